From an optimization exercise on the open Yosys and OpenROAD flow, aimed at small area, a short achievable clock period and few clock cycles per item; shortcuts taken in it are not production practice.
At most, simulation tests tie the RTL to the original design; equivalence was not proved.
Order is by start time. A run may have started before the one above it ended, and the first run may already hold edits.
Some runs may be left out. An edit can pass the tests and still lose a function that they never use.
Function not checked in runs 6, 7, 11, 12, 14, 15, 23 to 26, 31, 33 to 35, 41, 43 and 44: the RTL went through the layout flow alone.

==> flow/design.v <==
`default_nettype none
package gemm_pkg;
  typedef logic [32-1:0] beat_t;
  typedef logic [2*4*8-1:0] a_tile_t;
  typedef logic [2*4*4-1:0] b_tile_t;
  typedef logic signed [32-1:0] res_t;
  typedef logic [2*2*32-1:0] res_tile_t;
  typedef struct packed {
    a_tile_t a;
    b_tile_t b;
  } operand_t;
  typedef enum logic [2:0] {IDLE, LOAD, COMPUTE, DRAIN, DONE} ctrl_state_t;
endpackage
`default_nettype wire
`timescale 1ns/1ps
`default_nettype none
module tile_loader #(
  parameter int BEATS = 1
) (
  input  wire                         ap_clk,
  input  wire                         areset,
  input  wire                         load_en,
  input  wire                         clear,
  input  wire                         req,
  input  wire gemm_pkg::beat_t        data,
  output logic                        ack,
  output logic                        full,
  output gemm_pkg::beat_t [BEATS-1:0] tile
);
  localparam int               CNT_W    = $clog2(BEATS + 1);
  localparam logic [CNT_W-1:0] CNT_FULL = CNT_W'(BEATS);
  logic [CNT_W-1:0] cnt;
  logic             take;
  assign take = req && !ack && load_en && !full && (cnt != CNT_FULL);
  always_ff @(posedge ap_clk) begin
    if (areset) begin
      ack  <= 1'b0;
      full <= 1'b0;
      cnt  <= '0;
    end else begin
      if (take) begin
        ack <= 1'b1;
        cnt <= cnt + 1'b1;
      end else if (ack && !req) begin
        ack <= 1'b0;
        if (cnt == CNT_FULL) begin
          full <= 1'b1;
        end
      end
      if (clear) begin
        full <= 1'b0;
        cnt  <= '0;
      end
    end
  end
  always_ff @(posedge ap_clk) begin
    if (take) begin
      tile[cnt] <= data;
    end
  end
endmodule
`default_nettype wire
`timescale 1ns/1ps
`default_nettype none
module tile_mac (
  input  wire                      ap_clk,
  input  wire                      areset,
  input  wire                      mac_start,
  input  wire gemm_pkg::operand_t  operands,
  output logic                     res_valid,
  output gemm_pkg::res_tile_t      res
);
  localparam int             ELEMS  = 2 * 2;
  localparam int             K_W    = $clog2(4);
  localparam logic [K_W-1:0] K_LAST = K_W'(4 - 1);
  logic           busy;
  logic [K_W-1:0] k_cnt;
  gemm_pkg::res_t           acc  [ELEMS];
  gemm_pkg::res_t           term [ELEMS];
  logic signed [8-1:0] a_el [ELEMS];
  logic signed [4-1:0] b_el [ELEMS];
  gemm_pkg::a_tile_t          a_op;
  gemm_pkg::b_tile_t          b_op;
  localparam int A_TILE_W = 2 * 4 * 8;
  localparam int B_TILE_W = 2 * 4 * 4;
  assign a_op = operands[A_TILE_W + B_TILE_W - 1 : B_TILE_W];
  assign b_op = operands[B_TILE_W - 1 : 0];
  always_comb begin
    for (int m = 0; m < 2; m++) begin
      for (int n = 0; n < 2; n++) begin
        a_el[m * 2 + n] = a_op[(m * 4 + k_cnt) * 8 +: 8];
        b_el[m * 2 + n] = b_op[(n * 4 + k_cnt) * 4 +: 4];
        term[m * 2 + n] = a_el[m * 2 + n] * b_el[m * 2 + n];
      end
    end
  end
  always_ff @(posedge ap_clk) begin
    if (areset) begin
      busy      <= 1'b0;
      k_cnt     <= '0;
      res_valid <= 1'b0;
    end else begin
      res_valid <= 1'b0;
      if (mac_start) begin
        busy  <= 1'b1;
        k_cnt <= '0;
      end else if (busy) begin
        k_cnt <= k_cnt + 1'b1;
        if (k_cnt == K_LAST) begin
          busy      <= 1'b0;
          res_valid <= 1'b1;
        end
      end
    end
  end
  always_ff @(posedge ap_clk) begin
    for (int i = 0; i < ELEMS; i++) begin
      if (mac_start) acc[i] <= '0;
      else if (busy) acc[i] <= acc[i] + term[i];
    end
  end
  always_comb begin
    for (int i = 0; i < ELEMS; i++) begin
      res[i * 32 +: 32] = acc[i];
    end
  end
endmodule
`default_nettype wire
`timescale 1ns/1ps
`default_nettype none
module gemm_ctrl (
  input  wire  ap_clk,
  input  wire  areset,
  input  wire  ap_start,
  input  wire  write_result,
  input  wire  a_full,
  input  wire  b_full,
  input  wire  res_valid,
  input  wire  drain_done,
  output logic load_en,
  output logic clear,
  output logic mac_start,
  output logic drain_en,
  output logic ap_idle,
  output logic ap_done,
  output logic ap_ready
);
  gemm_pkg::ctrl_state_t state;
  logic        start_q;
  logic        start_pulse;
  logic        wr_q;
  assign start_pulse = ap_start & ~start_q;
  always_ff @(posedge ap_clk) begin
    if (areset) begin
      state     <= gemm_pkg::IDLE;
      start_q   <= 1'b0;
      wr_q      <= 1'b0;
      mac_start <= 1'b0;
    end else begin
      start_q   <= ap_start;
      mac_start <= 1'b0;
      case (state)
        gemm_pkg::IDLE: begin
          if (start_pulse) begin
            state <= gemm_pkg::LOAD;
            wr_q  <= write_result;
          end
        end
        gemm_pkg::LOAD: begin
          if (a_full && b_full) begin
            state     <= gemm_pkg::COMPUTE;
            mac_start <= 1'b1;
          end
        end
        gemm_pkg::COMPUTE: if (res_valid) state <= wr_q ? gemm_pkg::DRAIN : gemm_pkg::DONE;
        gemm_pkg::DRAIN:   if (drain_done) state <= gemm_pkg::DONE;
        default: state <= gemm_pkg::IDLE;
      endcase
    end
  end
  assign load_en  = (state == gemm_pkg::LOAD);
  assign drain_en = (state == gemm_pkg::COMPUTE) && wr_q;
  assign clear    = (state == gemm_pkg::DONE);
  assign ap_done  = (state == gemm_pkg::DONE);
  assign ap_ready = ap_done;
  assign ap_idle  = (state == gemm_pkg::IDLE) || (state == gemm_pkg::DONE);
endmodule
`default_nettype wire
`timescale 1ns/1ps
`default_nettype none
module result_drain (
  input  wire                      ap_clk,
  input  wire                      areset,
  input  wire                      drain_en,
  input  wire                      res_valid,
  input  wire gemm_pkg::res_tile_t res,
  input  wire                      out_ready,
  output logic                     out_valid,
  output gemm_pkg::res_t           out_data,
  output logic                     drain_done
);
  localparam int               ELEMS    = 2 * 2;
  localparam int               IDX_W    = $clog2(ELEMS);
  localparam logic [IDX_W-1:0] IDX_LAST = IDX_W'(ELEMS - 1);
  gemm_pkg::res_tile_t        hold;
  logic [IDX_W-1:0] idx;
  logic             capture;
  logic             xfer;
  assign capture    = drain_en && res_valid;
  assign xfer       = out_valid && out_ready;
  assign drain_done = xfer && (idx == IDX_LAST);
  assign out_data = hold[idx * 32 +: 32];
  always_ff @(posedge ap_clk) begin
    if (areset) begin
      out_valid <= 1'b0;
      idx       <= '0;
    end else if (capture) begin
      out_valid <= 1'b1;
      idx       <= '0;
    end else if (xfer) begin
      if (idx == IDX_LAST) begin
        out_valid <= 1'b0;
      end else begin
        idx <= idx + 1'b1;
      end
    end
  end
  always_ff @(posedge ap_clk) begin
    if (capture) begin
      hold <= res;
    end
  end
endmodule
`default_nettype wire
`timescale 1ns/1ps
`default_nettype none
module w4a8_gemm_top (
  input  wire                  ap_clk,
  input  wire                  areset,
  input  wire                  ap_start,
  input  wire                  write_result,
  input  wire                  a_req,
  input  wire gemm_pkg::beat_t a_data,
  input  wire                  b_req,
  input  wire gemm_pkg::beat_t b_data,
  input  wire                  out_ready,
  output wire                  ap_idle,
  output wire                  ap_done,
  output wire                  ap_ready,
  output wire                  a_ack,
  output wire                  b_ack,
  output wire                  out_valid,
  output wire gemm_pkg::res_t  out_data
);
  logic      load_en;
  logic      clear;
  logic      mac_start;
  logic      drain_en;
  logic      a_full;
  logic      b_full;
  logic      res_valid;
  logic      drain_done;
  gemm_pkg::a_tile_t   a_tile;
  gemm_pkg::b_tile_t   b_tile;
  gemm_pkg::operand_t  operands;
  gemm_pkg::res_tile_t res_tile;
  assign operands.a = a_tile;
  assign operands.b = b_tile;
  gemm_ctrl ctrl0 (
    .ap_clk       (ap_clk),
    .areset       (areset),
    .ap_start     (ap_start),
    .write_result (write_result),
    .a_full       (a_full),
    .b_full       (b_full),
    .res_valid    (res_valid),
    .drain_done   (drain_done),
    .load_en      (load_en),
    .clear        (clear),
    .mac_start    (mac_start),
    .drain_en     (drain_en),
    .ap_idle      (ap_idle),
    .ap_done      (ap_done),
    .ap_ready     (ap_ready)
  );
  tile_loader #(.BEATS(2)) a_loader (
    .ap_clk  (ap_clk),
    .areset  (areset),
    .load_en (load_en),
    .clear   (clear),
    .req     (a_req),
    .data    (a_data),
    .ack     (a_ack),
    .full    (a_full),
    .tile    (a_tile)
  );
  tile_loader #(.BEATS(1)) b_loader (
    .ap_clk  (ap_clk),
    .areset  (areset),
    .load_en (load_en),
    .clear   (clear),
    .req     (b_req),
    .data    (b_data),
    .ack     (b_ack),
    .full    (b_full),
    .tile    (b_tile)
  );
  tile_mac mac0 (
    .ap_clk    (ap_clk),
    .areset    (areset),
    .mac_start (mac_start),
    .operands  (operands),
    .res_valid (res_valid),
    .res       (res_tile)
  );
  result_drain drain0 (
    .ap_clk     (ap_clk),
    .areset     (areset),
    .drain_en   (drain_en),
    .res_valid  (res_valid),
    .res        (res_tile),
    .out_ready  (out_ready),
    .out_valid  (out_valid),
    .out_data   (out_data),
    .drain_done (drain_done)
  );
endmodule
`default_nettype wire
==> flow/run.sh <==
#!/bin/bash
# synth_recipe.tcl (not shown) runs the flow's synth.tcl, then flattens the netlist and writes it again
# the make line also repeats each setting of config.mk as NAME=value (left out here)
make -C /OpenROAD-flow-scripts/flow DESIGN_CONFIG=/design/flow/config.mk WORK_HOME=/design/flow/orfs CLKGATE_MAP_FILE= SYNTH_SCRIPT=/design/flow/synth_recipe.tcl finish
==> flow/config.mk <==
export PLATFORM = sky130hd
export DESIGN_NAME = w4a8_gemm_top
export DESIGN_NICKNAME = w4a8_gemm_top
export VERILOG_FILES = /design/flow/design.v
export SDC_FILE = /design/flow/constraint.sdc
export NUM_CORES = 4
export LEC_CHECK = 0
export CAP_MARGIN = 20
export CORE_MARGIN = 2
export CORE_UTILIZATION = 40
export SLEW_MARGIN = 20
==> flow/constraint.sdc <==
create_clock -name core_clock -period 8.0 [get_ports {ap_clk}]
set_input_delay 1.6000 -clock core_clock [delete_from_list [all_inputs] [get_ports {ap_clk}]]
set_output_delay 1.6000 -clock core_clock [all_outputs]
set_load 0.01 [all_outputs]
==> flow_summary.toml, run 1 <==
[status]
status = "no timing/DRC/antenna violations"

[setup_path]
worstSetupStartpointType = "flip-flop"
worstPathRequired_ns = 8.47
r2r_slack_ns = 0.52
path_class = "flip-flop to flip-flop"
worstPathArrival_ns = 7.95
slowest_stage = "mux4_2"
crit_path_frequent_cell = "fa_1"
end_kind = "flip-flop"
cp_max_fo = 16
r2r_cells = 29
critical_path.max_stage_delay_ns = 0.68

[global_route]
grt-ovfl-total = 0
grt_pass1_vias = 17500
grt.total_usage = 0.1876
grt_pass1_wl_mm = 94.03
grt_max_degree = 92
antenna_found_initial = 0

[clock_network]
cts-buffers-inserted = 43
cts_tree = "built"
cts.htree.levels = 2
clock-sinks = 372
clockBufferDepth = 3
cts_root_buf = "clkbuf_16"
clkTransAtPathRegs_ns = 0.06
insertion_delay_ns = 0.58
cts_hold_buf = 0

[timing]
setup_viol = 0
relSlewSlack = 0.3102
fin_ws_ns = 0.5201
fin_crit_sh = 0.9350
tightest_slew_ns = 1.035
rsz0062_at_grt = "no"
maxSlewViolCount = 0
final-hold-violation-count = 0
final.setup_skew_ns = 0.03112
fin_setup_tns_ns = 0
fmax_mhz = 133.7
fin_crit_ns = 7.480

[min_path]
hold_path.class = "flip-flop to flip-flop"
hold_depth = 0

[routing]
drc = 0
drt_pass1_iterations = 6
avgRoutedWirePerCell_um = 18.46
viasPerCell = 5.386
routed-via-count = 17350
postRouteAntennaNets = 0
drtIter0Drc = 980
wl_mm = 59.45

[floorplanning]
die_area_mm2 = 0.06258
die_y_um = 250.2
fp.dieW_um = 250.2
ios = 109
fp.coreArea_mm2 = 0.06013
start_util = 0.4030
rows = 90

[finish]
antenna_cells = 0
fin_nets = 2761
stdcell_count = 3221
final_core_util = 0.4612
area_delta_synth_final_pct = 14.42
n_fill_cell = 5615
final_layout_size_suffix_gt1_frac = 0.08815

[yosys]
synth_largest_area_cell = "edfxtp_1"
synth_area_mm2 = 0.02424
synth_ff_type = "edfxtp_1"
ys_top_cells_by_area = "edfxtp_1, dfxtp_1, ha_1"
synth-edff-count = 224
synth_top_area_share = 0.2775
yosysMostFrequentCell = "edfxtp_1"
yosysSeqAreaShare = 0.3998
synth.top_cells.by_count = "edfxtp_1, ha_1, nor2_1"
yosysWarnings = 9
syn_nets = 2661
synthesis.instances = 2305
ys_ff_latch = 372
async_reset_ff_frac = 0
synth_area_per_cell_um2 = 10.51
ys_types = 89

[placed_design]
dp_slack_ns = 0.1825
hpwl_mm = 43.94
port_buffers = 108
dp.cells = 3136
routabilityCongestion = 0.8906

[flow_run]
maxCapViolCount = 0
==> registers in the layout, indices dropped and copies added, names as in the netlist, named ones only <==
name,flops
a_loader.ack,1
a_loader.cnt,2
a_loader.full,1
a_loader.tile,64
b_loader.ack,1
b_loader.cnt,1
b_loader.full,1
ctrl0.mac_start,1
ctrl0.start_q,1
ctrl0.state,3
ctrl0.wr_q,1
drain0.hold,128
drain0.idx,2
drain0.out_valid,1
mac0.acc,128
mac0.busy,1
mac0.k_cnt,2
mac0.res_valid,1
==> kinds of logic (layout without fill, tap and decap cells) <==
kind of cell | after synthesis | count (layout) | synth area share
AO/OA/AOI/OAI | 512 | 512 | 0.1358
XOR/XNOR | 146 | 147 | 0.05416
adder cells (fa/ha/maj) | 285 | 285 | 0.1694
buffers and inverters | 236 | 369 | 0.03738
flip-flops | 372 | 372 | 0.3998
multiplexers | 128 | 128 | 0.08147
AND/OR/NAND/NOR | 626 | 626 | 0.1219
==> placed cells by master (no fill, tap or decap), types with 44 or more instances in the layout <==
cell type / netlist / final
o21ai_0: 148 / 147
ha_1: 213 / 212
mux4_2: 52 / 53
a21oi_1: 131 / 131
nor2_1: 204 / 201
xnor2_1: 102 / 101
and2_1: 84 / 84
a21o_1: 63 / 63
edfxtp_1: 224 / 224
inv_1: 151 / 150
clkbuf_16: 0 / 44
fa_1: 72 / 72
clkdlybuf4s50_1: 0 / 108
dfxtp_1: 148 / 144
mux2i_1: 69 / 69
nand2_1: 177 / 177
==> worst paths after layout <==
path                           startpoint                           end
max            mac0.k_cnt[0]$_SDFFE_PP0P_  mac0.acc[2][31]$_SDFFE_PP0P_
min          mac0.acc[1][31]$_SDFFE_PP0P_     drain0.hold[63]$_DFFE_PP_
max reg2reg    mac0.k_cnt[0]$_SDFFE_PP0P_  mac0.acc[2][31]$_SDFFE_PP0P_
min reg2reg  mac0.acc[1][31]$_SDFFE_PP0P_     drain0.hold[63]$_DFFE_PP_
==> through the flow <==
step / hold WS [ns] / area (µm²)
floorplan: 0.4231 / 24240
global placement: 0.4474 / 26230
detailed placement: 0.4454 / 26230
CTS: 0.4656 / 27680
global route: 0.4723 / 27730
finish: 0.4646 / 27730
==> metal layers <==
layer / vias to the layer above / wire length [µm] / global-route usage
met1: 8385 / 26200 / 0.2423
met5: - / 0 / 0
li1: 8470 / - / -
met3: 79 / 2648 / 0.02276
met4: 0 / 1358 / 0.05150
met2: 415 / 29240 / 0.3312
==> layout make-up <==
cell class	count	area, µm²	share of cell area
repair buffers	139	1339	0.04828
multi-input cells	1698	13700	0.4939
well taps	782	978.4	0.03528
flip-flops and latches	372	9702	0.3499
inverters	151	566.8	0.02044
clock buffers	59	1221	0.04404
clock inverters	20	227.7	0.008212
==> worst max-delay path: cells and delay by family, from the launching register on <==
kind	cells	cell delay (ns)
muxes	3	1.21
buffers and inverters	5	0.67
and+or+nand+nor	4	0.61
DFF	1	0.49
AOI/OAI and AO/OA	10	1.83
xor gates and xnor gates	1	0.22
adders and majority gates	6	2.35
==> repair_timing <==
| action | in CTS | in global routing |
|---|---|---|
| endpoints found under the setup margin | 0 | 2 |
| resized for setup | 0 | 4 |
| setup buffers | 0 | 5 |
| endpoints found under the hold margin | 0 | 0 |
Testbench counts, summed over its fixed seeds: cycles 56,100, jobs 3,200.
Power of run 1 is not shown: default switching activity piles up to over one toggle a cycle in this logic, so the estimate is an artifact.
==> run 2, diff against run 1 <==
==> flow/design.v (replaced) <==
`default_nettype none
package gemm_pkg;
  typedef logic [32-1:0] beat_t;
  typedef logic [2*4*8-1:0] a_tile_t;
  typedef logic [2*4*4-1:0] b_tile_t;
  typedef logic signed [32-1:0] res_t;
  typedef logic [2*2*32-1:0] res_tile_t;
  typedef struct packed {
    a_tile_t a;
    b_tile_t b;
  } operand_t;
  typedef enum logic [2:0] {IDLE, LOAD, COMPUTE, DRAIN, DONE} ctrl_state_t;
endpackage
`default_nettype wire
`timescale 1ns/1ps
`default_nettype none
module tile_mac (
  input  wire  [31:0] a_row,    
  input  wire  [15:0] b_row,    
  output logic [13:0] dot
);
  logic signed [7:0]  a_el [4];
  logic signed [3:0]  b_el [4];
  logic signed [13:0] sum;
  always_comb begin
    sum = '0;
    for (int k = 0; k < 4; k++) begin
      a_el[k] = a_row[8*k +: 8];
      b_el[k] = b_row[4*k +: 4];
      sum = sum + a_el[k] * b_el[k];
    end
    dot = sum;
  end
endmodule
`default_nettype wire
`timescale 1ns/1ps
`default_nettype none
module w4a8_gemm_top (
  input  wire         ap_clk,
  input  wire         areset,
  input  wire         ap_start,
  input  wire         write_result,
  input  wire         a_req,
  input  wire  [31:0] a_data,
  input  wire         b_req,
  input  wire  [31:0] b_data,
  input  wire         out_ready,
  output wire         ap_idle,
  output wire         ap_done,
  output wire         ap_ready,
  output wire         a_ack,
  output wire         b_ack,
  output wire         out_valid,
  output wire  [31:0] out_data
);
  logic        run;        
  logic        done_q;
  logic        wr_q;
  logic        ack_a, ack_b;
  logic [1:0]  a_cnt;      
  logic        b_got;      
  logic [2:0]  wcnt;       
  logic        ov;
  logic [13:0] oreg;
  logic [31:0] areg;
  logic [31:0] breg;
  logic [13:0] dot;
  wire xfer    = ov & out_ready;
  wire take_a  = run & a_req & ~ack_a & (a_cnt == 2'd0 | (a_cnt == 2'd1 & (~wr_q | wcnt[1])));
  wire take_b  = run & b_req & ~ack_b & ~b_got;
  wire row_in  = wcnt[1] ? (a_cnt == 2'd2) : (a_cnt == 2'd1);
  wire load    = run & wr_q & ~wcnt[2] & b_got & row_in & (~ov | out_ready);
  wire tiles   = (a_cnt == 2'd2) & ~ack_a & b_got & ~ack_b;
  wire fin     = run & tiles & (~wr_q | (wcnt[2] & (~ov | out_ready)));
  tile_mac mac0 (
    .a_row (areg),
    .b_row (wcnt[0] ? breg[31:16] : breg[15:0]),
    .dot   (dot)
  );
  always_ff @(posedge ap_clk) begin
    if (areset) begin
      run    <= 1'b0;
      done_q <= 1'b0;
      wr_q   <= 1'b0;
      ack_a  <= 1'b0;
      ack_b  <= 1'b0;
      a_cnt  <= '0;
      b_got  <= 1'b0;
      wcnt   <= '0;
      ov     <= 1'b0;
    end else begin
      done_q <= fin;
      if (~run) begin
        if (ap_start & ~done_q) begin
          run   <= 1'b1;
          wr_q  <= write_result;
          a_cnt <= '0;
          b_got <= 1'b0;
          wcnt  <= '0;
        end
      end else if (fin) begin
        run <= 1'b0;
      end
      if (take_a) begin
        ack_a <= 1'b1;
        a_cnt <= a_cnt + 2'd1;
      end else if (~a_req) begin
        ack_a <= 1'b0;
      end
      if (take_b) begin
        ack_b <= 1'b1;
        b_got <= 1'b1;
      end else if (~b_req) begin
        ack_b <= 1'b0;
      end
      if (load) begin
        ov   <= 1'b1;
        wcnt <= wcnt + 3'd1;
      end else if (xfer) begin
        ov   <= 1'b0;
      end
    end
  end
  always_ff @(posedge ap_clk) begin
    if (take_a) areg <= a_data;
    if (take_b) breg <= b_data;
    if (load)   oreg <= dot;
  end
  assign ap_idle   = ~run;
  assign ap_done   = done_q;
  assign ap_ready  = done_q;
  assign a_ack     = ack_a;
  assign b_ack     = ack_b;
  assign out_valid = ov;
  assign out_data  = {{18{oreg[13]}}, oreg};
endmodule
`default_nettype wire
==> run 2 against run 1 <==
  * Non-clock buffer count fell by 20
  * Still clean on timing, DRC and antenna
  * Clock skew fell by 0.019 ns
  * Critical path type unchanged
  * Via count fell by 68%
  * Largest cell class unchanged
  * Register-to-register slack improved by 0.30 ns
  * Setup slack improved by 0.30 ns
  * Area after synthesis fell by 64%
  * Die area fell by 64%
  * Routed wire length fell by 73%
  * Sequential cell count fell by 282
  * Clock-buffer cell count fell by 50
  * Maximum frequency rose by 4.2%
  * Critical path depth fell by 8
==> flow_summary.toml, run 2 <==
[clock_network]
cts_tree = "built"
clockBufferDepth = 2
cts_setup_buffers = 0
clock-sinks = 90
cts_root_buf = "clkbuf_16"
cts-resized-gates = 0
cts-buffers-inserted = 9
insertion_delay_ns = 0.36
cts.htree.levels = 3
cts_hold_buf = 0
clkTransAtPathRegs_ns = 0.08

[floorplanning]
die_y_um = 150.9
start_util = 0.4092
die_area_mm2 = 0.02276
rows = 53
fp.coreArea_mm2 = 0.02109
fp.dieW_um = 150.9
ios = 109

[setup_path]
critPathBufInv = 2
crit_family = "adder cells"
slowest_stage = "mux2i_1"
crit_path_frequent_cell = "fa_1"
end_kind = "flip-flop"
worstPathRequired_ns = 8.10
worstPathArrival_ns = 7.28
path_class = "flip-flop to flip-flop"
cp_max_fo = 9
worstSetupStartpointType = "flip-flop"
path_cells = "mux2i_1 -> or2_1 -> fa_1 -> fa_1 -> fa_1 -> inv_1 -> ha_1 -> fa_1 -> a211oi_1 -> o21bai_1 -> a21oi_1 -> xor2_1 -> fa_1 -> fa_1 -> inv_1 -> ha_1 -> nand3_1 -> o22ai_1 -> nand3_1 -> o311ai_0 -> nor3_1"
critical_path.max_stage_delay_ns = 0.79

[timing]
fmax_mhz = 139.3
fin_crit_sh = 0.8975
final.setup_skew_ns = 0.01244
setup_viol = 0
finalHoldWorstSlack_ns = 0.5178
tightest_slew_ns = 1.066
rsz0062_at_grt = "no"
relSlewSlack = 0.2875
fin_crit_ns = 7.180
final-hold-violation-count = 0
fin_setup_tns_ns = 0
maxSlewViolCount = 0

[finish]
final_common_cell = "inv_1"
mostFrequentLayoutCells = "inv_1, clkdlybuf4s50_1, ha_1, fa_1, edfxtp_1"
fin_nets = 1150
final_core_util = 0.4878
final_layout_size_suffix_gt1_frac = 0.04922
antenna_cells = 0
area_delta_synth_final_pct = 19.20

[routing]
wl_mm = 16.14
drt_pass1_iterations = 4
avgRoutedWirePerCell_um = 13.81
routed-via-count = 5529
postRouteAntennaNets = 0
drc = 0
drtIter0Drc = 160
viasPerCell = 4.730

[yosys]
yosysSeqAreaShare = 0.2993
synthAdderAreaFrac = 0.3564
yosysMostFrequentCell = "inv_1"
synth-compound-area-share = 0.06989
syn_nets = 1043
synth.top_cells.by_count = "inv_1, ha_1, fa_1"
synth_area_per_cell_um2 = 11.04
synth_largest_area_cell = "edfxtp_1"
synth_comb_area_leader = "adder cells"
yosys.area_share.simple = 0.1279
async_reset_ff_frac = 0
synth_ff_type = "edfxtp_1"
synth_top_area_share = 0.2714
ys_types = 53
yosysWarnings = 4
synth_area_mm2 = 0.008630
synth-edff-count = 78
muxShareOfSynthArea = 0.02813
synth_xor_area_frac = 0.05075
ys_top_cells_by_area = "edfxtp_1, fa_1, ha_1"
ys_ff_latch = 90
synthesis.instances = 782

[placed_design]
routabilityCongestion = 0.8188
port_buffers = 108
hpwl_mm = 13.27

[global_route]
grt_pass1_vias = 5754
antenna_found_initial = 0
grt_pass1_wl_mm = 27.92
grt_max_degree = 37
grt-ovfl-total = 0
grt.total_usage = 0.1561

[flow_run]
maxCapViolCount = 0

[min_path]
hold_path.class = "flip-flop to flip-flop"

[status]
status = "no timing/DRC/antenna violations"
## run 2: logic make-up (layout without fill, tap and decap cells)
family,after synthesis,after routing
fa+ha+maj,190,190
simple gates,200,200
buf+inv,136,248
flops,90,90
compound gates,93,93
xor+xnor,50,50
mux,23,23
## run 2: path summary, 6_finish.rpt
check                        from                  to  slack (ns)  depth (start not counted)
max          wcnt[0]$_SDFFE_PP0P_  oreg[13]$_DFFE_PP_        0.82                         21
min                run$_SDFF_PP0_      run$_SDFF_PP0_        0.52                          2
max reg2reg  wcnt[0]$_SDFFE_PP0P_  oreg[13]$_DFFE_PP_        0.82                         21
min reg2reg        run$_SDFF_PP0_      run$_SDFF_PP0_        0.52                          2
## run 2: through the flow
step / setup slack, ns / area, µm² / instances
floorplan: 1.307 / 8630 / 782
global placement: 1.016 / 9992 / 1153
detailed placement: 0.8520 / 9992 / 1153
CTS: 0.8612 / 10290 / 1169
global route: 0.3661 / 10290 / 1169
finish: 0.8201 / 10290 / 1169
## run 2: cell type report
| cell class | instances | area, µm² |
|---|---|---|
| inverter | 113 | 424.2 |
| multi-input combinational | 556 | 5478 |
| sequential | 90 | 2582 |
| fill | 1958 | 10800 |
| timing repair buffer | 119 | 1164 |
| tap | 275 | 344.1 |
| clock inverter | 7 | 68.82 |
| clock buffer | 9 | 225.2 |
## run 2: worst reg2reg max path: stages, from the launching register on
cell and delay (ns):
dfxtp_1 0.72, mux2i_1 0.80, or2_1 0.21, fa_1 0.43, fa_1 0.47, fa_1 0.51, inv_1 0.05, ha_1 0.21
fa_1 0.49, a211oi_1 0.33, o21bai_1 0.11, a21oi_1 0.18, xor2_1 0.21, fa_1 0.47, fa_1 0.54, inv_1 0.04
ha_1 0.40, nand3_1 0.20, o22ai_1 0.25, nand3_1 0.11, o311ai_0 0.13, nor3_1 0.08
## run 2: per-layer routing
layer  global-route usage  wire length (µm)  vias to the layer above  share of wire
met2               0.2489              7260                       79           0.45
met3              0.02319               452                       12          0.028
li1                     -                 -                     2791              -
met1               0.2241              8232                     2647           0.51
met4              0.03925               198                        0          0.012
met5                    0                 0                        -              0
Testbench counts for the RTL of run 2, summed over its fixed seeds: cycles 28,425, jobs 3,200.
Power of run 2 is not shown: the default activity estimate is doubtful for this run.
==> run 3, diff against run 2 <==
--- a/flow/config.mk
+++ b/flow/config.mk
@@ -10,2 +10,3 @@
 export CORE_UTILIZATION = 40
+export SETUP_SLACK_MARGIN = 3
 export SLEW_MARGIN = 20
==> run 3 against run 2 <==
  * Still clean
  * Setup slack gained 1.1 ns
  * Non-clock buffer count grew 29
  * Area after synthesis is the same
  * Design area grew 8.2%
  * Clock skew shrank 0.0020 ns
  * Register-to-register slack gained 1.1 ns
  * Die area is the same
  * Cell count grew 2.5%
  * Routed wire length grew 9.1%
  * Via count grew 4.6%
  * Synthesized cell count is the same
  * Largest cell class unchanged
==> flow_summary.toml, run 3 <==
[status]
status = "no timing/DRC/antenna violations"

[timing]
tightest_slew_ns = 0.7021
fin_crit_sh = 0.7589
final.setup_skew_ns = 0.01048
fin_setup_tns_ns = 0
rsz0062_at_grt = "yes"
fin_crit_ns = 6.071
fmax_mhz = 164.7
final-hold-violation-count = 0
setup_viol = 0
relSlewSlack = 0.5300
maxSlewViolCount = 0

[finish]
final_layout_size_suffix_gt1_frac = 0.1636
regArea_mm2 = 0.002586
final_common_cell = "clkdlybuf4s50_1"
mostFrequentLayoutCells = "clkdlybuf4s50_1, inv_1, fa_1, ha_1, edfxtp_1"
fin_nets = 1179
area_delta_synth_final_pct = 28.95
antenna_cells = 0
n_fill_cell = 1941
multi_input_area_mm2 = 0.006062

[routing]
drtIter0Drc = 148
avgRoutedWirePerCell_um = 14.70
viasPerCell = 4.829
postRouteAntennaNets = 0
dr_wl_met3_um = 504
top_layer = "met4"
m1WireLength_mm = 8.267
wl_mm = 17.61
drc = 0
drt_pass1_iterations = 4
met2WireLength_mm = 8.582
routed-via-count = 5785

[yosys]
synth-edff-count = 78
synthesis.instances = 782
synth_area_mm2 = 0.008630
synth_area_per_cell_um2 = 11.04
yosysSeqAreaShare = 0.2993
async_reset_ff_frac = 0
synth_top_area_share = 0.2714
syn_nets = 1043
synth_ff_type = "edfxtp_1"
ys_types = 53
ys_top_cells_by_area = "edfxtp_1, fa_1, ha_1"
ys_ff_latch = 90
synth_largest_area_cell = "edfxtp_1"
yosysWarnings = 4
synth.top_cells.by_count = "inv_1, ha_1, fa_1"
yosysMostFrequentCell = "inv_1"

[flow_run]
maxCapViolCount = 0

[floorplanning]
die_area_mm2 = 0.02276
die_y_um = 150.9
rows = 53
fp.coreArea_mm2 = 0.02109
start_util = 0.4092
ios = 109
fp.dieW_um = 150.9

[setup_path]
worstPathArrival_ns = 6.28
worstSetupStartpointType = "flip-flop"
end_kind = "flip-flop"
worstPathRequired_ns = 8.21
cp_max_fo = 6
path_class = "flip-flop to flip-flop"

[clock_network]
insertion_delay_ns = 0.35
clockBufferDepth = 2
cts_root_buf = "clkbuf_16"
cts-buffers-inserted = 9
clkTransAtPathRegs_ns = 0.07
cts.htree.levels = 3
clock-sinks = 90
cts_hold_buf = 0
cts_tree = "built"

[global_route]
antenna_found_initial = 0
grt-ovfl-total = 0
grt_max_degree = 34
grt.total_usage = 0.1657
grt_pass1_vias = 6036
grt_pass1_wl_mm = 29.56

[placed_design]
port_buffers = 108
routabilityCongestion = 0.7918
hpwl_mm = 14.03

[min_path]
hold_path.class = "flip-flop to flip-flop"
run 3: cell counts after synthesis:
No cell type changed its count.
run 3: what timing repair did:
item	in CTS	in global routing
pin swaps	24	16
endpoints found under the setup margin	11	10
setup buffers	28	9
resized for setup	41	20
run 3: layout make-up:
class,count,area share
multi-input combinational,556,0.5447
sequential,90,0.2324
timing repair buffer,148,0.1266
inverter,113,0.03812
tap,275,0.03092
clock buffer,11,0.02372
clock inverter,5,0.003485
run 3: cells by family (layout without fill, tap and decap cells):
kind of cell,Yosys count,count (layout),share of synthesized area
flip-flops,90,90,0.2993
buffers and inverters,136,277,0.06771
adder cells (fa/ha/maj),190,190,0.3564
AND/OR/NAND/NOR,200,200,0.1279
multiplexers,23,23,0.02813
AO/OA/AOI/OAI,93,93,0.06989
XOR/XNOR,50,50,0.05075
run 3: worst max-delay path: stages (launching register included):
cell and delay [ns]:
dfxtp_4 0.39, buf_12 0.14, mux2i_4 0.17, or2_1 0.22, fa_1 0.47, fa_1 0.51, inv_2 0.04, fa_1 0.45
ha_2 0.20, inv_2 0.06, fa_2 0.22, nor2b_4 0.04, o31a_1 0.25, or4_4 0.43, a31oi_4 0.19, xnor2_2 0.15
fa_1 0.48, fa_1 0.51, inv_2 0.05, ha_4 0.28, nand3_4 0.08, or4b_1 0.50, nand4_1 0.10
run 3: worst paths after layout:
kind,start,to,slack (ns),depth (start not counted)
min,run$_SDFF_PP0_,run$_SDFF_PP0_,0.51,2
max reg2reg,wcnt[0]$_SDFFE_PP0P_,oreg[12]$_DFFE_PP_,1.93,22
max,wcnt[0]$_SDFFE_PP0P_,oreg[12]$_DFFE_PP_,1.93,22
min reg2reg,run$_SDFF_PP0_,run$_SDFF_PP0_,0.51,2
run 3: metrics by stage:
stage | setup slack, ns | std cells | instance area [µm²] | hold slack, ns | util
after floorplan | 1.838 | 782 | 8937 | 0.4735 | -
after global placement | 1.314 | 1145 | 10210 | 0.4935 | 0.4840
after detailed placement | 1.171 | 1145 | 10210 | 0.4926 | 0.4840
after CTS | 1.925 | 1189 | 10960 | 0.5043 | 0.5198
after global routing | 1.715 | 1198 | 11130 | 0.5363 | 0.5277
final | 1.929 | 1198 | 11130 | 0.5068 | 0.5277
run 3: metal layers:
| layer | up-vias | track usage |
|---|---|---|
| li1 | 2859 | - |
| met1 | 2811 | 0.2211 |
| met2 | 100 | 0.2843 |
| met3 | 15 | 0.02500 |
| met4 | 0 | 0.04112 |
| met5 | - | 0 |
Power of run 3 is not shown: the default activity estimate is doubtful for this run.
==> run 4, diff against run 3 <==
--- a/flow/config.mk
+++ b/flow/config.mk
@@ -10,3 +10,3 @@
 export CORE_UTILIZATION = 40
-export SETUP_SLACK_MARGIN = 3
+export SETUP_SLACK_MARGIN = 4.5
 export SLEW_MARGIN = 20
==> run 4 against run 3 <==
  * Still clean on timing, DRC and antenna
  * Sequential cell count stayed put
  * First-iteration DRC count rose by 30%
  * Synthesized cell count unchanged
  * Critical path type unchanged
  * Design area is 0.87% higher
==> flow_summary.toml, run 4 <==
[clock_network]
clkTransAtPathRegs_ns = 0.09
cts_tree = "built"
cts-buffers-inserted = 9
insertion_delay_ns = 0.37
clock-sinks = 90
cts.htree.levels = 3
clockBufferDepth = 2
cts_hold_buf = 0
cts_root_buf = "clkbuf_16"

[global_route]
grt_pass1_wl_mm = 28.86
antenna_found_initial = 0
grt-ovfl-total = 0
grt_max_degree = 28
grt_pass1_vias = 5808
grt.total_usage = 0.1624

[floorplanning]
die_area_mm2 = 0.02276
fp.coreArea_mm2 = 0.02109
ios = 109
start_util = 0.4092
fp.dieW_um = 150.9
die_y_um = 150.9
rows = 53

[routing]
wl_mm = 17.55
routed-via-count = 5768
avgRoutedWirePerCell_um = 14.61
drtIter0Drc = 192
postRouteAntennaNets = 0
drc = 0
drt_pass1_iterations = 4
viasPerCell = 4.803

[yosys]
ys_top_cells_by_area = "edfxtp_1, fa_1, ha_1"
synthesis.instances = 782
syn_nets = 1043
async_reset_ff_frac = 0
yosysWarnings = 4
yosysMostFrequentCell = "inv_1"
synth_area_mm2 = 0.008630
synth.top_cells.by_count = "inv_1, ha_1, fa_1"
ys_types = 53
synth-edff-count = 78
synth_ff_type = "edfxtp_1"
synth_top_area_share = 0.2714
yosysSeqAreaShare = 0.2993
synth_largest_area_cell = "edfxtp_1"
synth_area_per_cell_um2 = 11.04
ys_ff_latch = 90

[timing]
fin_crit_sh = 0.7660
fin_setup_tns_ns = 0
relSlewSlack = 0.4846
setup_viol = 0
fin_ws_ns = 1.872
finalHoldWorstSlack_ns = 0.5148
fin_crit_ns = 6.128
tightest_slew_ns = 0.7698
rsz0062_at_grt = "yes"
fmax_mhz = 163.2
final.setup_skew_ns = 0.02033
final-hold-violation-count = 0
maxSlewViolCount = 0

[finish]
antenna_cells = 0
final_common_cell = "clkdlybuf4s50_1"
fin_nets = 1182
area_delta_synth_final_pct = 30.07
final_area_mm2 = 0.01122
mostFrequentLayoutCells = "clkdlybuf4s50_1, inv_1, fa_1, ha_1, edfxtp_1"
final_layout_size_suffix_gt1_frac = 0.1728

[setup_path]
path_class = "flip-flop to flip-flop"
cp_max_fo = 5
end_kind = "flip-flop"
worstPathRequired_ns = 8.11
worstSetupStartpointType = "flip-flop"
worstPathArrival_ns = 6.24

[flow_run]
maxCapViolCount = 0

[placed_design]
routabilityCongestion = 0.8064
port_buffers = 108
place_area_mm2 = 0.01026
hpwl_mm = 13.78
dp_slack_ns = 1.198

[min_path]
hold_path.class = "flip-flop to flip-flop"

[status]
status = "no timing/DRC/antenna violations"
run 4: changes by cell type in the layout (fill, tap and decap cells not counted), sizes merged:
| cell | before | now |
|---|---|---|
| buf | 40 | 43 |
| clkbuf | 11 | 9 |
| clkinv | 0 | 1 |
| inv | 118 | 119 |
run 4: cell families after synthesis:
kind of cell    Yosys count  synth area share
xor+xnor                 50           0.05075
flops                    90            0.2993
fa+ha+maj               190            0.3564
simple gates            200            0.1279
buf+inv                 136           0.06771
compound gates           93           0.06989
mux                      23           0.02813
run 4: area by class of cell:
type,instances,area (µm²)
Fill cell,1887,9863
Clock buffer,9,225.2
Clock inverter,7,66.31
Sequential cell,90,2586
Multi-Input combinational cell,556,6096
Timing Repair Buffer,151,1483
Tap cell,275,344.1
Inverter,113,424.2
run 4: repair_timing:
item                                    in CTS  in global routing
pin swaps                                   31                 25
gates cloned                                 1                  0
endpoints found under the setup margin      12                 12
setup buffers                               32                  6
resized for setup                           48                 20
run 4: path summary, 6_finish.rpt:
kind                        endpoint  cells past startpoint  slack (ns)                 start
setup reg to reg  oreg[13]$_DFFE_PP_                     24        1.87  wcnt[0]$_SDFFE_PP0P_
hold / removal        run$_SDFF_PP0_                      2        0.51        run$_SDFF_PP0_
hold reg to reg       run$_SDFF_PP0_                      2        0.51        run$_SDFF_PP0_
setup / recovery  oreg[13]$_DFFE_PP_                     24        1.87  wcnt[0]$_SDFFE_PP0P_
run 4: per-layer routing:
metal,up-vias,wire length [µm],track usage
met4,0,206,0.04766
li1,2865,-,-
met5,-,0,0
met2,96,8455,0.2695
met3,11,513,0.02018
met1,2796,8377,0.2242
run 4: critical path: stages (launching register included):
cell and delay (ns):
dfxtp_4 0.37, buf_12 0.15, mux2i_4 0.19, or2_1 0.23, fa_1 0.46, fa_1 0.51, inv_2 0.04, fa_1 0.46
ha_2 0.20, inv_2 0.05, fa_2 0.22, nor2b_4 0.04, o31a_1 0.25, or4_4 0.43, a31oi_4 0.19, xnor2_2 0.13
fa_1 0.48, fa_1 0.52, inv_2 0.05, ha_4 0.29, inv_2 0.06, o22ai_2 0.21, nand3_1 0.12, o311ai_1 0.13
nor3_1 0.10
run 4: metrics by stage:
step                      instances  utilization
final                          1201       0.5323
after floorplan                 782            -
after global placement         1146       0.4865
after CTS                      1195       0.5265
after detailed placement       1146       0.4865
after global routing           1201       0.5323
Power of run 4 is not shown: the default activity estimate is doubtful for this run.
==> run 5, diff against run 4 <==
--- a/flow/design.v
+++ b/flow/design.v
@@ -17,18 +17,237 @@
 module tile_mac (
-  input  wire  [31:0] a_row,    
-  input  wire  [15:0] b_row,    
-  output logic [13:0] dot
+  input  wire  [31:0] a_row,
+  input  wire  [15:0] b_row,
+  output wire  [13:0] dot
 );
-  logic signed [7:0]  a_el [4];
-  logic signed [3:0]  b_el [4];
-  logic signed [13:0] sum;
-  always_comb begin
-    sum = '0;
-    for (int k = 0; k < 4; k++) begin
-      a_el[k] = a_row[8*k +: 8];
-      b_el[k] = b_row[4*k +: 4];
-      sum = sum + a_el[k] * b_el[k];
-    end
-    dot = sum;
-  end
+  wire e0 = 1'b0 ^ b_row[0];
+  wire e1 = (b_row[1] & ~b_row[0] & ~1'b0) | (~b_row[1] & b_row[0] & 1'b0);
+  wire p2 = ((e0 & a_row[0])) ^ b_row[1];
+  wire p3 = ((e0 & a_row[1]) | (e1 & a_row[0])) ^ b_row[1];
+  wire p4 = ((e0 & a_row[2]) | (e1 & a_row[1])) ^ b_row[1];
+  wire p5 = ((e0 & a_row[3]) | (e1 & a_row[2])) ^ b_row[1];
+  wire p6 = ((e0 & a_row[4]) | (e1 & a_row[3])) ^ b_row[1];
+  wire p7 = ((e0 & a_row[5]) | (e1 & a_row[4])) ^ b_row[1];
+  wire p8 = ((e0 & a_row[6]) | (e1 & a_row[5])) ^ b_row[1];
+  wire p9 = ((e0 & a_row[7]) | (e1 & a_row[6])) ^ b_row[1];
+  wire p10 = ((e0 & a_row[7]) | (e1 & a_row[7])) ^ b_row[1];
+  wire p11 = ~p10;
+  wire e12 = b_row[1] ^ b_row[2];
+  wire e13 = (b_row[3] & ~b_row[2] & ~b_row[1]) | (~b_row[3] & b_row[2] & b_row[1]);
+  wire p14 = ((e12 & a_row[0])) ^ b_row[3];
+  wire p15 = ((e12 & a_row[1]) | (e13 & a_row[0])) ^ b_row[3];
+  wire p16 = ((e12 & a_row[2]) | (e13 & a_row[1])) ^ b_row[3];
+  wire p17 = ((e12 & a_row[3]) | (e13 & a_row[2])) ^ b_row[3];
+  wire p18 = ((e12 & a_row[4]) | (e13 & a_row[3])) ^ b_row[3];
+  wire p19 = ((e12 & a_row[5]) | (e13 & a_row[4])) ^ b_row[3];
+  wire p20 = ((e12 & a_row[6]) | (e13 & a_row[5])) ^ b_row[3];
+  wire p21 = ((e12 & a_row[7]) | (e13 & a_row[6])) ^ b_row[3];
+  wire p22 = ((e12 & a_row[7]) | (e13 & a_row[7])) ^ b_row[3];
+  wire p23 = ~p22;
+  wire e24 = 1'b0 ^ b_row[4];
+  wire e25 = (b_row[5] & ~b_row[4] & ~1'b0) | (~b_row[5] & b_row[4] & 1'b0);
+  wire p26 = ((e24 & a_row[8])) ^ b_row[5];
+  wire p27 = ((e24 & a_row[9]) | (e25 & a_row[8])) ^ b_row[5];
+  wire p28 = ((e24 & a_row[10]) | (e25 & a_row[9])) ^ b_row[5];
+  wire p29 = ((e24 & a_row[11]) | (e25 & a_row[10])) ^ b_row[5];
+  wire p30 = ((e24 & a_row[12]) | (e25 & a_row[11])) ^ b_row[5];
+  wire p31 = ((e24 & a_row[13]) | (e25 & a_row[12])) ^ b_row[5];
+  wire p32 = ((e24 & a_row[14]) | (e25 & a_row[13])) ^ b_row[5];
+  wire p33 = ((e24 & a_row[15]) | (e25 & a_row[14])) ^ b_row[5];
+  wire p34 = ((e24 & a_row[15]) | (e25 & a_row[15])) ^ b_row[5];
+  wire p35 = ~p34;
+  wire e36 = b_row[5] ^ b_row[6];
+  wire e37 = (b_row[7] & ~b_row[6] & ~b_row[5]) | (~b_row[7] & b_row[6] & b_row[5]);
+  wire p38 = ((e36 & a_row[8])) ^ b_row[7];
+  wire p39 = ((e36 & a_row[9]) | (e37 & a_row[8])) ^ b_row[7];
+  wire p40 = ((e36 & a_row[10]) | (e37 & a_row[9])) ^ b_row[7];
+  wire p41 = ((e36 & a_row[11]) | (e37 & a_row[10])) ^ b_row[7];
+  wire p42 = ((e36 & a_row[12]) | (e37 & a_row[11])) ^ b_row[7];
+  wire p43 = ((e36 & a_row[13]) | (e37 & a_row[12])) ^ b_row[7];
+  wire p44 = ((e36 & a_row[14]) | (e37 & a_row[13])) ^ b_row[7];
+  wire p45 = ((e36 & a_row[15]) | (e37 & a_row[14])) ^ b_row[7];
+  wire p46 = ((e36 & a_row[15]) | (e37 & a_row[15])) ^ b_row[7];
+  wire p47 = ~p46;
+  wire e48 = 1'b0 ^ b_row[8];
+  wire e49 = (b_row[9] & ~b_row[8] & ~1'b0) | (~b_row[9] & b_row[8] & 1'b0);
+  wire p50 = ((e48 & a_row[16])) ^ b_row[9];
+  wire p51 = ((e48 & a_row[17]) | (e49 & a_row[16])) ^ b_row[9];
+  wire p52 = ((e48 & a_row[18]) | (e49 & a_row[17])) ^ b_row[9];
+  wire p53 = ((e48 & a_row[19]) | (e49 & a_row[18])) ^ b_row[9];
+  wire p54 = ((e48 & a_row[20]) | (e49 & a_row[19])) ^ b_row[9];
+  wire p55 = ((e48 & a_row[21]) | (e49 & a_row[20])) ^ b_row[9];
+  wire p56 = ((e48 & a_row[22]) | (e49 & a_row[21])) ^ b_row[9];
+  wire p57 = ((e48 & a_row[23]) | (e49 & a_row[22])) ^ b_row[9];
+  wire p58 = ((e48 & a_row[23]) | (e49 & a_row[23])) ^ b_row[9];
+  wire p59 = ~p58;
+  wire e60 = b_row[9] ^ b_row[10];
+  wire e61 = (b_row[11] & ~b_row[10] & ~b_row[9]) | (~b_row[11] & b_row[10] & b_row[9]);
+  wire p62 = ((e60 & a_row[16])) ^ b_row[11];
+  wire p63 = ((e60 & a_row[17]) | (e61 & a_row[16])) ^ b_row[11];
+  wire p64 = ((e60 & a_row[18]) | (e61 & a_row[17])) ^ b_row[11];
+  wire p65 = ((e60 & a_row[19]) | (e61 & a_row[18])) ^ b_row[11];
+  wire p66 = ((e60 & a_row[20]) | (e61 & a_row[19])) ^ b_row[11];
+  wire p67 = ((e60 & a_row[21]) | (e61 & a_row[20])) ^ b_row[11];
+  wire p68 = ((e60 & a_row[22]) | (e61 & a_row[21])) ^ b_row[11];
+  wire p69 = ((e60 & a_row[23]) | (e61 & a_row[22])) ^ b_row[11];
+  wire p70 = ((e60 & a_row[23]) | (e61 & a_row[23])) ^ b_row[11];
+  wire p71 = ~p70;
+  wire e72 = 1'b0 ^ b_row[12];
+  wire e73 = (b_row[13] & ~b_row[12] & ~1'b0) | (~b_row[13] & b_row[12] & 1'b0);
+  wire p74 = ((e72 & a_row[24])) ^ b_row[13];
+  wire p75 = ((e72 & a_row[25]) | (e73 & a_row[24])) ^ b_row[13];
+  wire p76 = ((e72 & a_row[26]) | (e73 & a_row[25])) ^ b_row[13];
+  wire p77 = ((e72 & a_row[27]) | (e73 & a_row[26])) ^ b_row[13];
+  wire p78 = ((e72 & a_row[28]) | (e73 & a_row[27])) ^ b_row[13];
+  wire p79 = ((e72 & a_row[29]) | (e73 & a_row[28])) ^ b_row[13];
+  wire p80 = ((e72 & a_row[30]) | (e73 & a_row[29])) ^ b_row[13];
+  wire p81 = ((e72 & a_row[31]) | (e73 & a_row[30])) ^ b_row[13];
+  wire p82 = ((e72 & a_row[31]) | (e73 & a_row[31])) ^ b_row[13];
+  wire p83 = ~p82;
+  wire e84 = b_row[13] ^ b_row[14];
+  wire e85 = (b_row[15] & ~b_row[14] & ~b_row[13]) | (~b_row[15] & b_row[14] & b_row[13]);
+  wire p86 = ((e84 & a_row[24])) ^ b_row[15];
+  wire p87 = ((e84 & a_row[25]) | (e85 & a_row[24])) ^ b_row[15];
+  wire p88 = ((e84 & a_row[26]) | (e85 & a_row[25])) ^ b_row[15];
+  wire p89 = ((e84 & a_row[27]) | (e85 & a_row[26])) ^ b_row[15];
+  wire p90 = ((e84 & a_row[28]) | (e85 & a_row[27])) ^ b_row[15];
+  wire p91 = ((e84 & a_row[29]) | (e85 & a_row[28])) ^ b_row[15];
+  wire p92 = ((e84 & a_row[30]) | (e85 & a_row[29])) ^ b_row[15];
+  wire p93 = ((e84 & a_row[31]) | (e85 & a_row[30])) ^ b_row[15];
+  wire p94 = ((e84 & a_row[31]) | (e85 & a_row[31])) ^ b_row[15];
+  wire p95 = ~p94;
+  wire s96 = b_row[13] ^ b_row[1] ^ b_row[5];
+  wire c97 = (b_row[13] & b_row[1]) | (b_row[5] & (b_row[13] ^ b_row[1]));
+  wire s98 = b_row[9] ^ s96 ^ p2;
+  wire c99 = (b_row[9] & s96) | (p2 & (b_row[9] ^ s96));
+  wire s100 = p26 ^ p50 ^ p74;
+  wire c101 = (p26 & p50) | (p74 & (p26 ^ p50));
+  wire s102 = c97 ^ p27 ^ p3;
+  wire c103 = (c97 & p27) | (p3 & (c97 ^ p27));
+  wire s104 = p51 ^ p75 ^ c101;
+  wire c105 = (p51 & p75) | (c101 & (p51 ^ p75));
+  wire s106 = c99 ^ s102;
+  wire c107 = c99 & s102;
+  wire s108 = b_row[11] ^ b_row[15] ^ b_row[3];
+  wire c109 = (b_row[11] & b_row[15]) | (b_row[3] & (b_row[11] ^ b_row[15]));
+  wire s110 = b_row[7] ^ s108 ^ p14;
+  wire c111 = (b_row[7] & s108) | (p14 & (b_row[7] ^ s108));
+  wire s112 = p28 ^ p38 ^ p4;
+  wire c113 = (p28 & p38) | (p4 & (p28 ^ p38));
+  wire s114 = p52 ^ p62 ^ p76;
+  wire c115 = (p52 & p62) | (p76 & (p52 ^ p62));
+  wire s116 = p86 ^ c103 ^ s110;
+  wire c117 = (p86 & c103) | (s110 & (p86 ^ c103));
+  wire s118 = s112 ^ s114 ^ c107;
+  wire c119 = (s112 & s114) | (c107 & (s112 ^ s114));
+  wire s120 = c105 ^ s116;
+  wire c121 = c105 & s116;
+  wire s122 = c109 ^ p15 ^ p29;
+  wire c123 = (c109 & p15) | (p29 & (c109 ^ p15));
+  wire s124 = p39 ^ p5 ^ p53;
+  wire c125 = (p39 & p5) | (p53 & (p39 ^ p5));
+  wire s126 = p63 ^ p77 ^ p87;
+  wire c127 = (p63 & p77) | (p87 & (p63 ^ p77));
+  wire s128 = c111 ^ c113 ^ c115;
+  wire c129 = (c111 & c113) | (c115 & (c111 ^ c113));
+  wire s130 = s122 ^ s124 ^ s126;
+  wire c131 = (s122 & s124) | (s126 & (s122 ^ s124));
+  wire s132 = s128 ^ c117 ^ s130;
+  wire c133 = (s128 & c117) | (s130 & (s128 ^ c117));
+  wire s134 = c119 ^ c121;
+  wire c135 = c119 & c121;
+  wire s136 = p16 ^ p30 ^ p40;
+  wire c137 = (p16 & p30) | (p40 & (p16 ^ p30));
+  wire s138 = p54 ^ p6 ^ p64;
+  wire c139 = (p54 & p6) | (p64 & (p54 ^ p6));
+  wire s140 = p78 ^ p88 ^ c123;
+  wire c141 = (p78 & p88) | (c123 & (p78 ^ p88));
+  wire s142 = c125 ^ c127 ^ s136;
+  wire c143 = (c125 & c127) | (s136 & (c125 ^ c127));
+  wire s144 = s138 ^ c129 ^ s140;
+  wire c145 = (s138 & c129) | (s140 & (s138 ^ c129));
+  wire s146 = c131 ^ s142 ^ c133;
+  wire c147 = (c131 & s142) | (c133 & (c131 ^ s142));
+  wire s148 = s144 ^ c135;
+  wire c149 = s144 & c135;
+  wire s150 = p17 ^ p31 ^ p41;
+  wire c151 = (p17 & p31) | (p41 & (p17 ^ p31));
+  wire s152 = p55 ^ p65 ^ p7;
+  wire c153 = (p55 & p65) | (p7 & (p55 ^ p65));
+  wire s154 = p79 ^ p89 ^ c137;
+  wire c155 = (p79 & p89) | (c137 & (p79 ^ p89));
+  wire s156 = c139 ^ s150 ^ s152;
+  wire c157 = (c139 & s150) | (s152 & (c139 ^ s150));
+  wire s158 = c141 ^ s154 ^ c143;
+  wire c159 = (c141 & s154) | (c143 & (c141 ^ s154));
+  wire s160 = s156 ^ c145 ^ s158;
+  wire c161 = (s156 & c145) | (s158 & (s156 ^ c145));
+  wire s162 = c149 ^ c147;
+  wire c163 = c149 & c147;
+  wire s164 = p18 ^ p32 ^ p42;
+  wire c165 = (p18 & p32) | (p42 & (p18 ^ p32));
+  wire s166 = p56 ^ p66 ^ p8;
+  wire c167 = (p56 & p66) | (p8 & (p56 ^ p66));
+  wire s168 = p80 ^ p90 ^ c151;
+  wire c169 = (p80 & p90) | (c151 & (p80 ^ p90));
+  wire s170 = c153 ^ s164 ^ s166;
+  wire c171 = (c153 & s164) | (s166 & (c153 ^ s164));
+  wire s172 = c155 ^ s168 ^ c157;
+  wire c173 = (c155 & s168) | (c157 & (c155 ^ s168));
+  wire s174 = s170 ^ c159 ^ s172;
+  wire c175 = (s170 & c159) | (s172 & (s170 ^ c159));
+  wire s176 = c161 ^ s174;
+  wire c177 = c161 & s174;
+  wire s178 = p19 ^ p33 ^ p43;
+  wire c179 = (p19 & p33) | (p43 & (p19 ^ p33));
+  wire s180 = p57 ^ p67 ^ p81;
+  wire c181 = (p57 & p67) | (p81 & (p57 ^ p67));
+  wire s182 = p9 ^ p91 ^ c165;
+  wire c183 = (p9 & p91) | (c165 & (p9 ^ p91));
+  wire s184 = c167 ^ s178 ^ s180;
+  wire c185 = (c167 & s178) | (s180 & (c167 ^ s178));
+  wire s186 = c169 ^ s182 ^ c171;
+  wire c187 = (c169 & s182) | (c171 & (c169 ^ s182));
+  wire s188 = s184 ^ c173 ^ s186;
+  wire c189 = (s184 & c173) | (s186 & (s184 ^ c173));
+  wire s190 = c175 ^ s188;
+  wire c191 = c175 & s188;
+  wire s192 = p11 ^ p20 ^ p35;
+  wire c193 = (p11 & p20) | (p35 & (p11 ^ p20));
+  wire s194 = p44 ^ p59 ^ p68;
+  wire c195 = (p44 & p59) | (p68 & (p44 ^ p59));
+  wire s196 = p83 ^ p92 ^ c179;
+  wire c197 = (p83 & p92) | (c179 & (p83 ^ p92));
+  wire s198 = c181 ^ s192 ^ s194;
+  wire c199 = (c181 & s192) | (s194 & (c181 ^ s192));
+  wire s200 = c183 ^ s196 ^ c185;
+  wire c201 = (c183 & s196) | (c185 & (c183 ^ s196));
+  wire s202 = s198 ^ c187 ^ s200;
+  wire c203 = (s198 & c187) | (s200 & (s198 ^ c187));
+  wire s204 = c189 ^ s202;
+  wire c205 = c189 & s202;
+  wire s206 = p21 ^ p45 ^ p69;
+  wire c207 = (p21 & p45) | (p69 & (p21 ^ p45));
+  wire s208 = p93 ^ c193 ^ c195;
+  wire c209 = (p93 & c193) | (c195 & (p93 ^ c193));
+  wire s210 = s206 ^ c197 ^ s208;
+  wire c211 = (s206 & c197) | (s208 & (s206 ^ c197));
+  wire s212 = c199 ^ c201 ^ s210;
+  wire c213 = (c199 & c201) | (s210 & (c199 ^ c201));
+  wire s214 = c203 ^ s212;
+  wire c215 = c203 & s212;
+  wire s216 = 1'b1 ^ p23 ^ p47;
+  wire c217 = (1'b1 & p23) | (p47 & (1'b1 ^ p23));
+  wire s218 = p71 ^ p95 ^ c207;
+  wire c219 = (p71 & p95) | (c207 & (p71 ^ p95));
+  wire s220 = s216 ^ c209 ^ s218;
+  wire c221 = (s216 & c209) | (s218 & (s216 ^ c209));
+  wire s222 = c211 ^ s220 ^ c213;
+  wire c223 = (c211 & s220) | (c213 & (c211 ^ s220));
+  wire s224 = 1'b1 ^ c217 ^ c219;
+  wire c225 = (1'b1 & c217) | (c219 & (1'b1 ^ c217));
+  wire s226 = c221 ^ s224;
+  wire c227 = c221 & s224;
+  wire [13:0] row_x = {1'b1, c225, s226, c215, c205, c191, c177, c163, s160, s148, s132, s118, s106, s100};
+  wire [13:0] row_y = {1'b0, c227, c223, s222, s214, s204, s190, s176, s162, s146, s134, s120, s104, s98};
+  assign dot = row_x + row_y;
 endmodule
--- a/flow/config.mk
+++ b/flow/config.mk
@@ -10,3 +10,3 @@
 export CORE_UTILIZATION = 40
-export SETUP_SLACK_MARGIN = 4.5
+export SETUP_SLACK_MARGIN = 3
 export SLEW_MARGIN = 20
==> run 5 against run 4 <==
  * Routed wire length is 1.8% lower
  * Via count is 8.9% lower
  * Critical path depth is 6 lower
  * Synthesized cell count is 20% lower
  * Still clean
  * Clock-buffer cell count is 2 higher
  * Setup slack better by 1.1 ns
  * Area after synthesis is 17% lower
  * Highest routed layer unchanged
  * Clock skew is 0.013 ns lower
  * Global-route usage is 2.0 points higher
  * Register-to-register slack better by 1.1 ns
==> flow_summary.toml, run 5 <==
[yosys]
synthAdderAreaFrac = 0.2049
yosysSeqAreaShare = 0.3590
ys_ff_latch = 90
ys_top_cells_by_area = "edfxtp_1, fa_1, mux2i_1"
synth_area_per_cell_um2 = 11.57
muxShareOfSynthArea = 0.1299
yosysWarnings = 1
yosysMostFrequentCell = "edfxtp_1"
ys_types = 62
synth_largest_area_cell = "edfxtp_1"
synthesis.instances = 622
syn_nets = 777
synth.top_cells.by_count = "edfxtp_1, inv_1, fa_1"
async_reset_ff_frac = 0
synth_ff_type = "edfxtp_1"
synth_comb_area_leader = "adder cells"
synth_xor_area_frac = 0.02313
synth-compound-area-share = 0.1320
synth_area_mm2 = 0.007194
synth-edff-count = 78
synth_top_area_share = 0.3256
yosys.area_share.simple = 0.07635

[global_route]
grt_pass1_vias = 5298
grt_max_degree = 36
grt-ovfl-total = 0
grt.total_usage = 0.1822
antenna_found_initial = 0
grt_pass1_wl_mm = 27.71

[setup_path]
path_cells = "mux2i_4 -> inv_6 -> xnor2_2 -> and2_4 -> a22oi_2 -> o21ai_2 -> fa_1 -> inv_1 -> fa_1 -> fa_1 -> fa_2 -> fa_2 -> ha_4 -> and3_4 -> a31oi_1 -> o21ai_1 -> and2_1 -> a211oi_2"
end_kind = "flip-flop"
worstSetupStartpointType = "flip-flop"
slowest_stage = "fa_2"
crit_path_frequent_cell = "fa_1"
worstPathRequired_ns = 8.19
worstPathArrival_ns = 5.17
crit_family = "adder cells"
path_class = "flip-flop to flip-flop"
critical_path.max_stage_delay_ns = 0.59
critPathBufInv = 2
cp_max_fo = 6

[floorplanning]
die_y_um = 138.1
ios = 109
die_area_mm2 = 0.01907
fp.dieW_um = 138.1
fp.coreArea_mm2 = 0.01778
rows = 49
start_util = 0.4046

[timing]
fin_crit_ns = 4.980
final-hold-violation-count = 0
fin_setup_tns_ns = 0
fin_crit_sh = 0.6225
setup_viol = 0
fmax_mhz = 200.8
relSlewSlack = 0.3325
final.setup_skew_ns = 0.007279
maxSlewViolCount = 0
tightest_slew_ns = 0.9968
rsz0062_at_grt = "yes"

[routing]
routed-via-count = 5256
drt_pass1_iterations = 5
avgRoutedWirePerCell_um = 17.18
postRouteAntennaNets = 0
wl_mm = 17.24
drc = 0
drtIter0Drc = 279
viasPerCell = 5.235

[clock_network]
clockBufferDepth = 2
cts_tree = "built"
insertion_delay_ns = 0.35
clkTransAtPathRegs_ns = 0.07
clock-sinks = 90
cts.htree.levels = 3
cts_root_buf = "clkbuf_16"
cts-buffers-inserted = 9

[flow_run]
maxCapViolCount = 0

[placed_design]
hpwl_mm = 12.97
dp.cells = 928
port_buffers = 108
routabilityCongestion = 0.9423

[finish]
final_layout_size_suffix_gt1_frac = 0.2529
antenna_cells = 0
area_delta_synth_final_pct = 34.33
fin_nets = 925
final_common_cell = "clkdlybuf4s50_1"
mostFrequentLayoutCells = "clkdlybuf4s50_1, edfxtp_1, inv_1, buf_4, fa_1"
stdcell_count = 1004

[status]
status = "no timing/DRC/antenna violations"

[min_path]
hold_path.class = "flip-flop to flip-flop"
## run 5: per-layer routing
layer,global-route usage,routed length [µm]
met4,0.05478,307
met5,0,0
met2,0.3197,8929
met3,0.03325,684
met1,0.2300,7322
## run 5: final timing paths
| path | to | slack [ns] | cells after the start | from |
|---|---|---|---|---|
| worst max-delay path | oreg[12]$_DFFE_PP_ | 3.02 | 18 | wcnt[0]$_SDFFE_PP0P_ |
| worst max register to register | oreg[12]$_DFFE_PP_ | 3.02 | 18 | wcnt[0]$_SDFFE_PP0P_ |
| worst min register to register | ack_a$_SDFFE_PP0P_ | 0.50 | 2 | ack_a$_SDFFE_PP0P_ |
| worst min-delay path | ack_a$_SDFFE_PP0P_ | 0.50 | 2 | ack_a$_SDFFE_PP0P_ |
## run 5: layout make-up
class | instances | area [µm²]
Clock buffer | 11 | 242.7
Clock inverter | 5 | 43.79
Fill cell | 1506 | 8115
Inverter | 76 | 305.3
Multi-Input combinational cell | 423 | 4572
Sequential cell | 90 | 2586
Tap cell | 229 | 286.5
Timing Repair Buffer | 170 | 1628
## run 5: per-stage QoR
stage                     utilization  setup slack, ns  hold WS [ns]  instance area [µm²]
after floorplan                     -            3.000        0.4636                 7238
after global placement         0.4721            2.130        0.4808                 8394
after detailed placement       0.4721            2.022        0.4920                 8394
after CTS                      0.5246            2.959        0.5024                 9328
after global routing           0.5436            2.827        0.5198                 9664
final                          0.5436            3.020        0.4994                 9664
## run 5: cell families after synthesis
logic type / after synthesis
compound gates: 141
buf+inv: 109
simple gates: 102
flops: 90
fa+ha+maj: 85
mux: 76
xor+xnor: 19
## run 5: worst register-to-register path, stage by stage, from the launching register on
cell and delay, ns:
dfxtp_4 0.45, mux2i_4 0.38, inv_6 0.06, xnor2_2 0.14, and2_4 0.19, a22oi_2 0.13
o21ai_2 0.10, fa_1 0.42, inv_1 0.08, fa_1 0.43, fa_1 0.48, fa_2 0.37
fa_2 0.59, ha_4 0.22, and3_4 0.19, a31oi_1 0.14, o21ai_1 0.12, and2_1 0.18
a211oi_2 0.14
## run 5: repair_timing
action / 4_1_cts / 5_1_grt
pin swaps: 26 / 32
setup buffers: 34 / 26
hold buffers: 0 / 0
endpoints found under the setup margin: 10 / 8
gates resized for setup: 70 / 33
Testbench counts for the RTL of run 5, summed over its fixed seeds: cycles 28,425, jobs 3,200.
Power of run 5 is not shown: the default activity estimate is doubtful for this run.
## Run 6: large edit since run 5, in outline
flow/design.v: 356 -> 377 lines; modules unchanged: 0
  tile_mac_s1: new, 189 lines, not shown
  tile_mac_s2: new, 54 lines, not shown
  w4a8_gemm_top: edited, 99 -> 114 lines, not shown
  removed: tile_mac
--- a/flow/config.mk
+++ b/flow/config.mk
@@ -10,3 +10,3 @@
 export CORE_UTILIZATION = 40
-export SETUP_SLACK_MARGIN = 3
+export SETUP_SLACK_MARGIN = 5
 export SLEW_MARGIN = 20
==> run 6 against run 5 <==
  * Still clean on timing, DRC and antenna
  * Cell count grew 9.3%
  * Clock-buffer cell count grew 11
  * Die area grew 18%
  * Non-clock buffer count shrank 17
  * Critical path depth shrank 8
  * Sequential cell count grew 47
  * Synthesized cell count grew 7.7%
  * Setup slack gained 2.0 ns
  * Utilization shrank 0.95 points
  * Sequential share of layout area grew 8.9 points
  * Largest cell class unchanged
==> flow_summary.toml, run 6 <==
[status]
status = "no timing/DRC/antenna violations"

[setup_path]
path_class = "flip-flop to flip-flop"
timing.rr.start = "mac_s2.part[8]$_DFFE_PP_"
critical_path.max_stage_delay_ns = 0.52
r2r_cells = 10
r2r_slack_ns = 4.98
worstSetupStartpointType = "flip-flop"
crit_path_frequent_cell = "fa_1"
end_kind = "flip-flop"
cp_max_fo = 4
r2r_end = "oreg[11]$_DFFE_PP_"
path_cells = "inv_2 -> fa_1 -> inv_1 -> fa_1 -> ha_4 -> a211oi_2 -> nor2_2 -> o41a_1 -> a31o_4 -> xor2_1"
worstPathArrival_ns = 3.19
worstPathRequired_ns = 8.17
slowest_stage = "fa_1"

[min_path]
min_to = "ack_a$_SDFFE_PP0P_"
hold_path.class = "flip-flop to flip-flop"
hold_depth = 2
min-delay-start = "ack_a$_SDFFE_PP0P_"

[yosys]
synthesis.instances = 670
synth_top_area_share = 0.4384
synth_largest_area_cell = "edfxtp_1"
synth-edff-count = 124
synth_area_per_cell_um2 = 12.68
syn_nets = 825
ys_types = 55
yosysSeqAreaShare = 0.4691
yosysWarnings = 1
async_reset_ff_frac = 0
ys_ff_latch = 137
ys_top_cells_by_area = "edfxtp_1, fa_1, mux2i_1"
synth.top_cells.by_count = "edfxtp_1, inv_1, fa_1"
synth_ff_type = "edfxtp_1"
yosysMostFrequentCell = "edfxtp_1"
synth_area_mm2 = 0.008493

[finish]
final_common_cell = "edfxtp_1"
multi_input_area_mm2 = 0.004415
fin_nets = 964
antenna_cells = 0
stdcell_count = 1097
regArea_mm2 = 0.003991
mostFrequentLayoutCells = "edfxtp_1, clkdlybuf4s50_1, inv_1, fa_1, mux2i_1"
final_area_mm2 = 0.01119
area_delta_synth_final_pct = 31.78
largest_reg_flops = 46
final_core_util = 0.5341
n_fill_cell = 1794
final_layout_size_suffix_gt1_frac = 0.2311

[placed_design]
dp.cells = 1024
place_area_mm2 = 0.009782
hpwl_mm = 13.84
routabilityCongestion = 0.8335
port_buffers = 108

[routing]
wl_mm = 18.52
drc = 0
drtIter0Drc = 334
viasPerCell = 5.116
drt_pass1_iterations = 5
routed-via-count = 5612
avgRoutedWirePerCell_um = 16.88
postRouteAntennaNets = 0

[global_route]
grt.total_usage = 0.1731
antenna_found_initial = 1
top_usage_layer = "met2"
grt_util_met3 = 0.03598
grt_pass1_vias = 5644
grt-ovfl-total = 0
grt_use_met2 = 0.2823
met1_usage = 0.2259
grt_max_degree = 53
grt_pass1_wl_mm = 29.35

[clock_network]
insertion_delay_ns = 0.42
clock-sinks = 137
cts_root_buf = "clkbuf_16"
cts_hold_buf = 0
clockBufferDepth = 2
cts.htree.levels = 4
cts-buffers-inserted = 17
cts_tree = "built"
clkTransAtPathRegs_ns = 0.06

[timing]
relSlewSlack = 0.6276
fin_crit_sh = 0.3773
final.setup_skew_ns = 0.008217
fin_setup_tns_ns = 0
fin_crit_ns = 3.018
setup_viol = 0
maxSlewViolCount = 0
fmax_mhz = 331.3
rsz0062_at_grt = "yes"
final-hold-violation-count = 0
tightest_slew_ns = 0.5560

[floorplanning]
die_y_um = 149.7
fp.dieW_um = 149.7
die_area_mm2 = 0.02241
rows = 53
ios = 109
fp.coreArea_mm2 = 0.02096
start_util = 0.4053

[flow_run]
maxCapViolCount = 0
-- run 6: cell families (layout without fill, tap and decap cells) --
group,after synthesis,after routing,share of synthesized area
flip-flops,137,137,0.4691
buffers and inverters,120,272,0.06585
adder cells (fa/ha/maj),85,85,0.1735
AND/OR/NAND/NOR,98,98,0.05834
XOR/XNOR,21,21,0.02166
AO/OA/AOI/OAI,134,134,0.1068
multiplexers,75,75,0.1047
-- run 6: worst max-delay path: cells and delay by family (launching register included) --
family | cells | cell delay [ns]
compound gates | 3 | 0.95
simple gates | 1 | 0.07
xor+xnor | 1 | 0.13
buf+inv | 2 | 0.09
flops | 1 | 0.34
fa+ha+maj | 3 | 1.20
-- run 6: stage by stage --
step,hold WS (ns),setup WS (ns)
after global placement,0.4809,4.392
after detailed placement,0.4880,4.317
final,0.4897,4.982
after CTS,0.4928,4.971
after global routing,0.5233,4.871
after floorplan,0.4632,4.547
-- run 6: what timing repair did --
action	in CTS	in global routing
setup endpoints to repair	66	31
gates resized for setup	62	63
pin swaps	12	12
hold endpoints to repair	0	0
setup buffers	24	17
-- run 6: routing by layer --
layer / routed length (µm) / part of all wire
met1: 8103 / 0.44
met2: 9104 / 0.49
met3: 806 / 0.044
met4: 486 / 0.026
met5: 13 / 0.00070
-- run 6: area by class of cell --
type,instances,share of cell area
Multi-Input combinational cell,413,0.3945
Sequential cell,137,0.3566
Timing Repair Buffer,153,0.1344
Clock buffer,22,0.04718
Tap cell,275,0.03074
Inverter,87,0.02996
Clock inverter,10,0.006596
-- run 6: worst max path at each step --
stage	slack [ns]	cells past startpoint	startpoint	endpoint
floorplan	4.55	2	out_ready	mac_s2.part[0]$_DFFE_PP_
global placement	4.39	9	wcnt[0]$_SDFFE_PP0P_	mac_s2.part[23]$_DFFE_PP_
CTS	4.97	8	wcnt[0]$_SDFFE_PP0P_	mac_s2.part[23]$_DFFE_PP_
finish	4.98	10	mac_s2.part[8]$_DFFE_PP_	oreg[11]$_DFFE_PP_
detailed placement	4.32	9	wcnt[0]$_SDFFE_PP0P_	mac_s2.part[23]$_DFFE_PP_
global route	4.87	10	mac_s2.part[8]$_DFFE_PP_	oreg[11]$_DFFE_PP_
Power of run 6 is not shown: the default activity estimate is doubtful for this run.
==> run 7, diff against run 6 <==
--- a/flow/config.mk
+++ b/flow/config.mk
@@ -10,2 +10,3 @@
 export CORE_UTILIZATION = 40
+export CTS_BUF_LIST = sky130_fd_sc_hd__clkbuf_4
 export SETUP_SLACK_MARGIN = 5
==> run 7 against run 6 <==
  * Sequential share of layout area grew 1.3 points
  * Die area unchanged
  * Setup slack gained 0.017 ns
  * Maximum frequency grew 0.57%
  * Cell count shrank 0.18%
  * Via count fell by 1.5%
  * Clock-buffer cell count fell by 5
  * Non-clock buffer count shrank 3
  * Sequential cell count unchanged
  * Highest routed layer unchanged
==> flow_summary.toml, run 7 <==
[yosys]
synth-edff-count = 124
synth_largest_area_cell = "edfxtp_1"
async_reset_ff_frac = 0
ys_types = 55
ys_top_cells_by_area = "edfxtp_1, fa_1, mux2i_1"
synth_ff_type = "edfxtp_1"
ys_ff_latch = 137
synth_comb_area_leader = "adder cells"
synth_area_mm2 = 0.008493
yosysWarnings = 1
muxShareOfSynthArea = 0.1047
synth_xor_area_frac = 0.02166
synth-compound-area-share = 0.1068
yosys.area_share.simple = 0.05834
synthAdderAreaFrac = 0.1735
synthesis.instances = 670
syn_nets = 825
synth.top_cells.by_count = "edfxtp_1, inv_1, fa_1"
synth_top_area_share = 0.4384
synth_area_per_cell_um2 = 12.68
yosysSeqAreaShare = 0.4691
yosysMostFrequentCell = "edfxtp_1"

[timing]
setup_viol = 0
fin_setup_tns_ns = 0
fin_ws_ns = 4.999
tightest_slew_ns = 0.6475
fin_crit_sh = 0.3752
maxSlewViolCount = 0
finalHoldWorstSlack_ns = 0.5056
fmax_mhz = 333.2
relSlewSlack = 0.5684
fin_crit_ns = 3.001
final.setup_skew_ns = 0.01394
final-hold-violation-count = 0
rsz0062_at_grt = "yes"

[routing]
drtIter0Drc = 414
viasPerCell = 5.050
wl_mm = 18.42
drt_pass1_iterations = 5
postRouteAntennaNets = 0
routed-via-count = 5530
avgRoutedWirePerCell_um = 16.82
drc = 0

[floorplanning]
fp.coreArea_mm2 = 0.02096
start_util = 0.4053
die_area_mm2 = 0.02241
fp.dieW_um = 149.7
die_y_um = 149.7
rows = 53
ios = 109

[setup_path]
r2r_slack_ns = 5.00
cp-startpoint = "mac_s2.part[8]$_DFFE_PP_"
cp.depth = 10
timing.rr.start = "mac_s2.part[8]$_DFFE_PP_"
critical_path.max_stage_delay_ns = 0.52
worstSetupStartpointType = "flip-flop"
worstPathRequired_ns = 8.30
r2r_end = "oreg[11]$_DFFE_PP_"
crit_family = "adder cells"
path_cells = "inv_2 -> fa_1 -> inv_1 -> fa_1 -> ha_4 -> a211oi_2 -> nor2_2 -> o41a_1 -> a31o_4 -> xor2_1"
path_class = "flip-flop to flip-flop"
crit_end = "oreg[11]$_DFFE_PP_"
r2r_cells = 10
worstPathArrival_ns = 3.30
critPathBufInv = 2
crit_path_frequent_cell = "fa_1"
end_kind = "flip-flop"
slowest_stage = "fa_1"
cp_max_fo = 4

[clock_network]
clockBufferDepth = 2
insertion_delay_ns = 0.53
cts-buffers-inserted = 17
cts_tree = "built"
cts_hold_buf = 0
cts_root_buf = "clkbuf_4"
cts.htree.levels = 4
clock-sinks = 137
clkTransAtPathRegs_ns = 0.12

[finish]
fin_nets = 961
area_delta_synth_final_pct = 27.28
final_area_mm2 = 0.01081
largest_reg_flops = 46
final_common_cell = "edfxtp_1"
mostFrequentLayoutCells = "edfxtp_1, inv_1, clkdlybuf4s50_1, fa_1, mux2i_1"
n_fill_cell = 1866
final_layout_size_suffix_gt1_frac = 0.2247

[status]
status = "no timing/DRC/antenna violations"

[global_route]
grt_max_degree = 53
grt.total_usage = 0.1693
antenna_found_initial = 2
grt-ovfl-total = 0
grt_pass1_vias = 5577
grt_pass1_wl_mm = 28.84

[placed_design]
place_area_mm2 = 0.009782
dp_slack_ns = 4.317
port_buffers = 108
routabilityCongestion = 0.8335
hpwl_mm = 13.84

[min_path]
hold_path.class = "flip-flop to flip-flop"

[flow_run]
maxCapViolCount = 0
==> run 7: cell counts after synthesis <==
No cell type changed its count.
==> run 7: logic make-up after synthesis <==
kind of cell | after synthesis
AO/OA/AOI/OAI | 134
XOR/XNOR | 21
adder cells (fa/ha/maj) | 85
buffers and inverters | 120
flip-flops | 137
multiplexers | 75
AND/OR/NAND/NOR | 98
==> run 7: area by class of cell <==
| type | instances | area [µm²] | area share |
|---|---|---|---|
| diodes | 1 | 2.502 | 0.0002315 |
| clock buffers | 17 | 127.6 | 0.01181 |
| clock inverters | 15 | 171.4 | 0.01586 |
| inverters | 87 | 336.6 | 0.03113 |
| multi-input cells | 413 | 4405 | 0.4075 |
| flip-flops and latches | 137 | 3996 | 0.3697 |
| well taps | 275 | 344.1 | 0.03183 |
| repair buffers | 150 | 1426 | 0.1319 |
==> run 7: through the flow <==
step / std cells / util
after floorplan: 670 / -
after global placement: 1024 / 0.4668
after detailed placement: 1024 / 0.4668
after CTS: 1078 / 0.4985
after global routing: 1095 / 0.5159
final: 1095 / 0.5159
==> run 7: how the worst min path moves through the flow <==
stage | from | to | slack, ns | depth (start not counted)
final | wr_q$_SDFFE_PP0P_ | wr_q$_SDFFE_PP0P_ | 0.51 | 2
after global routing | wr_q$_SDFFE_PP0P_ | wr_q$_SDFFE_PP0P_ | 0.53 | 2
after CTS | wr_q$_SDFFE_PP0P_ | wr_q$_SDFFE_PP0P_ | 0.51 | 2
after detailed placement | wr_q$_SDFFE_PP0P_ | wr_q$_SDFFE_PP0P_ | 0.49 | 2
after global placement | wr_q$_SDFFE_PP0P_ | wr_q$_SDFFE_PP0P_ | 0.48 | 2
after floorplan | wr_q$_SDFFE_PP0P_ | wr_q$_SDFFE_PP0P_ | 0.46 | 2
==> run 7: worst reg2reg max path, cell delays in order (launching register included) <==
cell and delay (ns):
edfxtp_1 0.36, inv_2 0.04, fa_1 0.52, inv_1 0.05, fa_1 0.48, ha_4 0.20
a211oi_2 0.21, nor2_2 0.07, o41a_1 0.45, a31o_4 0.26, xor2_1 0.13
==> run 7: per-layer routing <==
layer  routed length (µm)  up-vias  global-route usage  part of all wire
met1                 8127     2694              0.2233              0.44
met3                  795       29             0.03963             0.043
met4                  427        2             0.05425             0.023
met2                 9060      148              0.2778              0.49
met5                    9        -                   0           0.00049
li1                     -     2657                   -                 -
==> run 7: what timing repair did <==
| item | in CTS | in global routing |
|---|---|---|
| hold endpoints to repair | 0 | 0 |
| resized for setup | 86 | 65 |
| pin swaps | 10 | 12 |
| setup buffers | 22 | 16 |
| setup endpoints to repair | 81 | 46 |
Power of run 7 is not shown: the default activity estimate is doubtful for this run.
==> run 8, diff against run 7 <==
--- a/flow/design.v
+++ b/flow/design.v
@@ -286,3 +286,5 @@
   logic        b_got;      
-  logic [2:0]  wcnt;       
+  logic [2:0]  cur;        
+  logic [2:0]  sq;         
+  logic [2:0]  pw;         
   logic        pv;         
@@ -296,12 +298,17 @@
   wire xfer    = ov & out_ready;
-  wire adv     = pv & (~ov | out_ready);
-  wire take_a  = run & a_req & ~ack_a & (a_cnt == 2'd0 | (a_cnt == 2'd1 & (~wr_q | wcnt[1])));
+  function automatic logic ok(input logic [2:0] w);
+    ok = run & wr_q & b_got & ~w[2] & (w[1] ? (a_cnt == 2'd2) : (a_cnt == 2'd1));
+  endfunction
+  wire load    = run & wr_q & pv & (pw == cur) & (~ov | out_ready);
+  wire [2:0] cur_n = cur + {2'b0, load};
+  wire sq_ok   = ok(sq);
+  wire [2:0] sq_n  = (sq_ok & (sq == cur_n)) ? cur_n + 3'd1 : cur_n;
+  wire take_a  = run & a_req & ~ack_a &
+                 (a_cnt == 2'd0 | (a_cnt == 2'd1 & (~wr_q | cur[1] | (cur[0] & load))));
   wire take_b  = run & b_req & ~ack_b & ~b_got;
-  wire row_in  = wcnt[1] ? (a_cnt == 2'd2) : (a_cnt == 2'd1);
-  wire issue   = run & wr_q & ~wcnt[2] & b_got & row_in & (~pv | adv);
   wire tiles   = (a_cnt == 2'd2) & ~ack_a & b_got & ~ack_b;
-  wire fin     = run & tiles & (~wr_q | (wcnt[2] & ~pv & (~ov | out_ready)));
+  wire fin     = run & tiles & (~wr_q | (cur[2] & (~ov | out_ready)));
   tile_mac_s1 mac_s1 (
     .a_row (areg),
-    .b_row (wcnt[0] ? breg[31:16] : breg[15:0]),
+    .b_row (sq[0] ? breg[31:16] : breg[15:0]),
     .part  (part)
@@ -321,3 +328,5 @@
       b_got  <= 1'b0;
-      wcnt   <= '0;
+      cur    <= '0;
+      sq     <= '0;
+      pw     <= '0;
       pv     <= 1'b0;
@@ -332,3 +341,4 @@
           b_got <= 1'b0;
-          wcnt  <= '0;
+          cur   <= '0;
+          sq    <= '0;
         end
@@ -349,9 +359,9 @@
       end
-      if (issue) begin
-        pv   <= 1'b1;
-        wcnt <= wcnt + 3'd1;
-      end else if (adv) begin
-        pv   <= 1'b0;
+      if (run) begin
+        cur  <= cur_n;
+        sq   <= sq_n;
       end
-      if (adv) begin
+      pw   <= sq;
+      pv   <= sq_ok;
+      if (load) begin
         ov   <= 1'b1;
@@ -365,4 +375,4 @@
     if (take_b) breg <= b_data;
-    if (issue)  preg <= part;
-    if (adv)    oreg <= dot;
+    preg <= part;
+    if (load)   oreg <= dot;
   end
==> flow/flow/run.sh (new file) <==
#!/bin/bash
# standard layout, logged
set -e
cp standard.sh standard.sh.txt 2>/dev/null || true
bash standard.sh > standard.log 2>&1
==> flow/standard.sh (new file) <==
#!/bin/bash
# synth_recipe.tcl (not shown) runs the flow's synth.tcl, then flattens the netlist and writes it again
# the make line also repeats each setting of config.mk as NAME=value (left out here)
make -C /OpenROAD-flow-scripts/flow DESIGN_CONFIG=/design/flow/config.mk WORK_HOME=/design/flow/orfs CLKGATE_MAP_FILE= SYNTH_SCRIPT=/design/flow/synth_recipe.tcl "${@:-finish}"
--- a/flow/config.mk
+++ b/flow/config.mk
@@ -10,3 +10,3 @@
 export CORE_UTILIZATION = 40
-export CTS_BUF_LIST = sky130_fd_sc_hd__clkbuf_4
+export CTS_BUF_LIST = sky130_fd_sc_hd__clkbuf_4 sky130_fd_sc_hd__clkbuf_8
 export SETUP_SLACK_MARGIN = 5
removed: flow/run.sh
==> run 8 against run 7 <==
  * Still clean
  * Routed wire length is 1.0% higher
  * Critical path depth unchanged
  * Setup slack worse by 0.013 ns
  * Global-route usage increased by 0.15 points
  * Utilization down 0.11 points
  * Register-to-register slack is essentially flat
  * Clock-buffer cell count stayed put
  * Area after synthesis shrank 0.82%
==> flow_summary.toml, run 8 <==
[status]
status = "no timing/DRC/antenna violations"

[finish]
final_layout_size_suffix_gt1_frac = 0.1909
fin_nets = 1003
mostFrequentLayoutCells = "inv_1, clkdlybuf4s50_1, edfxtp_1, dfxtp_1, fa_1"
final_area_mm2 = 0.01072
area_delta_synth_final_pct = 27.26
final_common_cell = "inv_1"
antenna_cells = 0
largest_reg_flops = 46

[yosys]
yosysSeqAreaShare = 0.4326
synth_xor_area_frac = 0.02807
synth_top_area_share = 0.2781
synthesis.instances = 716
ys_top_cells_by_area = "edfxtp_1, dfxtp_1, fa_1"
synthAdderAreaFrac = 0.1780
synth_ff_type = "edfxtp_1"
synth-compound-area-share = 0.1113
synth_largest_area_cell = "edfxtp_1"
muxShareOfSynthArea = 0.1095
synth_comb_area_leader = "adder cells"
synth.top_cells.by_count = "inv_1, edfxtp_1, dfxtp_1"
synth-edff-count = 78
ys_ff_latch = 143
yosysWarnings = 1
synth_area_mm2 = 0.008423
yosys.area_share.simple = 0.07041
ys_types = 51
async_reset_ff_frac = 0
yosysMostFrequentCell = "inv_1"
syn_nets = 873
synth_area_per_cell_um2 = 11.76

[timing]
final-hold-violation-count = 0
relSlewSlack = 0.5719
setup_viol = 0
tightest_slew_ns = 0.6402
fin_crit_ns = 3.014
final.setup_skew_ns = 0.01443
rsz0062_at_grt = "yes"
maxSlewViolCount = 0
fin_ws_ns = 4.986
fin_crit_sh = 0.3768
fin_setup_tns_ns = 0
fmax_mhz = 331.8

[routing]
routed-via-count = 5563
drt_pass1_iterations = 5
avgRoutedWirePerCell_um = 16.41
postRouteAntennaNets = 0
drtIter0Drc = 261
drc = 0
viasPerCell = 4.906
wl_mm = 18.61

[clock_network]
cts_tree = "built"
clockBufferDepth = 2
insertion_delay_ns = 0.45
clock-sinks = 143
cts.htree.levels = 4
clkTransAtPathRegs_ns = 0.08
cts-buffers-inserted = 17
cts_root_buf = "clkbuf_8"

[setup_path]
path_cells = "buf_6 -> nand2b_4 -> nor2b_4 -> ha_4 -> ha_4 -> or3b_4 -> a211oi_4 -> o21ai_2 -> mux2i_1 -> o21ai_1"
end_kind = "flip-flop"
worstSetupStartpointType = "input port"
crit_path_frequent_cell = "ha_4"
worstPathArrival_ns = 3.35
r2r_cells = 11
cp_max_fo = 3
path_class = "input port to flip-flop"
critical_path.max_stage_delay_ns = 0.39
slowest_stage = "or3b_4"
worstPathRequired_ns = 8.34

[placed_design]
hpwl_mm = 14.11
place_area_mm2 = 0.009716
dp_slack_ns = 3.695
port_buffers = 108
routabilityCongestion = 0.8345

[floorplanning]
fp.coreArea_mm2 = 0.02082
rows = 53
ios = 109
die_y_um = 149.1
fp.dieW_um = 149.1
start_util = 0.4045
die_area_mm2 = 0.02223

[flow_run]
maxCapViolCount = 0

[min_path]
hold_path.class = "flip-flop to flip-flop"
hold_depth = 2

[global_route]
grt_pass1_wl_mm = 28.97
antenna_found_initial = 0
grt_pass1_vias = 5625
grt.total_usage = 0.1709
grt_max_degree = 32
grt-ovfl-total = 0
## run 8: worst paths after layout
check,from,end,slack (ns)
setup reg to reg,sq[0]$_SDFFE_PP0P_,mac_s2.part[27]$_DFF_P_,5.01
setup / recovery,out_ready,sq[1]$_SDFFE_PP0P_,4.99
hold / removal,sq[2]$_SDFFE_PP0P_,sq[2]$_SDFFE_PP0P_,0.50
hold reg to reg,sq[2]$_SDFFE_PP0P_,sq[2]$_SDFFE_PP0P_,0.50
## run 8: per-stage QoR
step           std cells  hold slack (ns)  utilization
2_1_floorplan        716           0.4524            -
3_3_place_gp        1067           0.4917       0.4666
3_5_place_dp        1067           0.4882       0.4666
4_1_cts             1118           0.5032       0.5008
5_1_grt             1134           0.5397       0.5148
6_report            1134           0.5048       0.5148
## run 8: final cells by class
| type | count | area, µm² |
|---|---|---|
| clock buffers | 17 | 234.0 |
| flip-flops and latches | 143 | 3655 |
| inverters | 96 | 370.4 |
| repair buffers | 145 | 1428 |
| clock inverters | 15 | 138.9 |
| multi-input cells | 443 | 4549 |
| well taps | 275 | 344.1 |
| fillers | 1883 | 10100 |
## run 8: kinds of logic (layout without fill, tap and decap cells)
kind of cell    after synthesis  after routing
flops                       143            143
compound gates              138            138
buf+inv                     130            273
simple gates                113            113
fa+ha+maj                    87             87
mux                          78             78
xor+xnor                     27             27
## run 8: timing repair
| action | 4_1_cts | 5_1_grt |
|---|---|---|
| hold endpoints to repair | 0 | 0 |
| pin swaps | 9 | 16 |
| gates cloned | 1 | 0 |
| setup endpoints to repair | 106 | 21 |
| setup buffers | 18 | 16 |
| hold buffers | 0 | 0 |
| gates resized for setup | 67 | 35 |
## run 8: per-layer routing
layer / wire [µm] / track usage / up-vias / share of wire
met2: 9269 / 0.2952 / 123 / 0.50
met3: 619 / 0.03180 / 18 / 0.033
li1: - / - / 2753 / -
met5: 0 / 0 / - / 0
met1: 8416 / 0.2163 / 2669 / 0.45
met4: 301 / 0.05714 / 0 / 0.016
## run 8: critical path, delay by kind of cell
| kind | cells | cell delay, ns |
|---|---|---|
| compound gates | 3 | 0.47 |
| fa+ha+maj | 2 | 0.38 |
| buf+inv | 1 | 0.09 |
| mux | 1 | 0.16 |
| simple gates | 3 | 0.65 |
Testbench counts for the RTL of run 8, summed over its fixed seeds: cycles 31,250, jobs 3,200.
Power of run 8 is not shown: the default activity estimate is doubtful for this run.
==> run 9, diff against run 8 <==
==> flow/flow/run.sh (replaced) <==
#!/bin/bash
set -euo pipefail
D=$PWD
SETUP_MARGIN=${SETUP_MARGIN:-5.4}
bash standard.sh synth > synth.log 2>&1
make -C "$FLOW_HOME" DESIGN_CONFIG=$D/config.mk WORK_HOME=$D/orfs CLKGATE_MAP_FILE= \
  SYNTH_SCRIPT=$D/synth_recipe.tcl \
  BUFFER_PORTS_ARGS="-buffer_cell sky130_fd_sc_hd__buf_2" \
  CTS_ARGS="-sink_clustering_enable -repair_clock_nets -dont_use_dummy_load -buf_list {sky130_fd_sc_hd__clkbuf_4 sky130_fd_sc_hd__clkbuf_8}" \
  SETUP_SLACK_MARGIN=$SETUP_MARGIN finish > layout.log 2>&1
R=$D/orfs/results/sky130hd/w4a8_gemm_top/base
: # left out here: write the final layout as DEF
--- a/flow/config.mk
+++ b/flow/config.mk
@@ -11,3 +11,2 @@
 export CTS_BUF_LIST = sky130_fd_sc_hd__clkbuf_4 sky130_fd_sc_hd__clkbuf_8
-export SETUP_SLACK_MARGIN = 5
 export SLEW_MARGIN = 20
==> run 9 against run 8 <==
  * Still clean
  * Register-to-register slack gained 0.02 ns
  * Critical endpoint is now areg[7]$_DFFE_PP_
  * Hold slack gained 0.016 ns
  * Critical path depth unchanged
  * Non-clock buffer count up 70
  * First-iteration DRC count increased by 2.7%
  * Via count increased by 5.3%
==> flow_summary.toml, run 9 <==
[finish]
mostFrequentLayoutCells = "buf_2, edfxtp_1, inv_1, buf_4, dfxtp_1"
n_fill_cell = 1761
fin_nets = 1073
stdcell_count = 1189
final_layout_size_suffix_gt1_frac = 0.4683
area_delta_synth_final_pct = 36.82
final_core_util = 0.5535
antenna_cells = 0
final_common_cell = "buf_2"
largest_reg_flops = 46

[setup_path]
cp_max_fo = 6
r2r_slack_ns = 5.03
slowest_stage = "or3b_4"
worstPathArrival_ns = 3.20
r2r_end = "mac_s2.part[35]$_DFF_P_"
r2r_cells = 12
end_kind = "flip-flop"
worstPathRequired_ns = 8.22
crit_path_frequent_cell = "buf_12"
worstSetupStartpointType = "input port"
path_cells = "buf_6 -> nand2b_4 -> nor2b_4 -> ha_4 -> or3b_4 -> a21oi_4 -> nor3_4 -> buf_12 -> buf_12 -> clkbuf_16"
cp-startpoint = "out_ready"
path_class = "input port to flip-flop"
timing.rr.start = "sq[0]$_SDFFE_PP0P_"
critical_path.max_stage_delay_ns = 0.41

[timing]
relSlewSlack = 0.6304
final.setup_skew_ns = 0.03163
tightest_slew_ns = 0.5405
fin_crit_sh = 0.3720
fin_crit_ns = 2.976
maxSlewViolCount = 0
rsz0062_at_grt = "yes"
setup_viol = 0
fin_setup_tns_ns = 0
fin_ws_ns = 5.024
final-hold-violation-count = 0
fmax_mhz = 336.1

[clock_network]
cts.htree.levels = 4
cts_hold_buf = 0
clockBufferDepth = 2
clkTransAtPathRegs_ns = 0.09
cts_tree = "built"
insertion_delay_ns = 0.46
cts-buffers-inserted = 17
clock-sinks = 143
cts_root_buf = "clkbuf_8"

[yosys]
yosysMostFrequentCell = "inv_1"
synth-edff-count = 78
synth_ff_type = "edfxtp_1"
ys_types = 51
synth_largest_area_cell = "edfxtp_1"
synth_xor_area_frac = 0.02807
synth_area_per_cell_um2 = 11.76
syn_nets = 873
synth-compound-area-share = 0.1113
yosysSeqAreaShare = 0.4326
yosysWarnings = 1
synth_top_area_share = 0.2781
synthAdderAreaFrac = 0.1780
synth.top_cells.by_count = "inv_1, edfxtp_1, dfxtp_1"
ys_ff_latch = 143
muxShareOfSynthArea = 0.1095
yosys.area_share.simple = 0.07041
synth_area_mm2 = 0.008423
synthesis.instances = 716
async_reset_ff_frac = 0
ys_top_cells_by_area = "edfxtp_1, dfxtp_1, fa_1"
synth_comb_area_leader = "adder cells"

[global_route]
grt-ovfl-total = 0
grt_pass1_vias = 5783
antenna_found_initial = 0
grt.total_usage = 0.1837
grt_pass1_wl_mm = 31.06
grt_max_degree = 23

[floorplanning]
die_y_um = 149.1
fp.dieW_um = 149.1
die_area_mm2 = 0.02223
ios = 109
fp.coreArea_mm2 = 0.02082
start_util = 0.4045
rows = 53

[flow_run]
maxCapViolCount = 0

[routing]
routed-via-count = 5859
drtIter0Drc = 268
drc = 0
drt_pass1_iterations = 4
wl_mm = 20.34
avgRoutedWirePerCell_um = 17.11
postRouteAntennaNets = 0
viasPerCell = 4.928

[placed_design]
dp_slack_ns = 3.973
dp.cells = 1068
routabilityCongestion = 0.8268
hpwl_mm = 13.35
port_buffers = 108

[min_path]
hold_path.class = "flip-flop to flip-flop"
min_to = "sq[1]$_SDFFE_PP0P_"
min-delay-start = "sq[1]$_SDFFE_PP0P_"
hold_depth = 2

[status]
status = "no timing/DRC/antenna violations"
## run 9: cells by family (layout without fill, tap and decap cells)
family	count (synthesis)	after routing
flip-flops	143	143
AO/OA/AOI/OAI	138	138
buffers and inverters	130	328
AND/OR/NAND/NOR	113	113
adder cells (fa/ha/maj)	87	87
multiplexers	78	78
XOR/XNOR	27	27
## run 9: layer usage
metal,wire length (µm),up-vias,track usage
li1,-,2881,-
met1,9227,2823,0.2451
met2,10140,137,0.3085
met3,732,18,0.03303
met4,247,0,0.05143
met5,0,-,0
## run 9: what timing repair did
| action | in CTS | in global routing |
|---|---|---|
| setup buffers | 77 | 22 |
| resized for setup | 150 | 69 |
| endpoints found under the setup margin | 128 | 105 |
| pin swaps | 64 | 48 |
| gates cloned | 4 | 1 |
## run 9: worst max-delay path: cells and delay by family
| kind | cells | cell delay, ns |
|---|---|---|
| AND/OR/NAND/NOR | 4 | 0.75 |
| buffers and inverters | 4 | 0.51 |
| adder cells (fa/ha/maj) | 1 | 0.17 |
| AO/OA/AOI/OAI | 1 | 0.17 |
## run 9: how the worst max path moves through the flow
stage,cells past startpoint,to
finish,10,areg[7]$_DFFE_PP_
global route,12,mac_s2.part[35]$_DFF_P_
CTS,10,sq[0]$_SDFFE_PP0P_
detailed placement,8,areg[24]$_DFFE_PP_
global placement,8,areg[25]$_DFFE_PP_
floorplan,8,a_cnt[0]$_SDFFE_PP0P_
## run 9: layout make-up
class                   count  area (µm²)  share of cell area
clock buffers              17       234.0             0.02030
inverters                  96       391.6             0.03398
multi-input cells         443        5164              0.4481
flip-flops and latches    143        3661              0.3177
well taps                 275       344.1             0.02986
repair buffers            215        1730              0.1501
## run 9: per-stage QoR
| stage | hold WS (ns) | instance area, µm² |
|---|---|---|
| finish | 0.5206 | 11520 |
| global route | 0.5478 | 11520 |
| CTS | 0.5093 | 11040 |
| detailed placement | 0.5006 | 9438 |
| global placement | 0.4954 | 9438 |
| floorplan | 0.4524 | 8791 |
Power of run 9 is not shown: the default activity estimate is doubtful for this run.
==> run 10, diff against run 9 <==
==> flow/run.sh (new file) <==
#!/bin/bash
# synth_recipe.tcl (not shown) runs the flow's synth.tcl, then flattens the netlist and writes it again
# the make line also repeats each setting of config.mk as NAME=value (left out here)
make -C /OpenROAD-flow-scripts/flow DESIGN_CONFIG=/design/flow/config.mk WORK_HOME=/design/flow/orfs CLKGATE_MAP_FILE= SYNTH_SCRIPT=/design/flow/synth_recipe.tcl finish
--- a/flow/config.mk
+++ b/flow/config.mk
@@ -11,2 +11,3 @@
 export CTS_BUF_LIST = sky130_fd_sc_hd__clkbuf_4 sky130_fd_sc_hd__clkbuf_8
+export SETUP_SLACK_MARGIN = 5
 export SLEW_MARGIN = 20
removed: flow/flow/run.sh
removed: flow/standard.sh
==> run 10 against run 9 <==
  * Utilization is 3.9 points lower
  * Non-clock buffer count shrank 70
  * Area after synthesis unchanged
  * Register-to-register slack got worse by 0.02 ns
  * Die area stayed put
  * First-iteration DRC count decreased by 2.6%
  * Cell count fell by 4.6%
  * Sequential cell count is the same
  * Global-route usage decreased by 1.3 points
  * Maximum frequency is 1.3% lower
  * Clock skew decreased by 0.017 ns
  * Setup slack got worse by 0.038 ns
  * Highest routed layer unchanged
==> flow_summary.toml, run 10 <==
[status]
status = "no timing/DRC/antenna violations"

[timing]
relSlewSlack = 0.5719
fmax_mhz = 331.8
final.setup_skew_ns = 0.01443
tightest_slew_ns = 0.6402
rsz0062_at_grt = "yes"
fin_setup_tns_ns = 0
fin_crit_sh = 0.3768
setup_viol = 0
maxSlewViolCount = 0
finalHoldWorstSlack_ns = 0.5048
fin_crit_ns = 3.014
final-hold-violation-count = 0

[global_route]
grt_pass1_wl_mm = 28.97
antenna_found_initial = 0
grt_max_degree = 32
grt_pass1_vias = 5625
grt.total_usage = 0.1709
grt-ovfl-total = 0

[clock_network]
cts_root_buf = "clkbuf_8"
clkTransAtPathRegs_ns = 0.08
cts.htree.levels = 4
cts-buffers-inserted = 17
clock-sinks = 143
cts_hold_buf = 0
clockBufferDepth = 2
insertion_delay_ns = 0.45
cts_tree = "built"

[setup_path]
worstPathArrival_ns = 3.35
path_class = "input port to flip-flop"
cp_max_fo = 3
worstPathRequired_ns = 8.34
r2r_end = "mac_s2.part[27]$_DFF_P_"
r2r_slack_ns = 5.01
r2r_cells = 11
end_kind = "flip-flop"
worstSetupStartpointType = "input port"
timing.rr.start = "sq[0]$_SDFFE_PP0P_"
crit_end = "sq[1]$_SDFFE_PP0P_"
cp-startpoint = "out_ready"

[finish]
largest_reg_flops = 46
multi_input_area_mm2 = 0.004549
final_area_mm2 = 0.01072
regArea_mm2 = 0.003655
n_fill_cell = 1883
antenna_cells = 0
final_layout_size_suffix_gt1_frac = 0.1909
mostFrequentLayoutCells = "inv_1, clkdlybuf4s50_1, edfxtp_1, dfxtp_1, fa_1"
final_common_cell = "inv_1"
area_delta_synth_final_pct = 27.26
final_core_util = 0.5148
fin_nets = 1003

[yosys]
synth_area_per_cell_um2 = 11.76
synth_ff_type = "edfxtp_1"
synthesis.instances = 716
synth_largest_area_cell = "edfxtp_1"
yosysWarnings = 1
yosysMostFrequentCell = "inv_1"
synth.top_cells.by_count = "inv_1, edfxtp_1, dfxtp_1"
syn_nets = 873
async_reset_ff_frac = 0
synth_top_area_share = 0.2781
synth-edff-count = 78
synth_area_mm2 = 0.008423
ys_ff_latch = 143
ys_top_cells_by_area = "edfxtp_1, dfxtp_1, fa_1"
ys_types = 51
yosysSeqAreaShare = 0.4326

[placed_design]
routabilityCongestion = 0.8345
port_buffers = 108
hpwl_mm = 14.11
place_area_mm2 = 0.009716

[routing]
drtIter0Drc = 261
routed-via-count = 5563
viasPerCell = 4.906
drc = 0
wl_mm = 18.61
postRouteAntennaNets = 0
avgRoutedWirePerCell_um = 16.41
drt_pass1_iterations = 5

[floorplanning]
rows = 53
start_util = 0.4045
die_area_mm2 = 0.02223
die_y_um = 149.1
fp.coreArea_mm2 = 0.02082
ios = 109
fp.dieW_um = 149.1

[min_path]
hold_depth = 2
hold_path.class = "flip-flop to flip-flop"

[flow_run]
maxCapViolCount = 0
## run 10: cell counts after synthesis
No cell type changed its count.
## run 10: worst min-delay path by stage
| stage | end | slack, ns | start |
|---|---|---|---|
| 3_3_place_gp | sq[2]$_SDFFE_PP0P_ | 0.49 | sq[2]$_SDFFE_PP0P_ |
| 5_1_grt | sq[2]$_SDFFE_PP0P_ | 0.54 | sq[2]$_SDFFE_PP0P_ |
| 4_1_cts | sq[2]$_SDFFE_PP0P_ | 0.50 | sq[2]$_SDFFE_PP0P_ |
| 2_1_floorplan | sq[2]$_SDFFE_PP0P_ | 0.45 | sq[2]$_SDFFE_PP0P_ |
| 3_5_place_dp | sq[2]$_SDFFE_PP0P_ | 0.49 | sq[2]$_SDFFE_PP0P_ |
| 6_report | sq[2]$_SDFFE_PP0P_ | 0.50 | sq[2]$_SDFFE_PP0P_ |
## run 10: kinds of logic (layout without fill, tap and decap cells)
logic type                 after synthesis  in the layout  synth area share
buffers and inverters                  130            273           0.07026
muxes                                   78             78            0.1095
adders and majority gates               87             87            0.1780
AOI/OAI and AO/OA                      138            138            0.1113
DFF                                    143            143            0.4326
and+or+nand+nor                        113            113           0.07041
xor gates and xnor gates                27             27           0.02808
## run 10: worst max-delay path, stage by stage
cell and delay [ns]:
buf_6 0.09, nand2b_4 0.13, nor2b_4 0.13, ha_4 0.17, ha_4 0.21, or3b_4 0.39, a211oi_4 0.27, o21ai_2 0.12
mux2i_1 0.16, o21ai_1 0.08
## run 10: area by class of cell
class,instances,area share
timing repair buffer,145,0.1332
sequential,143,0.3410
multi-input combinational,443,0.4244
clock inverter,15,0.01296
clock buffer,17,0.02183
tap,275,0.03210
inverter,96,0.03455
## run 10: timing repair
action	4_1_cts	5_1_grt
setup endpoints to repair	106	21
gates resized for setup	67	35
cloned	1	0
setup buffers	18	16
pin swaps	9	16
## run 10: per-stage QoR
| step | instances | setup slack, ns |
|---|---|---|
| finish | 1134 | 4.986 |
| global route | 1134 | 4.904 |
| CTS | 1118 | 4.967 |
| detailed placement | 1067 | 3.695 |
| global placement | 1067 | 3.780 |
| floorplan | 716 | 4.247 |
## run 10: routing by layer
layer | vias up | wire length, µm | track usage
li1 | 2753 | - | -
met1 | 2669 | 8416 | 0.2163
met2 | 123 | 9269 | 0.2952
met3 | 18 | 619 | 0.03180
met4 | 0 | 301 | 0.05714
met5 | - | 0 | 0
Power of run 10 is not shown: the default activity estimate is doubtful for this run.
==> run 11, diff against run 10 <==
--- a/flow/design.v
+++ b/flow/design.v
@@ -298,4 +298,4 @@
   wire xfer    = ov & out_ready;
-  function automatic logic ok(input logic [2:0] w);
-    ok = run & wr_q & b_got & ~w[2] & (w[1] ? (a_cnt == 2'd2) : (a_cnt == 2'd1));
+  function automatic logic ok(input logic [2:0] w, input logic a1_in);
+    ok = run & wr_q & b_got & ~w[2] & (w[1] ? (a_cnt == 2'd2 | a1_in) : (a_cnt == 2'd1));
   endfunction
@@ -303,6 +303,6 @@
   wire [2:0] cur_n = cur + {2'b0, load};
-  wire sq_ok   = ok(sq);
-  wire [2:0] sq_n  = (sq_ok & (sq == cur_n)) ? cur_n + 3'd1 : cur_n;
   wire take_a  = run & a_req & ~ack_a &
                  (a_cnt == 2'd0 | (a_cnt == 2'd1 & (~wr_q | cur[1] | (cur[0] & load))));
+  wire sq_ok   = ok(sq, take_a);
+  wire [2:0] sq_n  = (sq_ok & (sq == cur_n)) ? cur_n + 3'd1 : cur_n;
   wire take_b  = run & b_req & ~ack_b & ~b_got;
@@ -311,3 +311,3 @@
   tile_mac_s1 mac_s1 (
-    .a_row (areg),
+    .a_row ((sq[1] & (a_cnt == 2'd1)) ? a_data : areg),
     .b_row (sq[0] ? breg[31:16] : breg[15:0]),
==> run 11 against run 10 <==
  * Global-route usage increased by 2.5 points
  * Via count increased by 24%
  * First-iteration DRC count increased by 120%
  * Utilization increased by 6.4 points
  * Highest routed layer unchanged
  * Sequential share of layout area decreased by 5.4 points
  * Non-clock buffer count increased by 65
==> flow_summary.toml, run 11 <==
[status]
status = "no timing/DRC/antenna violations"

[setup_path]
crit_family = "adder cells"
worstPathRequired_ns = 8.35
worstPathArrival_ns = 3.49
path_class = "input port to flip-flop"
worstSetupStartpointType = "input port"
cp_max_fo = 5
end_kind = "flip-flop"
r2r_slack_ns = 4.92
slowest_stage = "fa_2"
path_cells = "buf_8 -> mux2i_4 -> buf_12 -> o22ai_4 -> a22oi_2 -> o21ai_2 -> fa_2 -> inv_2 -> ha_4 -> ha_4 -> ha_4"
crit_path_frequent_cell = "ha_4"
critical_path.max_stage_delay_ns = 0.53
critPathBufInv = 3

[yosys]
syn_nets = 968
synthesis.instances = 811
synth.top_cells.by_count = "inv_1, edfxtp_1, dfxtp_1"
synth_ff_type = "edfxtp_1"
yosysWarnings = 1
ys_top_cells_by_area = "edfxtp_1, dfxtp_1, fa_1"
synth_area_mm2 = 0.009029
ys_ff_latch = 143
synth_largest_area_cell = "edfxtp_1"
synth_area_per_cell_um2 = 11.13
synth-edff-count = 78
synth_top_area_share = 0.2594
yosysMostFrequentCell = "inv_1"
ys_types = 65
yosysSeqAreaShare = 0.4035
async_reset_ff_frac = 0

[routing]
drc = 0
drt_pass1_iterations = 5
postRouteAntennaNets = 0
viasPerCell = 5.342
avgRoutedWirePerCell_um = 17.74
wl_mm = 22.95
drtIter0Drc = 570
routed-via-count = 6913

[min_path]
hold_path.class = "flip-flop to flip-flop"

[finish]
largest_reg_flops = 46
n_fill_cell = 1805
multi_input_area_mm2 = 0.005889
mostFrequentLayoutCells = "inv_1, buf_4, edfxtp_1, dfxtp_1, clkdlybuf4s50_1"
antenna_cells = 0
area_delta_synth_final_pct = 40.73
final_common_cell = "inv_1"
final_layout_size_suffix_gt1_frac = 0.3619
fin_nets = 1158
regArea_mm2 = 0.003652

[floorplanning]
ios = 109
rows = 54
die_y_um = 154.2
die_area_mm2 = 0.02379
fp.dieW_um = 154.2
fp.coreArea_mm2 = 0.02196
start_util = 0.4112

[global_route]
grt_pass1_wl_mm = 35.86
grt_pass1_vias = 6700
grt.total_usage = 0.1956
grt_max_degree = 26
antenna_found_initial = 0
grt-ovfl-total = 0

[clock_network]
cts-buffers-inserted = 17
cts_hold_buf = 0
insertion_delay_ns = 0.45
clockBufferDepth = 2
clock-sinks = 143
cts.htree.levels = 4
cts_tree = "built"
clkTransAtPathRegs_ns = 0.09
cts_root_buf = "clkbuf_8"

[flow_run]
maxCapViolCount = 0

[timing]
rsz0062_at_grt = "yes"
fmax_mhz = 318.8
relSlewSlack = 0.3803
fin_crit_ns = 3.137
final-hold-violation-count = 0
fin_setup_tns_ns = 0
final.setup_skew_ns = 0.01432
finalHoldWorstSlack_ns = 0.4861
tightest_slew_ns = 0.9116
fin_crit_sh = 0.3921
setup_viol = 0
maxSlewViolCount = 0

[placed_design]
hpwl_mm = 15.34
port_buffers = 108
routabilityCongestion = 0.8700
## run 11: tightest hold or removal path: cells and delay by family (launching register included)
kind	cells	cell delay, ns
DFF	1	0.33
and+or+nand+nor	1	0.06
AOI/OAI and AO/OA	1	0.06
## run 11: final timing paths
path,from,to,depth (start not counted)
min,ack_a$_SDFFE_PP0P_,ack_a$_SDFFE_PP0P_,2
min reg2reg,ack_a$_SDFFE_PP0P_,ack_a$_SDFFE_PP0P_,2
max reg2reg,a_cnt[1]$_SDFFE_PP0P_,mac_s2.part[23]$_DFF_P_,14
max,a_data[1],mac_s2.part[23]$_DFF_P_,11
## run 11: routing by layer
| metal | wire length [µm] | global-route usage | share of wire |
|---|---|---|---|
| met5 | 0 | 0 | 0 |
| met2 | 10800 | 0.3107 | 0.47 |
| met3 | 1434 | 0.03923 | 0.062 |
| met4 | 653 | 0.07655 | 0.028 |
| met1 | 10060 | 0.2648 | 0.44 |
## run 11: logic make-up after synthesis
logic type      count (synthesis)  synth area share
mux                            80            0.1038
xor+xnor                       37           0.03672
simple gates                  125           0.06680
flops                         143            0.4035
buf+inv                       144           0.07608
compound gates                183            0.1337
fa+ha+maj                      99            0.1793
## run 11: area by class of cell
class,instances,area share
Timing Repair Buffer,210,0.1566
Inverter,102,0.03072
Multi-Input combinational cell,526,0.4635
Clock buffer,20,0.02117
Tap cell,280,0.02757
Sequential cell,143,0.2874
Timing Repair inverter,1,0.0005908
Clock inverter,12,0.01241
## run 11: per-stage QoR
stage	util	instance area (µm²)	worst slack [ns]	instances
final	0.5786	12710	4.863	1294
after global routing	0.5786	12710	4.764	1294
after CTS	0.5511	12100	4.869	1261
after detailed placement	0.4852	10660	3.540	1162
after global placement	0.4852	10660	3.574	1162
after floorplan	-	9485	4.449	811
## run 11: repair_timing
action,CTS,global route
endpoints found under the setup margin,111,30
resized for setup,237,70
pin swaps,71,65
setup buffers,62,33
cloned,5,0
Power of run 11 is not shown: the default activity estimate is doubtful for this run.
==> run 12, diff against run 11 <==
--- a/flow/design.v
+++ b/flow/design.v
@@ -19,3 +19,3 @@
   input  wire  [15:0] b_row,
-  output wire  [47:0] part
+  output wire  [66:0] part
 );
@@ -119,90 +119,50 @@
   wire c97 = (b_row[13] & b_row[1]) | (b_row[5] & (b_row[13] ^ b_row[1]));
-  wire s98 = b_row[9] ^ s96 ^ p2;
-  wire c99 = (b_row[9] & s96) | (p2 & (b_row[9] ^ s96));
-  wire s100 = c97 ^ p27 ^ p3;
-  wire c101 = (c97 & p27) | (p3 & (c97 ^ p27));
-  wire s102 = b_row[11] ^ b_row[15] ^ b_row[3];
-  wire c103 = (b_row[11] & b_row[15]) | (b_row[3] & (b_row[11] ^ b_row[15]));
-  wire s104 = b_row[7] ^ s102 ^ p14;
-  wire c105 = (b_row[7] & s102) | (p14 & (b_row[7] ^ s102));
-  wire s106 = p28 ^ p38 ^ p4;
-  wire c107 = (p28 & p38) | (p4 & (p28 ^ p38));
-  wire s108 = p52 ^ p62 ^ p76;
-  wire c109 = (p52 & p62) | (p76 & (p52 ^ p62));
-  wire s110 = p86 ^ c101;
-  wire c111 = p86 & c101;
-  wire s112 = c103 ^ p15 ^ p29;
-  wire c113 = (c103 & p15) | (p29 & (c103 ^ p15));
-  wire s114 = p39 ^ p5 ^ p53;
-  wire c115 = (p39 & p5) | (p53 & (p39 ^ p5));
-  wire s116 = p63 ^ p77 ^ p87;
-  wire c117 = (p63 & p77) | (p87 & (p63 ^ p77));
-  wire s118 = c105 ^ c107 ^ c109;
-  wire c119 = (c105 & c107) | (c109 & (c105 ^ c107));
-  wire s120 = s112 ^ s114;
-  wire c121 = s112 & s114;
-  wire s122 = p16 ^ p30 ^ p40;
-  wire c123 = (p16 & p30) | (p40 & (p16 ^ p30));
-  wire s124 = p54 ^ p6 ^ p64;
-  wire c125 = (p54 & p6) | (p64 & (p54 ^ p6));
-  wire s126 = p78 ^ p88 ^ c113;
-  wire c127 = (p78 & p88) | (c113 & (p78 ^ p88));
-  wire s128 = c115 ^ c117 ^ s122;
-  wire c129 = (c115 & c117) | (s122 & (c115 ^ c117));
-  wire s130 = s124 ^ c121;
-  wire c131 = s124 & c121;
-  wire s132 = p17 ^ p31 ^ p41;
-  wire c133 = (p17 & p31) | (p41 & (p17 ^ p31));
-  wire s134 = p55 ^ p65 ^ p7;
-  wire c135 = (p55 & p65) | (p7 & (p55 ^ p65));
-  wire s136 = p79 ^ p89 ^ c123;
-  wire c137 = (p79 & p89) | (c123 & (p79 ^ p89));
-  wire s138 = c125 ^ s132 ^ s134;
-  wire c139 = (c125 & s132) | (s134 & (c125 ^ s132));
-  wire s140 = c127 ^ c131;
-  wire c141 = c127 & c131;
-  wire s142 = p18 ^ p32 ^ p42;
-  wire c143 = (p18 & p32) | (p42 & (p18 ^ p32));
-  wire s144 = p56 ^ p66 ^ p8;
-  wire c145 = (p56 & p66) | (p8 & (p56 ^ p66));
-  wire s146 = p80 ^ p90 ^ c133;
-  wire c147 = (p80 & p90) | (c133 & (p80 ^ p90));
-  wire s148 = c135 ^ s142 ^ s144;
-  wire c149 = (c135 & s142) | (s144 & (c135 ^ s142));
-  wire s150 = c137 ^ s146;
-  wire c151 = c137 & s146;
-  wire s152 = p19 ^ p33 ^ p43;
-  wire c153 = (p19 & p33) | (p43 & (p19 ^ p33));
-  wire s154 = p57 ^ p67 ^ p81;
-  wire c155 = (p57 & p67) | (p81 & (p57 ^ p67));
-  wire s156 = p9 ^ p91 ^ c143;
-  wire c157 = (p9 & p91) | (c143 & (p9 ^ p91));
-  wire s158 = c145 ^ s152 ^ s154;
-  wire c159 = (c145 & s152) | (s154 & (c145 ^ s152));
-  wire s160 = c147 ^ s156;
-  wire c161 = c147 & s156;
-  wire s162 = p11 ^ p20 ^ p35;
-  wire c163 = (p11 & p20) | (p35 & (p11 ^ p20));
-  wire s164 = p44 ^ p59 ^ p68;
-  wire c165 = (p44 & p59) | (p68 & (p44 ^ p59));
-  wire s166 = p83 ^ p92 ^ c153;
-  wire c167 = (p83 & p92) | (c153 & (p83 ^ p92));
-  wire s168 = c155 ^ s162 ^ s164;
-  wire c169 = (c155 & s162) | (s164 & (c155 ^ s162));
-  wire s170 = c157 ^ s166;
-  wire c171 = c157 & s166;
-  wire s172 = p21 ^ p45 ^ p69;
-  wire c173 = (p21 & p45) | (p69 & (p21 ^ p45));
-  wire s174 = p93 ^ c163 ^ c165;
-  wire c175 = (p93 & c163) | (c165 & (p93 ^ c163));
-  wire s176 = s172 ^ c167;
-  wire c177 = s172 & c167;
-  wire s178 = 1'b1 ^ p23 ^ p47;
-  wire c179 = (1'b1 & p23) | (p47 & (1'b1 ^ p23));
-  wire s180 = p71 ^ p95 ^ c173;
-  wire c181 = (p71 & p95) | (c173 & (p71 ^ p95));
-  assign part = {1'b1, c181, c179, 1'b1, c177, s180, c175, s178, s176, c171, c169, s174, s170, c161, s168, c159, s160, c151, s158, c149, s150, c141, s148, c139, s140, s138, c129, s136, s130, s128, s126, c119, s118, s120, c111, s116, s110, s108, s106, s104, s100, c99, p75, p51, s98, p74, p50, p26};
+  wire s98 = b_row[11] ^ b_row[15] ^ b_row[3];
+  wire c99 = (b_row[11] & b_row[15]) | (b_row[3] & (b_row[11] ^ b_row[15]));
+  wire s100 = b_row[7] ^ s98 ^ p14;
+  wire c101 = (b_row[7] & s98) | (p14 & (b_row[7] ^ s98));
+  wire s102 = p28 ^ p38 ^ p4;
+  wire c103 = (p28 & p38) | (p4 & (p28 ^ p38));
+  wire s104 = c99 ^ p15 ^ p29;
+  wire c105 = (c99 & p15) | (p29 & (c99 ^ p15));
+  wire s106 = p39 ^ p5 ^ p53;
+  wire c107 = (p39 & p5) | (p53 & (p39 ^ p5));
+  wire s108 = p63 ^ p77;
+  wire c109 = p63 & p77;
+  wire s110 = p16 ^ p30 ^ p40;
+  wire c111 = (p16 & p30) | (p40 & (p16 ^ p30));
+  wire s112 = p54 ^ p6 ^ p64;
+  wire c113 = (p54 & p6) | (p64 & (p54 ^ p6));
+  wire s114 = p78 ^ p88;
+  wire c115 = p78 & p88;
+  wire s116 = p17 ^ p31 ^ p41;
+  wire c117 = (p17 & p31) | (p41 & (p17 ^ p31));
+  wire s118 = p55 ^ p65 ^ p7;
+  wire c119 = (p55 & p65) | (p7 & (p55 ^ p65));
+  wire s120 = p79 ^ p89;
+  wire c121 = p79 & p89;
+  wire s122 = p18 ^ p32 ^ p42;
+  wire c123 = (p18 & p32) | (p42 & (p18 ^ p32));
+  wire s124 = p56 ^ p66 ^ p8;
+  wire c125 = (p56 & p66) | (p8 & (p56 ^ p66));
+  wire s126 = p80 ^ p90;
+  wire c127 = p80 & p90;
+  wire s128 = p19 ^ p33 ^ p43;
+  wire c129 = (p19 & p33) | (p43 & (p19 ^ p33));
+  wire s130 = p57 ^ p67 ^ p81;
+  wire c131 = (p57 & p67) | (p81 & (p57 ^ p67));
+  wire s132 = p9 ^ p91;
+  wire c133 = p9 & p91;
+  wire s134 = p11 ^ p20 ^ p35;
+  wire c135 = (p11 & p20) | (p35 & (p11 ^ p20));
+  wire s136 = p44 ^ p59 ^ p68;
+  wire c137 = (p44 & p59) | (p68 & (p44 ^ p59));
+  wire s138 = p83 ^ p92;
+  wire c139 = p83 & p92;
+  wire s140 = p21 ^ p45;
+  wire c141 = p21 & p45;
+  assign part = {1'b1, 1'b1, c141, p95, p71, p47, p23, 1'b1, c137, c135, s140, c139, p93, p69, s136, s134, c131, c129, s138, c133, s130, s128, c125, c123, s132, c127, s124, s122, c119, c117, s126, c121, s118, s116, c113, c111, s120, c115, s112, s110, c107, c105, s114, c109, s106, s104, c103, c101, s108, p87, s102, s100, p86, p76, p62, p52, p75, p51, p3, p27, c97, p74, p50, p26, p2, s96, b_row[9]};
 endmodule
 module tile_mac_s2 (
-  input  wire  [47:0] part,
+  input  wire  [66:0] part,
   output wire  [13:0] dot
@@ -211,48 +171,88 @@
   wire c1 = (part[0] & part[1]) | (part[2] & (part[0] ^ part[1]));
-  wire s2 = part[4] ^ part[5] ^ part[6];
-  wire c3 = (part[4] & part[5]) | (part[6] & (part[4] ^ part[5]));
-  wire s4 = part[7] ^ c1;
-  wire c5 = part[7] & c1;
-  wire s6 = part[10] ^ part[11] ^ part[8];
-  wire c7 = (part[10] & part[11]) | (part[8] & (part[10] ^ part[11]));
-  wire s8 = part[9] ^ c3 ^ s6;
-  wire c9 = (part[9] & c3) | (s6 & (part[9] ^ c3));
-  wire s10 = part[12] ^ part[13] ^ part[14];
-  wire c11 = (part[12] & part[13]) | (part[14] & (part[12] ^ part[13]));
-  wire s12 = part[15] ^ c7 ^ s10;
-  wire c13 = (part[15] & c7) | (s10 & (part[15] ^ c7));
-  wire s14 = part[16] ^ part[17] ^ part[18];
-  wire c15 = (part[16] & part[17]) | (part[18] & (part[16] ^ part[17]));
-  wire s16 = part[19] ^ c11 ^ s14;
-  wire c17 = (part[19] & c11) | (s14 & (part[19] ^ c11));
-  wire s18 = part[20] ^ part[21] ^ part[22];
-  wire c19 = (part[20] & part[21]) | (part[22] & (part[20] ^ part[21]));
-  wire s20 = part[23] ^ c15 ^ s18;
-  wire c21 = (part[23] & c15) | (s18 & (part[23] ^ c15));
-  wire s22 = part[24] ^ part[25] ^ part[26];
-  wire c23 = (part[24] & part[25]) | (part[26] & (part[24] ^ part[25]));
-  wire s24 = part[27] ^ c19 ^ s22;
-  wire c25 = (part[27] & c19) | (s22 & (part[27] ^ c19));
-  wire s26 = part[28] ^ part[29] ^ part[30];
-  wire c27 = (part[28] & part[29]) | (part[30] & (part[28] ^ part[29]));
-  wire s28 = part[31] ^ c23 ^ s26;
-  wire c29 = (part[31] & c23) | (s26 & (part[31] ^ c23));
-  wire s30 = part[32] ^ part[33] ^ part[34];
-  wire c31 = (part[32] & part[33]) | (part[34] & (part[32] ^ part[33]));
-  wire s32 = part[35] ^ c27 ^ s30;
-  wire c33 = (part[35] & c27) | (s30 & (part[35] ^ c27));
-  wire s34 = part[36] ^ part[37] ^ part[38];
-  wire c35 = (part[36] & part[37]) | (part[38] & (part[36] ^ part[37]));
-  wire s36 = part[39] ^ c31 ^ s34;
-  wire c37 = (part[39] & c31) | (s34 & (part[39] ^ c31));
-  wire s38 = part[40] ^ part[41] ^ part[42];
-  wire c39 = (part[40] & part[41]) | (part[42] & (part[40] ^ part[41]));
-  wire s40 = part[43] ^ c35 ^ s38;
-  wire c41 = (part[43] & c35) | (s38 & (part[43] ^ c35));
-  wire s42 = part[44] ^ part[45] ^ part[46];
-  wire c43 = (part[44] & part[45]) | (part[46] & (part[44] ^ part[45]));
-  wire s44 = c39 ^ s42;
-  wire c45 = c39 & s42;
-  wire [13:0] row_x = {part[47], c43, s44, c37, c33, c29, c25, c21, c17, c13, c9, c5, s2, part[3]};
-  wire [13:0] row_y = {1'b0, c45, c41, s40, s36, s32, s28, s24, s20, s16, s12, s8, s4, s0};
+  wire s2 = part[3] ^ part[4] ^ part[5];
+  wire c3 = (part[3] & part[4]) | (part[5] & (part[3] ^ part[4]));
+  wire s4 = part[10] ^ part[6] ^ part[7];
+  wire c5 = (part[10] & part[6]) | (part[7] & (part[10] ^ part[6]));
+  wire s6 = part[8] ^ part[9] ^ c1;
+  wire c7 = (part[8] & part[9]) | (c1 & (part[8] ^ part[9]));
+  wire s8 = c3 ^ s4;
+  wire c9 = c3 & s4;
+  wire s10 = part[11] ^ part[12] ^ part[13];
+  wire c11 = (part[11] & part[12]) | (part[13] & (part[11] ^ part[12]));
+  wire s12 = part[14] ^ part[15] ^ part[16];
+  wire c13 = (part[14] & part[15]) | (part[16] & (part[14] ^ part[15]));
+  wire s14 = c5 ^ s10 ^ s12;
+  wire c15 = (c5 & s10) | (s12 & (c5 ^ s10));
+  wire s16 = c9 ^ c7;
+  wire c17 = c9 & c7;
+  wire s18 = part[17] ^ part[18] ^ part[19];
+  wire c19 = (part[17] & part[18]) | (part[19] & (part[17] ^ part[18]));
+  wire s20 = part[20] ^ part[21] ^ part[22];
+  wire c21 = (part[20] & part[21]) | (part[22] & (part[20] ^ part[21]));
+  wire s22 = c11 ^ c13 ^ s18;
+  wire c23 = (c11 & c13) | (s18 & (c11 ^ c13));
+  wire s24 = s20 ^ c15 ^ s22;
+  wire c25 = (s20 & c15) | (s22 & (s20 ^ c15));
+  wire s26 = part[23] ^ part[24] ^ part[25];
+  wire c27 = (part[23] & part[24]) | (part[25] & (part[23] ^ part[24]));
+  wire s28 = part[26] ^ part[27] ^ part[28];
+  wire c29 = (part[26] & part[27]) | (part[28] & (part[26] ^ part[27]));
+  wire s30 = c19 ^ c21 ^ s26;
+  wire c31 = (c19 & c21) | (s26 & (c19 ^ c21));
+  wire s32 = s28 ^ c23 ^ s30;
+  wire c33 = (s28 & c23) | (s30 & (s28 ^ c23));
+  wire s34 = part[29] ^ part[30] ^ part[31];
+  wire c35 = (part[29] & part[30]) | (part[31] & (part[29] ^ part[30]));
+  wire s36 = part[32] ^ part[33] ^ part[34];
+  wire c37 = (part[32] & part[33]) | (part[34] & (part[32] ^ part[33]));
+  wire s38 = c27 ^ c29 ^ s34;
+  wire c39 = (c27 & c29) | (s34 & (c27 ^ c29));
+  wire s40 = s36 ^ c31 ^ s38;
+  wire c41 = (s36 & c31) | (s38 & (s36 ^ c31));
+  wire s42 = part[35] ^ part[36] ^ part[37];
+  wire c43 = (part[35] & part[36]) | (part[37] & (part[35] ^ part[36]));
+  wire s44 = part[38] ^ part[39] ^ part[40];
+  wire c45 = (part[38] & part[39]) | (part[40] & (part[38] ^ part[39]));
+  wire s46 = c35 ^ c37 ^ s42;
+  wire c47 = (c35 & c37) | (s42 & (c35 ^ c37));
+  wire s48 = s44 ^ c39 ^ s46;
+  wire c49 = (s44 & c39) | (s46 & (s44 ^ c39));
+  wire s50 = part[41] ^ part[42] ^ part[43];
+  wire c51 = (part[41] & part[42]) | (part[43] & (part[41] ^ part[42]));
+  wire s52 = part[44] ^ part[45] ^ part[46];
+  wire c53 = (part[44] & part[45]) | (part[46] & (part[44] ^ part[45]));
+  wire s54 = c43 ^ c45 ^ s50;
+  wire c55 = (c43 & c45) | (s50 & (c43 ^ c45));
+  wire s56 = s52 ^ c47 ^ s54;
+  wire c57 = (s52 & c47) | (s54 & (s52 ^ c47));
+  wire s58 = part[47] ^ part[48] ^ part[49];
+  wire c59 = (part[47] & part[48]) | (part[49] & (part[47] ^ part[48]));
+  wire s60 = part[50] ^ part[51] ^ part[52];
+  wire c61 = (part[50] & part[51]) | (part[52] & (part[50] ^ part[51]));
+  wire s62 = c51 ^ c53 ^ s58;
+  wire c63 = (c51 & c53) | (s58 & (c51 ^ c53));
+  wire s64 = s60 ^ c55 ^ s62;
+  wire c65 = (s60 & c55) | (s62 & (s60 ^ c55));
+  wire s66 = part[53] ^ part[54] ^ part[55];
+  wire c67 = (part[53] & part[54]) | (part[55] & (part[53] ^ part[54]));
+  wire s68 = part[56] ^ part[57] ^ part[58];
+  wire c69 = (part[56] & part[57]) | (part[58] & (part[56] ^ part[57]));
+  wire s70 = c59 ^ c61 ^ s66;
+  wire c71 = (c59 & c61) | (s66 & (c59 ^ c61));
+  wire s72 = s68 ^ c63 ^ s70;
+  wire c73 = (s68 & c63) | (s70 & (s68 ^ c63));
+  wire s74 = part[59] ^ part[60] ^ part[61];
+  wire c75 = (part[59] & part[60]) | (part[61] & (part[59] ^ part[60]));
+  wire s76 = part[62] ^ part[63] ^ part[64];
+  wire c77 = (part[62] & part[63]) | (part[64] & (part[62] ^ part[63]));
+  wire s78 = c67 ^ c69 ^ s74;
+  wire c79 = (c67 & c69) | (s74 & (c67 ^ c69));
+  wire s80 = s76 ^ c71 ^ s78;
+  wire c81 = (s76 & c71) | (s78 & (s76 ^ c71));
+  wire s82 = part[65] ^ c75 ^ c77;
+  wire c83 = (part[65] & c75) | (c77 & (part[65] ^ c75));
+  wire s84 = c79 ^ s82;
+  wire c85 = c79 & s82;
+  wire [13:0] row_x = {part[66], c83, s84, c73, c65, c57, c49, c41, c33, c25, c17, s14, s8, s0};
+  wire [13:0] row_y = {1'b0, c85, c81, s80, s72, s64, s56, s48, s40, s32, s24, s16, s6, s2};
   assign dot = row_x + row_y;
@@ -291,3 +291,3 @@
   logic        ov;         
-  logic [48-1:0] preg;
+  logic [67-1:0] preg;
   logic [13:0] oreg;
@@ -295,3 +295,3 @@
   logic [31:0] breg;
-  logic [48-1:0] part;
+  logic [67-1:0] part;
   logic [13:0] dot;
==> run 12 against run 11 <==
  * Still clean on timing, DRC and antenna
  * Maximum frequency decreased by 6.4%
  * Via count decreased by 7.9%
  * Hold slack worse by 0.0012 ns
  * Clock-buffer cell count down 1
  * Register-to-register slack worse by 0.27 ns
  * Sequential share of layout area is 6.3 points higher
  * Non-clock buffer count decreased by 74
  * Area after synthesis grew 2.8%
  * Sequential cell count rose by 18
  * Synthesized cell count grew 0.49%
  * First-iteration DRC count fell by 39%
==> flow_summary.toml, run 12 <==
[status]
status = "no timing/DRC/antenna violations"

[yosys]
async_reset_ff_frac = 0
synth_top_area_share = 0.2525
synth-compound-area-share = 0.1349
syn_nets = 972
synth.top_cells.by_count = "dfxtp_1, edfxtp_1, inv_1"
synth_comb_area_leader = "adder cells"
synth_area_mm2 = 0.009278
synth_area_per_cell_um2 = 11.38
yosysMostFrequentCell = "dfxtp_1"
synth_largest_area_cell = "edfxtp_1"
ys_types = 69
synthesis.instances = 815
synth_ff_type = "dfxtp_1"
yosysSeqAreaShare = 0.4316
yosysWarnings = 1
ys_ff_latch = 161
yosys.area_share.simple = 0.06959
synthAdderAreaFrac = 0.1672
synth-edff-count = 78
muxShareOfSynthArea = 0.09670
ys_top_cells_by_area = "edfxtp_1, dfxtp_1, fa_1"
synth_xor_area_frac = 0.03479

[timing]
maxSlewViolCount = 0
final-hold-violation-count = 0
fin_crit_sh = 0.4190
relSlewSlack = 0.3745
final.setup_skew_ns = 0.01548
fmax_mhz = 298.3
fin_crit_ns = 3.352
fin_setup_tns_ns = 0
tightest_slew_ns = 0.9122
setup_viol = 0
rsz0062_at_grt = "yes"

[setup_path]
r2r_cells = 8
crit_path_frequent_cell = "fa_1"
cp-startpoint = "mac_s2.part[35]$_DFF_P_"
crit_end = "oreg[10]$_DFFE_PN_"
path_class = "flip-flop to flip-flop"
timing.rr.start = "mac_s2.part[35]$_DFF_P_"
cp.depth = 8
worstSetupStartpointType = "flip-flop"
cp_max_fo = 4
worstPathRequired_ns = 8.27
path_cells = "fa_1 -> fa_1 -> fa_1 -> ha_4 -> or3_1 -> o221a_4 -> or4_1 -> o311ai_1"
slowest_stage = "fa_1"
critical_path.max_stage_delay_ns = 0.56
critPathBufInv = 0
end_kind = "flip-flop"
r2r_slack_ns = 4.65
r2r_end = "oreg[10]$_DFFE_PN_"
worstPathArrival_ns = 3.62
crit_family = "adder cells"

[clock_network]
clock-sinks = 161
clockBufferDepth = 2
cts-buffers-inserted = 17
cts_hold_buf = 0
cts_tree = "built"
cts_root_buf = "clkbuf_8"
insertion_delay_ns = 0.46
cts.htree.levels = 4
clkTransAtPathRegs_ns = 0.10

[placed_design]
hpwl_mm = 14.66
routabilityCongestion = 0.8314
port_buffers = 108

[flow_run]
maxCapViolCount = 0

[routing]
postRouteAntennaNets = 0
drtIter0Drc = 347
drc = 0
viasPerCell = 5.248
avgRoutedWirePerCell_um = 16.25
wl_mm = 19.72
drt_pass1_iterations = 5
routed-via-count = 6366

[finish]
antenna_cells = 0
largest_reg_flops = 64
final_common_cell = "edfxtp_1"
fin_nets = 1072
area_delta_synth_final_pct = 23.41
mostFrequentLayoutCells = "edfxtp_1, clkdlybuf4s50_1, dfxtp_1, inv_1, a21oi_1"
final_layout_size_suffix_gt1_frac = 0.1778

[floorplanning]
die_y_um = 156.3
fp.dieW_um = 156.3
die_area_mm2 = 0.02443
rows = 55
start_util = 0.4085
ios = 109
fp.coreArea_mm2 = 0.02271

[global_route]
grt_pass1_vias = 6227
grt.total_usage = 0.1674
grt_pass1_wl_mm = 31.88
antenna_found_initial = 0
grt-ovfl-total = 0
grt_max_degree = 43

[min_path]
min-delay-start = "ack_a$_SDFFE_PP0P_"
hold_path.class = "flip-flop to flip-flop"
==> run 12: cell count changes after synthesis, moves of 7 or more <==
cell,change
a22oi_1,-7
mux2i_2,+7
maj3_1,-9
mux2i_1,-8
a21oi_1,+11
dfxtp_1,+18
inv_1,-35
nand3_1,+7
nand2_1,-11
clkbuf_1,+8
==> run 12: per-layer routing <==
metal | vias up | global-route usage | wire [µm]
met2 | 141 | 0.2773 | 9415
met4 | 0 | 0.04150 | 177
met3 | 13 | 0.03185 | 743
met1 | 3079 | 0.2270 | 9380
li1 | 3133 | - | -
met5 | - | 0 | 0
==> run 12: cell families (layout without fill, tap and decap cells) <==
group | Yosys count | after routing
AND/OR/NAND/NOR | 131 | 131
buffers and inverters | 122 | 235
flip-flops | 161 | 161
XOR/XNOR | 36 | 36
AO/OA/AOI/OAI | 194 | 194
multiplexers | 79 | 79
adder cells (fa/ha/maj) | 92 | 92
==> run 12: metrics by stage <==
| stage | instance area [µm²] | setup WS [ns] | hold slack, ns | utilization | std cells |
|---|---|---|---|---|---|
| 2_1_floorplan | 9380 | 4.402 | 0.4517 | - | 815 |
| 3_3_place_gp | 10550 | 3.833 | 0.4766 | 0.4646 | 1164 |
| 3_5_place_dp | 10550 | 3.830 | 0.4822 | 0.4646 | 1164 |
| 4_1_cts | 11200 | 4.652 | 0.4971 | 0.4933 | 1206 |
| 5_1_grt | 11450 | 4.557 | 0.5345 | 0.5042 | 1213 |
| 6_report | 11450 | 4.648 | 0.4848 | 0.5042 | 1213 |
==> run 12: how the worst min path moves through the flow <==
stage | endpoint | cells after the start
2_1_floorplan | pw[2]$_SDFF_PP0_ | 1
3_3_place_gp | ack_a$_SDFFE_PP0P_ | 2
3_5_place_dp | ack_a$_SDFFE_PP0P_ | 2
4_1_cts | ack_a$_SDFFE_PP0P_ | 2
5_1_grt | pw[2]$_SDFF_PP0_ | 1
6_report | ack_a$_SDFFE_PP0P_ | 2
==> run 12: layout make-up <==
class,instances,area (µm²)
multi-input cells,532,5097
clock inverters,13,185.2
well taps,285,356.6
clock buffers,19,255.2
fillers,2042,11260
flip-flops and latches,161,4018
inverters,67,254.0
repair buffers,136,1284
==> run 12: tightest hold or removal path: stages, from the launching register on <==
cell and delay [ns]:
dfxtp_1 0.34, nand2_1 0.06, a21oi_1 0.05
==> run 12: timing repair <==
item	4_1_cts	5_1_grt
setup buffers	10	7
setup endpoints to repair	91	29
pin swaps	18	12
resized for setup	70	39
Power of run 12 is not shown: the default activity estimate is doubtful for this run.
==> run 13, diff against run 12 <==
==> flow/design.v: back to that of run 8 <==
==> flow/flow/run.sh (new file) <==
#!/bin/bash
set -euo pipefail
D=$PWD
SETUP_MARGIN=${SETUP_MARGIN:-5}
bash standard.sh synth > synth.log 2>&1
make -C "$FLOW_HOME" DESIGN_CONFIG=$D/config.mk WORK_HOME=$D/orfs CLKGATE_MAP_FILE= \
  SYNTH_SCRIPT=$D/synth_recipe.tcl \
  BUFFER_PORTS_ARGS="-buffer_cell sky130_fd_sc_hd__buf_2" \
  CTS_ARGS="-sink_clustering_enable -repair_clock_nets -dont_use_dummy_load -buf_list {sky130_fd_sc_hd__clkbuf_4 sky130_fd_sc_hd__clkbuf_8}" \
  SETUP_SLACK_MARGIN=$SETUP_MARGIN finish > layout.log 2>&1
R=$D/orfs/results/sky130hd/w4a8_gemm_top/base
: # left out here: write the final layout as DEF
==> flow/standard.sh (new file) <==
#!/bin/bash
# synth_recipe.tcl (not shown) runs the flow's synth.tcl, then flattens the netlist and writes it again
# the make line also repeats each setting of config.mk as NAME=value (left out here)
make -C /OpenROAD-flow-scripts/flow DESIGN_CONFIG=/design/flow/config.mk WORK_HOME=/design/flow/orfs CLKGATE_MAP_FILE= SYNTH_SCRIPT=/design/flow/synth_recipe.tcl "${@:-finish}"
--- a/flow/config.mk
+++ b/flow/config.mk
@@ -11,3 +11,2 @@
 export CTS_BUF_LIST = sky130_fd_sc_hd__clkbuf_4 sky130_fd_sc_hd__clkbuf_8
-export SETUP_SLACK_MARGIN = 5
 export SLEW_MARGIN = 20
removed: flow/run.sh
==> run 13 against run 12 <==
  * Still clean on timing, DRC and antenna
  * Hold slack gained 0.022 ns
  * Area after synthesis shrank 9.2%
  * Utilization shrank 2.7 points
  * Via count shrank 13%
  * Maximum frequency grew 11%
  * First-iteration DRC count shrank 30%
  * Critical path type is now input port to flip-flop
  * Highest routed layer unchanged
==> flow_summary.toml, run 13 <==
[yosys]
ys_types = 51
synth_top_area_share = 0.2781
synth_largest_area_cell = "edfxtp_1"
synth_area_mm2 = 0.008423
ys_top_cells_by_area = "edfxtp_1, dfxtp_1, fa_1"
yosysWarnings = 1
synth_area_per_cell_um2 = 11.76
synth-edff-count = 78
synthesis.instances = 716
ys_ff_latch = 143
synth_ff_type = "edfxtp_1"
syn_nets = 873
yosysSeqAreaShare = 0.4326
synth.top_cells.by_count = "inv_1, edfxtp_1, dfxtp_1"
async_reset_ff_frac = 0
yosysMostFrequentCell = "inv_1"

[setup_path]
slowest_stage = "or3b_4"
worstPathRequired_ns = 8.36
path_cells = "buf_6 -> nand2b_4 -> nor2b_4 -> ha_4 -> ha_4 -> or3b_4 -> a211oi_4 -> o21ai_2 -> mux2i_1 -> o21ai_1"
crit_path_frequent_cell = "ha_4"
worstPathArrival_ns = 3.36
cp_max_fo = 3
path_class = "input port to flip-flop"
crit_family = "simple AND/OR/NAND/NOR gates"
critical_path.max_stage_delay_ns = 0.40
worstSetupStartpointType = "input port"
end_kind = "flip-flop"
critPathBufInv = 1

[finish]
final_common_cell = "buf_2"
final_layout_size_suffix_gt1_frac = 0.2911
fin_nets = 1004
mostFrequentLayoutCells = "buf_2, inv_1, edfxtp_1, dfxtp_1, fa_1"
largest_reg_flops = 46
area_delta_synth_final_pct = 17.88
n_fill_cell = 1937
antenna_cells = 0

[min_path]
hold_path.class = "flip-flop to flip-flop"

[routing]
wl_mm = 17.81
avgRoutedWirePerCell_um = 15.90
drt_pass1_iterations = 5
viasPerCell = 4.945
postRouteAntennaNets = 0
drtIter0Drc = 243
drc = 0
routed-via-count = 5538

[placed_design]
dp_slack_ns = 4.120
routabilityCongestion = 0.8363
port_buffers = 108
hpwl_mm = 13.32

[global_route]
grt_max_degree = 32
grt-ovfl-total = 0
top_usage_layer = "met2"
antenna_found_initial = 0
grt_pass1_vias = 5318
grt_pass1_wl_mm = 27.76
grt_util_met3 = 0.04037
grt_use_met2 = 0.2571
met1_usage = 0.2267
grt.total_usage = 0.1638

[timing]
fmax_mhz = 332.5
fin_crit_sh = 0.3759
fin_ws_ns = 4.993
setup_viol = 0
fin_crit_ns = 3.007
relSlewSlack = 0.5841
rsz0062_at_grt = "yes"
tightest_slew_ns = 0.6238
final-hold-violation-count = 0
fin_setup_tns_ns = 0
maxSlewViolCount = 0
final.setup_skew_ns = 0.02954
finalHoldWorstSlack_ns = 0.5064

[floorplanning]
start_util = 0.4045
rows = 53
die_area_mm2 = 0.02223
ios = 109
fp.coreArea_mm2 = 0.02082
fp.dieW_um = 149.1
die_y_um = 149.1

[clock_network]
cts-buffers-inserted = 17
cts_tree = "built"
clockBufferDepth = 2
clock-sinks = 143
insertion_delay_ns = 0.46
clkTransAtPathRegs_ns = 0.09
cts_root_buf = "clkbuf_8"
cts.htree.levels = 4

[status]
status = "no timing/DRC/antenna violations"

[flow_run]
maxCapViolCount = 0
-- run 13: kinds of logic (layout without fill, tap and decap cells) --
family                     Yosys count  in the layout  synth area share
xor gates and xnor gates            27             27           0.02808
and+or+nand+nor                    113            113           0.07041
muxes                               78             78            0.1095
DFF                                143            143            0.4326
AOI/OAI and AO/OA                  138            138            0.1113
buffers and inverters              130            259           0.07026
adders and majority gates           87             87            0.1780
-- run 13: metrics by stage --
step,utilization,cells,cell area [µm²]
2_1_floorplan,-,716,8501
6_report,0.4769,1120,9930
4_1_cts,0.4578,1096,9533
5_1_grt,0.4769,1120,9930
3_3_place_gp,0.4406,1067,9175
3_5_place_dp,0.4406,1067,9175
-- run 13: final timing paths --
check | cells past startpoint | end | start | slack (ns)
setup reg to reg | 7 | mac_s2.part[39]$_DFF_P_ | sq[0]$_SDFFE_PP0P_ | 5.02
setup / recovery | 10 | sq[1]$_SDFFE_PP0P_ | out_ready | 4.99
hold / removal | 2 | sq[2]$_SDFFE_PP0P_ | sq[2]$_SDFFE_PP0P_ | 0.51
hold reg to reg | 2 | sq[2]$_SDFFE_PP0P_ | sq[2]$_SDFFE_PP0P_ | 0.51
-- run 13: layout make-up --
cell class                 instances  area, µm²  area share
inverter                          96      367.9     0.03705
timing repair buffer             146      865.8     0.08720
tap                              275      344.1     0.03465
sequential                       143       3649      0.3674
clock buffer                      17      234.0     0.02356
multi-input combinational        443       4469      0.4501
-- run 13: tightest hold or removal path, cell delays in order (launching register included) --
cell and delay (ns):
dfxtp_1 0.35, nand2_1 0.07, o21ai_1 0.05
-- run 13: metal layers --
metal | share of wire | wire, µm | up-vias
met5 | 0 | 0 | -
met4 | 0.011 | 196 | 0
met3 | 0.042 | 750 | 16
met2 | 0.47 | 8428 | 142
met1 | 0.47 | 8435 | 2639
li1 | - | - | 2741
-- run 13: repair_timing --
| action | CTS | global route |
|---|---|---|
| gates resized for setup | 14 | 42 |
| endpoints found under the setup margin | 73 | 33 |
| cloned | 0 | 1 |
| hold buffers | 0 | 0 |
| setup buffers | 12 | 23 |
| pin swaps | 1 | 17 |
Testbench counts for the RTL of run 13, summed over its fixed seeds: cycles 31,250, jobs 3,200.
Power of run 13 is not shown: the default activity estimate is doubtful for this run.
--- run 14: outline of the changes from run 13 ---
flow/design.v: 387 -> 391 lines; modules unchanged: 0
  tile_mac_s1: edited, 189 -> 171 lines, not shown
  tile_mac_s2: edited, 54 -> 76 lines, not shown
  w4a8_gemm_top: edited, 124 -> 124 lines, not shown
==> run 14 against run 13 <==
  * Routed wire length grew 20%
  * Critical path depth is the same
  * Non-clock buffer count shrank 3
  * Setup slack lost 0.10 ns
  * Critical path type is now flip-flop to flip-flop
==> flow_summary.toml, run 14 <==
[status]
status = "no timing/DRC/antenna violations"

[global_route]
grt.total_usage = 0.1734
antenna_found_initial = 0
grt_pass1_wl_mm = 33.02
grt_max_degree = 27
grt-ovfl-total = 0
grt_pass1_vias = 6174

[finish]
largest_reg_flops = 56
final_layout_size_suffix_gt1_frac = 0.3181
final_common_cell = "buf_2"
mostFrequentLayoutCells = "buf_2, inv_1, edfxtp_1, dfxtp_1, a21oi_1"
antenna_cells = 0
area_delta_synth_final_pct = 17.59
n_fill_cell = 2179
stdcell_count = 1281
fin_nets = 1123

[floorplanning]
ios = 109
fp.coreArea_mm2 = 0.02326
start_util = 0.4046
fp.dieW_um = 157.4
rows = 56
die_area_mm2 = 0.02477
die_y_um = 157.4

[yosys]
synth_top_area_share = 0.2489
async_reset_ff_frac = 0
yosysWarnings = 1
yosysSeqAreaShare = 0.4084
synth_largest_area_cell = "edfxtp_1"
synthesis.instances = 850
ys_top_cells_by_area = "edfxtp_1, dfxtp_1, fa_1"
syn_nets = 1009
ys_ff_latch = 153
yosysMostFrequentCell = "inv_1"
synth_ff_type = "edfxtp_1"
ys_types = 65
synth_area_per_cell_um2 = 11.07
synth-edff-count = 78
synth_area_mm2 = 0.009412
synth.top_cells.by_count = "inv_1, edfxtp_1, dfxtp_1"

[clock_network]
insertion_delay_ns = 0.45
clkTransAtPathRegs_ns = 0.09
cts_tree = "built"
clock-sinks = 153
cts.htree.levels = 4
clockBufferDepth = 2
cts-buffers-inserted = 17
cts_root_buf = "clkbuf_8"

[timing]
fin_crit_ns = 3.110
final.setup_skew_ns = 0.03130
rsz0062_at_grt = "yes"
relSlewSlack = 0.3811
tightest_slew_ns = 0.9244
setup_viol = 0
fin_crit_sh = 0.3887
maxSlewViolCount = 0
fin_setup_tns_ns = 0
fmax_mhz = 321.6
final-hold-violation-count = 0

[routing]
top_layer = "met4"
viasPerCell = 5.153
routed-via-count = 6601
drtIter0Drc = 471
dr_wl_met3_um = 833
drc = 0
avgRoutedWirePerCell_um = 16.63
wl_mm = 21.30
postRouteAntennaNets = 0
met2WireLength_mm = 10.19
m1WireLength_mm = 10.02
drt_pass1_iterations = 8

[setup_path]
worstSetupStartpointType = "flip-flop"
path_class = "flip-flop to flip-flop"
worstPathArrival_ns = 3.29
cp_max_fo = 5
end_kind = "flip-flop"
worstPathRequired_ns = 8.18

[placed_design]
dp.cells = 1230
port_buffers = 108
routabilityCongestion = 0.8260
hpwl_mm = 15.26

[flow_run]
maxCapViolCount = 0

[min_path]
hold_path.class = "flip-flop to flip-flop"
run 14: cell types whose count changed in the layout (fill, tap and decap cells not counted), sizes merged, moves of 14 or more:
| cell | previous run | this run |
|---|---|---|
| a21oi | 30 | 50 |
| a22oi | 26 | 10 |
| maj3 | 1 | 18 |
| o221ai | 0 | 14 |
| o22ai | 0 | 38 |
run 14: through the flow:
stage | hold slack (ns) | setup slack (ns) | instance area (µm²) | util
floorplan | 0.4517 | 4.388 | 9716 | -
global placement | 0.4848 | 4.022 | 10300 | 0.4429
detailed placement | 0.4761 | 3.948 | 10300 | 0.4429
CTS | 0.4966 | 4.843 | 10760 | 0.4625
global route | 0.5095 | 4.771 | 11070 | 0.4757
finish | 0.4957 | 4.890 | 11070 | 0.4757
run 14: timing repair:
item	in CTS	in global routing
endpoints found under the setup margin	82	27
setup buffers	11	19
hold buffers	0	0
gates cloned	3	1
pin swaps	19	19
resized for setup	32	44
run 14: per-layer routing:
| layer | global-route usage | vias up |
|---|---|---|
| met5 | 0 | - |
| met4 | 0.04242 | 0 |
| met3 | 0.02478 | 17 |
| met2 | 0.2890 | 180 |
| met1 | 0.2386 | 3162 |
| li1 | - | 3242 |
run 14: final timing paths:
kind	slack [ns]	depth (start not counted)	endpoint	startpoint
min	0.50	1	pw[2]$_SDFF_PP0_	sq[2]$_SDFFE_PP0P_
max reg2reg	4.89	10	oreg[12]$_DFFE_PN_	mac_s2.part[45]$_DFF_P_
min reg2reg	0.50	1	pw[2]$_SDFF_PP0_	sq[2]$_SDFFE_PP0P_
max	4.89	10	oreg[12]$_DFFE_PN_	mac_s2.part[45]$_DFF_P_
run 14: worst max-delay path, stage by stage, from the launching register on:
cell and delay [ns]:
dfxtp_1 0.32, fa_1 0.42, inv_1 0.10, fa_1 0.40, inv_1 0.09, fa_1 0.44
ha_2 0.35, or3_1 0.37, o21ai_0 0.12, a31oi_2 0.08, xor2_1 0.16
run 14: cell type report:
type / instances / area, µm² / share of cell area
Timing Repair inverter: 1 / 5.005 / 0.0004522
Clock buffer: 17 / 234.0 / 0.02114
Timing Repair Buffer: 143 / 815.8 / 0.07371
Sequential cell: 153 / 3861 / 0.3489
Tap cell: 319 / 399.1 / 0.03607
Inverter: 102 / 392.9 / 0.03550
Multi-Input combinational cell: 546 / 5359 / 0.4842
run 14: logic make-up after synthesis:
family	after synthesis	synth area share
compound gates	197	0.1356
xor+xnor	27	0.02513
fa+ha+maj	106	0.1800
buf+inv	154	0.08243
flops	153	0.4084
mux	82	0.1018
simple gates	131	0.06661
Power of run 14 is not shown: the default activity estimate is doubtful for this run.
==> run 15, diff against run 14 <==
==> flow/design.v: back to that of run 11 <==
==> run 15 against run 14 <==
  * Register-to-register slack gained 0.08 ns
  * Die area down 4.0%
  * First-iteration DRC count fell by 3.4%
  * Maximum frequency decreased by 1.3%
  * Sequential share of layout area shrank 3.2 points
  * Design area is 3.9% higher
  * Synthesized cell count fell by 4.6%
  * Clock-buffer cell count is the same
  * Routed wire length grew 0.70%
  * Utilization increased by 4.8 points
==> flow_summary.toml, run 15 <==
[status]
status = "no timing/DRC/antenna violations"

[timing]
fin_setup_tns_ns = 0
fmax_mhz = 317.3
tightest_slew_ns = 0.7436
rsz0062_at_grt = "yes"
finalHoldWorstSlack_ns = 0.4892
final-hold-violation-count = 0
maxSlewViolCount = 0
relSlewSlack = 0.4945
setup_viol = 0
final.setup_skew_ns = 0.02754
fin_crit_ns = 3.151
fin_crit_sh = 0.3939

[yosys]
synth_area_per_cell_um2 = 11.13
ys_top_cells_by_area = "edfxtp_1, dfxtp_1, fa_1"
syn_nets = 968
synth_largest_area_cell = "edfxtp_1"
yosysMostFrequentCell = "inv_1"
yosysWarnings = 1
synthesis.instances = 811
ys_ff_latch = 143
yosysSeqAreaShare = 0.4035
synth_ff_type = "edfxtp_1"
async_reset_ff_frac = 0
ys_types = 65
synth.top_cells.by_count = "inv_1, edfxtp_1, dfxtp_1"
synth-edff-count = 78
synth_area_mm2 = 0.009029
synth_top_area_share = 0.2594

[floorplanning]
die_y_um = 154.2
rows = 54
fp.coreArea_mm2 = 0.02196
ios = 109
start_util = 0.4112
fp.dieW_um = 154.2
die_area_mm2 = 0.02379

[routing]
routed-via-count = 6564
wl_mm = 21.45
drtIter0Drc = 455
drt_pass1_iterations = 5
viasPerCell = 5.324
avgRoutedWirePerCell_um = 17.40
drc = 0
postRouteAntennaNets = 0

[clock_network]
clkTransAtPathRegs_ns = 0.08
clock-sinks = 143
cts_tree = "built"
cts-buffers-inserted = 17
cts.htree.levels = 4
clockBufferDepth = 2
cts_root_buf = "clkbuf_8"
insertion_delay_ns = 0.45

[global_route]
grt_max_degree = 28
grt-ovfl-total = 0
grt.total_usage = 0.1823
grt_pass1_vias = 6111
grt_pass1_wl_mm = 33.38
antenna_found_initial = 0

[finish]
antenna_cells = 0
n_fill_cell = 1949
largest_reg_flops = 46
mostFrequentLayoutCells = "buf_2, inv_1, edfxtp_1, dfxtp_1, buf_4"
final_layout_size_suffix_gt1_frac = 0.3820
final_common_cell = "buf_2"
area_delta_synth_final_pct = 27.38
fin_nets = 1112

[flow_run]
maxCapViolCount = 0

[placed_design]
hpwl_mm = 15.22
port_buffers = 108
routabilityCongestion = 0.8575

[setup_path]
worstPathArrival_ns = 3.50
r2r_slack_ns = 4.97
cp_max_fo = 4
worstPathRequired_ns = 8.35
worstSetupStartpointType = "input port"
path_class = "input port to flip-flop"
end_kind = "flip-flop"

[min_path]
hold_path.class = "flip-flop to flip-flop"
[run 15: critical path, cell delays in order]
cell and delay [ns]:
buf_8 0.08, mux2i_4 0.07, maj3_2 0.31, nand2_1 0.07, o211ai_1 0.15, fa_2 0.45
fa_2 0.54, inv_2 0.04, ha_4 0.19
[run 15: path summary, 6_finish.rpt]
path	cells after the start	start	to
min reg2reg	1	sq[2]$_SDFFE_PP0P_	pw[2]$_SDFF_PP0_
max reg2reg	12	a_cnt[1]$_SDFFE_PP0P_	mac_s2.part[35]$_DFF_P_
max	9	a_data[5]	mac_s2.part[35]$_DFF_P_
min	1	sq[2]$_SDFFE_PP0P_	pw[2]$_SDFF_PP0_
[run 15: final cells by class]
type | instances | area [µm²] | area share
Timing Repair Buffer | 166 | 1225 | 0.1065
Clock buffer | 17 | 234.0 | 0.02034
Sequential cell | 143 | 3649 | 0.3172
Tap cell | 280 | 350.3 | 0.03046
Timing Repair inverter | 1 | 7.507 | 0.0006527
Inverter | 102 | 394.1 | 0.03427
Multi-Input combinational cell | 524 | 5642 | 0.4905
[run 15: through the flow]
| stage | cell area (µm²) | worst slack (ns) | cells | util |
|---|---|---|---|---|
| finish | 11500 | 4.849 | 1233 | 0.5238 |
| global route | 11500 | 4.822 | 1233 | 0.5238 |
| CTS | 10990 | 4.857 | 1214 | 0.5003 |
| detailed placement | 10140 | 3.900 | 1165 | 0.4617 |
| global placement | 10140 | 3.896 | 1165 | 0.4617 |
| floorplan | 9485 | 4.449 | 811 | - |
[run 15: per-layer routing]
metal / vias to the layer above / wire (µm) / global-route usage
met5: - / 0 / 0
met4: 0 / 354 / 0.05385
met3: 15 / 1044 / 0.03530
met2: 199 / 10320 / 0.2889
met1: 3192 / 9732 / 0.2551
li1: 3158 / - / -
[run 15: repair_timing]
| item | in CTS | in global routing |
|---|---|---|
| pin swaps | 24 | 33 |
| hold buffers | 0 | 0 |
| resized for setup | 58 | 73 |
| endpoints found under the setup margin | 80 | 33 |
| setup buffers | 30 | 18 |
| cloned | 2 | 1 |
[run 15: cell families after synthesis]
| family | share of synthesized area |
|---|---|
| AOI/OAI and AO/OA | 0.1337 |
| xor gates and xnor gates | 0.03672 |
| adders and majority gates | 0.1793 |
| buffers and inverters | 0.07608 |
| DFF | 0.4035 |
| muxes | 0.1038 |
| and+or+nand+nor | 0.06680 |
Power of run 15 is not shown: the default activity estimate is doubtful for this run.
==> run 16, diff against run 15 <==
--- a/flow/design.v
+++ b/flow/design.v
@@ -298,4 +298,4 @@
   wire xfer    = ov & out_ready;
-  function automatic logic ok(input logic [2:0] w, input logic a1_in);
-    ok = run & wr_q & b_got & ~w[2] & (w[1] ? (a_cnt == 2'd2 | a1_in) : (a_cnt == 2'd1));
+  function automatic logic ok(input logic [2:0] w);
+    ok = run & wr_q & b_got & ~w[2] & (w[1] ? (a_cnt == 2'd2) : (a_cnt == 2'd1));
   endfunction
@@ -303,6 +303,6 @@
   wire [2:0] cur_n = cur + {2'b0, load};
+  wire sq_ok   = ok(sq);
+  wire [2:0] sq_n  = (sq_ok & (sq == cur_n)) ? cur_n + 3'd1 : cur_n;
   wire take_a  = run & a_req & ~ack_a &
                  (a_cnt == 2'd0 | (a_cnt == 2'd1 & (~wr_q | cur[1] | (cur[0] & load))));
-  wire sq_ok   = ok(sq, take_a);
-  wire [2:0] sq_n  = (sq_ok & (sq == cur_n)) ? cur_n + 3'd1 : cur_n;
   wire take_b  = run & b_req & ~ack_b & ~b_got;
@@ -311,3 +311,3 @@
   tile_mac_s1 mac_s1 (
-    .a_row ((sq[1] & (a_cnt == 2'd1)) ? a_data : areg),
+    .a_row (areg),
     .b_row (sq[0] ? breg[31:16] : breg[15:0]),
--- a/flow/flow/run.sh
+++ b/flow/flow/run.sh
@@ -7,3 +7,3 @@
   SYNTH_SCRIPT=$D/synth_recipe.tcl \
-  BUFFER_PORTS_ARGS="-buffer_cell sky130_fd_sc_hd__buf_2" \
+  BUFFER_PORTS_ARGS="-buffer_cell sky130_fd_sc_hd__buf_1" \
   CTS_ARGS="-sink_clustering_enable -repair_clock_nets -dont_use_dummy_load -buf_list {sky130_fd_sc_hd__clkbuf_4 sky130_fd_sc_hd__clkbuf_8}" \
--- a/flow/config.mk
+++ b/flow/config.mk
@@ -9,3 +9,3 @@
 export CORE_MARGIN = 2
-export CORE_UTILIZATION = 40
+export CORE_UTILIZATION = 55
 export CTS_BUF_LIST = sky130_fd_sc_hd__clkbuf_4 sky130_fd_sc_hd__clkbuf_8
==> run 16 against run 15 <==
  * Setup slack improved by 0.12 ns
  * Critical path type unchanged
  * Utilization increased by 13 points
  * Critical path depth rose by 1
  * Sequential share of layout area up 5.3 points
  * Hold slack improved by 0.034 ns
  * Non-clock buffer count shrank 18
  * Design area down 14%
  * Global-route usage grew 3.7 points
  * Area after synthesis shrank 6.7%
  * Critical endpoint is now sq[0]$_SDFFE_PP0P_
  * Routed wire length decreased by 19%
  * Synthesized cell count fell by 12%
==> flow_summary.toml, run 16 <==
[clock_network]
cts.htree.levels = 4
cts-buffers-inserted = 17
cts_tree = "built"
cts_root_buf = "clkbuf_8"
clock-sinks = 143
cts_hold_buf = 0
insertion_delay_ns = 0.45
clkTransAtPathRegs_ns = 0.08
clockBufferDepth = 2

[finish]
fin_nets = 1006
final_area_mm2 = 0.009839
final_layout_size_suffix_gt1_frac = 0.1795
mostFrequentLayoutCells = "buf_1, inv_1, edfxtp_1, dfxtp_1, fa_1"
antenna_cells = 0
final_common_cell = "buf_1"
area_delta_synth_final_pct = 16.82
largest_reg_flops = 46

[timing]
final.setup_skew_ns = 0.02388
fin_crit_sh = 0.3787
fmax_mhz = 330.1
maxSlewViolCount = 0
setup_viol = 0
relSlewSlack = 0.5039
fin_crit_ns = 3.029
tightest_slew_ns = 0.7442
final-hold-violation-count = 0
fin_ws_ns = 4.971
rsz0062_at_grt = "yes"
finalHoldWorstSlack_ns = 0.5235
fin_setup_tns_ns = 0

[yosys]
ys_types = 51
yosysSeqAreaShare = 0.4326
yosysWarnings = 1
synth_largest_area_cell = "edfxtp_1"
synthesis.instances = 716
synth_ff_type = "edfxtp_1"
async_reset_ff_frac = 0
ys_ff_latch = 143
synth_area_mm2 = 0.008423
yosysMostFrequentCell = "inv_1"
ys_top_cells_by_area = "edfxtp_1, dfxtp_1, fa_1"
synth_area_per_cell_um2 = 11.76
synth.top_cells.by_count = "inv_1, edfxtp_1, dfxtp_1"
syn_nets = 873
synth_top_area_share = 0.2781
synth-edff-count = 78

[setup_path]
r2r_slack_ns = 4.99
timing.rr.start = "sq[0]$_SDFFE_PP0P_"
end_kind = "flip-flop"
worstPathArrival_ns = 3.41
path_class = "input port to flip-flop"
cp_max_fo = 4
r2r_end = "mac_s2.part[22]$_DFF_P_"
worstSetupStartpointType = "input port"
r2r_cells = 10
worstPathRequired_ns = 8.38

[routing]
wl_mm = 17.44
drt_pass1_iterations = 5
viasPerCell = 5.379
avgRoutedWirePerCell_um = 16.85
routed-via-count = 5567
postRouteAntennaNets = 0
drc = 0
drtIter0Drc = 281

[placed_design]
port_buffers = 108
hpwl_mm = 13.04
routabilityCongestion = 0.8836
place_area_mm2 = 0.008931
dp_slack_ns = 4.209

[min_path]
hold_depth = 2
min-delay-start = "sq[2]$_SDFFE_PP0P_"
min_to = "sq[2]$_SDFFE_PP0P_"
hold_path.class = "flip-flop to flip-flop"

[global_route]
grt.total_usage = 0.2195
antenna_found_initial = 0
grt_pass1_vias = 5369
grt-ovfl-total = 0
grt_pass1_wl_mm = 27.18
grt_max_degree = 36

[floorplanning]
fp.dieW_um = 127.8
rows = 45
fp.coreArea_mm2 = 0.01509
start_util = 0.5582
die_y_um = 127.8
die_area_mm2 = 0.01632
ios = 109

[status]
status = "no timing/DRC/antenna violations"

[flow_run]
maxCapViolCount = 0
[run 16: cell count changes after synthesis, sizes merged, moves of 8 or more]
cell	previous run	this run
inv	102	94
o22ai	36	0
a221oi	3	14
a22oi	13	26
nand2	39	26
nor2b	6	16
a22o	5	17
buf	37	26
maj3	13	1
mux2i	69	61
a21oi	47	30
xnor2	30	18
[run 16: routing by layer]
layer,routed length [µm],vias up,track usage
met5,0,-,0
met4,383,0,0.07951
met3,668,27,0.04674
met2,8614,142,0.3775
met1,7775,2654,0.2749
li1,-,2744,-
[run 16: worst max-delay path, cell delays in order]
cell and delay [ns]:
buf_1 0.07, nand2b_4 0.14, nor2b_4 0.14, ha_4 0.16, ha_4 0.22, or3b_4 0.40, a211oi_4 0.27, o21ai_2 0.12
xor2_1 0.16, o21ai_1 0.13
[run 16: cell families after synthesis]
group,after synthesis,synth area share
AOI/OAI and AO/OA,138,0.1113
xor gates and xnor gates,27,0.02808
adders and majority gates,87,0.1780
buffers and inverters,130,0.07026
DFF,143,0.4326
muxes,78,0.1095
and+or+nand+nor,113,0.07041
[run 16: layout make-up]
class | instances | area [µm²]
Clock buffer | 17 | 234.0
Fill cell | 1211 | 5250
Tap cell | 188 | 235.2
Timing Repair Buffer | 148 | 758.2
Multi-Input combinational cell | 443 | 4594
Sequential cell | 143 | 3647
Inverter | 96 | 370.4
[run 16: how the worst max path moves through the flow]
stage / from / end / cells after the start
2_1_floorplan: out_ready / a_cnt[0]$_SDFFE_PP0P_ / 8
3_3_place_gp: out_ready / sq[0]$_SDFFE_PP0P_ / 10
3_5_place_dp: out_ready / sq[1]$_SDFFE_PP0P_ / 10
4_1_cts: mac_s2.part[12]$_DFF_P_ / oreg[11]$_DFFE_PP_ / 10
5_1_grt: sq[0]$_SDFFE_PP0P_ / mac_s2.part[22]$_DFF_P_ / 10
6_report: out_ready / sq[0]$_SDFFE_PP0P_ / 10
[run 16: through the flow]
step | utilization | instances
after floorplan | - | 716
after global placement | 0.5919 | 980
after detailed placement | 0.5919 | 980
after CTS | 0.6169 | 1008
after global routing | 0.6521 | 1035
final | 0.6521 | 1035
[run 16: what timing repair did]
action,in CTS,in global routing
setup endpoints to repair,79,43
pin swaps,3,20
setup buffers,11,27
resized for setup,16,60
Testbench counts for the RTL of run 16, summed over its fixed seeds: cycles 31,250, jobs 3,200.
Power of run 16 is not shown: the default activity estimate is doubtful for this run.
==> run 17, diff against run 16 <==
--- a/flow/flow/run.sh
+++ b/flow/flow/run.sh
@@ -3,3 +3,3 @@
 D=$PWD
-SETUP_MARGIN=${SETUP_MARGIN:-5}
+SETUP_MARGIN=${SETUP_MARGIN:-5.15}
 bash standard.sh synth > synth.log 2>&1
@@ -7,3 +7,3 @@
   SYNTH_SCRIPT=$D/synth_recipe.tcl \
-  BUFFER_PORTS_ARGS="-buffer_cell sky130_fd_sc_hd__buf_1" \
+  BUFFER_PORTS_ARGS="-buffer_cell sky130_fd_sc_hd__buf_2" \
   CTS_ARGS="-sink_clustering_enable -repair_clock_nets -dont_use_dummy_load -buf_list {sky130_fd_sc_hd__clkbuf_4 sky130_fd_sc_hd__clkbuf_8}" \
--- a/flow/config.mk
+++ b/flow/config.mk
@@ -9,3 +9,3 @@
 export CORE_MARGIN = 2
-export CORE_UTILIZATION = 55
+export CORE_UTILIZATION = 40
 export CTS_BUF_LIST = sky130_fd_sc_hd__clkbuf_4 sky130_fd_sc_hd__clkbuf_8
==> run 17 against run 16 <==
  * Still clean
  * Clock-buffer cell count did not move
  * Non-clock buffer count rose by 11
  * Routed wire length rose by 3.8%
  * Critical path depth did not move
  * Critical endpoint is now sq[1]$_SDFFE_PP0P_
  * Largest cell class unchanged
==> flow_summary.toml, run 17 <==
[status]
status = "no timing/DRC/antenna violations"

[floorplanning]
fp.coreArea_mm2 = 0.02082
fp.dieW_um = 149.1
ios = 109
die_y_um = 149.1
die_area_mm2 = 0.02223
start_util = 0.4045
rows = 53

[yosys]
ys_ff_latch = 143
async_reset_ff_frac = 0
yosysMostFrequentCell = "inv_1"
synth.top_cells.by_count = "inv_1, edfxtp_1, dfxtp_1"
synthesis.instances = 716
synth-edff-count = 78
ys_top_cells_by_area = "edfxtp_1, dfxtp_1, fa_1"
synth_area_per_cell_um2 = 11.76
syn_nets = 873
synth_xor_area_frac = 0.02807
synth_top_area_share = 0.2781
yosys.area_share.simple = 0.07041
synth_ff_type = "edfxtp_1"
yosysWarnings = 1
synth-compound-area-share = 0.1113
ys_types = 51
yosysSeqAreaShare = 0.4326
muxShareOfSynthArea = 0.1095
synth_comb_area_leader = "adder cells"
synth_largest_area_cell = "edfxtp_1"
synthAdderAreaFrac = 0.1780
synth_area_mm2 = 0.008423

[finish]
final_common_cell = "buf_2"
n_fill_cell = 1894
antenna_cells = 0
area_delta_synth_final_pct = 23.07
fin_nets = 1017
mostFrequentLayoutCells = "buf_2, inv_1, edfxtp_1, dfxtp_1, fa_1"
final_layout_size_suffix_gt1_frac = 0.3508
largest_reg_flops = 46

[flow_run]
maxCapViolCount = 0

[timing]
maxSlewViolCount = 0
fin_crit_ns = 2.967
fmax_mhz = 337.1
tightest_slew_ns = 0.5477
rsz0062_at_grt = "yes"
fin_setup_tns_ns = 0
final.setup_skew_ns = 0.03449
relSlewSlack = 0.6254
setup_viol = 0
fin_crit_sh = 0.3708
final-hold-violation-count = 0

[clock_network]
cts-buffers-inserted = 17
clock-sinks = 143
cts_root_buf = "clkbuf_8"
cts_tree = "built"
clockBufferDepth = 2
clkTransAtPathRegs_ns = 0.07
cts.htree.levels = 4
cts_hold_buf = 0
insertion_delay_ns = 0.46

[global_route]
grt.total_usage = 0.1667
grt_pass1_wl_mm = 28.32
grt_max_degree = 30
antenna_found_initial = 0
grt_pass1_vias = 5385
grt-ovfl-total = 0

[setup_path]
worstSetupStartpointType = "input port"
cp_max_fo = 2
worstPathRequired_ns = 8.32
path_class = "input port to flip-flop"
worstPathArrival_ns = 3.29
end_kind = "flip-flop"

[placed_design]
routabilityCongestion = 0.8564
hpwl_mm = 13.36
port_buffers = 108

[routing]
wl_mm = 18.11
drtIter0Drc = 247
routed-via-count = 5590
postRouteAntennaNets = 0
drt_pass1_iterations = 5
drc = 0
avgRoutedWirePerCell_um = 15.99
viasPerCell = 4.934

[min_path]
hold_path.class = "flip-flop to flip-flop"
-- run 17: what timing repair did --
| action | CTS | global route |
|---|---|---|
| setup buffers | 31 | 17 |
| endpoints found under the setup margin | 103 | 44 |
| gates resized for setup | 50 | 69 |
| pin swaps | 17 | 27 |
| gates cloned | 0 | 1 |
-- run 17: worst paths after layout --
path,startpoint,to,slack [ns],depth (start not counted)
max reg2reg,mac_s2.part[11]$_DFF_P_,oreg[10]$_DFFE_PP_,5.15,10
max,out_ready,sq[1]$_SDFFE_PP0P_,5.03,10
min reg2reg,sq[2]$_SDFFE_PP0P_,sq[2]$_SDFFE_PP0P_,0.50,2
min,sq[2]$_SDFFE_PP0P_,sq[2]$_SDFFE_PP0P_,0.50,2
-- run 17: cell families after synthesis --
group | count (synthesis)
and+or+nand+nor | 113
AOI/OAI and AO/OA | 138
DFF | 143
adders and majority gates | 87
buffers and inverters | 130
xor gates and xnor gates | 27
muxes | 78
-- run 17: final cells by class --
cell class	count	area [µm²]	share of cell area
multi-input cells	443	4740	0.4572
inverters	96	371.6	0.03585
repair buffers	159	1025	0.09885
clock buffers	17	234.0	0.02257
well taps	275	344.1	0.03319
flip-flops and latches	143	3652	0.3523
-- run 17: metrics by stage --
step / hold WS [ns] / instance area [µm²] / util / cells / worst slack, ns
after floorplan: 0.4524 / 8528 / - / 716 / 4.247
after global placement: 0.4868 / 9203 / 0.4420 / 1067 / 4.084
after detailed placement: 0.4858 / 9203 / 0.4420 / 1067 / 4.036
after CTS: 0.4957 / 9953 / 0.4780 / 1115 / 5.059
after global routing: 0.5418 / 10370 / 0.4978 / 1133 / 5.018
final: 0.4992 / 10370 / 0.4978 / 1133 / 5.033
-- run 17: routing by layer --
layer  global-route usage  vias to the layer above  wire, µm
li1                     -                     2772         -
met1               0.2297                     2667      8436
met2               0.2698                      141      8798
met3              0.03700                       10       752
met4              0.03857                        0       125
met5                    0                        -         0
-- run 17: worst max-delay path, stage by stage --
cell	delay, ns
buf_6	0.09
nand2b_4	0.13
nor2b_4	0.13
ha_4	0.16
ha_4	0.21
or3b_4	0.38
a211oi_4	0.25
o21ai_2	0.11
mux2i_1	0.16
o21ai_1	0.07
Power of run 17 is not shown: the default activity estimate is doubtful for this run.
==> run 18, diff against run 17 <==
--- a/flow/design.v
+++ b/flow/design.v
@@ -301,8 +301,15 @@
   endfunction
-  wire load    = run & wr_q & pv & (pw == cur) & (~ov | out_ready);
-  wire [2:0] cur_n = cur + {2'b0, load};
+  wire ld_rdy  = run & wr_q & pv & (pw == cur);
+  wire o_free  = ~ov | out_ready;
+  wire load    = ld_rdy & o_free;
+  wire [2:0] cur_p1 = cur + 3'd1;
+  wire [2:0] cur_p2 = cur + 3'd2;
+  wire [2:0] cur_n  = load ? cur_p1 : cur;
   wire sq_ok   = ok(sq);
-  wire [2:0] sq_n  = (sq_ok & (sq == cur_n)) ? cur_n + 3'd1 : cur_n;
-  wire take_a  = run & a_req & ~ack_a &
-                 (a_cnt == 2'd0 | (a_cnt == 2'd1 & (~wr_q | cur[1] | (cur[0] & load))));
+  wire [2:0] sq_n0  = (sq_ok & (sq == cur))    ? cur_p1 : cur;
+  wire [2:0] sq_n1  = (sq_ok & (sq == cur_p1)) ? cur_p2 : cur_p1;
+  wire [2:0] sq_n   = load ? sq_n1 : sq_n0;
+  wire a_free  = (a_cnt == 2'd0) | ((a_cnt == 2'd1) & (~wr_q | cur[1]));
+  wire a_free1 = (a_cnt == 2'd1) & cur[0] & ld_rdy;
+  wire take_a  = run & a_req & ~ack_a & (a_free | (a_free1 & o_free));
   wire take_b  = run & b_req & ~ack_b & ~b_got;
--- a/flow/flow/run.sh
+++ b/flow/flow/run.sh
@@ -3,3 +3,3 @@
 D=$PWD
-SETUP_MARGIN=${SETUP_MARGIN:-5.15}
+SETUP_MARGIN=${SETUP_MARGIN:-5}
 bash standard.sh synth > synth.log 2>&1
==> run 18 against run 17 <==
  * First-iteration DRC count increased by 18%
  * Setup slack got worse by 0.069 ns
  * Non-clock buffer count decreased by 21
  * Largest cell class unchanged
  * Hold slack improved by 0.0062 ns
  * Register-to-register slack got worse by 0.19 ns
  * Via count decreased by 0.93%
  * Area after synthesis decreased by 1.8%
  * Still clean on timing, DRC and antenna
  * Design area decreased by 5.1%
  * Clock skew decreased by 0.012 ns
==> flow_summary.toml, run 18 <==
[status]
status = "no timing/DRC/antenna violations"

[timing]
maxSlewViolCount = 0
final.setup_skew_ns = 0.02242
fin_crit_ns = 3.036
fin_setup_tns_ns = 0
relSlewSlack = 0.5584
tightest_slew_ns = 0.6457
final-hold-violation-count = 0
fin_crit_sh = 0.3795
finalHoldWorstSlack_ns = 0.5053
setup_viol = 0
rsz0062_at_grt = "yes"
fmax_mhz = 329.4

[clock_network]
clockBufferDepth = 2
cts_tree = "built"
clkTransAtPathRegs_ns = 0.07
insertion_delay_ns = 0.45
cts_root_buf = "clkbuf_8"
cts.htree.levels = 4
cts-buffers-inserted = 17
clock-sinks = 143
cts_hold_buf = 0

[placed_design]
port_buffers = 108
hpwl_mm = 13.14
place_area_mm2 = 0.009026
routabilityCongestion = 0.8580
dp.cells = 1075

[finish]
final_area_mm2 = 0.009833
stdcell_count = 1119
final_common_cell = "buf_2"
fin_nets = 1006
largest_reg_flops = 46
mostFrequentLayoutCells = "buf_2, inv_1, edfxtp_1, dfxtp_1, nor2_1"
area_delta_synth_final_pct = 18.90
antenna_cells = 0
final_layout_size_suffix_gt1_frac = 0.2756

[floorplanning]
die_area_mm2 = 0.02184
start_util = 0.4087
die_y_um = 147.8
fp.dieW_um = 147.8
rows = 52
fp.coreArea_mm2 = 0.02023
ios = 109

[yosys]
syn_nets = 894
synth_ff_type = "edfxtp_1"
ys_types = 51
yosysWarnings = 1
synth-edff-count = 78
ys_ff_latch = 143
synthesis.instances = 739
synth_top_area_share = 0.2832
yosysSeqAreaShare = 0.4405
synth_largest_area_cell = "edfxtp_1"
synth.top_cells.by_count = "inv_1, edfxtp_1, dfxtp_1"
async_reset_ff_frac = 0
ys_top_cells_by_area = "edfxtp_1, dfxtp_1, fa_1"
yosysMostFrequentCell = "inv_1"
synth_area_mm2 = 0.008270
synth_area_per_cell_um2 = 11.19

[global_route]
antenna_found_initial = 0
grt_pass1_vias = 5231
grt_pass1_wl_mm = 27.28
grt-ovfl-total = 0
grt.total_usage = 0.1626
grt_max_degree = 37

[routing]
drtIter0Drc = 292
postRouteAntennaNets = 0
avgRoutedWirePerCell_um = 15.80
viasPerCell = 4.949
drt_pass1_iterations = 5
drc = 0
routed-via-count = 5538
wl_mm = 17.68

[setup_path]
cp_max_fo = 3
end_kind = "flip-flop"
worstPathArrival_ns = 3.24
worstPathRequired_ns = 8.20
worstSetupStartpointType = "flip-flop"
path_class = "flip-flop to flip-flop"

[flow_run]
maxCapViolCount = 0

[min_path]
hold_path.class = "flip-flop to flip-flop"
run 18: metal layers:
metal  GRT usage  vias to the layer above  routed length [µm]  share of wire
li1            -                     2748                   -              -
met4     0.05337                        0                 258          0.015
met2      0.2477                      138                8172           0.46
met5           0                        -                   0              0
met3     0.02809                       20                 629          0.036
met1      0.2363                     2632                8621           0.49
run 18: critical path, stage by stage (launching register included):
cell      delay (ns)
dfxtp_2         0.33
inv_2           0.04
fa_1            0.52
inv_1           0.05
fa_1            0.47
ha_4            0.19
a211oi_2        0.19
o21ai_1         0.12
a2111o_1        0.33
a221oi_2        0.27
o21ai_1         0.12
xor2_1          0.15
run 18: path summary, 6_finish.rpt:
kind / start / to / slack, ns / depth (start not counted)
worst max-delay path: mac_s2.part[8]$_DFF_P_ / oreg[11]$_DFFE_PP_ / 4.96 / 11
worst max register to register: mac_s2.part[8]$_DFF_P_ / oreg[11]$_DFFE_PP_ / 4.96 / 11
worst min-delay path: ov$_SDFFE_PP0P_ / ov$_SDFFE_PP0P_ / 0.51 / 2
worst min register to register: ov$_SDFFE_PP0P_ / ov$_SDFFE_PP0P_ / 0.51 / 2
run 18: area by class of cell:
cell class / count / area (µm²)
timing repair buffer: 138 / 820.8
multi-input combinational: 456 / 4419
tap: 270 / 337.8
inverter: 95 / 370.4
fill: 1838 / 10400
sequential: 143 / 3651
clock buffer: 17 / 234.0
run 18: cell families after synthesis:
family,count (synthesis),synth area share
DFF,143,0.4405
buffers and inverters,140,0.07292
AOI/OAI and AO/OA,136,0.1103
and+or+nand+nor,131,0.07458
adders and majority gates,87,0.1806
muxes,70,0.08714
xor gates and xnor gates,32,0.03389
run 18: timing repair:
action                                  4_1_cts  5_1_grt
gates cloned                                  0        1
setup buffers                                11       15
endpoints found under the setup margin       40       33
pin swaps                                     5        7
gates resized for setup                      46       46
run 18: per-stage QoR:
stage,setup WS [ns],util
5_1_grt,4.833,0.4860
3_3_place_gp,4.522,0.4461
4_1_cts,4.949,0.4695
3_5_place_dp,4.490,0.4461
2_1_floorplan,4.849,-
6_report,4.964,0.4860
Testbench counts for the RTL of run 18, summed over its fixed seeds: cycles 31,250, jobs 3,200.
Power of run 18 is not shown: the default activity estimate is doubtful for this run.
==> run 19, diff against run 18 <==
--- a/flow/flow/run.sh
+++ b/flow/flow/run.sh
@@ -8,3 +8,3 @@
   BUFFER_PORTS_ARGS="-buffer_cell sky130_fd_sc_hd__buf_2" \
-  CTS_ARGS="-sink_clustering_enable -repair_clock_nets -dont_use_dummy_load -buf_list {sky130_fd_sc_hd__clkbuf_4 sky130_fd_sc_hd__clkbuf_8}" \
+  CTS_ARGS="-sink_clustering_enable -repair_clock_nets -dont_use_dummy_load -buf_list {sky130_fd_sc_hd__clkbuf_4}" \
   SETUP_SLACK_MARGIN=$SETUP_MARGIN finish > layout.log 2>&1
==> run 19 against run 18 <==
  * Routed wire length is 1.5% lower
  * Sequential cell count stayed put
  * First-iteration DRC count is 13% higher
  * Critical path depth stayed put
  * Die area stayed put
  * Hold slack better by 0.0043 ns
  * Setup slack worse by 0.0014 ns
  * Non-clock buffer count is 7 lower
  * Critical path type unchanged
  * Highest routed layer unchanged
==> flow_summary.toml, run 19 <==
[status]
status = "no timing/DRC/antenna violations"

[routing]
drtIter0Drc = 329
drt_pass1_iterations = 5
wl_mm = 17.41
viasPerCell = 4.964
avgRoutedWirePerCell_um = 15.64
drc = 0
postRouteAntennaNets = 0
routed-via-count = 5525

[timing]
setup_viol = 0
rsz0062_at_grt = "yes"
fin_setup_tns_ns = 0
fmax_mhz = 329.2
final.setup_skew_ns = 0.03855
fin_crit_sh = 0.3797
final-hold-violation-count = 0
relSlewSlack = 0.5496
fin_crit_ns = 3.037
maxSlewViolCount = 0
tightest_slew_ns = 0.6586

[setup_path]
end_kind = "flip-flop"
r2r_slack_ns = 4.96
worstSetupStartpointType = "flip-flop"
cp-startpoint = "mac_s2.part[8]$_DFF_P_"
timing.rr.start = "mac_s2.part[8]$_DFF_P_"
path_class = "flip-flop to flip-flop"
r2r_end = "oreg[11]$_DFFE_PP_"
r2r_cells = 11
worstPathArrival_ns = 3.35
worstPathRequired_ns = 8.31
crit_end = "oreg[11]$_DFFE_PP_"
cp_max_fo = 3

[floorplanning]
die_y_um = 147.8
ios = 109
fp.dieW_um = 147.8
die_area_mm2 = 0.02184
fp.coreArea_mm2 = 0.02023
start_util = 0.4087
rows = 52

[finish]
regArea_mm2 = 0.003654
largest_reg_flops = 46
final_layout_size_suffix_gt1_frac = 0.2696
mostFrequentLayoutCells = "buf_2, inv_1, edfxtp_1, dfxtp_1, nor2_1"
n_fill_cell = 1857
final_common_cell = "buf_2"
fin_nets = 999
multi_input_area_mm2 = 0.004429
area_delta_synth_final_pct = 17.31
final_area_mm2 = 0.009702

[yosys]
synthesis.instances = 739
synth_area_mm2 = 0.008270
async_reset_ff_frac = 0
synth-edff-count = 78
ys_types = 51
ys_top_cells_by_area = "edfxtp_1, dfxtp_1, fa_1"
synth_area_per_cell_um2 = 11.19
synth_top_area_share = 0.2832
synth.top_cells.by_count = "inv_1, edfxtp_1, dfxtp_1"
yosysMostFrequentCell = "inv_1"
synth_ff_type = "edfxtp_1"
yosysSeqAreaShare = 0.4405
syn_nets = 894
yosysWarnings = 1
synth_largest_area_cell = "edfxtp_1"
ys_ff_latch = 143

[clock_network]
cts.htree.levels = 4
clock-sinks = 143
clockBufferDepth = 2
clkTransAtPathRegs_ns = 0.11
cts_root_buf = "clkbuf_4"
cts-buffers-inserted = 17
cts_tree = "built"
insertion_delay_ns = 0.55
cts_hold_buf = 0

[placed_design]
routabilityCongestion = 0.8580
place_area_mm2 = 0.009026
port_buffers = 108
hpwl_mm = 13.14

[min_path]
hold_path.class = "flip-flop to flip-flop"
hold_depth = 2

[global_route]
grt-ovfl-total = 0
grt_max_degree = 37
grt_pass1_wl_mm = 27.09
antenna_found_initial = 1
grt.total_usage = 0.1620
grt_pass1_vias = 5226

[flow_run]
maxCapViolCount = 0
run 19: cell count changes in the layout (fill, tap and decap cells not counted), sizes merged:
cell	delta
diode	+1
buf	-7
run 19: how the worst min path moves through the flow:
stage                  startpoint               end  slack, ns
3_3_place_gp      ov$_SDFFE_PP0P_   ov$_SDFFE_PP0P_       0.49
3_5_place_dp      ov$_SDFFE_PP0P_   ov$_SDFFE_PP0P_       0.50
6_report          ov$_SDFFE_PP0P_   ov$_SDFFE_PP0P_       0.51
4_1_cts           ov$_SDFFE_PP0P_   ov$_SDFFE_PP0P_       0.52
5_1_grt           ov$_SDFFE_PP0P_   ov$_SDFFE_PP0P_       0.55
2_1_floorplan  sq[2]$_SDFFE_PP0P_  pw[2]$_SDFF_PP0_       0.49
run 19: what timing repair did:
item | CTS | global route
endpoints found under the hold margin | 0 | 0
resized for setup | 48 | 48
setup buffers | 12 | 7
gates cloned | 0 | 1
pin swaps | 5 | 5
endpoints found under the setup margin | 58 | 33
run 19: routing by layer:
layer / GRT usage / share of wire
met1: 0.2346 / 0.49
met5: 0 / 0
met3: 0.03241 / 0.040
met4: 0.04904 / 0.015
met2: 0.2465 / 0.46
run 19: cells by family after synthesis:
group,Yosys count,synth area share
flip-flops,143,0.4405
buffers and inverters,140,0.07292
AO/OA/AOI/OAI,136,0.1103
AND/OR/NAND/NOR,131,0.07458
adder cells (fa/ha/maj),87,0.1806
multiplexers,70,0.08714
XOR/XNOR,32,0.03389
run 19: metrics by stage:
| step | worst slack [ns] | utilization | std cells | hold WS [ns] |
|---|---|---|---|---|
| after global routing | 4.839 | 0.4795 | 1113 | 0.5505 |
| after detailed placement | 4.490 | 0.4461 | 1075 | 0.5002 |
| after global placement | 4.522 | 0.4461 | 1075 | 0.4933 |
| after floorplan | 4.849 | - | 739 | 0.4859 |
| final | 4.963 | 0.4795 | 1113 | 0.5096 |
| after CTS | 4.959 | 0.4654 | 1104 | 0.5165 |
run 19: area by class of cell:
type,count,share of cell area
multi-input cells,456,0.4565
flip-flops and latches,143,0.3766
repair buffers,131,0.08047
inverters,95,0.03817
well taps,270,0.03482
clock buffers,17,0.01315
diodes,1,0.0002579
run 19: worst max-delay path, stage by stage (launching register included):
cell and delay (ns):
dfxtp_2 0.34, inv_2 0.04, fa_1 0.52, inv_1 0.05
fa_1 0.47, ha_4 0.19, a211oi_2 0.20, o21ai_1 0.12
a2111o_1 0.33, a221oi_2 0.27, o21ai_1 0.12, xor2_1 0.15
Power of run 19 is not shown: the default activity estimate is doubtful for this run.
==> run 20, diff against run 19 <==
--- a/flow/flow/run.sh
+++ b/flow/flow/run.sh
@@ -8,3 +8,3 @@
   BUFFER_PORTS_ARGS="-buffer_cell sky130_fd_sc_hd__buf_2" \
-  CTS_ARGS="-sink_clustering_enable -repair_clock_nets -dont_use_dummy_load -buf_list {sky130_fd_sc_hd__clkbuf_4}" \
+  CTS_ARGS="-sink_clustering_enable -repair_clock_nets -dont_use_dummy_load -buf_list {sky130_fd_sc_hd__clkbuf_4 sky130_fd_sc_hd__clkbuf_8}" \
   SETUP_SLACK_MARGIN=$SETUP_MARGIN finish > layout.log 2>&1
--- a/flow/config.mk
+++ b/flow/config.mk
@@ -9,4 +9,5 @@
 export CORE_MARGIN = 2
-export CORE_UTILIZATION = 40
+export CORE_UTILIZATION = 60
 export CTS_BUF_LIST = sky130_fd_sc_hd__clkbuf_4 sky130_fd_sc_hd__clkbuf_8
+export GPL_TIMING_DRIVEN = 1
 export SLEW_MARGIN = 20
==> run 20 against run 19 <==
  * Hold slack got worse by 0.0049 ns
  * Sequential share of layout area decreased by 1.3 points
  * First-iteration DRC count increased by 19%
  * Die area decreased by 33%
  * Clock-buffer cell count unchanged
==> flow_summary.toml, run 20 <==
[setup_path]
worstPathRequired_ns = 8.20
crit_family = "adder cells"
path_class = "flip-flop to flip-flop"
end_kind = "flip-flop"
timing.rr.start = "mac_s2.part[8]$_DFF_P_"
critPathBufInv = 2
slowest_stage = "fa_1"
worstSetupStartpointType = "flip-flop"
r2r_slack_ns = 4.88
worstPathArrival_ns = 3.32
critical_path.max_stage_delay_ns = 0.53
cp_max_fo = 3
r2r_cells = 11
path_cells = "inv_2 -> fa_1 -> inv_1 -> fa_1 -> ha_4 -> o21ai_0 -> o21ai_2 -> a2111o_1 -> a221oi_4 -> o21ai_2 -> xor2_1"
r2r_end = "oreg[11]$_DFFE_PP_"

[floorplanning]
start_util = 0.6196
fp.coreArea_mm2 = 0.01335
die_y_um = 121.4
rows = 42
die_area_mm2 = 0.01474
fp.dieW_um = 121.4
ios = 109

[finish]
fin_nets = 1029
largest_reg_flops = 46
final_area_mm2 = 0.01004
n_fill_cell = 913
antenna_cells = 0
area_delta_synth_final_pct = 21.36
final_common_cell = "buf_2"
mostFrequentLayoutCells = "buf_2, inv_1, edfxtp_1, dfxtp_1, nor2_1"
final_layout_size_suffix_gt1_frac = 0.3142

[timing]
final.setup_skew_ns = 0.02226
fmax_mhz = 320.3
setup_viol = 0
fin_crit_ns = 3.122
fin_crit_sh = 0.3903
final-hold-violation-count = 0
maxSlewViolCount = 0
fin_setup_tns_ns = 0
tightest_slew_ns = 0.5733
rsz0062_at_grt = "yes"
relSlewSlack = 0.6178

[yosys]
async_reset_ff_frac = 0
ys_ff_latch = 143
synth_area_per_cell_um2 = 11.19
synth.top_cells.by_count = "inv_1, edfxtp_1, dfxtp_1"
ys_types = 51
synth_ff_type = "edfxtp_1"
ys_top_cells_by_area = "edfxtp_1, dfxtp_1, fa_1"
syn_nets = 894
synth-edff-count = 78
synth_largest_area_cell = "edfxtp_1"
synth_top_area_share = 0.2832
yosysWarnings = 1
yosysSeqAreaShare = 0.4405
yosysMostFrequentCell = "inv_1"
synth_area_mm2 = 0.008270
synthesis.instances = 739

[status]
status = "no timing/DRC/antenna violations"

[clock_network]
cts_hold_buf = 0
cts-buffers-inserted = 17
cts_tree = "built"
clock-sinks = 143
clkTransAtPathRegs_ns = 0.08
cts.htree.levels = 4
clockBufferDepth = 2
insertion_delay_ns = 0.45
cts_root_buf = "clkbuf_8"

[routing]
wl_mm = 18.56
avgRoutedWirePerCell_um = 17.71
m1WireLength_mm = 7.649
top_layer = "met4"
postRouteAntennaNets = 0
dr_wl_met3_mm = 1.007
met2WireLength_mm = 9.392
drt_pass1_iterations = 5
drc = 0
drtIter0Drc = 390
viasPerCell = 5.612
routed-via-count = 5881

[min_path]
min_to = "ov$_SDFFE_PP0P_"
hold_depth = 2
hold_path.class = "flip-flop to flip-flop"
min-delay-start = "ov$_SDFFE_PP0P_"

[global_route]
grt-ovfl-total = 0
grt_pass1_vias = 5714
grt.total_usage = 0.2595
grt_max_degree = 37
antenna_found_initial = 0
grt_pass1_wl_mm = 28.73

[placed_design]
port_buffers = 108
place_area_mm2 = 0.008909
routabilityCongestion = 0.8760
hpwl_mm = 13.32

[flow_run]
maxCapViolCount = 0
run 20: cell counts after synthesis:
No cell type changed its count.
run 20: worst reg2reg max path, delay by kind of cell (launching register included):
kind / cells / cell delay [ns]
flops: 1 / 0.33
fa+ha+maj: 3 / 1.27
buf+inv: 2 / 0.09
compound gates: 5 / 1.04
xor+xnor: 1 / 0.14
run 20: what timing repair did:
action	CTS	global route
cloned	1	1
resized for setup	61	56
setup buffers	17	30
setup endpoints to repair	39	28
pin swaps	6	14
run 20: cell families after synthesis:
| family | share of synthesized area |
|---|---|
| buffers and inverters | 0.07292 |
| xor gates and xnor gates | 0.03389 |
| muxes | 0.08714 |
| AOI/OAI and AO/OA | 0.1103 |
| and+or+nand+nor | 0.07458 |
| DFF | 0.4405 |
| adders and majority gates | 0.1806 |
run 20: stage by stage:
| step | hold slack [ns] | std cells | setup WS (ns) | utilization |
|---|---|---|---|---|
| 4_1_cts | 0.5105 | 1016 | 4.929 | 0.7135 |
| 6_report | 0.5047 | 1048 | 4.878 | 0.7520 |
| 2_1_floorplan | 0.4859 | 739 | 4.849 | - |
| 5_1_grt | 0.5348 | 1048 | 4.797 | 0.7520 |
| 3_3_place_gp | 0.4976 | 981 | 4.536 | 0.6674 |
| 3_5_place_dp | 0.4995 | 981 | 4.483 | 0.6674 |
run 20: area by class of cell:
type / count / area (µm²) / area share
multi-input cells: 457 / 4574 / 0.4557
flip-flops and latches: 143 / 3649 / 0.3635
repair buffers: 160 / 988.4 / 0.09848
inverters: 95 / 371.6 / 0.03702
clock buffers: 17 / 234.0 / 0.02331
well taps: 176 / 220.2 / 0.02194
run 20: worst max-delay path by stage:
stage	startpoint	end	slack, ns	cells past startpoint
after floorplan	b_req	breg[0]$_DFFE_PP_	4.85	1
after global placement	out_ready	a_cnt[0]$_SDFFE_PP0P_	4.54	7
after detailed placement	out_ready	a_cnt[0]$_SDFFE_PP0P_	4.48	7
after CTS	mac_s2.part[8]$_DFF_P_	oreg[11]$_DFFE_PP_	4.93	11
after global routing	mac_s2.part[8]$_DFF_P_	oreg[11]$_DFFE_PP_	4.80	11
final	mac_s2.part[8]$_DFF_P_	oreg[11]$_DFFE_PP_	4.88	11
run 20: routing by layer:
layer / vias up / global-route usage
met1: 2837 / 0.3332
met3: 39 / 0.04276
met5: - / 0
met2: 214 / 0.4449
li1: 2791 / -
met4: 0 / 0.09411
Power of run 20 is not shown: the default activity estimate is doubtful for this run.
==> run 21, diff against run 20 <==
--- a/flow/flow/run.sh
+++ b/flow/flow/run.sh
@@ -8,3 +8,3 @@
   BUFFER_PORTS_ARGS="-buffer_cell sky130_fd_sc_hd__buf_2" \
-  CTS_ARGS="-sink_clustering_enable -repair_clock_nets -dont_use_dummy_load -buf_list {sky130_fd_sc_hd__clkbuf_4 sky130_fd_sc_hd__clkbuf_8}" \
+  CTS_ARGS="-sink_clustering_enable -repair_clock_nets -dont_use_dummy_load -buf_list {sky130_fd_sc_hd__clkbuf_4}" \
   SETUP_SLACK_MARGIN=$SETUP_MARGIN finish > layout.log 2>&1
--- a/flow/config.mk
+++ b/flow/config.mk
@@ -9,3 +9,3 @@
 export CORE_MARGIN = 2
-export CORE_UTILIZATION = 60
+export CORE_UTILIZATION = 50
 export CTS_BUF_LIST = sky130_fd_sc_hd__clkbuf_4 sky130_fd_sc_hd__clkbuf_8
==> run 21 against run 20 <==
  * Die area rose by 19%
  * Hold slack improved by 0.0089 ns
  * Area after synthesis did not move
  * Still clean
  * First-iteration DRC count fell by 41%
  * Sequential cell count did not move
  * Critical path depth did not move
  * Register-to-register slack improved by 0.08 ns
==> flow_summary.toml, run 21 <==
[yosys]
synth-edff-count = 78
synth_top_area_share = 0.2832
synth_area_per_cell_um2 = 11.19
syn_nets = 894
yosysMostFrequentCell = "inv_1"
synth.top_cells.by_count = "inv_1, edfxtp_1, dfxtp_1"
async_reset_ff_frac = 0
synth_largest_area_cell = "edfxtp_1"
synthesis.instances = 739
ys_ff_latch = 143
ys_top_cells_by_area = "edfxtp_1, dfxtp_1, fa_1"
yosysWarnings = 1
ys_types = 51
yosysSeqAreaShare = 0.4405
synth_ff_type = "edfxtp_1"
synth_area_mm2 = 0.008270

[clock_network]
cts-buffers-inserted = 17
cts.htree.levels = 4
clockBufferDepth = 2
clkTransAtPathRegs_ns = 0.12
cts_tree = "built"
insertion_delay_ns = 0.56
cts_hold_buf = 0
clock-sinks = 143
cts_root_buf = "clkbuf_4"

[timing]
rsz0062_at_grt = "yes"
tightest_slew_ns = 0.5174
fmax_mhz = 328.6
setup_viol = 0
fin_ws_ns = 4.957
final-hold-violation-count = 0
finalHoldWorstSlack_ns = 0.5137
maxSlewViolCount = 0
final.setup_skew_ns = 0.03457
relSlewSlack = 0.6461
fin_setup_tns_ns = 0
fin_crit_ns = 3.043
fin_crit_sh = 0.3804

[floorplanning]
ios = 109
rows = 47
die_area_mm2 = 0.01759
start_util = 0.5059
die_y_um = 132.6
fp.dieW_um = 132.6
fp.coreArea_mm2 = 0.01635

[global_route]
grt_pass1_vias = 5557
grt_pass1_wl_mm = 28.84
grt-ovfl-total = 0
antenna_found_initial = 1
grt.total_usage = 0.2141
grt_max_degree = 37

[routing]
viasPerCell = 5.321
routed-via-count = 5630
drtIter0Drc = 229
avgRoutedWirePerCell_um = 17.34
drc = 0
postRouteAntennaNets = 0
drt_pass1_iterations = 5
wl_mm = 18.34

[setup_path]
crit_path_frequent_cell = "o21ai_2"
slowest_stage = "fa_1"
cp-startpoint = "mac_s2.part[8]$_DFF_P_"
critPathBufInv = 2
crit_family = "adder cells"
end_kind = "flip-flop"
path_class = "flip-flop to flip-flop"
worstPathArrival_ns = 3.32
r2r_slack_ns = 4.96
path_cells = "inv_2 -> fa_1 -> inv_1 -> fa_1 -> ha_4 -> o21ai_2 -> o21ai_2 -> a2111o_1 -> a221oi_4 -> o21ai_2 -> xor2_1"
worstPathRequired_ns = 8.28
timing.rr.start = "mac_s2.part[8]$_DFF_P_"
cp_max_fo = 3
worstSetupStartpointType = "flip-flop"
critical_path.max_stage_delay_ns = 0.52

[min_path]
hold_path.class = "flip-flop to flip-flop"
min-delay-start = "ov$_SDFFE_PP0P_"

[placed_design]
hpwl_mm = 13.98
port_buffers = 108
routabilityCongestion = 0.9028
dp.cells = 1026
dp_slack_ns = 4.250

[finish]
stdcell_count = 1058
largest_reg_flops = 46
mostFrequentLayoutCells = "buf_2, inv_1, edfxtp_1, dfxtp_1, nor2_1"
final_common_cell = "buf_2"
final_layout_size_suffix_gt1_frac = 0.2736
n_fill_cell = 1422
fin_nets = 994
area_delta_synth_final_pct = 15.85

[flow_run]
maxCapViolCount = 0

[status]
status = "no timing/DRC/antenna violations"
run 21: cell counts after synthesis:
No cell type changed its count.
run 21: timing repair:
item | 4_1_cts | 5_1_grt
endpoints found under the setup margin | 42 | 43
pin swaps | 7 | 2
setup buffers | 8 | 5
cloned | 0 | 1
gates resized for setup | 44 | 50
run 21: tightest hold or removal path, stage by stage (launching register included):
cell and delay (ns):
dfxtp_1 0.35, nand2b_4 0.08, a21oi_1 0.05
run 21: final cells by class:
type	count	area [µm²]	share of cell area
Sequential cell	143	3651	0.3810
Antenna cell	1	2.502	0.0002612
Tap cell	220	275.3	0.02873
Clock buffer	17	127.6	0.01332
Multi-Input combinational cell	456	4439	0.4633
Timing Repair Buffer	126	718.2	0.07495
Inverter	95	367.9	0.03839
run 21: layer usage:
layer  global-route usage  vias up  wire [µm]
met3              0.03716       23        851
li1                     -     2721          -
met1               0.2664     2714       7806
met4              0.08065        0        405
met5                    0        -          0
met2               0.3739      172       9278
run 21: path summary, 6_finish.rpt:
check / to / depth (start not counted)
setup / recovery: oreg[11]$_DFFE_PP_ / 11
setup reg to reg: oreg[11]$_DFFE_PP_ / 11
hold reg to reg: ov$_SDFFE_PP0P_ / 2
hold / removal: ov$_SDFFE_PP0P_ / 2
run 21: logic make-up after synthesis:
| group | count (synthesis) | share of synthesized area |
|---|---|---|
| DFF | 143 | 0.4405 |
| buffers and inverters | 140 | 0.07292 |
| AOI/OAI and AO/OA | 136 | 0.1103 |
| and+or+nand+nor | 131 | 0.07458 |
| adders and majority gates | 87 | 0.1806 |
| muxes | 70 | 0.08714 |
| xor gates and xnor gates | 32 | 0.03389 |
run 21: metrics by stage:
step,util,instance area [µm²]
2_1_floorplan,-,8378
3_3_place_gp,0.5488,8971
3_5_place_dp,0.5488,8971
4_1_cts,0.5688,9299
5_1_grt,0.5861,9582
6_report,0.5861,9582
Power of run 21 is not shown: the default activity estimate is doubtful for this run.
==> run 22, diff against run 21 <==
--- a/flow/flow/run.sh
+++ b/flow/flow/run.sh
@@ -8,3 +8,3 @@
   BUFFER_PORTS_ARGS="-buffer_cell sky130_fd_sc_hd__buf_2" \
-  CTS_ARGS="-sink_clustering_enable -repair_clock_nets -dont_use_dummy_load -buf_list {sky130_fd_sc_hd__clkbuf_4}" \
+  CTS_ARGS="-sink_clustering_enable -repair_clock_nets -dont_use_dummy_load -buf_list {sky130_fd_sc_hd__clkbuf_4 sky130_fd_sc_hd__clkbuf_8}" \
   SETUP_SLACK_MARGIN=$SETUP_MARGIN finish > layout.log 2>&1
==> run 22 against run 21 <==
  * Sequential cell count stayed put
  * Still clean on timing, DRC and antenna
  * Clock-buffer cell count unchanged
  * Critical path type unchanged
  * Highest routed layer unchanged
  * Register-to-register slack better by 0.03 ns
  * Synthesized cell count unchanged
  * Maximum frequency is 1.1% higher
  * First-iteration DRC count up 10%
  * Via count is 0.73% lower
==> flow_summary.toml, run 22 <==
[status]
status = "no timing/DRC/antenna violations"

[setup_path]
crit_family = "adder cells"
r2r_slack_ns = 4.99
worstPathArrival_ns = 3.18
path_class = "flip-flop to flip-flop"
crit_path_frequent_cell = "o21ai_2"
cp_max_fo = 3
path_cells = "inv_2 -> fa_1 -> inv_1 -> fa_1 -> ha_4 -> o21ai_2 -> o21ai_2 -> a2111o_1 -> a221oi_4 -> o21ai_2 -> xor2_1"
cp.depth = 11
worstPathRequired_ns = 8.17
critPathBufInv = 2
worstSetupStartpointType = "flip-flop"
cp-startpoint = "mac_s2.part[8]$_DFF_P_"
timing.rr.start = "mac_s2.part[8]$_DFF_P_"
critical_path.max_stage_delay_ns = 0.52
slowest_stage = "fa_1"
r2r_cells = 11
end_kind = "flip-flop"
r2r_end = "oreg[11]$_DFFE_PP_"
crit_end = "oreg[11]$_DFFE_PP_"

[min_path]
hold_depth = 2
hold_path.class = "flip-flop to flip-flop"

[yosys]
yosysMostFrequentCell = "inv_1"
synth_top_area_share = 0.2832
async_reset_ff_frac = 0
synth.top_cells.by_count = "inv_1, edfxtp_1, dfxtp_1"
yosysSeqAreaShare = 0.4405
synth_area_per_cell_um2 = 11.19
synth_area_mm2 = 0.008270
yosysWarnings = 1
ys_types = 51
synthesis.instances = 739
syn_nets = 894
ys_top_cells_by_area = "edfxtp_1, dfxtp_1, fa_1"
ys_ff_latch = 143
synth_largest_area_cell = "edfxtp_1"
synth_ff_type = "edfxtp_1"
synth-edff-count = 78

[routing]
routed-via-count = 5589
drt_pass1_iterations = 6
wl_mm = 18.28
postRouteAntennaNets = 0
avgRoutedWirePerCell_um = 17.31
drtIter0Drc = 253
viasPerCell = 5.293
drc = 0

[placed_design]
hpwl_mm = 13.98
routabilityCongestion = 0.9028
dp_slack_ns = 4.250
port_buffers = 108

[finish]
final_layout_size_suffix_gt1_frac = 0.2667
fin_nets = 993
final_common_cell = "buf_2"
largest_reg_flops = 46
regArea_mm2 = 0.003650
area_delta_synth_final_pct = 16.38
final_core_util = 0.5888
multi_input_area_mm2 = 0.004418
n_fill_cell = 1401
mostFrequentLayoutCells = "buf_2, inv_1, edfxtp_1, dfxtp_1, nor2_1"
antenna_cells = 0

[clock_network]
insertion_delay_ns = 0.44
clockBufferDepth = 2
clock-sinks = 143
clkTransAtPathRegs_ns = 0.08
cts_tree = "built"
cts-buffers-inserted = 17
cts.htree.levels = 4
cts_root_buf = "clkbuf_8"

[global_route]
grt.total_usage = 0.2142
grt_pass1_wl_mm = 28.86
grt_max_degree = 37
antenna_found_initial = 0
grt_pass1_vias = 5540
grt-ovfl-total = 0

[timing]
tightest_slew_ns = 0.5028
final.setup_skew_ns = 0.02150
fmax_mhz = 332.2
final-hold-violation-count = 0
fin_ws_ns = 4.990
fin_crit_sh = 0.3762
maxSlewViolCount = 0
finalHoldWorstSlack_ns = 0.5083
setup_viol = 0
fin_crit_ns = 3.010
relSlewSlack = 0.6561
rsz0062_at_grt = "yes"
fin_setup_tns_ns = 0

[floorplanning]
die_y_um = 132.6
start_util = 0.5059
ios = 109
die_area_mm2 = 0.01759
fp.dieW_um = 132.6
fp.coreArea_mm2 = 0.01635
rows = 47

[flow_run]
maxCapViolCount = 0
run 22: cell counts after synthesis:
Identical to the previous run, type by type.
run 22: kinds of logic after synthesis:
group	after synthesis	synth area share
flip-flops	143	0.4405
adder cells (fa/ha/maj)	87	0.1806
XOR/XNOR	32	0.03389
multiplexers	70	0.08714
AND/OR/NAND/NOR	131	0.07458
buffers and inverters	140	0.07292
AO/OA/AOI/OAI	136	0.1103
run 22: worst min-delay path by stage:
stage / from / endpoint / slack [ns]
2_1_floorplan: sq[2]$_SDFFE_PP0P_ / pw[2]$_SDFF_PP0_ / 0.49
3_3_place_gp: ov$_SDFFE_PP0P_ / ov$_SDFFE_PP0P_ / 0.49
3_5_place_dp: ov$_SDFFE_PP0P_ / ov$_SDFFE_PP0P_ / 0.50
4_1_cts: ov$_SDFFE_PP0P_ / ov$_SDFFE_PP0P_ / 0.51
5_1_grt: ov$_SDFFE_PP0P_ / ov$_SDFFE_PP0P_ / 0.53
6_report: ov$_SDFFE_PP0P_ / ov$_SDFFE_PP0P_ / 0.51
run 22: what timing repair did:
item | CTS | global route
gates resized for setup | 42 | 45
setup buffers | 8 | 5
endpoints found under the setup margin | 41 | 29
hold buffers | 0 | 0
pin swaps | 7 | 4
run 22: metal layers:
layer,vias up,wire length (µm),GRT usage
li1,2713,-,-
met1,2702,7755,0.2662
met2,149,9307,0.3719
met3,25,772,0.04100
met4,0,443,0.08005
met5,-,0,0
run 22: worst register-to-register path, stage by stage (launching register included):
cell,delay [ns]
dfxtp_2,0.33
inv_2,0.04
fa_1,0.52
inv_1,0.05
fa_1,0.52
ha_4,0.22
o21ai_2,0.12
o21ai_2,0.08
a2111o_1,0.35
a221oi_4,0.29
o21ai_2,0.09
xor2_1,0.14
run 22: through the flow:
| stage | std cells | cell area, µm² |
|---|---|---|
| 2_1_floorplan | 739 | 8378 |
| 3_3_place_gp | 1026 | 8971 |
| 3_5_place_dp | 1026 | 8971 |
| 4_1_cts | 1051 | 9392 |
| 5_1_grt | 1056 | 9625 |
| 6_report | 1056 | 9625 |
run 22: final cells by class:
type                    instances  share of cell area
well taps                     220             0.02860
repair buffers                125             0.07071
clock buffers                  17             0.02431
inverters                      95             0.03822
multi-input cells             456              0.4590
flip-flops and latches        143              0.3792
Power of run 22 is not shown: the default activity estimate is doubtful for this run.
==> run 23, diff against run 22 <==
--- a/flow/design.v
+++ b/flow/design.v
@@ -294,3 +294,4 @@
   logic [31:0] areg;
-  logic [31:0] breg;
+  logic [15:0] bcur;
+  logic [15:0] bnxt;
   logic [48-1:0] part;
@@ -315,2 +316,3 @@
   wire take_b  = run & b_req & ~ack_b & ~b_got;
+  wire b_swap  = run & (sq_n[0] ^ sq[0]);
   wire tiles   = (a_cnt == 2'd2) & ~ack_a & b_got & ~ack_b;
@@ -319,3 +321,3 @@
     .a_row (areg),
-    .b_row (sq[0] ? breg[31:16] : breg[15:0]),
+    .b_row (bcur),
     .part  (part)
@@ -381,3 +383,9 @@
     if (take_a) areg <= a_data;
-    if (take_b) breg <= b_data;
+    if (take_b) begin
+      bcur <= b_data[15:0];
+      bnxt <= b_data[31:16];
+    end else if (b_swap) begin
+      bcur <= bnxt;
+      bnxt <= bcur;
+    end
     preg <= part;
==> run 23 against run 22 <==
  * Clock skew grew 0.011 ns
  * Routed wire length grew 2.9%
  * Register-to-register slack gained 0.02 ns
  * Still clean
  * Critical path type unchanged
  * Critical path depth is the same
  * Sequential cell count is the same
  * Via count grew 14%
==> flow_summary.toml, run 23 <==
[global_route]
grt_max_degree = 55
grt_pass1_wl_mm = 30.19
grt.total_usage = 0.2113
grt_pass1_vias = 6145
antenna_found_initial = 0
grt-ovfl-total = 0

[floorplanning]
ios = 109
start_util = 0.5120
die_y_um = 137.1
fp.dieW_um = 137.1
die_area_mm2 = 0.01879
rows = 48
fp.coreArea_mm2 = 0.01730

[finish]
n_fill_cell = 1531
fin_nets = 1119
final_area_mm2 = 0.009864
stdcell_count = 1187
antenna_cells = 0
area_delta_synth_final_pct = 11.39
mostFrequentLayoutCells = "buf_2, inv_1, nor2_1, edfxtp_1, nand2_1"
final_layout_size_suffix_gt1_frac = 0.2089
final_common_cell = "buf_2"
largest_reg_flops = 46

[placed_design]
port_buffers = 108
hpwl_mm = 13.97
dp.cells = 1159
routabilityCongestion = 0.8783
place_area_mm2 = 0.009422
dp_slack_ns = 4.355

[yosys]
synth-edff-count = 78
ys_ff_latch = 143
synth_area_mm2 = 0.008856
synth_area_per_cell_um2 = 9.917
syn_nets = 1048
synthesis.instances = 893
synth_largest_area_cell = "edfxtp_1"
synth_ff_type = "edfxtp_1"
yosysWarnings = 1
async_reset_ff_frac = 0
yosysMostFrequentCell = "inv_1"
ys_top_cells_by_area = "edfxtp_1, dfxtp_1, fa_1"
yosysSeqAreaShare = 0.4114
ys_types = 52
synth_top_area_share = 0.2645
synth.top_cells.by_count = "inv_1, nor2_1, edfxtp_1"

[timing]
fin_crit_ns = 2.987
rsz0062_at_grt = "yes"
final.setup_skew_ns = 0.03280
fin_ws_ns = 5.013
fin_crit_sh = 0.3733
maxSlewViolCount = 0
fin_setup_tns_ns = 0
relSlewSlack = 0.3612
fmax_mhz = 334.8
tightest_slew_ns = 0.9582
final-hold-violation-count = 0
setup_viol = 0

[clock_network]
cts_hold_buf = 0
cts-buffers-inserted = 17
insertion_delay_ns = 0.46
clock-sinks = 143
clkTransAtPathRegs_ns = 0.09
cts_tree = "built"
clockBufferDepth = 2
cts_root_buf = "clkbuf_8"
cts.htree.levels = 4

[routing]
drt_pass1_iterations = 5
wl_mm = 18.80
drtIter0Drc = 273
avgRoutedWirePerCell_um = 15.84
postRouteAntennaNets = 0
drc = 0
viasPerCell = 5.382
routed-via-count = 6389

[setup_path]
path_class = "flip-flop to flip-flop"
worstPathArrival_ns = 3.16
end_kind = "flip-flop"
worstPathRequired_ns = 8.17
cp_max_fo = 4
worstSetupStartpointType = "flip-flop"

[min_path]
hold_path.class = "flip-flop to flip-flop"

[flow_run]
maxCapViolCount = 0

[status]
status = "no timing/DRC/antenna violations"
[run 23: worst max-delay path: stages, from the launching register on]
cell      delay [ns]
dfxtp_1         0.31
inv_1           0.05
fa_1            0.50
fa_1            0.51
inv_1           0.06
ha_4            0.29
nand2_1         0.06
o21bai_1        0.15
a21bo_2         0.24
a21oi_2         0.19
nor4_1          0.07
a311o_1         0.28
[run 23: cells by family (layout without fill, tap and decap cells)]
group,after synthesis,count (layout),share of synthesized area
AO/OA/AOI/OAI,192,195,0.1311
XOR/XNOR,31,31,0.03066
adder cells (fa/ha/maj),87,87,0.1687
buffers and inverters,162,228,0.07714
flip-flops,143,143,0.4114
multiplexers,48,48,0.05906
AND/OR/NAND/NOR,230,230,0.1219
[run 23: worst paths after layout]
| check | start | to | slack [ns] | cells after the start |
|---|---|---|---|---|
| setup / recovery | mac_s2.part[18]$_DFF_P_ | oreg[12]$_DFFE_PP_ | 5.01 | 11 |
| hold / removal | sq[0]$_SDFFE_PP0P_ | pw[0]$_SDFF_PP0_ | 0.48 | 1 |
| setup reg to reg | mac_s2.part[18]$_DFF_P_ | oreg[12]$_DFFE_PP_ | 5.01 | 11 |
| hold reg to reg | sq[0]$_SDFFE_PP0P_ | pw[0]$_SDFF_PP0_ | 0.48 | 1 |
[run 23: through the flow]
stage                     hold WS [ns]  utilization
after floorplan                 0.4760            -
after global placement          0.4996       0.5447
after detailed placement        0.5032       0.5447
after CTS                       0.4827       0.5639
after global routing            0.4981       0.5703
final                           0.4802       0.5703
[run 23: timing repair]
action | 4_1_cts | 5_1_grt
pin swaps | 3 | 3
gates resized for setup | 11 | 11
setup buffers | 3 | 5
setup endpoints to repair | 54 | 46
endpoints found under the hold margin | 0 | 0
gates cloned | 1 | 2
[run 23: layout make-up]
type,instances,area (µm²),share of cell area
Clock buffer,17,234.0,0.02372
Inverter,91,345.3,0.03501
Multi-Input combinational cell,591,4725,0.4789
Sequential cell,143,3645,0.3695
Tap cell,225,281.5,0.02854
Timing Repair Buffer,120,634.4,0.06431
[run 23: routing by layer]
layer | vias up | global-route usage | part of all wire
li1 | 3173 | - | -
met1 | 3035 | 0.2681 | 0.45
met2 | 161 | 0.3549 | 0.49
met3 | 20 | 0.05111 | 0.042
met4 | 0 | 0.06987 | 0.017
met5 | - | 0 | 0
Power of run 23 is not shown: the default activity estimate is doubtful for this run.
==> run 24, diff against run 23 <==
--- a/flow/flow/run.sh
+++ b/flow/flow/run.sh
@@ -3,3 +3,3 @@
 D=$PWD
-SETUP_MARGIN=${SETUP_MARGIN:-5}
+SETUP_MARGIN=${SETUP_MARGIN:-5.2}
 bash standard.sh synth > synth.log 2>&1
==> run 24 against run 23 <==
  * Still clean on timing, DRC and antenna
  * Non-clock buffer count grew 35
  * Sequential cell count is the same
  * Design area grew 5.5%
  * Global-route usage grew 1.2 points
==> flow_summary.toml, run 24 <==
[status]
status = "no timing/DRC/antenna violations"

[yosys]
synth_comb_area_leader = "adder cells"
synth_area_per_cell_um2 = 9.917
synthAdderAreaFrac = 0.1687
yosysWarnings = 1
async_reset_ff_frac = 0
syn_nets = 1048
yosysMostFrequentCell = "inv_1"
yosys.area_share.simple = 0.1219
yosysSeqAreaShare = 0.4114
synth-edff-count = 78
ys_types = 52
muxShareOfSynthArea = 0.05906
ys_ff_latch = 143
synth_top_area_share = 0.2645
synthesis.instances = 893
synth_ff_type = "edfxtp_1"
synth_largest_area_cell = "edfxtp_1"
synth-compound-area-share = 0.1311
synth_area_mm2 = 0.008856
synth_xor_area_frac = 0.03066
ys_top_cells_by_area = "edfxtp_1, dfxtp_1, fa_1"
synth.top_cells.by_count = "inv_1, nor2_1, edfxtp_1"

[timing]
final.setup_skew_ns = 0.02699
tightest_slew_ns = 0.8258
fin_setup_tns_ns = 0
fin_crit_ns = 3.062
fmax_mhz = 326.6
maxSlewViolCount = 0
setup_viol = 0
relSlewSlack = 0.4455
final-hold-violation-count = 0
fin_crit_sh = 0.3827
rsz0062_at_grt = "yes"

[placed_design]
hpwl_mm = 14.23
dp.cells = 1158
place_area_mm2 = 0.009490
routabilityCongestion = 0.8349
port_buffers = 108

[global_route]
grt_pass1_wl_mm = 31.78
grt_max_degree = 55
grt-ovfl-total = 0
grt_pass1_vias = 6446
antenna_found_initial = 0
grt.total_usage = 0.2237

[routing]
m1WireLength_mm = 8.789
viasPerCell = 5.409
routed-via-count = 6610
drtIter0Drc = 357
postRouteAntennaNets = 0
met2WireLength_mm = 10.13
drc = 0
avgRoutedWirePerCell_um = 16.73
top_layer = "met4"
dr_wl_met3_um = 911
drt_pass1_iterations = 5
wl_mm = 20.45

[clock_network]
cts_hold_buf = 0
cts.htree.levels = 4
insertion_delay_ns = 0.46
cts-buffers-inserted = 17
cts_tree = "built"
clock-sinks = 143
clockBufferDepth = 2
clkTransAtPathRegs_ns = 0.08
cts_root_buf = "clkbuf_8"

[floorplanning]
fp.coreArea_mm2 = 0.01730
ios = 109
fp.dieW_um = 137.1
start_util = 0.5120
die_y_um = 137.1
rows = 48
die_area_mm2 = 0.01879

[finish]
final_layout_size_suffix_gt1_frac = 0.2748
area_delta_synth_final_pct = 17.53
n_fill_cell = 1484
stdcell_count = 1222
final_common_cell = "buf_2"
final_area_mm2 = 0.01041
multi_input_area_mm2 = 0.004923
fin_nets = 1154
antenna_cells = 0
regArea_mm2 = 0.003656
mostFrequentLayoutCells = "buf_2, inv_1, nor2_1, edfxtp_1, nand2_1"
largest_reg_flops = 46

[setup_path]
end_kind = "flip-flop"
worstPathArrival_ns = 3.24
worstPathRequired_ns = 8.18
cp_max_fo = 5
worstSetupStartpointType = "flip-flop"
path_class = "flip-flop to flip-flop"

[min_path]
hold_path.class = "flip-flop to flip-flop"

[flow_run]
maxCapViolCount = 0
-- run 24: through the flow --
step,util,setup WS (ns),hold slack (ns)
floorplan,-,4.787,0.4760
global placement,0.5471,4.387,0.5007
detailed placement,0.5487,4.355,0.4910
CTS,0.5854,5.046,0.5014
global route,0.6018,4.889,0.5237
finish,0.6018,4.938,0.5040
-- run 24: per-layer routing --
metal | vias up | GRT usage
li1 | 3235 | -
met1 | 3154 | 0.2732
met2 | 181 | 0.3800
met3 | 40 | 0.04667
met4 | 0 | 0.1019
met5 | - | 0
-- run 24: cell type report --
type                    count  area share
inverters                  91     0.03318
flip-flops and latches    143      0.3512
well taps                 225     0.02705
repair buffers            155     0.09304
clock buffers              17     0.02248
multi-input cells         591      0.4730
-- run 24: what timing repair did --
action                                  in CTS  in global routing
pin swaps                                    7                 26
setup buffers                               27                 17
gates cloned                                 3                  0
endpoints found under the setup margin      89                 92
resized for setup                           29                 39
-- run 24: cells by family after synthesis --
family / after synthesis
AOI/OAI and AO/OA: 192
muxes: 48
and+or+nand+nor: 230
DFF: 143
adders and majority gates: 87
buffers and inverters: 162
xor gates and xnor gates: 31
-- run 24: worst paths after layout --
kind	slack, ns	from	cells past startpoint	end
worst max-delay path	4.94	mac_s2.part[26]$_DFF_P_	9	oreg[12]$_DFFE_PP_
worst min-delay path	0.50	sq[0]$_SDFFE_PP0P_	1	pw[0]$_SDFF_PP0_
worst max register to register	4.94	mac_s2.part[26]$_DFF_P_	9	oreg[12]$_DFFE_PP_
worst min register to register	0.50	sq[0]$_SDFFE_PP0P_	1	pw[0]$_SDFF_PP0_
-- run 24: critical path, stage by stage (launching register included) --
cell	delay [ns]
dfxtp_2	0.33
fa_1	0.51
fa_1	0.60
ha_4	0.23
or3_1	0.37
o21ai_2	0.14
a21oi_4	0.06
buf_4	0.15
buf_4	0.12
a311o_1	0.26
Power of run 24 is not shown: the default activity estimate is doubtful for this run.
==> run 25, diff against run 24 <==
--- a/flow/design.v
+++ b/flow/design.v
@@ -299,4 +299,4 @@
   wire xfer    = ov & out_ready;
-  function automatic logic ok(input logic [2:0] w);
-    ok = run & wr_q & b_got & ~w[2] & (w[1] ? (a_cnt == 2'd2) : (a_cnt == 2'd1));
+  function automatic logic ok(input logic [2:0] w, input logic a1_in);
+    ok = run & wr_q & b_got & ~w[2] & (w[1] ? (a_cnt == 2'd2 | a1_in) : (a_cnt == 2'd1));
   endfunction
@@ -308,6 +308,2 @@
   wire [2:0] cur_n  = load ? cur_p1 : cur;
-  wire sq_ok   = ok(sq);
-  wire [2:0] sq_n0  = (sq_ok & (sq == cur))    ? cur_p1 : cur;
-  wire [2:0] sq_n1  = (sq_ok & (sq == cur_p1)) ? cur_p2 : cur_p1;
-  wire [2:0] sq_n   = load ? sq_n1 : sq_n0;
   wire a_free  = (a_cnt == 2'd0) | ((a_cnt == 2'd1) & (~wr_q | cur[1]));
@@ -315,2 +311,6 @@
   wire take_a  = run & a_req & ~ack_a & (a_free | (a_free1 & o_free));
+  wire sq_ok   = ok(sq, take_a);
+  wire [2:0] sq_n0  = (sq_ok & (sq == cur))    ? cur_p1 : cur;
+  wire [2:0] sq_n1  = (sq_ok & (sq == cur_p1)) ? cur_p2 : cur_p1;
+  wire [2:0] sq_n   = load ? sq_n1 : sq_n0;
   wire take_b  = run & b_req & ~ack_b & ~b_got;
@@ -320,3 +320,3 @@
   tile_mac_s1 mac_s1 (
-    .a_row (areg),
+    .a_row ((sq[1] & (a_cnt == 2'd1)) ? a_data : areg),
     .b_row (bcur),
--- a/flow/flow/run.sh
+++ b/flow/flow/run.sh
@@ -3,3 +3,3 @@
 D=$PWD
-SETUP_MARGIN=${SETUP_MARGIN:-5.2}
+SETUP_MARGIN=${SETUP_MARGIN:-4.85}
 bash standard.sh synth > synth.log 2>&1
==> run 25 against run 24 <==
  * Synthesized cell count up 1.8%
  * Area after synthesis up 4.1%
  * Via count up 6.0%
  * Clock-buffer cell count unchanged
  * Hold slack better by 0.024 ns
  * Setup slack worse by 0.23 ns
  * Die area up 4.0%
  * Routed wire length up 12%
  * Utilization down 0.21 points
  * Critical endpoint is now mac_s2.part[27]$_DFF_P_
==> flow_summary.toml, run 25 <==
[routing]
viasPerCell = 5.736
m1WireLength_mm = 10.28
postRouteAntennaNets = 0
wl_mm = 22.96
top_layer = "met4"
drtIter0Drc = 394
drc = 0
routed-via-count = 7004
dr_wl_met3_mm = 1.245
drt_pass1_iterations = 5
avgRoutedWirePerCell_um = 18.81
met2WireLength_mm = 11.07

[clock_network]
cts_root_buf = "clkbuf_8"
insertion_delay_ns = 0.45
cts-buffers-inserted = 17
cts.htree.levels = 4
clockBufferDepth = 2
clkTransAtPathRegs_ns = 0.08
clock-sinks = 143
cts_tree = "built"

[setup_path]
cp.depth = 9
end_kind = "flip-flop"
timing.rr.start = "mac_s2.part[11]$_DFF_P_"
worstPathRequired_ns = 8.33
slowest_stage = "fa_1"
worstPathArrival_ns = 3.62
cp_max_fo = 7
r2r_slack_ns = 4.79
worstSetupStartpointType = "input port"
r2r_cells = 12
path_class = "input port to flip-flop"
r2r_end = "oreg[13]$_DFFE_PP_"
critPathBufInv = 4
critical_path.max_stage_delay_ns = 0.47
path_cells = "buf_6 -> mux2_4 -> buf_4 -> a221oi_2 -> fa_2 -> inv_2 -> fa_1 -> inv_1 -> ha_1"
crit_family = "adder cells"

[global_route]
grt-ovfl-total = 0
grt_pass1_vias = 6698
antenna_found_initial = 0
grt.total_usage = 0.2345
grt_pass1_wl_mm = 35.79
grt_max_degree = 42

[yosys]
synth_ff_type = "edfxtp_1"
synth_top_area_share = 0.2540
synth_area_per_cell_um2 = 10.14
ys_ff_latch = 143
ys_types = 58
synth_area_mm2 = 0.009220
synthesis.instances = 909
yosysSeqAreaShare = 0.3952
synth.top_cells.by_count = "edfxtp_1, nor2_1, inv_1"
synth_largest_area_cell = "edfxtp_1"
async_reset_ff_frac = 0
syn_nets = 1064
yosysMostFrequentCell = "edfxtp_1"
ys_top_cells_by_area = "edfxtp_1, dfxtp_1, fa_1"
yosysWarnings = 1
synth-edff-count = 78

[flow_run]
maxCapViolCount = 0

[min_path]
hold_path.class = "flip-flop to flip-flop"
min-delay-start = "mac_s2.part[3]$_DFF_P_"
hold_depth = 1
min_to = "oreg[0]$_DFFE_PP_"

[finish]
final_layout_size_suffix_gt1_frac = 0.3216
final_common_cell = "buf_2"
antenna_cells = 0
area_delta_synth_final_pct = 17.23
fin_nets = 1149
largest_reg_flops = 46
mostFrequentLayoutCells = "buf_2, edfxtp_1, nor2_1, inv_1, nand2_1"

[placed_design]
port_buffers = 108
hpwl_mm = 16.17
routabilityCongestion = 0.9449

[timing]
final.setup_skew_ns = 0.02673
fin_setup_tns_ns = 0
fin_crit_sh = 0.4109
final-hold-violation-count = 0
tightest_slew_ns = 1.086
relSlewSlack = 0.2758
maxSlewViolCount = 0
setup_viol = 0
fin_crit_ns = 3.287
rsz0062_at_grt = "yes"
fmax_mhz = 304.2

[floorplanning]
fp.dieW_um = 139.8
die_y_um = 139.8
start_util = 0.5115
die_area_mm2 = 0.01954
ios = 109
rows = 49
fp.coreArea_mm2 = 0.01802

[status]
status = "no timing/DRC/antenna violations"
## run 25: changes by cell type after synthesis, sizes merged, moves of 6 or more
cell / delta
a21oi: +7
a221oi: +8
a22oi: -10
buf: +7
clkbuf: -6
inv: -16
mux2: +30
mux2i: +12
nand2b: -14
o21ai: -10
o22ai: +12
o31ai: +7
## run 25: cells by family after synthesis
| group | share of synthesized area |
|---|---|
| compound gates | 0.1396 |
| simple gates | 0.1001 |
| buf+inv | 0.06934 |
| flops | 0.3952 |
| mux | 0.1064 |
| fa+ha+maj | 0.1599 |
| xor+xnor | 0.02945 |
## run 25: worst reg2reg max path, cell delays in order (launching register included)
cell      delay (ns)
dfxtp_2         0.33
inv_2           0.04
fa_2            0.57
inv_2           0.04
fa_1            0.55
ha_4            0.22
and3_4          0.14
a221o_1         0.33
nand2b_4        0.17
a221oi_4        0.26
o21ai_2         0.11
a21o_1          0.17
a21oi_2         0.12
## run 25: metrics by stage
step	hold slack, ns	utilization	area (µm²)	cells	setup slack [ns]
after floorplan	0.4764	-	9577	909	4.363
after global placement	0.5089	0.5596	10090	1178	4.268
after detailed placement	0.5095	0.5596	10090	1178	4.241
after CTS	0.5360	0.5881	10600	1209	4.762
after global routing	0.5476	0.5997	10810	1221	4.667
final	0.5276	0.5997	10810	1221	4.713
## run 25: per-layer routing
metal | vias to the layer above | track usage
met3 | 27 | 0.03716
met2 | 253 | 0.3884
met4 | 0 | 0.06684
met1 | 3385 | 0.3206
li1 | 3339 | -
met5 | - | 0
## run 25: how the worst max path moves through the flow
stage | startpoint | endpoint
floorplan | out_ready | bcur[0]$_DFFE_PP_
global placement | a_req | bcur[4]$_DFFE_PP_
detailed placement | a_req | bnxt[4]$_DFFE_PP_
CTS | mac_s2.part[11]$_DFF_P_ | oreg[13]$_DFFE_PP_
global route | a_data[4] | mac_s2.part[35]$_DFF_P_
finish | a_data[3] | mac_s2.part[27]$_DFF_P_
## run 25: cell type report
| type | count | area, µm² |
|---|---|---|
| flip-flops and latches | 143 | 3650 |
| repair buffers | 135 | 833.3 |
| multi-input cells | 621 | 5517 |
| inverters | 76 | 289.0 |
| well taps | 229 | 286.5 |
| clock buffers | 17 | 234.0 |
| fillers | 1537 | 7216 |
## run 25: what timing repair did
action,CTS,global route
setup buffers,11,11
gates cloned,3,1
endpoints found under the setup margin,66,76
pin swaps,24,23
resized for setup,37,23
hold buffers,0,0
Power of run 25 is not shown: the default activity estimate is doubtful for this run.
==> run 26, diff against run 25 <==
--- a/flow/flow/run.sh
+++ b/flow/flow/run.sh
@@ -3,3 +3,3 @@
 D=$PWD
-SETUP_MARGIN=${SETUP_MARGIN:-4.85}
+SETUP_MARGIN=${SETUP_MARGIN:-4.7}
 bash standard.sh synth > synth.log 2>&1
==> run 26 against run 25 <==
  * Global-route usage fell by 0.53 points
  * Synthesized cell count did not move
  * Hold slack got worse by 0.0085 ns
  * Clock-buffer cell count did not move
  * Clock skew rose by 0.0020 ns
  * Setup slack got worse by 0.0062 ns
  * Maximum frequency fell by 0.19%
  * Die area did not move
  * Sequential cell count did not move
  * Register-to-register slack barely moved
  * Critical path depth did not move
  * Via count fell by 0.44%
==> flow_summary.toml, run 26 <==
[yosys]
yosysSeqAreaShare = 0.3952
yosysMostFrequentCell = "edfxtp_1"
ys_top_cells_by_area = "edfxtp_1, dfxtp_1, fa_1"
ys_types = 58
synthesis.instances = 909
async_reset_ff_frac = 0
yosysWarnings = 1
synth_area_per_cell_um2 = 10.14
synth.top_cells.by_count = "edfxtp_1, nor2_1, inv_1"
synth_ff_type = "edfxtp_1"
synth_top_area_share = 0.2540
synth-edff-count = 78
synth_area_mm2 = 0.009220
ys_ff_latch = 143
syn_nets = 1064
synth_largest_area_cell = "edfxtp_1"

[finish]
antenna_cells = 0
final_common_cell = "buf_2"
area_delta_synth_final_pct = 14.93
final_layout_size_suffix_gt1_frac = 0.2893
fin_nets = 1142
mostFrequentLayoutCells = "buf_2, edfxtp_1, nor2_1, inv_1, nand2_1"
n_fill_cell = 1581
largest_reg_flops = 46

[clock_network]
cts_hold_buf = 0
clkTransAtPathRegs_ns = 0.09
cts-buffers-inserted = 17
cts.htree.levels = 4
cts_root_buf = "clkbuf_8"
insertion_delay_ns = 0.46
clock-sinks = 143
cts_tree = "built"
clockBufferDepth = 2

[setup_path]
r2r_cells = 12
worstSetupStartpointType = "input port"
r2r_end = "oreg[13]$_DFFE_PP_"
critPathBufInv = 4
critical_path.max_stage_delay_ns = 0.52
slowest_stage = "fa_1"
cp.depth = 9
path_cells = "buf_2 -> mux2_4 -> buf_4 -> a221oi_2 -> fa_2 -> inv_2 -> fa_1 -> inv_1 -> ha_2"
r2r_slack_ns = 4.79
end_kind = "flip-flop"
cp-startpoint = "a_data[3]"
worstPathArrival_ns = 3.69
timing.rr.start = "mac_s2.part[8]$_DFF_P_"
path_class = "input port to flip-flop"
crit_family = "adder cells"
worstPathRequired_ns = 8.39
cp_max_fo = 8
crit_end = "mac_s2.part[31]$_DFF_P_"

[routing]
postRouteAntennaNets = 0
avgRoutedWirePerCell_um = 18.46
viasPerCell = 5.744
drc = 0
wl_mm = 22.41
routed-via-count = 6973
drt_pass1_iterations = 5
drtIter0Drc = 401

[status]
status = "no timing/DRC/antenna violations"

[floorplanning]
die_y_um = 139.8
fp.dieW_um = 139.8
start_util = 0.5115
fp.coreArea_mm2 = 0.01802
rows = 49
ios = 109
die_area_mm2 = 0.01954

[placed_design]
port_buffers = 108
hpwl_mm = 15.78
routabilityCongestion = 0.9107

[timing]
fin_crit_sh = 0.4117
relSlewSlack = 0.3999
fin_setup_tns_ns = 0
finalHoldWorstSlack_ns = 0.5191
final-hold-violation-count = 0
setup_viol = 0
tightest_slew_ns = 0.8978
final.setup_skew_ns = 0.02870
fin_crit_ns = 3.293
rsz0062_at_grt = "yes"
maxSlewViolCount = 0
fmax_mhz = 303.6

[global_route]
grt_pass1_vias = 6605
antenna_found_initial = 0
grt.total_usage = 0.2291
grt-ovfl-total = 0
grt_pass1_wl_mm = 35.47
grt_max_degree = 42

[flow_run]
maxCapViolCount = 0

[min_path]
hold_path.class = "flip-flop to flip-flop"
[run 26: cell types whose count changed in the layout (fill, tap and decap cells not counted), sizes merged]
cell,delta
buf,-8
clkbuf,+1
[run 26: cell families after synthesis]
| family | synth area share |
|---|---|
| AO/OA/AOI/OAI | 0.1396 |
| XOR/XNOR | 0.02945 |
| adder cells (fa/ha/maj) | 0.1599 |
| buffers and inverters | 0.06934 |
| flip-flops | 0.3952 |
| multiplexers | 0.1064 |
| AND/OR/NAND/NOR | 0.1001 |
[run 26: layout make-up]
type / count / area, µm² / share of cell area
Multi-Input combinational cell: 621 / 5393 / 0.5089
Timing Repair Buffer: 128 / 745.7 / 0.07037
Inverter: 76 / 289.0 / 0.02728
Sequential cell: 143 / 3649 / 0.3443
Clock buffer: 17 / 234.0 / 0.02208
Tap cell: 229 / 286.5 / 0.02704
[run 26: worst reg2reg max path, stage by stage, from the launching register on]
cell      delay (ns)
dfxtp_1         0.31
inv_1           0.05
fa_2            0.56
inv_1           0.06
fa_1            0.54
ha_4            0.21
and3_1          0.14
a221o_1         0.32
nand2b_4        0.16
a221oi_4        0.28
o21ai_2         0.12
a21o_1          0.18
a21oi_2         0.13
[run 26: worst min-delay path by stage]
stage | endpoint | start | cells past startpoint | slack (ns)
6_report | bcur[2]$_DFFE_PP_ | bnxt[2]$_DFFE_PP_ | 1 | 0.52
2_1_floorplan | pw[2]$_SDFF_PP0_ | sq[2]$_SDFFE_PP0P_ | 1 | 0.48
5_1_grt | bcur[2]$_DFFE_PP_ | bnxt[2]$_DFFE_PP_ | 1 | 0.54
3_5_place_dp | ack_a$_SDFFE_PP0P_ | ack_a$_SDFFE_PP0P_ | 2 | 0.51
3_3_place_gp | oreg[0]$_DFFE_PP_ | mac_s2.part[3]$_DFF_P_ | 1 | 0.51
4_1_cts | bcur[2]$_DFFE_PP_ | bnxt[2]$_DFFE_PP_ | 1 | 0.52
[run 26: stage by stage]
stage | util | instance area (µm²) | setup slack, ns | instances
global route | 0.5879 | 10600 | 4.647 | 1214
global placement | 0.5533 | 9973 | 4.146 | 1178
detailed placement | 0.5533 | 9973 | 4.056 | 1178
CTS | 0.5737 | 10340 | 4.716 | 1198
finish | 0.5879 | 10600 | 4.707 | 1214
floorplan | - | 9463 | 4.362 | 909
[run 26: per-layer routing]
metal  GRT usage  wire length [µm]  vias up
met3     0.03613              1146       24
met2      0.3792             10980      252
met1      0.3169              9944     3373
met4     0.05842               342        0
li1            -                 -     3324
met5           0                 0        -
[run 26: repair_timing]
item	4_1_cts	5_1_grt
pin swaps	3	13
endpoints found under the setup margin	62	56
setup buffers	2	12
gates resized for setup	19	26
gates cloned	1	3
Power of run 26 is not shown: the default activity estimate is doubtful for this run.
==> run 27, diff against run 26 <==
--- a/flow/design.v
+++ b/flow/design.v
@@ -294,4 +294,3 @@
   logic [31:0] areg;
-  logic [15:0] bcur;
-  logic [15:0] bnxt;
+  logic [31:0] breg;
   logic [48-1:0] part;
@@ -299,4 +298,4 @@
   wire xfer    = ov & out_ready;
-  function automatic logic ok(input logic [2:0] w, input logic a1_in);
-    ok = run & wr_q & b_got & ~w[2] & (w[1] ? (a_cnt == 2'd2 | a1_in) : (a_cnt == 2'd1));
+  function automatic logic ok(input logic [2:0] w);
+    ok = run & wr_q & b_got & ~w[2] & (w[1] ? (a_cnt == 2'd2) : (a_cnt == 2'd1));
   endfunction
@@ -308,6 +307,3 @@
   wire [2:0] cur_n  = load ? cur_p1 : cur;
-  wire a_free  = (a_cnt == 2'd0) | ((a_cnt == 2'd1) & (~wr_q | cur[1]));
-  wire a_free1 = (a_cnt == 2'd1) & cur[0] & ld_rdy;
-  wire take_a  = run & a_req & ~ack_a & (a_free | (a_free1 & o_free));
-  wire sq_ok   = ok(sq, take_a);
+  wire sq_ok   = ok(sq);
   wire [2:0] sq_n0  = (sq_ok & (sq == cur))    ? cur_p1 : cur;
@@ -315,4 +311,6 @@
   wire [2:0] sq_n   = load ? sq_n1 : sq_n0;
+  wire a_free  = (a_cnt == 2'd0) | ((a_cnt == 2'd1) & (~wr_q | cur[1]));
+  wire a_free1 = (a_cnt == 2'd1) & cur[0] & ld_rdy;
+  wire take_a  = run & a_req & ~ack_a & (a_free | (a_free1 & o_free));
   wire take_b  = run & b_req & ~ack_b & ~b_got;
-  wire b_swap  = run & (sq_n[0] ^ sq[0]);
   wire tiles   = (a_cnt == 2'd2) & ~ack_a & b_got & ~ack_b;
@@ -320,4 +318,4 @@
   tile_mac_s1 mac_s1 (
-    .a_row ((sq[1] & (a_cnt == 2'd1)) ? a_data : areg),
-    .b_row (bcur),
+    .a_row (areg),
+    .b_row (sq[0] ? breg[31:16] : breg[15:0]),
     .part  (part)
@@ -383,9 +381,3 @@
     if (take_a) areg <= a_data;
-    if (take_b) begin
-      bcur <= b_data[15:0];
-      bnxt <= b_data[31:16];
-    end else if (b_swap) begin
-      bcur <= bnxt;
-      bnxt <= bcur;
-    end
+    if (take_b) breg <= b_data;
     preg <= part;
--- a/flow/flow/run.sh
+++ b/flow/flow/run.sh
@@ -3,3 +3,3 @@
 D=$PWD
-SETUP_MARGIN=${SETUP_MARGIN:-4.7}
+SETUP_MARGIN=${SETUP_MARGIN:-5}
 bash standard.sh synth > synth.log 2>&1
@@ -7,3 +7,3 @@
   SYNTH_SCRIPT=$D/synth_recipe.tcl \
-  BUFFER_PORTS_ARGS="-buffer_cell sky130_fd_sc_hd__buf_2" \
+  BUFFER_PORTS_ARGS="-buffer_cell sky130_fd_sc_hd__buf_1" \
   CTS_ARGS="-sink_clustering_enable -repair_clock_nets -dont_use_dummy_load -buf_list {sky130_fd_sc_hd__clkbuf_4 sky130_fd_sc_hd__clkbuf_8}" \
==> run 27 against run 26 <==
  * Die area is 10% lower
  * Clock skew is 0.0030 ns lower
  * Area after synthesis is 10% lower
  * First-iteration DRC count is 23% lower
  * Via count is 20% lower
  * Non-clock buffer count is 3 higher
  * Critical path type is now flip-flop to flip-flop
  * Register-to-register slack better by 0.15 ns
  * Routed wire length is 18% lower
  * Hold slack worse by 0.0064 ns
  * Maximum frequency is 7.6% higher
  * Critical path depth is 2 higher
  * Still clean on timing, DRC and antenna
  * Utilization is 0.12 points lower
==> flow_summary.toml, run 27 <==
[status]
status = "no timing/DRC/antenna violations"

[setup_path]
r2r_cells = 11
worstSetupStartpointType = "flip-flop"
end_kind = "flip-flop"
cp_max_fo = 4
path_class = "flip-flop to flip-flop"
r2r_end = "oreg[11]$_DFFE_PP_"
worstPathArrival_ns = 3.25
worstPathRequired_ns = 8.19
timing.rr.start = "mac_s2.part[8]$_DFF_P_"
r2r_slack_ns = 4.94

[yosys]
synth_area_per_cell_um2 = 11.19
synth.top_cells.by_count = "inv_1, edfxtp_1, dfxtp_1"
yosysWarnings = 1
yosysMostFrequentCell = "inv_1"
synth_area_mm2 = 0.008270
async_reset_ff_frac = 0
ys_ff_latch = 143
synth_ff_type = "edfxtp_1"
ys_top_cells_by_area = "edfxtp_1, dfxtp_1, fa_1"
synth-edff-count = 78
syn_nets = 894
synth_top_area_share = 0.2832
ys_types = 51
synthesis.instances = 739
synth_largest_area_cell = "edfxtp_1"
yosysSeqAreaShare = 0.4405

[clock_network]
cts_hold_buf = 0
cts.htree.levels = 4
clockBufferDepth = 2
insertion_delay_ns = 0.44
clkTransAtPathRegs_ns = 0.08
clock-sinks = 143
cts_root_buf = "clkbuf_8"
cts_tree = "built"
cts-buffers-inserted = 17

[routing]
drc = 0
postRouteAntennaNets = 0
wl_mm = 18.40
routed-via-count = 5609
drtIter0Drc = 309
drt_pass1_iterations = 4
avgRoutedWirePerCell_um = 17.33
viasPerCell = 5.282

[timing]
maxSlewViolCount = 0
tightest_slew_ns = 0.7461
setup_viol = 0
fin_setup_tns_ns = 0
final.setup_skew_ns = 0.02569
relSlewSlack = 0.5026
rsz0062_at_grt = "yes"
fmax_mhz = 326.7
fin_crit_ns = 3.061
fin_ws_ns = 4.939
fin_crit_sh = 0.3826
final-hold-violation-count = 0

[global_route]
antenna_found_initial = 0
grt_pass1_vias = 5538
grt_max_degree = 37
grt-ovfl-total = 0
grt_pass1_wl_mm = 29.26
grt.total_usage = 0.2166

[placed_design]
port_buffers = 108
routabilityCongestion = 0.8929
dp.cells = 1025
hpwl_mm = 13.73
dp_slack_ns = 4.266

[finish]
stdcell_count = 1062
final_common_cell = "buf_1"
area_delta_synth_final_pct = 15.98
mostFrequentLayoutCells = "buf_1, inv_1, edfxtp_1, dfxtp_1, nor2_1"
antenna_cells = 0
fin_nets = 999
largest_reg_flops = 46
final_layout_size_suffix_gt1_frac = 0.1425

[floorplanning]
rows = 47
ios = 109
start_util = 0.5059
fp.dieW_um = 132.6
die_y_um = 132.6
fp.coreArea_mm2 = 0.01635
die_area_mm2 = 0.01759

[min_path]
hold_path.class = "flip-flop to flip-flop"
min-delay-start = "ov$_SDFFE_PP0P_"
min_to = "ov$_SDFFE_PP0P_"
hold_depth = 2

[flow_run]
maxCapViolCount = 0
run 27: cell types whose count changed after synthesis, moves of 25 or more:
cell / change
a21oi_1: -39
o22ai_1: -34
a22oi_1: +25
mux2i_1: +34
nand2_1: -40
mux2_2: -57
run 27: cell type report:
type | instances | area [µm²]
fillers | 1390 | 6756
multi-input cells | 456 | 4446
flip-flops and latches | 143 | 3649
repair buffers | 131 | 618.1
inverters | 95 | 370.4
well taps | 220 | 275.3
clock buffers | 17 | 234.0
run 27: logic make-up (layout without fill, tap and decap cells):
logic type / Yosys count / in the layout / share of synthesized area
DFF: 143 / 143 / 0.4405
buffers and inverters: 140 / 243 / 0.07292
AOI/OAI and AO/OA: 136 / 136 / 0.1103
and+or+nand+nor: 131 / 131 / 0.07458
adders and majority gates: 87 / 87 / 0.1806
muxes: 70 / 70 / 0.08714
xor gates and xnor gates: 32 / 32 / 0.03389
run 27: routing by layer:
layer  wire, µm  GRT usage  up-vias  part of all wire
met3        837    0.04828       36             0.045
li1           -          -     2730                 -
met1       7834     0.2819     2684              0.43
met4        544    0.07527        0             0.030
met2       9187     0.3592      159              0.50
met5          0          0        -                 0
run 27: worst max path at each step:
stage,start,to,slack (ns),cells past startpoint
2_1_floorplan,b_req,breg[0]$_DFFE_PP_,4.85,1
3_3_place_gp,sq[0]$_SDFFE_PP0P_,mac_s2.part[31]$_DFF_P_,4.34,9
3_5_place_dp,sq[0]$_SDFFE_PP0P_,mac_s2.part[29]$_DFF_P_,4.27,7
4_1_cts,mac_s2.part[8]$_DFF_P_,oreg[11]$_DFFE_PP_,4.94,11
5_1_grt,mac_s2.part[8]$_DFF_P_,oreg[10]$_DFFE_PP_,4.81,11
6_report,mac_s2.part[8]$_DFF_P_,oreg[11]$_DFFE_PP_,4.94,11
run 27: metrics by stage:
step	hold slack [ns]	util	area [µm²]
2_1_floorplan	0.4859	-	8378
3_3_place_gp	0.4965	0.5400	8828
3_5_place_dp	0.5083	0.5400	8828
4_1_cts	0.5202	0.5671	9271
5_1_grt	0.5498	0.5867	9592
6_report	0.5127	0.5867	9592
run 27: what timing repair did:
| action | 4_1_cts | 5_1_grt |
|---|---|---|
| pin swaps | 6 | 6 |
| cloned | 0 | 1 |
| setup endpoints to repair | 42 | 27 |
| setup buffers | 7 | 12 |
| gates resized for setup | 43 | 49 |
run 27: worst max-delay path: stages, from the launching register on:
cell and delay, ns:
dfxtp_2 0.33, inv_2 0.03, fa_1 0.53, inv_1 0.05
fa_1 0.51, ha_4 0.22, o21ai_2 0.13, o21ai_2 0.09
a2111o_1 0.35, a221oi_4 0.31, o21ai_2 0.10, xor2_1 0.14
Testbench counts for the RTL of run 27, summed over its fixed seeds: cycles 31,250, jobs 3,200.
Power of run 27 is not shown: the default activity estimate is doubtful for this run.
==> run 28, diff against run 27 <==
--- a/flow/flow/run.sh
+++ b/flow/flow/run.sh
@@ -7,4 +7,4 @@
   SYNTH_SCRIPT=$D/synth_recipe.tcl \
-  BUFFER_PORTS_ARGS="-buffer_cell sky130_fd_sc_hd__buf_1" \
-  CTS_ARGS="-sink_clustering_enable -repair_clock_nets -dont_use_dummy_load -buf_list {sky130_fd_sc_hd__clkbuf_4 sky130_fd_sc_hd__clkbuf_8}" \
+  BUFFER_PORTS_ARGS="-buffer_cell sky130_fd_sc_hd__buf_2" \
+  CTS_ARGS="-sink_clustering_enable -sink_clustering_size 24 -repair_clock_nets -dont_use_dummy_load -buf_list {sky130_fd_sc_hd__clkbuf_4 sky130_fd_sc_hd__clkbuf_8}" \
   SETUP_SLACK_MARGIN=$SETUP_MARGIN finish > layout.log 2>&1
==> run 28 against run 27 <==
  * Still clean on timing, DRC and antenna
  * Design area grew 0.35%
  * Area after synthesis is the same
  * Cell count shrank 0.56%
  * First-iteration DRC count shrank 18%
  * Maximum frequency grew 1.7%
  * Die area is the same
  * Sequential share of layout area shrank 0.12 points
  * Clock skew shrank 0.0042 ns
  * Global-route usage shrank 0.24 points
  * Critical path type unchanged
  * Critical endpoint unchanged
  * Highest routed layer unchanged
==> flow_summary.toml, run 28 <==
[yosys]
synth.top_cells.by_count = "inv_1, edfxtp_1, dfxtp_1"
synthesis.instances = 739
synth-compound-area-share = 0.1103
yosys.area_share.simple = 0.07458
synth_ff_type = "edfxtp_1"
ys_top_cells_by_area = "edfxtp_1, dfxtp_1, fa_1"
synth_xor_area_frac = 0.03389
ys_types = 51
ys_ff_latch = 143
async_reset_ff_frac = 0
synth_area_per_cell_um2 = 11.19
muxShareOfSynthArea = 0.08714
yosysWarnings = 1
synth_top_area_share = 0.2832
yosysMostFrequentCell = "inv_1"
synth_area_mm2 = 0.008270
synthAdderAreaFrac = 0.1806
synth-edff-count = 78
yosysSeqAreaShare = 0.4405
syn_nets = 894
synth_largest_area_cell = "edfxtp_1"
synth_comb_area_leader = "adder cells"

[placed_design]
routabilityCongestion = 0.9028
port_buffers = 108
hpwl_mm = 13.98

[clock_network]
clkTransAtPathRegs_ns = 0.08
cts_tree = "built"
insertion_delay_ns = 0.44
cts-buffers-inserted = 17
clock-sinks = 143
cts_hold_buf = 0
cts.htree.levels = 4
clockBufferDepth = 2
cts_root_buf = "clkbuf_8"

[finish]
regArea_mm2 = 0.003650
multi_input_area_mm2 = 0.004418
largest_reg_flops = 46
fin_nets = 993
antenna_cells = 0
mostFrequentLayoutCells = "buf_2, inv_1, edfxtp_1, dfxtp_1, nor2_1"
final_layout_size_suffix_gt1_frac = 0.2667
n_fill_cell = 1401
area_delta_synth_final_pct = 16.38
final_common_cell = "buf_2"

[timing]
setup_viol = 0
fin_setup_tns_ns = 0
fin_crit_ns = 3.010
relSlewSlack = 0.6561
rsz0062_at_grt = "yes"
tightest_slew_ns = 0.5028
fin_crit_sh = 0.3762
final.setup_skew_ns = 0.02150
fmax_mhz = 332.2
final-hold-violation-count = 0
maxSlewViolCount = 0

[floorplanning]
start_util = 0.5059
ios = 109
fp.coreArea_mm2 = 0.01635
rows = 47
die_y_um = 132.6
die_area_mm2 = 0.01759
fp.dieW_um = 132.6

[setup_path]
r2r_end = "oreg[11]$_DFFE_PP_"
end_kind = "flip-flop"
worstPathRequired_ns = 8.17
worstPathArrival_ns = 3.18
r2r_slack_ns = 4.99
worstSetupStartpointType = "flip-flop"
critical_path.max_stage_delay_ns = 0.52
crit_path_frequent_cell = "o21ai_2"
path_cells = "inv_2 -> fa_1 -> inv_1 -> fa_1 -> ha_4 -> o21ai_2 -> o21ai_2 -> a2111o_1 -> a221oi_4 -> o21ai_2 -> xor2_1"
timing.rr.start = "mac_s2.part[8]$_DFF_P_"
cp_max_fo = 3
r2r_cells = 11
slowest_stage = "fa_1"
path_class = "flip-flop to flip-flop"

[status]
status = "no timing/DRC/antenna violations"

[min_path]
min-delay-start = "ov$_SDFFE_PP0P_"
hold_path.class = "flip-flop to flip-flop"
min_to = "ov$_SDFFE_PP0P_"
hold_depth = 2

[global_route]
antenna_found_initial = 0
grt-ovfl-total = 0
grt_util_met3 = 0.04100
grt.total_usage = 0.2142
grt_use_met2 = 0.3719
top_usage_layer = "met2"
grt_pass1_vias = 5540
grt_pass1_wl_mm = 28.86
met1_usage = 0.2662
grt_max_degree = 37

[routing]
postRouteAntennaNets = 0
drc = 0
drt_pass1_iterations = 6
routed-via-count = 5589
drtIter0Drc = 253
wl_mm = 18.28
avgRoutedWirePerCell_um = 17.31
viasPerCell = 5.293

[flow_run]
maxCapViolCount = 0
-- run 28: changes by cell type in the layout (fill, tap and decap cells not counted), sizes merged --
cell and delta:
buf -4, inv +1, clkbuf -2, clkinv -1
-- run 28: per-layer routing --
metal,vias up,part of all wire
li1,2713,-
met1,2702,0.42
met2,149,0.51
met3,25,0.042
met4,0,0.024
met5,-,0
-- run 28: cell type report --
cell class	instances	share of cell area
clock buffer	17	0.02431
inverter	95	0.03822
multi-input combinational	456	0.4590
sequential	143	0.3792
tap	220	0.02860
timing repair buffer	125	0.07071
-- run 28: worst max-delay path by stage --
stage          cells after the start  slack (ns)                      end              startpoint
6_report                          11        4.99       oreg[11]$_DFFE_PP_  mac_s2.part[8]$_DFF_P_
5_1_grt                           11        4.85       oreg[11]$_DFFE_PP_  mac_s2.part[8]$_DFF_P_
3_5_place_dp                      11        4.25  mac_s2.part[23]$_DFF_P_      sq[0]$_SDFFE_PP0P_
4_1_cts                           11        4.93       oreg[11]$_DFFE_PP_  mac_s2.part[8]$_DFF_P_
2_1_floorplan                      1        4.85        breg[0]$_DFFE_PP_                   b_req
3_3_place_gp                       9        4.33  mac_s2.part[31]$_DFF_P_      sq[0]$_SDFFE_PP0P_
-- run 28: logic make-up (layout without fill, tap and decap cells) --
group | count (synthesis) | count (layout)
muxes | 70 | 70
DFF | 143 | 143
and+or+nand+nor | 131 | 131
buffers and inverters | 140 | 237
AOI/OAI and AO/OA | 136 | 136
adders and majority gates | 87 | 87
xor gates and xnor gates | 32 | 32
-- run 28: per-stage QoR --
stage                     std cells  setup slack (ns)  cell area (µm²)  hold WS (ns)  utilization
after global placement         1026             4.334             8971        0.4948       0.5488
after floorplan                 739             4.849             8378        0.4859            -
after global routing           1056             4.854             9625        0.5318       0.5888
after CTS                      1051             4.934             9392        0.5114       0.5745
after detailed placement       1026             4.250             8971        0.4988       0.5488
final                          1056             4.990             9625        0.5083       0.5888
-- run 28: critical path: cells and delay by family, from the launching register on --
kind / cells / cell delay [ns]
xor gates and xnor gates: 1 / 0.14
buffers and inverters: 2 / 0.08
adders and majority gates: 3 / 1.26
AOI/OAI and AO/OA: 5 / 0.93
DFF: 1 / 0.33
-- run 28: timing repair --
| item | 4_1_cts | 5_1_grt |
|---|---|---|
| endpoints found under the setup margin | 41 | 29 |
| pin swaps | 7 | 4 |
| setup buffers | 8 | 5 |
| gates resized for setup | 42 | 45 |
Power of run 28 is not shown: the default activity estimate is doubtful for this run.
==> run 29, diff against run 28 <==
--- a/flow/flow/run.sh
+++ b/flow/flow/run.sh
@@ -8,3 +8,3 @@
   BUFFER_PORTS_ARGS="-buffer_cell sky130_fd_sc_hd__buf_2" \
-  CTS_ARGS="-sink_clustering_enable -sink_clustering_size 24 -repair_clock_nets -dont_use_dummy_load -buf_list {sky130_fd_sc_hd__clkbuf_4 sky130_fd_sc_hd__clkbuf_8}" \
+  CTS_ARGS="-sink_clustering_enable -repair_clock_nets -dont_use_dummy_load -buf_list {sky130_fd_sc_hd__clkbuf_4 sky130_fd_sc_hd__clkbuf_8}" \
   SETUP_SLACK_MARGIN=$SETUP_MARGIN finish > layout.log 2>&1
--- a/flow/config.mk
+++ b/flow/config.mk
@@ -9,3 +9,3 @@
 export CORE_MARGIN = 2
-export CORE_UTILIZATION = 50
+export CORE_UTILIZATION = 45
 export CTS_BUF_LIST = sky130_fd_sc_hd__clkbuf_4 sky130_fd_sc_hd__clkbuf_8
==> run 29 against run 28 <==
  * Still clean on timing, DRC and antenna
  * Cell count increased by 1.7%
  * Design area increased by 1.2%
  * Utilization decreased by 4.8 points
  * Area after synthesis unchanged
  * Clock-buffer cell count unchanged
  * Critical path type unchanged
==> flow_summary.toml, run 29 <==
[status]
status = "no timing/DRC/antenna violations"

[placed_design]
hpwl_mm = 13.25
routabilityCongestion = 0.8988
place_area_mm2 = 0.008982
port_buffers = 108
dp_slack_ns = 4.465

[clock_network]
cts.htree.levels = 4
clockBufferDepth = 2
clock-sinks = 143
insertion_delay_ns = 0.44
cts-buffers-inserted = 17
cts_root_buf = "clkbuf_8"
clkTransAtPathRegs_ns = 0.08
cts_tree = "built"

[finish]
fin_nets = 1002
area_delta_synth_final_pct = 17.76
final_common_cell = "buf_2"
mostFrequentLayoutCells = "buf_2, inv_1, edfxtp_1, dfxtp_1"
final_layout_size_suffix_gt1_frac = 0.2734
antenna_cells = 0
final_area_mm2 = 0.009739
largest_reg_flops = 46

[yosys]
ys_ff_latch = 143
synth_top_area_share = 0.2832
ys_top_cells_by_area = "edfxtp_1, dfxtp_1, fa_1"
syn_nets = 894
synth_largest_area_cell = "edfxtp_1"
synth_ff_type = "edfxtp_1"
synth_area_per_cell_um2 = 11.19
ys_types = 51
yosysWarnings = 1
synth-edff-count = 78
yosysSeqAreaShare = 0.4405
yosysMostFrequentCell = "inv_1"
synthesis.instances = 739
synth.top_cells.by_count = "inv_1, edfxtp_1, dfxtp_1"
async_reset_ff_frac = 0
synth_area_mm2 = 0.008270

[timing]
relSlewSlack = 0.6654
final.setup_skew_ns = 0.02515
fin_crit_ns = 3.075
final-hold-violation-count = 0
fin_setup_tns_ns = 0
fmax_mhz = 325.2
maxSlewViolCount = 0
fin_crit_sh = 0.3844
rsz0062_at_grt = "yes"
fin_ws_ns = 4.925
setup_viol = 0
tightest_slew_ns = 0.4893

[floorplanning]
die_area_mm2 = 0.01948
ios = 109
start_util = 0.4588
die_y_um = 139.6
rows = 49
fp.dieW_um = 139.6
fp.coreArea_mm2 = 0.01802

[routing]
avgRoutedWirePerCell_um = 16.58
viasPerCell = 5.182
drtIter0Drc = 331
routed-via-count = 5566
postRouteAntennaNets = 0
wl_mm = 17.81
drt_pass1_iterations = 5
drc = 0

[setup_path]
cp_max_fo = 3
end_kind = "flip-flop"
worstSetupStartpointType = "flip-flop"
worstPathArrival_ns = 3.27
worstPathRequired_ns = 8.20
path_class = "flip-flop to flip-flop"

[flow_run]
maxCapViolCount = 0

[global_route]
grt_max_degree = 37
grt-ovfl-total = 0
grt_pass1_wl_mm = 27.64
grt.total_usage = 0.1822
antenna_found_initial = 0
grt_pass1_vias = 5372

[min_path]
hold_path.class = "flip-flop to flip-flop"
==> run 29: cell counts after synthesis <==
No cell type changed its count.
==> run 29: layout make-up <==
type / count / area (µm²)
Clock buffer: 17 / 234.0
Fill cell: 1559 / 8285
Inverter: 95 / 372.9
Multi-Input combinational cell: 457 / 4427
Sequential cell: 143 / 3649
Tap cell: 229 / 286.5
Timing Repair Buffer: 133 / 770.7
==> run 29: cell families after synthesis <==
group | after synthesis | share of synthesized area
flip-flops | 143 | 0.4405
adder cells (fa/ha/maj) | 87 | 0.1806
buffers and inverters | 140 | 0.07292
multiplexers | 70 | 0.08714
XOR/XNOR | 32 | 0.03389
AO/OA/AOI/OAI | 136 | 0.1103
AND/OR/NAND/NOR | 131 | 0.07458
==> run 29: final timing paths <==
path	start	endpoint	cells past startpoint	slack, ns
worst max-delay path	mac_s2.part[8]$_DFF_P_	oreg[11]$_DFFE_PP_	11	4.92
worst min-delay path	ov$_SDFFE_PP0P_	ov$_SDFFE_PP0P_	2	0.50
worst max register to register	mac_s2.part[8]$_DFF_P_	oreg[11]$_DFFE_PP_	11	4.92
worst min register to register	ov$_SDFFE_PP0P_	ov$_SDFFE_PP0P_	2	0.50
==> run 29: timing repair <==
item	CTS	global route
resized for setup	44	51
setup buffers	11	9
pin swaps	5	6
endpoints found under the setup margin	38	27
cloned	0	2
hold buffers	0	0
==> run 29: per-stage QoR <==
stage	util	hold slack, ns	instances
finish	0.5403	0.5026	1074
global route	0.5403	0.5392	1074
CTS	0.5239	0.5076	1063
detailed placement	0.4983	0.4980	1035
global placement	0.4983	0.4882	1035
floorplan	-	0.4859	739
==> run 29: layer usage <==
metal / GRT usage / vias up / routed length, µm
li1: - / 2738 / -
met1: 0.2512 / 2647 / 8294
met2: 0.2908 / 154 / 8332
met3: 0.03957 / 27 / 777
met4: 0.05579 / 0 / 408
met5: 0 / - / 0
==> run 29: worst max-delay path: stages, from the launching register on <==
cell	delay, ns
dfxtp_2	0.34
inv_2	0.04
fa_1	0.52
inv_1	0.05
fa_1	0.48
ha_4	0.19
a211oi_2	0.23
o21ai_2	0.10
a2111o_1	0.33
a221oi_2	0.31
o21ai_2	0.10
xor2_1	0.15
Power of run 29 is not shown: the default activity estimate is doubtful for this run.
==> run 30, diff against run 29 <==
--- a/flow/design.v
+++ b/flow/design.v
@@ -19,3 +19,3 @@
   input  wire  [15:0] b_row,
-  output wire  [47:0] part
+  output wire  [43:0] part
 );
@@ -121,138 +121,142 @@
   wire c99 = (b_row[9] & s96) | (p2 & (b_row[9] ^ s96));
-  wire s100 = c97 ^ p27 ^ p3;
-  wire c101 = (c97 & p27) | (p3 & (c97 ^ p27));
-  wire s102 = b_row[11] ^ b_row[15] ^ b_row[3];
-  wire c103 = (b_row[11] & b_row[15]) | (b_row[3] & (b_row[11] ^ b_row[15]));
-  wire s104 = b_row[7] ^ s102 ^ p14;
-  wire c105 = (b_row[7] & s102) | (p14 & (b_row[7] ^ s102));
-  wire s106 = p28 ^ p38 ^ p4;
-  wire c107 = (p28 & p38) | (p4 & (p28 ^ p38));
-  wire s108 = p52 ^ p62 ^ p76;
-  wire c109 = (p52 & p62) | (p76 & (p52 ^ p62));
-  wire s110 = p86 ^ c101;
-  wire c111 = p86 & c101;
-  wire s112 = c103 ^ p15 ^ p29;
-  wire c113 = (c103 & p15) | (p29 & (c103 ^ p15));
-  wire s114 = p39 ^ p5 ^ p53;
-  wire c115 = (p39 & p5) | (p53 & (p39 ^ p5));
-  wire s116 = p63 ^ p77 ^ p87;
-  wire c117 = (p63 & p77) | (p87 & (p63 ^ p77));
-  wire s118 = c105 ^ c107 ^ c109;
-  wire c119 = (c105 & c107) | (c109 & (c105 ^ c107));
-  wire s120 = s112 ^ s114;
-  wire c121 = s112 & s114;
-  wire s122 = p16 ^ p30 ^ p40;
-  wire c123 = (p16 & p30) | (p40 & (p16 ^ p30));
-  wire s124 = p54 ^ p6 ^ p64;
-  wire c125 = (p54 & p6) | (p64 & (p54 ^ p6));
-  wire s126 = p78 ^ p88 ^ c113;
-  wire c127 = (p78 & p88) | (c113 & (p78 ^ p88));
-  wire s128 = c115 ^ c117 ^ s122;
-  wire c129 = (c115 & c117) | (s122 & (c115 ^ c117));
-  wire s130 = s124 ^ c121;
-  wire c131 = s124 & c121;
-  wire s132 = p17 ^ p31 ^ p41;
-  wire c133 = (p17 & p31) | (p41 & (p17 ^ p31));
-  wire s134 = p55 ^ p65 ^ p7;
-  wire c135 = (p55 & p65) | (p7 & (p55 ^ p65));
-  wire s136 = p79 ^ p89 ^ c123;
-  wire c137 = (p79 & p89) | (c123 & (p79 ^ p89));
-  wire s138 = c125 ^ s132 ^ s134;
-  wire c139 = (c125 & s132) | (s134 & (c125 ^ s132));
-  wire s140 = c127 ^ c131;
-  wire c141 = c127 & c131;
-  wire s142 = p18 ^ p32 ^ p42;
-  wire c143 = (p18 & p32) | (p42 & (p18 ^ p32));
-  wire s144 = p56 ^ p66 ^ p8;
-  wire c145 = (p56 & p66) | (p8 & (p56 ^ p66));
-  wire s146 = p80 ^ p90 ^ c133;
-  wire c147 = (p80 & p90) | (c133 & (p80 ^ p90));
-  wire s148 = c135 ^ s142 ^ s144;
-  wire c149 = (c135 & s142) | (s144 & (c135 ^ s142));
-  wire s150 = c137 ^ s146;
-  wire c151 = c137 & s146;
-  wire s152 = p19 ^ p33 ^ p43;
-  wire c153 = (p19 & p33) | (p43 & (p19 ^ p33));
-  wire s154 = p57 ^ p67 ^ p81;
-  wire c155 = (p57 & p67) | (p81 & (p57 ^ p67));
-  wire s156 = p9 ^ p91 ^ c143;
-  wire c157 = (p9 & p91) | (c143 & (p9 ^ p91));
-  wire s158 = c145 ^ s152 ^ s154;
-  wire c159 = (c145 & s152) | (s154 & (c145 ^ s152));
-  wire s160 = c147 ^ s156;
-  wire c161 = c147 & s156;
-  wire s162 = p11 ^ p20 ^ p35;
-  wire c163 = (p11 & p20) | (p35 & (p11 ^ p20));
-  wire s164 = p44 ^ p59 ^ p68;
-  wire c165 = (p44 & p59) | (p68 & (p44 ^ p59));
-  wire s166 = p83 ^ p92 ^ c153;
-  wire c167 = (p83 & p92) | (c153 & (p83 ^ p92));
-  wire s168 = c155 ^ s162 ^ s164;
-  wire c169 = (c155 & s162) | (s164 & (c155 ^ s162));
-  wire s170 = c157 ^ s166;
-  wire c171 = c157 & s166;
-  wire s172 = p21 ^ p45 ^ p69;
-  wire c173 = (p21 & p45) | (p69 & (p21 ^ p45));
-  wire s174 = p93 ^ c163 ^ c165;
-  wire c175 = (p93 & c163) | (c165 & (p93 ^ c163));
-  wire s176 = s172 ^ c167;
-  wire c177 = s172 & c167;
-  wire s178 = 1'b1 ^ p23 ^ p47;
-  wire c179 = (1'b1 & p23) | (p47 & (1'b1 ^ p23));
-  wire s180 = p71 ^ p95 ^ c173;
-  wire c181 = (p71 & p95) | (c173 & (p71 ^ p95));
-  assign part = {1'b1, c181, c179, 1'b1, c177, s180, c175, s178, s176, c171, c169, s174, s170, c161, s168, c159, s160, c151, s158, c149, s150, c141, s148, c139, s140, s138, c129, s136, s130, s128, s126, c119, s118, s120, c111, s116, s110, s108, s106, s104, s100, c99, p75, p51, s98, p74, p50, p26};
+  wire s100 = p26 ^ p50;
+  wire c101 = p26 & p50;
+  wire s102 = p74 ^ s100;
+  wire c103 = p74 & s100;
+  wire s104 = c97 ^ p27 ^ p3;
+  wire c105 = (c97 & p27) | (p3 & (c97 ^ p27));
+  wire s106 = p51 ^ p75 ^ c101;
+  wire c107 = (p51 & p75) | (c101 & (p51 ^ p75));
+  wire s108 = c99 ^ c103;
+  wire c109 = c99 & c103;
+  wire s110 = s104 ^ s106;
+  wire c111 = s104 & s106;
+  wire s112 = b_row[11] ^ b_row[15] ^ b_row[3];
+  wire c113 = (b_row[11] & b_row[15]) | (b_row[3] & (b_row[11] ^ b_row[15]));
+  wire s114 = b_row[7] ^ s112 ^ p14;
+  wire c115 = (b_row[7] & s112) | (p14 & (b_row[7] ^ s112));
+  wire s116 = p28 ^ p38 ^ p4;
+  wire c117 = (p28 & p38) | (p4 & (p28 ^ p38));
+  wire s118 = p52 ^ p62 ^ p76;
+  wire c119 = (p52 & p62) | (p76 & (p52 ^ p62));
+  wire s120 = p86 ^ c105 ^ s114;
+  wire c121 = (p86 & c105) | (s114 & (p86 ^ c105));
+  wire s122 = s116 ^ s118 ^ c107;
+  wire c123 = (s116 & s118) | (c107 & (s116 ^ s118));
+  wire s124 = c113 ^ p15 ^ p29;
+  wire c125 = (c113 & p15) | (p29 & (c113 ^ p15));
+  wire s126 = p39 ^ p5 ^ p53;
+  wire c127 = (p39 & p5) | (p53 & (p39 ^ p5));
+  wire s128 = p63 ^ p77 ^ p87;
+  wire c129 = (p63 & p77) | (p87 & (p63 ^ p77));
+  wire s130 = c115 ^ c117 ^ c119;
+  wire c131 = (c115 & c117) | (c119 & (c115 ^ c117));
+  wire s132 = s124 ^ s126 ^ s128;
+  wire c133 = (s124 & s126) | (s128 & (s124 ^ s126));
+  wire s134 = p16 ^ p30 ^ p40;
+  wire c135 = (p16 & p30) | (p40 & (p16 ^ p30));
+  wire s136 = p54 ^ p6 ^ p64;
+  wire c137 = (p54 & p6) | (p64 & (p54 ^ p6));
+  wire s138 = p78 ^ p88 ^ c125;
+  wire c139 = (p78 & p88) | (c125 & (p78 ^ p88));
+  wire s140 = c127 ^ c129 ^ s134;
+  wire c141 = (c127 & c129) | (s134 & (c127 ^ c129));
+  wire s142 = s136 ^ c131;
+  wire c143 = s136 & c131;
+  wire s144 = p17 ^ p31 ^ p41;
+  wire c145 = (p17 & p31) | (p41 & (p17 ^ p31));
+  wire s146 = p55 ^ p65 ^ p7;
+  wire c147 = (p55 & p65) | (p7 & (p55 ^ p65));
+  wire s148 = p79 ^ p89 ^ c135;
+  wire c149 = (p79 & p89) | (c135 & (p79 ^ p89));
+  wire s150 = c137 ^ s144 ^ s146;
+  wire c151 = (c137 & s144) | (s146 & (c137 ^ s144));
+  wire s152 = c139 ^ s148;
+  wire c153 = c139 & s148;
+  wire s154 = p18 ^ p32 ^ p42;
+  wire c155 = (p18 & p32) | (p42 & (p18 ^ p32));
+  wire s156 = p56 ^ p66 ^ p8;
+  wire c157 = (p56 & p66) | (p8 & (p56 ^ p66));
+  wire s158 = p80 ^ p90 ^ c145;
+  wire c159 = (p80 & p90) | (c145 & (p80 ^ p90));
+  wire s160 = c147 ^ s154 ^ s156;
+  wire c161 = (c147 & s154) | (s156 & (c147 ^ s154));
+  wire s162 = c149 ^ s158;
+  wire c163 = c149 & s158;
+  wire s164 = p19 ^ p33 ^ p43;
+  wire c165 = (p19 & p33) | (p43 & (p19 ^ p33));
+  wire s166 = p57 ^ p67 ^ p81;
+  wire c167 = (p57 & p67) | (p81 & (p57 ^ p67));
+  wire s168 = p9 ^ p91 ^ c155;
+  wire c169 = (p9 & p91) | (c155 & (p9 ^ p91));
+  wire s170 = c157 ^ s164 ^ s166;
+  wire c171 = (c157 & s164) | (s166 & (c157 ^ s164));
+  wire s172 = c159 ^ s168;
+  wire c173 = c159 & s168;
+  wire s174 = p11 ^ p20 ^ p35;
+  wire c175 = (p11 & p20) | (p35 & (p11 ^ p20));
+  wire s176 = p44 ^ p59 ^ p68;
+  wire c177 = (p44 & p59) | (p68 & (p44 ^ p59));
+  wire s178 = p83 ^ p92 ^ c165;
+  wire c179 = (p83 & p92) | (c165 & (p83 ^ p92));
+  wire s180 = c167 ^ s174 ^ s176;
+  wire c181 = (c167 & s174) | (s176 & (c167 ^ s174));
+  wire s182 = c169 ^ s178;
+  wire c183 = c169 & s178;
+  wire s184 = p21 ^ p45 ^ p69;
+  wire c185 = (p21 & p45) | (p69 & (p21 ^ p45));
+  wire s186 = p93 ^ c175 ^ c177;
+  wire c187 = (p93 & c175) | (c177 & (p93 ^ c175));
+  wire s188 = s184 ^ c179;
+  wire c189 = s184 & c179;
+  wire s190 = 1'b1 ^ p23 ^ p47;
+  wire c191 = (1'b1 & p23) | (p47 & (1'b1 ^ p23));
+  wire s192 = p71 ^ p95 ^ c185;
+  wire c193 = (p71 & p95) | (c185 & (p71 ^ p95));
+  assign part = {1'b1, c193, c191, 1'b1, c189, s192, c187, s190, s188, c183, c181, s186, s182, c173, s180, c171, s172, c163, s170, c161, s162, c153, s160, c151, s152, c143, s150, c141, s142, s140, c133, s138, c123, s132, c121, s130, s122, s120, c111, c109, s110, s108, s102, s98};
 endmodule
 module tile_mac_s2 (
-  input  wire  [47:0] part,
+  input  wire  [43:0] part,
   output wire  [13:0] dot
 );
-  wire s0 = part[0] ^ part[1] ^ part[2];
-  wire c1 = (part[0] & part[1]) | (part[2] & (part[0] ^ part[1]));
-  wire s2 = part[4] ^ part[5] ^ part[6];
-  wire c3 = (part[4] & part[5]) | (part[6] & (part[4] ^ part[5]));
-  wire s4 = part[7] ^ c1;
-  wire c5 = part[7] & c1;
-  wire s6 = part[10] ^ part[11] ^ part[8];
-  wire c7 = (part[10] & part[11]) | (part[8] & (part[10] ^ part[11]));
-  wire s8 = part[9] ^ c3 ^ s6;
-  wire c9 = (part[9] & c3) | (s6 & (part[9] ^ c3));
-  wire s10 = part[12] ^ part[13] ^ part[14];
-  wire c11 = (part[12] & part[13]) | (part[14] & (part[12] ^ part[13]));
-  wire s12 = part[15] ^ c7 ^ s10;
-  wire c13 = (part[15] & c7) | (s10 & (part[15] ^ c7));
-  wire s14 = part[16] ^ part[17] ^ part[18];
-  wire c15 = (part[16] & part[17]) | (part[18] & (part[16] ^ part[17]));
-  wire s16 = part[19] ^ c11 ^ s14;
-  wire c17 = (part[19] & c11) | (s14 & (part[19] ^ c11));
-  wire s18 = part[20] ^ part[21] ^ part[22];
-  wire c19 = (part[20] & part[21]) | (part[22] & (part[20] ^ part[21]));
-  wire s20 = part[23] ^ c15 ^ s18;
-  wire c21 = (part[23] & c15) | (s18 & (part[23] ^ c15));
-  wire s22 = part[24] ^ part[25] ^ part[26];
-  wire c23 = (part[24] & part[25]) | (part[26] & (part[24] ^ part[25]));
-  wire s24 = part[27] ^ c19 ^ s22;
-  wire c25 = (part[27] & c19) | (s22 & (part[27] ^ c19));
-  wire s26 = part[28] ^ part[29] ^ part[30];
-  wire c27 = (part[28] & part[29]) | (part[30] & (part[28] ^ part[29]));
-  wire s28 = part[31] ^ c23 ^ s26;
-  wire c29 = (part[31] & c23) | (s26 & (part[31] ^ c23));
-  wire s30 = part[32] ^ part[33] ^ part[34];
-  wire c31 = (part[32] & part[33]) | (part[34] & (part[32] ^ part[33]));
-  wire s32 = part[35] ^ c27 ^ s30;
-  wire c33 = (part[35] & c27) | (s30 & (part[35] ^ c27));
-  wire s34 = part[36] ^ part[37] ^ part[38];
-  wire c35 = (part[36] & part[37]) | (part[38] & (part[36] ^ part[37]));
-  wire s36 = part[39] ^ c31 ^ s34;
-  wire c37 = (part[39] & c31) | (s34 & (part[39] ^ c31));
-  wire s38 = part[40] ^ part[41] ^ part[42];
-  wire c39 = (part[40] & part[41]) | (part[42] & (part[40] ^ part[41]));
-  wire s40 = part[43] ^ c35 ^ s38;
-  wire c41 = (part[43] & c35) | (s38 & (part[43] ^ c35));
-  wire s42 = part[44] ^ part[45] ^ part[46];
-  wire c43 = (part[44] & part[45]) | (part[46] & (part[44] ^ part[45]));
-  wire s44 = c39 ^ s42;
-  wire c45 = c39 & s42;
-  wire [13:0] row_x = {part[47], c43, s44, c37, c33, c29, c25, c21, c17, c13, c9, c5, s2, part[3]};
-  wire [13:0] row_y = {1'b0, c45, c41, s40, s36, s32, s28, s24, s20, s16, s12, s8, s4, s0};
+  wire s0 = part[4] ^ part[5] ^ part[6];
+  wire c1 = (part[4] & part[5]) | (part[6] & (part[4] ^ part[5]));
+  wire s2 = part[10] ^ part[11] ^ part[8];
+  wire c3 = (part[10] & part[11]) | (part[8] & (part[10] ^ part[11]));
+  wire s4 = part[9] ^ c1;
+  wire c5 = part[9] & c1;
+  wire s6 = part[12] ^ part[13] ^ part[14];
+  wire c7 = (part[12] & part[13]) | (part[14] & (part[12] ^ part[13]));
+  wire s8 = part[15] ^ c3 ^ s6;
+  wire c9 = (part[15] & c3) | (s6 & (part[15] ^ c3));
+  wire s10 = part[16] ^ part[17] ^ part[18];
+  wire c11 = (part[16] & part[17]) | (part[18] & (part[16] ^ part[17]));
+  wire s12 = part[19] ^ c7 ^ s10;
+  wire c13 = (part[19] & c7) | (s10 & (part[19] ^ c7));
+  wire s14 = part[20] ^ part[21] ^ part[22];
+  wire c15 = (part[20] & part[21]) | (part[22] & (part[20] ^ part[21]));
+  wire s16 = part[23] ^ c11 ^ s14;
+  wire c17 = (part[23] & c11) | (s14 & (part[23] ^ c11));
+  wire s18 = part[24] ^ part[25] ^ part[26];
+  wire c19 = (part[24] & part[25]) | (part[26] & (part[24] ^ part[25]));
+  wire s20 = part[27] ^ c15 ^ s18;
+  wire c21 = (part[27] & c15) | (s18 & (part[27] ^ c15));
+  wire s22 = part[28] ^ part[29] ^ part[30];
+  wire c23 = (part[28] & part[29]) | (part[30] & (part[28] ^ part[29]));
+  wire s24 = part[31] ^ c19 ^ s22;
+  wire c25 = (part[31] & c19) | (s22 & (part[31] ^ c19));
+  wire s26 = part[32] ^ part[33] ^ part[34];
+  wire c27 = (part[32] & part[33]) | (part[34] & (part[32] ^ part[33]));
+  wire s28 = part[35] ^ c23 ^ s26;
+  wire c29 = (part[35] & c23) | (s26 & (part[35] ^ c23));
+  wire s30 = part[36] ^ part[37] ^ part[38];
+  wire c31 = (part[36] & part[37]) | (part[38] & (part[36] ^ part[37]));
+  wire s32 = part[39] ^ c27 ^ s30;
+  wire c33 = (part[39] & c27) | (s30 & (part[39] ^ c27));
+  wire s34 = part[40] ^ part[41] ^ part[42];
+  wire c35 = (part[40] & part[41]) | (part[42] & (part[40] ^ part[41]));
+  wire s36 = c31 ^ s34;
+  wire c37 = c31 & s34;
+  wire [13:0] row_x = {part[43], c35, s36, c29, c25, c21, c17, c13, c9, c5, s2, part[7], part[2], part[0]};
+  wire [13:0] row_y = {1'b0, c37, c33, s32, s28, s24, s20, s16, s12, s8, s4, s0, part[3], part[1]};
   assign dot = row_x + row_y;
@@ -291,3 +295,3 @@
   logic        ov;         
-  logic [48-1:0] preg;
+  logic [44-1:0] preg;
   logic [13:0] oreg;
@@ -295,3 +299,3 @@
   logic [31:0] breg;
-  logic [48-1:0] part;
+  logic [44-1:0] part;
   logic [13:0] dot;
--- a/flow/config.mk
+++ b/flow/config.mk
@@ -9,3 +9,3 @@
 export CORE_MARGIN = 2
-export CORE_UTILIZATION = 45
+export CORE_UTILIZATION = 50
 export CTS_BUF_LIST = sky130_fd_sc_hd__clkbuf_4 sky130_fd_sc_hd__clkbuf_8
==> run 30 against run 29 <==
  * Hold slack improved by 0.015 ns
  * Non-clock buffer count increased by 1
  * Area after synthesis decreased by 0.59%
  * Clock skew increased by 0.0026 ns
  * First-iteration DRC count decreased by 9.1%
  * Maximum frequency increased by 5.7%
  * Still clean
==> flow_summary.toml, run 30 <==
[setup_path]
worstSetupStartpointType = "flip-flop"
r2r_slack_ns = 5.09
end_kind = "flip-flop"
worstPathArrival_ns = 3.19
worstPathRequired_ns = 8.28
path_class = "flip-flop to flip-flop"
timing.rr.start = "mac_s2.part[12]$_DFF_P_"
cp_max_fo = 5
r2r_cells = 11
r2r_end = "oreg[13]$_DFFE_PP_"

[clock_network]
clockBufferDepth = 2
cts_hold_buf = 0
cts_root_buf = "clkbuf_8"
cts-buffers-inserted = 17
cts.htree.levels = 4
insertion_delay_ns = 0.44
cts_tree = "built"
clkTransAtPathRegs_ns = 0.07
clock-sinks = 139

[yosys]
synth_area_per_cell_um2 = 11.22
yosysMostFrequentCell = "inv_1"
ys_top_cells_by_area = "edfxtp_1, dfxtp_1, fa_1"
yosysWarnings = 1
synth_ff_type = "edfxtp_1"
muxShareOfSynthArea = 0.09466
synth_comb_area_leader = "adder cells"
synth-edff-count = 78
syn_nets = 890
async_reset_ff_frac = 0
synthAdderAreaFrac = 0.1848
synthesis.instances = 733
synth.top_cells.by_count = "inv_1, edfxtp_1, mux2i_1"
yosysSeqAreaShare = 0.4334
synth_top_area_share = 0.2849
synth_largest_area_cell = "edfxtp_1"
synth_xor_area_frac = 0.03409
yosys.area_share.simple = 0.07944
ys_types = 50
ys_ff_latch = 139
synth_area_mm2 = 0.008222
synth-compound-area-share = 0.1030

[placed_design]
port_buffers = 108
dp_slack_ns = 4.191
hpwl_mm = 14.02
routabilityCongestion = 0.8823

[timing]
final.setup_skew_ns = 0.02778
rsz0062_at_grt = "yes"
fmax_mhz = 343.7
maxSlewViolCount = 0
relSlewSlack = 0.5818
fin_ws_ns = 5.090
setup_viol = 0
final-hold-violation-count = 0
finalHoldWorstSlack_ns = 0.5181
fin_crit_sh = 0.3637
fin_setup_tns_ns = 0
tightest_slew_ns = 0.6274
fin_crit_ns = 2.910

[global_route]
grt-ovfl-total = 0
grt_pass1_vias = 5606
grt.total_usage = 0.2132
antenna_found_initial = 0
grt_max_degree = 37
grt_pass1_wl_mm = 28.91

[floorplanning]
fp.coreArea_mm2 = 0.01600
die_y_um = 132.2
fp.dieW_um = 132.2
ios = 109
die_area_mm2 = 0.01748
rows = 46
start_util = 0.5138

[finish]
n_fill_cell = 1367
area_delta_synth_final_pct = 16.33
largest_reg_flops = 42
mostFrequentLayoutCells = "buf_2, inv_1, edfxtp_1, nor2_1, dfxtp_1"
antenna_cells = 0
final_layout_size_suffix_gt1_frac = 0.2542
fin_nets = 997
final_common_cell = "buf_2"

[routing]
avgRoutedWirePerCell_um = 17.04
routed-via-count = 5558
drtIter0Drc = 301
viasPerCell = 5.273
postRouteAntennaNets = 0
drt_pass1_iterations = 5
drc = 0
wl_mm = 17.96

[flow_run]
maxCapViolCount = 0

[status]
status = "no timing/DRC/antenna violations"

[min_path]
hold_depth = 1
min_to = "oreg[0]$_DFFE_PP_"
hold_path.class = "flip-flop to flip-flop"
min-delay-start = "mac_s2.part[1]$_DFF_P_"
-- run 30: changes by cell type after synthesis, moves of 3 or more --
cell / change
o21ai_0: -23
dfxtp_1: -4
nand2_1: -5
inv_1: -8
nor2_1: +10
a21oi_1: -9
a22oi_1: +6
mux2i_2: -3
mux2i_1: +11
a221oi_1: -6
o21ai_1: +18
-- run 30: critical path, cell delays in order, from the launching register on --
cell and delay [ns]:
dfxtp_1 0.30, inv_1 0.05, fa_2 0.58, inv_1 0.05, fa_1 0.49, ha_4 0.29
nor2_1 0.11, o21ai_1 0.10, a41oi_2 0.23, nor2_1 0.09, or3_1 0.33, a21oi_2 0.14
-- run 30: worst max-delay path by stage --
stage,start,to,cells after the start
after CTS,sq[0]$_SDFFE_PP0P_,mac_s2.part[19]$_DFF_P_,10
after global placement,sq[0]$_SDFFE_PP0P_,mac_s2.part[10]$_DFF_P_,10
final,mac_s2.part[12]$_DFF_P_,oreg[13]$_DFFE_PP_,11
after floorplan,b_req,breg[0]$_DFFE_PP_,1
after global routing,sq[0]$_SDFFE_PP0P_,mac_s2.part[19]$_DFF_P_,11
after detailed placement,sq[0]$_SDFFE_PP0P_,mac_s2.part[10]$_DFF_P_,10
-- run 30: cell type report --
type,count,area [µm²],area share
flip-flops and latches,139,3567,0.3730
multi-input cells,460,4403,0.4604
well taps,216,270.3,0.02826
repair buffers,134,748.2,0.07823
inverters,88,341.6,0.03571
clock buffers,17,234.0,0.02446
-- run 30: metrics by stage --
stage | util | area, µm² | instances
floorplan | - | 8312 | 733
global placement | 0.5556 | 8890 | 1014
detailed placement | 0.5556 | 8890 | 1014
CTS | 0.5823 | 9316 | 1038
global route | 0.5977 | 9564 | 1054
finish | 0.5977 | 9564 | 1054
-- run 30: repair_timing --
item                                    in CTS  in global routing
setup buffers                                7                 16
pin swaps                                    1                 11
endpoints found under the setup margin      39                 33
resized for setup                           28                 37
-- run 30: per-layer routing --
| layer | share of wire | track usage |
|---|---|---|
| met1 | 0.45 | 0.2770 |
| met2 | 0.50 | 0.3675 |
| met3 | 0.035 | 0.03845 |
| met4 | 0.016 | 0.06033 |
| met5 | 0 | 0 |
-- run 30: kinds of logic after synthesis --
logic type               count (synthesis)
flip-flops                             139
AND/OR/NAND/NOR                        138
buffers and inverters                  134
AO/OA/AOI/OAI                          124
adder cells (fa/ha/maj)                 89
multiplexers                            77
XOR/XNOR                                32
Testbench counts for the RTL of run 30, summed over its fixed seeds: cycles 31,250, jobs 3,200.
Power of run 30 is not shown: the default activity estimate is doubtful for this run.
==> run 31, diff against run 30 <==
--- a/flow/design.v
+++ b/flow/design.v
@@ -19,3 +19,3 @@
   input  wire  [15:0] b_row,
-  output wire  [43:0] part
+  output wire  [42:0] part
 );
@@ -145,118 +145,128 @@
   wire c123 = (s116 & s118) | (c107 & (s116 ^ s118));
-  wire s124 = c113 ^ p15 ^ p29;
-  wire c125 = (c113 & p15) | (p29 & (c113 ^ p15));
-  wire s126 = p39 ^ p5 ^ p53;
-  wire c127 = (p39 & p5) | (p53 & (p39 ^ p5));
-  wire s128 = p63 ^ p77 ^ p87;
-  wire c129 = (p63 & p77) | (p87 & (p63 ^ p77));
-  wire s130 = c115 ^ c117 ^ c119;
-  wire c131 = (c115 & c117) | (c119 & (c115 ^ c117));
-  wire s132 = s124 ^ s126 ^ s128;
-  wire c133 = (s124 & s126) | (s128 & (s124 ^ s126));
-  wire s134 = p16 ^ p30 ^ p40;
-  wire c135 = (p16 & p30) | (p40 & (p16 ^ p30));
-  wire s136 = p54 ^ p6 ^ p64;
-  wire c137 = (p54 & p6) | (p64 & (p54 ^ p6));
-  wire s138 = p78 ^ p88 ^ c125;
-  wire c139 = (p78 & p88) | (c125 & (p78 ^ p88));
-  wire s140 = c127 ^ c129 ^ s134;
-  wire c141 = (c127 & c129) | (s134 & (c127 ^ c129));
-  wire s142 = s136 ^ c131;
-  wire c143 = s136 & c131;
-  wire s144 = p17 ^ p31 ^ p41;
-  wire c145 = (p17 & p31) | (p41 & (p17 ^ p31));
-  wire s146 = p55 ^ p65 ^ p7;
-  wire c147 = (p55 & p65) | (p7 & (p55 ^ p65));
-  wire s148 = p79 ^ p89 ^ c135;
-  wire c149 = (p79 & p89) | (c135 & (p79 ^ p89));
-  wire s150 = c137 ^ s144 ^ s146;
-  wire c151 = (c137 & s144) | (s146 & (c137 ^ s144));
-  wire s152 = c139 ^ s148;
-  wire c153 = c139 & s148;
-  wire s154 = p18 ^ p32 ^ p42;
-  wire c155 = (p18 & p32) | (p42 & (p18 ^ p32));
-  wire s156 = p56 ^ p66 ^ p8;
-  wire c157 = (p56 & p66) | (p8 & (p56 ^ p66));
-  wire s158 = p80 ^ p90 ^ c145;
-  wire c159 = (p80 & p90) | (c145 & (p80 ^ p90));
-  wire s160 = c147 ^ s154 ^ s156;
-  wire c161 = (c147 & s154) | (s156 & (c147 ^ s154));
-  wire s162 = c149 ^ s158;
-  wire c163 = c149 & s158;
-  wire s164 = p19 ^ p33 ^ p43;
-  wire c165 = (p19 & p33) | (p43 & (p19 ^ p33));
-  wire s166 = p57 ^ p67 ^ p81;
-  wire c167 = (p57 & p67) | (p81 & (p57 ^ p67));
-  wire s168 = p9 ^ p91 ^ c155;
-  wire c169 = (p9 & p91) | (c155 & (p9 ^ p91));
-  wire s170 = c157 ^ s164 ^ s166;
-  wire c171 = (c157 & s164) | (s166 & (c157 ^ s164));
-  wire s172 = c159 ^ s168;
-  wire c173 = c159 & s168;
-  wire s174 = p11 ^ p20 ^ p35;
-  wire c175 = (p11 & p20) | (p35 & (p11 ^ p20));
-  wire s176 = p44 ^ p59 ^ p68;
-  wire c177 = (p44 & p59) | (p68 & (p44 ^ p59));
-  wire s178 = p83 ^ p92 ^ c165;
-  wire c179 = (p83 & p92) | (c165 & (p83 ^ p92));
-  wire s180 = c167 ^ s174 ^ s176;
-  wire c181 = (c167 & s174) | (s176 & (c167 ^ s174));
-  wire s182 = c169 ^ s178;
-  wire c183 = c169 & s178;
-  wire s184 = p21 ^ p45 ^ p69;
-  wire c185 = (p21 & p45) | (p69 & (p21 ^ p45));
-  wire s186 = p93 ^ c175 ^ c177;
-  wire c187 = (p93 & c175) | (c177 & (p93 ^ c175));
-  wire s188 = s184 ^ c179;
-  wire c189 = s184 & c179;
-  wire s190 = 1'b1 ^ p23 ^ p47;
-  wire c191 = (1'b1 & p23) | (p47 & (1'b1 ^ p23));
-  wire s192 = p71 ^ p95 ^ c185;
-  wire c193 = (p71 & p95) | (c185 & (p71 ^ p95));
-  assign part = {1'b1, c193, c191, 1'b1, c189, s192, c187, s190, s188, c183, c181, s186, s182, c173, s180, c171, s172, c163, s170, c161, s162, c153, s160, c151, s152, c143, s150, c141, s142, s140, c133, s138, c123, s132, c121, s130, s122, s120, c111, c109, s110, s108, s102, s98};
+  wire s124 = c109 ^ c111;
+  wire c125 = c109 & c111;
+  wire s126 = c113 ^ p15 ^ p29;
+  wire c127 = (c113 & p15) | (p29 & (c113 ^ p15));
+  wire s128 = p39 ^ p5 ^ p53;
+  wire c129 = (p39 & p5) | (p53 & (p39 ^ p5));
+  wire s130 = p63 ^ p77 ^ p87;
+  wire c131 = (p63 & p77) | (p87 & (p63 ^ p77));
+  wire s132 = c115 ^ c117 ^ c119;
+  wire c133 = (c115 & c117) | (c119 & (c115 ^ c117));
+  wire s134 = s126 ^ s128 ^ s130;
+  wire c135 = (s126 & s128) | (s130 & (s126 ^ s128));
+  wire s136 = s132 ^ c121;
+  wire c137 = s132 & c121;
+  wire s138 = p16 ^ p30 ^ p40;
+  wire c139 = (p16 & p30) | (p40 & (p16 ^ p30));
+  wire s140 = p54 ^ p6 ^ p64;
+  wire c141 = (p54 & p6) | (p64 & (p54 ^ p6));
+  wire s142 = p78 ^ p88 ^ c127;
+  wire c143 = (p78 & p88) | (c127 & (p78 ^ p88));
+  wire s144 = c129 ^ c131 ^ s138;
+  wire c145 = (c129 & c131) | (s138 & (c129 ^ c131));
+  wire s146 = s140 ^ c133 ^ s142;
+  wire c147 = (s140 & c133) | (s142 & (s140 ^ c133));
+  wire s148 = p17 ^ p31 ^ p41;
+  wire c149 = (p17 & p31) | (p41 & (p17 ^ p31));
+  wire s150 = p55 ^ p65 ^ p7;
+  wire c151 = (p55 & p65) | (p7 & (p55 ^ p65));
+  wire s152 = p79 ^ p89 ^ c139;
+  wire c153 = (p79 & p89) | (c139 & (p79 ^ p89));
+  wire s154 = c141 ^ s148 ^ s150;
+  wire c155 = (c141 & s148) | (s150 & (c141 ^ s148));
+  wire s156 = c143 ^ s152;
+  wire c157 = c143 & s152;
+  wire s158 = p18 ^ p32 ^ p42;
+  wire c159 = (p18 & p32) | (p42 & (p18 ^ p32));
+  wire s160 = p56 ^ p66 ^ p8;
+  wire c161 = (p56 & p66) | (p8 & (p56 ^ p66));
+  wire s162 = p80 ^ p90 ^ c149;
+  wire c163 = (p80 & p90) | (c149 & (p80 ^ p90));
+  wire s164 = c151 ^ s158 ^ s160;
+  wire c165 = (c151 & s158) | (s160 & (c151 ^ s158));
+  wire s166 = c153 ^ s162;
+  wire c167 = c153 & s162;
+  wire s168 = p19 ^ p33 ^ p43;
+  wire c169 = (p19 & p33) | (p43 & (p19 ^ p33));
+  wire s170 = p57 ^ p67 ^ p81;
+  wire c171 = (p57 & p67) | (p81 & (p57 ^ p67));
+  wire s172 = p9 ^ p91 ^ c159;
+  wire c173 = (p9 & p91) | (c159 & (p9 ^ p91));
+  wire s174 = c161 ^ s168 ^ s170;
+  wire c175 = (c161 & s168) | (s170 & (c161 ^ s168));
+  wire s176 = c163 ^ s172;
+  wire c177 = c163 & s172;
+  wire s178 = p11 ^ p20 ^ p35;
+  wire c179 = (p11 & p20) | (p35 & (p11 ^ p20));
+  wire s180 = p44 ^ p59 ^ p68;
+  wire c181 = (p44 & p59) | (p68 & (p44 ^ p59));
+  wire s182 = p83 ^ p92 ^ c169;
+  wire c183 = (p83 & p92) | (c169 & (p83 ^ p92));
+  wire s184 = c171 ^ s178 ^ s180;
+  wire c185 = (c171 & s178) | (s180 & (c171 ^ s178));
+  wire s186 = c173 ^ s182;
+  wire c187 = c173 & s182;
+  wire s188 = p21 ^ p45 ^ p69;
+  wire c189 = (p21 & p45) | (p69 & (p21 ^ p45));
+  wire s190 = p93 ^ c179 ^ c181;
+  wire c191 = (p93 & c179) | (c181 & (p93 ^ c179));
+  wire s192 = s188 ^ c183;
+  wire c193 = s188 & c183;
+  wire s194 = 1'b1 ^ p23 ^ p47;
+  wire c195 = (1'b1 & p23) | (p47 & (1'b1 ^ p23));
+  wire s196 = p71 ^ p95 ^ c189;
+  wire c197 = (p71 & p95) | (c189 & (p71 ^ p95));
+  wire s198 = s194 ^ c191;
+  wire c199 = s194 & c191;
+  wire s200 = 1'b1 ^ c195;
+  wire c201 = 1'b1 & c195;
+  assign part = {1'b1, c201, c199, c197, s200, s198, c193, s196, s192, c187, c185, s190, s186, c177, s184, c175, s176, c167, s174, c165, s166, c157, s164, c155, c147, s156, s154, c145, s146, c137, s144, c135, s136, c125, c123, s134, s124, s122, s120, s110, s108, s102, s98};
 endmodule
 module tile_mac_s2 (
-  input  wire  [43:0] part,
+  input  wire  [42:0] part,
   output wire  [13:0] dot
 );
-  wire s0 = part[4] ^ part[5] ^ part[6];
-  wire c1 = (part[4] & part[5]) | (part[6] & (part[4] ^ part[5]));
-  wire s2 = part[10] ^ part[11] ^ part[8];
-  wire c3 = (part[10] & part[11]) | (part[8] & (part[10] ^ part[11]));
+  wire s0 = part[4] ^ part[5];
+  wire c1 = part[4] & part[5];
+  wire s2 = part[10] ^ part[7] ^ part[8];
+  wire c3 = (part[10] & part[7]) | (part[8] & (part[10] ^ part[7]));
   wire s4 = part[9] ^ c1;
   wire c5 = part[9] & c1;
-  wire s6 = part[12] ^ part[13] ^ part[14];
-  wire c7 = (part[12] & part[13]) | (part[14] & (part[12] ^ part[13]));
-  wire s8 = part[15] ^ c3 ^ s6;
-  wire c9 = (part[15] & c3) | (s6 & (part[15] ^ c3));
-  wire s10 = part[16] ^ part[17] ^ part[18];
-  wire c11 = (part[16] & part[17]) | (part[18] & (part[16] ^ part[17]));
-  wire s12 = part[19] ^ c7 ^ s10;
-  wire c13 = (part[19] & c7) | (s10 & (part[19] ^ c7));
-  wire s14 = part[20] ^ part[21] ^ part[22];
-  wire c15 = (part[20] & part[21]) | (part[22] & (part[20] ^ part[21]));
-  wire s16 = part[23] ^ c11 ^ s14;
-  wire c17 = (part[23] & c11) | (s14 & (part[23] ^ c11));
-  wire s18 = part[24] ^ part[25] ^ part[26];
-  wire c19 = (part[24] & part[25]) | (part[26] & (part[24] ^ part[25]));
-  wire s20 = part[27] ^ c15 ^ s18;
-  wire c21 = (part[27] & c15) | (s18 & (part[27] ^ c15));
-  wire s22 = part[28] ^ part[29] ^ part[30];
-  wire c23 = (part[28] & part[29]) | (part[30] & (part[28] ^ part[29]));
-  wire s24 = part[31] ^ c19 ^ s22;
-  wire c25 = (part[31] & c19) | (s22 & (part[31] ^ c19));
-  wire s26 = part[32] ^ part[33] ^ part[34];
-  wire c27 = (part[32] & part[33]) | (part[34] & (part[32] ^ part[33]));
-  wire s28 = part[35] ^ c23 ^ s26;
-  wire c29 = (part[35] & c23) | (s26 & (part[35] ^ c23));
-  wire s30 = part[36] ^ part[37] ^ part[38];
-  wire c31 = (part[36] & part[37]) | (part[38] & (part[36] ^ part[37]));
-  wire s32 = part[39] ^ c27 ^ s30;
-  wire c33 = (part[39] & c27) | (s30 & (part[39] ^ c27));
-  wire s34 = part[40] ^ part[41] ^ part[42];
-  wire c35 = (part[40] & part[41]) | (part[42] & (part[40] ^ part[41]));
+  wire s6 = part[11] ^ part[12] ^ part[13];
+  wire c7 = (part[11] & part[12]) | (part[13] & (part[11] ^ part[12]));
+  wire s8 = part[14] ^ c3 ^ c5;
+  wire c9 = (part[14] & c3) | (c5 & (part[14] ^ c3));
+  wire s10 = part[15] ^ part[16] ^ part[17];
+  wire c11 = (part[15] & part[16]) | (part[17] & (part[15] ^ part[16]));
+  wire s12 = part[18] ^ c7 ^ s10;
+  wire c13 = (part[18] & c7) | (s10 & (part[18] ^ c7));
+  wire s14 = part[19] ^ part[20] ^ part[21];
+  wire c15 = (part[19] & part[20]) | (part[21] & (part[19] ^ part[20]));
+  wire s16 = part[22] ^ c11 ^ s14;
+  wire c17 = (part[22] & c11) | (s14 & (part[22] ^ c11));
+  wire s18 = part[23] ^ part[24] ^ part[25];
+  wire c19 = (part[23] & part[24]) | (part[25] & (part[23] ^ part[24]));
+  wire s20 = part[26] ^ c15 ^ s18;
+  wire c21 = (part[26] & c15) | (s18 & (part[26] ^ c15));
+  wire s22 = part[27] ^ part[28] ^ part[29];
+  wire c23 = (part[27] & part[28]) | (part[29] & (part[27] ^ part[28]));
+  wire s24 = part[30] ^ c19 ^ s22;
+  wire c25 = (part[30] & c19) | (s22 & (part[30] ^ c19));
+  wire s26 = part[31] ^ part[32] ^ part[33];
+  wire c27 = (part[31] & part[32]) | (part[33] & (part[31] ^ part[32]));
+  wire s28 = part[34] ^ c23 ^ s26;
+  wire c29 = (part[34] & c23) | (s26 & (part[34] ^ c23));
+  wire s30 = part[35] ^ part[36] ^ part[37];
+  wire c31 = (part[35] & part[36]) | (part[37] & (part[35] ^ part[36]));
+  wire s32 = c27 ^ s30;
+  wire c33 = c27 & s30;
+  wire s34 = part[38] ^ part[39] ^ part[40];
+  wire c35 = (part[38] & part[39]) | (part[40] & (part[38] ^ part[39]));
   wire s36 = c31 ^ s34;
   wire c37 = c31 & s34;
-  wire [13:0] row_x = {part[43], c35, s36, c29, c25, c21, c17, c13, c9, c5, s2, part[7], part[2], part[0]};
-  wire [13:0] row_y = {1'b0, c37, c33, s32, s28, s24, s20, s16, s12, s8, s4, s0, part[3], part[1]};
+  wire s38 = part[41] ^ c35;
+  wire c39 = part[41] & c35;
+  wire [13:0] row_x = {part[42], c37, c33, s32, c25, c21, c17, c13, c9, s6, s2, part[6], part[2], part[0]};
+  wire [13:0] row_y = {c39, s38, s36, c29, s28, s24, s20, s16, s12, s8, s4, s0, part[3], part[1]};
   assign dot = row_x + row_y;
@@ -295,3 +305,3 @@
   logic        ov;         
-  logic [44-1:0] preg;
+  logic [43-1:0] preg;
   logic [13:0] oreg;
@@ -299,3 +309,3 @@
   logic [31:0] breg;
-  logic [44-1:0] part;
+  logic [43-1:0] part;
   logic [13:0] dot;
==> run 31 against run 30 <==
  * Design area up 3.0%
  * Largest cell class unchanged
  * Sequential cell count unchanged
  * Routed wire length up 2.6%
  * Critical endpoint is now preg[14]$_DFF_P_
==> flow_summary.toml, run 31 <==
[setup_path]
worstPathArrival_ns = 3.31
path_cells = "buf_12 -> mux2_2 -> inv_4 -> fa_1 -> fa_2 -> fa_1 -> inv_1 -> fa_1"
critical_path.max_stage_delay_ns = 0.45
worstPathRequired_ns = 8.29
crit_path_frequent_cell = "fa_1"
path_class = "flip-flop to flip-flop"
cp_max_fo = 8
slowest_stage = "fa_1"
end_kind = "flip-flop"
worstSetupStartpointType = "flip-flop"

[global_route]
grt_max_degree = 37
antenna_found_initial = 0
grt_pass1_wl_mm = 29.41
grt.total_usage = 0.2171
grt-ovfl-total = 0
grt_pass1_vias = 5766

[finish]
mostFrequentLayoutCells = "buf_2, inv_1, edfxtp_1, mux2i_1, dfxtp_1"
largest_reg_flops = 42
final_common_cell = "buf_2"
area_delta_synth_final_pct = 18.70
final_core_util = 0.6007
final_layout_size_suffix_gt1_frac = 0.2684
antenna_cells = 0
fin_nets = 1031

[floorplanning]
fp.dieW_um = 132.9
fp.coreArea_mm2 = 0.01641
rows = 47
die_area_mm2 = 0.01765
ios = 109
start_util = 0.5061
die_y_um = 132.9

[placed_design]
hpwl_mm = 14.37
routabilityCongestion = 0.9025
port_buffers = 108

[yosys]
async_reset_ff_frac = 0
synth_ff_type = "edfxtp_1"
synthesis.instances = 745
synth_area_mm2 = 0.008303
synth_area_per_cell_um2 = 11.14
synth.top_cells.by_count = "inv_1, edfxtp_1, mux2i_1"
yosysSeqAreaShare = 0.4292
synth_largest_area_cell = "edfxtp_1"
synth-edff-count = 78
ys_top_cells_by_area = "edfxtp_1, dfxtp_1, fa_1"
yosysWarnings = 1
yosysMostFrequentCell = "inv_1"
ys_ff_latch = 139
synth_top_area_share = 0.2821
ys_types = 53
syn_nets = 906

[timing]
tightest_slew_ns = 0.5703
fin_setup_tns_ns = 0
fmax_mhz = 330.7
maxSlewViolCount = 0
rsz0062_at_grt = "yes"
relSlewSlack = 0.6198
final.setup_skew_ns = 0.03804
setup_viol = 0
fin_crit_ns = 3.024
fin_crit_sh = 0.3780
final-hold-violation-count = 0

[clock_network]
clkTransAtPathRegs_ns = 0.08
cts_tree = "built"
cts-buffers-inserted = 17
insertion_delay_ns = 0.46
clock-sinks = 139
cts_root_buf = "clkbuf_8"
clockBufferDepth = 2
cts.htree.levels = 4

[routing]
wl_mm = 18.43
postRouteAntennaNets = 0
drc = 0
viasPerCell = 5.276
avgRoutedWirePerCell_um = 16.94
drtIter0Drc = 294
drt_pass1_iterations = 5
routed-via-count = 5740

[min_path]
hold_path.class = "flip-flop to flip-flop"

[status]
status = "no timing/DRC/antenna violations"

[flow_run]
maxCapViolCount = 0
[run 31: cell count changes after synthesis, moves of 7 or more]
cell / change
nand2_1: +18
clkbuf_1: -7
nor2_1: -13
o21ai_1: -18
o21ai_0: +23
[run 31: cell type report]
class | instances | area (µm²)
timing repair buffer | 145 | 899.6
tap | 220 | 275.3
sequential | 139 | 3567
fill | 1377 | 6551
multi-input combinational | 475 | 4508
inverter | 92 | 371.6
clock buffer | 17 | 234.0
[run 31: kinds of logic (layout without fill, tap and decap cells)]
group           Yosys count  after routing  share of synthesized area
simple gates            148            148                    0.08364
flops                   139            139                     0.4292
buf+inv                 131            254                    0.06826
compound gates          128            128                     0.1046
fa+ha+maj                92             92                     0.1878
mux                      77             77                    0.09494
xor+xnor                 30             30                    0.03165
[run 31: worst paths after layout]
kind	cells after the start	to	startpoint	slack (ns)
worst max-delay path	8	preg[14]$_DFF_P_	sq[0]$_SDFFE_PP0P_	4.98
worst min register to register	2	ov$_SDFFE_PP0P_	ov$_SDFFE_PP0P_	0.51
worst max register to register	8	preg[14]$_DFF_P_	sq[0]$_SDFFE_PP0P_	4.98
worst min-delay path	2	ov$_SDFFE_PP0P_	ov$_SDFFE_PP0P_	0.51
[run 31: routing by layer]
metal  wire length (µm)  GRT usage  up-vias
li1                   -          -     2802
met1               8223     0.2783     2760
met2               9118     0.3719      158
met3                768    0.04713       20
met4                316    0.06272        0
met5                  0          0        -
[run 31: through the flow]
stage / worst slack [ns] / instances / cell area (µm²) / hold WS [ns]
2_1_floorplan: 4.849 / 745 / 8396 / 0.4859
3_3_place_gp: 4.380 / 1037 / 8996 / 0.4776
3_5_place_dp: 4.230 / 1037 / 8996 / 0.4961
4_1_cts: 4.888 / 1066 / 9560 / 0.5101
5_1_grt: 4.911 / 1088 / 9856 / 0.5233
6_report: 4.976 / 1088 / 9856 / 0.5054
[run 31: worst max-delay path: cells and delay by family, from the launching register on]
kind | cells | cell delay [ns]
DFF | 1 | 0.39
adders and majority gates | 4 | 1.68
buffers and inverters | 3 | 0.37
muxes | 1 | 0.44
[run 31: what timing repair did]
action	CTS	global route
hold buffers	0	0
pin swaps	8	16
setup endpoints to repair	40	32
resized for setup	51	36
endpoints found under the hold margin	0	0
setup buffers	11	21
cloned	1	0
Power of run 31 is not shown: the default activity estimate is doubtful for this run.
==> run 32, diff against run 31 <==
==> flow/design.v: back to that of run 30 <==
--- a/flow/flow/run.sh
+++ b/flow/flow/run.sh
@@ -3,3 +3,3 @@
 D=$PWD
-SETUP_MARGIN=${SETUP_MARGIN:-5}
+SETUP_MARGIN=${SETUP_MARGIN:-5.1}
 bash standard.sh synth > synth.log 2>&1
==> run 32 against run 31 <==
  * Sequential share of layout area decreased by 0.78 points
  * Global-route usage increased by 1.2 points
  * Die area decreased by 0.95%
  * Area after synthesis decreased by 0.98%
  * Design area increased by 2.3%
  * Sequential cell count unchanged
  * Routed wire length increased by 3.8%
  * Via count increased by 0.44%
  * Critical endpoint is now oreg[13]$_DFFE_PP_
==> flow_summary.toml, run 32 <==
[status]
status = "no timing/DRC/antenna violations"

[clock_network]
cts_root_buf = "clkbuf_8"
cts_hold_buf = 0
cts-buffers-inserted = 17
clkTransAtPathRegs_ns = 0.08
insertion_delay_ns = 0.44
cts.htree.levels = 4
clock-sinks = 139
clockBufferDepth = 2
cts_tree = "built"

[setup_path]
end_kind = "flip-flop"
worstSetupStartpointType = "flip-flop"
path_class = "flip-flop to flip-flop"
worstPathRequired_ns = 8.29
cp_max_fo = 4
worstPathArrival_ns = 3.16
r2r_cells = 9

[timing]
relSlewSlack = 0.3194
maxSlewViolCount = 0
rsz0062_at_grt = "yes"
tightest_slew_ns = 1.010
setup_viol = 0
fin_crit_sh = 0.3591
final-hold-violation-count = 0
fmax_mhz = 348.1
fin_setup_tns_ns = 0
fin_crit_ns = 2.873
final.setup_skew_ns = 0.01857

[global_route]
grt_pass1_vias = 5890
grt.total_usage = 0.2290
antenna_found_initial = 0
grt_pass1_wl_mm = 30.78
grt-ovfl-total = 0
grt_max_degree = 35

[yosys]
syn_nets = 890
synth_ff_type = "edfxtp_1"
synth_area_per_cell_um2 = 11.22
yosysSeqAreaShare = 0.4334
yosysWarnings = 1
yosysMostFrequentCell = "inv_1"
synth-edff-count = 78
ys_types = 50
synth_top_area_share = 0.2849
async_reset_ff_frac = 0
ys_top_cells_by_area = "edfxtp_1, dfxtp_1, fa_1"
ys_ff_latch = 139
synth.top_cells.by_count = "inv_1, edfxtp_1, mux2i_1"
synth_largest_area_cell = "edfxtp_1"
synth_area_mm2 = 0.008222
synthesis.instances = 733

[routing]
drtIter0Drc = 281
postRouteAntennaNets = 0
avgRoutedWirePerCell_um = 17.73
wl_mm = 19.13
drc = 0
viasPerCell = 5.343
drt_pass1_iterations = 5
routed-via-count = 5765

[floorplanning]
rows = 46
die_area_mm2 = 0.01748
start_util = 0.5138
fp.coreArea_mm2 = 0.01600
fp.dieW_um = 132.2
die_y_um = 132.2
ios = 109

[finish]
final_common_cell = "buf_2"
fin_nets = 1022
n_fill_cell = 1323
area_delta_synth_final_pct = 22.61
largest_reg_flops = 42
antenna_cells = 0
mostFrequentLayoutCells = "buf_2, inv_1, edfxtp_1, nor2_1, mux2i_1"
final_layout_size_suffix_gt1_frac = 0.3105

[min_path]
hold_depth = 2
hold_path.class = "flip-flop to flip-flop"

[placed_design]
port_buffers = 108
hpwl_mm = 13.75
routabilityCongestion = 0.9105

[flow_run]
maxCapViolCount = 0
run 32: path summary, 6_finish.rpt:
check	slack, ns	endpoint	startpoint
max	5.13	oreg[13]$_DFFE_PP_	mac_s2.part[20]$_DFF_P_
min	0.51	ov$_SDFFE_PP0P_	ov$_SDFFE_PP0P_
max reg2reg	5.13	oreg[13]$_DFFE_PP_	mac_s2.part[20]$_DFF_P_
min reg2reg	0.51	ov$_SDFFE_PP0P_	ov$_SDFFE_PP0P_
run 32: logic make-up (layout without fill, tap and decap cells):
logic type,after synthesis,in the layout,synth area share
xor gates and xnor gates,32,32,0.03409
adders and majority gates,89,89,0.1848
and+or+nand+nor,138,138,0.07944
muxes,77,78,0.09466
DFF,139,139,0.4334
AOI/OAI and AO/OA,124,125,0.1030
buffers and inverters,134,262,0.07061
run 32: through the flow:
stage / util / area, µm² / worst slack, ns / hold slack, ns / instances
after floorplan: - / 8357 / 4.849 / 0.4859 / 733
after detailed placement: 0.5575 / 8920 / 4.459 / 0.5010 / 1013
after global placement: 0.5575 / 8920 / 4.483 / 0.4945 / 1013
after global routing: 0.6300 / 10080 / 5.047 / 0.5506 / 1079
final: 0.6300 / 10080 / 5.127 / 0.5111 / 1079
after CTS: 0.6042 / 9668 / 5.096 / 0.5141 / 1050
run 32: worst max-delay path, cell delays in order (launching register included):
cell and delay, ns:
dfxtp_2 0.32, fa_1 0.56, fa_1 0.47, ha_4 0.29, a21oi_4 0.18, o211ai_1 0.17
a41oi_2 0.22, nor2_2 0.06, or3_1 0.32, a21oi_2 0.14
run 32: final cells by class:
class,count,area [µm²],share of cell area
Clock buffer,17,234.0,0.02321
Tap cell,216,270.3,0.02681
Sequential cell,139,3570,0.3541
Inverter,88,344.1,0.03413
Multi-Input combinational cell,462,4647,0.4610
Timing Repair Buffer,157,1016,0.1008
run 32: metal layers:
layer | global-route usage | wire [µm] | share of wire | vias up
met1 | 0.2896 | 8234 | 0.43 | 2774
li1 | - | - | - | 2781
met3 | 0.05075 | 899 | 0.047 | 43
met5 | 0 | 0 | 0 | -
met4 | 0.09737 | 639 | 0.033 | 0
met2 | 0.3811 | 9357 | 0.49 | 167
run 32: what timing repair did:
action                     4_1_cts  5_1_grt
setup buffers                   17       29
gates cloned                     3        0
pin swaps                       16       28
gates resized for setup         60       47
setup endpoints to repair       74       43
Testbench counts for the RTL of run 32, summed over its fixed seeds: cycles 31,250, jobs 3,200.
Power of run 32 is not shown: the default activity estimate is doubtful for this run.
==> run 33, diff against run 32 <==
--- a/flow/design.v
+++ b/flow/design.v
@@ -215,3 +215,7 @@
   wire c193 = (p71 & p95) | (c185 & (p71 ^ p95));
-  assign part = {1'b1, c193, c191, 1'b1, c189, s192, c187, s190, s188, c183, c181, s186, s182, c173, s180, c171, s172, c163, s170, c161, s162, c153, s160, c151, s152, c143, s150, c141, s142, s140, c133, s138, c123, s132, c121, s130, s122, s120, c111, c109, s110, s108, s102, s98};
+  wire s194 = s190 ^ c187;
+  wire c195 = s190 & c187;
+  wire s196 = 1'b1 ^ c191;
+  wire c197 = 1'b1 & c191;
+  assign part = {1'b1, c197, c195, c193, s196, s194, c189, s192, s188, c183, c181, s186, s182, c173, s180, c171, s172, c163, s170, c161, s162, c153, s160, c151, s152, c143, s150, c141, s142, s140, c133, s138, c123, s132, c121, s130, s122, s120, c111, c109, s110, s108, s102, s98};
 endmodule
@@ -253,10 +257,12 @@
   wire c31 = (part[36] & part[37]) | (part[38] & (part[36] ^ part[37]));
-  wire s32 = part[39] ^ c27 ^ s30;
-  wire c33 = (part[39] & c27) | (s30 & (part[39] ^ c27));
-  wire s34 = part[40] ^ part[41] ^ part[42];
-  wire c35 = (part[40] & part[41]) | (part[42] & (part[40] ^ part[41]));
+  wire s32 = c27 ^ s30;
+  wire c33 = c27 & s30;
+  wire s34 = part[39] ^ part[40] ^ part[41];
+  wire c35 = (part[39] & part[40]) | (part[41] & (part[39] ^ part[40]));
   wire s36 = c31 ^ s34;
   wire c37 = c31 & s34;
-  wire [13:0] row_x = {part[43], c35, s36, c29, c25, c21, c17, c13, c9, c5, s2, part[7], part[2], part[0]};
-  wire [13:0] row_y = {1'b0, c37, c33, s32, s28, s24, s20, s16, s12, s8, s4, s0, part[3], part[1]};
+  wire s38 = part[42] ^ c35;
+  wire c39 = part[42] & c35;
+  wire [13:0] row_x = {part[43], c37, c33, s32, c25, c21, c17, c13, c9, c5, s2, part[7], part[2], part[0]};
+  wire [13:0] row_y = {c39, s38, s36, c29, s28, s24, s20, s16, s12, s8, s4, s0, part[3], part[1]};
   assign dot = row_x + row_y;
--- a/flow/flow/run.sh
+++ b/flow/flow/run.sh
@@ -3,3 +3,3 @@
 D=$PWD
-SETUP_MARGIN=${SETUP_MARGIN:-5.1}
+SETUP_MARGIN=${SETUP_MARGIN:-5}
 bash standard.sh synth > synth.log 2>&1
==> run 33 against run 32 <==
  * Global-route usage is 1.4 points lower
  * Area after synthesis is 5.6% higher
  * Critical path depth is 1 higher
  * Register-to-register slack worse by 0.20 ns
  * Sequential share of layout area is 1.1 points higher
  * Non-clock buffer count is 30 lower
  * Die area is 5.5% higher
  * Hold slack worse by 0.0029 ns
  * Synthesized cell count is 3.4% higher
  * Sequential cell count is 1 higher
  * Utilization is 5.5 points lower
==> flow_summary.toml, run 33 <==
[yosys]
async_reset_ff_frac = 0
synth_area_per_cell_um2 = 11.46
yosysSeqAreaShare = 0.4126
synth.top_cells.by_count = "inv_1, edfxtp_1, dfxtp_1"
ys_ff_latch = 140
synthesis.instances = 758
ys_types = 67
synth_largest_area_cell = "edfxtp_1"
syn_nets = 917
synth_top_area_share = 0.2697
yosysMostFrequentCell = "inv_1"
synth_area_mm2 = 0.008685
synth_ff_type = "edfxtp_1"
ys_top_cells_by_area = "edfxtp_1, dfxtp_1, fa_1"
synth-edff-count = 78
yosysWarnings = 1

[global_route]
grt_pass1_wl_mm = 29.77
grt_pass1_vias = 5777
antenna_found_initial = 0
grt-ovfl-total = 0
grt_max_degree = 34
grt.total_usage = 0.2151

[timing]
rsz0062_at_grt = "yes"
fin_crit_sh = 0.3838
fin_setup_tns_ns = 0
setup_viol = 0
fin_crit_ns = 3.070
fmax_mhz = 325.7
final-hold-violation-count = 0
tightest_slew_ns = 0.6453
maxSlewViolCount = 0
final.setup_skew_ns = 0.03515
relSlewSlack = 0.5682

[setup_path]
end_kind = "flip-flop"
worstSetupStartpointType = "flip-flop"
r2r_slack_ns = 4.93
cp-startpoint = "preg[13]$_DFF_P_"
path_class = "flip-flop to flip-flop"
worstPathRequired_ns = 8.18
worstPathArrival_ns = 3.25
cp_max_fo = 4
timing.rr.start = "preg[13]$_DFF_P_"

[finish]
final_layout_size_suffix_gt1_frac = 0.2547
mostFrequentLayoutCells = "buf_2, inv_1, edfxtp_1, dfxtp_1, fa_1"
area_delta_synth_final_pct = 13.33
largest_reg_flops = 43
antenna_cells = 0
final_common_cell = "buf_2"
fin_nets = 1021

[floorplanning]
fp.coreArea_mm2 = 0.01712
start_util = 0.5074
fp.dieW_um = 135.8
rows = 48
ios = 109
die_area_mm2 = 0.01844
die_y_um = 135.8

[routing]
avgRoutedWirePerCell_um = 18.10
viasPerCell = 5.434
drtIter0Drc = 332
drc = 0
drt_pass1_iterations = 10
postRouteAntennaNets = 0
wl_mm = 19.64
routed-via-count = 5896

[placed_design]
hpwl_mm = 14.84
port_buffers = 108
routabilityCongestion = 0.8740

[clock_network]
cts.htree.levels = 4
cts_tree = "built"
cts_root_buf = "clkbuf_8"
insertion_delay_ns = 0.46
clkTransAtPathRegs_ns = 0.08
clock-sinks = 140
cts_hold_buf = 0
cts-buffers-inserted = 17
clockBufferDepth = 2

[min_path]
min-delay-start = "wr_q$_SDFFE_PP0P_"
hold_path.class = "flip-flop to flip-flop"

[flow_run]
maxCapViolCount = 0

[status]
status = "no timing/DRC/antenna violations"
run 33: cell count changes after synthesis, sizes merged, moves of 5 or more:
cell    previous run  this run
buf               24        35
clkbuf            22         8
mux2i             71        59
nor3               5        13
mux2               6        15
and3               0         5
nor2              70        45
a21oi             20        32
o21ai             28        33
run 33: critical path, cell delays in order, from the launching register on:
cell	delay (ns)
dfxtp_2	0.33
inv_2	0.04
fa_1	0.49
fa_1	0.51
inv_2	0.04
ha_4	0.22
nor3_2	0.18
nor2_1	0.08
a2111o_1	0.49
and2_4	0.19
a211o_1	0.25
run 33: cell type report:
class                           instances  area, µm²
Tap cell                              225      281.5
Inverter                               92      357.8
Clock buffer                           17      234.0
Fill cell                            1471       7274
Sequential cell                       140       3591
Multi-Input combinational cell        484       4669
Timing Repair Buffer                  127      708.2
run 33: cells by family after synthesis:
logic type,after synthesis,synth area share
AO/OA/AOI/OAI,150,0.1179
AND/OR/NAND/NOR,139,0.08457
buffers and inverters,135,0.07333
flip-flops,140,0.4126
XOR/XNOR,28,0.03040
adder cells (fa/ha/maj),92,0.1789
multiplexers,74,0.1023
run 33: through the flow:
| step | instances | setup slack, ns | area (µm²) | utilization | hold WS, ns |
|---|---|---|---|---|---|
| after floorplan | 758 | 4.849 | 8715 | - | 0.4649 |
| after global placement | 1050 | 4.324 | 9274 | 0.5418 | 0.4960 |
| after detailed placement | 1050 | 4.277 | 9274 | 0.5418 | 0.5048 |
| after CTS | 1079 | 4.986 | 9703 | 0.5669 | 0.5143 |
| after global routing | 1085 | 4.820 | 9842 | 0.5750 | 0.5379 |
| final | 1085 | 4.930 | 9842 | 0.5750 | 0.5082 |
run 33: final timing paths:
check | to | depth (start not counted)
worst min-delay path | wr_q$_SDFFE_PP0P_ | 2
worst max-delay path | oreg[11]$_DFFE_PP_ | 10
worst max register to register | oreg[11]$_DFFE_PP_ | 10
worst min register to register | wr_q$_SDFFE_PP0P_ | 2
run 33: layer usage:
layer  global-route usage  vias to the layer above  wire, µm
met5                    0                        -         0
met4              0.07639                        0       523
met3              0.04751                       43       956
met2               0.3681                      179      9675
met1               0.2687                     2813      8481
li1                     -                     2861         -
run 33: what timing repair did:
action	in CTS	in global routing
cloned	0	1
resized for setup	18	30
setup buffers	12	5
endpoints found under the setup margin	43	41
pin swaps	11	15
Power of run 33 is not shown: the default activity estimate is doubtful for this run.
==> run 34, diff against run 33 <==
--- a/flow/design.v
+++ b/flow/design.v
@@ -215,7 +215,3 @@
   wire c193 = (p71 & p95) | (c185 & (p71 ^ p95));
-  wire s194 = s190 ^ c187;
-  wire c195 = s190 & c187;
-  wire s196 = 1'b1 ^ c191;
-  wire c197 = 1'b1 & c191;
-  assign part = {1'b1, c197, c195, c193, s196, s194, c189, s192, s188, c183, c181, s186, s182, c173, s180, c171, s172, c163, s170, c161, s162, c153, s160, c151, s152, c143, s150, c141, s142, s140, c133, s138, c123, s132, c121, s130, s122, s120, c111, c109, s110, s108, s102, s98};
+  assign part = ~{1'b1, c193, c191, 1'b1, c189, s192, c187, s190, s188, c183, c181, s186, s182, c173, s180, c171, s172, c163, s170, c161, s162, c153, s160, c151, s152, c143, s150, c141, s142, s140, c133, s138, c123, s132, c121, s130, s122, s120, c111, c109, s110, s108, s102, s98};
 endmodule
@@ -225,44 +221,42 @@
 );
-  wire s0 = part[4] ^ part[5] ^ part[6];
-  wire c1 = (part[4] & part[5]) | (part[6] & (part[4] ^ part[5]));
-  wire s2 = part[10] ^ part[11] ^ part[8];
-  wire c3 = (part[10] & part[11]) | (part[8] & (part[10] ^ part[11]));
-  wire s4 = part[9] ^ c1;
-  wire c5 = part[9] & c1;
-  wire s6 = part[12] ^ part[13] ^ part[14];
-  wire c7 = (part[12] & part[13]) | (part[14] & (part[12] ^ part[13]));
-  wire s8 = part[15] ^ c3 ^ s6;
-  wire c9 = (part[15] & c3) | (s6 & (part[15] ^ c3));
-  wire s10 = part[16] ^ part[17] ^ part[18];
-  wire c11 = (part[16] & part[17]) | (part[18] & (part[16] ^ part[17]));
-  wire s12 = part[19] ^ c7 ^ s10;
-  wire c13 = (part[19] & c7) | (s10 & (part[19] ^ c7));
-  wire s14 = part[20] ^ part[21] ^ part[22];
-  wire c15 = (part[20] & part[21]) | (part[22] & (part[20] ^ part[21]));
-  wire s16 = part[23] ^ c11 ^ s14;
-  wire c17 = (part[23] & c11) | (s14 & (part[23] ^ c11));
-  wire s18 = part[24] ^ part[25] ^ part[26];
-  wire c19 = (part[24] & part[25]) | (part[26] & (part[24] ^ part[25]));
-  wire s20 = part[27] ^ c15 ^ s18;
-  wire c21 = (part[27] & c15) | (s18 & (part[27] ^ c15));
-  wire s22 = part[28] ^ part[29] ^ part[30];
-  wire c23 = (part[28] & part[29]) | (part[30] & (part[28] ^ part[29]));
-  wire s24 = part[31] ^ c19 ^ s22;
-  wire c25 = (part[31] & c19) | (s22 & (part[31] ^ c19));
-  wire s26 = part[32] ^ part[33] ^ part[34];
-  wire c27 = (part[32] & part[33]) | (part[34] & (part[32] ^ part[33]));
-  wire s28 = part[35] ^ c23 ^ s26;
-  wire c29 = (part[35] & c23) | (s26 & (part[35] ^ c23));
-  wire s30 = part[36] ^ part[37] ^ part[38];
-  wire c31 = (part[36] & part[37]) | (part[38] & (part[36] ^ part[37]));
-  wire s32 = c27 ^ s30;
-  wire c33 = c27 & s30;
-  wire s34 = part[39] ^ part[40] ^ part[41];
-  wire c35 = (part[39] & part[40]) | (part[41] & (part[39] ^ part[40]));
+  wire s0 = ~part[4] ^ ~part[5] ^ ~part[6];
+  wire c1 = (~part[4] & ~part[5]) | (~part[6] & (~part[4] ^ ~part[5]));
+  wire s2 = ~part[10] ^ ~part[11] ^ ~part[8];
+  wire c3 = (~part[10] & ~part[11]) | (~part[8] & (~part[10] ^ ~part[11]));
+  wire s4 = ~part[9] ^ c1;
+  wire c5 = ~part[9] & c1;
+  wire s6 = ~part[12] ^ ~part[13] ^ ~part[14];
+  wire c7 = (~part[12] & ~part[13]) | (~part[14] & (~part[12] ^ ~part[13]));
+  wire s8 = ~part[15] ^ c3 ^ s6;
+  wire c9 = (~part[15] & c3) | (s6 & (~part[15] ^ c3));
+  wire s10 = ~part[16] ^ ~part[17] ^ ~part[18];
+  wire c11 = (~part[16] & ~part[17]) | (~part[18] & (~part[16] ^ ~part[17]));
+  wire s12 = ~part[19] ^ c7 ^ s10;
+  wire c13 = (~part[19] & c7) | (s10 & (~part[19] ^ c7));
+  wire s14 = ~part[20] ^ ~part[21] ^ ~part[22];
+  wire c15 = (~part[20] & ~part[21]) | (~part[22] & (~part[20] ^ ~part[21]));
+  wire s16 = ~part[23] ^ c11 ^ s14;
+  wire c17 = (~part[23] & c11) | (s14 & (~part[23] ^ c11));
+  wire s18 = ~part[24] ^ ~part[25] ^ ~part[26];
+  wire c19 = (~part[24] & ~part[25]) | (~part[26] & (~part[24] ^ ~part[25]));
+  wire s20 = ~part[27] ^ c15 ^ s18;
+  wire c21 = (~part[27] & c15) | (s18 & (~part[27] ^ c15));
+  wire s22 = ~part[28] ^ ~part[29] ^ ~part[30];
+  wire c23 = (~part[28] & ~part[29]) | (~part[30] & (~part[28] ^ ~part[29]));
+  wire s24 = ~part[31] ^ c19 ^ s22;
+  wire c25 = (~part[31] & c19) | (s22 & (~part[31] ^ c19));
+  wire s26 = ~part[32] ^ ~part[33] ^ ~part[34];
+  wire c27 = (~part[32] & ~part[33]) | (~part[34] & (~part[32] ^ ~part[33]));
+  wire s28 = ~part[35] ^ c23 ^ s26;
+  wire c29 = (~part[35] & c23) | (s26 & (~part[35] ^ c23));
+  wire s30 = ~part[36] ^ ~part[37] ^ ~part[38];
+  wire c31 = (~part[36] & ~part[37]) | (~part[38] & (~part[36] ^ ~part[37]));
+  wire s32 = ~part[39] ^ c27 ^ s30;
+  wire c33 = (~part[39] & c27) | (s30 & (~part[39] ^ c27));
+  wire s34 = ~part[40] ^ ~part[41] ^ ~part[42];
+  wire c35 = (~part[40] & ~part[41]) | (~part[42] & (~part[40] ^ ~part[41]));
   wire s36 = c31 ^ s34;
   wire c37 = c31 & s34;
-  wire s38 = part[42] ^ c35;
-  wire c39 = part[42] & c35;
-  wire [13:0] row_x = {part[43], c37, c33, s32, c25, c21, c17, c13, c9, c5, s2, part[7], part[2], part[0]};
-  wire [13:0] row_y = {c39, s38, s36, c29, s28, s24, s20, s16, s12, s8, s4, s0, part[3], part[1]};
+  wire [13:0] row_x = {~part[43], c35, s36, c29, c25, c21, c17, c13, c9, c5, s2, ~part[7], ~part[2], ~part[0]};
+  wire [13:0] row_y = {1'b0, c37, c33, s32, s28, s24, s20, s16, s12, s8, s4, s0, ~part[3], ~part[1]};
   assign dot = row_x + row_y;
==> run 34 against run 33 <==
  * Still clean
  * Routed wire length fell by 4.3%
  * Hold slack improved by 0.0064 ns
  * Non-clock buffer count rose by 5
  * Register-to-register slack improved by 0.09 ns
  * Global-route usage rose by 0.18 points
  * Cell count rose by 0.46%
  * Synthesized cell count rose by 1.3%
  * Critical path type unchanged
==> flow_summary.toml, run 34 <==
[status]
status = "no timing/DRC/antenna violations"

[global_route]
grt_pass1_wl_mm = 29.07
antenna_found_initial = 0
grt.total_usage = 0.2169
grt-ovfl-total = 0
grt_pass1_vias = 5709
grt_max_degree = 35

[timing]
relSlewSlack = 0.3642
fin_setup_tns_ns = 0
fmax_mhz = 335.4
fin_crit_sh = 0.3727
final.setup_skew_ns = 0.03245
maxSlewViolCount = 0
setup_viol = 0
fin_crit_ns = 2.982
rsz0062_at_grt = "yes"
tightest_slew_ns = 0.9437
final-hold-violation-count = 0

[placed_design]
routabilityCongestion = 0.8532
hpwl_mm = 13.87
port_buffers = 108

[routing]
drt_pass1_iterations = 5
postRouteAntennaNets = 0
drtIter0Drc = 335
wl_mm = 18.80
viasPerCell = 5.215
routed-via-count = 5684
avgRoutedWirePerCell_um = 17.25
drc = 0

[flow_run]
maxCapViolCount = 0

[yosys]
yosys.area_share.simple = 0.08294
yosysWarnings = 1
ys_types = 52
synthAdderAreaFrac = 0.1840
yosysSeqAreaShare = 0.4287
synth-edff-count = 78
synth_comb_area_leader = "adder cells"
synth_area_mm2 = 0.008312
synthesis.instances = 768
synth_ff_type = "edfxtp_1"
synth_top_area_share = 0.2818
yosysMostFrequentCell = "inv_1"
syn_nets = 925
synth-compound-area-share = 0.1081
async_reset_ff_frac = 0
synth_area_per_cell_um2 = 10.82
synth.top_cells.by_count = "inv_1, edfxtp_1, mux2i_1"
synth_xor_area_frac = 0.03161
muxShareOfSynthArea = 0.08475
ys_ff_latch = 139
ys_top_cells_by_area = "edfxtp_1, dfxtp_1, fa_1"
synth_largest_area_cell = "edfxtp_1"

[setup_path]
crit_path_frequent_cell = "fa_1"
end_kind = "flip-flop"
worstPathArrival_ns = 3.29
critical_path.max_stage_delay_ns = 0.49
path_cells = "buf_12 -> mux2i_4 -> buf_4 -> and2_2 -> nor2_1 -> o21ai_0 -> fa_1 -> fa_1"
worstPathRequired_ns = 8.30
worstSetupStartpointType = "flip-flop"
cp_max_fo = 14
path_class = "flip-flop to flip-flop"
slowest_stage = "fa_1"
crit_family = "adder cells"
critPathBufInv = 2

[floorplanning]
fp.dieW_um = 132.9
rows = 47
start_util = 0.5066
die_y_um = 132.9
ios = 109
die_area_mm2 = 0.01767
fp.coreArea_mm2 = 0.01641

[clock_network]
cts_tree = "built"
cts_hold_buf = 0
cts_root_buf = "clkbuf_8"
clock-sinks = 139
clkTransAtPathRegs_ns = 0.09
clockBufferDepth = 2
insertion_delay_ns = 0.46
cts-buffers-inserted = 17
cts.htree.levels = 4

[finish]
mostFrequentLayoutCells = "buf_2, inv_1, edfxtp_1, dfxtp_1, mux2i_1"
area_delta_synth_final_pct = 17.03
final_layout_size_suffix_gt1_frac = 0.2693
fin_nets = 1028
largest_reg_flops = 42
final_common_cell = "buf_2"

[min_path]
hold_path.class = "flip-flop to flip-flop"
run 34: cell type report:
type,count,area [µm²]
Fill cell,1375,6680
Tap cell,220,275.3
Inverter,108,421.7
Multi-Input combinational cell,473,4474
Sequential cell,139,3568
Clock buffer,17,234.0
Timing Repair Buffer,132,750.7
Antenna cell,1,2.502
run 34: per-stage QoR:
step                hold slack (ns)  setup slack [ns]  instance area [µm²]  std cells  utilization
finish                       0.5145             5.018                 9727       1090       0.5928
global route                 0.5436             4.943                 9724       1089       0.5927
CTS                          0.5140             4.870                 9388       1074       0.5722
detailed placement           0.5015             4.282                 8946       1049       0.5453
global placement             0.4926             4.406                 8946       1049       0.5453
floorplan                    0.4685             4.756                 8379        768            -
run 34: tightest hold or removal path: stages (launching register included):
cell and delay [ns]:
dfxtp_1 0.34, nand2b_4 0.08, a21oi_1 0.06
run 34: cells by family after synthesis:
group	after synthesis
muxes	69
and+or+nand+nor	143
adders and majority gates	90
xor gates and xnor gates	30
DFF	139
buffers and inverters	157
AOI/OAI and AO/OA	140
run 34: metal layers:
layer / up-vias / global-route usage / share of wire
met5: - / 0 / 0
met3: 31 / 0.03602 / 0.038
met4: 0 / 0.09438 / 0.025
li1: 2787 / - / -
met1: 2716 / 0.2744 / 0.44
met2: 150 / 0.3685 / 0.50
run 34: timing repair:
item                                    4_1_cts  5_1_grt
resized for setup                            43       55
cloned                                        1        1
pin swaps                                     3        9
setup buffers                                 7       14
endpoints found under the setup margin       74       32
run 34: final timing paths:
path,endpoint,start,depth (start not counted),slack [ns]
worst max-delay path,preg[29]$_DFF_P_,sq[0]$_SDFFE_PP0P_,8,5.02
worst min-delay path,ov$_SDFFE_PP0P_,ov$_SDFFE_PP0P_,2,0.51
worst max register to register,preg[29]$_DFF_P_,sq[0]$_SDFFE_PP0P_,8,5.02
worst min register to register,ov$_SDFFE_PP0P_,ov$_SDFFE_PP0P_,2,0.51
Power of run 34 is not shown: the default activity estimate is doubtful for this run.
==> run 35, diff against run 34 <==
--- a/flow/design.v
+++ b/flow/design.v
@@ -215,3 +215,3 @@
   wire c193 = (p71 & p95) | (c185 & (p71 ^ p95));
-  assign part = ~{1'b1, c193, c191, 1'b1, c189, s192, c187, s190, s188, c183, c181, s186, s182, c173, s180, c171, s172, c163, s170, c161, s162, c153, s160, c151, s152, c143, s150, c141, s142, s140, c133, s138, c123, s132, c121, s130, s122, s120, c111, c109, s110, s108, s102, s98};
+  assign part = {1'b1, c193, c191, 1'b1, c189, s192, c187, s190, s188, c183, c181, s186, s182, c173, s180, c171, s172, c163, s170, c161, s162, c153, s160, c151, s152, c143, s150, c141, s142, s140, c133, s138, c123, s132, c121, s130, s122, s120, c111, c109, s110, s108, s102, s98};
 endmodule
@@ -221,43 +221,124 @@
 );
-  wire s0 = ~part[4] ^ ~part[5] ^ ~part[6];
-  wire c1 = (~part[4] & ~part[5]) | (~part[6] & (~part[4] ^ ~part[5]));
-  wire s2 = ~part[10] ^ ~part[11] ^ ~part[8];
-  wire c3 = (~part[10] & ~part[11]) | (~part[8] & (~part[10] ^ ~part[11]));
-  wire s4 = ~part[9] ^ c1;
-  wire c5 = ~part[9] & c1;
-  wire s6 = ~part[12] ^ ~part[13] ^ ~part[14];
-  wire c7 = (~part[12] & ~part[13]) | (~part[14] & (~part[12] ^ ~part[13]));
-  wire s8 = ~part[15] ^ c3 ^ s6;
-  wire c9 = (~part[15] & c3) | (s6 & (~part[15] ^ c3));
-  wire s10 = ~part[16] ^ ~part[17] ^ ~part[18];
-  wire c11 = (~part[16] & ~part[17]) | (~part[18] & (~part[16] ^ ~part[17]));
-  wire s12 = ~part[19] ^ c7 ^ s10;
-  wire c13 = (~part[19] & c7) | (s10 & (~part[19] ^ c7));
-  wire s14 = ~part[20] ^ ~part[21] ^ ~part[22];
-  wire c15 = (~part[20] & ~part[21]) | (~part[22] & (~part[20] ^ ~part[21]));
-  wire s16 = ~part[23] ^ c11 ^ s14;
-  wire c17 = (~part[23] & c11) | (s14 & (~part[23] ^ c11));
-  wire s18 = ~part[24] ^ ~part[25] ^ ~part[26];
-  wire c19 = (~part[24] & ~part[25]) | (~part[26] & (~part[24] ^ ~part[25]));
-  wire s20 = ~part[27] ^ c15 ^ s18;
-  wire c21 = (~part[27] & c15) | (s18 & (~part[27] ^ c15));
-  wire s22 = ~part[28] ^ ~part[29] ^ ~part[30];
-  wire c23 = (~part[28] & ~part[29]) | (~part[30] & (~part[28] ^ ~part[29]));
-  wire s24 = ~part[31] ^ c19 ^ s22;
-  wire c25 = (~part[31] & c19) | (s22 & (~part[31] ^ c19));
-  wire s26 = ~part[32] ^ ~part[33] ^ ~part[34];
-  wire c27 = (~part[32] & ~part[33]) | (~part[34] & (~part[32] ^ ~part[33]));
-  wire s28 = ~part[35] ^ c23 ^ s26;
-  wire c29 = (~part[35] & c23) | (s26 & (~part[35] ^ c23));
-  wire s30 = ~part[36] ^ ~part[37] ^ ~part[38];
-  wire c31 = (~part[36] & ~part[37]) | (~part[38] & (~part[36] ^ ~part[37]));
-  wire s32 = ~part[39] ^ c27 ^ s30;
-  wire c33 = (~part[39] & c27) | (s30 & (~part[39] ^ c27));
-  wire s34 = ~part[40] ^ ~part[41] ^ ~part[42];
-  wire c35 = (~part[40] & ~part[41]) | (~part[42] & (~part[40] ^ ~part[41]));
+  wire s0 = part[4] ^ part[5] ^ part[6];
+  wire c1 = (part[4] & part[5]) | (part[6] & (part[4] ^ part[5]));
+  wire s2 = part[10] ^ part[11] ^ part[8];
+  wire c3 = (part[10] & part[11]) | (part[8] & (part[10] ^ part[11]));
+  wire s4 = part[9] ^ c1;
+  wire c5 = part[9] & c1;
+  wire s6 = part[12] ^ part[13] ^ part[14];
+  wire c7 = (part[12] & part[13]) | (part[14] & (part[12] ^ part[13]));
+  wire s8 = part[15] ^ c3 ^ s6;
+  wire c9 = (part[15] & c3) | (s6 & (part[15] ^ c3));
+  wire s10 = part[16] ^ part[17] ^ part[18];
+  wire c11 = (part[16] & part[17]) | (part[18] & (part[16] ^ part[17]));
+  wire s12 = part[19] ^ c7 ^ s10;
+  wire c13 = (part[19] & c7) | (s10 & (part[19] ^ c7));
+  wire s14 = part[20] ^ part[21] ^ part[22];
+  wire c15 = (part[20] & part[21]) | (part[22] & (part[20] ^ part[21]));
+  wire s16 = part[23] ^ c11 ^ s14;
+  wire c17 = (part[23] & c11) | (s14 & (part[23] ^ c11));
+  wire s18 = part[24] ^ part[25] ^ part[26];
+  wire c19 = (part[24] & part[25]) | (part[26] & (part[24] ^ part[25]));
+  wire s20 = part[27] ^ c15 ^ s18;
+  wire c21 = (part[27] & c15) | (s18 & (part[27] ^ c15));
+  wire s22 = part[28] ^ part[29] ^ part[30];
+  wire c23 = (part[28] & part[29]) | (part[30] & (part[28] ^ part[29]));
+  wire s24 = part[31] ^ c19 ^ s22;
+  wire c25 = (part[31] & c19) | (s22 & (part[31] ^ c19));
+  wire s26 = part[32] ^ part[33] ^ part[34];
+  wire c27 = (part[32] & part[33]) | (part[34] & (part[32] ^ part[33]));
+  wire s28 = part[35] ^ c23 ^ s26;
+  wire c29 = (part[35] & c23) | (s26 & (part[35] ^ c23));
+  wire s30 = part[36] ^ part[37] ^ part[38];
+  wire c31 = (part[36] & part[37]) | (part[38] & (part[36] ^ part[37]));
+  wire s32 = part[39] ^ c27 ^ s30;
+  wire c33 = (part[39] & c27) | (s30 & (part[39] ^ c27));
+  wire s34 = part[40] ^ part[41] ^ part[42];
+  wire c35 = (part[40] & part[41]) | (part[42] & (part[40] ^ part[41]));
   wire s36 = c31 ^ s34;
   wire c37 = c31 & s34;
-  wire [13:0] row_x = {~part[43], c35, s36, c29, c25, c21, c17, c13, c9, c5, s2, ~part[7], ~part[2], ~part[0]};
-  wire [13:0] row_y = {1'b0, c37, c33, s32, s28, s24, s20, s16, s12, s8, s4, s0, ~part[3], ~part[1]};
-  assign dot = row_x + row_y;
+  wire g38 = part[0] & part[1];
+  wire g39 = part[2] & part[3];
+  wire g40 = part[7] & s0;
+  wire g41 = s2 & s4;
+  wire g42 = c5 & s8;
+  wire g43 = c9 & s12;
+  wire g44 = c13 & s16;
+  wire g45 = c17 & s20;
+  wire g46 = c21 & s24;
+  wire g47 = c25 & s28;
+  wire g48 = c29 & s32;
+  wire g49 = s36 & c33;
+  wire g50 = c35 & c37;
+  wire g51 = part[43] & 1'b0;
+  wire h52 = part[0] ^ part[1];
+  wire h53 = part[2] ^ part[3];
+  wire h54 = part[7] ^ s0;
+  wire h55 = s2 ^ s4;
+  wire h56 = c5 ^ s8;
+  wire h57 = c9 ^ s12;
+  wire h58 = c13 ^ s16;
+  wire h59 = c17 ^ s20;
+  wire h60 = c21 ^ s24;
+  wire h61 = c25 ^ s28;
+  wire h62 = c29 ^ s32;
+  wire h63 = s36 ^ c33;
+  wire h64 = c35 ^ c37;
+  wire h65 = part[43] ^ 1'b0;
+  wire g66 = g39 | (h53 & g38);
+  wire p67 = h53 & h52;
+  wire g68 = g41 | (h55 & g40);
+  wire p69 = h55 & h54;
+  wire g70 = g43 | (h57 & g42);
+  wire p71 = h57 & h56;
+  wire g72 = g45 | (h59 & g44);
+  wire p73 = h59 & h58;
+  wire g74 = g47 | (h61 & g46);
+  wire p75 = h61 & h60;
+  wire g76 = g49 | (h63 & g48);
+  wire p77 = h63 & h62;
+  wire g78 = g51 | (h65 & g50);
+  wire p79 = h65 & h64;
+  wire g80 = g68 | (p69 & g66);
+  wire p81 = p69 & p67;
+  wire g82 = g72 | (p73 & g70);
+  wire p83 = p73 & p71;
+  wire g84 = g76 | (p77 & g74);
+  wire p85 = p77 & p75;
+  wire g86 = g82 | (p83 & g80);
+  wire p87 = p83 & p81;
+  wire g88 = g84 | (p85 & g86);
+  wire p89 = p85 & p87;
+  wire g90 = g70 | (p71 & g80);
+  wire p91 = p71 & p81;
+  wire g92 = g74 | (p75 & g86);
+  wire p93 = p75 & p87;
+  wire g94 = g78 | (p79 & g88);
+  wire p95 = p79 & p89;
+  wire g96 = g40 | (h54 & g66);
+  wire p97 = h54 & p67;
+  wire g98 = g42 | (h56 & g80);
+  wire p99 = h56 & p81;
+  wire g100 = g44 | (h58 & g90);
+  wire p101 = h58 & p91;
+  wire g102 = g46 | (h60 & g86);
+  wire p103 = h60 & p87;
+  wire g104 = g48 | (h62 & g92);
+  wire p105 = h62 & p93;
+  wire g106 = g50 | (h64 & g88);
+  wire p107 = h64 & p89;
+  wire o108 = h53 ^ g38;
+  wire o109 = h54 ^ g66;
+  wire o110 = h55 ^ g96;
+  wire o111 = h56 ^ g80;
+  wire o112 = h57 ^ g98;
+  wire o113 = h58 ^ g90;
+  wire o114 = h59 ^ g100;
+  wire o115 = h60 ^ g86;
+  wire o116 = h61 ^ g102;
+  wire o117 = h62 ^ g92;
+  wire o118 = h63 ^ g104;
+  wire o119 = h64 ^ g88;
+  wire o120 = h65 ^ g106;
+  assign dot = {o120, o119, o118, o117, o116, o115, o114, o113, o112, o111, o110, o109, o108, h52};
 endmodule
==> run 35 against run 34 <==
  * Still clean
  * Global-route usage up 0.40 points
  * Design area fell by 0.24%
  * Routed wire length up 2.6%
  * Critical path type is now input port to flip-flop
  * Register-to-register slack is essentially flat
  * Utilization shrank 0.36 points
  * Clock skew up 0.0052 ns
  * Cell count shrank 2.7%
  * Setup slack lost 0.080 ns
  * Maximum frequency decreased by 2.6%
  * Area after synthesis increased by 0.39%
  * Die area grew 0.38%
  * Synthesized cell count is 5.6% lower
==> flow_summary.toml, run 35 <==
[finish]
final_common_cell = "buf_2"
antenna_cells = 0
fin_nets = 1004
largest_reg_flops = 42
final_layout_size_suffix_gt1_frac = 0.2640
final_area_mm2 = 0.009703
mostFrequentLayoutCells = "buf_2, inv_1, edfxtp_1, dfxtp_1, fa_1"
final_core_util = 0.5893
area_delta_synth_final_pct = 16.28

[timing]
final-hold-violation-count = 0
tightest_slew_ns = 1.043
rsz0062_at_grt = "yes"
fin_setup_tns_ns = 0
relSlewSlack = 0.3041
final.setup_skew_ns = 0.03761
fin_crit_ns = 3.062
finalHoldWorstSlack_ns = 0.5163
setup_viol = 0
fmax_mhz = 326.6
maxSlewViolCount = 0
fin_crit_sh = 0.3827

[routing]
drt_pass1_iterations = 5
drc = 0
viasPerCell = 5.318
avgRoutedWirePerCell_um = 18.18
drtIter0Drc = 499
routed-via-count = 5642
wl_mm = 19.29
postRouteAntennaNets = 0

[yosys]
ys_top_cells_by_area = "edfxtp_1, dfxtp_1, fa_1"
synth-edff-count = 78
yosysWarnings = 1
ys_types = 62
synth_area_mm2 = 0.008344
ys_ff_latch = 139
synth_ff_type = "edfxtp_1"
synthesis.instances = 725
yosysSeqAreaShare = 0.4271
synth_top_area_share = 0.2807
yosysMostFrequentCell = "inv_1"
syn_nets = 886
async_reset_ff_frac = 0
synth_largest_area_cell = "edfxtp_1"
synth.top_cells.by_count = "inv_1, edfxtp_1, dfxtp_1, fa_1, nor2_1"
synth_area_per_cell_um2 = 11.51

[setup_path]
r2r_slack_ns = 5.01
timing.rr.start = "mac_s2.part[24]$_DFF_P_"
path_class = "input port to flip-flop"
end_kind = "flip-flop"
r2r_end = "oreg[10]$_DFFE_PP_"
worstSetupStartpointType = "input port"
cp_max_fo = 16
worstPathRequired_ns = 8.05
worstPathArrival_ns = 3.11
r2r_cells = 11

[global_route]
antenna_found_initial = 0
grt_pass1_vias = 5617
grt.total_usage = 0.2209
grt_max_degree = 33
grt-ovfl-total = 0
grt_pass1_wl_mm = 29.67

[clock_network]
clkTransAtPathRegs_ns = 0.07
cts_root_buf = "clkbuf_8"
cts_tree = "built"
cts.htree.levels = 4
clockBufferDepth = 2
cts-buffers-inserted = 17
insertion_delay_ns = 0.45
clock-sinks = 139

[min_path]
hold_depth = 2
min-delay-start = "a_cnt[0]$_SDFFE_PP0P_"
min_to = "a_cnt[0]$_SDFFE_PP0P_"
hold_path.class = "flip-flop to flip-flop"

[floorplanning]
fp.dieW_um = 133.2
ios = 109
start_util = 0.5068
die_y_um = 133.2
rows = 47
die_area_mm2 = 0.01774
fp.coreArea_mm2 = 0.01647

[status]
status = "no timing/DRC/antenna violations"

[placed_design]
port_buffers = 108
place_area_mm2 = 0.008990
routabilityCongestion = 0.8884
hpwl_mm = 14.61

[flow_run]
maxCapViolCount = 0
run 35: cell count changes after synthesis, sizes merged, moves of 11 or more:
cell	previous run	this run
clkbuf	23	7
a22oi	54	19
mux2i	64	41
o22ai	0	11
a22o	2	13
nand2	38	19
run 35: worst max path at each step:
stage	from	end	slack (ns)	cells past startpoint
after detailed placement	sq[0]$_SDFFE_PP0P_	mac_s2.part[10]$_DFF_P_	4.29	8
after global routing	mac_s2.part[21]$_DFF_P_	oreg[12]$_DFFE_PP_	4.89	11
after global placement	sq[0]$_SDFFE_PP0P_	mac_s2.part[10]$_DFF_P_	4.37	8
final	out_ready	areg[13]$_DFFE_PP_	4.94	5
after CTS	sq[0]$_SDFFE_PP0P_	mac_s2.part[23]$_DFF_P_	5.00	10
after floorplan	b_req	breg[0]$_DFFE_PP_	4.85	1
run 35: what timing repair did:
action	4_1_cts	5_1_grt
hold buffers	0	0
setup endpoints to repair	43	37
resized for setup	21	33
setup buffers	10	15
gates cloned	0	1
pin swaps	15	15
run 35: cell type report:
type / count / area (µm²)
fill: 1362 / 6763
inverter: 101 / 379.1
clock buffer: 17 / 234.0
timing repair buffer: 135 / 779.5
tap: 220 / 275.3
multi-input combinational: 449 / 4467
sequential: 139 / 3568
run 35: kinds of logic (layout without fill, tap and decap cells):
logic type / Yosys count / count (layout) / synth area share
flip-flops: 139 / 139 / 0.4271
adder cells (fa/ha/maj): 91 / 91 / 0.1910
XOR/XNOR: 39 / 39 / 0.04094
multiplexers: 55 / 55 / 0.07632
AO/OA/AOI/OAI: 135 / 135 / 0.1111
buffers and inverters: 138 / 253 / 0.07333
AND/OR/NAND/NOR: 128 / 129 / 0.08022
run 35: worst max-delay path, cell delays in order:
cell	delay, ns
buf_2	0.09
nand2b_4	0.16
nand3_1	0.11
o21a_1	0.31
nor2_2	0.83
run 35: layer usage:
layer	vias to the layer above	share of wire	global-route usage
li1	2725	-	-
met1	2703	0.44	0.2819
met2	178	0.49	0.3719
met3	36	0.045	0.04642
met4	0	0.027	0.08511
met5	-	0	0
run 35: per-stage QoR:
step,std cells,setup WS [ns]
global placement,1018,4.375
CTS,1045,5.000
detailed placement,1018,4.292
global route,1061,4.889
finish,1061,4.938
floorplan,725,4.849
Power of run 35 is not shown: the default activity estimate is doubtful for this run.
==> run 36, diff against run 35 <==
--- a/flow/design.v
+++ b/flow/design.v
@@ -259,86 +259,5 @@
   wire c37 = c31 & s34;
-  wire g38 = part[0] & part[1];
-  wire g39 = part[2] & part[3];
-  wire g40 = part[7] & s0;
-  wire g41 = s2 & s4;
-  wire g42 = c5 & s8;
-  wire g43 = c9 & s12;
-  wire g44 = c13 & s16;
-  wire g45 = c17 & s20;
-  wire g46 = c21 & s24;
-  wire g47 = c25 & s28;
-  wire g48 = c29 & s32;
-  wire g49 = s36 & c33;
-  wire g50 = c35 & c37;
-  wire g51 = part[43] & 1'b0;
-  wire h52 = part[0] ^ part[1];
-  wire h53 = part[2] ^ part[3];
-  wire h54 = part[7] ^ s0;
-  wire h55 = s2 ^ s4;
-  wire h56 = c5 ^ s8;
-  wire h57 = c9 ^ s12;
-  wire h58 = c13 ^ s16;
-  wire h59 = c17 ^ s20;
-  wire h60 = c21 ^ s24;
-  wire h61 = c25 ^ s28;
-  wire h62 = c29 ^ s32;
-  wire h63 = s36 ^ c33;
-  wire h64 = c35 ^ c37;
-  wire h65 = part[43] ^ 1'b0;
-  wire g66 = g39 | (h53 & g38);
-  wire p67 = h53 & h52;
-  wire g68 = g41 | (h55 & g40);
-  wire p69 = h55 & h54;
-  wire g70 = g43 | (h57 & g42);
-  wire p71 = h57 & h56;
-  wire g72 = g45 | (h59 & g44);
-  wire p73 = h59 & h58;
-  wire g74 = g47 | (h61 & g46);
-  wire p75 = h61 & h60;
-  wire g76 = g49 | (h63 & g48);
-  wire p77 = h63 & h62;
-  wire g78 = g51 | (h65 & g50);
-  wire p79 = h65 & h64;
-  wire g80 = g68 | (p69 & g66);
-  wire p81 = p69 & p67;
-  wire g82 = g72 | (p73 & g70);
-  wire p83 = p73 & p71;
-  wire g84 = g76 | (p77 & g74);
-  wire p85 = p77 & p75;
-  wire g86 = g82 | (p83 & g80);
-  wire p87 = p83 & p81;
-  wire g88 = g84 | (p85 & g86);
-  wire p89 = p85 & p87;
-  wire g90 = g70 | (p71 & g80);
-  wire p91 = p71 & p81;
-  wire g92 = g74 | (p75 & g86);
-  wire p93 = p75 & p87;
-  wire g94 = g78 | (p79 & g88);
-  wire p95 = p79 & p89;
-  wire g96 = g40 | (h54 & g66);
-  wire p97 = h54 & p67;
-  wire g98 = g42 | (h56 & g80);
-  wire p99 = h56 & p81;
-  wire g100 = g44 | (h58 & g90);
-  wire p101 = h58 & p91;
-  wire g102 = g46 | (h60 & g86);
-  wire p103 = h60 & p87;
-  wire g104 = g48 | (h62 & g92);
-  wire p105 = h62 & p93;
-  wire g106 = g50 | (h64 & g88);
-  wire p107 = h64 & p89;
-  wire o108 = h53 ^ g38;
-  wire o109 = h54 ^ g66;
-  wire o110 = h55 ^ g96;
-  wire o111 = h56 ^ g80;
-  wire o112 = h57 ^ g98;
-  wire o113 = h58 ^ g90;
-  wire o114 = h59 ^ g100;
-  wire o115 = h60 ^ g86;
-  wire o116 = h61 ^ g102;
-  wire o117 = h62 ^ g92;
-  wire o118 = h63 ^ g104;
-  wire o119 = h64 ^ g88;
-  wire o120 = h65 ^ g106;
-  assign dot = {o120, o119, o118, o117, o116, o115, o114, o113, o112, o111, o110, o109, o108, h52};
+  wire [13:0] row_x = {part[43], c35, s36, c29, c25, c21, c17, c13, c9, c5, s2, part[7], part[2], part[0]};
+  wire [13:0] row_y = {1'b0, c37, c33, s32, s28, s24, s20, s16, s12, s8, s4, s0, part[3], part[1]};
+  assign dot = row_x + row_y;
 endmodule
@@ -373,4 +292,3 @@
   logic [2:0]  sq;         
-  logic [2:0]  pw;         
-  logic        pv;         
+  logic        phit;       
   logic        ov;         
@@ -386,3 +304,3 @@
   endfunction
-  wire ld_rdy  = run & wr_q & pv & (pw == cur);
+  wire ld_rdy  = run & phit;
   wire o_free  = ~ov | out_ready;
@@ -393,4 +311,6 @@
   wire sq_ok   = ok(sq);
-  wire [2:0] sq_n0  = (sq_ok & (sq == cur))    ? cur_p1 : cur;
-  wire [2:0] sq_n1  = (sq_ok & (sq == cur_p1)) ? cur_p2 : cur_p1;
+  wire hit0    = sq_ok & (sq == cur);
+  wire hit1    = sq_ok & (sq == cur_p1);
+  wire [2:0] sq_n0  = hit0 ? cur_p1 : cur;
+  wire [2:0] sq_n1  = hit1 ? cur_p2 : cur_p1;
   wire [2:0] sq_n   = load ? sq_n1 : sq_n0;
@@ -422,4 +342,3 @@
       sq     <= '0;
-      pw     <= '0;
-      pv     <= 1'b0;
+      phit   <= 1'b0;
       ov     <= 1'b0;
@@ -455,4 +374,3 @@
       end
-      pw   <= sq;
-      pv   <= sq_ok;
+      phit <= load ? hit1 : hit0;
       if (load) begin
==> run 36 against run 35 <==
  * Clock-buffer cell count stayed put
  * Synthesized cell count stayed put
  * Hold slack worse by 0.013 ns
  * Routed wire length is 3.1% lower
  * Register-to-register slack better by 0.03 ns
  * Sequential cell count is 3 lower
  * Non-clock buffer count is 8 lower
  * Sequential share of layout area is 0.17 points higher
  * Design area is 2.1% lower
  * Area after synthesis is 2.0% lower
==> flow_summary.toml, run 36 <==
[global_route]
antenna_found_initial = 0
grt_max_degree = 34
grt_pass1_vias = 5583
grt-ovfl-total = 0
grt.total_usage = 0.2196
grt_pass1_wl_mm = 29.45

[placed_design]
routabilityCongestion = 0.8985
hpwl_mm = 14.01
port_buffers = 108
dp_slack_ns = 4.508

[finish]
area_delta_synth_final_pct = 16.14
fin_nets = 990
mostFrequentLayoutCells = "buf_2, inv_1, edfxtp_1, dfxtp_1, fa_1"
largest_reg_flops = 42
final_core_util = 0.5957
antenna_cells = 0
final_common_cell = "buf_2"
final_layout_size_suffix_gt1_frac = 0.2575

[routing]
drc = 0
drtIter0Drc = 310
avgRoutedWirePerCell_um = 17.85
wl_mm = 18.69
viasPerCell = 5.415
routed-via-count = 5670
drt_pass1_iterations = 5
postRouteAntennaNets = 0

[setup_path]
path_cells = "buf_12 -> mux2i_4 -> inv_4 -> xnor2_1 -> and2_2 -> a22oi_1 -> o21ai_1 -> fa_2 -> fa_1 -> inv_1 -> ha_1"
path_class = "flip-flop to flip-flop"
critical_path.max_stage_delay_ns = 0.48
critPathBufInv = 3
worstPathRequired_ns = 8.32
crit_family = "adder cells"
end_kind = "flip-flop"
worstSetupStartpointType = "flip-flop"
cp_max_fo = 10
worstPathArrival_ns = 3.29
slowest_stage = "fa_1"

[yosys]
synth_largest_area_cell = "edfxtp_1"
syn_nets = 882
ys_top_cells_by_area = "edfxtp_1, dfxtp_1, fa_1"
yosysSeqAreaShare = 0.4285
async_reset_ff_frac = 0
muxShareOfSynthArea = 0.09396
synth-compound-area-share = 0.1172
ys_ff_latch = 136
synth.top_cells.by_count = "inv_1, edfxtp_1, dfxtp_1"
synth_comb_area_leader = "adder cells"
synth_xor_area_frac = 0.02678
synth_area_mm2 = 0.008177
yosys.area_share.simple = 0.07697
synth_area_per_cell_um2 = 11.28
synth_top_area_share = 0.2865
yosysWarnings = 1
synth_ff_type = "edfxtp_1"
synthesis.instances = 725
synthAdderAreaFrac = 0.1858
ys_types = 54
synth-edff-count = 78
yosysMostFrequentCell = "inv_1"

[floorplanning]
fp.coreArea_mm2 = 0.01594
die_area_mm2 = 0.01739
rows = 46
ios = 109
die_y_um = 131.9
start_util = 0.5129
fp.dieW_um = 131.9

[timing]
maxSlewViolCount = 0
fin_ws_ns = 5.040
relSlewSlack = 0.6552
tightest_slew_ns = 0.5153
fin_setup_tns_ns = 0
rsz0062_at_grt = "yes"
setup_viol = 0
fin_crit_ns = 2.960
fmax_mhz = 337.8
finalHoldWorstSlack_ns = 0.5034
fin_crit_sh = 0.3700
final.setup_skew_ns = 0.03172
final-hold-violation-count = 0

[flow_run]
maxCapViolCount = 0

[clock_network]
insertion_delay_ns = 0.45
clock-sinks = 136
clkTransAtPathRegs_ns = 0.08
cts.htree.levels = 4
cts_tree = "built"
cts-buffers-inserted = 17
clockBufferDepth = 2
cts_root_buf = "clkbuf_8"

[status]
status = "no timing/DRC/antenna violations"

[min_path]
hold_path.class = "flip-flop to flip-flop"
[run 36: changes by cell type after synthesis, moves of 10 or more]
cell and delta:
a22oi_1 +14, inv_1 -10, mux2_1 -12, mux2_2 +12, mux2i_1 +18, nand2_1 +14, o21ai_0 +17, o21ai_1 -11
o22ai_1 -11, xor2_1 -11
[run 36: cell type report]
cell class,count,area [µm²]
Clock buffer,17,234.0
Multi-Input combinational cell,457,4372
Inverter,93,371.6
Timing Repair Buffer,127,733.2
Fill cell,1345,6446
Timing Repair inverter,1,7.507
Tap cell,216,270.3
Sequential cell,136,3508
[run 36: worst paths after layout]
kind,endpoint,from,slack (ns),depth (start not counted)
max,mac_s2.part[31]$_DFF_P_,sq[0]$_SDFFE_PP0P_,5.04,11
min reg2reg,wr_q$_SDFFE_PP0P_,wr_q$_SDFFE_PP0P_,0.50,2
min,wr_q$_SDFFE_PP0P_,wr_q$_SDFFE_PP0P_,0.50,2
max reg2reg,mac_s2.part[31]$_DFF_P_,sq[0]$_SDFFE_PP0P_,5.04,11
[run 36: kinds of logic after synthesis]
group / after synthesis
AO/OA/AOI/OAI: 142
XOR/XNOR: 25
adder cells (fa/ha/maj): 89
buffers and inverters: 132
flip-flops: 136
multiplexers: 72
AND/OR/NAND/NOR: 129
[run 36: layer usage]
| metal | part of all wire | GRT usage | up-vias |
|---|---|---|---|
| met5 | 0 | 0 | - |
| met4 | 0.017 | 0.07065 | 0 |
| li1 | - | - | 2740 |
| met2 | 0.50 | 0.3747 | 185 |
| met3 | 0.056 | 0.04844 | 20 |
| met1 | 0.43 | 0.2787 | 2725 |
[run 36: worst reg2reg max path, cell delays in order, from the launching register on]
cell and delay (ns):
dfxtp_4 0.38, buf_12 0.16, mux2i_4 0.32, inv_4 0.10
xnor2_1 0.16, and2_2 0.25, a22oi_1 0.14, o21ai_1 0.12
fa_2 0.41, fa_1 0.48, inv_1 0.04, ha_1 0.27
[run 36: through the flow]
| step | area [µm²] | instances |
|---|---|---|
| final | 9497 | 1047 |
| after global routing | 9497 | 1047 |
| after CTS | 9288 | 1038 |
| after detailed placement | 8820 | 1012 |
| after global placement | 8820 | 1012 |
| after floorplan | 8224 | 725 |
[run 36: timing repair]
item | in CTS | in global routing
gates resized for setup | 28 | 42
hold buffers | 0 | 0
setup buffers | 7 | 9
pin swaps | 1 | 6
endpoints found under the setup margin | 68 | 30
gates cloned | 2 | 0
Testbench counts for the RTL of run 36, summed over its fixed seeds: cycles 31,250, jobs 3,200.
Power of run 36 is not shown: the default activity estimate is doubtful for this run.
==> run 37, diff against run 36 <==
--- a/flow/design.v
+++ b/flow/design.v
@@ -292,3 +292,4 @@
   logic [2:0]  sq;         
-  logic        phit;       
+  logic [2:0]  pw;         
+  logic        pv;         
   logic        ov;         
@@ -304,3 +305,3 @@
   endfunction
-  wire ld_rdy  = run & phit;
+  wire ld_rdy  = run & wr_q & pv & (pw == cur);
   wire o_free  = ~ov | out_ready;
@@ -311,6 +312,4 @@
   wire sq_ok   = ok(sq);
-  wire hit0    = sq_ok & (sq == cur);
-  wire hit1    = sq_ok & (sq == cur_p1);
-  wire [2:0] sq_n0  = hit0 ? cur_p1 : cur;
-  wire [2:0] sq_n1  = hit1 ? cur_p2 : cur_p1;
+  wire [2:0] sq_n0  = (sq_ok & (sq == cur))    ? cur_p1 : cur;
+  wire [2:0] sq_n1  = (sq_ok & (sq == cur_p1)) ? cur_p2 : cur_p1;
   wire [2:0] sq_n   = load ? sq_n1 : sq_n0;
@@ -342,3 +341,4 @@
       sq     <= '0;
-      phit   <= 1'b0;
+      pw     <= '0;
+      pv     <= 1'b0;
       ov     <= 1'b0;
@@ -374,3 +374,4 @@
       end
-      phit <= load ? hit1 : hit0;
+      pw   <= sq;
+      pv   <= sq_ok;
       if (load) begin
--- a/flow/flow/run.sh
+++ b/flow/flow/run.sh
@@ -8,3 +8,3 @@
   BUFFER_PORTS_ARGS="-buffer_cell sky130_fd_sc_hd__buf_2" \
-  CTS_ARGS="-sink_clustering_enable -repair_clock_nets -dont_use_dummy_load -buf_list {sky130_fd_sc_hd__clkbuf_4 sky130_fd_sc_hd__clkbuf_8}" \
+  CTS_ARGS="-sink_clustering_enable -repair_clock_nets -dont_use_dummy_load -sink_clustering_buffer sky130_fd_sc_hd__clkbuf_4 -buf_list {sky130_fd_sc_hd__clkbuf_4 sky130_fd_sc_hd__clkbuf_8}" \
   SETUP_SLACK_MARGIN=$SETUP_MARGIN finish > layout.log 2>&1
==> run 37 against run 36 <==
  * Still clean
  * Register-to-register slack improved by 0.05 ns
  * Synthesized cell count increased by 1.1%
  * Clock skew decreased by 0.0039 ns
  * Setup slack improved by 0.051 ns
  * Area after synthesis increased by 0.55%
  * First-iteration DRC count decreased by 2.9%
  * Sequential share of layout area increased by 0.35 points
  * Global-route usage decreased by 0.64 points
==> flow_summary.toml, run 37 <==
[routing]
viasPerCell = 5.273
drtIter0Drc = 301
wl_mm = 17.96
avgRoutedWirePerCell_um = 17.04
drc = 0
routed-via-count = 5558
postRouteAntennaNets = 0
drt_pass1_iterations = 5

[yosys]
yosysMostFrequentCell = "inv_1"
ys_top_cells_by_area = "edfxtp_1, dfxtp_1, fa_1"
async_reset_ff_frac = 0
syn_nets = 890
synth_largest_area_cell = "edfxtp_1"
yosysWarnings = 1
synthesis.instances = 733
synth_area_mm2 = 0.008222
synth.top_cells.by_count = "inv_1, edfxtp_1, mux2i_1"
synth-edff-count = 78
ys_types = 50
synth_area_per_cell_um2 = 11.22
synth_ff_type = "edfxtp_1"
yosysSeqAreaShare = 0.4334
ys_ff_latch = 139
synth_top_area_share = 0.2849

[placed_design]
dp.cells = 1014
hpwl_mm = 14.02
port_buffers = 108
routabilityCongestion = 0.8823

[finish]
n_fill_cell = 1367
stdcell_count = 1054
multi_input_area_mm2 = 0.004403
final_layout_size_suffix_gt1_frac = 0.2542
regArea_mm2 = 0.003567
largest_reg_flops = 42
final_common_cell = "buf_2"
mostFrequentLayoutCells = "buf_2, inv_1, edfxtp_1, nor2_1, dfxtp_1"
area_delta_synth_final_pct = 16.33
fin_nets = 997
antenna_cells = 0

[status]
status = "no timing/DRC/antenna violations"

[clock_network]
clkTransAtPathRegs_ns = 0.07
clock-sinks = 139
clockBufferDepth = 2
cts_tree = "built"
cts_root_buf = "clkbuf_8"
cts-buffers-inserted = 17
cts_hold_buf = 0
cts.htree.levels = 4
insertion_delay_ns = 0.44

[setup_path]
cp-startpoint = "mac_s2.part[12]$_DFF_P_"
cp_max_fo = 5
path_cells = "inv_1 -> fa_2 -> inv_1 -> fa_1 -> ha_4 -> nor2_1 -> o21ai_1 -> a41oi_2 -> nor2_1 -> or3_1 -> a21oi_2"
path_class = "flip-flop to flip-flop"
r2r_cells = 11
worstPathRequired_ns = 8.28
worstPathArrival_ns = 3.19
timing.rr.start = "mac_s2.part[12]$_DFF_P_"
end_kind = "flip-flop"
critical_path.max_stage_delay_ns = 0.58
worstSetupStartpointType = "flip-flop"
slowest_stage = "fa_2"

[timing]
setup_viol = 0
fin_crit_ns = 2.910
final-hold-violation-count = 0
final.setup_skew_ns = 0.02778
relSlewSlack = 0.5818
maxSlewViolCount = 0
rsz0062_at_grt = "yes"
fin_crit_sh = 0.3637
fmax_mhz = 343.7
tightest_slew_ns = 0.6274
fin_setup_tns_ns = 0

[floorplanning]
fp.dieW_um = 132.2
die_area_mm2 = 0.01748
rows = 46
fp.coreArea_mm2 = 0.01600
ios = 109
start_util = 0.5138
die_y_um = 132.2

[min_path]
hold_depth = 1
hold_path.class = "flip-flop to flip-flop"
min-delay-start = "mac_s2.part[1]$_DFF_P_"

[global_route]
grt_pass1_wl_mm = 28.91
grt.total_usage = 0.2132
antenna_found_initial = 0
grt_pass1_vias = 5606
grt_max_degree = 37
grt-ovfl-total = 0

[flow_run]
maxCapViolCount = 0
==> run 37: changes by cell type in the layout (fill, tap and decap cells not counted), moves of 10 or more <==
cell / delta
mux2i_1: +14
nand2_1: -10
nor2_1: +30
a21oi_1: -13
o21ai_0: -13
==> run 37: path summary, 6_finish.rpt <==
kind	end	slack [ns]
worst max register to register	oreg[13]$_DFFE_PP_	5.09
worst max-delay path	oreg[13]$_DFFE_PP_	5.09
worst min register to register	oreg[0]$_DFFE_PP_	0.52
worst min-delay path	oreg[0]$_DFFE_PP_	0.52
==> run 37: cells by family after synthesis <==
group / count (synthesis) / synth area share
multiplexers: 77 / 0.09466
AND/OR/NAND/NOR: 138 / 0.07944
AO/OA/AOI/OAI: 124 / 0.1030
adder cells (fa/ha/maj): 89 / 0.1848
buffers and inverters: 134 / 0.07061
flip-flops: 139 / 0.4334
XOR/XNOR: 32 / 0.03409
==> run 37: cell type report <==
type	instances	share of cell area
Timing Repair Buffer	134	0.07823
Inverter	88	0.03571
Multi-Input combinational cell	460	0.4604
Tap cell	216	0.02826
Sequential cell	139	0.3730
Clock buffer	17	0.02446
==> run 37: repair_timing <==
item / in CTS / in global routing
setup buffers: 7 / 16
cloned: 0 / 0
setup endpoints to repair: 39 / 33
gates resized for setup: 28 / 37
hold endpoints to repair: 0 / 0
pin swaps: 1 / 11
==> run 37: metal layers <==
layer / track usage / up-vias / wire length, µm / part of all wire
li1: - / 2719 / - / -
met1: 0.2770 / 2683 / 8143 / 0.45
met2: 0.3675 / 141 / 8900 / 0.50
met3: 0.03845 / 15 / 624 / 0.035
met4: 0.06033 / 0 / 286 / 0.016
met5: 0 / - / 0 / 0
==> run 37: worst max-delay path: cells and delay by family (launching register included) <==
family                     cells  cell delay (ns)
AOI/OAI and AO/OA              3             0.47
adders and majority gates      3             1.36
buffers and inverters          2             0.10
DFF                            1             0.30
and+or+nand+nor                3             0.53
==> run 37: per-stage QoR <==
step	hold WS, ns	util	instance area (µm²)	setup WS (ns)
floorplan	0.4859	-	8312	4.849
global placement	0.4900	0.5556	8890	4.323
detailed placement	0.5131	0.5556	8890	4.191
CTS	0.5176	0.5823	9316	4.963
global route	0.5202	0.5977	9564	4.987
finish	0.5181	0.5977	9564	5.090
Testbench counts for the RTL of run 37, summed over its fixed seeds: cycles 31,250, jobs 3,200.
Power of run 37 is not shown: the default activity estimate is doubtful for this run.
==> run 38, diff against run 37 <==
--- a/flow/flow/run.sh
+++ b/flow/flow/run.sh
@@ -8,3 +8,3 @@
   BUFFER_PORTS_ARGS="-buffer_cell sky130_fd_sc_hd__buf_2" \
-  CTS_ARGS="-sink_clustering_enable -repair_clock_nets -dont_use_dummy_load -sink_clustering_buffer sky130_fd_sc_hd__clkbuf_4 -buf_list {sky130_fd_sc_hd__clkbuf_4 sky130_fd_sc_hd__clkbuf_8}" \
+  CTS_ARGS="-sink_clustering_enable -repair_clock_nets -dont_use_dummy_load -buf_list {sky130_fd_sc_hd__clkbuf_4 sky130_fd_sc_hd__clkbuf_8}" \
   SETUP_SLACK_MARGIN=$SETUP_MARGIN finish > layout.log 2>&1
--- a/flow/config.mk
+++ b/flow/config.mk
@@ -7,2 +7,3 @@
 export LEC_CHECK = 0
+export ABC_AREA = 1
 export CAP_MARGIN = 20
==> run 38 against run 37 <==
  * Sequential share of layout area rose by 1.2 points
  * Sequential cell count unchanged
  * Clock skew is 0.0048 ns lower
  * Maximum frequency increased by 0.41%
  * Largest cell class unchanged
  * Still clean on timing, DRC and antenna
==> flow_summary.toml, run 38 <==
[yosys]
synth.top_cells.by_count = "inv_1, nand2_1, edfxtp_1"
ys_types = 42
async_reset_ff_frac = 0
yosysSeqAreaShare = 0.4313
yosysMostFrequentCell = "inv_1"
synth-edff-count = 78
synth_area_mm2 = 0.008263
ys_ff_latch = 139
syn_nets = 984
ys_top_cells_by_area = "edfxtp_1, dfxtp_1, fa_1"
yosysWarnings = 1
synth_top_area_share = 0.2835
synth_ff_type = "edfxtp_1"
synth_largest_area_cell = "edfxtp_1"
synthesis.instances = 827
synth_area_per_cell_um2 = 9.991

[timing]
fin_setup_tns_ns = 0
final.setup_skew_ns = 0.02297
fin_crit_sh = 0.3622
setup_viol = 0
maxSlewViolCount = 0
final-hold-violation-count = 0
relSlewSlack = 0.7130
fin_crit_ns = 2.898
rsz0062_at_grt = "yes"
fmax_mhz = 345.1
tightest_slew_ns = 0.4294

[status]
status = "no timing/DRC/antenna violations"

[floorplanning]
die_area_mm2 = 0.01757
fp.coreArea_mm2 = 0.01600
rows = 46
die_y_um = 132.6
ios = 109
start_util = 0.5164
fp.dieW_um = 132.6

[setup_path]
cp_max_fo = 24
worstPathArrival_ns = 3.22
worstPathRequired_ns = 8.33
end_kind = "flip-flop"
worstSetupStartpointType = "flip-flop"
path_class = "flip-flop to flip-flop"

[finish]
area_delta_synth_final_pct = 12.08
n_fill_cell = 1435
final_layout_size_suffix_gt1_frac = 0.1897
antenna_cells = 0
mostFrequentLayoutCells = "inv_1, nand2_1, buf_2, edfxtp_1, xor2_1"
largest_reg_flops = 42
final_common_cell = "inv_1"
fin_nets = 1092

[global_route]
grt_max_degree = 34
antenna_found_initial = 0
grt_pass1_vias = 5794
grt_pass1_wl_mm = 27.42
grt-ovfl-total = 0
grt.total_usage = 0.2000

[clock_network]
clkTransAtPathRegs_ns = 0.07
cts-buffers-inserted = 17
cts_tree = "built"
cts.htree.levels = 4
cts_root_buf = "clkbuf_8"
insertion_delay_ns = 0.45
clockBufferDepth = 2
clock-sinks = 139

[routing]
avgRoutedWirePerCell_um = 14.92
drt_pass1_iterations = 5
wl_mm = 17.14
viasPerCell = 5.069
postRouteAntennaNets = 0
routed-via-count = 5824
drtIter0Drc = 358
drc = 0

[min_path]
hold_path.class = "flip-flop to flip-flop"

[flow_run]
maxCapViolCount = 0

[placed_design]
routabilityCongestion = 0.9504
port_buffers = 108
hpwl_mm = 13.47
==> run 38: worst max-delay path: stages, from the launching register on <==
cell and delay (ns):
dfxtp_2 0.39, buf_12 0.19, nand2_1 0.08, o21ai_1 0.14, nand2_1 0.15, nand2_1 0.13
nand2_2 0.12, o22ai_1 0.18, xor2_1 0.12, fa_1 0.45, fa_1 0.50, inv_1 0.04
ha_1 0.26
==> run 38: kinds of logic after synthesis <==
logic type,count (synthesis),synth area share
AO/OA/AOI/OAI,121,0.09176
XOR/XNOR,78,0.08268
multiplexers,2,0.004391
flip-flops,139,0.4313
AND/OR/NAND/NOR,205,0.1051
adder cells (fa/ha/maj),86,0.1802
buffers and inverters,196,0.1046
==> run 38: worst paths after layout <==
kind	from	end	slack, ns	cells past startpoint
worst max-delay path	sq[0]$_SDFFE_PP0P_	mac_s2.part[27]$_DFF_P_	5.10	12
worst min-delay path	wr_q$_SDFFE_PP0P_	wr_q$_SDFFE_PP0P_	0.49	2
worst max register to register	sq[0]$_SDFFE_PP0P_	mac_s2.part[27]$_DFF_P_	5.10	12
worst min register to register	wr_q$_SDFFE_PP0P_	wr_q$_SDFFE_PP0P_	0.49	2
==> run 38: cell type report <==
type                            count  area [µm²]  area share
Multi-Input combinational cell    492        3901      0.4212
Inverter                          164       628.1     0.06782
Timing Repair Buffer              120       655.6     0.07079
Tap cell                          216       270.3     0.02918
Timing Repair inverter              1       7.507   0.0008106
Clock buffer                       17       234.0     0.02526
Sequential cell                   139        3565      0.3849
==> run 38: per-stage QoR <==
| step | hold slack [ns] | area, µm² | utilization | std cells | setup WS [ns] |
|---|---|---|---|---|---|
| 2_1_floorplan | 0.4497 | 8267 | - | 827 | 5.053 |
| 3_3_place_gp | 0.4701 | 8848 | 0.5530 | 1121 | 4.663 |
| 3_5_place_dp | 0.4724 | 8848 | 0.5530 | 1121 | 4.607 |
| 4_1_cts | 0.4844 | 9150 | 0.5719 | 1141 | 4.985 |
| 5_1_grt | 0.5222 | 9261 | 0.5788 | 1149 | 4.948 |
| 6_report | 0.4943 | 9261 | 0.5788 | 1149 | 5.102 |
==> run 38: per-layer routing <==
layer,up-vias,routed length [µm],GRT usage
li1,2849,-,-
met1,2723,7175,0.2484
met2,210,8495,0.3423
met3,42,936,0.03218
met4,0,536,0.09438
met5,-,0,0
==> run 38: repair_timing <==
| action | 4_1_cts | 5_1_grt |
|---|---|---|
| hold buffers | 0 | 0 |
| pin swaps | 2 | 2 |
| gates resized for setup | 10 | 11 |
| setup buffers | 3 | 7 |
| setup endpoints to repair | 30 | 54 |
| cloned | 0 | 1 |
Power of run 38 is not shown: the default activity estimate is doubtful for this run.
==> run 39, diff against run 38 <==
--- a/flow/design.v
+++ b/flow/design.v
@@ -292,4 +292,3 @@
   logic [2:0]  sq;         
-  logic [2:0]  pw;         
-  logic        pv;         
+  logic        phit;       
   logic        ov;         
@@ -305,3 +304,3 @@
   endfunction
-  wire ld_rdy  = run & wr_q & pv & (pw == cur);
+  wire ld_rdy  = run & phit;
   wire o_free  = ~ov | out_ready;
@@ -312,4 +311,6 @@
   wire sq_ok   = ok(sq);
-  wire [2:0] sq_n0  = (sq_ok & (sq == cur))    ? cur_p1 : cur;
-  wire [2:0] sq_n1  = (sq_ok & (sq == cur_p1)) ? cur_p2 : cur_p1;
+  wire hit0    = sq_ok & (sq == cur);
+  wire hit1    = sq_ok & (sq == cur_p1);
+  wire [2:0] sq_n0  = hit0 ? cur_p1 : cur;
+  wire [2:0] sq_n1  = hit1 ? cur_p2 : cur_p1;
   wire [2:0] sq_n   = load ? sq_n1 : sq_n0;
@@ -341,4 +342,3 @@
       sq     <= '0;
-      pw     <= '0;
-      pv     <= 1'b0;
+      phit   <= 1'b0;
       ov     <= 1'b0;
@@ -374,4 +374,3 @@
       end
-      pw   <= sq;
-      pv   <= sq_ok;
+      phit <= load ? hit1 : hit0;
       if (load) begin
==> run 39 against run 38 <==
  * Utilization fell by 0.55 points
  * Die area fell by 2.5%
  * Register-to-register slack barely moved
  * First-iteration DRC count fell by 18%
  * Global-route usage rose by 1.4 points
  * Clock-buffer cell count did not move
  * Synthesized cell count fell by 3.4%
  * Via count fell by 4.8%
  * Hold slack got worse by 0.010 ns
  * Routed wire length rose by 0.93%
  * Cell count fell by 2.2%
==> flow_summary.toml, run 39 <==
[placed_design]
routabilityCongestion = 0.9084
port_buffers = 108
hpwl_mm = 13.57
place_area_mm2 = 0.008660

[yosys]
synth_top_area_share = 0.2909
async_reset_ff_frac = 0
muxShareOfSynthArea = 0.002797
synth.top_cells.by_count = "inv_1, nand2_1, edfxtp_1"
syn_nets = 956
ys_top_cells_by_area = "edfxtp_1, dfxtp_1, fa_1"
synth_comb_area_leader = "adder cells"
synth_area_per_cell_um2 = 10.08
synth_ff_type = "edfxtp_1"
synth_largest_area_cell = "edfxtp_1"
synth-edff-count = 78
synth_xor_area_frac = 0.07940
yosysWarnings = 1
ys_types = 39
ys_ff_latch = 136
synth-compound-area-share = 0.08437
yosys.area_share.simple = 0.1117
synthAdderAreaFrac = 0.1849
synth_area_mm2 = 0.008053
synthesis.instances = 799
yosysSeqAreaShare = 0.4351
yosysMostFrequentCell = "inv_1"

[global_route]
grt-ovfl-total = 0
antenna_found_initial = 0
grt_pass1_vias = 5505
grt_pass1_wl_mm = 27.34
grt.total_usage = 0.2141
grt_max_degree = 35

[setup_path]
slowest_stage = "fa_1"
path_cells = "inv_1 -> fa_1 -> fa_1 -> inv_1 -> ha_1 -> a21oi_1 -> a21boi_0 -> o21ai_2 -> nand3_1 -> nand2_1 -> xor2_1"
critical_path.max_stage_delay_ns = 0.52
end_kind = "flip-flop"
worstPathArrival_ns = 3.08
path_class = "flip-flop to flip-flop"
r2r_cells = 11
worstSetupStartpointType = "flip-flop"
worstPathRequired_ns = 8.18
cp_max_fo = 5

[clock_network]
cts.htree.levels = 4
cts_hold_buf = 0
cts-buffers-inserted = 17
insertion_delay_ns = 0.45
clockBufferDepth = 2
clkTransAtPathRegs_ns = 0.08
cts_root_buf = "clkbuf_8"
clock-sinks = 136
cts_tree = "built"

[finish]
area_delta_synth_final_pct = 12.68
final_layout_size_suffix_gt1_frac = 0.2048
final_core_util = 0.5733
largest_reg_flops = 42
mostFrequentLayoutCells = "inv_1, nand2_1, buf_2, edfxtp_1, xor2_1"
antenna_cells = 0
final_common_cell = "inv_1"
final_area_mm2 = 0.009074
fin_nets = 1067

[timing]
fmax_mhz = 345.2
tightest_slew_ns = 0.7093
relSlewSlack = 0.5266
final.setup_skew_ns = 0.02377
fin_crit_sh = 0.3621
final-hold-violation-count = 0
setup_viol = 0
fin_setup_tns_ns = 0
maxSlewViolCount = 0
fin_crit_ns = 2.897
rsz0062_at_grt = "yes"

[floorplanning]
rows = 46
die_y_um = 130.9
fp.coreArea_mm2 = 0.01583
start_util = 0.5088
ios = 109
die_area_mm2 = 0.01714
fp.dieW_um = 130.9

[min_path]
hold_path.class = "flip-flop to flip-flop"
hold_depth = 2

[routing]
drtIter0Drc = 293
drt_pass1_iterations = 5
postRouteAntennaNets = 0
viasPerCell = 4.931
drc = 0
avgRoutedWirePerCell_um = 15.39
routed-via-count = 5543
wl_mm = 17.30

[flow_run]
maxCapViolCount = 0

[status]
status = "no timing/DRC/antenna violations"
==> run 39: cell types whose count changed in the layout (fill, tap and decap cells not counted), sizes merged, moves of 4 or more <==
| cell | previous run | this run |
|---|---|---|
| nor2 | 33 | 27 |
| or2 | 4 | 8 |
| xnor2 | 9 | 5 |
| inv | 162 | 158 |
| o21ai | 35 | 22 |
==> run 39: logic make-up after synthesis <==
logic type,after synthesis
AO/OA/AOI/OAI,108
flip-flops,136
buffers and inverters,189
adder cells (fa/ha/maj),86
XOR/XNOR,73
multiplexers,1
AND/OR/NAND/NOR,206
==> run 39: cell type report <==
type	count	area, µm²
Timing Repair Buffer	121	638.1
Sequential cell	136	3508
Multi-Input combinational cell	474	3807
Fill cell	1414	6754
Clock buffer	17	234.0
Timing Repair inverter	1	7.507
Tap cell	216	270.3
Inverter	159	608.1
==> run 39: worst paths after layout <==
check	start	end	slack, ns
hold reg to reg	phit$_SDFF_PP0_	ov$_SDFFE_PP0P_	0.48
setup / recovery	mac_s2.part[24]$_DFF_P_	oreg[10]$_DFFE_PP_	5.10
setup reg to reg	mac_s2.part[24]$_DFF_P_	oreg[10]$_DFFE_PP_	5.10
hold / removal	phit$_SDFF_PP0_	ov$_SDFFE_PP0P_	0.48
==> run 39: per-stage QoR <==
step | setup WS, ns | hold WS (ns) | instances
after CTS | 5.013 | 0.4927 | 1114
after floorplan | 5.007 | 0.4508 | 799
after global placement | 4.105 | 0.4598 | 1094
after global routing | 4.968 | 0.5050 | 1124
final | 5.103 | 0.4839 | 1124
after detailed placement | 3.960 | 0.4815 | 1094
==> run 39: worst max-delay path, delay by kind of cell (launching register included) <==
kind / cells / cell delay (ns)
xor gates and xnor gates: 1 / 0.15
DFF: 1 / 0.31
adders and majority gates: 3 / 1.37
AOI/OAI and AO/OA: 3 / 0.56
buffers and inverters: 2 / 0.09
and+or+nand+nor: 2 / 0.16
==> run 39: layer usage <==
| metal | part of all wire | GRT usage |
|---|---|---|
| met4 | 0.024 | 0.07572 |
| met3 | 0.048 | 0.04275 |
| met1 | 0.43 | 0.2702 |
| met2 | 0.49 | 0.3686 |
| met5 | 0 | 0 |
==> run 39: repair_timing <==
| item | CTS | global route |
|---|---|---|
| pin swaps | 0 | 2 |
| setup buffers | 3 | 9 |
| endpoints found under the setup margin | 40 | 60 |
| gates resized for setup | 11 | 15 |
| gates cloned | 0 | 1 |
Testbench counts for the RTL of run 39, summed over its fixed seeds: cycles 31,250, jobs 3,200.
Power of run 39 is not shown: the default activity estimate is doubtful for this run.
==> run 40, diff against run 39 <==
--- a/flow/config.mk
+++ b/flow/config.mk
@@ -10,3 +10,3 @@
 export CORE_MARGIN = 2
-export CORE_UTILIZATION = 50
+export CORE_UTILIZATION = 55
 export CTS_BUF_LIST = sky130_fd_sc_hd__clkbuf_4 sky130_fd_sc_hd__clkbuf_8
==> run 40 against run 39 <==
  * First-iteration DRC count increased by 32%
  * Global-route usage increased by 0.76 points
  * Register-to-register slack got worse by 0.03 ns
  * Sequential share of layout area increased by 0.31 points
  * Clock skew increased by 0.0042 ns
  * Design area decreased by 0.84%
  * Area after synthesis unchanged
  * Sequential cell count unchanged
  * Non-clock buffer count decreased by 5
  * Via count increased by 0.72%
  * Routed wire length decreased by 2.0%
==> flow_summary.toml, run 40 <==
[clock_network]
clkTransAtPathRegs_ns = 0.07
clock-sinks = 136
cts_tree = "built"
cts_root_buf = "clkbuf_8"
cts.htree.levels = 4
clockBufferDepth = 2
cts-buffers-inserted = 17
insertion_delay_ns = 0.44

[placed_design]
dp.cells = 1062
hpwl_mm = 13.29
routabilityCongestion = 0.9439
place_area_mm2 = 0.008620
port_buffers = 108

[floorplanning]
rows = 44
start_util = 0.5583
ios = 109
fp.dieW_um = 125
die_y_um = 125
die_area_mm2 = 0.01563
fp.coreArea_mm2 = 0.01442

[yosys]
yosysSeqAreaShare = 0.4351
synth_area_mm2 = 0.008053
yosysMostFrequentCell = "inv_1"
syn_nets = 956
synth_top_area_share = 0.2909
ys_types = 39
ys_ff_latch = 136
synth-edff-count = 78
synthesis.instances = 799
synth_ff_type = "edfxtp_1"
async_reset_ff_frac = 0
ys_top_cells_by_area = "edfxtp_1, dfxtp_1, fa_1"
synth_largest_area_cell = "edfxtp_1"
synth.top_cells.by_count = "inv_1, nand2_1, edfxtp_1"
yosysWarnings = 1
synth_area_per_cell_um2 = 10.08

[timing]
fin_crit_sh = 0.3659
setup_viol = 0
relSlewSlack = 0.5173
fin_crit_ns = 2.927
fin_setup_tns_ns = 0
final.setup_skew_ns = 0.02795
tightest_slew_ns = 0.7233
fmax_mhz = 341.6
maxSlewViolCount = 0
rsz0062_at_grt = "yes"
final-hold-violation-count = 0

[routing]
postRouteAntennaNets = 0
wl_mm = 16.95
drtIter0Drc = 388
viasPerCell = 5.136
drt_pass1_iterations = 5
drc = 0
routed-via-count = 5583
avgRoutedWirePerCell_um = 15.59

[setup_path]
worstSetupStartpointType = "flip-flop"
path_cells = "inv_1 -> buf_2"
worstPathArrival_ns = 1.33
r2r_slack_ns = 5.07
slowest_stage = "dfxtp_1"
r2r_end = "mac_s2.part[23]$_DFF_P_"
cp_max_fo = 9
path_class = "flip-flop to primary output"
critical_path.max_stage_delay_ns = 0.54
worstPathRequired_ns = 6.40
end_kind = "primary output"
crit_family = "flip-flops"
timing.rr.start = "sq[0]$_SDFFE_PP0P_"
critPathBufInv = 2
r2r_cells = 11

[status]
status = "no timing/DRC/antenna violations"

[finish]
largest_reg_flops = 42
n_fill_cell = 1176
antenna_cells = 0
area_delta_synth_final_pct = 11.73
stdcell_count = 1087
fin_nets = 1062
final_area_mm2 = 0.008997
final_common_cell = "inv_1"
mostFrequentLayoutCells = "inv_1, nand2_1, buf_2, edfxtp_1, xor2_1"
final_layout_size_suffix_gt1_frac = 0.1960

[global_route]
grt_pass1_vias = 5538
grt_max_degree = 35
grt-ovfl-total = 0
grt_pass1_wl_mm = 27.00
grt.total_usage = 0.2217
antenna_found_initial = 0

[min_path]
min_to = "ov$_SDFFE_PP0P_"
hold_depth = 2
min-delay-start = "phit$_SDFF_PP0_"
hold_path.class = "flip-flop to flip-flop"

[flow_run]
maxCapViolCount = 0
## run 40: cell families (layout without fill, tap and decap cells)
family | count (synthesis) | after routing | synth area share
and+or+nand+nor | 206 | 206 | 0.1117
buffers and inverters | 189 | 293 | 0.1018
DFF | 136 | 136 | 0.4351
AOI/OAI and AO/OA | 108 | 108 | 0.08437
adders and majority gates | 86 | 86 | 0.1849
xor gates and xnor gates | 73 | 73 | 0.07940
muxes | 1 | 1 | 0.002797
## run 40: repair_timing
item | in CTS | in global routing
hold buffers | 0 | 0
pin swaps | 0 | 2
cloned | 0 | 1
gates resized for setup | 11 | 10
endpoints found under the setup margin | 40 | 50
setup buffers | 1 | 6
## run 40: metrics by stage
stage	setup slack [ns]	hold WS, ns	util
final	5.073	0.4759	0.6238
after global routing	4.955	0.5214	0.6238
after CTS	5.004	0.4784	0.6166
after detailed placement	3.956	0.4688	0.5976
after global placement	4.160	0.4622	0.5976
after floorplan	5.007	0.4508	-
## run 40: layout make-up
class / count / area [µm²] / area share
multi-input cells: 474 / 3802 / 0.4226
repair buffers: 116 / 613.1 / 0.06814
well taps: 184 / 230.2 / 0.02559
flip-flops and latches: 136 / 3507 / 0.3898
inverters: 159 / 603.1 / 0.06703
clock buffers: 17 / 234.0 / 0.02600
repair inverters: 1 / 7.507 / 0.0008344
## run 40: worst max-delay path by stage
stage	start	slack (ns)	endpoint	cells past startpoint
5_1_grt	sq[0]$_SDFFE_PP0P_	4.95	mac_s2.part[23]$_DFF_P_	12
4_1_cts	sq[0]$_SDFFE_PP0P_	5.00	mac_s2.part[23]$_DFF_P_	12
3_3_place_gp	sq[0]$_SDFFE_PP0P_	4.16	mac_s2.part[31]$_DFF_P_	12
2_1_floorplan	out_ready	5.01	a_cnt[0]$_SDFFE_PP0P_	9
3_5_place_dp	sq[0]$_SDFFE_PP0P_	3.96	mac_s2.part[23]$_DFF_P_	12
6_report	run$_SDFF_PP0_	5.07	ap_idle	2
## run 40: worst register-to-register path, stage by stage, from the launching register on
cell and delay [ns]:
dfxtp_4 0.37, buf_4 0.20, o21ai_4 0.35, inv_2 0.17, nand2_2 0.09, nand2_2 0.09, o22ai_1 0.15, xor2_1 0.11
fa_1 0.41, fa_1 0.51, inv_1 0.05, ha_1 0.28
## run 40: per-layer routing
| metal | track usage | wire length, µm | share of wire |
|---|---|---|---|
| met5 | 0 | 0 | 0 |
| met2 | 0.3820 | 8415 | 0.50 |
| met1 | 0.2867 | 7446 | 0.44 |
| met3 | 0.03937 | 797 | 0.047 |
| met4 | 0.07059 | 291 | 0.017 |
Power of run 40 is not shown: the default activity estimate is doubtful for this run.
==> run 41, diff against run 40 <==
--- a/flow/design.v
+++ b/flow/design.v
@@ -19,3 +19,3 @@
   input  wire  [15:0] b_row,
-  output wire  [43:0] part
+  output wire  [47:0] part
 );
@@ -121,142 +121,138 @@
   wire c99 = (b_row[9] & s96) | (p2 & (b_row[9] ^ s96));
-  wire s100 = p26 ^ p50;
-  wire c101 = p26 & p50;
-  wire s102 = p74 ^ s100;
-  wire c103 = p74 & s100;
-  wire s104 = c97 ^ p27 ^ p3;
-  wire c105 = (c97 & p27) | (p3 & (c97 ^ p27));
-  wire s106 = p51 ^ p75 ^ c101;
-  wire c107 = (p51 & p75) | (c101 & (p51 ^ p75));
-  wire s108 = c99 ^ c103;
-  wire c109 = c99 & c103;
-  wire s110 = s104 ^ s106;
-  wire c111 = s104 & s106;
-  wire s112 = b_row[11] ^ b_row[15] ^ b_row[3];
-  wire c113 = (b_row[11] & b_row[15]) | (b_row[3] & (b_row[11] ^ b_row[15]));
-  wire s114 = b_row[7] ^ s112 ^ p14;
-  wire c115 = (b_row[7] & s112) | (p14 & (b_row[7] ^ s112));
-  wire s116 = p28 ^ p38 ^ p4;
-  wire c117 = (p28 & p38) | (p4 & (p28 ^ p38));
-  wire s118 = p52 ^ p62 ^ p76;
-  wire c119 = (p52 & p62) | (p76 & (p52 ^ p62));
-  wire s120 = p86 ^ c105 ^ s114;
-  wire c121 = (p86 & c105) | (s114 & (p86 ^ c105));
-  wire s122 = s116 ^ s118 ^ c107;
-  wire c123 = (s116 & s118) | (c107 & (s116 ^ s118));
-  wire s124 = c113 ^ p15 ^ p29;
-  wire c125 = (c113 & p15) | (p29 & (c113 ^ p15));
-  wire s126 = p39 ^ p5 ^ p53;
-  wire c127 = (p39 & p5) | (p53 & (p39 ^ p5));
-  wire s128 = p63 ^ p77 ^ p87;
-  wire c129 = (p63 & p77) | (p87 & (p63 ^ p77));
-  wire s130 = c115 ^ c117 ^ c119;
-  wire c131 = (c115 & c117) | (c119 & (c115 ^ c117));
-  wire s132 = s124 ^ s126 ^ s128;
-  wire c133 = (s124 & s126) | (s128 & (s124 ^ s126));
-  wire s134 = p16 ^ p30 ^ p40;
-  wire c135 = (p16 & p30) | (p40 & (p16 ^ p30));
-  wire s136 = p54 ^ p6 ^ p64;
-  wire c137 = (p54 & p6) | (p64 & (p54 ^ p6));
-  wire s138 = p78 ^ p88 ^ c125;
-  wire c139 = (p78 & p88) | (c125 & (p78 ^ p88));
-  wire s140 = c127 ^ c129 ^ s134;
-  wire c141 = (c127 & c129) | (s134 & (c127 ^ c129));
-  wire s142 = s136 ^ c131;
-  wire c143 = s136 & c131;
-  wire s144 = p17 ^ p31 ^ p41;
-  wire c145 = (p17 & p31) | (p41 & (p17 ^ p31));
-  wire s146 = p55 ^ p65 ^ p7;
-  wire c147 = (p55 & p65) | (p7 & (p55 ^ p65));
-  wire s148 = p79 ^ p89 ^ c135;
-  wire c149 = (p79 & p89) | (c135 & (p79 ^ p89));
-  wire s150 = c137 ^ s144 ^ s146;
-  wire c151 = (c137 & s144) | (s146 & (c137 ^ s144));
-  wire s152 = c139 ^ s148;
-  wire c153 = c139 & s148;
-  wire s154 = p18 ^ p32 ^ p42;
-  wire c155 = (p18 & p32) | (p42 & (p18 ^ p32));
-  wire s156 = p56 ^ p66 ^ p8;
-  wire c157 = (p56 & p66) | (p8 & (p56 ^ p66));
-  wire s158 = p80 ^ p90 ^ c145;
-  wire c159 = (p80 & p90) | (c145 & (p80 ^ p90));
-  wire s160 = c147 ^ s154 ^ s156;
-  wire c161 = (c147 & s154) | (s156 & (c147 ^ s154));
-  wire s162 = c149 ^ s158;
-  wire c163 = c149 & s158;
-  wire s164 = p19 ^ p33 ^ p43;
-  wire c165 = (p19 & p33) | (p43 & (p19 ^ p33));
-  wire s166 = p57 ^ p67 ^ p81;
-  wire c167 = (p57 & p67) | (p81 & (p57 ^ p67));
-  wire s168 = p9 ^ p91 ^ c155;
-  wire c169 = (p9 & p91) | (c155 & (p9 ^ p91));
-  wire s170 = c157 ^ s164 ^ s166;
-  wire c171 = (c157 & s164) | (s166 & (c157 ^ s164));
-  wire s172 = c159 ^ s168;
-  wire c173 = c159 & s168;
-  wire s174 = p11 ^ p20 ^ p35;
-  wire c175 = (p11 & p20) | (p35 & (p11 ^ p20));
-  wire s176 = p44 ^ p59 ^ p68;
-  wire c177 = (p44 & p59) | (p68 & (p44 ^ p59));
-  wire s178 = p83 ^ p92 ^ c165;
-  wire c179 = (p83 & p92) | (c165 & (p83 ^ p92));
-  wire s180 = c167 ^ s174 ^ s176;
-  wire c181 = (c167 & s174) | (s176 & (c167 ^ s174));
-  wire s182 = c169 ^ s178;
-  wire c183 = c169 & s178;
-  wire s184 = p21 ^ p45 ^ p69;
-  wire c185 = (p21 & p45) | (p69 & (p21 ^ p45));
-  wire s186 = p93 ^ c175 ^ c177;
-  wire c187 = (p93 & c175) | (c177 & (p93 ^ c175));
-  wire s188 = s184 ^ c179;
-  wire c189 = s184 & c179;
-  wire s190 = 1'b1 ^ p23 ^ p47;
-  wire c191 = (1'b1 & p23) | (p47 & (1'b1 ^ p23));
-  wire s192 = p71 ^ p95 ^ c185;
-  wire c193 = (p71 & p95) | (c185 & (p71 ^ p95));
-  assign part = {1'b1, c193, c191, 1'b1, c189, s192, c187, s190, s188, c183, c181, s186, s182, c173, s180, c171, s172, c163, s170, c161, s162, c153, s160, c151, s152, c143, s150, c141, s142, s140, c133, s138, c123, s132, c121, s130, s122, s120, c111, c109, s110, s108, s102, s98};
+  wire s100 = c97 ^ p27 ^ p3;
+  wire c101 = (c97 & p27) | (p3 & (c97 ^ p27));
+  wire s102 = b_row[11] ^ b_row[15] ^ b_row[3];
+  wire c103 = (b_row[11] & b_row[15]) | (b_row[3] & (b_row[11] ^ b_row[15]));
+  wire s104 = b_row[7] ^ s102 ^ p14;
+  wire c105 = (b_row[7] & s102) | (p14 & (b_row[7] ^ s102));
+  wire s106 = p28 ^ p38 ^ p4;
+  wire c107 = (p28 & p38) | (p4 & (p28 ^ p38));
+  wire s108 = p52 ^ p62 ^ p76;
+  wire c109 = (p52 & p62) | (p76 & (p52 ^ p62));
+  wire s110 = p86 ^ c101;
+  wire c111 = p86 & c101;
+  wire s112 = c103 ^ p15 ^ p29;
+  wire c113 = (c103 & p15) | (p29 & (c103 ^ p15));
+  wire s114 = p39 ^ p5 ^ p53;
+  wire c115 = (p39 & p5) | (p53 & (p39 ^ p5));
+  wire s116 = p63 ^ p77 ^ p87;
+  wire c117 = (p63 & p77) | (p87 & (p63 ^ p77));
+  wire s118 = c105 ^ c107 ^ c109;
+  wire c119 = (c105 & c107) | (c109 & (c105 ^ c107));
+  wire s120 = s112 ^ s114;
+  wire c121 = s112 & s114;
+  wire s122 = p16 ^ p30 ^ p40;
+  wire c123 = (p16 & p30) | (p40 & (p16 ^ p30));
+  wire s124 = p54 ^ p6 ^ p64;
+  wire c125 = (p54 & p6) | (p64 & (p54 ^ p6));
+  wire s126 = p78 ^ p88 ^ c113;
+  wire c127 = (p78 & p88) | (c113 & (p78 ^ p88));
+  wire s128 = c115 ^ c117 ^ s122;
+  wire c129 = (c115 & c117) | (s122 & (c115 ^ c117));
+  wire s130 = s124 ^ c121;
+  wire c131 = s124 & c121;
+  wire s132 = p17 ^ p31 ^ p41;
+  wire c133 = (p17 & p31) | (p41 & (p17 ^ p31));
+  wire s134 = p55 ^ p65 ^ p7;
+  wire c135 = (p55 & p65) | (p7 & (p55 ^ p65));
+  wire s136 = p79 ^ p89 ^ c123;
+  wire c137 = (p79 & p89) | (c123 & (p79 ^ p89));
+  wire s138 = c125 ^ s132 ^ s134;
+  wire c139 = (c125 & s132) | (s134 & (c125 ^ s132));
+  wire s140 = c127 ^ c131;
+  wire c141 = c127 & c131;
+  wire s142 = p18 ^ p32 ^ p42;
+  wire c143 = (p18 & p32) | (p42 & (p18 ^ p32));
+  wire s144 = p56 ^ p66 ^ p8;
+  wire c145 = (p56 & p66) | (p8 & (p56 ^ p66));
+  wire s146 = p80 ^ p90 ^ c133;
+  wire c147 = (p80 & p90) | (c133 & (p80 ^ p90));
+  wire s148 = c135 ^ s142 ^ s144;
+  wire c149 = (c135 & s142) | (s144 & (c135 ^ s142));
+  wire s150 = c137 ^ s146;
+  wire c151 = c137 & s146;
+  wire s152 = p19 ^ p33 ^ p43;
+  wire c153 = (p19 & p33) | (p43 & (p19 ^ p33));
+  wire s154 = p57 ^ p67 ^ p81;
+  wire c155 = (p57 & p67) | (p81 & (p57 ^ p67));
+  wire s156 = p9 ^ p91 ^ c143;
+  wire c157 = (p9 & p91) | (c143 & (p9 ^ p91));
+  wire s158 = c145 ^ s152 ^ s154;
+  wire c159 = (c145 & s152) | (s154 & (c145 ^ s152));
+  wire s160 = c147 ^ s156;
+  wire c161 = c147 & s156;
+  wire s162 = p11 ^ p20 ^ p35;
+  wire c163 = (p11 & p20) | (p35 & (p11 ^ p20));
+  wire s164 = p44 ^ p59 ^ p68;
+  wire c165 = (p44 & p59) | (p68 & (p44 ^ p59));
+  wire s166 = p83 ^ p92 ^ c153;
+  wire c167 = (p83 & p92) | (c153 & (p83 ^ p92));
+  wire s168 = c155 ^ s162 ^ s164;
+  wire c169 = (c155 & s162) | (s164 & (c155 ^ s162));
+  wire s170 = c157 ^ s166;
+  wire c171 = c157 & s166;
+  wire s172 = p21 ^ p45 ^ p69;
+  wire c173 = (p21 & p45) | (p69 & (p21 ^ p45));
+  wire s174 = p93 ^ c163 ^ c165;
+  wire c175 = (p93 & c163) | (c165 & (p93 ^ c163));
+  wire s176 = s172 ^ c167;
+  wire c177 = s172 & c167;
+  wire s178 = 1'b1 ^ p23 ^ p47;
+  wire c179 = (1'b1 & p23) | (p47 & (1'b1 ^ p23));
+  wire s180 = p71 ^ p95 ^ c173;
+  wire c181 = (p71 & p95) | (c173 & (p71 ^ p95));
+  assign part = {1'b1, c181, c179, 1'b1, c177, s180, c175, s178, s176, c171, c169, s174, s170, c161, s168, c159, s160, c151, s158, c149, s150, c141, s148, c139, s140, s138, c129, s136, s130, s128, s126, c119, s118, s120, c111, s116, s110, s108, s106, s104, s100, c99, p75, p51, s98, p74, p50, p26};
 endmodule
 module tile_mac_s2 (
-  input  wire  [43:0] part,
+  input  wire  [47:0] part,
   output wire  [13:0] dot
 );
-  wire s0 = part[4] ^ part[5] ^ part[6];
-  wire c1 = (part[4] & part[5]) | (part[6] & (part[4] ^ part[5]));
-  wire s2 = part[10] ^ part[11] ^ part[8];
-  wire c3 = (part[10] & part[11]) | (part[8] & (part[10] ^ part[11]));
-  wire s4 = part[9] ^ c1;
-  wire c5 = part[9] & c1;
-  wire s6 = part[12] ^ part[13] ^ part[14];
-  wire c7 = (part[12] & part[13]) | (part[14] & (part[12] ^ part[13]));
-  wire s8 = part[15] ^ c3 ^ s6;
-  wire c9 = (part[15] & c3) | (s6 & (part[15] ^ c3));
-  wire s10 = part[16] ^ part[17] ^ part[18];
-  wire c11 = (part[16] & part[17]) | (part[18] & (part[16] ^ part[17]));
-  wire s12 = part[19] ^ c7 ^ s10;
-  wire c13 = (part[19] & c7) | (s10 & (part[19] ^ c7));
-  wire s14 = part[20] ^ part[21] ^ part[22];
-  wire c15 = (part[20] & part[21]) | (part[22] & (part[20] ^ part[21]));
-  wire s16 = part[23] ^ c11 ^ s14;
-  wire c17 = (part[23] & c11) | (s14 & (part[23] ^ c11));
-  wire s18 = part[24] ^ part[25] ^ part[26];
-  wire c19 = (part[24] & part[25]) | (part[26] & (part[24] ^ part[25]));
-  wire s20 = part[27] ^ c15 ^ s18;
-  wire c21 = (part[27] & c15) | (s18 & (part[27] ^ c15));
-  wire s22 = part[28] ^ part[29] ^ part[30];
-  wire c23 = (part[28] & part[29]) | (part[30] & (part[28] ^ part[29]));
-  wire s24 = part[31] ^ c19 ^ s22;
-  wire c25 = (part[31] & c19) | (s22 & (part[31] ^ c19));
-  wire s26 = part[32] ^ part[33] ^ part[34];
-  wire c27 = (part[32] & part[33]) | (part[34] & (part[32] ^ part[33]));
-  wire s28 = part[35] ^ c23 ^ s26;
-  wire c29 = (part[35] & c23) | (s26 & (part[35] ^ c23));
-  wire s30 = part[36] ^ part[37] ^ part[38];
-  wire c31 = (part[36] & part[37]) | (part[38] & (part[36] ^ part[37]));
-  wire s32 = part[39] ^ c27 ^ s30;
-  wire c33 = (part[39] & c27) | (s30 & (part[39] ^ c27));
-  wire s34 = part[40] ^ part[41] ^ part[42];
-  wire c35 = (part[40] & part[41]) | (part[42] & (part[40] ^ part[41]));
-  wire s36 = c31 ^ s34;
-  wire c37 = c31 & s34;
-  wire [13:0] row_x = {part[43], c35, s36, c29, c25, c21, c17, c13, c9, c5, s2, part[7], part[2], part[0]};
-  wire [13:0] row_y = {1'b0, c37, c33, s32, s28, s24, s20, s16, s12, s8, s4, s0, part[3], part[1]};
+  wire s0 = part[0] ^ part[1] ^ part[2];
+  wire c1 = (part[0] & part[1]) | (part[2] & (part[0] ^ part[1]));
+  wire s2 = part[4] ^ part[5] ^ part[6];
+  wire c3 = (part[4] & part[5]) | (part[6] & (part[4] ^ part[5]));
+  wire s4 = part[7] ^ c1;
+  wire c5 = part[7] & c1;
+  wire s6 = part[10] ^ part[11] ^ part[8];
+  wire c7 = (part[10] & part[11]) | (part[8] & (part[10] ^ part[11]));
+  wire s8 = part[9] ^ c3 ^ s6;
+  wire c9 = (part[9] & c3) | (s6 & (part[9] ^ c3));
+  wire s10 = part[12] ^ part[13] ^ part[14];
+  wire c11 = (part[12] & part[13]) | (part[14] & (part[12] ^ part[13]));
+  wire s12 = part[15] ^ c7 ^ s10;
+  wire c13 = (part[15] & c7) | (s10 & (part[15] ^ c7));
+  wire s14 = part[16] ^ part[17] ^ part[18];
+  wire c15 = (part[16] & part[17]) | (part[18] & (part[16] ^ part[17]));
+  wire s16 = part[19] ^ c11 ^ s14;
+  wire c17 = (part[19] & c11) | (s14 & (part[19] ^ c11));
+  wire s18 = part[20] ^ part[21] ^ part[22];
+  wire c19 = (part[20] & part[21]) | (part[22] & (part[20] ^ part[21]));
+  wire s20 = part[23] ^ c15 ^ s18;
+  wire c21 = (part[23] & c15) | (s18 & (part[23] ^ c15));
+  wire s22 = part[24] ^ part[25] ^ part[26];
+  wire c23 = (part[24] & part[25]) | (part[26] & (part[24] ^ part[25]));
+  wire s24 = part[27] ^ c19 ^ s22;
+  wire c25 = (part[27] & c19) | (s22 & (part[27] ^ c19));
+  wire s26 = part[28] ^ part[29] ^ part[30];
+  wire c27 = (part[28] & part[29]) | (part[30] & (part[28] ^ part[29]));
+  wire s28 = part[31] ^ c23 ^ s26;
+  wire c29 = (part[31] & c23) | (s26 & (part[31] ^ c23));
+  wire s30 = part[32] ^ part[33] ^ part[34];
+  wire c31 = (part[32] & part[33]) | (part[34] & (part[32] ^ part[33]));
+  wire s32 = part[35] ^ c27 ^ s30;
+  wire c33 = (part[35] & c27) | (s30 & (part[35] ^ c27));
+  wire s34 = part[36] ^ part[37] ^ part[38];
+  wire c35 = (part[36] & part[37]) | (part[38] & (part[36] ^ part[37]));
+  wire s36 = part[39] ^ c31 ^ s34;
+  wire c37 = (part[39] & c31) | (s34 & (part[39] ^ c31));
+  wire s38 = part[40] ^ part[41] ^ part[42];
+  wire c39 = (part[40] & part[41]) | (part[42] & (part[40] ^ part[41]));
+  wire s40 = part[43] ^ c35 ^ s38;
+  wire c41 = (part[43] & c35) | (s38 & (part[43] ^ c35));
+  wire s42 = part[44] ^ part[45] ^ part[46];
+  wire c43 = (part[44] & part[45]) | (part[46] & (part[44] ^ part[45]));
+  wire s44 = c39 ^ s42;
+  wire c45 = c39 & s42;
+  wire [13:0] row_x = {part[47], c43, s44, c37, c33, c29, c25, c21, c17, c13, c9, c5, s2, part[3]};
+  wire [13:0] row_y = {1'b0, c45, c41, s40, s36, s32, s28, s24, s20, s16, s12, s8, s4, s0};
   assign dot = row_x + row_y;
@@ -294,3 +290,3 @@
   logic        ov;         
-  logic [44-1:0] preg;
+  logic [48-1:0] preg;
   logic [13:0] oreg;
@@ -298,3 +294,3 @@
   logic [31:0] breg;
-  logic [44-1:0] part;
+  logic [48-1:0] part;
   logic [13:0] dot;
--- a/flow/config.mk
+++ b/flow/config.mk
@@ -10,3 +10,3 @@
 export CORE_MARGIN = 2
-export CORE_UTILIZATION = 55
+export CORE_UTILIZATION = 50
 export CTS_BUF_LIST = sky130_fd_sc_hd__clkbuf_4 sky130_fd_sc_hd__clkbuf_8
==> run 41 against run 40 <==
  * Hold slack improved by 0.0047 ns
  * Critical path type is now flip-flop to flip-flop
  * Largest cell class unchanged
  * Sequential cell count increased by 4
  * Still clean on timing, DRC and antenna
  * Critical endpoint is now oreg[10]$_DFFE_PP_
  * Design area increased by 3.9%
  * Register-to-register slack improved by 0.07 ns
==> flow_summary.toml, run 41 <==
[yosys]
synth-edff-count = 78
ys_types = 41
ys_ff_latch = 140
muxShareOfSynthArea = 0.002749
synth_comb_area_leader = "adder cells"
yosysSeqAreaShare = 0.4375
ys_top_cells_by_area = "edfxtp_1, dfxtp_1, fa_1"
synth_top_area_share = 0.2859
yosysMostFrequentCell = "inv_1"
synth_xor_area_frac = 0.07805
yosys.area_share.simple = 0.1167
yosysWarnings = 1
synth_largest_area_cell = "edfxtp_1"
synth_area_per_cell_um2 = 10.20
synthAdderAreaFrac = 0.1787
synth_ff_type = "edfxtp_1"
async_reset_ff_frac = 0
synth-compound-area-share = 0.08431
synth.top_cells.by_count = "inv_1, nand2_1, edfxtp_1"
synthesis.instances = 803
synth_area_mm2 = 0.008192
syn_nets = 958

[timing]
fin_crit_sh = 0.3577
final.setup_skew_ns = 0.02094
fin_crit_ns = 2.861
setup_viol = 0
fmax_mhz = 349.5
fin_setup_tns_ns = 0
maxSlewViolCount = 0
tightest_slew_ns = 0.6570
rsz0062_at_grt = "yes"
relSlewSlack = 0.5593
final-hold-violation-count = 0

[clock_network]
clockBufferDepth = 2
clock-sinks = 140
cts_hold_buf = 0
clkTransAtPathRegs_ns = 0.08
cts.htree.levels = 4
cts-buffers-inserted = 17
insertion_delay_ns = 0.44
cts_tree = "built"
cts_root_buf = "clkbuf_8"

[finish]
final_layout_size_suffix_gt1_frac = 0.2343
mostFrequentLayoutCells = "inv_1, buf_2, nand2_1, edfxtp_1, xor2_1"
n_fill_cell = 1440
area_delta_synth_final_pct = 14.07
fin_nets = 1079
final_common_cell = "inv_1"
largest_reg_flops = 46
stdcell_count = 1138
antenna_cells = 0

[setup_path]
path_cells = "inv_1 -> fa_1 -> fa_1 -> inv_1 -> ha_1 -> nand2_1 -> nand2_1 -> a31oi_4 -> o21ai_1 -> nand3_1 -> nand2_1 -> xor2_1"
timing.rr.start = "mac_s2.part[12]$_DFF_P_"
critical_path.max_stage_delay_ns = 0.51
r2r_end = "oreg[10]$_DFFE_PP_"
critPathBufInv = 2
worstSetupStartpointType = "flip-flop"
slowest_stage = "fa_1"
cp_max_fo = 4
r2r_slack_ns = 5.14
worstPathRequired_ns = 8.17
end_kind = "flip-flop"
crit_path_frequent_cell = "nand2_1"
worstPathArrival_ns = 3.03
crit_family = "adder cells"
path_class = "flip-flop to flip-flop"
r2r_cells = 12

[routing]
avgRoutedWirePerCell_um = 15.42
drt_pass1_iterations = 4
wl_mm = 17.54
viasPerCell = 4.868
postRouteAntennaNets = 0
routed-via-count = 5540
drtIter0Drc = 378
drc = 0

[global_route]
grt-ovfl-total = 0
antenna_found_initial = 0
grt_pass1_vias = 5600
grt_max_degree = 35
grt.total_usage = 0.2069
grt_pass1_wl_mm = 28.03

[floorplanning]
die_y_um = 132.0
rows = 46
fp.dieW_um = 132.0
ios = 109
fp.coreArea_mm2 = 0.01594
start_util = 0.5138
die_area_mm2 = 0.01742

[min_path]
min_to = "ov$_SDFFE_PP0P_"
hold_depth = 2
hold_path.class = "flip-flop to flip-flop"
min-delay-start = "phit$_SDFF_PP0_"

[placed_design]
hpwl_mm = 13.71
routabilityCongestion = 0.9387
port_buffers = 108
dp.cells = 1099

[flow_run]
maxCapViolCount = 0

[status]
status = "no timing/DRC/antenna violations"
## run 41: area by class of cell
class / count / area [µm²] / share of cell area
Tap cell: 216 / 270.3 / 0.02892
Inverter: 159 / 610.6 / 0.06535
Clock buffer: 17 / 234.0 / 0.02504
Timing Repair Buffer: 131 / 738.2 / 0.07900
Timing Repair inverter: 1 / 7.507 / 0.0008034
Multi-Input combinational cell: 474 / 3895 / 0.4168
Sequential cell: 140 / 3588 / 0.3840
## run 41: per-layer routing
layer,global-route usage,share of wire,vias up
met2,0.3576,0.49,142
met3,0.03306,0.035,16
met1,0.2661,0.45,2597
li1,-,-,2785
met5,0,0,-
met4,0.06824,0.015,0
## run 41: worst max path at each step
stage	startpoint	endpoint	slack [ns]	cells after the start
after floorplan	out_ready	a_cnt[0]$_SDFFE_PP0P_	5.00	9
after global placement	sq[0]$_SDFFE_PP0P_	mac_s2.part[27]$_DFF_P_	4.32	14
after detailed placement	sq[0]$_SDFFE_PP0P_	mac_s2.part[27]$_DFF_P_	4.19	14
after CTS	sq[0]$_SDFFE_PP0P_	mac_s2.part[27]$_DFF_P_	4.99	13
after global routing	mac_s2.part[8]$_DFF_P_	oreg[11]$_DFFE_PP_	4.96	13
final	mac_s2.part[12]$_DFF_P_	oreg[10]$_DFFE_PP_	5.14	12
## run 41: kinds of logic (layout without fill, tap and decap cells)
group	Yosys count	after routing
AO/OA/AOI/OAI	108	108
XOR/XNOR	73	73
adder cells (fa/ha/maj)	84	84
buffers and inverters	189	308
flip-flops	140	140
multiplexers	1	1
AND/OR/NAND/NOR	208	208
## run 41: worst min-delay path, stage by stage, from the launching register on
cell     delay [ns]
dfxtp_1        0.30
nand2_1        0.07
a21oi_1        0.06
## run 41: stage by stage
stage | setup slack, ns | cell area (µm²) | hold slack, ns | util
2_1_floorplan | 5.004 | 8208 | 0.4505 | -
3_3_place_gp | 4.316 | 8795 | 0.4542 | 0.5516
3_5_place_dp | 4.187 | 8795 | 0.4695 | 0.5516
4_1_cts | 4.990 | 9121 | 0.4814 | 0.5721
5_1_grt | 4.960 | 9344 | 0.4958 | 0.5861
6_report | 5.139 | 9344 | 0.4806 | 0.5861
## run 41: repair_timing
item | CTS | global route
gates resized for setup | 15 | 20
gates cloned | 0 | 1
setup buffers | 6 | 15
endpoints found under the hold margin | 0 | 0
pin swaps | 1 | 4
setup endpoints to repair | 37 | 60
Power of run 41 is not shown: the default activity estimate is doubtful for this run.
==> run 42, diff against run 41 <==
==> flow/design.v: back to that of run 36 <==
--- a/flow/config.mk
+++ b/flow/config.mk
@@ -8,2 +8,3 @@
 export ABC_AREA = 1
+export ABC_CLOCK_PERIOD_IN_PS = 4000
 export CAP_MARGIN = 20
==> run 42 against run 41 <==
  * Routed wire length shrank 1.4%
  * Die area down 1.6%
  * Utilization shrank 1.3 points
  * Register-to-register slack worse by 0.04 ns
  * Sequential cell count shrank 4
  * Synthesized cell count down 0.50%
  * Critical path type unchanged
  * Highest routed layer unchanged
==> flow_summary.toml, run 42 <==
[routing]
drtIter0Drc = 293
drc = 0
postRouteAntennaNets = 0
avgRoutedWirePerCell_um = 15.39
viasPerCell = 4.931
wl_mm = 17.30
routed-via-count = 5543
drt_pass1_iterations = 5

[setup_path]
end_kind = "flip-flop"
slowest_stage = "fa_1"
cp_max_fo = 5
critical_path.max_stage_delay_ns = 0.52
worstPathRequired_ns = 8.18
path_cells = "inv_1 -> fa_1 -> fa_1 -> inv_1 -> ha_1 -> a21oi_1 -> a21boi_0 -> o21ai_2 -> nand3_1 -> nand2_1 -> xor2_1"
path_class = "flip-flop to flip-flop"
worstSetupStartpointType = "flip-flop"
worstPathArrival_ns = 3.08
r2r_slack_ns = 5.10

[yosys]
yosysMostFrequentCell = "inv_1"
synth-edff-count = 78
syn_nets = 956
synth_largest_area_cell = "edfxtp_1"
yosysSeqAreaShare = 0.4351
synthesis.instances = 799
yosysWarnings = 1
synth_top_area_share = 0.2909
ys_ff_latch = 136
synth_ff_type = "edfxtp_1"
async_reset_ff_frac = 0
synth_area_mm2 = 0.008053
synth.top_cells.by_count = "inv_1, nand2_1, edfxtp_1"
synth_area_per_cell_um2 = 10.08
ys_top_cells_by_area = "edfxtp_1, dfxtp_1, fa_1"
ys_types = 39

[timing]
maxSlewViolCount = 0
fin_crit_sh = 0.3621
tightest_slew_ns = 0.7093
fin_setup_tns_ns = 0
relSlewSlack = 0.5266
fmax_mhz = 345.2
setup_viol = 0
rsz0062_at_grt = "yes"
fin_crit_ns = 2.897
fin_ws_ns = 5.103
final.setup_skew_ns = 0.02377
final-hold-violation-count = 0

[placed_design]
port_buffers = 108
dp_slack_ns = 3.960
dp.cells = 1094
routabilityCongestion = 0.9084
hpwl_mm = 13.57

[status]
status = "no timing/DRC/antenna violations"

[finish]
final_layout_size_suffix_gt1_frac = 0.2048
final_core_util = 0.5733
regArea_mm2 = 0.003508
final_common_cell = "inv_1"
area_delta_synth_final_pct = 12.68
n_fill_cell = 1414
multi_input_area_mm2 = 0.003807
antenna_cells = 0
fin_nets = 1067
largest_reg_flops = 42
mostFrequentLayoutCells = "inv_1, nand2_1, buf_2, edfxtp_1, xor2_1"
stdcell_count = 1124

[clock_network]
clkTransAtPathRegs_ns = 0.08
cts.htree.levels = 4
clock-sinks = 136
clockBufferDepth = 2
cts_tree = "built"
cts-buffers-inserted = 17
insertion_delay_ns = 0.45
cts_root_buf = "clkbuf_8"

[floorplanning]
die_y_um = 130.9
start_util = 0.5088
rows = 46
ios = 109
die_area_mm2 = 0.01714
fp.coreArea_mm2 = 0.01583
fp.dieW_um = 130.9

[global_route]
grt.total_usage = 0.2141
grt_pass1_vias = 5505
grt-ovfl-total = 0
antenna_found_initial = 0
grt_pass1_wl_mm = 27.34
grt_max_degree = 35

[flow_run]
maxCapViolCount = 0

[min_path]
hold_path.class = "flip-flop to flip-flop"
## run 42: final timing paths
check,startpoint,endpoint,depth (start not counted)
max,mac_s2.part[24]$_DFF_P_,oreg[10]$_DFFE_PP_,11
min,phit$_SDFF_PP0_,ov$_SDFFE_PP0P_,2
max reg2reg,mac_s2.part[24]$_DFF_P_,oreg[10]$_DFFE_PP_,11
min reg2reg,phit$_SDFF_PP0_,ov$_SDFFE_PP0P_,2
## run 42: timing repair
item                       4_1_cts  5_1_grt
pin swaps                        0        2
hold buffers                     0        0
setup buffers                    3        9
gates resized for setup         11       15
cloned                           0        1
setup endpoints to repair       40       60
## run 42: logic make-up after synthesis
family | after synthesis | share of synthesized area
buffers and inverters | 189 | 0.1018
adder cells (fa/ha/maj) | 86 | 0.1849
XOR/XNOR | 73 | 0.07940
flip-flops | 136 | 0.4351
AND/OR/NAND/NOR | 206 | 0.1117
AO/OA/AOI/OAI | 108 | 0.08437
multiplexers | 1 | 0.002797
## run 42: stage by stage
step           cell area [µm²]  hold WS, ns
2_1_floorplan             8064       0.4508
3_3_place_gp              8660       0.4598
3_5_place_dp              8660       0.4815
4_1_cts                   8954       0.4927
5_1_grt                   9074       0.5050
6_report                  9074       0.4839
## run 42: worst max-delay path: cells and delay by family, from the launching register on
family	cells	cell delay (ns)
simple gates	2	0.16
xor+xnor	1	0.15
fa+ha+maj	3	1.37
compound gates	3	0.56
flops	1	0.31
buf+inv	2	0.09
## run 42: per-layer routing
layer	vias up	GRT usage	wire, µm
met1	2591	0.2702	7515
met2	173	0.3686	8549
met4	0	0.07572	412
li1	2753	-	-
met5	-	0	0
met3	26	0.04275	823
## run 42: layout make-up
type | instances | area share
timing repair inverter | 1 | 0.0008274
tap | 216 | 0.02978
sequential | 136 | 0.3867
multi-input combinational | 474 | 0.4196
clock buffer | 17 | 0.02579
timing repair buffer | 121 | 0.07033
inverter | 159 | 0.06702
Testbench counts for the RTL of run 42, summed over its fixed seeds: cycles 31,250, jobs 3,200.
Power of run 42 is not shown: the default activity estimate is doubtful for this run.
==> run 43, diff against run 42 <==
--- a/flow/design.v
+++ b/flow/design.v
@@ -215,3 +215,3 @@
   wire c193 = (p71 & p95) | (c185 & (p71 ^ p95));
-  assign part = {1'b1, c193, c191, 1'b1, c189, s192, c187, s190, s188, c183, c181, s186, s182, c173, s180, c171, s172, c163, s170, c161, s162, c153, s160, c151, s152, c143, s150, c141, s142, s140, c133, s138, c123, s132, c121, s130, s122, s120, c111, c109, s110, s108, s102, s98};
+  assign part = ~{1'b1, c193, c191, 1'b1, c189, s192, c187, s190, s188, c183, c181, s186, s182, c173, s180, c171, s172, c163, s170, c161, s162, c153, s160, c151, s152, c143, s150, c141, s142, s140, c133, s138, c123, s132, c121, s130, s122, s120, c111, c109, s110, s108, s102, s98};
 endmodule
@@ -221,42 +221,42 @@
 );
-  wire s0 = part[4] ^ part[5] ^ part[6];
-  wire c1 = (part[4] & part[5]) | (part[6] & (part[4] ^ part[5]));
-  wire s2 = part[10] ^ part[11] ^ part[8];
-  wire c3 = (part[10] & part[11]) | (part[8] & (part[10] ^ part[11]));
-  wire s4 = part[9] ^ c1;
-  wire c5 = part[9] & c1;
-  wire s6 = part[12] ^ part[13] ^ part[14];
-  wire c7 = (part[12] & part[13]) | (part[14] & (part[12] ^ part[13]));
-  wire s8 = part[15] ^ c3 ^ s6;
-  wire c9 = (part[15] & c3) | (s6 & (part[15] ^ c3));
-  wire s10 = part[16] ^ part[17] ^ part[18];
-  wire c11 = (part[16] & part[17]) | (part[18] & (part[16] ^ part[17]));
-  wire s12 = part[19] ^ c7 ^ s10;
-  wire c13 = (part[19] & c7) | (s10 & (part[19] ^ c7));
-  wire s14 = part[20] ^ part[21] ^ part[22];
-  wire c15 = (part[20] & part[21]) | (part[22] & (part[20] ^ part[21]));
-  wire s16 = part[23] ^ c11 ^ s14;
-  wire c17 = (part[23] & c11) | (s14 & (part[23] ^ c11));
-  wire s18 = part[24] ^ part[25] ^ part[26];
-  wire c19 = (part[24] & part[25]) | (part[26] & (part[24] ^ part[25]));
-  wire s20 = part[27] ^ c15 ^ s18;
-  wire c21 = (part[27] & c15) | (s18 & (part[27] ^ c15));
-  wire s22 = part[28] ^ part[29] ^ part[30];
-  wire c23 = (part[28] & part[29]) | (part[30] & (part[28] ^ part[29]));
-  wire s24 = part[31] ^ c19 ^ s22;
-  wire c25 = (part[31] & c19) | (s22 & (part[31] ^ c19));
-  wire s26 = part[32] ^ part[33] ^ part[34];
-  wire c27 = (part[32] & part[33]) | (part[34] & (part[32] ^ part[33]));
-  wire s28 = part[35] ^ c23 ^ s26;
-  wire c29 = (part[35] & c23) | (s26 & (part[35] ^ c23));
-  wire s30 = part[36] ^ part[37] ^ part[38];
-  wire c31 = (part[36] & part[37]) | (part[38] & (part[36] ^ part[37]));
-  wire s32 = part[39] ^ c27 ^ s30;
-  wire c33 = (part[39] & c27) | (s30 & (part[39] ^ c27));
-  wire s34 = part[40] ^ part[41] ^ part[42];
-  wire c35 = (part[40] & part[41]) | (part[42] & (part[40] ^ part[41]));
+  wire s0 = ~part[4] ^ ~part[5] ^ ~part[6];
+  wire c1 = (~part[4] & ~part[5]) | (~part[6] & (~part[4] ^ ~part[5]));
+  wire s2 = ~part[10] ^ ~part[11] ^ ~part[8];
+  wire c3 = (~part[10] & ~part[11]) | (~part[8] & (~part[10] ^ ~part[11]));
+  wire s4 = ~part[9] ^ c1;
+  wire c5 = ~part[9] & c1;
+  wire s6 = ~part[12] ^ ~part[13] ^ ~part[14];
+  wire c7 = (~part[12] & ~part[13]) | (~part[14] & (~part[12] ^ ~part[13]));
+  wire s8 = ~part[15] ^ c3 ^ s6;
+  wire c9 = (~part[15] & c3) | (s6 & (~part[15] ^ c3));
+  wire s10 = ~part[16] ^ ~part[17] ^ ~part[18];
+  wire c11 = (~part[16] & ~part[17]) | (~part[18] & (~part[16] ^ ~part[17]));
+  wire s12 = ~part[19] ^ c7 ^ s10;
+  wire c13 = (~part[19] & c7) | (s10 & (~part[19] ^ c7));
+  wire s14 = ~part[20] ^ ~part[21] ^ ~part[22];
+  wire c15 = (~part[20] & ~part[21]) | (~part[22] & (~part[20] ^ ~part[21]));
+  wire s16 = ~part[23] ^ c11 ^ s14;
+  wire c17 = (~part[23] & c11) | (s14 & (~part[23] ^ c11));
+  wire s18 = ~part[24] ^ ~part[25] ^ ~part[26];
+  wire c19 = (~part[24] & ~part[25]) | (~part[26] & (~part[24] ^ ~part[25]));
+  wire s20 = ~part[27] ^ c15 ^ s18;
+  wire c21 = (~part[27] & c15) | (s18 & (~part[27] ^ c15));
+  wire s22 = ~part[28] ^ ~part[29] ^ ~part[30];
+  wire c23 = (~part[28] & ~part[29]) | (~part[30] & (~part[28] ^ ~part[29]));
+  wire s24 = ~part[31] ^ c19 ^ s22;
+  wire c25 = (~part[31] & c19) | (s22 & (~part[31] ^ c19));
+  wire s26 = ~part[32] ^ ~part[33] ^ ~part[34];
+  wire c27 = (~part[32] & ~part[33]) | (~part[34] & (~part[32] ^ ~part[33]));
+  wire s28 = ~part[35] ^ c23 ^ s26;
+  wire c29 = (~part[35] & c23) | (s26 & (~part[35] ^ c23));
+  wire s30 = ~part[36] ^ ~part[37] ^ ~part[38];
+  wire c31 = (~part[36] & ~part[37]) | (~part[38] & (~part[36] ^ ~part[37]));
+  wire s32 = ~part[39] ^ c27 ^ s30;
+  wire c33 = (~part[39] & c27) | (s30 & (~part[39] ^ c27));
+  wire s34 = ~part[40] ^ ~part[41] ^ ~part[42];
+  wire c35 = (~part[40] & ~part[41]) | (~part[42] & (~part[40] ^ ~part[41]));
   wire s36 = c31 ^ s34;
   wire c37 = c31 & s34;
-  wire [13:0] row_x = {part[43], c35, s36, c29, c25, c21, c17, c13, c9, c5, s2, part[7], part[2], part[0]};
-  wire [13:0] row_y = {1'b0, c37, c33, s32, s28, s24, s20, s16, s12, s8, s4, s0, part[3], part[1]};
+  wire [13:0] row_x = {~part[43], c35, s36, c29, c25, c21, c17, c13, c9, c5, s2, ~part[7], ~part[2], ~part[0]};
+  wire [13:0] row_y = {1'b0, c37, c33, s32, s28, s24, s20, s16, s12, s8, s4, s0, ~part[3], ~part[1]};
   assign dot = row_x + row_y;
--- a/flow/config.mk
+++ b/flow/config.mk
@@ -8,3 +8,2 @@
 export ABC_AREA = 1
-export ABC_CLOCK_PERIOD_IN_PS = 4000
 export CAP_MARGIN = 20
==> run 43 against run 42 <==
  * Hold slack lost 0.0050 ns
  * Utilization grew 1.2 points
  * Die area grew 1.6%
  * Routed wire length grew 4.0%
  * Cell count grew 3.3%
  * Critical path type is now flip-flop to primary output
  * Critical endpoint is now ap_idle
  * Largest cell class unchanged
==> flow_summary.toml, run 43 <==
[status]
status = "no timing/DRC/antenna violations"

[finish]
final_area_mm2 = 0.009329
final_common_cell = "inv_1"
n_fill_cell = 1406
area_delta_synth_final_pct = 13.97
antenna_cells = 0
stdcell_count = 1161
mostFrequentLayoutCells = "inv_1, nand2_1, buf_2, edfxtp_1, xor2_1"
largest_reg_flops = 42
fin_nets = 1104
final_layout_size_suffix_gt1_frac = 0.2212

[clock_network]
cts_root_buf = "clkbuf_8"
insertion_delay_ns = 0.47
clockBufferDepth = 2
clock-sinks = 136
cts_hold_buf = 0
cts_tree = "built"
clkTransAtPathRegs_ns = 0.07
cts.htree.levels = 4
cts-buffers-inserted = 17

[yosys]
synth_area_mm2 = 0.008185
synth.top_cells.by_count = "inv_1, nand2_1, edfxtp_1"
yosysWarnings = 1
ys_top_cells_by_area = "edfxtp_1, dfxtp_1, fa_1"
synth_area_per_cell_um2 = 9.934
ys_types = 40
synth_largest_area_cell = "edfxtp_1"
async_reset_ff_frac = 0
yosysSeqAreaShare = 0.4280
synth-edff-count = 78
synthesis.instances = 824
synth_top_area_share = 0.2862
yosysMostFrequentCell = "inv_1"
ys_ff_latch = 136
synth_ff_type = "edfxtp_1"
syn_nets = 981

[routing]
drtIter0Drc = 315
drt_pass1_iterations = 5
wl_mm = 17.99
viasPerCell = 4.976
drc = 0
postRouteAntennaNets = 0
avgRoutedWirePerCell_um = 15.50
routed-via-count = 5777

[placed_design]
place_area_mm2 = 0.008796
port_buffers = 108
routabilityCongestion = 0.9579
dp.cells = 1121
hpwl_mm = 14.07

[setup_path]
r2r_cells = 14
cp_max_fo = 10
cp-startpoint = "run$_SDFF_PP0_"
worstPathArrival_ns = 1.31
worstSetupStartpointType = "flip-flop"
path_class = "flip-flop to primary output"
end_kind = "primary output"
timing.rr.start = "sq[0]$_SDFFE_PP0P_"
worstPathRequired_ns = 6.40

[global_route]
antenna_found_initial = 0
grt.total_usage = 0.2124
grt_max_degree = 35
grt-ovfl-total = 0
grt_pass1_vias = 5773
grt_pass1_wl_mm = 28.61

[timing]
relSlewSlack = 0.5491
fin_setup_tns_ns = 0
tightest_slew_ns = 0.6722
setup_viol = 0
fmax_mhz = 343.3
final-hold-violation-count = 0
fin_crit_sh = 0.3641
rsz0062_at_grt = "yes"
final.setup_skew_ns = 0.03087
finalHoldWorstSlack_ns = 0.4789
fin_crit_ns = 2.913
maxSlewViolCount = 0

[flow_run]
maxCapViolCount = 0

[min_path]
hold_path.class = "flip-flop to flip-flop"
hold_depth = 2
min-delay-start = "phit$_SDFF_PP0_"

[floorplanning]
start_util = 0.5134
die_area_mm2 = 0.01741
die_y_um = 132.0
fp.coreArea_mm2 = 0.01594
ios = 109
rows = 46
fp.dieW_um = 132.0
run 43: cell types whose count changed in the layout (fill, tap and decap cells not counted), sizes merged, moves of 2 or more:
| cell | before | now |
|---|---|---|
| nor2 | 27 | 30 |
| inv | 158 | 176 |
| buf | 121 | 135 |
| o21ai | 22 | 24 |
| nand3 | 29 | 32 |
| nand2 | 135 | 133 |
run 43: metal layers:
| layer | vias to the layer above | global-route usage | routed length [µm] |
|---|---|---|---|
| met1 | 2728 | 0.2654 | 7819 |
| met2 | 188 | 0.3582 | 8749 |
| met5 | - | 0 | 0 |
| met4 | 0 | 0.09722 | 501 |
| met3 | 29 | 0.04037 | 922 |
| li1 | 2832 | - | - |
run 43: through the flow:
step	setup slack, ns	utilization
final	5.087	0.5852
after global routing	4.912	0.5852
after CTS	4.994	0.5731
after detailed placement	4.339	0.5517
after global placement	4.418	0.5517
after floorplan	5.003	-
run 43: final cells by class:
type	instances	area, µm²	area share
inverter	178	681.9	0.07310
timing repair inverter	1	7.507	0.0008047
sequential	136	3507	0.3759
timing repair buffer	135	755.7	0.08101
clock buffer	17	234.0	0.02508
tap	216	270.3	0.02897
multi-input combinational	478	3872	0.4151
run 43: repair_timing:
item                                    in CTS  in global routing
gates cloned                                 0                  1
endpoints found under the setup margin      43                 60
pin swaps                                    2                  3
setup buffers                                9                 13
gates resized for setup                     13                 21
run 43: kinds of logic (layout without fill, tap and decap cells):
kind of cell	count (synthesis)	count (layout)	share of synthesized area
AND/OR/NAND/NOR	211	211	0.1175
buffers and inverters	210	331	0.1117
flip-flops	136	136	0.4280
AO/OA/AOI/OAI	107	107	0.07826
adder cells (fa/ha/maj)	86	86	0.1819
XOR/XNOR	72	72	0.07704
multiplexers	2	2	0.005503
run 43: final timing paths:
kind	to	slack [ns]
max	ap_idle	5.09
min	ov$_SDFFE_PP0P_	0.48
max reg2reg	preg[27]$_DFF_P_	5.12
min reg2reg	ov$_SDFFE_PP0P_	0.48
run 43: critical path, stage by stage, from the launching register on:
cell	delay (ns)
dfxtp_1	0.55
inv_1	0.15
buf_2	0.17
Power of run 43 is not shown: the default activity estimate is doubtful for this run.
## Run 44: large edit since run 43, in outline
flow/design.v: 397 -> 405 lines; modules unchanged: 1
  tile_mac_s1: edited, 201 -> 209 lines, not shown
  tile_mac_s2: edited, 46 -> 46 lines, not shown
==> run 44 against run 43 <==
  * Critical path depth is the same
  * Area after synthesis is essentially flat
  * Register-to-register slack is essentially flat
  * Critical path type unchanged
  * Still clean
  * Routed wire length grew 0.35%
  * Cell count grew 0.52%
  * Sequential cell count is the same
  * Non-clock buffer count shrank 11
  * Hold slack gained 0.0037 ns
  * Synthesized cell count grew 2.4%
  * Critical endpoint unchanged
  * Die area is essentially flat
  * Utilization shrank 0.35 points
==> flow_summary.toml, run 44 <==
[timing]
relSlewSlack = 0.5760
fmax_mhz = 343.5
fin_crit_sh = 0.3639
fin_crit_ns = 2.911
maxSlewViolCount = 0
final.setup_skew_ns = 0.02491
fin_setup_tns_ns = 0
tightest_slew_ns = 0.6353
finalHoldWorstSlack_ns = 0.4826
final-hold-violation-count = 0
setup_viol = 0
rsz0062_at_grt = "yes"

[yosys]
ys_types = 42
synth_area_mm2 = 0.008187
synth-edff-count = 78
syn_nets = 1001
ys_top_cells_by_area = "edfxtp_1, dfxtp_1, fa_1"
synth_ff_type = "edfxtp_1"
synth_area_per_cell_um2 = 9.700
yosysWarnings = 1
yosysMostFrequentCell = "inv_1"
yosysSeqAreaShare = 0.4279
async_reset_ff_frac = 0
synthesis.instances = 844
synth.top_cells.by_count = "inv_1, nand2_1, edfxtp_1"
synth_largest_area_cell = "edfxtp_1"
synth_top_area_share = 0.2861
ys_ff_latch = 136

[routing]
drt_pass1_iterations = 5
avgRoutedWirePerCell_um = 15.47
postRouteAntennaNets = 0
wl_mm = 18.06
drc = 0
drtIter0Drc = 344
viasPerCell = 4.973
routed-via-count = 5804

[clock_network]
insertion_delay_ns = 0.45
clkTransAtPathRegs_ns = 0.06
cts_tree = "built"
clockBufferDepth = 2
cts.htree.levels = 4
cts-buffers-inserted = 17
cts_hold_buf = 0
clock-sinks = 136
cts_root_buf = "clkbuf_8"

[setup_path]
path_class = "flip-flop to primary output"
crit_family = "flip-flops"
worstSetupStartpointType = "flip-flop"
end_kind = "primary output"
worstPathArrival_ns = 1.31
critical_path.max_stage_delay_ns = 0.56
cp.depth = 2
critPathBufInv = 2
path_cells = "inv_1 -> buf_2"
slowest_stage = "dfxtp_1"
r2r_cells = 13
worstPathRequired_ns = 6.40
cp_max_fo = 10

[global_route]
antenna_found_initial = 0
grt.total_usage = 0.2083
grt_pass1_vias = 5598
grt-ovfl-total = 0
grt_max_degree = 35
grt_pass1_wl_mm = 27.97

[floorplanning]
ios = 109
die_area_mm2 = 0.01741
fp.dieW_um = 132.0
start_util = 0.5135
rows = 46
fp.coreArea_mm2 = 0.01594
die_y_um = 132.0

[placed_design]
routabilityCongestion = 0.9003
port_buffers = 108
hpwl_mm = 14.04

[min_path]
hold_depth = 2
hold_path.class = "flip-flop to flip-flop"

[finish]
largest_reg_flops = 42
n_fill_cell = 1430
final_core_util = 0.5816
final_common_cell = "inv_1"
mostFrequentLayoutCells = "inv_1, nand2_1, buf_2, edfxtp_1, dfxtp_1"
antenna_cells = 0
final_layout_size_suffix_gt1_frac = 0.2093
area_delta_synth_final_pct = 13.27
fin_nets = 1110

[status]
status = "no timing/DRC/antenna violations"

[flow_run]
maxCapViolCount = 0
[run 44: worst min-delay path, cell delays in order (launching register included)]
cell,delay (ns)
dfxtp_1,0.30
nand2_1,0.07
a21oi_1,0.07
[run 44: area by class of cell]
class	instances	area, µm²	share of cell area
Sequential cell	136	3507	0.3782
Timing Repair Buffer	124	690.7	0.07448
Inverter	181	698.2	0.07529
Multi-Input combinational cell	492	3865	0.4168
Timing Repair inverter	1	7.507	0.0008096
Clock buffer	17	234.0	0.02523
Tap cell	216	270.3	0.02915
[run 44: layer usage]
metal / track usage / vias up / share of wire / routed length, µm
li1: - / 2901 / - / -
met1: 0.2679 / 2717 / 0.44 / 8010
met2: 0.3507 / 165 / 0.49 / 8805
met3: 0.04037 / 21 / 0.045 / 808
met4: 0.07729 / 0 / 0.024 / 432
met5: 0 / - / 0 / 0
[run 44: final timing paths]
kind | start | end | slack [ns]
max | run$_SDFF_PP0_ | ap_idle | 5.09
min | phit$_SDFF_PP0_ | ov$_SDFFE_PP0P_ | 0.48
min reg2reg | phit$_SDFF_PP0_ | ov$_SDFFE_PP0P_ | 0.48
max reg2reg | sq[0]$_SDFFE_PP0P_ | mac_s2.part[27]$_DFF_P_ | 5.11
[run 44: per-stage QoR]
step	area (µm²)	cells	setup WS, ns
6_report	9273	1167	5.089
5_1_grt	9273	1167	4.937
4_1_cts	9089	1154	4.987
3_5_place_dp	8788	1135	4.446
3_3_place_gp	8788	1135	4.564
2_1_floorplan	8195	844	5.000
[run 44: cell families after synthesis]
logic type,share of synthesized area
buffers and inverters,0.1120
AND/OR/NAND/NOR,0.1091
AO/OA/AOI/OAI,0.1145
flip-flops,0.4279
adder cells (fa/ha/maj),0.1819
XOR/XNOR,0.05456
[run 44: what timing repair did]
item	4_1_cts	5_1_grt
setup buffers	2	11
hold endpoints to repair	0	0
endpoints found under the setup margin	37	50
gates cloned	0	2
pin swaps	1	4
resized for setup	14	19
Power of run 44 is not shown: the default activity estimate is doubtful for this run.

==> afterwards: timing with drivers on the ports <==
Ports are ideal in the flow. The routed layouts listed here were re-timed in OpenROAD.
Step 1 sets driving cells, clkbuf_16 on the clock port and buf_2 on the other inputs (assumed; they add their load-dependent delay and slew).
Step 2 moves the port delays by t, midway between the first and last clock arrival at a register: inputs arrive t later, outputs are due t later. That takes back most of the time a late clock gives input paths.
a / b / c = no drivers / after step 1 / after step 2; a / b = the first two.
run | t (ns) | setup WS [ns] | slew at the worst register clock pin (ns) | worst slew at a driven data input, ns
run 1 | 0.621 | 0.520 / 0.520 / 0.520 | 0.07 / 0.07 | 0.07
run 2 | 0.397 | 0.820 / 0.820 / 0.820 | 0.08 / 0.08 | 0.05
run 3 | 0.394 | 1.929 / 1.929 / 1.929 | 0.07 / 0.07 | 0.05
run 4 | 0.403 | 1.872 / 1.872 / 1.872 | 0.09 / 0.09 | 0.04
run 5 | 0.394 | 3.020 / 3.020 / 3.020 | 0.07 / 0.07 | 0.04
run 6 | 0.467 | 4.982 / 4.982 / 4.660 | 0.06 / 0.06 | 0.04
run 7 | 0.564 | 4.999 / 4.966 / 4.550 | 0.12 / 0.12 | 0.04
run 8 | 0.488 | 4.986 / 4.993 / 4.505 | 0.09 / 0.09 | 0.04
run 9 | 0.482 | 5.024 / 5.025 / 4.551 | 0.09 / 0.09 | 0.04
run 10 | 0.488 | 4.986 / 4.993 / 4.505 | 0.09 / 0.09 | 0.04
run 11 | 0.489 | 4.863 / 4.846 / 4.357 | 0.09 / 0.09 | 0.07
run 12 | 0.493 | 4.648 / 4.648 / 4.548 | 0.10 / 0.10 | 0.05
run 13 | 0.483 | 4.993 / 5.000 / 4.517 | 0.09 / 0.09 | 0.04
run 14 | 0.476 | 4.890 / 4.890 / 4.540 | 0.09 / 0.09 | 0.04
run 15 | 0.476 | 4.849 / 4.841 / 4.365 | 0.08 / 0.08 | 0.06
run 16 | 0.479 | 4.971 / 4.977 / 4.498 | 0.08 / 0.08 | 0.03
run 17 | 0.481 | 5.033 / 5.043 / 4.562 | 0.09 / 0.09 | 0.04
run 18 | 0.481 | 4.964 / 4.964 / 4.873 | 0.08 / 0.08 | 0.03
run 19 | 0.574 | 4.963 / 4.963 / 4.761 | 0.12 / 0.12 | 0.03
run 20 | 0.482 | 4.878 / 4.878 / 4.719 | 0.08 / 0.08 | 0.03
run 21 | 0.579 | 4.957 / 4.957 / 4.722 | 0.12 / 0.12 | 0.04
run 22 | 0.468 | 4.990 / 4.990 / 4.885 | 0.08 / 0.08 | 0.04
run 23 | 0.483 | 5.013 / 5.013 / 4.591 | 0.09 / 0.09 | 0.04
run 24 | 0.487 | 4.938 / 4.938 / 4.723 | 0.08 / 0.08 | 0.04
run 25 | 0.482 | 4.713 / 4.719 / 4.237 | 0.09 / 0.09 | 0.04
run 26 | 0.485 | 4.707 / 4.726 / 4.241 | 0.09 / 0.09 | 0.04
run 27 | 0.468 | 4.939 / 4.939 / 4.763 | 0.08 / 0.08 | 0.04
run 28 | 0.468 | 4.990 / 4.990 / 4.885 | 0.08 / 0.08 | 0.04
run 29 | 0.466 | 4.925 / 4.925 / 4.725 | 0.08 / 0.08 | 0.03
run 30 | 0.468 | 5.090 / 5.090 / 4.669 | 0.08 / 0.08 | 0.04
run 31 | 0.478 | 4.976 / 4.976 / 4.695 | 0.09 / 0.09 | 0.04
run 32 | 0.474 | 5.127 / 5.127 / 4.780 | 0.08 / 0.08 | 0.04
run 33 | 0.484 | 4.930 / 4.930 / 4.641 | 0.09 / 0.09 | 0.04
run 34 | 0.483 | 5.018 / 5.018 / 4.615 | 0.09 / 0.09 | 0.04
run 35 | 0.471 | 4.938 / 4.957 / 4.486 | 0.09 / 0.09 | 0.04
run 36 | 0.475 | 5.040 / 5.040 / 4.683 | 0.09 / 0.09 | 0.04
run 37 | 0.468 | 5.090 / 5.090 / 4.669 | 0.08 / 0.08 | 0.04
run 38 | 0.477 | 5.102 / 5.102 / 4.662 | 0.08 / 0.08 | 0.04
run 39 | 0.476 | 5.103 / 5.103 / 4.741 | 0.08 / 0.08 | 0.04
run 40 | 0.469 | 5.073 / 5.034 / 4.760 | 0.08 / 0.08 | 0.03
run 41 | 0.471 | 5.139 / 5.139 / 4.780 | 0.08 / 0.08 | 0.04
run 42 | 0.476 | 5.103 / 5.103 / 4.741 | 0.08 / 0.08 | 0.04
run 43 | 0.488 | 5.087 / 5.051 / 4.693 | 0.09 / 0.09 | 0.04
run 44 | 0.473 | 5.089 / 5.049 / 4.757 | 0.08 / 0.08 | 0.04
After both steps every run listed still meets setup and hold. For run 11, which loses most, drivers alone change the setup slack by -0.017 ns; drivers and shift together by -0.506 ns.
